Source: an optimization exercise on an open RTL-to-GDS flow (aim: small area, a short achievable clock period and few clock cycles per item). Production flows keep margins and buffers that such runs may drop.
Where RTL was checked, it was by simulation tests only, not by an equivalence proof against the original.
The runs stand in the order in which they began. Some may have run side by side, so a run need not build on the results above it, and the first need not be the original design.
Some runs may be left out. An edit can pass the tests and still lose a function that they never use.
No functional check of the RTL was part of runs 4 to 9, 13, 14, 16, 19 and 23.
Power is estimated from default activity; no workload was simulated.

===== flow/run.sh =====
#!/bin/bash
# synth_recipe.tcl (not shown) runs the flow's synth.tcl, then flattens the netlist and writes it again
# the make line also repeats each setting of config.mk as NAME=value (left out here)
make -C /OpenROAD-flow-scripts/flow DESIGN_CONFIG=/design/flow/config.mk WORK_HOME=/design/flow/orfs CLKGATE_MAP_FILE= SYNTH_SCRIPT=/design/flow/synth_recipe.tcl finish

===== flow/config.mk =====
export PLATFORM = sky130hd
export DESIGN_NAME = iir_cascade_sched
export DESIGN_NICKNAME = iir_cascade_sched
export VERILOG_FILES = /design/flow/design.v
export SDC_FILE = /design/flow/constraint.sdc
export NUM_CORES = 4
export LEC_CHECK = 0
export CAP_MARGIN = 20
export CORE_MARGIN = 2
export CORE_UTILIZATION = 40
export SLEW_MARGIN = 20

===== flow/constraint.sdc =====
create_clock -name core_clock -period 12.5 [get_ports {clk}]
set_input_delay 2.5000 -clock core_clock [delete_from_list [all_inputs] [get_ports {clk}]]
set_output_delay 2.5000 -clock core_clock [all_outputs]
set_load 0.01 [all_outputs]

===== flow/design.v =====
`default_nettype none
package iir_pkg;
    typedef enum logic [1:0] {
        ST_IDLE = 2'd0,
        ST_MAC  = 2'd1,
        ST_WB   = 2'd2
    } iir_state_t;
    typedef enum logic [1:0] {
        MAC_HOLD = 2'd0,
        MAC_LOAD = 2'd1,
        MAC_ADD  = 2'd2,
        MAC_SUB  = 2'd3
    } mac_op_t;
    localparam logic [2:0] K_B0 = 3'd0;
    localparam logic [2:0] K_B1 = 3'd1;
    localparam logic [2:0] K_B2 = 3'd2;
    localparam logic [2:0] K_A1 = 3'd3;
    localparam logic [2:0] K_A2 = 3'd4;
    localparam int NUM_TAPS = 5;
    function automatic int data_width(input int nint, input int nfrac);
        data_width = nint + nfrac;
    endfunction
    function automatic int coef_width(input int nint, input int nfrac);
        coef_width = nint + nfrac;
    endfunction
    function automatic int acc_width(input int ndint, input int ndfrac,
                                     input int ncint, input int ncfrac);
        acc_width = (ndint + ncint + 3) + (ndfrac + ncfrac);
    endfunction
endpackage
`default_nettype wire
`default_nettype none
module round_n_sat #(
    parameter int IN_W  = 46,
    parameter int OUT_W = 25,
    parameter int SHIFT = 14
) (
    input  logic signed [IN_W-1:0]  din,
    output logic signed [OUT_W-1:0] dout
);
    localparam int c_sum_w = IN_W + 1;
    localparam int c_sh_w  = IN_W + 1 - SHIFT;
    localparam logic signed [c_sum_w-1:0] c_half =
        {{(c_sum_w-SHIFT){1'b0}}, 1'b1, {(SHIFT-1){1'b0}}};
    localparam logic signed [c_sh_w-1:0] c_max =
        {{(c_sh_w-OUT_W+1){1'b0}}, {(OUT_W-1){1'b1}}};
    localparam logic signed [c_sh_w-1:0] c_min =
        {{(c_sh_w-OUT_W+1){1'b1}}, {(OUT_W-1){1'b0}}};
    logic signed [c_sum_w-1:0] w_sum;
    logic signed [c_sh_w-1:0]  w_sh;
    assign w_sum = {din[IN_W-1], din} + c_half;
    assign w_sh  = c_sh_w'(w_sum >>> SHIFT);
    always_comb begin
        dout = w_sh[OUT_W-1:0];
        if (w_sh > c_max) begin
            dout = c_max[OUT_W-1:0];
        end else if (w_sh < c_min) begin
            dout = c_min[OUT_W-1:0];
        end
    end
endmodule
`default_nettype wire
`default_nettype none
module iir_mac_dsp48
#(
    parameter int A_W   = 25,
    parameter int B_W   = 18,
    parameter int ACC_W = 46
) (
    input  logic                    clk,
    input  logic                    reset,
    input  logic                    clr,
    input  iir_pkg::mac_op_t         op,
    input  logic signed [A_W-1:0]   a,
    input  logic signed [B_W-1:0]   b,
    output logic signed [ACC_W-1:0] acc
);
    localparam int c_prod_w = A_W + B_W;
    logic signed [c_prod_w-1:0] w_a_ext;
    logic signed [c_prod_w-1:0] w_b_ext;
    logic signed [c_prod_w-1:0] w_prod;
    logic signed [ACC_W-1:0]    w_prod_ext;
    logic signed [ACC_W-1:0]    r_acc;
    assign w_a_ext    = {{B_W{a[A_W-1]}}, a};
    assign w_b_ext    = {{A_W{b[B_W-1]}}, b};
    assign w_prod     = w_a_ext * w_b_ext;
    assign w_prod_ext = {{(ACC_W-c_prod_w){w_prod[c_prod_w-1]}}, w_prod};
    always_ff @(posedge clk or posedge reset) begin
        if (reset) begin
            r_acc <= '0;
        end else if (clr) begin
            r_acc <= '0;
        end else begin
            case (op)
                iir_pkg::MAC_LOAD: r_acc <= w_prod_ext;
                iir_pkg::MAC_ADD:  r_acc <= r_acc + w_prod_ext;
                iir_pkg::MAC_SUB:  r_acc <= r_acc - w_prod_ext;
                default:  r_acc <= r_acc;
            endcase
        end
    end
    assign acc = r_acc;
endmodule
`default_nettype wire
`default_nettype none
module iir_cascade_sched
#(
    parameter int Nsec   = 4,
    parameter int Ndint  = 3,
    parameter int Ndfrac = 22,
    parameter int Ncint  = 4,
    parameter int Ncfrac = 14
) (
    input  logic                       clk,
    input  logic                       reset,
    input  logic                       dv_in,
    input  logic [Ndint+Ndfrac-1:0]    d_in,
    output logic                       dv_out,
    output logic [Ndint+Ndfrac-1:0]    d_out,
    output logic                       busy,
    input  logic                       flush,
    input  logic                       coef_we,
    input  logic [$clog2(Nsec)+2:0]    coef_addr,
    input  logic [Ncint+Ncfrac-1:0]    coef_data,
    output logic                       ovr,
    output logic                       coef_err,
    input  logic                       err_clr
);
    localparam int c_dw   = iir_pkg::data_width(Ndint, Ndfrac);
    localparam int c_cw   = iir_pkg::coef_width(Ncint, Ncfrac);
    localparam int c_accw = iir_pkg::acc_width(Ndint, Ndfrac, Ncint, Ncfrac);
    localparam int c_aw   = $clog2(Nsec) + 3;
    localparam int c_sw   = (Nsec > 1) ? $clog2(Nsec) : 1;
    iir_pkg::iir_state_t r_state;
    iir_pkg::iir_state_t w_state_nxt;
    logic [c_sw-1:0]        r_sec;
    logic [2:0]             r_step;
    logic signed [c_dw-1:0] r_xin;
    logic signed [c_dw-1:0] r_x1 [Nsec];
    logic signed [c_dw-1:0] r_x2 [Nsec];
    logic signed [c_dw-1:0] r_y1 [Nsec];
    logic signed [c_dw-1:0] r_y2 [Nsec];
    logic signed [c_cw-1:0] r_coef [Nsec][iir_pkg::NUM_TAPS];
    logic                   r_dv_out;
    logic [c_dw-1:0]        r_d_out;
    logic                   r_ovr;
    logic                   r_coef_err;
    logic                   w_accept;
    logic                   w_wb_commit;
    logic                   w_last;
    logic                   w_busy;
    iir_pkg::mac_op_t                w_mac_op;
    logic signed [c_dw-1:0] w_mac_a;
    logic signed [c_cw-1:0] w_mac_b;
    logic signed [c_accw-1:0] w_acc;
    logic signed [c_dw-1:0] w_r;
    logic [c_aw-1:0]        w_addr_sec;
    logic                   w_coef_wr;
    assign w_busy = (r_state != iir_pkg::ST_IDLE);
    assign w_last = (r_sec == c_sw'(Nsec - 1));
    always_ff @(posedge clk or posedge reset) begin
        if (reset) begin
            r_state <= iir_pkg::ST_IDLE;
        end else begin
            r_state <= w_state_nxt;
        end
    end
    always_comb begin
        w_state_nxt = r_state;
        w_mac_op    = iir_pkg::MAC_HOLD;
        w_accept    = 1'b0;
        w_wb_commit = 1'b0;
        if (flush) begin
            w_state_nxt = iir_pkg::ST_IDLE;
        end else begin
            case (r_state)
                iir_pkg::ST_IDLE: begin
                    if (dv_in) begin
                        w_accept    = 1'b1;
                        w_state_nxt = iir_pkg::ST_MAC;
                    end
                end
                iir_pkg::ST_MAC: begin
                    case (r_step)
                        iir_pkg::K_B0:       w_mac_op = iir_pkg::MAC_LOAD;
                        iir_pkg::K_B1, iir_pkg::K_B2: w_mac_op = iir_pkg::MAC_ADD;
                        default:    w_mac_op = iir_pkg::MAC_SUB;
                    endcase
                    if (r_step == iir_pkg::K_A2) begin
                        w_state_nxt = iir_pkg::ST_WB;
                    end
                end
                iir_pkg::ST_WB: begin
                    w_wb_commit = 1'b1;
                    w_state_nxt = w_last ? iir_pkg::ST_IDLE : iir_pkg::ST_MAC;
                end
                default: w_state_nxt = iir_pkg::ST_IDLE;
            endcase
        end
    end
    always_comb begin
        w_mac_a = r_xin;
        w_mac_b = r_coef[r_sec][iir_pkg::K_B0];
        case (r_step)
            iir_pkg::K_B1: begin
                w_mac_a = r_x1[r_sec];
                w_mac_b = r_coef[r_sec][iir_pkg::K_B1];
            end
            iir_pkg::K_B2: begin
                w_mac_a = r_x2[r_sec];
                w_mac_b = r_coef[r_sec][iir_pkg::K_B2];
            end
            iir_pkg::K_A1: begin
                w_mac_a = r_y1[r_sec];
                w_mac_b = r_coef[r_sec][iir_pkg::K_A1];
            end
            iir_pkg::K_A2: begin
                w_mac_a = r_y2[r_sec];
                w_mac_b = r_coef[r_sec][iir_pkg::K_A2];
            end
            default: begin
                w_mac_a = r_xin;
                w_mac_b = r_coef[r_sec][iir_pkg::K_B0];
            end
        endcase
    end
    iir_mac_dsp48 #(
        .A_W   (c_dw),
        .B_W   (c_cw),
        .ACC_W (c_accw)
    ) u_mac (
        .clk   (clk),
        .reset (reset),
        .clr   (flush),
        .op    (w_mac_op),
        .a     (w_mac_a),
        .b     (w_mac_b),
        .acc   (w_acc)
    );
    round_n_sat #(
        .IN_W  (c_accw),
        .OUT_W (c_dw),
        .SHIFT (Ncfrac)
    ) u_rns (
        .din  (w_acc),
        .dout (w_r)
    );
    always_ff @(posedge clk or posedge reset) begin
        if (reset) begin
            r_sec  <= '0;
            r_step <= '0;
        end else if (flush || w_accept) begin
            r_sec  <= '0;
            r_step <= '0;
        end else if (r_state == iir_pkg::ST_MAC) begin
            r_step <= (r_step == iir_pkg::K_A2) ? 3'd0 : r_step + 3'd1;
        end else if (w_wb_commit && !w_last) begin
            r_sec <= r_sec + c_sw'(1);
        end
    end
    always_ff @(posedge clk or posedge reset) begin
        if (reset) begin
            r_xin <= '0;
            for (int i = 0; i < Nsec; i++) begin
                r_x1[i] <= '0;
                r_x2[i] <= '0;
                r_y1[i] <= '0;
                r_y2[i] <= '0;
            end
        end else if (flush) begin
            r_xin <= '0;
            for (int i = 0; i < Nsec; i++) begin
                r_x1[i] <= '0;
                r_x2[i] <= '0;
                r_y1[i] <= '0;
                r_y2[i] <= '0;
            end
        end else if (w_accept) begin
            r_xin <= d_in;
        end else if (w_wb_commit) begin
            r_xin        <= w_r;
            r_x2[r_sec]  <= r_x1[r_sec];
            r_x1[r_sec]  <= r_xin;
            r_y2[r_sec]  <= r_y1[r_sec];
            r_y1[r_sec]  <= w_r;
        end
    end
    assign w_addr_sec = coef_addr >> 3;
    assign w_coef_wr  = coef_we && !w_busy
                     && (coef_addr[2:0] < 3'd5)
                     && (w_addr_sec < c_aw'(Nsec));
    always_ff @(posedge clk or posedge reset) begin
        if (reset) begin
            for (int s = 0; s < Nsec; s++) begin
                for (int k = 0; k < iir_pkg::NUM_TAPS; k++) begin
                    r_coef[s][k] <= '0;
                end
            end
        end else if (w_coef_wr) begin
            r_coef[w_addr_sec[c_sw-1:0]][coef_addr[2:0]] <= coef_data;
        end
    end
    always_ff @(posedge clk or posedge reset) begin
        if (reset) begin
            r_dv_out   <= 1'b0;
            r_d_out    <= '0;
            r_ovr      <= 1'b0;
            r_coef_err <= 1'b0;
        end else begin
            r_dv_out <= w_wb_commit && w_last;
            if (w_wb_commit && w_last) begin
                r_d_out <= w_r;
            end
            r_ovr      <= (dv_in && w_busy && !flush) || (r_ovr && !err_clr);
            r_coef_err <= (coef_we && w_busy) || (r_coef_err && !err_clr);
        end
    end
    assign dv_out   = r_dv_out;
    assign d_out    = r_d_out;
    assign busy     = w_busy;
    assign ovr      = r_ovr;
    assign coef_err = r_coef_err;
endmodule
`default_nettype wire

==> results of run 1 <==
## synth_stat cells, types with 61 or more instances
| master | number |
|---|---|
| o31ai_1 | 61 |
| a21oi_1 | 402 |
| a221oi_1 | 97 |
| a211oi_1 | 107 |
| nand3_1 | 105 |
| clkbuf_1 | 416 |
| xnor2_1 | 96 |
| nor3_1 | 64 |
| ha_1 | 172 |
| o21ai_0 | 419 |
| dfrtp_1 | 866 |
| a22oi_1 | 160 |
| fa_1 | 444 |
| a222oi_1 | 158 |
| mux2_2 | 516 |
| a21o_1 | 73 |
| nor2_1 | 545 |
| buf_1 | 66 |
| inv_1 | 565 |
| nand4_1 | 83 |
| nand2_1 | 876 |
## worst max-delay path, delay by kind of cell, from the launching register on
kind / cells / cell delay [ns]
compound gates: 14 / 2.38
xor+xnor: 2 / 0.33
fa+ha+maj: 9 / 3.80
buf+inv: 10 / 1.67
flops: 1 / 0.38
simple gates: 11 / 3.38
## registers in the layout, summed over array words and instances, names as in the netlist
name,count
r_x1,100
r_y1,100
r_coef_err,1
r_state,2
r_y2,100
r_ovr,1
r_dv_out,1
u_mac.r_acc,46
r_step,3
r_x2,100
r_coef,360
r_xin,25
r_d_out,25
r_sec,2
## what timing repair did
| item | CTS | global route |
|---|---|---|
| hold endpoints to repair | 0 | 0 |
| resized for setup | 0 | 41 |
| setup endpoints to repair | 0 | 14 |
| setup buffers | 0 | 7 |
## how the worst max path moves through the flow
stage / cells after the start / to / slack, ns / start
detailed placement: 49 / u_mac.r_acc[45]$_DFFE_PP0P_ / 0.03 / r_sec[0]$_DFFE_PP0P_
global placement: 49 / u_mac.r_acc[45]$_DFFE_PP0P_ / 0.07 / r_sec[1]$_DFFE_PP0P_
finish: 46 / u_mac.r_acc[45]$_DFFE_PP0P_ / 0.54 / r_sec[1]$_DFFE_PP0P_
global route: 54 / u_mac.r_acc[43]$_DFFE_PP0P_ / 0.004 / r_sec[1]$_DFFE_PP0P_
floorplan: 1 / r_coef[0][0]$_DFFE_PP0P_ / -1.90 / reset
CTS: 49 / u_mac.r_acc[45]$_DFFE_PP0P_ / 0.03 / r_sec[0]$_DFFE_PP0P_
## metal layers
layer	GRT usage (%)	vias up	share of wire, %	wire length, um
met4	14.94	8	5.8	14590
met5	0	-	0.024	59
met1	38.45	29150	40	99600
li1	-	24860	-	-
met2	47.21	2969	46	115700
met3	5.701	743	8.4	21080
## cell type report
type / count / area [um2] / area share [%]
Antenna cell: 2 / 5.005 / 0.006762
Tap cell: 2175 / 2721 / 3.677
Clock inverter: 47 / 529.3 / 0.7151
Sequential cell: 866 / 21670 / 29.28
Clock buffer: 132 / 2771 / 3.744
Multi-Input combinational cell: 5068 / 39820 / 53.80
Inverter: 568 / 2150 / 2.904
Timing Repair Buffer: 507 / 4345 / 5.871
## cells in the final DEF (no fill, tap or decap), types with 30 or more instances in the layout
cell type and n:
clkdlybuf4s50_1 81, o31ai_1 61, xnor2_1 96, nand3_1 103
a22oi_1 160, mux2_2 516, a221oi_1 96, or2_2 30
a21oi_1 395, nor3_1 51, buf_4 397, a222oi_1 158
dfrtp_1 866, nand2_1 873, ha_1 166, a211oi_1 105
nand2b_1 57, nor2_1 517, clkbuf_16 100, fa_1 444
a21o_1 73, a31oi_1 42, inv_1 561, xor2_1 53
nor2b_1 43, a22o_1 30, o21ai_0 416, nand4_1 83
## per-stage QoR
step                      cells   TNS, ns  hold WS [ns]  setup WS, ns  cell area (um2)
after floorplan            7011  -1648.79        0.4383        -1.904            65110
after global placement     9177         0        0.4487       0.07076            70430
after detailed placement   9177         0        0.4551       0.02825            70450
after CTS                  9356         0        0.4687       0.03118            73750
after global routing       9365         0        0.4923      0.004007            74020
final                      9365         0        0.4690        0.5383            74020
## cell families (layout without fill, tap and decap cells)
family          Yosys count  in the layout  share of synthesized area (%)
compound gates         1839           1839                          19.20
xor+xnor                149            149                          2.004
fa+ha+maj               616            616                          16.96
buf+inv                1077           1254                          6.392
flops                   866            866                          33.28
mux                     524            524                          9.048
other cells               0              2                              0
simple gates           1940           1940                          13.12
==> results.cfg, run 1 <==
[synthesis]
synthArstFlopShare_pct = 100.0
netlist_instances = 7011
ys_ff_latch = 866
synth_area_leaders = dfrtp_1, fa_1, mux2_2
yosysUniqueCellTypes = 104
yosysTopAreaCell = dfrtp_1
ys_seq_area_share_pct = 33.28
synth-main-ff-cell = dfrtp_1
syn_avg_cell_area_um2 = 9.286
synth_top_area_share_pct = 33.28
ys_warn_count = 8
netlist_area_um2 = 65110
synth_edf_count = 0

[die]
dieArea_um2 = 166000
chipHeight_um = 407.4
die_w_um = 407.4
initial_core_util_pct = 40.14
rows = 148
core_area_um2 = 162200
io_pins = 83

[timing]
clock.fmax_ghz = 0.08360
slew_violations = 0
final-setup-viol-count = 0
fin_skew_ns = 0.07611
slew_headroom_pct = 22.67
report.final.hold_viol_count = 0
fin_crit_sh_pct = 95.69
min_period_ns = 11.96
tightest_slew_ns = 1.156
rsz0062_at_grt = no

[worst_hold_path]
hold_end = r_x1[1][8]$_DFFE_PP0P_
hold_class = register to register
min_from = r_x1[1][8]$_DFFE_PP0P_
hold-path-cell-count = 2

[global_routing]
grt_pass1_wl_um = 376000
track_usage_pct = 29.62
grt.overflow.total = 0
grt_pass1_vias = 57480
grt_antenna_before_repair = 7
grt_max_degree = 155

[placed_design]
place.gp.congestion = 0.9858
dpl.hpwl_um = 172500
io_buffers = 82

[routing]
drt-initial-drc-count = 7316
vias_per_cell = 6.165
wire_per_inst_um = 26.80
first_pass_iters = 11
routed_wirelength_um = 251000
vias = 57730
drc_errors = 0
ant_nets = 0

[clock_network]
htreeDepth = 3
clockBufferDepth = 3
clock_sinks = 866
root_buffer = clkbuf_16
cts.clk_slew.worst_paths_ns = 0.07
numCtsBuffers = 99
insertion_delay_ns = 0.79
cts_tree = built
hold_buffers = 0

[worst_setup_path]
crit_slowest_cell = nor2_1
reg2reg_from = r_sec[1]$_DFFE_PP0P_
cpPeakStageDelay_ns = 0.95
crit_arrival_ns = 12.68
path_max_fanout = 20
start_kind = register
cp-end-kind = register
cp.required_ns = 13.22
regToRegSetupSlack_ns = 0.54
reg2reg_depth = 46
reg2reg_to = u_mac.r_acc[45]$_DFFE_PP0P_
crit_type = register to register

[cells_and_area]
filler_cell_count = 15700
layout.nets = 7780
post-route-util_pct = 45.63
layout-drive-gt1-share_pct = 17.77
areaGrowthSynthToFinish_pct = 13.68

[run]
maxCapViolCount = 0

[outcome]
status = timing/DRC/antenna clean
Testbench counts, summed over its fixed seeds: cycles 60,008, items 2,400.
Power of run 1 is left out: the tool's default activity adds up to more than one toggle a clock period on the data nets, which glitch-free logic cannot reach.
==> inputs of run 2 (changes only) <==
==> flow/design.v (replaced) <==
`default_nettype none
package iir_pkg;
    typedef enum logic [1:0] {
        ST_IDLE = 2'd0,
        ST_MAC  = 2'd1,
        ST_WB   = 2'd2
    } iir_state_t;
    typedef enum logic [1:0] {
        MAC_HOLD = 2'd0,
        MAC_LOAD = 2'd1,
        MAC_ADD  = 2'd2,
        MAC_SUB  = 2'd3
    } mac_op_t;
    localparam logic [2:0] K_B0 = 3'd0;
    localparam logic [2:0] K_B1 = 3'd1;
    localparam logic [2:0] K_B2 = 3'd2;
    localparam logic [2:0] K_A1 = 3'd3;
    localparam logic [2:0] K_A2 = 3'd4;
    localparam int NUM_TAPS = 5;
    function automatic int data_width(input int nint, input int nfrac);
        data_width = nint + nfrac;
    endfunction
    function automatic int coef_width(input int nint, input int nfrac);
        coef_width = nint + nfrac;
    endfunction
    function automatic int acc_width(input int ndint, input int ndfrac,
                                     input int ncint, input int ncfrac);
        acc_width = (ndint + ncint + 3) + (ndfrac + ncfrac);
    endfunction
endpackage
`default_nettype wire
`default_nettype none
module round_n_sat #(
    parameter int IN_W  = 45,
    parameter int OUT_W = 25,
    parameter int SHIFT = 14
) (
    input  logic [IN_W-1:0]  din,
    output logic [OUT_W-1:0] dout
);
    localparam int c_sh_w = IN_W - SHIFT;
    logic [c_sh_w-1:0] w_sh;
    logic [c_sh_w-OUT_W:0] w_top;
    logic w_ovf;
    assign w_sh  = din[IN_W-1:SHIFT];
    assign w_top = w_sh[c_sh_w-1:OUT_W-1];
    assign w_ovf = !((&w_top) || !(|w_top));
    always_comb begin
        if (!w_ovf) begin
            dout = w_sh[OUT_W-1:0];
        end else if (w_sh[c_sh_w-1]) begin
            dout = {1'b1, {(OUT_W-1){1'b0}}};
        end else begin
            dout = {1'b0, {(OUT_W-1){1'b1}}};
        end
    end
endmodule
`default_nettype wire
`default_nettype none
module iir_mac_dsp48 (
    input  wire [24:0] a,
    input  wire [8:0] one,
    input  wire [8:0] two,
    input  wire [8:0] sg,
    input  wire [44:0] base,
    output wire [44:0] s
);
    wire one0 = one[0];
    wire two0 = two[0];
    wire sg0  = sg[0];
    wire one1 = one[1];
    wire two1 = two[1];
    wire sg1  = sg[1];
    wire one2 = one[2];
    wire two2 = two[2];
    wire sg2  = sg[2];
    wire one3 = one[3];
    wire two3 = two[3];
    wire sg3  = sg[3];
    wire one4 = one[4];
    wire two4 = two[4];
    wire sg4  = sg[4];
    wire one5 = one[5];
    wire two5 = two[5];
    wire sg5  = sg[5];
    wire one6 = one[6];
    wire two6 = two[6];
    wire sg6  = sg[6];
    wire one7 = one[7];
    wire two7 = two[7];
    wire sg7  = sg[7];
    wire one8 = one[8];
    wire two8 = two[8];
    wire sg8  = sg[8];
    wire [25:0] pp0;
    wire [25:0] pp1;
    wire [25:0] pp2;
    wire [25:0] pp3;
    wire [25:0] pp4;
    wire [25:0] pp5;
    wire [25:0] pp6;
    wire [25:0] pp7;
    wire [25:0] pp8;
    wire hs1, hc2;
    wire hs3, hc4;
    wire fs5, fc6;
    wire hs7, hc8;
    wire fs9, fc10;
    wire hs11, hc12;
    wire fs13, fc14;
    wire hs15, hc16;
    wire fs17, fc18;
    wire hs19, hc20;
    wire fs21, fc22;
    wire hs23, hc24;
    wire fs25, fc26;
    wire hs27, hc28;
    wire fs29, fc30;
    wire hs31, hc32;
    wire fs33, fc34;
    wire hs35, hc36;
    wire fs37, fc38;
    wire hs39, hc40;
    wire fs41, fc42;
    wire fs43, fc44;
    wire fs45, fc46;
    wire hs47, hc48;
    wire fs49, fc50;
    wire hs51, hc52;
    wire hs53, hc54;
    wire hs55, hc56;
    wire fs57, fc58;
    wire hs59, hc60;
    wire fs61, fc62;
    wire hs63, hc64;
    wire fs65, fc66;
    wire fs67, fc68;
    wire hs69, hc70;
    wire fs71, fc72;
    wire fs73, fc74;
    wire hs75, hc76;
    wire fs77, fc78;
    wire fs79, fc80;
    wire fs81, fc82;
    wire fs83, fc84;
    wire fs85, fc86;
    wire fs87, fc88;
    wire fs89, fc90;
    wire fs91, fc92;
    wire fs93, fc94;
    wire fs95, fc96;
    wire fs97, fc98;
    wire fs99, fc100;
    wire fs101, fc102;
    wire fs103, fc104;
    wire fs105, fc106;
    wire fs107, fc108;
    wire fs109, fc110;
    wire fs111, fc112;
    wire fs113, fc114;
    wire fs115, fc116;
    wire fs117, fc118;
    wire fs119, fc120;
    wire fs121, fc122;
    wire fs123, fc124;
    wire fs125, fc126;
    wire fs127, fc128;
    wire fs129, fc130;
    wire fs131, fc132;
    wire fs133, fc134;
    wire fs135, fc136;
    wire fs137, fc138;
    wire fs139, fc140;
    wire fs141, fc142;
    wire fs143, fc144;
    wire fs145, fc146;
    wire fs147, fc148;
    wire fs149, fc150;
    wire fs151, fc152;
    wire fs153, fc154;
    wire fs155, fc156;
    wire fs157, fc158;
    wire fs159, fc160;
    wire fs161, fc162;
    wire fs163, fc164;
    wire fs165, fc166;
    wire fs167, fc168;
    wire fs169, fc170;
    wire fs171, fc172;
    wire fs173, fc174;
    wire fs175, fc176;
    wire hs177, hc178;
    wire fs179, fc180;
    wire fs181, fc182;
    wire fs183, fc184;
    wire hs185, hc186;
    wire fs187, fc188;
    wire hs189, hc190;
    wire hs191, hc192;
    wire hs193, hc194;
    wire fs195, fc196;
    wire hs197, hc198;
    wire fs199, fc200;
    wire hs201, hc202;
    wire fs203, fc204;
    wire fs205, fc206;
    wire fs207, fc208;
    wire fs209, fc210;
    wire fs211, fc212;
    wire fs213, fc214;
    wire fs215, fc216;
    wire fs217, fc218;
    wire fs219, fc220;
    wire fs221, fc222;
    wire fs223, fc224;
    wire fs225, fc226;
    wire fs227, fc228;
    wire fs229, fc230;
    wire fs231, fc232;
    wire fs233, fc234;
    wire fs235, fc236;
    wire fs237, fc238;
    wire fs239, fc240;
    wire fs241, fc242;
    wire fs243, fc244;
    wire fs245, fc246;
    wire fs247, fc248;
    wire fs249, fc250;
    wire fs251, fc252;
    wire fs253, fc254;
    wire fs255, fc256;
    wire fs257, fc258;
    wire fs259, fc260;
    wire fs261, fc262;
    wire fs263, fc264;
    wire fs265, fc266;
    wire fs267, fc268;
    wire fs269, fc270;
    wire fs271, fc272;
    wire fs273, fc274;
    wire fs275, fc276;
    wire fs277, fc278;
    wire fs279, fc280;
    wire fs281, fc282;
    wire fs283, fc284;
    wire fs285, fc286;
    wire fs287, fc288;
    wire fs289, fc290;
    wire fs291, fc292;
    wire fs293, fc294;
    wire fs295, fc296;
    wire fs297, fc298;
    wire fs299, fc300;
    wire fs301, fc302;
    wire fs303, fc304;
    wire fs305, fc306;
    wire fs307, fc308;
    wire fs309, fc310;
    wire fs311, fc312;
    wire fs313, fc314;
    wire fs315, fc316;
    wire hs317, hc318;
    wire fs319, fc320;
    wire hs321, hc322;
    wire hs323, hc324;
    wire hs325, hc326;
    wire fs327, fc328;
    wire fs329, fc330;
    wire fs331, fc332;
    wire fs333, fc334;
    wire fs335, fc336;
    wire fs337, fc338;
    wire fs339, fc340;
    wire fs341, fc342;
    wire fs343, fc344;
    wire fs345, fc346;
    wire fs347, fc348;
    wire fs349, fc350;
    wire fs351, fc352;
    wire fs353, fc354;
    wire fs355, fc356;
    wire fs357, fc358;
    wire fs359, fc360;
    wire fs361, fc362;
    wire fs363, fc364;
    wire fs365, fc366;
    wire fs367, fc368;
    wire fs369, fc370;
    wire fs371, fc372;
    wire fs373, fc374;
    wire fs375, fc376;
    wire fs377, fc378;
    wire fs379, fc380;
    wire fs381, fc382;
    wire fs383, fc384;
    wire fs385, fc386;
    wire fs387, fc388;
    wire fs389, fc390;
    wire fs391, fc392;
    wire fs393, fc394;
    wire fs395, fc396;
    wire fs397, fc398;
    wire hs399, hc400;
    wire hs401, hc402;
    wire hs403, hc404;
    wire fs405, fc406;
    wire fs407, fc408;
    wire fs409, fc410;
    wire fs411, fc412;
    wire fs413, fc414;
    wire fs415, fc416;
    wire fs417, fc418;
    wire fs419, fc420;
    wire fs421, fc422;
    wire fs423, fc424;
    wire fs425, fc426;
    wire fs427, fc428;
    wire fs429, fc430;
    wire fs431, fc432;
    wire fs433, fc434;
    wire fs435, fc436;
    wire fs437, fc438;
    wire fs439, fc440;
    wire fs441, fc442;
    wire fs443, fc444;
    wire fs445, fc446;
    wire fs447, fc448;
    wire fs449, fc450;
    wire fs451, fc452;
    wire fs453, fc454;
    wire fs455, fc456;
    wire fs457, fc458;
    wire fs459, fc460;
    wire fs461, fc462;
    wire fs463, fc464;
    wire fs465, fc466;
    wire fs467, fc468;
    wire fs469, fc470;
    wire fs471, fc472;
    wire fs473, fc474;
    wire fs475, fc476;
    wire fs477, fc478;
    wire fs479, fc480;
    wire fs481, fc482;
    wire fs483, fc484;
    wire hs485, hc486;
    wire hs487, hc488;
    wire hs489, hc490;
    assign pp0[0] = ((one0 & a[0]) | (two0 & 1'b0)) ^ sg0;
    assign pp0[1] = ((one0 & a[1]) | (two0 & a[0])) ^ sg0;
    assign pp0[2] = ((one0 & a[2]) | (two0 & a[1])) ^ sg0;
    assign pp0[3] = ((one0 & a[3]) | (two0 & a[2])) ^ sg0;
    assign pp0[4] = ((one0 & a[4]) | (two0 & a[3])) ^ sg0;
    assign pp0[5] = ((one0 & a[5]) | (two0 & a[4])) ^ sg0;
    assign pp0[6] = ((one0 & a[6]) | (two0 & a[5])) ^ sg0;
    assign pp0[7] = ((one0 & a[7]) | (two0 & a[6])) ^ sg0;
    assign pp0[8] = ((one0 & a[8]) | (two0 & a[7])) ^ sg0;
    assign pp0[9] = ((one0 & a[9]) | (two0 & a[8])) ^ sg0;
    assign pp0[10] = ((one0 & a[10]) | (two0 & a[9])) ^ sg0;
    assign pp0[11] = ((one0 & a[11]) | (two0 & a[10])) ^ sg0;
    assign pp0[12] = ((one0 & a[12]) | (two0 & a[11])) ^ sg0;
    assign pp0[13] = ((one0 & a[13]) | (two0 & a[12])) ^ sg0;
    assign pp0[14] = ((one0 & a[14]) | (two0 & a[13])) ^ sg0;
    assign pp0[15] = ((one0 & a[15]) | (two0 & a[14])) ^ sg0;
    assign pp0[16] = ((one0 & a[16]) | (two0 & a[15])) ^ sg0;
    assign pp0[17] = ((one0 & a[17]) | (two0 & a[16])) ^ sg0;
    assign pp0[18] = ((one0 & a[18]) | (two0 & a[17])) ^ sg0;
    assign pp0[19] = ((one0 & a[19]) | (two0 & a[18])) ^ sg0;
    assign pp0[20] = ((one0 & a[20]) | (two0 & a[19])) ^ sg0;
    assign pp0[21] = ((one0 & a[21]) | (two0 & a[20])) ^ sg0;
    assign pp0[22] = ((one0 & a[22]) | (two0 & a[21])) ^ sg0;
    assign pp0[23] = ((one0 & a[23]) | (two0 & a[22])) ^ sg0;
    assign pp0[24] = ((one0 & a[24]) | (two0 & a[23])) ^ sg0;
    assign pp0[25] = ~(((one0 & a[24]) | (two0 & a[24])) ^ sg0);
    assign pp1[0] = ((one1 & a[0]) | (two1 & 1'b0)) ^ sg1;
    assign pp1[1] = ((one1 & a[1]) | (two1 & a[0])) ^ sg1;
    assign pp1[2] = ((one1 & a[2]) | (two1 & a[1])) ^ sg1;
    assign pp1[3] = ((one1 & a[3]) | (two1 & a[2])) ^ sg1;
    assign pp1[4] = ((one1 & a[4]) | (two1 & a[3])) ^ sg1;
    assign pp1[5] = ((one1 & a[5]) | (two1 & a[4])) ^ sg1;
    assign pp1[6] = ((one1 & a[6]) | (two1 & a[5])) ^ sg1;
    assign pp1[7] = ((one1 & a[7]) | (two1 & a[6])) ^ sg1;
    assign pp1[8] = ((one1 & a[8]) | (two1 & a[7])) ^ sg1;
    assign pp1[9] = ((one1 & a[9]) | (two1 & a[8])) ^ sg1;
    assign pp1[10] = ((one1 & a[10]) | (two1 & a[9])) ^ sg1;
    assign pp1[11] = ((one1 & a[11]) | (two1 & a[10])) ^ sg1;
    assign pp1[12] = ((one1 & a[12]) | (two1 & a[11])) ^ sg1;
    assign pp1[13] = ((one1 & a[13]) | (two1 & a[12])) ^ sg1;
    assign pp1[14] = ((one1 & a[14]) | (two1 & a[13])) ^ sg1;
    assign pp1[15] = ((one1 & a[15]) | (two1 & a[14])) ^ sg1;
    assign pp1[16] = ((one1 & a[16]) | (two1 & a[15])) ^ sg1;
    assign pp1[17] = ((one1 & a[17]) | (two1 & a[16])) ^ sg1;
    assign pp1[18] = ((one1 & a[18]) | (two1 & a[17])) ^ sg1;
    assign pp1[19] = ((one1 & a[19]) | (two1 & a[18])) ^ sg1;
    assign pp1[20] = ((one1 & a[20]) | (two1 & a[19])) ^ sg1;
    assign pp1[21] = ((one1 & a[21]) | (two1 & a[20])) ^ sg1;
    assign pp1[22] = ((one1 & a[22]) | (two1 & a[21])) ^ sg1;
    assign pp1[23] = ((one1 & a[23]) | (two1 & a[22])) ^ sg1;
    assign pp1[24] = ((one1 & a[24]) | (two1 & a[23])) ^ sg1;
    assign pp1[25] = ~(((one1 & a[24]) | (two1 & a[24])) ^ sg1);
    assign pp2[0] = ((one2 & a[0]) | (two2 & 1'b0)) ^ sg2;
    assign pp2[1] = ((one2 & a[1]) | (two2 & a[0])) ^ sg2;
    assign pp2[2] = ((one2 & a[2]) | (two2 & a[1])) ^ sg2;
    assign pp2[3] = ((one2 & a[3]) | (two2 & a[2])) ^ sg2;
    assign pp2[4] = ((one2 & a[4]) | (two2 & a[3])) ^ sg2;
    assign pp2[5] = ((one2 & a[5]) | (two2 & a[4])) ^ sg2;
    assign pp2[6] = ((one2 & a[6]) | (two2 & a[5])) ^ sg2;
    assign pp2[7] = ((one2 & a[7]) | (two2 & a[6])) ^ sg2;
    assign pp2[8] = ((one2 & a[8]) | (two2 & a[7])) ^ sg2;
    assign pp2[9] = ((one2 & a[9]) | (two2 & a[8])) ^ sg2;
    assign pp2[10] = ((one2 & a[10]) | (two2 & a[9])) ^ sg2;
    assign pp2[11] = ((one2 & a[11]) | (two2 & a[10])) ^ sg2;
    assign pp2[12] = ((one2 & a[12]) | (two2 & a[11])) ^ sg2;
    assign pp2[13] = ((one2 & a[13]) | (two2 & a[12])) ^ sg2;
    assign pp2[14] = ((one2 & a[14]) | (two2 & a[13])) ^ sg2;
    assign pp2[15] = ((one2 & a[15]) | (two2 & a[14])) ^ sg2;
    assign pp2[16] = ((one2 & a[16]) | (two2 & a[15])) ^ sg2;
    assign pp2[17] = ((one2 & a[17]) | (two2 & a[16])) ^ sg2;
    assign pp2[18] = ((one2 & a[18]) | (two2 & a[17])) ^ sg2;
    assign pp2[19] = ((one2 & a[19]) | (two2 & a[18])) ^ sg2;
    assign pp2[20] = ((one2 & a[20]) | (two2 & a[19])) ^ sg2;
    assign pp2[21] = ((one2 & a[21]) | (two2 & a[20])) ^ sg2;
    assign pp2[22] = ((one2 & a[22]) | (two2 & a[21])) ^ sg2;
    assign pp2[23] = ((one2 & a[23]) | (two2 & a[22])) ^ sg2;
    assign pp2[24] = ((one2 & a[24]) | (two2 & a[23])) ^ sg2;
    assign pp2[25] = ~(((one2 & a[24]) | (two2 & a[24])) ^ sg2);
    assign pp3[0] = ((one3 & a[0]) | (two3 & 1'b0)) ^ sg3;
    assign pp3[1] = ((one3 & a[1]) | (two3 & a[0])) ^ sg3;
    assign pp3[2] = ((one3 & a[2]) | (two3 & a[1])) ^ sg3;
    assign pp3[3] = ((one3 & a[3]) | (two3 & a[2])) ^ sg3;
    assign pp3[4] = ((one3 & a[4]) | (two3 & a[3])) ^ sg3;
    assign pp3[5] = ((one3 & a[5]) | (two3 & a[4])) ^ sg3;
    assign pp3[6] = ((one3 & a[6]) | (two3 & a[5])) ^ sg3;
    assign pp3[7] = ((one3 & a[7]) | (two3 & a[6])) ^ sg3;
    assign pp3[8] = ((one3 & a[8]) | (two3 & a[7])) ^ sg3;
    assign pp3[9] = ((one3 & a[9]) | (two3 & a[8])) ^ sg3;
    assign pp3[10] = ((one3 & a[10]) | (two3 & a[9])) ^ sg3;
    assign pp3[11] = ((one3 & a[11]) | (two3 & a[10])) ^ sg3;
    assign pp3[12] = ((one3 & a[12]) | (two3 & a[11])) ^ sg3;
    assign pp3[13] = ((one3 & a[13]) | (two3 & a[12])) ^ sg3;
    assign pp3[14] = ((one3 & a[14]) | (two3 & a[13])) ^ sg3;
    assign pp3[15] = ((one3 & a[15]) | (two3 & a[14])) ^ sg3;
    assign pp3[16] = ((one3 & a[16]) | (two3 & a[15])) ^ sg3;
    assign pp3[17] = ((one3 & a[17]) | (two3 & a[16])) ^ sg3;
    assign pp3[18] = ((one3 & a[18]) | (two3 & a[17])) ^ sg3;
    assign pp3[19] = ((one3 & a[19]) | (two3 & a[18])) ^ sg3;
    assign pp3[20] = ((one3 & a[20]) | (two3 & a[19])) ^ sg3;
    assign pp3[21] = ((one3 & a[21]) | (two3 & a[20])) ^ sg3;
    assign pp3[22] = ((one3 & a[22]) | (two3 & a[21])) ^ sg3;
    assign pp3[23] = ((one3 & a[23]) | (two3 & a[22])) ^ sg3;
    assign pp3[24] = ((one3 & a[24]) | (two3 & a[23])) ^ sg3;
    assign pp3[25] = ~(((one3 & a[24]) | (two3 & a[24])) ^ sg3);
    assign pp4[0] = ((one4 & a[0]) | (two4 & 1'b0)) ^ sg4;
    assign pp4[1] = ((one4 & a[1]) | (two4 & a[0])) ^ sg4;
    assign pp4[2] = ((one4 & a[2]) | (two4 & a[1])) ^ sg4;
    assign pp4[3] = ((one4 & a[3]) | (two4 & a[2])) ^ sg4;
    assign pp4[4] = ((one4 & a[4]) | (two4 & a[3])) ^ sg4;
    assign pp4[5] = ((one4 & a[5]) | (two4 & a[4])) ^ sg4;
    assign pp4[6] = ((one4 & a[6]) | (two4 & a[5])) ^ sg4;
    assign pp4[7] = ((one4 & a[7]) | (two4 & a[6])) ^ sg4;
    assign pp4[8] = ((one4 & a[8]) | (two4 & a[7])) ^ sg4;
    assign pp4[9] = ((one4 & a[9]) | (two4 & a[8])) ^ sg4;
    assign pp4[10] = ((one4 & a[10]) | (two4 & a[9])) ^ sg4;
    assign pp4[11] = ((one4 & a[11]) | (two4 & a[10])) ^ sg4;
    assign pp4[12] = ((one4 & a[12]) | (two4 & a[11])) ^ sg4;
    assign pp4[13] = ((one4 & a[13]) | (two4 & a[12])) ^ sg4;
    assign pp4[14] = ((one4 & a[14]) | (two4 & a[13])) ^ sg4;
    assign pp4[15] = ((one4 & a[15]) | (two4 & a[14])) ^ sg4;
    assign pp4[16] = ((one4 & a[16]) | (two4 & a[15])) ^ sg4;
    assign pp4[17] = ((one4 & a[17]) | (two4 & a[16])) ^ sg4;
    assign pp4[18] = ((one4 & a[18]) | (two4 & a[17])) ^ sg4;
    assign pp4[19] = ((one4 & a[19]) | (two4 & a[18])) ^ sg4;
    assign pp4[20] = ((one4 & a[20]) | (two4 & a[19])) ^ sg4;
    assign pp4[21] = ((one4 & a[21]) | (two4 & a[20])) ^ sg4;
    assign pp4[22] = ((one4 & a[22]) | (two4 & a[21])) ^ sg4;
    assign pp4[23] = ((one4 & a[23]) | (two4 & a[22])) ^ sg4;
    assign pp4[24] = ((one4 & a[24]) | (two4 & a[23])) ^ sg4;
    assign pp4[25] = ~(((one4 & a[24]) | (two4 & a[24])) ^ sg4);
    assign pp5[0] = ((one5 & a[0]) | (two5 & 1'b0)) ^ sg5;
    assign pp5[1] = ((one5 & a[1]) | (two5 & a[0])) ^ sg5;
    assign pp5[2] = ((one5 & a[2]) | (two5 & a[1])) ^ sg5;
    assign pp5[3] = ((one5 & a[3]) | (two5 & a[2])) ^ sg5;
    assign pp5[4] = ((one5 & a[4]) | (two5 & a[3])) ^ sg5;
    assign pp5[5] = ((one5 & a[5]) | (two5 & a[4])) ^ sg5;
    assign pp5[6] = ((one5 & a[6]) | (two5 & a[5])) ^ sg5;
    assign pp5[7] = ((one5 & a[7]) | (two5 & a[6])) ^ sg5;
    assign pp5[8] = ((one5 & a[8]) | (two5 & a[7])) ^ sg5;
    assign pp5[9] = ((one5 & a[9]) | (two5 & a[8])) ^ sg5;
    assign pp5[10] = ((one5 & a[10]) | (two5 & a[9])) ^ sg5;
    assign pp5[11] = ((one5 & a[11]) | (two5 & a[10])) ^ sg5;
    assign pp5[12] = ((one5 & a[12]) | (two5 & a[11])) ^ sg5;
    assign pp5[13] = ((one5 & a[13]) | (two5 & a[12])) ^ sg5;
    assign pp5[14] = ((one5 & a[14]) | (two5 & a[13])) ^ sg5;
    assign pp5[15] = ((one5 & a[15]) | (two5 & a[14])) ^ sg5;
    assign pp5[16] = ((one5 & a[16]) | (two5 & a[15])) ^ sg5;
    assign pp5[17] = ((one5 & a[17]) | (two5 & a[16])) ^ sg5;
    assign pp5[18] = ((one5 & a[18]) | (two5 & a[17])) ^ sg5;
    assign pp5[19] = ((one5 & a[19]) | (two5 & a[18])) ^ sg5;
    assign pp5[20] = ((one5 & a[20]) | (two5 & a[19])) ^ sg5;
    assign pp5[21] = ((one5 & a[21]) | (two5 & a[20])) ^ sg5;
    assign pp5[22] = ((one5 & a[22]) | (two5 & a[21])) ^ sg5;
    assign pp5[23] = ((one5 & a[23]) | (two5 & a[22])) ^ sg5;
    assign pp5[24] = ((one5 & a[24]) | (two5 & a[23])) ^ sg5;
    assign pp5[25] = ~(((one5 & a[24]) | (two5 & a[24])) ^ sg5);
    assign pp6[0] = ((one6 & a[0]) | (two6 & 1'b0)) ^ sg6;
    assign pp6[1] = ((one6 & a[1]) | (two6 & a[0])) ^ sg6;
    assign pp6[2] = ((one6 & a[2]) | (two6 & a[1])) ^ sg6;
    assign pp6[3] = ((one6 & a[3]) | (two6 & a[2])) ^ sg6;
    assign pp6[4] = ((one6 & a[4]) | (two6 & a[3])) ^ sg6;
    assign pp6[5] = ((one6 & a[5]) | (two6 & a[4])) ^ sg6;
    assign pp6[6] = ((one6 & a[6]) | (two6 & a[5])) ^ sg6;
    assign pp6[7] = ((one6 & a[7]) | (two6 & a[6])) ^ sg6;
    assign pp6[8] = ((one6 & a[8]) | (two6 & a[7])) ^ sg6;
    assign pp6[9] = ((one6 & a[9]) | (two6 & a[8])) ^ sg6;
    assign pp6[10] = ((one6 & a[10]) | (two6 & a[9])) ^ sg6;
    assign pp6[11] = ((one6 & a[11]) | (two6 & a[10])) ^ sg6;
    assign pp6[12] = ((one6 & a[12]) | (two6 & a[11])) ^ sg6;
    assign pp6[13] = ((one6 & a[13]) | (two6 & a[12])) ^ sg6;
    assign pp6[14] = ((one6 & a[14]) | (two6 & a[13])) ^ sg6;
    assign pp6[15] = ((one6 & a[15]) | (two6 & a[14])) ^ sg6;
    assign pp6[16] = ((one6 & a[16]) | (two6 & a[15])) ^ sg6;
    assign pp6[17] = ((one6 & a[17]) | (two6 & a[16])) ^ sg6;
    assign pp6[18] = ((one6 & a[18]) | (two6 & a[17])) ^ sg6;
    assign pp6[19] = ((one6 & a[19]) | (two6 & a[18])) ^ sg6;
    assign pp6[20] = ((one6 & a[20]) | (two6 & a[19])) ^ sg6;
    assign pp6[21] = ((one6 & a[21]) | (two6 & a[20])) ^ sg6;
    assign pp6[22] = ((one6 & a[22]) | (two6 & a[21])) ^ sg6;
    assign pp6[23] = ((one6 & a[23]) | (two6 & a[22])) ^ sg6;
    assign pp6[24] = ((one6 & a[24]) | (two6 & a[23])) ^ sg6;
    assign pp6[25] = ~(((one6 & a[24]) | (two6 & a[24])) ^ sg6);
    assign pp7[0] = ((one7 & a[0]) | (two7 & 1'b0)) ^ sg7;
    assign pp7[1] = ((one7 & a[1]) | (two7 & a[0])) ^ sg7;
    assign pp7[2] = ((one7 & a[2]) | (two7 & a[1])) ^ sg7;
    assign pp7[3] = ((one7 & a[3]) | (two7 & a[2])) ^ sg7;
    assign pp7[4] = ((one7 & a[4]) | (two7 & a[3])) ^ sg7;
    assign pp7[5] = ((one7 & a[5]) | (two7 & a[4])) ^ sg7;
    assign pp7[6] = ((one7 & a[6]) | (two7 & a[5])) ^ sg7;
    assign pp7[7] = ((one7 & a[7]) | (two7 & a[6])) ^ sg7;
    assign pp7[8] = ((one7 & a[8]) | (two7 & a[7])) ^ sg7;
    assign pp7[9] = ((one7 & a[9]) | (two7 & a[8])) ^ sg7;
    assign pp7[10] = ((one7 & a[10]) | (two7 & a[9])) ^ sg7;
    assign pp7[11] = ((one7 & a[11]) | (two7 & a[10])) ^ sg7;
    assign pp7[12] = ((one7 & a[12]) | (two7 & a[11])) ^ sg7;
    assign pp7[13] = ((one7 & a[13]) | (two7 & a[12])) ^ sg7;
    assign pp7[14] = ((one7 & a[14]) | (two7 & a[13])) ^ sg7;
    assign pp7[15] = ((one7 & a[15]) | (two7 & a[14])) ^ sg7;
    assign pp7[16] = ((one7 & a[16]) | (two7 & a[15])) ^ sg7;
    assign pp7[17] = ((one7 & a[17]) | (two7 & a[16])) ^ sg7;
    assign pp7[18] = ((one7 & a[18]) | (two7 & a[17])) ^ sg7;
    assign pp7[19] = ((one7 & a[19]) | (two7 & a[18])) ^ sg7;
    assign pp7[20] = ((one7 & a[20]) | (two7 & a[19])) ^ sg7;
    assign pp7[21] = ((one7 & a[21]) | (two7 & a[20])) ^ sg7;
    assign pp7[22] = ((one7 & a[22]) | (two7 & a[21])) ^ sg7;
    assign pp7[23] = ((one7 & a[23]) | (two7 & a[22])) ^ sg7;
    assign pp7[24] = ((one7 & a[24]) | (two7 & a[23])) ^ sg7;
    assign pp7[25] = ~(((one7 & a[24]) | (two7 & a[24])) ^ sg7);
    assign pp8[0] = ((one8 & a[0]) | (two8 & 1'b0)) ^ sg8;
    assign pp8[1] = ((one8 & a[1]) | (two8 & a[0])) ^ sg8;
    assign pp8[2] = ((one8 & a[2]) | (two8 & a[1])) ^ sg8;
    assign pp8[3] = ((one8 & a[3]) | (two8 & a[2])) ^ sg8;
    assign pp8[4] = ((one8 & a[4]) | (two8 & a[3])) ^ sg8;
    assign pp8[5] = ((one8 & a[5]) | (two8 & a[4])) ^ sg8;
    assign pp8[6] = ((one8 & a[6]) | (two8 & a[5])) ^ sg8;
    assign pp8[7] = ((one8 & a[7]) | (two8 & a[6])) ^ sg8;
    assign pp8[8] = ((one8 & a[8]) | (two8 & a[7])) ^ sg8;
    assign pp8[9] = ((one8 & a[9]) | (two8 & a[8])) ^ sg8;
    assign pp8[10] = ((one8 & a[10]) | (two8 & a[9])) ^ sg8;
    assign pp8[11] = ((one8 & a[11]) | (two8 & a[10])) ^ sg8;
    assign pp8[12] = ((one8 & a[12]) | (two8 & a[11])) ^ sg8;
    assign pp8[13] = ((one8 & a[13]) | (two8 & a[12])) ^ sg8;
    assign pp8[14] = ((one8 & a[14]) | (two8 & a[13])) ^ sg8;
    assign pp8[15] = ((one8 & a[15]) | (two8 & a[14])) ^ sg8;
    assign pp8[16] = ((one8 & a[16]) | (two8 & a[15])) ^ sg8;
    assign pp8[17] = ((one8 & a[17]) | (two8 & a[16])) ^ sg8;
    assign pp8[18] = ((one8 & a[18]) | (two8 & a[17])) ^ sg8;
    assign pp8[19] = ((one8 & a[19]) | (two8 & a[18])) ^ sg8;
    assign pp8[20] = ((one8 & a[20]) | (two8 & a[19])) ^ sg8;
    assign pp8[21] = ((one8 & a[21]) | (two8 & a[20])) ^ sg8;
    assign pp8[22] = ((one8 & a[22]) | (two8 & a[21])) ^ sg8;
    assign pp8[23] = ((one8 & a[23]) | (two8 & a[22])) ^ sg8;
    assign pp8[24] = ((one8 & a[24]) | (two8 & a[23])) ^ sg8;
    assign pp8[25] = ~(((one8 & a[24]) | (two8 & a[24])) ^ sg8);
    assign hs1 = base[14] ^ sg7;
    assign hc2 = base[14] & sg7;
    assign hs3 = base[15] ^ pp0[15];
    assign hc4 = base[15] & pp0[15];
    assign fs5 = base[16] ^ sg8 ^ pp0[16];
    assign fc6 = (base[16] & sg8) | (base[16] & pp0[16]) | (sg8 & pp0[16]);
    assign hs7 = pp1[14] ^ pp2[12];
    assign hc8 = pp1[14] & pp2[12];
    assign fs9 = base[17] ^ pp0[17] ^ pp1[15];
    assign fc10 = (base[17] & pp0[17]) | (base[17] & pp1[15]) | (pp0[17] & pp1[15]);
    assign hs11 = pp2[13] ^ pp3[11];
    assign hc12 = pp2[13] & pp3[11];
    assign fs13 = base[18] ^ pp0[18] ^ pp1[16];
    assign fc14 = (base[18] & pp0[18]) | (base[18] & pp1[16]) | (pp0[18] & pp1[16]);
    assign hs15 = pp2[14] ^ pp3[12];
    assign hc16 = pp2[14] & pp3[12];
    assign fs17 = base[19] ^ pp0[19] ^ pp1[17];
    assign fc18 = (base[19] & pp0[19]) | (base[19] & pp1[17]) | (pp0[19] & pp1[17]);
    assign hs19 = pp2[15] ^ pp3[13];
    assign hc20 = pp2[15] & pp3[13];
    assign fs21 = base[20] ^ pp0[20] ^ pp1[18];
    assign fc22 = (base[20] & pp0[20]) | (base[20] & pp1[18]) | (pp0[20] & pp1[18]);
    assign hs23 = pp2[16] ^ pp3[14];
    assign hc24 = pp2[16] & pp3[14];
    assign fs25 = base[21] ^ pp0[21] ^ pp1[19];
    assign fc26 = (base[21] & pp0[21]) | (base[21] & pp1[19]) | (pp0[21] & pp1[19]);
    assign hs27 = pp2[17] ^ pp3[15];
    assign hc28 = pp2[17] & pp3[15];
    assign fs29 = base[22] ^ pp0[22] ^ pp1[20];
    assign fc30 = (base[22] & pp0[22]) | (base[22] & pp1[20]) | (pp0[22] & pp1[20]);
    assign hs31 = pp2[18] ^ pp3[16];
    assign hc32 = pp2[18] & pp3[16];
    assign fs33 = base[23] ^ pp0[23] ^ pp1[21];
    assign fc34 = (base[23] & pp0[23]) | (base[23] & pp1[21]) | (pp0[23] & pp1[21]);
    assign hs35 = pp2[19] ^ pp3[17];
    assign hc36 = pp2[19] & pp3[17];
    assign fs37 = base[24] ^ pp0[24] ^ pp1[22];
    assign fc38 = (base[24] & pp0[24]) | (base[24] & pp1[22]) | (pp0[24] & pp1[22]);
    assign hs39 = pp2[20] ^ pp3[18];
    assign hc40 = pp2[20] & pp3[18];
    assign fs41 = 1'b1 ^ base[25] ^ pp0[25];
    assign fc42 = (1'b1 & base[25]) | (1'b1 & pp0[25]) | (base[25] & pp0[25]);
    assign fs43 = pp1[23] ^ pp2[21] ^ pp3[19];
    assign fc44 = (pp1[23] & pp2[21]) | (pp1[23] & pp3[19]) | (pp2[21] & pp3[19]);
    assign fs45 = 1'b1 ^ base[26] ^ pp1[24];
    assign fc46 = (1'b1 & base[26]) | (1'b1 & pp1[24]) | (base[26] & pp1[24]);
    assign hs47 = pp2[22] ^ pp3[20];
    assign hc48 = pp2[22] & pp3[20];
    assign fs49 = base[27] ^ pp1[25] ^ pp2[23];
    assign fc50 = (base[27] & pp1[25]) | (base[27] & pp2[23]) | (pp1[25] & pp2[23]);
    assign hs51 = 1'b1 ^ base[28];
    assign hc52 = 1'b1 & base[28];
    assign hs53 = base[8] ^ sg4;
    assign hc54 = base[8] & sg4;
    assign hs55 = base[9] ^ pp0[9];
    assign hc56 = base[9] & pp0[9];
    assign fs57 = base[10] ^ sg5 ^ pp0[10];
    assign fc58 = (base[10] & sg5) | (base[10] & pp0[10]) | (sg5 & pp0[10]);
    assign hs59 = pp1[8] ^ pp2[6];
    assign hc60 = pp1[8] & pp2[6];
    assign fs61 = base[11] ^ pp0[11] ^ pp1[9];
    assign fc62 = (base[11] & pp0[11]) | (base[11] & pp1[9]) | (pp0[11] & pp1[9]);
    assign hs63 = pp2[7] ^ pp3[5];
    assign hc64 = pp2[7] & pp3[5];
    assign fs65 = base[12] ^ sg6 ^ pp0[12];
    assign fc66 = (base[12] & sg6) | (base[12] & pp0[12]) | (sg6 & pp0[12]);
    assign fs67 = pp1[10] ^ pp2[8] ^ pp3[6];
    assign fc68 = (pp1[10] & pp2[8]) | (pp1[10] & pp3[6]) | (pp2[8] & pp3[6]);
    assign hs69 = pp4[4] ^ pp5[2];
    assign hc70 = pp4[4] & pp5[2];
    assign fs71 = base[13] ^ pp0[13] ^ pp1[11];
    assign fc72 = (base[13] & pp0[13]) | (base[13] & pp1[11]) | (pp0[13] & pp1[11]);
    assign fs73 = pp2[9] ^ pp3[7] ^ pp4[5];
    assign fc74 = (pp2[9] & pp3[7]) | (pp2[9] & pp4[5]) | (pp3[7] & pp4[5]);
    assign hs75 = pp5[3] ^ pp6[1];
    assign hc76 = pp5[3] & pp6[1];
    assign fs77 = pp0[14] ^ pp1[12] ^ pp2[10];
    assign fc78 = (pp0[14] & pp1[12]) | (pp0[14] & pp2[10]) | (pp1[12] & pp2[10]);
    assign fs79 = pp3[8] ^ pp4[6] ^ pp5[4];
    assign fc80 = (pp3[8] & pp4[6]) | (pp3[8] & pp5[4]) | (pp4[6] & pp5[4]);
    assign fs81 = pp6[2] ^ pp7[0] ^ hs1;
    assign fc82 = (pp6[2] & pp7[0]) | (pp6[2] & hs1) | (pp7[0] & hs1);
    assign fs83 = hc2 ^ pp1[13] ^ pp2[11];
    assign fc84 = (hc2 & pp1[13]) | (hc2 & pp2[11]) | (pp1[13] & pp2[11]);
    assign fs85 = pp3[9] ^ pp4[7] ^ pp5[5];
    assign fc86 = (pp3[9] & pp4[7]) | (pp3[9] & pp5[5]) | (pp4[7] & pp5[5]);
    assign fs87 = pp6[3] ^ pp7[1] ^ hs3;
    assign fc88 = (pp6[3] & pp7[1]) | (pp6[3] & hs3) | (pp7[1] & hs3);
    assign fs89 = pp3[10] ^ pp4[8] ^ pp5[6];
    assign fc90 = (pp3[10] & pp4[8]) | (pp3[10] & pp5[6]) | (pp4[8] & pp5[6]);
    assign fs91 = pp6[4] ^ pp7[2] ^ pp8[0];
    assign fc92 = (pp6[4] & pp7[2]) | (pp6[4] & pp8[0]) | (pp7[2] & pp8[0]);
    assign fs93 = hc4 ^ hs7 ^ fs5;
    assign fc94 = (hc4 & hs7) | (hc4 & fs5) | (hs7 & fs5);
    assign fs95 = pp4[9] ^ pp5[7] ^ pp6[5];
    assign fc96 = (pp4[9] & pp5[7]) | (pp4[9] & pp6[5]) | (pp5[7] & pp6[5]);
    assign fs97 = pp7[3] ^ pp8[1] ^ hc8;
    assign fc98 = (pp7[3] & pp8[1]) | (pp7[3] & hc8) | (pp8[1] & hc8);
    assign fs99 = hs11 ^ fc6 ^ fs9;
    assign fc100 = (hs11 & fc6) | (hs11 & fs9) | (fc6 & fs9);
    assign fs101 = pp4[10] ^ pp5[8] ^ pp6[6];
    assign fc102 = (pp4[10] & pp5[8]) | (pp4[10] & pp6[6]) | (pp5[8] & pp6[6]);
    assign fs103 = pp7[4] ^ pp8[2] ^ hc12;
    assign fc104 = (pp7[4] & pp8[2]) | (pp7[4] & hc12) | (pp8[2] & hc12);
    assign fs105 = hs15 ^ fc10 ^ fs13;
    assign fc106 = (hs15 & fc10) | (hs15 & fs13) | (fc10 & fs13);
    assign fs107 = pp4[11] ^ pp5[9] ^ pp6[7];
    assign fc108 = (pp4[11] & pp5[9]) | (pp4[11] & pp6[7]) | (pp5[9] & pp6[7]);
    assign fs109 = pp7[5] ^ pp8[3] ^ hc16;
    assign fc110 = (pp7[5] & pp8[3]) | (pp7[5] & hc16) | (pp8[3] & hc16);
    assign fs111 = hs19 ^ fc14 ^ fs17;
    assign fc112 = (hs19 & fc14) | (hs19 & fs17) | (fc14 & fs17);
    assign fs113 = pp4[12] ^ pp5[10] ^ pp6[8];
    assign fc114 = (pp4[12] & pp5[10]) | (pp4[12] & pp6[8]) | (pp5[10] & pp6[8]);
    assign fs115 = pp7[6] ^ pp8[4] ^ hc20;
    assign fc116 = (pp7[6] & pp8[4]) | (pp7[6] & hc20) | (pp8[4] & hc20);
    assign fs117 = hs23 ^ fc18 ^ fs21;
    assign fc118 = (hs23 & fc18) | (hs23 & fs21) | (fc18 & fs21);
    assign fs119 = pp4[13] ^ pp5[11] ^ pp6[9];
    assign fc120 = (pp4[13] & pp5[11]) | (pp4[13] & pp6[9]) | (pp5[11] & pp6[9]);
    assign fs121 = pp7[7] ^ pp8[5] ^ hc24;
    assign fc122 = (pp7[7] & pp8[5]) | (pp7[7] & hc24) | (pp8[5] & hc24);
    assign fs123 = hs27 ^ fc22 ^ fs25;
    assign fc124 = (hs27 & fc22) | (hs27 & fs25) | (fc22 & fs25);
    assign fs125 = pp4[14] ^ pp5[12] ^ pp6[10];
    assign fc126 = (pp4[14] & pp5[12]) | (pp4[14] & pp6[10]) | (pp5[12] & pp6[10]);
    assign fs127 = pp7[8] ^ pp8[6] ^ hc28;
    assign fc128 = (pp7[8] & pp8[6]) | (pp7[8] & hc28) | (pp8[6] & hc28);
    assign fs129 = hs31 ^ fc26 ^ fs29;
    assign fc130 = (hs31 & fc26) | (hs31 & fs29) | (fc26 & fs29);
    assign fs131 = pp4[15] ^ pp5[13] ^ pp6[11];
    assign fc132 = (pp4[15] & pp5[13]) | (pp4[15] & pp6[11]) | (pp5[13] & pp6[11]);
    assign fs133 = pp7[9] ^ pp8[7] ^ hc32;
    assign fc134 = (pp7[9] & pp8[7]) | (pp7[9] & hc32) | (pp8[7] & hc32);
    assign fs135 = hs35 ^ fc30 ^ fs33;
    assign fc136 = (hs35 & fc30) | (hs35 & fs33) | (fc30 & fs33);
    assign fs137 = pp4[16] ^ pp5[14] ^ pp6[12];
    assign fc138 = (pp4[16] & pp5[14]) | (pp4[16] & pp6[12]) | (pp5[14] & pp6[12]);
    assign fs139 = pp7[10] ^ pp8[8] ^ hc36;
    assign fc140 = (pp7[10] & pp8[8]) | (pp7[10] & hc36) | (pp8[8] & hc36);
    assign fs141 = hs39 ^ fc34 ^ fs37;
    assign fc142 = (hs39 & fc34) | (hs39 & fs37) | (fc34 & fs37);
    assign fs143 = pp4[17] ^ pp5[15] ^ pp6[13];
    assign fc144 = (pp4[17] & pp5[15]) | (pp4[17] & pp6[13]) | (pp5[15] & pp6[13]);
    assign fs145 = pp7[11] ^ pp8[9] ^ hc40;
    assign fc146 = (pp7[11] & pp8[9]) | (pp7[11] & hc40) | (pp8[9] & hc40);
    assign fs147 = fc38 ^ fs41 ^ fs43;
    assign fc148 = (fc38 & fs41) | (fc38 & fs43) | (fs41 & fs43);
    assign fs149 = pp4[18] ^ pp5[16] ^ pp6[14];
    assign fc150 = (pp4[18] & pp5[16]) | (pp4[18] & pp6[14]) | (pp5[16] & pp6[14]);
    assign fs151 = pp7[12] ^ pp8[10] ^ hs47;
    assign fc152 = (pp7[12] & pp8[10]) | (pp7[12] & hs47) | (pp8[10] & hs47);
    assign fs153 = fc42 ^ fc44 ^ fs45;
    assign fc154 = (fc42 & fc44) | (fc42 & fs45) | (fc44 & fs45);
    assign fs155 = pp3[21] ^ pp4[19] ^ pp5[17];
    assign fc156 = (pp3[21] & pp4[19]) | (pp3[21] & pp5[17]) | (pp4[19] & pp5[17]);
    assign fs157 = pp6[15] ^ pp7[13] ^ pp8[11];
    assign fc158 = (pp6[15] & pp7[13]) | (pp6[15] & pp8[11]) | (pp7[13] & pp8[11]);
    assign fs159 = hc48 ^ fc46 ^ fs49;
    assign fc160 = (hc48 & fc46) | (hc48 & fs49) | (fc46 & fs49);
    assign fs161 = hs51 ^ pp2[24] ^ pp3[22];
    assign fc162 = (hs51 & pp2[24]) | (hs51 & pp3[22]) | (pp2[24] & pp3[22]);
    assign fs163 = pp4[20] ^ pp5[18] ^ pp6[16];
    assign fc164 = (pp4[20] & pp5[18]) | (pp4[20] & pp6[16]) | (pp5[18] & pp6[16]);
    assign fs165 = pp7[14] ^ pp8[12] ^ fc50;
    assign fc166 = (pp7[14] & pp8[12]) | (pp7[14] & fc50) | (pp8[12] & fc50);
    assign fs167 = base[29] ^ hc52 ^ pp2[25];
    assign fc168 = (base[29] & hc52) | (base[29] & pp2[25]) | (hc52 & pp2[25]);
    assign fs169 = pp3[23] ^ pp4[21] ^ pp5[19];
    assign fc170 = (pp3[23] & pp4[21]) | (pp3[23] & pp5[19]) | (pp4[21] & pp5[19]);
    assign fs171 = pp6[17] ^ pp7[15] ^ pp8[13];
    assign fc172 = (pp6[17] & pp7[15]) | (pp6[17] & pp8[13]) | (pp7[15] & pp8[13]);
    assign fs173 = 1'b1 ^ base[30] ^ pp3[24];
    assign fc174 = (1'b1 & base[30]) | (1'b1 & pp3[24]) | (base[30] & pp3[24]);
    assign fs175 = pp4[22] ^ pp5[20] ^ pp6[18];
    assign fc176 = (pp4[22] & pp5[20]) | (pp4[22] & pp6[18]) | (pp5[20] & pp6[18]);
    assign hs177 = pp7[16] ^ pp8[14];
    assign hc178 = pp7[16] & pp8[14];
    assign fs179 = base[31] ^ pp3[25] ^ pp4[23];
    assign fc180 = (base[31] & pp3[25]) | (base[31] & pp4[23]) | (pp3[25] & pp4[23]);
    assign fs181 = pp5[21] ^ pp6[19] ^ pp7[17];
    assign fc182 = (pp5[21] & pp6[19]) | (pp5[21] & pp7[17]) | (pp6[19] & pp7[17]);
    assign fs183 = 1'b1 ^ base[32] ^ pp4[24];
    assign fc184 = (1'b1 & base[32]) | (1'b1 & pp4[24]) | (base[32] & pp4[24]);
    assign hs185 = pp5[22] ^ pp6[20];
    assign hc186 = pp5[22] & pp6[20];
    assign fs187 = base[33] ^ pp4[25] ^ pp5[23];
    assign fc188 = (base[33] & pp4[25]) | (base[33] & pp5[23]) | (pp4[25] & pp5[23]);
    assign hs189 = 1'b1 ^ base[34];
    assign hc190 = 1'b1 & base[34];
    assign hs191 = base[4] ^ sg2;
    assign hc192 = base[4] & sg2;
    assign hs193 = base[5] ^ pp0[5];
    assign hc194 = base[5] & pp0[5];
    assign fs195 = base[6] ^ sg3 ^ pp0[6];
    assign fc196 = (base[6] & sg3) | (base[6] & pp0[6]) | (sg3 & pp0[6]);
    assign hs197 = pp1[4] ^ pp2[2];
    assign hc198 = pp1[4] & pp2[2];
    assign fs199 = base[7] ^ pp0[7] ^ pp1[5];
    assign fc200 = (base[7] & pp0[7]) | (base[7] & pp1[5]) | (pp0[7] & pp1[5]);
    assign hs201 = pp2[3] ^ pp3[1];
    assign hc202 = pp2[3] & pp3[1];
    assign fs203 = pp0[8] ^ pp1[6] ^ pp2[4];
    assign fc204 = (pp0[8] & pp1[6]) | (pp0[8] & pp2[4]) | (pp1[6] & pp2[4]);
    assign fs205 = pp3[2] ^ pp4[0] ^ hs53;
    assign fc206 = (pp3[2] & pp4[0]) | (pp3[2] & hs53) | (pp4[0] & hs53);
    assign fs207 = hc54 ^ pp1[7] ^ pp2[5];
    assign fc208 = (hc54 & pp1[7]) | (hc54 & pp2[5]) | (pp1[7] & pp2[5]);
    assign fs209 = pp3[3] ^ pp4[1] ^ hs55;
    assign fc210 = (pp3[3] & pp4[1]) | (pp3[3] & hs55) | (pp4[1] & hs55);
    assign fs211 = pp3[4] ^ pp4[2] ^ pp5[0];
    assign fc212 = (pp3[4] & pp4[2]) | (pp3[4] & pp5[0]) | (pp4[2] & pp5[0]);
    assign fs213 = hc56 ^ hs59 ^ fs57;
    assign fc214 = (hc56 & hs59) | (hc56 & fs57) | (hs59 & fs57);
    assign fs215 = pp4[3] ^ pp5[1] ^ hc60;
    assign fc216 = (pp4[3] & pp5[1]) | (pp4[3] & hc60) | (pp5[1] & hc60);
    assign fs217 = hs63 ^ fc58 ^ fs61;
    assign fc218 = (hs63 & fc58) | (hs63 & fs61) | (fc58 & fs61);
    assign fs219 = pp6[0] ^ hc64 ^ hs69;
    assign fc220 = (pp6[0] & hc64) | (pp6[0] & hs69) | (hc64 & hs69);
    assign fs221 = fc62 ^ fs65 ^ fs67;
    assign fc222 = (fc62 & fs65) | (fc62 & fs67) | (fs65 & fs67);
    assign fs223 = hc70 ^ hs75 ^ fc66;
    assign fc224 = (hc70 & hs75) | (hc70 & fc66) | (hs75 & fc66);
    assign fs225 = fc68 ^ fs71 ^ fs73;
    assign fc226 = (fc68 & fs71) | (fc68 & fs73) | (fs71 & fs73);
    assign fs227 = hc76 ^ fc72 ^ fc74;
    assign fc228 = (hc76 & fc72) | (hc76 & fc74) | (fc72 & fc74);
    assign fs229 = fs77 ^ fs79 ^ fs81;
    assign fc230 = (fs77 & fs79) | (fs77 & fs81) | (fs79 & fs81);
    assign fs231 = fc78 ^ fc80 ^ fc82;
    assign fc232 = (fc78 & fc80) | (fc78 & fc82) | (fc80 & fc82);
    assign fs233 = fs83 ^ fs85 ^ fs87;
    assign fc234 = (fs83 & fs85) | (fs83 & fs87) | (fs85 & fs87);
    assign fs235 = fc84 ^ fc86 ^ fs89;
    assign fc236 = (fc84 & fc86) | (fc84 & fs89) | (fc86 & fs89);
    assign fs237 = fs91 ^ fc88 ^ fs93;
    assign fc238 = (fs91 & fc88) | (fs91 & fs93) | (fc88 & fs93);
    assign fs239 = fc90 ^ fc92 ^ fs95;
    assign fc240 = (fc90 & fc92) | (fc90 & fs95) | (fc92 & fs95);
    assign fs241 = fs97 ^ fc94 ^ fs99;
    assign fc242 = (fs97 & fc94) | (fs97 & fs99) | (fc94 & fs99);
    assign fs243 = fc96 ^ fs101 ^ fc98;
    assign fc244 = (fc96 & fs101) | (fc96 & fc98) | (fs101 & fc98);
    assign fs245 = fs103 ^ fc100 ^ fs105;
    assign fc246 = (fs103 & fc100) | (fs103 & fs105) | (fc100 & fs105);
    assign fs247 = fc102 ^ fs107 ^ fc104;
    assign fc248 = (fc102 & fs107) | (fc102 & fc104) | (fs107 & fc104);
    assign fs249 = fs109 ^ fc106 ^ fs111;
    assign fc250 = (fs109 & fc106) | (fs109 & fs111) | (fc106 & fs111);
    assign fs251 = fc108 ^ fs113 ^ fc110;
    assign fc252 = (fc108 & fs113) | (fc108 & fc110) | (fs113 & fc110);
    assign fs253 = fs115 ^ fc112 ^ fs117;
    assign fc254 = (fs115 & fc112) | (fs115 & fs117) | (fc112 & fs117);
    assign fs255 = fc114 ^ fs119 ^ fc116;
    assign fc256 = (fc114 & fs119) | (fc114 & fc116) | (fs119 & fc116);
    assign fs257 = fs121 ^ fc118 ^ fs123;
    assign fc258 = (fs121 & fc118) | (fs121 & fs123) | (fc118 & fs123);
    assign fs259 = fc120 ^ fs125 ^ fc122;
    assign fc260 = (fc120 & fs125) | (fc120 & fc122) | (fs125 & fc122);
    assign fs261 = fs127 ^ fc124 ^ fs129;
    assign fc262 = (fs127 & fc124) | (fs127 & fs129) | (fc124 & fs129);
    assign fs263 = fc126 ^ fs131 ^ fc128;
    assign fc264 = (fc126 & fs131) | (fc126 & fc128) | (fs131 & fc128);
    assign fs265 = fs133 ^ fc130 ^ fs135;
    assign fc266 = (fs133 & fc130) | (fs133 & fs135) | (fc130 & fs135);
    assign fs267 = fc132 ^ fs137 ^ fc134;
    assign fc268 = (fc132 & fs137) | (fc132 & fc134) | (fs137 & fc134);
    assign fs269 = fs139 ^ fc136 ^ fs141;
    assign fc270 = (fs139 & fc136) | (fs139 & fs141) | (fc136 & fs141);
    assign fs271 = fc138 ^ fs143 ^ fc140;
    assign fc272 = (fc138 & fs143) | (fc138 & fc140) | (fs143 & fc140);
    assign fs273 = fs145 ^ fc142 ^ fs147;
    assign fc274 = (fs145 & fc142) | (fs145 & fs147) | (fc142 & fs147);
    assign fs275 = fc144 ^ fs149 ^ fc146;
    assign fc276 = (fc144 & fs149) | (fc144 & fc146) | (fs149 & fc146);
    assign fs277 = fs151 ^ fc148 ^ fs153;
    assign fc278 = (fs151 & fc148) | (fs151 & fs153) | (fc148 & fs153);
    assign fs279 = fc150 ^ fs155 ^ fs157;
    assign fc280 = (fc150 & fs155) | (fc150 & fs157) | (fs155 & fs157);
    assign fs281 = fc152 ^ fc154 ^ fs159;
    assign fc282 = (fc152 & fc154) | (fc152 & fs159) | (fc154 & fs159);
    assign fs283 = fc156 ^ fc158 ^ fs161;
    assign fc284 = (fc156 & fc158) | (fc156 & fs161) | (fc158 & fs161);
    assign fs285 = fs163 ^ fc160 ^ fs165;
    assign fc286 = (fs163 & fc160) | (fs163 & fs165) | (fc160 & fs165);
    assign fs287 = fc162 ^ fc164 ^ fs167;
    assign fc288 = (fc162 & fc164) | (fc162 & fs167) | (fc164 & fs167);
    assign fs289 = fs169 ^ fs171 ^ fc166;
    assign fc290 = (fs169 & fs171) | (fs169 & fc166) | (fs171 & fc166);
    assign fs291 = hs177 ^ fc168 ^ fc170;
    assign fc292 = (hs177 & fc168) | (hs177 & fc170) | (fc168 & fc170);
    assign fs293 = fc172 ^ fs173 ^ fs175;
    assign fc294 = (fc172 & fs173) | (fc172 & fs175) | (fs173 & fs175);
    assign fs295 = pp8[15] ^ hc178 ^ fc174;
    assign fc296 = (pp8[15] & hc178) | (pp8[15] & fc174) | (hc178 & fc174);
    assign fs297 = fc176 ^ fs179 ^ fs181;
    assign fc298 = (fc176 & fs179) | (fc176 & fs181) | (fs179 & fs181);
    assign fs299 = pp7[18] ^ pp8[16] ^ hs185;
    assign fc300 = (pp7[18] & pp8[16]) | (pp7[18] & hs185) | (pp8[16] & hs185);
    assign fs301 = fc180 ^ fc182 ^ fs183;
    assign fc302 = (fc180 & fc182) | (fc180 & fs183) | (fc182 & fs183);
    assign fs303 = pp6[21] ^ pp7[19] ^ pp8[17];
    assign fc304 = (pp6[21] & pp7[19]) | (pp6[21] & pp8[17]) | (pp7[19] & pp8[17]);
    assign fs305 = hc186 ^ fc184 ^ fs187;
    assign fc306 = (hc186 & fc184) | (hc186 & fs187) | (fc184 & fs187);
    assign fs307 = hs189 ^ pp5[24] ^ pp6[22];
    assign fc308 = (hs189 & pp5[24]) | (hs189 & pp6[22]) | (pp5[24] & pp6[22]);
    assign fs309 = pp7[20] ^ pp8[18] ^ fc188;
    assign fc310 = (pp7[20] & pp8[18]) | (pp7[20] & fc188) | (pp8[18] & fc188);
    assign fs311 = base[35] ^ hc190 ^ pp5[25];
    assign fc312 = (base[35] & hc190) | (base[35] & pp5[25]) | (hc190 & pp5[25]);
    assign fs313 = pp6[23] ^ pp7[21] ^ pp8[19];
    assign fc314 = (pp6[23] & pp7[21]) | (pp6[23] & pp8[19]) | (pp7[21] & pp8[19]);
    assign fs315 = 1'b1 ^ base[36] ^ pp6[24];
    assign fc316 = (1'b1 & base[36]) | (1'b1 & pp6[24]) | (base[36] & pp6[24]);
    assign hs317 = pp7[22] ^ pp8[20];
    assign hc318 = pp7[22] & pp8[20];
    assign fs319 = base[37] ^ pp6[25] ^ pp7[23];
    assign fc320 = (base[37] & pp6[25]) | (base[37] & pp7[23]) | (pp6[25] & pp7[23]);
    assign hs321 = 1'b1 ^ base[38];
    assign hc322 = 1'b1 & base[38];
    assign hs323 = base[2] ^ sg1;
    assign hc324 = base[2] & sg1;
    assign hs325 = base[3] ^ pp0[3];
    assign hc326 = base[3] & pp0[3];
    assign fs327 = pp0[4] ^ pp1[2] ^ pp2[0];
    assign fc328 = (pp0[4] & pp1[2]) | (pp0[4] & pp2[0]) | (pp1[2] & pp2[0]);
    assign fs329 = hc192 ^ pp1[3] ^ pp2[1];
    assign fc330 = (hc192 & pp1[3]) | (hc192 & pp2[1]) | (pp1[3] & pp2[1]);
    assign fs331 = pp3[0] ^ hc194 ^ hs197;
    assign fc332 = (pp3[0] & hc194) | (pp3[0] & hs197) | (hc194 & hs197);
    assign fs333 = hc198 ^ hs201 ^ fc196;
    assign fc334 = (hc198 & hs201) | (hc198 & fc196) | (hs201 & fc196);
    assign fs335 = hc202 ^ fc200 ^ fs203;
    assign fc336 = (hc202 & fc200) | (hc202 & fs203) | (fc200 & fs203);
    assign fs337 = fc204 ^ fc206 ^ fs207;
    assign fc338 = (fc204 & fc206) | (fc204 & fs207) | (fc206 & fs207);
    assign fs339 = fc208 ^ fs211 ^ fc210;
    assign fc340 = (fc208 & fs211) | (fc208 & fc210) | (fs211 & fc210);
    assign fs341 = fc212 ^ fs215 ^ fc214;
    assign fc342 = (fc212 & fs215) | (fc212 & fc214) | (fs215 & fc214);
    assign fs343 = fc216 ^ fs219 ^ fc218;
    assign fc344 = (fc216 & fs219) | (fc216 & fc218) | (fs219 & fc218);
    assign fs345 = fc220 ^ fc222 ^ fs223;
    assign fc346 = (fc220 & fc222) | (fc220 & fs223) | (fc222 & fs223);
    assign fs347 = fc224 ^ fc226 ^ fs227;
    assign fc348 = (fc224 & fc226) | (fc224 & fs227) | (fc226 & fs227);
    assign fs349 = fc228 ^ fc230 ^ fs231;
    assign fc350 = (fc228 & fc230) | (fc228 & fs231) | (fc230 & fs231);
    assign fs351 = fc232 ^ fs235 ^ fc234;
    assign fc352 = (fc232 & fs235) | (fc232 & fc234) | (fs235 & fc234);
    assign fs353 = fc236 ^ fs239 ^ fc238;
    assign fc354 = (fc236 & fs239) | (fc236 & fc238) | (fs239 & fc238);
    assign fs355 = fc240 ^ fs243 ^ fc242;
    assign fc356 = (fc240 & fs243) | (fc240 & fc242) | (fs243 & fc242);
    assign fs357 = fc244 ^ fs247 ^ fc246;
    assign fc358 = (fc244 & fs247) | (fc244 & fc246) | (fs247 & fc246);
    assign fs359 = fc248 ^ fs251 ^ fc250;
    assign fc360 = (fc248 & fs251) | (fc248 & fc250) | (fs251 & fc250);
    assign fs361 = fc252 ^ fs255 ^ fc254;
    assign fc362 = (fc252 & fs255) | (fc252 & fc254) | (fs255 & fc254);
    assign fs363 = fc256 ^ fs259 ^ fc258;
    assign fc364 = (fc256 & fs259) | (fc256 & fc258) | (fs259 & fc258);
    assign fs365 = fc260 ^ fs263 ^ fc262;
    assign fc366 = (fc260 & fs263) | (fc260 & fc262) | (fs263 & fc262);
    assign fs367 = fc264 ^ fs267 ^ fc266;
    assign fc368 = (fc264 & fs267) | (fc264 & fc266) | (fs267 & fc266);
    assign fs369 = fc268 ^ fs271 ^ fc270;
    assign fc370 = (fc268 & fs271) | (fc268 & fc270) | (fs271 & fc270);
    assign fs371 = fc272 ^ fs275 ^ fc274;
    assign fc372 = (fc272 & fs275) | (fc272 & fc274) | (fs275 & fc274);
    assign fs373 = fs279 ^ fc276 ^ fc278;
    assign fc374 = (fs279 & fc276) | (fs279 & fc278) | (fc276 & fc278);
    assign fs375 = fc280 ^ fs283 ^ fc282;
    assign fc376 = (fc280 & fs283) | (fc280 & fc282) | (fs283 & fc282);
    assign fs377 = fc284 ^ fs287 ^ fc286;
    assign fc378 = (fc284 & fs287) | (fc284 & fc286) | (fs287 & fc286);
    assign fs379 = fc288 ^ fs291 ^ fs293;
    assign fc380 = (fc288 & fs291) | (fc288 & fs293) | (fs291 & fs293);
    assign fs381 = fc292 ^ fc294 ^ fs295;
    assign fc382 = (fc292 & fc294) | (fc292 & fs295) | (fc294 & fs295);
    assign fs383 = fc296 ^ fs299 ^ fc298;
    assign fc384 = (fc296 & fs299) | (fc296 & fc298) | (fs299 & fc298);
    assign fs385 = fs303 ^ fc300 ^ fc302;
    assign fc386 = (fs303 & fc300) | (fs303 & fc302) | (fc300 & fc302);
    assign fs387 = fc304 ^ fs307 ^ fc306;
    assign fc388 = (fc304 & fs307) | (fc304 & fc306) | (fs307 & fc306);
    assign fs389 = fc308 ^ fs311 ^ fs313;
    assign fc390 = (fc308 & fs311) | (fc308 & fs313) | (fs311 & fs313);
    assign fs391 = hs317 ^ fc312 ^ fc314;
    assign fc392 = (hs317 & fc312) | (hs317 & fc314) | (fc312 & fc314);
    assign fs393 = pp8[21] ^ hc318 ^ fc316;
    assign fc394 = (pp8[21] & hc318) | (pp8[21] & fc316) | (hc318 & fc316);
    assign fs395 = hs321 ^ pp7[24] ^ pp8[22];
    assign fc396 = (hs321 & pp7[24]) | (hs321 & pp8[22]) | (pp7[24] & pp8[22]);
    assign fs397 = base[39] ^ hc322 ^ pp7[25];
    assign fc398 = (base[39] & hc322) | (base[39] & pp7[25]) | (hc322 & pp7[25]);
    assign hs399 = 1'b1 ^ base[40];
    assign hc400 = 1'b1 & base[40];
    assign hs401 = base[0] ^ sg0;
    assign hc402 = base[0] & sg0;
    assign hs403 = base[1] ^ pp0[1];
    assign hc404 = base[1] & pp0[1];
    assign fs405 = pp0[2] ^ pp1[0] ^ hs323;
    assign fc406 = (pp0[2] & pp1[0]) | (pp0[2] & hs323) | (pp1[0] & hs323);
    assign fs407 = hc324 ^ pp1[1] ^ hs325;
    assign fc408 = (hc324 & pp1[1]) | (hc324 & hs325) | (pp1[1] & hs325);
    assign fs409 = hs191 ^ hc326 ^ fs327;
    assign fc410 = (hs191 & hc326) | (hs191 & fs327) | (hc326 & fs327);
    assign fs411 = hs193 ^ fc328 ^ fs329;
    assign fc412 = (hs193 & fc328) | (hs193 & fs329) | (fc328 & fs329);
    assign fs413 = fc330 ^ fs195 ^ fs331;
    assign fc414 = (fc330 & fs195) | (fc330 & fs331) | (fs195 & fs331);
    assign fs415 = fs199 ^ fc332 ^ fs333;
    assign fc416 = (fs199 & fc332) | (fs199 & fs333) | (fc332 & fs333);
    assign fs417 = fs205 ^ fc334 ^ fs335;
    assign fc418 = (fs205 & fc334) | (fs205 & fs335) | (fc334 & fs335);
    assign fs419 = fs209 ^ fc336 ^ fs337;
    assign fc420 = (fs209 & fc336) | (fs209 & fs337) | (fc336 & fs337);
    assign fs421 = fc338 ^ fs213 ^ fs339;
    assign fc422 = (fc338 & fs213) | (fc338 & fs339) | (fs213 & fs339);
    assign fs423 = fs217 ^ fc340 ^ fs341;
    assign fc424 = (fs217 & fc340) | (fs217 & fs341) | (fc340 & fs341);
    assign fs425 = fs221 ^ fc342 ^ fs343;
    assign fc426 = (fs221 & fc342) | (fs221 & fs343) | (fc342 & fs343);
    assign fs427 = fs225 ^ fc344 ^ fs345;
    assign fc428 = (fs225 & fc344) | (fs225 & fs345) | (fc344 & fs345);
    assign fs429 = fs229 ^ fc346 ^ fs347;
    assign fc430 = (fs229 & fc346) | (fs229 & fs347) | (fc346 & fs347);
    assign fs431 = fc348 ^ fs233 ^ fs349;
    assign fc432 = (fc348 & fs233) | (fc348 & fs349) | (fs233 & fs349);
    assign fs433 = fc350 ^ fs237 ^ fs351;
    assign fc434 = (fc350 & fs237) | (fc350 & fs351) | (fs237 & fs351);
    assign fs435 = fs241 ^ fc352 ^ fs353;
    assign fc436 = (fs241 & fc352) | (fs241 & fs353) | (fc352 & fs353);
    assign fs437 = fs245 ^ fc354 ^ fs355;
    assign fc438 = (fs245 & fc354) | (fs245 & fs355) | (fc354 & fs355);
    assign fs439 = fs249 ^ fc356 ^ fs357;
    assign fc440 = (fs249 & fc356) | (fs249 & fs357) | (fc356 & fs357);
    assign fs441 = fs253 ^ fc358 ^ fs359;
    assign fc442 = (fs253 & fc358) | (fs253 & fs359) | (fc358 & fs359);
    assign fs443 = fs257 ^ fc360 ^ fs361;
    assign fc444 = (fs257 & fc360) | (fs257 & fs361) | (fc360 & fs361);
    assign fs445 = fs261 ^ fc362 ^ fs363;
    assign fc446 = (fs261 & fc362) | (fs261 & fs363) | (fc362 & fs363);
    assign fs447 = fs265 ^ fc364 ^ fs365;
    assign fc448 = (fs265 & fc364) | (fs265 & fs365) | (fc364 & fs365);
    assign fs449 = fs269 ^ fc366 ^ fs367;
    assign fc450 = (fs269 & fc366) | (fs269 & fs367) | (fc366 & fs367);
    assign fs451 = fs273 ^ fc368 ^ fs369;
    assign fc452 = (fs273 & fc368) | (fs273 & fs369) | (fc368 & fs369);
    assign fs453 = fs277 ^ fc370 ^ fs371;
    assign fc454 = (fs277 & fc370) | (fs277 & fs371) | (fc370 & fs371);
    assign fs455 = fs281 ^ fc372 ^ fs373;
    assign fc456 = (fs281 & fc372) | (fs281 & fs373) | (fc372 & fs373);
    assign fs457 = fs285 ^ fc374 ^ fs375;
    assign fc458 = (fs285 & fc374) | (fs285 & fs375) | (fc374 & fs375);
    assign fs459 = fs289 ^ fc376 ^ fs377;
    assign fc460 = (fs289 & fc376) | (fs289 & fs377) | (fc376 & fs377);
    assign fs461 = fc290 ^ fs379 ^ fc378;
    assign fc462 = (fc290 & fs379) | (fc290 & fc378) | (fs379 & fc378);
    assign fs463 = fs297 ^ fc380 ^ fs381;
    assign fc464 = (fs297 & fc380) | (fs297 & fs381) | (fc380 & fs381);
    assign fs465 = fs301 ^ fc382 ^ fs383;
    assign fc466 = (fs301 & fc382) | (fs301 & fs383) | (fc382 & fs383);
    assign fs467 = fs305 ^ fc384 ^ fs385;
    assign fc468 = (fs305 & fc384) | (fs305 & fs385) | (fc384 & fs385);
    assign fs469 = fs309 ^ fc386 ^ fs387;
    assign fc470 = (fs309 & fc386) | (fs309 & fs387) | (fc386 & fs387);
    assign fs471 = fc310 ^ fs389 ^ fc388;
    assign fc472 = (fc310 & fs389) | (fc310 & fc388) | (fs389 & fc388);
    assign fs473 = fs315 ^ fc390 ^ fs391;
    assign fc474 = (fs315 & fc390) | (fs315 & fs391) | (fc390 & fs391);
    assign fs475 = fs319 ^ fc392 ^ fs393;
    assign fc476 = (fs319 & fc392) | (fs319 & fs393) | (fc392 & fs393);
    assign fs477 = fc320 ^ fs395 ^ fc394;
    assign fc478 = (fc320 & fs395) | (fc320 & fc394) | (fs395 & fc394);
    assign fs479 = pp8[23] ^ fc396 ^ fs397;
    assign fc480 = (pp8[23] & fc396) | (pp8[23] & fs397) | (fc396 & fs397);
    assign fs481 = hs399 ^ pp8[24] ^ fc398;
    assign fc482 = (hs399 & pp8[24]) | (hs399 & fc398) | (pp8[24] & fc398);
    assign fs483 = base[41] ^ hc400 ^ pp8[25];
    assign fc484 = (base[41] & hc400) | (base[41] & pp8[25]) | (hc400 & pp8[25]);
    assign hs485 = 1'b1 ^ base[42];
    assign hc486 = 1'b1 & base[42];
    assign hs487 = 1'b1 ^ base[43];
    assign hc488 = 1'b1 & base[43];
    assign hs489 = 1'b1 ^ base[44];
    assign hc490 = 1'b1 & base[44];
    wire [44:0] r0 = {hc488, hc486, hs485, fs483, fc480, fs479, fc476, fc474, fs473, fc470, fc468, fc466, fc464, fs463, fc460, fc458, fc456, fc454, fc452, fc450, fc448, fc446, fc444, fc442, fc440, fc438, fc436, fc434, fc432, fc430, fc428, fc426, fc424, fc422, fc420, fc418, fc416, fc414, fc412, fc410, fc408, fc406, hc404, hc402, pp0[0]};
    wire [44:0] r1 = {hs489, hs487, fc484, fc482, fs481, fc478, fs477, fs475, fc472, fs471, fs469, fs467, fs465, fc462, fs461, fs459, fs457, fs455, fs453, fs451, fs449, fs447, fs445, fs443, fs441, fs439, fs437, fs435, fs433, fs431, fs429, fs427, fs425, fs423, fs421, fs419, fs417, fs415, fs413, fs411, fs409, fs407, fs405, hs403, hs401};
    assign s = r0 + r1;
endmodule
`default_nettype wire
`default_nettype none
module iir_cascade_sched
#(
    parameter int Nsec   = 4,
    parameter int Ndint  = 3,
    parameter int Ndfrac = 22,
    parameter int Ncint  = 4,
    parameter int Ncfrac = 14
) (
    input  logic                       clk,
    input  logic                       reset,
    input  logic                       dv_in,
    input  logic [Ndint+Ndfrac-1:0]    d_in,
    output logic                       dv_out,
    output logic [Ndint+Ndfrac-1:0]    d_out,
    output logic                       busy,
    input  logic                       flush,
    input  logic                       coef_we,
    input  logic [$clog2(Nsec)+2:0]    coef_addr,
    input  logic [Ncint+Ncfrac-1:0]    coef_data,
    output logic                       ovr,
    output logic                       coef_err,
    input  logic                       err_clr
);
    localparam int DW = Ndint + Ndfrac;            
    localparam int CW = Ncint + Ncfrac;            
    localparam int SW = 45;                        
    localparam int ND = (CW + 1) / 2;              
    localparam logic [SW-1:0] INIT = SW'(1) << (Ncfrac - 1);
    logic           busy_q, dv_q, ovr_q, cerr_q, dirty_q;
    logic [7:0]     t_q;         
    logic [4:0]     p_q;         
    logic [DW-1:0]  xin_q;
    logic [DW-1:0]  x1_q, x2_q;
    logic           vx1_q, vx2_q;
    logic [2:0][DW-1:0] y1l_q;   
    logic [DW-1:0]  y13_q;       
    logic [3:0][DW-1:0] y2_q;
    logic [3:0]     vy1_q, vy2_q;
    logic [3:0][4:0][CW-1:0] coef_q;
    logic [3:0][4:0]         cv_q;
    logic [3:0][SW-1:0] acc_q;
    logic [3:0]         pv_q;
    logic [3:0][ND-1:0] one_q, two_q, sg_q;
    logic       w_accept, w_wr, w_prep;
    logic [7:0] w_t_n;
    logic [4:0] w_p_n;
    assign w_accept = dv_in && !busy_q && !flush;
    assign w_wr     = coef_we && !busy_q && (coef_addr[2:0] < 3'd5);
    assign w_prep   = dirty_q || w_wr;
    always_comb begin
        w_t_n[0] = !flush && ((w_accept && !w_prep) || p_q[4]);
        for (int k = 1; k < 8; k++)
            w_t_n[k] = !flush && !(w_accept && w_prep) && t_q[k-1];
        w_p_n[0] = !flush && w_accept && w_prep;
        for (int k = 1; k < 5; k++)
            w_p_n[k] = !flush && p_q[k-1];
    end
    logic [3:0]      w_ch;
    logic [3:0][4:1] w_st;
    logic [3:0][4:0] w_seln;     
    always_comb begin
        for (int s = 0; s < 4; s++) begin
            w_ch[s]      = t_q[s];
            w_seln[s][0] = w_t_n[s];
            for (int j = 1; j < 5; j++) begin
                w_st[s][j]   = t_q[s+j] || p_q[j];
                w_seln[s][j] = w_t_n[s+j] || w_p_n[j];
            end
        end
    end
    logic [3:0][CW-1:0] w_bn;
    logic [3:0]         w_negn;
    always_comb begin
        for (int s = 0; s < 4; s++) begin
            w_bn[s] = '0;
            for (int k = 0; k < 5; k++)
                if (w_seln[s][k] && cv_q[s][k])
                    w_bn[s] = w_bn[s] | coef_q[s][k];
            w_negn[s] = w_seln[s][3] || w_seln[s][4];
        end
    end
    logic [3:0][ND-1:0] w_one_n, w_two_n, w_sg_n;
    logic [3:0][CW:0]   w_bx;    
    always_comb begin
        for (int s = 0; s < 4; s++) begin
            w_bx[s] = {w_bn[s], 1'b0};
            for (int i = 0; i < ND; i++) begin
                w_one_n[s][i] = w_bx[s][2*i+1] ^ w_bx[s][2*i];
                w_two_n[s][i] = (w_bx[s][2*i+2] & ~w_bx[s][2*i+1] & ~w_bx[s][2*i])
                              | (~w_bx[s][2*i+2] & w_bx[s][2*i+1] & w_bx[s][2*i]);
                w_sg_n[s][i]  = w_bx[s][2*i+2] ^ w_negn[s];
            end
        end
    end
    logic [3:0][DW-1:0] w_y1;
    logic [3:0][DW-1:0] w_a;
    logic [3:0][SW-1:0] w_base;
    logic [3:0][SW-1:0] w_sum;
    logic [3:0][DW-1:0] w_y;
    assign w_y1 = {y13_q, y1l_q};
    always_comb begin
        w_a[0] = ({DW{w_ch[0]}} & xin_q)
               | ({DW{w_st[0][1] && vx1_q}} & x1_q)
               | ({DW{w_st[0][2] && vx2_q}} & x2_q)
               | ({DW{w_st[0][3] && vy1_q[0]}} & w_y1[0])
               | ({DW{w_st[0][4] && vy2_q[0]}} & y2_q[0]);
        for (int s = 1; s < 4; s++) begin
            w_a[s] = ({DW{w_ch[s] || (w_st[s][1] && vy1_q[s-1])}} & w_y1[s-1])
                   | ({DW{w_st[s][2] && vy2_q[s-1]}} & y2_q[s-1])
                   | ({DW{w_st[s][3] && vy1_q[s]}} & w_y1[s])
                   | ({DW{w_st[s][4] && vy2_q[s]}} & y2_q[s]);
        end
        for (int s = 0; s < 4; s++) begin
            w_base[s] = ((w_ch[s] && pv_q[s]) || w_st[s][2] || w_st[s][3] || w_st[s][4])
                      ? acc_q[s] : INIT;
        end
    end
    for (genvar s = 0; s < 4; s++) begin : g_sec
        iir_mac_dsp48 u_mac (
            .a    (w_a[s]),
            .one  (one_q[s]),
            .two  (two_q[s]),
            .sg   (sg_q[s]),
            .base (w_base[s]),
            .s    (w_sum[s])
        );
        round_n_sat #(
            .IN_W  (SW),
            .OUT_W (DW),
            .SHIFT (Ncfrac)
        ) u_rns (
            .din  (w_sum[s]),
            .dout (w_y[s])
        );
    end
    always_ff @(posedge clk) begin
        if (w_accept) begin
            xin_q <= d_in;
        end
        if (!flush && w_ch[0]) begin
            x1_q <= xin_q;
            x2_q <= x1_q;
        end
        for (int s = 0; s < 3; s++) begin
            if (!flush && w_ch[s]) begin
                y1l_q[s] <= w_y[s];
            end
        end
        for (int s = 0; s < 4; s++) begin
            if (!flush && w_ch[s]) begin
                y2_q[s] <= w_y1[s];
            end
            if (!flush && (w_st[s][1] || w_st[s][2] || w_st[s][3] || w_st[s][4])) begin
                acc_q[s] <= w_sum[s];
            end
        end
        if (w_wr) begin
            coef_q[coef_addr[4:3]][coef_addr[2:0]] <= coef_data;
        end
        one_q <= w_one_n;
        two_q <= w_two_n;
        sg_q  <= w_sg_n;
    end
    always_ff @(posedge clk or posedge reset) begin
        if (reset) begin
            y13_q <= '0;
        end else if (!flush && w_ch[3]) begin
            y13_q <= w_y[3];
        end
    end
    always_ff @(posedge clk or posedge reset) begin
        if (reset) begin
            busy_q  <= 1'b0;
            dv_q    <= 1'b0;
            ovr_q   <= 1'b0;
            cerr_q  <= 1'b0;
            dirty_q <= 1'b0;
            t_q     <= '0;
            p_q     <= '0;
            vx1_q   <= 1'b0;
            vx2_q   <= 1'b0;
            vy1_q   <= '0;
            vy2_q   <= '0;
            pv_q    <= '0;
            cv_q    <= '0;
        end else begin
            t_q    <= w_t_n;
            p_q    <= w_p_n;
            dv_q   <= !flush && t_q[3];
            ovr_q  <= (dv_in && busy_q && !flush) || (ovr_q && !err_clr);
            cerr_q <= (coef_we && busy_q) || (cerr_q && !err_clr);
            if (flush) begin
                busy_q <= 1'b0;
            end else if (w_accept) begin
                busy_q <= 1'b1;
            end else if (t_q[3]) begin
                busy_q <= 1'b0;
            end
            if (flush || w_accept) begin
                dirty_q <= 1'b0;
            end else if (w_wr) begin
                dirty_q <= 1'b1;
            end
            if (w_wr) begin
                cv_q[coef_addr[4:3]][coef_addr[2:0]] <= 1'b1;
            end
            if (flush) begin
                vx1_q <= 1'b0;
                vx2_q <= 1'b0;
                vy1_q <= '0;
                vy2_q <= '0;
                pv_q  <= '0;
            end else begin
                if (w_ch[0]) begin
                    vx1_q <= 1'b1;
                    vx2_q <= vx1_q;
                end
                for (int s = 0; s < 4; s++) begin
                    if (w_ch[s]) begin
                        vy1_q[s] <= 1'b1;
                        vy2_q[s] <= vy1_q[s];
                    end
                    if (w_st[s][1] || w_st[s][2] || w_st[s][3] || w_st[s][4]) begin
                        pv_q[s] <= 1'b1;
                    end
                end
            end
        end
    end
    assign dv_out   = dv_q;
    assign d_out    = y13_q;
    assign busy     = busy_q;
    assign ovr      = ovr_q;
    assign coef_err = cerr_q;
endmodule
`default_nettype wire
==> results.cfg, run 2 <==
[timing]
final-setup-viol-count = 0
clock.fmax_ghz = 0.1002
min_period_ns = 9.980
slew_violations = 0
tightest_slew_ns = 1.270
fin_crit_sh_pct = 79.84
report.final.hold_viol_count = 0
postLayoutSetupSlackWorst_ns = 2.520
setup_tns_ns = 0
rsz0062_at_grt = no
slew_headroom_pct = 14.77
fin_skew_ns = 0.08967

[cells_and_area]
areaGrowthSynthToFinish_pct = 8.520
layout.nets = 10520
layout-drive-gt1-share_pct = 6.006
post-route-util_pct = 43.66
final_cells = 12460
final_common_cell = inv_1
filler_cell_count = 22170
largest_register_ffs = 360
layout_common_cells = inv_1, a22oi_1, nand2_1

[synthesis]
yosysUniqueCellTypes = 91
netlist_area_um2 = 93550
yosysTopAreaCell = edfxtp_1
ys_warn_count = 2
synthArstFlopShare_pct = 7.708
synth_edf_count = 790
synth_area_leaders = edfxtp_1, fa_1, a22oi_1
ys_seq_area_share_pct = 29.68
yosysMostFrequentCell = inv_1
synth-main-ff-cell = edfxtp_1
ys_ff_latch = 973
ys_top_cells_by_count = inv_1, a22oi_1, nand2_1
netlist_instances = 9611
synth_top_area_share_pct = 25.36
syn_avg_cell_area_um2 = 9.733

[worst_setup_path]
start_kind = register
crit_type = register to register
cpPeakStageDelay_ns = 1.08
crit_arrival_ns = 10.48
path_max_fanout = 25
cp-end-kind = register
worstPathCellList = o21a_1 -> a222oi_1 -> nand2_1 -> a22oi_1 -> xor2_1 -> fa_1 -> inv_1 -> fa_1 -> inv_1 -> fa_1 -> inv_1 -> fa_1 -> fa_1 -> ha_1 -> nand4_1 -> nor4_1 -> nand4_1 -> a2111oi_0 -> nor3_1 -> nor4_1 -> nand2_1 -> o311ai_0
cp.required_ns = 13.00
timing.critical_path.mode_cell = fa_1
crit_slowest_cell = a2111oi_0
regToRegSetupSlack_ns = 2.52

[die]
die_w_um = 487.6
initial_core_util_pct = 40.23
io_pins = 83
dieArea_um2 = 237800
core_area_um2 = 232500
chipHeight_um = 487.6
rows = 177

[global_routing]
grt_antenna_before_repair = 6
grt_max_degree = 91
use_met2_pct = 44.37
grt_pass1_vias = 78140
top_usage_layer = met2
track_usage_pct = 29.39
use_met3_pct = 7.224
grt_pass1_wl_um = 525900
grt_use_met1_pct = 39.50
grt.overflow.total = 0

[placed_design]
io_buffers = 82
place.gp.congestion = 1.016
dp_cells = 12240
dpl.hpwl_um = 255200
dp_slack_ns = 2.898

[clock_network]
cts_tree = built
hold_buffers = 0
insertion_delay_ns = 0.83
cts_resized = 0
clock_sinks = 973
cts.clk_slew.worst_paths_ns = 0.07
htreeDepth = 3
clockBufferDepth = 3
numCtsBuffers = 112
root_buffer = clkbuf_16
post-cts-setup-buffers = 0

[worst_hold_path]
hold_class = register to register

[run]
maxCapViolCount = 0

[power_and_ir_drop]
irDropWorstVdd_uv = 119.6
power_leakage_nw = 40.46
p_per_area_nw_per_um2 = 148.9
p_total_mw = 15.11

[routing]
first_pass_iters = 11
vias = 77650
drc_errors = 0
vias_per_cell = 6.233
routed_wirelength_um = 355900
ant_nets = 0
drt-initial-drc-count = 10300
wire_per_inst_um = 28.57

[outcome]
status = timing/DRC/antenna clean
==> run 2: changes by cell type after synthesis, sizes merged, moves of 190 or more <==
cell	before	now
dfrtp	866	75
edfxtp	0	790
a22oi	160	947
inv	565	1309
xnor2	96	766
mux2	516	8
fa	444	821
xor2	53	403
nor2	545	249
o2bb2ai	2	270
o21ai	447	228
clkbuf	417	634
a21oi	409	219
==> run 2: worst paths after layout <==
kind                                     from                   end  depth (start not counted)
max                          p_q[3]$_DFF_PP0_   y1l_q[54]$_DFFE_PP_                         22
min                        x1_q[13]$_DFFE_PP_    x2_q[13]$_DFFE_PP_                          0
max reg2reg                  p_q[3]$_DFF_PP0_   y1l_q[54]$_DFFE_PP_                         22
min reg2reg                x1_q[13]$_DFFE_PP_    x2_q[13]$_DFFE_PP_                          0
max in group asynchronous               reset  cv_q[12]$_DFFE_PP0P_                          3
min in group asynchronous               reset  y13_q[5]$_DFFE_PP0P_                          2
==> run 2: where the power goes <==
group / internal [mW] / total, mW / switching [mW]
logic: 2.32 / 7.20 / 4.88
clock network: 2.07 / 3.64 / 1.57
registers: 4.04 / 4.27 / 0.230
==> run 2: area by class of cell <==
| type | count | area [um2] | share of cell area, % |
|---|---|---|---|
| inverter | 1312 | 4927 | 4.854 |
| clock buffer | 138 | 3088 | 3.042 |
| clock inverter | 74 | 914.6 | 0.9009 |
| multi-input combinational | 6565 | 58180 | 57.31 |
| timing repair buffer | 345 | 2813 | 2.771 |
| antenna | 7 | 17.52 | 0.01725 |
| sequential | 973 | 27770 | 27.35 |
| tap | 3043 | 3807 | 3.750 |
==> run 2: worst max-delay path, delay by kind of cell, from the launching register on <==
kind	cells	cell delay [ns]
buf+inv	3	0.19
simple gates	7	2.93
flops	1	0.44
fa+ha+maj	6	2.86
xor+xnor	1	0.21
compound gates	5	3.01
==> run 2: cell families after synthesis <==
logic type | share of synthesized area, %
flops | 29.68
xor+xnor | 10.94
simple gates | 8.242
mux | 0.5136
compound gates | 20.08
buf+inv | 8.453
fa+ha+maj | 22.09
==> run 2: metrics by stage <==
stage	hold WS [ns]	cell area [um2]
2_1_floorplan	0.4266	93550
3_3_place_gp	0.4314	97420
3_5_place_dp	0.4331	97480
4_1_cts	0.4450	101500
5_1_grt	0.4540	101500
6_report	0.4455	101500
==> run 2: per-layer routing <==
metal / up-vias / wire length, um
li1: 32950 / -
met1: 38960 / 142800
met2: 4796 / 153900
met3: 940 / 39490
met4: 4 / 19660
met5: - / 28
Testbench counts for the RTL of run 2, summed over its fixed seeds: cycles 12,048, items 2,400.
==> inputs of run 3 (changes only) <==
--- a/flow/design.v
+++ b/flow/design.v
@@ -581,498 +581,261 @@
     assign pp8[24] = ((one8 & a[24]) | (two8 & a[23])) ^ sg8;
     assign pp8[25] = ~(((one8 & a[24]) | (two8 & a[24])) ^ sg8);
-    assign hs1 = base[14] ^ sg7;
-    assign hc2 = base[14] & sg7;
-    assign hs3 = base[15] ^ pp0[15];
-    assign hc4 = base[15] & pp0[15];
-    assign fs5 = base[16] ^ sg8 ^ pp0[16];
-    assign fc6 = (base[16] & sg8) | (base[16] & pp0[16]) | (sg8 & pp0[16]);
-    assign hs7 = pp1[14] ^ pp2[12];
-    assign hc8 = pp1[14] & pp2[12];
-    assign fs9 = base[17] ^ pp0[17] ^ pp1[15];
-    assign fc10 = (base[17] & pp0[17]) | (base[17] & pp1[15]) | (pp0[17] & pp1[15]);
-    assign hs11 = pp2[13] ^ pp3[11];
-    assign hc12 = pp2[13] & pp3[11];
-    assign fs13 = base[18] ^ pp0[18] ^ pp1[16];
-    assign fc14 = (base[18] & pp0[18]) | (base[18] & pp1[16]) | (pp0[18] & pp1[16]);
-    assign hs15 = pp2[14] ^ pp3[12];
-    assign hc16 = pp2[14] & pp3[12];
-    assign fs17 = base[19] ^ pp0[19] ^ pp1[17];
-    assign fc18 = (base[19] & pp0[19]) | (base[19] & pp1[17]) | (pp0[19] & pp1[17]);
-    assign hs19 = pp2[15] ^ pp3[13];
-    assign hc20 = pp2[15] & pp3[13];
-    assign fs21 = base[20] ^ pp0[20] ^ pp1[18];
-    assign fc22 = (base[20] & pp0[20]) | (base[20] & pp1[18]) | (pp0[20] & pp1[18]);
-    assign hs23 = pp2[16] ^ pp3[14];
-    assign hc24 = pp2[16] & pp3[14];
-    assign fs25 = base[21] ^ pp0[21] ^ pp1[19];
-    assign fc26 = (base[21] & pp0[21]) | (base[21] & pp1[19]) | (pp0[21] & pp1[19]);
-    assign hs27 = pp2[17] ^ pp3[15];
-    assign hc28 = pp2[17] & pp3[15];
-    assign fs29 = base[22] ^ pp0[22] ^ pp1[20];
-    assign fc30 = (base[22] & pp0[22]) | (base[22] & pp1[20]) | (pp0[22] & pp1[20]);
-    assign hs31 = pp2[18] ^ pp3[16];
-    assign hc32 = pp2[18] & pp3[16];
-    assign fs33 = base[23] ^ pp0[23] ^ pp1[21];
-    assign fc34 = (base[23] & pp0[23]) | (base[23] & pp1[21]) | (pp0[23] & pp1[21]);
-    assign hs35 = pp2[19] ^ pp3[17];
-    assign hc36 = pp2[19] & pp3[17];
-    assign fs37 = base[24] ^ pp0[24] ^ pp1[22];
-    assign fc38 = (base[24] & pp0[24]) | (base[24] & pp1[22]) | (pp0[24] & pp1[22]);
-    assign hs39 = pp2[20] ^ pp3[18];
-    assign hc40 = pp2[20] & pp3[18];
-    assign fs41 = 1'b1 ^ base[25] ^ pp0[25];
-    assign fc42 = (1'b1 & base[25]) | (1'b1 & pp0[25]) | (base[25] & pp0[25]);
-    assign fs43 = pp1[23] ^ pp2[21] ^ pp3[19];
-    assign fc44 = (pp1[23] & pp2[21]) | (pp1[23] & pp3[19]) | (pp2[21] & pp3[19]);
-    assign fs45 = 1'b1 ^ base[26] ^ pp1[24];
-    assign fc46 = (1'b1 & base[26]) | (1'b1 & pp1[24]) | (base[26] & pp1[24]);
-    assign hs47 = pp2[22] ^ pp3[20];
-    assign hc48 = pp2[22] & pp3[20];
-    assign fs49 = base[27] ^ pp1[25] ^ pp2[23];
-    assign fc50 = (base[27] & pp1[25]) | (base[27] & pp2[23]) | (pp1[25] & pp2[23]);
-    assign hs51 = 1'b1 ^ base[28];
-    assign hc52 = 1'b1 & base[28];
-    assign hs53 = base[8] ^ sg4;
-    assign hc54 = base[8] & sg4;
-    assign hs55 = base[9] ^ pp0[9];
-    assign hc56 = base[9] & pp0[9];
-    assign fs57 = base[10] ^ sg5 ^ pp0[10];
-    assign fc58 = (base[10] & sg5) | (base[10] & pp0[10]) | (sg5 & pp0[10]);
-    assign hs59 = pp1[8] ^ pp2[6];
-    assign hc60 = pp1[8] & pp2[6];
-    assign fs61 = base[11] ^ pp0[11] ^ pp1[9];
-    assign fc62 = (base[11] & pp0[11]) | (base[11] & pp1[9]) | (pp0[11] & pp1[9]);
-    assign hs63 = pp2[7] ^ pp3[5];
-    assign hc64 = pp2[7] & pp3[5];
-    assign fs65 = base[12] ^ sg6 ^ pp0[12];
-    assign fc66 = (base[12] & sg6) | (base[12] & pp0[12]) | (sg6 & pp0[12]);
-    assign fs67 = pp1[10] ^ pp2[8] ^ pp3[6];
-    assign fc68 = (pp1[10] & pp2[8]) | (pp1[10] & pp3[6]) | (pp2[8] & pp3[6]);
-    assign hs69 = pp4[4] ^ pp5[2];
-    assign hc70 = pp4[4] & pp5[2];
-    assign fs71 = base[13] ^ pp0[13] ^ pp1[11];
-    assign fc72 = (base[13] & pp0[13]) | (base[13] & pp1[11]) | (pp0[13] & pp1[11]);
-    assign fs73 = pp2[9] ^ pp3[7] ^ pp4[5];
-    assign fc74 = (pp2[9] & pp3[7]) | (pp2[9] & pp4[5]) | (pp3[7] & pp4[5]);
-    assign hs75 = pp5[3] ^ pp6[1];
-    assign hc76 = pp5[3] & pp6[1];
-    assign fs77 = pp0[14] ^ pp1[12] ^ pp2[10];
-    assign fc78 = (pp0[14] & pp1[12]) | (pp0[14] & pp2[10]) | (pp1[12] & pp2[10]);
-    assign fs79 = pp3[8] ^ pp4[6] ^ pp5[4];
-    assign fc80 = (pp3[8] & pp4[6]) | (pp3[8] & pp5[4]) | (pp4[6] & pp5[4]);
-    assign fs81 = pp6[2] ^ pp7[0] ^ hs1;
-    assign fc82 = (pp6[2] & pp7[0]) | (pp6[2] & hs1) | (pp7[0] & hs1);
-    assign fs83 = hc2 ^ pp1[13] ^ pp2[11];
-    assign fc84 = (hc2 & pp1[13]) | (hc2 & pp2[11]) | (pp1[13] & pp2[11]);
-    assign fs85 = pp3[9] ^ pp4[7] ^ pp5[5];
-    assign fc86 = (pp3[9] & pp4[7]) | (pp3[9] & pp5[5]) | (pp4[7] & pp5[5]);
-    assign fs87 = pp6[3] ^ pp7[1] ^ hs3;
-    assign fc88 = (pp6[3] & pp7[1]) | (pp6[3] & hs3) | (pp7[1] & hs3);
-    assign fs89 = pp3[10] ^ pp4[8] ^ pp5[6];
-    assign fc90 = (pp3[10] & pp4[8]) | (pp3[10] & pp5[6]) | (pp4[8] & pp5[6]);
-    assign fs91 = pp6[4] ^ pp7[2] ^ pp8[0];
-    assign fc92 = (pp6[4] & pp7[2]) | (pp6[4] & pp8[0]) | (pp7[2] & pp8[0]);
-    assign fs93 = hc4 ^ hs7 ^ fs5;
-    assign fc94 = (hc4 & hs7) | (hc4 & fs5) | (hs7 & fs5);
-    assign fs95 = pp4[9] ^ pp5[7] ^ pp6[5];
-    assign fc96 = (pp4[9] & pp5[7]) | (pp4[9] & pp6[5]) | (pp5[7] & pp6[5]);
-    assign fs97 = pp7[3] ^ pp8[1] ^ hc8;
-    assign fc98 = (pp7[3] & pp8[1]) | (pp7[3] & hc8) | (pp8[1] & hc8);
-    assign fs99 = hs11 ^ fc6 ^ fs9;
-    assign fc100 = (hs11 & fc6) | (hs11 & fs9) | (fc6 & fs9);
-    assign fs101 = pp4[10] ^ pp5[8] ^ pp6[6];
-    assign fc102 = (pp4[10] & pp5[8]) | (pp4[10] & pp6[6]) | (pp5[8] & pp6[6]);
-    assign fs103 = pp7[4] ^ pp8[2] ^ hc12;
-    assign fc104 = (pp7[4] & pp8[2]) | (pp7[4] & hc12) | (pp8[2] & hc12);
-    assign fs105 = hs15 ^ fc10 ^ fs13;
-    assign fc106 = (hs15 & fc10) | (hs15 & fs13) | (fc10 & fs13);
-    assign fs107 = pp4[11] ^ pp5[9] ^ pp6[7];
-    assign fc108 = (pp4[11] & pp5[9]) | (pp4[11] & pp6[7]) | (pp5[9] & pp6[7]);
-    assign fs109 = pp7[5] ^ pp8[3] ^ hc16;
-    assign fc110 = (pp7[5] & pp8[3]) | (pp7[5] & hc16) | (pp8[3] & hc16);
-    assign fs111 = hs19 ^ fc14 ^ fs17;
-    assign fc112 = (hs19 & fc14) | (hs19 & fs17) | (fc14 & fs17);
-    assign fs113 = pp4[12] ^ pp5[10] ^ pp6[8];
-    assign fc114 = (pp4[12] & pp5[10]) | (pp4[12] & pp6[8]) | (pp5[10] & pp6[8]);
-    assign fs115 = pp7[6] ^ pp8[4] ^ hc20;
-    assign fc116 = (pp7[6] & pp8[4]) | (pp7[6] & hc20) | (pp8[4] & hc20);
-    assign fs117 = hs23 ^ fc18 ^ fs21;
-    assign fc118 = (hs23 & fc18) | (hs23 & fs21) | (fc18 & fs21);
-    assign fs119 = pp4[13] ^ pp5[11] ^ pp6[9];
-    assign fc120 = (pp4[13] & pp5[11]) | (pp4[13] & pp6[9]) | (pp5[11] & pp6[9]);
-    assign fs121 = pp7[7] ^ pp8[5] ^ hc24;
-    assign fc122 = (pp7[7] & pp8[5]) | (pp7[7] & hc24) | (pp8[5] & hc24);
-    assign fs123 = hs27 ^ fc22 ^ fs25;
-    assign fc124 = (hs27 & fc22) | (hs27 & fs25) | (fc22 & fs25);
-    assign fs125 = pp4[14] ^ pp5[12] ^ pp6[10];
-    assign fc126 = (pp4[14] & pp5[12]) | (pp4[14] & pp6[10]) | (pp5[12] & pp6[10]);
-    assign fs127 = pp7[8] ^ pp8[6] ^ hc28;
-    assign fc128 = (pp7[8] & pp8[6]) | (pp7[8] & hc28) | (pp8[6] & hc28);
-    assign fs129 = hs31 ^ fc26 ^ fs29;
-    assign fc130 = (hs31 & fc26) | (hs31 & fs29) | (fc26 & fs29);
-    assign fs131 = pp4[15] ^ pp5[13] ^ pp6[11];
-    assign fc132 = (pp4[15] & pp5[13]) | (pp4[15] & pp6[11]) | (pp5[13] & pp6[11]);
-    assign fs133 = pp7[9] ^ pp8[7] ^ hc32;
-    assign fc134 = (pp7[9] & pp8[7]) | (pp7[9] & hc32) | (pp8[7] & hc32);
-    assign fs135 = hs35 ^ fc30 ^ fs33;
-    assign fc136 = (hs35 & fc30) | (hs35 & fs33) | (fc30 & fs33);
-    assign fs137 = pp4[16] ^ pp5[14] ^ pp6[12];
-    assign fc138 = (pp4[16] & pp5[14]) | (pp4[16] & pp6[12]) | (pp5[14] & pp6[12]);
-    assign fs139 = pp7[10] ^ pp8[8] ^ hc36;
-    assign fc140 = (pp7[10] & pp8[8]) | (pp7[10] & hc36) | (pp8[8] & hc36);
-    assign fs141 = hs39 ^ fc34 ^ fs37;
-    assign fc142 = (hs39 & fc34) | (hs39 & fs37) | (fc34 & fs37);
-    assign fs143 = pp4[17] ^ pp5[15] ^ pp6[13];
-    assign fc144 = (pp4[17] & pp5[15]) | (pp4[17] & pp6[13]) | (pp5[15] & pp6[13]);
-    assign fs145 = pp7[11] ^ pp8[9] ^ hc40;
-    assign fc146 = (pp7[11] & pp8[9]) | (pp7[11] & hc40) | (pp8[9] & hc40);
-    assign fs147 = fc38 ^ fs41 ^ fs43;
-    assign fc148 = (fc38 & fs41) | (fc38 & fs43) | (fs41 & fs43);
-    assign fs149 = pp4[18] ^ pp5[16] ^ pp6[14];
-    assign fc150 = (pp4[18] & pp5[16]) | (pp4[18] & pp6[14]) | (pp5[16] & pp6[14]);
-    assign fs151 = pp7[12] ^ pp8[10] ^ hs47;
-    assign fc152 = (pp7[12] & pp8[10]) | (pp7[12] & hs47) | (pp8[10] & hs47);
-    assign fs153 = fc42 ^ fc44 ^ fs45;
-    assign fc154 = (fc42 & fc44) | (fc42 & fs45) | (fc44 & fs45);
-    assign fs155 = pp3[21] ^ pp4[19] ^ pp5[17];
-    assign fc156 = (pp3[21] & pp4[19]) | (pp3[21] & pp5[17]) | (pp4[19] & pp5[17]);
-    assign fs157 = pp6[15] ^ pp7[13] ^ pp8[11];
-    assign fc158 = (pp6[15] & pp7[13]) | (pp6[15] & pp8[11]) | (pp7[13] & pp8[11]);
-    assign fs159 = hc48 ^ fc46 ^ fs49;
-    assign fc160 = (hc48 & fc46) | (hc48 & fs49) | (fc46 & fs49);
-    assign fs161 = hs51 ^ pp2[24] ^ pp3[22];
-    assign fc162 = (hs51 & pp2[24]) | (hs51 & pp3[22]) | (pp2[24] & pp3[22]);
-    assign fs163 = pp4[20] ^ pp5[18] ^ pp6[16];
-    assign fc164 = (pp4[20] & pp5[18]) | (pp4[20] & pp6[16]) | (pp5[18] & pp6[16]);
-    assign fs165 = pp7[14] ^ pp8[12] ^ fc50;
-    assign fc166 = (pp7[14] & pp8[12]) | (pp7[14] & fc50) | (pp8[12] & fc50);
-    assign fs167 = base[29] ^ hc52 ^ pp2[25];
-    assign fc168 = (base[29] & hc52) | (base[29] & pp2[25]) | (hc52 & pp2[25]);
-    assign fs169 = pp3[23] ^ pp4[21] ^ pp5[19];
-    assign fc170 = (pp3[23] & pp4[21]) | (pp3[23] & pp5[19]) | (pp4[21] & pp5[19]);
-    assign fs171 = pp6[17] ^ pp7[15] ^ pp8[13];
-    assign fc172 = (pp6[17] & pp7[15]) | (pp6[17] & pp8[13]) | (pp7[15] & pp8[13]);
-    assign fs173 = 1'b1 ^ base[30] ^ pp3[24];
-    assign fc174 = (1'b1 & base[30]) | (1'b1 & pp3[24]) | (base[30] & pp3[24]);
-    assign fs175 = pp4[22] ^ pp5[20] ^ pp6[18];
-    assign fc176 = (pp4[22] & pp5[20]) | (pp4[22] & pp6[18]) | (pp5[20] & pp6[18]);
-    assign hs177 = pp7[16] ^ pp8[14];
-    assign hc178 = pp7[16] & pp8[14];
-    assign fs179 = base[31] ^ pp3[25] ^ pp4[23];
-    assign fc180 = (base[31] & pp3[25]) | (base[31] & pp4[23]) | (pp3[25] & pp4[23]);
-    assign fs181 = pp5[21] ^ pp6[19] ^ pp7[17];
-    assign fc182 = (pp5[21] & pp6[19]) | (pp5[21] & pp7[17]) | (pp6[19] & pp7[17]);
-    assign fs183 = 1'b1 ^ base[32] ^ pp4[24];
-    assign fc184 = (1'b1 & base[32]) | (1'b1 & pp4[24]) | (base[32] & pp4[24]);
-    assign hs185 = pp5[22] ^ pp6[20];
-    assign hc186 = pp5[22] & pp6[20];
-    assign fs187 = base[33] ^ pp4[25] ^ pp5[23];
-    assign fc188 = (base[33] & pp4[25]) | (base[33] & pp5[23]) | (pp4[25] & pp5[23]);
-    assign hs189 = 1'b1 ^ base[34];
-    assign hc190 = 1'b1 & base[34];
-    assign hs191 = base[4] ^ sg2;
-    assign hc192 = base[4] & sg2;
-    assign hs193 = base[5] ^ pp0[5];
-    assign hc194 = base[5] & pp0[5];
-    assign fs195 = base[6] ^ sg3 ^ pp0[6];
-    assign fc196 = (base[6] & sg3) | (base[6] & pp0[6]) | (sg3 & pp0[6]);
-    assign hs197 = pp1[4] ^ pp2[2];
-    assign hc198 = pp1[4] & pp2[2];
-    assign fs199 = base[7] ^ pp0[7] ^ pp1[5];
-    assign fc200 = (base[7] & pp0[7]) | (base[7] & pp1[5]) | (pp0[7] & pp1[5]);
-    assign hs201 = pp2[3] ^ pp3[1];
-    assign hc202 = pp2[3] & pp3[1];
-    assign fs203 = pp0[8] ^ pp1[6] ^ pp2[4];
-    assign fc204 = (pp0[8] & pp1[6]) | (pp0[8] & pp2[4]) | (pp1[6] & pp2[4]);
-    assign fs205 = pp3[2] ^ pp4[0] ^ hs53;
-    assign fc206 = (pp3[2] & pp4[0]) | (pp3[2] & hs53) | (pp4[0] & hs53);
-    assign fs207 = hc54 ^ pp1[7] ^ pp2[5];
-    assign fc208 = (hc54 & pp1[7]) | (hc54 & pp2[5]) | (pp1[7] & pp2[5]);
-    assign fs209 = pp3[3] ^ pp4[1] ^ hs55;
-    assign fc210 = (pp3[3] & pp4[1]) | (pp3[3] & hs55) | (pp4[1] & hs55);
-    assign fs211 = pp3[4] ^ pp4[2] ^ pp5[0];
-    assign fc212 = (pp3[4] & pp4[2]) | (pp3[4] & pp5[0]) | (pp4[2] & pp5[0]);
-    assign fs213 = hc56 ^ hs59 ^ fs57;
-    assign fc214 = (hc56 & hs59) | (hc56 & fs57) | (hs59 & fs57);
-    assign fs215 = pp4[3] ^ pp5[1] ^ hc60;
-    assign fc216 = (pp4[3] & pp5[1]) | (pp4[3] & hc60) | (pp5[1] & hc60);
-    assign fs217 = hs63 ^ fc58 ^ fs61;
-    assign fc218 = (hs63 & fc58) | (hs63 & fs61) | (fc58 & fs61);
-    assign fs219 = pp6[0] ^ hc64 ^ hs69;
-    assign fc220 = (pp6[0] & hc64) | (pp6[0] & hs69) | (hc64 & hs69);
-    assign fs221 = fc62 ^ fs65 ^ fs67;
-    assign fc222 = (fc62 & fs65) | (fc62 & fs67) | (fs65 & fs67);
-    assign fs223 = hc70 ^ hs75 ^ fc66;
-    assign fc224 = (hc70 & hs75) | (hc70 & fc66) | (hs75 & fc66);
-    assign fs225 = fc68 ^ fs71 ^ fs73;
-    assign fc226 = (fc68 & fs71) | (fc68 & fs73) | (fs71 & fs73);
-    assign fs227 = hc76 ^ fc72 ^ fc74;
-    assign fc228 = (hc76 & fc72) | (hc76 & fc74) | (fc72 & fc74);
-    assign fs229 = fs77 ^ fs79 ^ fs81;
-    assign fc230 = (fs77 & fs79) | (fs77 & fs81) | (fs79 & fs81);
-    assign fs231 = fc78 ^ fc80 ^ fc82;
-    assign fc232 = (fc78 & fc80) | (fc78 & fc82) | (fc80 & fc82);
-    assign fs233 = fs83 ^ fs85 ^ fs87;
-    assign fc234 = (fs83 & fs85) | (fs83 & fs87) | (fs85 & fs87);
-    assign fs235 = fc84 ^ fc86 ^ fs89;
-    assign fc236 = (fc84 & fc86) | (fc84 & fs89) | (fc86 & fs89);
-    assign fs237 = fs91 ^ fc88 ^ fs93;
-    assign fc238 = (fs91 & fc88) | (fs91 & fs93) | (fc88 & fs93);
-    assign fs239 = fc90 ^ fc92 ^ fs95;
-    assign fc240 = (fc90 & fc92) | (fc90 & fs95) | (fc92 & fs95);
-    assign fs241 = fs97 ^ fc94 ^ fs99;
-    assign fc242 = (fs97 & fc94) | (fs97 & fs99) | (fc94 & fs99);
-    assign fs243 = fc96 ^ fs101 ^ fc98;
-    assign fc244 = (fc96 & fs101) | (fc96 & fc98) | (fs101 & fc98);
-    assign fs245 = fs103 ^ fc100 ^ fs105;
-    assign fc246 = (fs103 & fc100) | (fs103 & fs105) | (fc100 & fs105);
-    assign fs247 = fc102 ^ fs107 ^ fc104;
-    assign fc248 = (fc102 & fs107) | (fc102 & fc104) | (fs107 & fc104);
-    assign fs249 = fs109 ^ fc106 ^ fs111;
-    assign fc250 = (fs109 & fc106) | (fs109 & fs111) | (fc106 & fs111);
-    assign fs251 = fc108 ^ fs113 ^ fc110;
-    assign fc252 = (fc108 & fs113) | (fc108 & fc110) | (fs113 & fc110);
-    assign fs253 = fs115 ^ fc112 ^ fs117;
-    assign fc254 = (fs115 & fc112) | (fs115 & fs117) | (fc112 & fs117);
-    assign fs255 = fc114 ^ fs119 ^ fc116;
-    assign fc256 = (fc114 & fs119) | (fc114 & fc116) | (fs119 & fc116);
-    assign fs257 = fs121 ^ fc118 ^ fs123;
-    assign fc258 = (fs121 & fc118) | (fs121 & fs123) | (fc118 & fs123);
-    assign fs259 = fc120 ^ fs125 ^ fc122;
-    assign fc260 = (fc120 & fs125) | (fc120 & fc122) | (fs125 & fc122);
-    assign fs261 = fs127 ^ fc124 ^ fs129;
-    assign fc262 = (fs127 & fc124) | (fs127 & fs129) | (fc124 & fs129);
-    assign fs263 = fc126 ^ fs131 ^ fc128;
-    assign fc264 = (fc126 & fs131) | (fc126 & fc128) | (fs131 & fc128);
-    assign fs265 = fs133 ^ fc130 ^ fs135;
-    assign fc266 = (fs133 & fc130) | (fs133 & fs135) | (fc130 & fs135);
-    assign fs267 = fc132 ^ fs137 ^ fc134;
-    assign fc268 = (fc132 & fs137) | (fc132 & fc134) | (fs137 & fc134);
-    assign fs269 = fs139 ^ fc136 ^ fs141;
-    assign fc270 = (fs139 & fc136) | (fs139 & fs141) | (fc136 & fs141);
-    assign fs271 = fc138 ^ fs143 ^ fc140;
-    assign fc272 = (fc138 & fs143) | (fc138 & fc140) | (fs143 & fc140);
-    assign fs273 = fs145 ^ fc142 ^ fs147;
-    assign fc274 = (fs145 & fc142) | (fs145 & fs147) | (fc142 & fs147);
-    assign fs275 = fc144 ^ fs149 ^ fc146;
-    assign fc276 = (fc144 & fs149) | (fc144 & fc146) | (fs149 & fc146);
-    assign fs277 = fs151 ^ fc148 ^ fs153;
-    assign fc278 = (fs151 & fc148) | (fs151 & fs153) | (fc148 & fs153);
-    assign fs279 = fc150 ^ fs155 ^ fs157;
-    assign fc280 = (fc150 & fs155) | (fc150 & fs157) | (fs155 & fs157);
-    assign fs281 = fc152 ^ fc154 ^ fs159;
-    assign fc282 = (fc152 & fc154) | (fc152 & fs159) | (fc154 & fs159);
-    assign fs283 = fc156 ^ fc158 ^ fs161;
-    assign fc284 = (fc156 & fc158) | (fc156 & fs161) | (fc158 & fs161);
-    assign fs285 = fs163 ^ fc160 ^ fs165;
-    assign fc286 = (fs163 & fc160) | (fs163 & fs165) | (fc160 & fs165);
-    assign fs287 = fc162 ^ fc164 ^ fs167;
-    assign fc288 = (fc162 & fc164) | (fc162 & fs167) | (fc164 & fs167);
-    assign fs289 = fs169 ^ fs171 ^ fc166;
-    assign fc290 = (fs169 & fs171) | (fs169 & fc166) | (fs171 & fc166);
-    assign fs291 = hs177 ^ fc168 ^ fc170;
-    assign fc292 = (hs177 & fc168) | (hs177 & fc170) | (fc168 & fc170);
-    assign fs293 = fc172 ^ fs173 ^ fs175;
-    assign fc294 = (fc172 & fs173) | (fc172 & fs175) | (fs173 & fs175);
-    assign fs295 = pp8[15] ^ hc178 ^ fc174;
-    assign fc296 = (pp8[15] & hc178) | (pp8[15] & fc174) | (hc178 & fc174);
-    assign fs297 = fc176 ^ fs179 ^ fs181;
-    assign fc298 = (fc176 & fs179) | (fc176 & fs181) | (fs179 & fs181);
-    assign fs299 = pp7[18] ^ pp8[16] ^ hs185;
-    assign fc300 = (pp7[18] & pp8[16]) | (pp7[18] & hs185) | (pp8[16] & hs185);
-    assign fs301 = fc180 ^ fc182 ^ fs183;
-    assign fc302 = (fc180 & fc182) | (fc180 & fs183) | (fc182 & fs183);
-    assign fs303 = pp6[21] ^ pp7[19] ^ pp8[17];
-    assign fc304 = (pp6[21] & pp7[19]) | (pp6[21] & pp8[17]) | (pp7[19] & pp8[17]);
-    assign fs305 = hc186 ^ fc184 ^ fs187;
-    assign fc306 = (hc186 & fc184) | (hc186 & fs187) | (fc184 & fs187);
-    assign fs307 = hs189 ^ pp5[24] ^ pp6[22];
-    assign fc308 = (hs189 & pp5[24]) | (hs189 & pp6[22]) | (pp5[24] & pp6[22]);
-    assign fs309 = pp7[20] ^ pp8[18] ^ fc188;
-    assign fc310 = (pp7[20] & pp8[18]) | (pp7[20] & fc188) | (pp8[18] & fc188);
-    assign fs311 = base[35] ^ hc190 ^ pp5[25];
-    assign fc312 = (base[35] & hc190) | (base[35] & pp5[25]) | (hc190 & pp5[25]);
-    assign fs313 = pp6[23] ^ pp7[21] ^ pp8[19];
-    assign fc314 = (pp6[23] & pp7[21]) | (pp6[23] & pp8[19]) | (pp7[21] & pp8[19]);
-    assign fs315 = 1'b1 ^ base[36] ^ pp6[24];
-    assign fc316 = (1'b1 & base[36]) | (1'b1 & pp6[24]) | (base[36] & pp6[24]);
-    assign hs317 = pp7[22] ^ pp8[20];
-    assign hc318 = pp7[22] & pp8[20];
-    assign fs319 = base[37] ^ pp6[25] ^ pp7[23];
-    assign fc320 = (base[37] & pp6[25]) | (base[37] & pp7[23]) | (pp6[25] & pp7[23]);
-    assign hs321 = 1'b1 ^ base[38];
-    assign hc322 = 1'b1 & base[38];
-    assign hs323 = base[2] ^ sg1;
-    assign hc324 = base[2] & sg1;
-    assign hs325 = base[3] ^ pp0[3];
-    assign hc326 = base[3] & pp0[3];
-    assign fs327 = pp0[4] ^ pp1[2] ^ pp2[0];
-    assign fc328 = (pp0[4] & pp1[2]) | (pp0[4] & pp2[0]) | (pp1[2] & pp2[0]);
-    assign fs329 = hc192 ^ pp1[3] ^ pp2[1];
-    assign fc330 = (hc192 & pp1[3]) | (hc192 & pp2[1]) | (pp1[3] & pp2[1]);
-    assign fs331 = pp3[0] ^ hc194 ^ hs197;
-    assign fc332 = (pp3[0] & hc194) | (pp3[0] & hs197) | (hc194 & hs197);
-    assign fs333 = hc198 ^ hs201 ^ fc196;
-    assign fc334 = (hc198 & hs201) | (hc198 & fc196) | (hs201 & fc196);
-    assign fs335 = hc202 ^ fc200 ^ fs203;
-    assign fc336 = (hc202 & fc200) | (hc202 & fs203) | (fc200 & fs203);
-    assign fs337 = fc204 ^ fc206 ^ fs207;
-    assign fc338 = (fc204 & fc206) | (fc204 & fs207) | (fc206 & fs207);
-    assign fs339 = fc208 ^ fs211 ^ fc210;
-    assign fc340 = (fc208 & fs211) | (fc208 & fc210) | (fs211 & fc210);
-    assign fs341 = fc212 ^ fs215 ^ fc214;
-    assign fc342 = (fc212 & fs215) | (fc212 & fc214) | (fs215 & fc214);
-    assign fs343 = fc216 ^ fs219 ^ fc218;
-    assign fc344 = (fc216 & fs219) | (fc216 & fc218) | (fs219 & fc218);
-    assign fs345 = fc220 ^ fc222 ^ fs223;
-    assign fc346 = (fc220 & fc222) | (fc220 & fs223) | (fc222 & fs223);
-    assign fs347 = fc224 ^ fc226 ^ fs227;
-    assign fc348 = (fc224 & fc226) | (fc224 & fs227) | (fc226 & fs227);
-    assign fs349 = fc228 ^ fc230 ^ fs231;
-    assign fc350 = (fc228 & fc230) | (fc228 & fs231) | (fc230 & fs231);
-    assign fs351 = fc232 ^ fs235 ^ fc234;
-    assign fc352 = (fc232 & fs235) | (fc232 & fc234) | (fs235 & fc234);
-    assign fs353 = fc236 ^ fs239 ^ fc238;
-    assign fc354 = (fc236 & fs239) | (fc236 & fc238) | (fs239 & fc238);
-    assign fs355 = fc240 ^ fs243 ^ fc242;
-    assign fc356 = (fc240 & fs243) | (fc240 & fc242) | (fs243 & fc242);
-    assign fs357 = fc244 ^ fs247 ^ fc246;
-    assign fc358 = (fc244 & fs247) | (fc244 & fc246) | (fs247 & fc246);
-    assign fs359 = fc248 ^ fs251 ^ fc250;
-    assign fc360 = (fc248 & fs251) | (fc248 & fc250) | (fs251 & fc250);
-    assign fs361 = fc252 ^ fs255 ^ fc254;
-    assign fc362 = (fc252 & fs255) | (fc252 & fc254) | (fs255 & fc254);
-    assign fs363 = fc256 ^ fs259 ^ fc258;
-    assign fc364 = (fc256 & fs259) | (fc256 & fc258) | (fs259 & fc258);
-    assign fs365 = fc260 ^ fs263 ^ fc262;
-    assign fc366 = (fc260 & fs263) | (fc260 & fc262) | (fs263 & fc262);
-    assign fs367 = fc264 ^ fs267 ^ fc266;
-    assign fc368 = (fc264 & fs267) | (fc264 & fc266) | (fs267 & fc266);
-    assign fs369 = fc268 ^ fs271 ^ fc270;
-    assign fc370 = (fc268 & fs271) | (fc268 & fc270) | (fs271 & fc270);
-    assign fs371 = fc272 ^ fs275 ^ fc274;
-    assign fc372 = (fc272 & fs275) | (fc272 & fc274) | (fs275 & fc274);
-    assign fs373 = fs279 ^ fc276 ^ fc278;
-    assign fc374 = (fs279 & fc276) | (fs279 & fc278) | (fc276 & fc278);
-    assign fs375 = fc280 ^ fs283 ^ fc282;
-    assign fc376 = (fc280 & fs283) | (fc280 & fc282) | (fs283 & fc282);
-    assign fs377 = fc284 ^ fs287 ^ fc286;
-    assign fc378 = (fc284 & fs287) | (fc284 & fc286) | (fs287 & fc286);
-    assign fs379 = fc288 ^ fs291 ^ fs293;
-    assign fc380 = (fc288 & fs291) | (fc288 & fs293) | (fs291 & fs293);
-    assign fs381 = fc292 ^ fc294 ^ fs295;
-    assign fc382 = (fc292 & fc294) | (fc292 & fs295) | (fc294 & fs295);
-    assign fs383 = fc296 ^ fs299 ^ fc298;
-    assign fc384 = (fc296 & fs299) | (fc296 & fc298) | (fs299 & fc298);
-    assign fs385 = fs303 ^ fc300 ^ fc302;
-    assign fc386 = (fs303 & fc300) | (fs303 & fc302) | (fc300 & fc302);
-    assign fs387 = fc304 ^ fs307 ^ fc306;
-    assign fc388 = (fc304 & fs307) | (fc304 & fc306) | (fs307 & fc306);
-    assign fs389 = fc308 ^ fs311 ^ fs313;
-    assign fc390 = (fc308 & fs311) | (fc308 & fs313) | (fs311 & fs313);
-    assign fs391 = hs317 ^ fc312 ^ fc314;
-    assign fc392 = (hs317 & fc312) | (hs317 & fc314) | (fc312 & fc314);
-    assign fs393 = pp8[21] ^ hc318 ^ fc316;
-    assign fc394 = (pp8[21] & hc318) | (pp8[21] & fc316) | (hc318 & fc316);
-    assign fs395 = hs321 ^ pp7[24] ^ pp8[22];
-    assign fc396 = (hs321 & pp7[24]) | (hs321 & pp8[22]) | (pp7[24] & pp8[22]);
-    assign fs397 = base[39] ^ hc322 ^ pp7[25];
-    assign fc398 = (base[39] & hc322) | (base[39] & pp7[25]) | (hc322 & pp7[25]);
-    assign hs399 = 1'b1 ^ base[40];
-    assign hc400 = 1'b1 & base[40];
-    assign hs401 = base[0] ^ sg0;
-    assign hc402 = base[0] & sg0;
-    assign hs403 = base[1] ^ pp0[1];
-    assign hc404 = base[1] & pp0[1];
-    assign fs405 = pp0[2] ^ pp1[0] ^ hs323;
-    assign fc406 = (pp0[2] & pp1[0]) | (pp0[2] & hs323) | (pp1[0] & hs323);
-    assign fs407 = hc324 ^ pp1[1] ^ hs325;
-    assign fc408 = (hc324 & pp1[1]) | (hc324 & hs325) | (pp1[1] & hs325);
-    assign fs409 = hs191 ^ hc326 ^ fs327;
-    assign fc410 = (hs191 & hc326) | (hs191 & fs327) | (hc326 & fs327);
-    assign fs411 = hs193 ^ fc328 ^ fs329;
-    assign fc412 = (hs193 & fc328) | (hs193 & fs329) | (fc328 & fs329);
-    assign fs413 = fc330 ^ fs195 ^ fs331;
-    assign fc414 = (fc330 & fs195) | (fc330 & fs331) | (fs195 & fs331);
-    assign fs415 = fs199 ^ fc332 ^ fs333;
-    assign fc416 = (fs199 & fc332) | (fs199 & fs333) | (fc332 & fs333);
-    assign fs417 = fs205 ^ fc334 ^ fs335;
-    assign fc418 = (fs205 & fc334) | (fs205 & fs335) | (fc334 & fs335);
-    assign fs419 = fs209 ^ fc336 ^ fs337;
-    assign fc420 = (fs209 & fc336) | (fs209 & fs337) | (fc336 & fs337);
-    assign fs421 = fc338 ^ fs213 ^ fs339;
-    assign fc422 = (fc338 & fs213) | (fc338 & fs339) | (fs213 & fs339);
-    assign fs423 = fs217 ^ fc340 ^ fs341;
-    assign fc424 = (fs217 & fc340) | (fs217 & fs341) | (fc340 & fs341);
-    assign fs425 = fs221 ^ fc342 ^ fs343;
-    assign fc426 = (fs221 & fc342) | (fs221 & fs343) | (fc342 & fs343);
-    assign fs427 = fs225 ^ fc344 ^ fs345;
-    assign fc428 = (fs225 & fc344) | (fs225 & fs345) | (fc344 & fs345);
-    assign fs429 = fs229 ^ fc346 ^ fs347;
-    assign fc430 = (fs229 & fc346) | (fs229 & fs347) | (fc346 & fs347);
-    assign fs431 = fc348 ^ fs233 ^ fs349;
-    assign fc432 = (fc348 & fs233) | (fc348 & fs349) | (fs233 & fs349);
-    assign fs433 = fc350 ^ fs237 ^ fs351;
-    assign fc434 = (fc350 & fs237) | (fc350 & fs351) | (fs237 & fs351);
-    assign fs435 = fs241 ^ fc352 ^ fs353;
-    assign fc436 = (fs241 & fc352) | (fs241 & fs353) | (fc352 & fs353);
-    assign fs437 = fs245 ^ fc354 ^ fs355;
-    assign fc438 = (fs245 & fc354) | (fs245 & fs355) | (fc354 & fs355);
-    assign fs439 = fs249 ^ fc356 ^ fs357;
-    assign fc440 = (fs249 & fc356) | (fs249 & fs357) | (fc356 & fs357);
-    assign fs441 = fs253 ^ fc358 ^ fs359;
-    assign fc442 = (fs253 & fc358) | (fs253 & fs359) | (fc358 & fs359);
-    assign fs443 = fs257 ^ fc360 ^ fs361;
-    assign fc444 = (fs257 & fc360) | (fs257 & fs361) | (fc360 & fs361);
-    assign fs445 = fs261 ^ fc362 ^ fs363;
-    assign fc446 = (fs261 & fc362) | (fs261 & fs363) | (fc362 & fs363);
-    assign fs447 = fs265 ^ fc364 ^ fs365;
-    assign fc448 = (fs265 & fc364) | (fs265 & fs365) | (fc364 & fs365);
-    assign fs449 = fs269 ^ fc366 ^ fs367;
-    assign fc450 = (fs269 & fc366) | (fs269 & fs367) | (fc366 & fs367);
-    assign fs451 = fs273 ^ fc368 ^ fs369;
-    assign fc452 = (fs273 & fc368) | (fs273 & fs369) | (fc368 & fs369);
-    assign fs453 = fs277 ^ fc370 ^ fs371;
-    assign fc454 = (fs277 & fc370) | (fs277 & fs371) | (fc370 & fs371);
-    assign fs455 = fs281 ^ fc372 ^ fs373;
-    assign fc456 = (fs281 & fc372) | (fs281 & fs373) | (fc372 & fs373);
-    assign fs457 = fs285 ^ fc374 ^ fs375;
-    assign fc458 = (fs285 & fc374) | (fs285 & fs375) | (fc374 & fs375);
-    assign fs459 = fs289 ^ fc376 ^ fs377;
-    assign fc460 = (fs289 & fc376) | (fs289 & fs377) | (fc376 & fs377);
-    assign fs461 = fc290 ^ fs379 ^ fc378;
-    assign fc462 = (fc290 & fs379) | (fc290 & fc378) | (fs379 & fc378);
-    assign fs463 = fs297 ^ fc380 ^ fs381;
-    assign fc464 = (fs297 & fc380) | (fs297 & fs381) | (fc380 & fs381);
-    assign fs465 = fs301 ^ fc382 ^ fs383;
-    assign fc466 = (fs301 & fc382) | (fs301 & fs383) | (fc382 & fs383);
-    assign fs467 = fs305 ^ fc384 ^ fs385;
-    assign fc468 = (fs305 & fc384) | (fs305 & fs385) | (fc384 & fs385);
-    assign fs469 = fs309 ^ fc386 ^ fs387;
-    assign fc470 = (fs309 & fc386) | (fs309 & fs387) | (fc386 & fs387);
-    assign fs471 = fc310 ^ fs389 ^ fc388;
-    assign fc472 = (fc310 & fs389) | (fc310 & fc388) | (fs389 & fc388);
-    assign fs473 = fs315 ^ fc390 ^ fs391;
-    assign fc474 = (fs315 & fc390) | (fs315 & fs391) | (fc390 & fs391);
-    assign fs475 = fs319 ^ fc392 ^ fs393;
-    assign fc476 = (fs319 & fc392) | (fs319 & fs393) | (fc392 & fs393);
-    assign fs477 = fc320 ^ fs395 ^ fc394;
-    assign fc478 = (fc320 & fs395) | (fc320 & fc394) | (fs395 & fc394);
-    assign fs479 = pp8[23] ^ fc396 ^ fs397;
-    assign fc480 = (pp8[23] & fc396) | (pp8[23] & fs397) | (fc396 & fs397);
-    assign fs481 = hs399 ^ pp8[24] ^ fc398;
-    assign fc482 = (hs399 & pp8[24]) | (hs399 & fc398) | (pp8[24] & fc398);
-    assign fs483 = base[41] ^ hc400 ^ pp8[25];
-    assign fc484 = (base[41] & hc400) | (base[41] & pp8[25]) | (hc400 & pp8[25]);
-    assign hs485 = 1'b1 ^ base[42];
-    assign hc486 = 1'b1 & base[42];
-    assign hs487 = 1'b1 ^ base[43];
-    assign hc488 = 1'b1 & base[43];
-    assign hs489 = 1'b1 ^ base[44];
-    assign hc490 = 1'b1 & base[44];
+    iir_ha u_hs1 (.a(base[14]), .b(sg7), .s(hs1), .co(hc2));
+    iir_ha u_hs3 (.a(base[15]), .b(pp0[15]), .s(hs3), .co(hc4));
+    iir_fa u_fs5 (.a(base[16]), .b(sg8), .c(pp0[16]), .s(fs5), .co(fc6));
+    iir_ha u_hs7 (.a(pp1[14]), .b(pp2[12]), .s(hs7), .co(hc8));
+    iir_fa u_fs9 (.a(base[17]), .b(pp0[17]), .c(pp1[15]), .s(fs9), .co(fc10));
+    iir_ha u_hs11 (.a(pp2[13]), .b(pp3[11]), .s(hs11), .co(hc12));
+    iir_fa u_fs13 (.a(base[18]), .b(pp0[18]), .c(pp1[16]), .s(fs13), .co(fc14));
+    iir_ha u_hs15 (.a(pp2[14]), .b(pp3[12]), .s(hs15), .co(hc16));
+    iir_fa u_fs17 (.a(base[19]), .b(pp0[19]), .c(pp1[17]), .s(fs17), .co(fc18));
+    iir_ha u_hs19 (.a(pp2[15]), .b(pp3[13]), .s(hs19), .co(hc20));
+    iir_fa u_fs21 (.a(base[20]), .b(pp0[20]), .c(pp1[18]), .s(fs21), .co(fc22));
+    iir_ha u_hs23 (.a(pp2[16]), .b(pp3[14]), .s(hs23), .co(hc24));
+    iir_fa u_fs25 (.a(base[21]), .b(pp0[21]), .c(pp1[19]), .s(fs25), .co(fc26));
+    iir_ha u_hs27 (.a(pp2[17]), .b(pp3[15]), .s(hs27), .co(hc28));
+    iir_fa u_fs29 (.a(base[22]), .b(pp0[22]), .c(pp1[20]), .s(fs29), .co(fc30));
+    iir_ha u_hs31 (.a(pp2[18]), .b(pp3[16]), .s(hs31), .co(hc32));
+    iir_fa u_fs33 (.a(base[23]), .b(pp0[23]), .c(pp1[21]), .s(fs33), .co(fc34));
+    iir_ha u_hs35 (.a(pp2[19]), .b(pp3[17]), .s(hs35), .co(hc36));
+    iir_fa u_fs37 (.a(base[24]), .b(pp0[24]), .c(pp1[22]), .s(fs37), .co(fc38));
+    iir_ha u_hs39 (.a(pp2[20]), .b(pp3[18]), .s(hs39), .co(hc40));
+    iir_fa u_fs41 (.a(1'b1), .b(base[25]), .c(pp0[25]), .s(fs41), .co(fc42));
+    iir_fa u_fs43 (.a(pp1[23]), .b(pp2[21]), .c(pp3[19]), .s(fs43), .co(fc44));
+    iir_fa u_fs45 (.a(1'b1), .b(base[26]), .c(pp1[24]), .s(fs45), .co(fc46));
+    iir_ha u_hs47 (.a(pp2[22]), .b(pp3[20]), .s(hs47), .co(hc48));
+    iir_fa u_fs49 (.a(base[27]), .b(pp1[25]), .c(pp2[23]), .s(fs49), .co(fc50));
+    iir_ha u_hs51 (.a(1'b1), .b(base[28]), .s(hs51), .co(hc52));
+    iir_ha u_hs53 (.a(base[8]), .b(sg4), .s(hs53), .co(hc54));
+    iir_ha u_hs55 (.a(base[9]), .b(pp0[9]), .s(hs55), .co(hc56));
+    iir_fa u_fs57 (.a(base[10]), .b(sg5), .c(pp0[10]), .s(fs57), .co(fc58));
+    iir_ha u_hs59 (.a(pp1[8]), .b(pp2[6]), .s(hs59), .co(hc60));
+    iir_fa u_fs61 (.a(base[11]), .b(pp0[11]), .c(pp1[9]), .s(fs61), .co(fc62));
+    iir_ha u_hs63 (.a(pp2[7]), .b(pp3[5]), .s(hs63), .co(hc64));
+    iir_fa u_fs65 (.a(base[12]), .b(sg6), .c(pp0[12]), .s(fs65), .co(fc66));
+    iir_fa u_fs67 (.a(pp1[10]), .b(pp2[8]), .c(pp3[6]), .s(fs67), .co(fc68));
+    iir_ha u_hs69 (.a(pp4[4]), .b(pp5[2]), .s(hs69), .co(hc70));
+    iir_fa u_fs71 (.a(base[13]), .b(pp0[13]), .c(pp1[11]), .s(fs71), .co(fc72));
+    iir_fa u_fs73 (.a(pp2[9]), .b(pp3[7]), .c(pp4[5]), .s(fs73), .co(fc74));
+    iir_ha u_hs75 (.a(pp5[3]), .b(pp6[1]), .s(hs75), .co(hc76));
+    iir_fa u_fs77 (.a(pp0[14]), .b(pp1[12]), .c(pp2[10]), .s(fs77), .co(fc78));
+    iir_fa u_fs79 (.a(pp3[8]), .b(pp4[6]), .c(pp5[4]), .s(fs79), .co(fc80));
+    iir_fa u_fs81 (.a(pp6[2]), .b(pp7[0]), .c(hs1), .s(fs81), .co(fc82));
+    iir_fa u_fs83 (.a(hc2), .b(pp1[13]), .c(pp2[11]), .s(fs83), .co(fc84));
+    iir_fa u_fs85 (.a(pp3[9]), .b(pp4[7]), .c(pp5[5]), .s(fs85), .co(fc86));
+    iir_fa u_fs87 (.a(pp6[3]), .b(pp7[1]), .c(hs3), .s(fs87), .co(fc88));
+    iir_fa u_fs89 (.a(pp3[10]), .b(pp4[8]), .c(pp5[6]), .s(fs89), .co(fc90));
+    iir_fa u_fs91 (.a(pp6[4]), .b(pp7[2]), .c(pp8[0]), .s(fs91), .co(fc92));
+    iir_fa u_fs93 (.a(hc4), .b(hs7), .c(fs5), .s(fs93), .co(fc94));
+    iir_fa u_fs95 (.a(pp4[9]), .b(pp5[7]), .c(pp6[5]), .s(fs95), .co(fc96));
+    iir_fa u_fs97 (.a(pp7[3]), .b(pp8[1]), .c(hc8), .s(fs97), .co(fc98));
+    iir_fa u_fs99 (.a(hs11), .b(fc6), .c(fs9), .s(fs99), .co(fc100));
+    iir_fa u_fs101 (.a(pp4[10]), .b(pp5[8]), .c(pp6[6]), .s(fs101), .co(fc102));
+    iir_fa u_fs103 (.a(pp7[4]), .b(pp8[2]), .c(hc12), .s(fs103), .co(fc104));
+    iir_fa u_fs105 (.a(hs15), .b(fc10), .c(fs13), .s(fs105), .co(fc106));
+    iir_fa u_fs107 (.a(pp4[11]), .b(pp5[9]), .c(pp6[7]), .s(fs107), .co(fc108));
+    iir_fa u_fs109 (.a(pp7[5]), .b(pp8[3]), .c(hc16), .s(fs109), .co(fc110));
+    iir_fa u_fs111 (.a(hs19), .b(fc14), .c(fs17), .s(fs111), .co(fc112));
+    iir_fa u_fs113 (.a(pp4[12]), .b(pp5[10]), .c(pp6[8]), .s(fs113), .co(fc114));
+    iir_fa u_fs115 (.a(pp7[6]), .b(pp8[4]), .c(hc20), .s(fs115), .co(fc116));
+    iir_fa u_fs117 (.a(hs23), .b(fc18), .c(fs21), .s(fs117), .co(fc118));
+    iir_fa u_fs119 (.a(pp4[13]), .b(pp5[11]), .c(pp6[9]), .s(fs119), .co(fc120));
+    iir_fa u_fs121 (.a(pp7[7]), .b(pp8[5]), .c(hc24), .s(fs121), .co(fc122));
+    iir_fa u_fs123 (.a(hs27), .b(fc22), .c(fs25), .s(fs123), .co(fc124));
+    iir_fa u_fs125 (.a(pp4[14]), .b(pp5[12]), .c(pp6[10]), .s(fs125), .co(fc126));
+    iir_fa u_fs127 (.a(pp7[8]), .b(pp8[6]), .c(hc28), .s(fs127), .co(fc128));
+    iir_fa u_fs129 (.a(hs31), .b(fc26), .c(fs29), .s(fs129), .co(fc130));
+    iir_fa u_fs131 (.a(pp4[15]), .b(pp5[13]), .c(pp6[11]), .s(fs131), .co(fc132));
+    iir_fa u_fs133 (.a(pp7[9]), .b(pp8[7]), .c(hc32), .s(fs133), .co(fc134));
+    iir_fa u_fs135 (.a(hs35), .b(fc30), .c(fs33), .s(fs135), .co(fc136));
+    iir_fa u_fs137 (.a(pp4[16]), .b(pp5[14]), .c(pp6[12]), .s(fs137), .co(fc138));
+    iir_fa u_fs139 (.a(pp7[10]), .b(pp8[8]), .c(hc36), .s(fs139), .co(fc140));
+    iir_fa u_fs141 (.a(hs39), .b(fc34), .c(fs37), .s(fs141), .co(fc142));
+    iir_fa u_fs143 (.a(pp4[17]), .b(pp5[15]), .c(pp6[13]), .s(fs143), .co(fc144));
+    iir_fa u_fs145 (.a(pp7[11]), .b(pp8[9]), .c(hc40), .s(fs145), .co(fc146));
+    iir_fa u_fs147 (.a(fc38), .b(fs41), .c(fs43), .s(fs147), .co(fc148));
+    iir_fa u_fs149 (.a(pp4[18]), .b(pp5[16]), .c(pp6[14]), .s(fs149), .co(fc150));
+    iir_fa u_fs151 (.a(pp7[12]), .b(pp8[10]), .c(hs47), .s(fs151), .co(fc152));
+    iir_fa u_fs153 (.a(fc42), .b(fc44), .c(fs45), .s(fs153), .co(fc154));
+    iir_fa u_fs155 (.a(pp3[21]), .b(pp4[19]), .c(pp5[17]), .s(fs155), .co(fc156));
+    iir_fa u_fs157 (.a(pp6[15]), .b(pp7[13]), .c(pp8[11]), .s(fs157), .co(fc158));
+    iir_fa u_fs159 (.a(hc48), .b(fc46), .c(fs49), .s(fs159), .co(fc160));
+    iir_fa u_fs161 (.a(hs51), .b(pp2[24]), .c(pp3[22]), .s(fs161), .co(fc162));
+    iir_fa u_fs163 (.a(pp4[20]), .b(pp5[18]), .c(pp6[16]), .s(fs163), .co(fc164));
+    iir_fa u_fs165 (.a(pp7[14]), .b(pp8[12]), .c(fc50), .s(fs165), .co(fc166));
+    iir_fa u_fs167 (.a(base[29]), .b(hc52), .c(pp2[25]), .s(fs167), .co(fc168));
+    iir_fa u_fs169 (.a(pp3[23]), .b(pp4[21]), .c(pp5[19]), .s(fs169), .co(fc170));
+    iir_fa u_fs171 (.a(pp6[17]), .b(pp7[15]), .c(pp8[13]), .s(fs171), .co(fc172));
+    iir_fa u_fs173 (.a(1'b1), .b(base[30]), .c(pp3[24]), .s(fs173), .co(fc174));
+    iir_fa u_fs175 (.a(pp4[22]), .b(pp5[20]), .c(pp6[18]), .s(fs175), .co(fc176));
+    iir_ha u_hs177 (.a(pp7[16]), .b(pp8[14]), .s(hs177), .co(hc178));
+    iir_fa u_fs179 (.a(base[31]), .b(pp3[25]), .c(pp4[23]), .s(fs179), .co(fc180));
+    iir_fa u_fs181 (.a(pp5[21]), .b(pp6[19]), .c(pp7[17]), .s(fs181), .co(fc182));
+    iir_fa u_fs183 (.a(1'b1), .b(base[32]), .c(pp4[24]), .s(fs183), .co(fc184));
+    iir_ha u_hs185 (.a(pp5[22]), .b(pp6[20]), .s(hs185), .co(hc186));
+    iir_fa u_fs187 (.a(base[33]), .b(pp4[25]), .c(pp5[23]), .s(fs187), .co(fc188));
+    iir_ha u_hs189 (.a(1'b1), .b(base[34]), .s(hs189), .co(hc190));
+    iir_ha u_hs191 (.a(base[4]), .b(sg2), .s(hs191), .co(hc192));
+    iir_ha u_hs193 (.a(base[5]), .b(pp0[5]), .s(hs193), .co(hc194));
+    iir_fa u_fs195 (.a(base[6]), .b(sg3), .c(pp0[6]), .s(fs195), .co(fc196));
+    iir_ha u_hs197 (.a(pp1[4]), .b(pp2[2]), .s(hs197), .co(hc198));
+    iir_fa u_fs199 (.a(base[7]), .b(pp0[7]), .c(pp1[5]), .s(fs199), .co(fc200));
+    iir_ha u_hs201 (.a(pp2[3]), .b(pp3[1]), .s(hs201), .co(hc202));
+    iir_fa u_fs203 (.a(pp0[8]), .b(pp1[6]), .c(pp2[4]), .s(fs203), .co(fc204));
+    iir_fa u_fs205 (.a(pp3[2]), .b(pp4[0]), .c(hs53), .s(fs205), .co(fc206));
+    iir_fa u_fs207 (.a(hc54), .b(pp1[7]), .c(pp2[5]), .s(fs207), .co(fc208));
+    iir_fa u_fs209 (.a(pp3[3]), .b(pp4[1]), .c(hs55), .s(fs209), .co(fc210));
+    iir_fa u_fs211 (.a(pp3[4]), .b(pp4[2]), .c(pp5[0]), .s(fs211), .co(fc212));
+    iir_fa u_fs213 (.a(hc56), .b(hs59), .c(fs57), .s(fs213), .co(fc214));
+    iir_fa u_fs215 (.a(pp4[3]), .b(pp5[1]), .c(hc60), .s(fs215), .co(fc216));
+    iir_fa u_fs217 (.a(hs63), .b(fc58), .c(fs61), .s(fs217), .co(fc218));
+    iir_fa u_fs219 (.a(pp6[0]), .b(hc64), .c(hs69), .s(fs219), .co(fc220));
+    iir_fa u_fs221 (.a(fc62), .b(fs65), .c(fs67), .s(fs221), .co(fc222));
+    iir_fa u_fs223 (.a(hc70), .b(hs75), .c(fc66), .s(fs223), .co(fc224));
+    iir_fa u_fs225 (.a(fc68), .b(fs71), .c(fs73), .s(fs225), .co(fc226));
+    iir_fa u_fs227 (.a(hc76), .b(fc72), .c(fc74), .s(fs227), .co(fc228));
+    iir_fa u_fs229 (.a(fs77), .b(fs79), .c(fs81), .s(fs229), .co(fc230));
+    iir_fa u_fs231 (.a(fc78), .b(fc80), .c(fc82), .s(fs231), .co(fc232));
+    iir_fa u_fs233 (.a(fs83), .b(fs85), .c(fs87), .s(fs233), .co(fc234));
+    iir_fa u_fs235 (.a(fc84), .b(fc86), .c(fs89), .s(fs235), .co(fc236));
+    iir_fa u_fs237 (.a(fs91), .b(fc88), .c(fs93), .s(fs237), .co(fc238));
+    iir_fa u_fs239 (.a(fc90), .b(fc92), .c(fs95), .s(fs239), .co(fc240));
+    iir_fa u_fs241 (.a(fs97), .b(fc94), .c(fs99), .s(fs241), .co(fc242));
+    iir_fa u_fs243 (.a(fc96), .b(fs101), .c(fc98), .s(fs243), .co(fc244));
+    iir_fa u_fs245 (.a(fs103), .b(fc100), .c(fs105), .s(fs245), .co(fc246));
+    iir_fa u_fs247 (.a(fc102), .b(fs107), .c(fc104), .s(fs247), .co(fc248));
+    iir_fa u_fs249 (.a(fs109), .b(fc106), .c(fs111), .s(fs249), .co(fc250));
+    iir_fa u_fs251 (.a(fc108), .b(fs113), .c(fc110), .s(fs251), .co(fc252));
+    iir_fa u_fs253 (.a(fs115), .b(fc112), .c(fs117), .s(fs253), .co(fc254));
+    iir_fa u_fs255 (.a(fc114), .b(fs119), .c(fc116), .s(fs255), .co(fc256));
+    iir_fa u_fs257 (.a(fs121), .b(fc118), .c(fs123), .s(fs257), .co(fc258));
+    iir_fa u_fs259 (.a(fc120), .b(fs125), .c(fc122), .s(fs259), .co(fc260));
+    iir_fa u_fs261 (.a(fs127), .b(fc124), .c(fs129), .s(fs261), .co(fc262));
+    iir_fa u_fs263 (.a(fc126), .b(fs131), .c(fc128), .s(fs263), .co(fc264));
+    iir_fa u_fs265 (.a(fs133), .b(fc130), .c(fs135), .s(fs265), .co(fc266));
+    iir_fa u_fs267 (.a(fc132), .b(fs137), .c(fc134), .s(fs267), .co(fc268));
+    iir_fa u_fs269 (.a(fs139), .b(fc136), .c(fs141), .s(fs269), .co(fc270));
+    iir_fa u_fs271 (.a(fc138), .b(fs143), .c(fc140), .s(fs271), .co(fc272));
+    iir_fa u_fs273 (.a(fs145), .b(fc142), .c(fs147), .s(fs273), .co(fc274));
+    iir_fa u_fs275 (.a(fc144), .b(fs149), .c(fc146), .s(fs275), .co(fc276));
+    iir_fa u_fs277 (.a(fs151), .b(fc148), .c(fs153), .s(fs277), .co(fc278));
+    iir_fa u_fs279 (.a(fc150), .b(fs155), .c(fs157), .s(fs279), .co(fc280));
+    iir_fa u_fs281 (.a(fc152), .b(fc154), .c(fs159), .s(fs281), .co(fc282));
+    iir_fa u_fs283 (.a(fc156), .b(fc158), .c(fs161), .s(fs283), .co(fc284));
+    iir_fa u_fs285 (.a(fs163), .b(fc160), .c(fs165), .s(fs285), .co(fc286));
+    iir_fa u_fs287 (.a(fc162), .b(fc164), .c(fs167), .s(fs287), .co(fc288));
+    iir_fa u_fs289 (.a(fs169), .b(fs171), .c(fc166), .s(fs289), .co(fc290));
+    iir_fa u_fs291 (.a(hs177), .b(fc168), .c(fc170), .s(fs291), .co(fc292));
+    iir_fa u_fs293 (.a(fc172), .b(fs173), .c(fs175), .s(fs293), .co(fc294));
+    iir_fa u_fs295 (.a(pp8[15]), .b(hc178), .c(fc174), .s(fs295), .co(fc296));
+    iir_fa u_fs297 (.a(fc176), .b(fs179), .c(fs181), .s(fs297), .co(fc298));
+    iir_fa u_fs299 (.a(pp7[18]), .b(pp8[16]), .c(hs185), .s(fs299), .co(fc300));
+    iir_fa u_fs301 (.a(fc180), .b(fc182), .c(fs183), .s(fs301), .co(fc302));
+    iir_fa u_fs303 (.a(pp6[21]), .b(pp7[19]), .c(pp8[17]), .s(fs303), .co(fc304));
+    iir_fa u_fs305 (.a(hc186), .b(fc184), .c(fs187), .s(fs305), .co(fc306));
+    iir_fa u_fs307 (.a(hs189), .b(pp5[24]), .c(pp6[22]), .s(fs307), .co(fc308));
+    iir_fa u_fs309 (.a(pp7[20]), .b(pp8[18]), .c(fc188), .s(fs309), .co(fc310));
+    iir_fa u_fs311 (.a(base[35]), .b(hc190), .c(pp5[25]), .s(fs311), .co(fc312));
+    iir_fa u_fs313 (.a(pp6[23]), .b(pp7[21]), .c(pp8[19]), .s(fs313), .co(fc314));
+    iir_fa u_fs315 (.a(1'b1), .b(base[36]), .c(pp6[24]), .s(fs315), .co(fc316));
+    iir_ha u_hs317 (.a(pp7[22]), .b(pp8[20]), .s(hs317), .co(hc318));
+    iir_fa u_fs319 (.a(base[37]), .b(pp6[25]), .c(pp7[23]), .s(fs319), .co(fc320));
+    iir_ha u_hs321 (.a(1'b1), .b(base[38]), .s(hs321), .co(hc322));
+    iir_ha u_hs323 (.a(base[2]), .b(sg1), .s(hs323), .co(hc324));
+    iir_ha u_hs325 (.a(base[3]), .b(pp0[3]), .s(hs325), .co(hc326));
+    iir_fa u_fs327 (.a(pp0[4]), .b(pp1[2]), .c(pp2[0]), .s(fs327), .co(fc328));
+    iir_fa u_fs329 (.a(hc192), .b(pp1[3]), .c(pp2[1]), .s(fs329), .co(fc330));
+    iir_fa u_fs331 (.a(pp3[0]), .b(hc194), .c(hs197), .s(fs331), .co(fc332));
+    iir_fa u_fs333 (.a(hc198), .b(hs201), .c(fc196), .s(fs333), .co(fc334));
+    iir_fa u_fs335 (.a(hc202), .b(fc200), .c(fs203), .s(fs335), .co(fc336));
+    iir_fa u_fs337 (.a(fc204), .b(fc206), .c(fs207), .s(fs337), .co(fc338));
+    iir_fa u_fs339 (.a(fc208), .b(fs211), .c(fc210), .s(fs339), .co(fc340));
+    iir_fa u_fs341 (.a(fc212), .b(fs215), .c(fc214), .s(fs341), .co(fc342));
+    iir_fa u_fs343 (.a(fc216), .b(fs219), .c(fc218), .s(fs343), .co(fc344));
+    iir_fa u_fs345 (.a(fc220), .b(fc222), .c(fs223), .s(fs345), .co(fc346));
+    iir_fa u_fs347 (.a(fc224), .b(fc226), .c(fs227), .s(fs347), .co(fc348));
+    iir_fa u_fs349 (.a(fc228), .b(fc230), .c(fs231), .s(fs349), .co(fc350));
+    iir_fa u_fs351 (.a(fc232), .b(fs235), .c(fc234), .s(fs351), .co(fc352));
+    iir_fa u_fs353 (.a(fc236), .b(fs239), .c(fc238), .s(fs353), .co(fc354));
+    iir_fa u_fs355 (.a(fc240), .b(fs243), .c(fc242), .s(fs355), .co(fc356));
+    iir_fa u_fs357 (.a(fc244), .b(fs247), .c(fc246), .s(fs357), .co(fc358));
+    iir_fa u_fs359 (.a(fc248), .b(fs251), .c(fc250), .s(fs359), .co(fc360));
+    iir_fa u_fs361 (.a(fc252), .b(fs255), .c(fc254), .s(fs361), .co(fc362));
+    iir_fa u_fs363 (.a(fc256), .b(fs259), .c(fc258), .s(fs363), .co(fc364));
+    iir_fa u_fs365 (.a(fc260), .b(fs263), .c(fc262), .s(fs365), .co(fc366));
+    iir_fa u_fs367 (.a(fc264), .b(fs267), .c(fc266), .s(fs367), .co(fc368));
+    iir_fa u_fs369 (.a(fc268), .b(fs271), .c(fc270), .s(fs369), .co(fc370));
+    iir_fa u_fs371 (.a(fc272), .b(fs275), .c(fc274), .s(fs371), .co(fc372));
+    iir_fa u_fs373 (.a(fs279), .b(fc276), .c(fc278), .s(fs373), .co(fc374));
+    iir_fa u_fs375 (.a(fc280), .b(fs283), .c(fc282), .s(fs375), .co(fc376));
+    iir_fa u_fs377 (.a(fc284), .b(fs287), .c(fc286), .s(fs377), .co(fc378));
+    iir_fa u_fs379 (.a(fc288), .b(fs291), .c(fs293), .s(fs379), .co(fc380));
+    iir_fa u_fs381 (.a(fc292), .b(fc294), .c(fs295), .s(fs381), .co(fc382));
+    iir_fa u_fs383 (.a(fc296), .b(fs299), .c(fc298), .s(fs383), .co(fc384));
+    iir_fa u_fs385 (.a(fs303), .b(fc300), .c(fc302), .s(fs385), .co(fc386));
+    iir_fa u_fs387 (.a(fc304), .b(fs307), .c(fc306), .s(fs387), .co(fc388));
+    iir_fa u_fs389 (.a(fc308), .b(fs311), .c(fs313), .s(fs389), .co(fc390));
+    iir_fa u_fs391 (.a(hs317), .b(fc312), .c(fc314), .s(fs391), .co(fc392));
+    iir_fa u_fs393 (.a(pp8[21]), .b(hc318), .c(fc316), .s(fs393), .co(fc394));
+    iir_fa u_fs395 (.a(hs321), .b(pp7[24]), .c(pp8[22]), .s(fs395), .co(fc396));
+    iir_fa u_fs397 (.a(base[39]), .b(hc322), .c(pp7[25]), .s(fs397), .co(fc398));
+    iir_ha u_hs399 (.a(1'b1), .b(base[40]), .s(hs399), .co(hc400));
+    iir_ha u_hs401 (.a(base[0]), .b(sg0), .s(hs401), .co(hc402));
+    iir_ha u_hs403 (.a(base[1]), .b(pp0[1]), .s(hs403), .co(hc404));
+    iir_fa u_fs405 (.a(pp0[2]), .b(pp1[0]), .c(hs323), .s(fs405), .co(fc406));
+    iir_fa u_fs407 (.a(hc324), .b(pp1[1]), .c(hs325), .s(fs407), .co(fc408));
+    iir_fa u_fs409 (.a(hs191), .b(hc326), .c(fs327), .s(fs409), .co(fc410));
+    iir_fa u_fs411 (.a(hs193), .b(fc328), .c(fs329), .s(fs411), .co(fc412));
+    iir_fa u_fs413 (.a(fc330), .b(fs195), .c(fs331), .s(fs413), .co(fc414));
+    iir_fa u_fs415 (.a(fs199), .b(fc332), .c(fs333), .s(fs415), .co(fc416));
+    iir_fa u_fs417 (.a(fs205), .b(fc334), .c(fs335), .s(fs417), .co(fc418));
+    iir_fa u_fs419 (.a(fs209), .b(fc336), .c(fs337), .s(fs419), .co(fc420));
+    iir_fa u_fs421 (.a(fc338), .b(fs213), .c(fs339), .s(fs421), .co(fc422));
+    iir_fa u_fs423 (.a(fs217), .b(fc340), .c(fs341), .s(fs423), .co(fc424));
+    iir_fa u_fs425 (.a(fs221), .b(fc342), .c(fs343), .s(fs425), .co(fc426));
+    iir_fa u_fs427 (.a(fs225), .b(fc344), .c(fs345), .s(fs427), .co(fc428));
+    iir_fa u_fs429 (.a(fs229), .b(fc346), .c(fs347), .s(fs429), .co(fc430));
+    iir_fa u_fs431 (.a(fc348), .b(fs233), .c(fs349), .s(fs431), .co(fc432));
+    iir_fa u_fs433 (.a(fc350), .b(fs237), .c(fs351), .s(fs433), .co(fc434));
+    iir_fa u_fs435 (.a(fs241), .b(fc352), .c(fs353), .s(fs435), .co(fc436));
+    iir_fa u_fs437 (.a(fs245), .b(fc354), .c(fs355), .s(fs437), .co(fc438));
+    iir_fa u_fs439 (.a(fs249), .b(fc356), .c(fs357), .s(fs439), .co(fc440));
+    iir_fa u_fs441 (.a(fs253), .b(fc358), .c(fs359), .s(fs441), .co(fc442));
+    iir_fa u_fs443 (.a(fs257), .b(fc360), .c(fs361), .s(fs443), .co(fc444));
+    iir_fa u_fs445 (.a(fs261), .b(fc362), .c(fs363), .s(fs445), .co(fc446));
+    iir_fa u_fs447 (.a(fs265), .b(fc364), .c(fs365), .s(fs447), .co(fc448));
+    iir_fa u_fs449 (.a(fs269), .b(fc366), .c(fs367), .s(fs449), .co(fc450));
+    iir_fa u_fs451 (.a(fs273), .b(fc368), .c(fs369), .s(fs451), .co(fc452));
+    iir_fa u_fs453 (.a(fs277), .b(fc370), .c(fs371), .s(fs453), .co(fc454));
+    iir_fa u_fs455 (.a(fs281), .b(fc372), .c(fs373), .s(fs455), .co(fc456));
+    iir_fa u_fs457 (.a(fs285), .b(fc374), .c(fs375), .s(fs457), .co(fc458));
+    iir_fa u_fs459 (.a(fs289), .b(fc376), .c(fs377), .s(fs459), .co(fc460));
+    iir_fa u_fs461 (.a(fc290), .b(fs379), .c(fc378), .s(fs461), .co(fc462));
+    iir_fa u_fs463 (.a(fs297), .b(fc380), .c(fs381), .s(fs463), .co(fc464));
+    iir_fa u_fs465 (.a(fs301), .b(fc382), .c(fs383), .s(fs465), .co(fc466));
+    iir_fa u_fs467 (.a(fs305), .b(fc384), .c(fs385), .s(fs467), .co(fc468));
+    iir_fa u_fs469 (.a(fs309), .b(fc386), .c(fs387), .s(fs469), .co(fc470));
+    iir_fa u_fs471 (.a(fc310), .b(fs389), .c(fc388), .s(fs471), .co(fc472));
+    iir_fa u_fs473 (.a(fs315), .b(fc390), .c(fs391), .s(fs473), .co(fc474));
+    iir_fa u_fs475 (.a(fs319), .b(fc392), .c(fs393), .s(fs475), .co(fc476));
+    iir_fa u_fs477 (.a(fc320), .b(fs395), .c(fc394), .s(fs477), .co(fc478));
+    iir_fa u_fs479 (.a(pp8[23]), .b(fc396), .c(fs397), .s(fs479), .co(fc480));
+    iir_fa u_fs481 (.a(hs399), .b(pp8[24]), .c(fc398), .s(fs481), .co(fc482));
+    iir_fa u_fs483 (.a(base[41]), .b(hc400), .c(pp8[25]), .s(fs483), .co(fc484));
+    iir_ha u_hs485 (.a(1'b1), .b(base[42]), .s(hs485), .co(hc486));
+    iir_ha u_hs487 (.a(1'b1), .b(base[43]), .s(hs487), .co(hc488));
+    iir_ha u_hs489 (.a(1'b1), .b(base[44]), .s(hs489), .co(hc490));
     wire [44:0] r0 = {hc488, hc486, hs485, fs483, fc480, fs479, fc476, fc474, fs473, fc470, fc468, fc466, fc464, fs463, fc460, fc458, fc456, fc454, fc452, fc450, fc448, fc446, fc444, fc442, fc440, fc438, fc436, fc434, fc432, fc430, fc428, fc426, fc424, fc422, fc420, fc418, fc416, fc414, fc412, fc410, fc408, fc406, hc404, hc402, pp0[0]};
     wire [44:0] r1 = {hs489, hs487, fc484, fc482, fs481, fc478, fs477, fs475, fc472, fs471, fs469, fs467, fs465, fc462, fs461, fs459, fs457, fs455, fs453, fs451, fs449, fs447, fs445, fs443, fs441, fs439, fs437, fs435, fs433, fs431, fs429, fs427, fs425, fs423, fs421, fs419, fs417, fs415, fs413, fs411, fs409, fs407, fs405, hs403, hs401};
     assign s = r0 + r1;
 endmodule
+module iir_fa (input wire a, input wire b, input wire c, output wire s, output wire co);
+    assign s  = a ^ b ^ c;
+    assign co = (a & b) | (a & c) | (b & c);
+endmodule
+module iir_ha (input wire a, input wire b, output wire s, output wire co);
+    assign s  = a ^ b;
+    assign co = a & b;
+endmodule
 `default_nettype wire
 `default_nettype none
@@ -1233,6 +996,10 @@
             end
         end
-        if (w_wr) begin
-            coef_q[coef_addr[4:3]][coef_addr[2:0]] <= coef_data;
+        for (int s = 0; s < 4; s++) begin
+            for (int k = 0; k < 5; k++) begin
+                if (w_wr && coef_addr == 5'(s * 8 + k)) begin
+                    coef_q[s][k] <= coef_data;
+                end
+            end
         end
         one_q <= w_one_n;
@@ -1280,6 +1047,10 @@
                 dirty_q <= 1'b1;
             end
-            if (w_wr) begin
-                cv_q[coef_addr[4:3]][coef_addr[2:0]] <= 1'b1;
+            for (int s = 0; s < 4; s++) begin
+                for (int k = 0; k < 5; k++) begin
+                    if (w_wr && coef_addr == 5'(s * 8 + k)) begin
+                        cv_q[s][k] <= 1'b1;
+                    end
+                end
             end
             if (flush) begin
--- a/flow/config.mk
+++ b/flow/config.mk
@@ -10,2 +10,3 @@
 export CORE_UTILIZATION = 40
 export SLEW_MARGIN = 20
+export SYNTH_HIERARCHICAL = 1
==> results.cfg, run 3 <==
[outcome]
status = timing/DRC/antenna clean

[synthesis]
netlist_instances = 7396
ys_ff_latch = 973
ys_warn_count = 8
yosysMostFrequentCell = xnor2_1
yosysTopAreaCell = edfxtp_1
synth_edf_count = 790
synth-main-ff-cell = edfxtp_1
ys_top_cells_by_count = xnor2_1, a22oi_1, fa_1
synthArstFlopShare_pct = 7.708
synth_area_leaders = edfxtp_1, fa_1, xnor2_1
syn_avg_cell_area_um2 = 11.49
netlist_area_um2 = 84990
synth_top_area_share_pct = 27.91
yosysUniqueCellTypes = 101
ys_seq_area_share_pct = 32.67

[clock_network]
cts_tree = built
root_buffer = clkbuf_16
clockBufferDepth = 3
htreeDepth = 3
post-cts-setup-buffers = 0
clock_sinks = 973
numCtsBuffers = 107
cts.clk_slew.worst_paths_ns = 0.06
cts_resized = 0
hold_buffers = 0
insertion_delay_ns = 0.76

[power_and_ir_drop]
power_leakage_nw = 34.00
p_seq_share_pct = 28.9
p_int_mw = 7.972
irDropWorstVdd_uv = 139.5
pwr-share-comb_pct = 46.8
p_sw_share_pct = 42.35
p_per_area_nw_per_um2 = 151.0
p_sw_mw = 5.855
clkPwrFrac_pct = 24.4

[die]
die_w_um = 464.9
io_pins = 83
chipHeight_um = 464.9
core_area_um2 = 211700
rows = 169
dieArea_um2 = 216200
initial_core_util_pct = 40.15

[worst_setup_path]
crit_type = register to register
cp-end-kind = register
regToRegSetupSlack_ns = 3.01
cpPeakStageDelay_ns = 0.76
crit_slowest_cell = or4_4
crit_arrival_ns = 10.13
crit_family = simple AND/OR/NAND/NOR gates
reg2reg_from = p_q[2]$_DFF_PP0_
path_buf_inv = 1
path_max_fanout = 29
cp.required_ns = 13.14
start_kind = register
crit_start = p_q[2]$_DFF_PP0_
timing.critical_path.mode_cell = fa_1

[global_routing]
grt.overflow.total = 0
grt_pass1_wl_um = 415100
grt_max_degree = 72
grt_antenna_before_repair = 7
track_usage_pct = 25.05
grt_pass1_vias = 63480

[routing]
first_pass_iters = 10
drt-initial-drc-count = 7697
drc_errors = 0
vias_per_cell = 6.231
wire_per_inst_um = 27.69
ant_nets = 0
vias = 62060
routed_wirelength_um = 275800

[cells_and_area]
final_cells = 9960
filler_cell_count = 19520
layout.nets = 8254
final_common_cell = xnor2_1
layout-drive-gt1-share_pct = 9.602
layout_common_cells = xnor2_1, a22oi_1, fa_1
largest_register_ffs = 360
areaGrowthSynthToFinish_pct = 7.713
post-route-util_pct = 43.25

[timing]
slew_violations = 0
tightest_slew_ns = 1.163
setup_tns_ns = 0
report.final.hold_viol_count = 0
fin_crit_sh_pct = 75.95
slew_headroom_pct = 22.25
rsz0062_at_grt = no
min_period_ns = 9.494
final-setup-viol-count = 0
fin_skew_ns = 0.03724
clock.fmax_ghz = 0.1053

[run]
maxCapViolCount = 0

[placed_design]
dpl.hpwl_um = 188700
place.gp.congestion = 0.9111
dp_cells = 9750
io_buffers = 82

[worst_hold_path]
hold_class = register to register
min_from = x1_q[5]$_DFFE_PP_
## run 3: worst paths after layout
check / end / depth (start not counted)
max in group asynchronous: pv_q[1]$_DFFE_PP0P_ / 3
hold / removal: x2_q[5]$_DFFE_PP_ / 0
hold reg to reg: x2_q[5]$_DFFE_PP_ / 0
setup / recovery: y13_q[2]$_DFFE_PP0P_ / 25
setup reg to reg: y13_q[2]$_DFFE_PP0P_ / 25
min in group asynchronous: y13_q[24]$_DFFE_PP0P_ / 2
## run 3: final cells by class
type                    instances  area (um2)  area share, %
well taps                    2821        3530          3.856
flip-flops and latches        973       27780          30.35
repair buffers                270        2250          2.457
clock inverters                51       641.9         0.7012
diodes                          5       12.51        0.01367
inverters                      67       254.0         0.2775
multi-input cells            5621       54030          59.02
clock buffers                 152        3043          3.324
## run 3: per-stage QoR
step                power (mW)  worst slack [ns]  hold slack (ns)  instance area (um2)
floorplan                8.623             3.918           0.4262                85150
global placement         10.34             3.144           0.4300                87790
detailed placement       10.40             3.109           0.4343                87800
CTS                      13.79             3.079           0.4488                91490
global route             14.52             2.516           0.4538                91540
finish                   13.83             3.006           0.4485                91540
## run 3: metal layers
layer | vias to the layer above | track usage [%] | wire [um]
li1 | 26160 | - | -
met1 | 32030 | 34.04 | 112900
met2 | 3296 | 39.76 | 126900
met3 | 575 | 4.603 | 24870
met4 | 0 | 9.509 | 11070
met5 | - | 0 | 0
## run 3: kinds of logic after synthesis
logic type / synth area share, %
mux: 0.7022
xor+xnor: 12.00
compound gates: 17.54
buf+inv: 4.315
flops: 32.67
simple gates: 8.262
fa+ha+maj: 24.50
other cells: 0.01766
## run 3: power groups by stage
stage | Combinational, mW | Clock [mW] | Sequential, mW
after floorplan | 4.65 | 0 | 3.97
after global placement | 6.29 | 0 | 4.05
after detailed placement | 6.34 | 0 | 4.05
after CTS | 6.39 | 3.42 | 3.99
after global routing | 6.99 | 3.53 | 4.00
final | 6.47 | 3.37 | 3.99
## run 3: per-module statistics from Yosys (local to each module, per instance), excerpt
module             flops+latches  cells inside  area (um2)
iir_mac_dsp48                  0           950        6810
iir_cascade_sched            973          2348       36730
iir_fa                         0             1       20.02
iir_ha                         0             1       12.51
Testbench counts for the RTL of run 3, summed over its fixed seeds: cycles 12,048, items 2,400.
==> inputs of run 4 (changes only) <==
--- a/flow/design.v
+++ b/flow/design.v
@@ -940,19 +940,48 @@
     logic [3:0][DW-1:0] w_y;
     assign w_y1 = {y13_q, y1l_q};
+    logic       w_vx1_n, w_vx2_n;
+    logic [3:0] w_vy1_n, w_vy2_n, w_pv_n;
     always_comb begin
-        w_a[0] = ({DW{w_ch[0]}} & xin_q)
-               | ({DW{w_st[0][1] && vx1_q}} & x1_q)
-               | ({DW{w_st[0][2] && vx2_q}} & x2_q)
-               | ({DW{w_st[0][3] && vy1_q[0]}} & w_y1[0])
-               | ({DW{w_st[0][4] && vy2_q[0]}} & y2_q[0]);
+        w_vx1_n = !flush && (w_ch[0] || vx1_q);
+        w_vx2_n = !flush && (w_ch[0] ? vx1_q : vx2_q);
+        for (int s = 0; s < 4; s++) begin
+            w_vy1_n[s] = !flush && (w_ch[s] || vy1_q[s]);
+            w_vy2_n[s] = !flush && (w_ch[s] ? vy1_q[s] : vy2_q[s]);
+            w_pv_n[s]  = !flush && (w_st[s][1] || w_st[s][2] || w_st[s][3] || w_st[s][4]
+                                    || pv_q[s]);
+        end
+    end
+    logic [3:0][4:0] asel_q, w_asel_n;
+    logic [3:0]      bsel_q, w_bsel_n;
+    always_comb begin
+        w_asel_n[0][0] = w_seln[0][0];
+        w_asel_n[0][1] = w_seln[0][1] && w_vx1_n;
+        w_asel_n[0][2] = w_seln[0][2] && w_vx2_n;
+        for (int s = 1; s < 4; s++) begin
+            w_asel_n[s][0] = w_seln[s][0] || (w_seln[s][1] && w_vy1_n[s-1]);
+            w_asel_n[s][1] = 1'b0;
+            w_asel_n[s][2] = w_seln[s][2] && w_vy2_n[s-1];
+        end
+        for (int s = 0; s < 4; s++) begin
+            w_asel_n[s][3] = w_seln[s][3] && w_vy1_n[s];
+            w_asel_n[s][4] = w_seln[s][4] && w_vy2_n[s];
+            w_bsel_n[s]    = (w_seln[s][0] && w_pv_n[s])
+                          || w_seln[s][2] || w_seln[s][3] || w_seln[s][4];
+        end
+    end
+    always_comb begin
+        w_a[0] = ({DW{asel_q[0][0]}} & xin_q)
+               | ({DW{asel_q[0][1]}} & x1_q)
+               | ({DW{asel_q[0][2]}} & x2_q)
+               | ({DW{asel_q[0][3]}} & w_y1[0])
+               | ({DW{asel_q[0][4]}} & y2_q[0]);
         for (int s = 1; s < 4; s++) begin
-            w_a[s] = ({DW{w_ch[s] || (w_st[s][1] && vy1_q[s-1])}} & w_y1[s-1])
-                   | ({DW{w_st[s][2] && vy2_q[s-1]}} & y2_q[s-1])
-                   | ({DW{w_st[s][3] && vy1_q[s]}} & w_y1[s])
-                   | ({DW{w_st[s][4] && vy2_q[s]}} & y2_q[s]);
+            w_a[s] = ({DW{asel_q[s][0]}} & w_y1[s-1])
+                   | ({DW{asel_q[s][2]}} & y2_q[s-1])
+                   | ({DW{asel_q[s][3]}} & w_y1[s])
+                   | ({DW{asel_q[s][4]}} & y2_q[s]);
         end
         for (int s = 0; s < 4; s++) begin
-            w_base[s] = ((w_ch[s] && pv_q[s]) || w_st[s][2] || w_st[s][3] || w_st[s][4])
-                      ? acc_q[s] : INIT;
+            w_base[s] = bsel_q[s] ? acc_q[s] : INIT;
         end
     end
@@ -1029,4 +1058,6 @@
             pv_q    <= '0;
             cv_q    <= '0;
+            asel_q  <= '0;
+            bsel_q  <= '0;
         end else begin
             t_q    <= w_t_n;
@@ -1054,25 +1085,11 @@
                 end
             end
-            if (flush) begin
-                vx1_q <= 1'b0;
-                vx2_q <= 1'b0;
-                vy1_q <= '0;
-                vy2_q <= '0;
-                pv_q  <= '0;
-            end else begin
-                if (w_ch[0]) begin
-                    vx1_q <= 1'b1;
-                    vx2_q <= vx1_q;
-                end
-                for (int s = 0; s < 4; s++) begin
-                    if (w_ch[s]) begin
-                        vy1_q[s] <= 1'b1;
-                        vy2_q[s] <= vy1_q[s];
-                    end
-                    if (w_st[s][1] || w_st[s][2] || w_st[s][3] || w_st[s][4]) begin
-                        pv_q[s] <= 1'b1;
-                    end
-                end
-            end
+            vx1_q  <= w_vx1_n;
+            vx2_q  <= w_vx2_n;
+            vy1_q  <= w_vy1_n;
+            vy2_q  <= w_vy2_n;
+            pv_q   <= w_pv_n;
+            asel_q <= w_asel_n;
+            bsel_q <= w_bsel_n;
         end
     end
--- a/flow/config.mk
+++ b/flow/config.mk
@@ -9,4 +9,5 @@
 export CORE_MARGIN = 2
 export CORE_UTILIZATION = 40
+export SETUP_SLACK_MARGIN = 3
 export SLEW_MARGIN = 20
 export SYNTH_HIERARCHICAL = 1
==> results.cfg, run 4 <==
[cells_and_area]
areaGrowthSynthToFinish_pct = 7.789
layout-drive-gt1-share_pct = 9.869
largest_register_ffs = 360
final_common_cell = a22oi_1
post-route-util_pct = 43.34
final_cells = 9945
layout.nets = 8242
filler_cell_count = 19620
layout_common_cells = a22oi_1, xnor2_1, fa_1

[placed_design]
io_buffers = 82
dp_cells = 9738
dpl.hpwl_um = 182000
place.gp.congestion = 0.9532

[worst_setup_path]
crit_arrival_ns = 9.12
cp-end-kind = register
path_max_fanout = 25
crit_type = register to register
cp.required_ns = 12.99
start_kind = register

[routing]
highest_layer = met5
vias_per_cell = 6.129
vias = 60950
drt-met1-wl_um = 109900
wire_per_inst_um = 26.85
ant_nets = 0
first_pass_iters = 8
drt-initial-drc-count = 6441
met3WireLength_um = 21790
drc_errors = 0
wl_met2_um = 124700
routed_wirelength_um = 267100

[synthesis]
netlist_instances = 7374
syn_avg_cell_area_um2 = 11.55
synth_top_area_share_pct = 27.84
synth-main-ff-cell = edfxtp_1
netlist_area_um2 = 85200
synth_area_leaders = edfxtp_1, fa_1, xnor2_1
ys_warn_count = 8
yosysUniqueCellTypes = 97
yosysTopAreaCell = edfxtp_1
synth_edf_count = 790
ys_seq_area_share_pct = 33.23
ys_ff_latch = 995
yosysMostFrequentCell = a22oi_1
synthArstFlopShare_pct = 9.749
ys_top_cells_by_count = a22oi_1, xnor2_1, fa_1

[timing]
slew_violations = 0
clock.fmax_ghz = 0.1159
whs_ns = 0.4467
setup_tns_ns = 0
rsz0062_at_grt = no
fin_skew_ns = 0.03718
slew_headroom_pct = 23.99
min_period_ns = 8.626
report.final.hold_viol_count = 0
tightest_slew_ns = 1.138
fin_crit_sh_pct = 69.01
final-setup-viol-count = 0

[clock_network]
post-cts-setup-buffers = 0
clockBufferDepth = 3
insertion_delay_ns = 0.76
hold_buffers = 0
cts_resized = 0
clock_sinks = 995
root_buffer = clkbuf_16
numCtsBuffers = 107
htreeDepth = 3
cts_tree = built
cts.clk_slew.worst_paths_ns = 0.07

[die]
io_pins = 83
chipHeight_um = 465.5
dieArea_um2 = 216700
initial_core_util_pct = 40.21
rows = 169
core_area_um2 = 211900
die_w_um = 465.5

[global_routing]
grt_max_degree = 61
grt_antenna_before_repair = 3
track_usage_pct = 24.34
grt_pass1_wl_um = 404800
grt.overflow.total = 0
grt_pass1_vias = 63360

[run]
maxCapViolCount = 0

[power_and_ir_drop]
irDropWorstVdd_uv = 145.4
p_per_area_nw_per_um2 = 131.1
p_total_mw = 12.04
power_leakage_nw = 34.22

[outcome]
status = timing/DRC/antenna clean

[worst_hold_path]
hold_class = register to register
run 4: changes by cell type in the layout (fill, tap and decap cells not counted), sizes merged, moves of 20 or more:
cell,delta
and3,-21
a22oi,+167
dfrtp,+22
and2,+81
nor2b,-97
nand3,-20
a222oi,-93
nand2,-91
run 4: area by class of cell:
| class | instances | area [um2] | area share (%) |
|---|---|---|---|
| Inverter | 69 | 264.0 | 0.2875 |
| Clock buffer | 138 | 2947 | 3.209 |
| Timing Repair Buffer | 287 | 2362 | 2.572 |
| Clock inverter | 66 | 833.3 | 0.9074 |
| Tap cell | 2821 | 3530 | 3.844 |
| Antenna cell | 1 | 2.502 | 0.002725 |
| Sequential cell | 995 | 28320 | 30.84 |
| Multi-Input combinational cell | 5568 | 53570 | 58.33 |
run 4: logic make-up (layout without fill, tap and decap cells):
family | Yosys count | after routing | synth area share, %
other cells | 4 | 49 | 0.01762
xor+xnor | 1164 | 1164 | 11.97
buf+inv | 855 | 560 | 4.354
compound gates | 2008 | 2008 | 17.71
mux | 53 | 53 | 0.6653
flops | 995 | 995 | 33.23
simple gates | 1135 | 1135 | 7.613
fa+ha+maj | 1160 | 1160 | 24.44
run 4: metrics by stage:
stage / cell area [um2] / setup WS (ns)
2_1_floorplan: 85360 / 5.001
3_5_place_dp: 88010 / 4.075
5_1_grt: 91830 / 3.410
4_1_cts: 91790 / 4.036
6_report: 91830 / 3.874
3_3_place_gp: 88000 / 4.126
run 4: worst max-delay path, stage by stage (launching register included):
cell and delay [ns]:
dfrtp_1 0.71, a222oi_1 0.51, nand2_1 0.66, a22oi_1 0.44, xnor2_1 0.19, fa_1 0.47
fa_1 0.52, fa_1 0.41, fa_1 0.51, fa_1 0.41, ha_1 0.38, a21oi_1 0.23
o21ai_0 0.10, a21o_1 0.18, or3_1 0.42, a211oi_2 0.30, o21ai_2 0.12, a21oi_1 0.34
o31ai_1 0.15, xnor2_1 0.18, or4_4 0.75, nor4_1 0.25, o2bb2ai_1 0.11
run 4: final timing paths:
path / from / end / slack (ns) / cells past startpoint
worst max-delay path: asel_q[3]$_DFF_PP0_ / y1l_q[1]$_DFFE_PP_ / 3.87 / 22
worst min-delay path: x1_q[1]$_DFFE_PP_ / x2_q[1]$_DFFE_PP_ / 0.45 / 0
max in group asynchronous: reset / cerr_q$_DFF_PP0_ / 9.00 / 3
min in group asynchronous: reset / y13_q[9]$_DFFE_PP0P_ / 2.25 / 2
worst max register to register: asel_q[3]$_DFF_PP0_ / y1l_q[1]$_DFFE_PP_ / 3.87 / 22
worst min register to register: x1_q[1]$_DFFE_PP_ / x2_q[1]$_DFFE_PP_ / 0.45 / 0
run 4: routing by layer:
metal / global-route usage (%) / up-vias
met3: 3.950 / 566
met2: 39.25 / 3001
met5: 0 / -
met4: 9.509 / 4
met1: 32.75 / 31360
li1: - / 26020
run 4: power by group:
group / internal (mW) / leakage, nW / switching, mW / total [mW]
combinational: 1.58 / 23.1 / 3.07 / 4.66
sequential: 3.85 / 9.31 / 0.121 / 3.97
clock: 1.96 / 1.81 / 1.46 / 3.42
run 4: Yosys stat by module (local to each module, per instance), excerpt:
module / cells / times used / flip-flops and latches / cell area, um2
iir_cascade_sched: 2326 / 1 / 995 / 36940
iir_mac_dsp48: 950 / 4 / 0 / 6810
iir_fa: 1 / 836 / 0 / 20.02
iir_ha: 1 / 144 / 0 / 12.51
==> inputs of run 5 (changes only) <==
--- a/flow/config.mk
+++ b/flow/config.mk
@@ -9,5 +9,5 @@
 export CORE_MARGIN = 2
 export CORE_UTILIZATION = 40
-export SETUP_SLACK_MARGIN = 3
+export SETUP_SLACK_MARGIN = 5
 export SLEW_MARGIN = 20
 export SYNTH_HIERARCHICAL = 1
==> results.cfg, run 5 <==
[cells_and_area]
filler_cell_count = 19100
layout.nets = 8487
layout-drive-gt1-share_pct = 18.13
final_common_cell = xnor2_1
layout_common_cells = xnor2_1, a22oi_1, fa_1
areaGrowthSynthToFinish_pct = 13.78
largest_register_ffs = 360

[timing]
postLayoutSetupSlackWorst_ns = 4.898
rsz0062_at_grt = yes
fin_skew_ns = 0.03931
final-setup-viol-count = 0
report.final.hold_viol_count = 0
clock.fmax_ghz = 0.1316
slew_headroom_pct = 26.40
min_period_ns = 7.602
slew_violations = 0
fin_crit_sh_pct = 60.81
tightest_slew_ns = 1.103
setup_tns_ns = 0

[synthesis]
synth_area_leaders = edfxtp_1, fa_1, xnor2_1
ys_warn_count = 8
syn_avg_cell_area_um2 = 11.55
ys_ff_latch = 995
netlist_area_um2 = 85200
synthArstFlopShare_pct = 9.749
synth_edf_count = 790
yosysUniqueCellTypes = 97
netlist_instances = 7374
yosysTopAreaCell = edfxtp_1
synth_top_area_share_pct = 27.84
ys_top_cells_by_count = a22oi_1, xnor2_1, fa_1
ys_seq_area_share_pct = 33.23
yosysMostFrequentCell = a22oi_1
synth-main-ff-cell = edfxtp_1

[die]
die_w_um = 465.5
chipHeight_um = 465.5
io_pins = 83
core_area_um2 = 211900
dieArea_um2 = 216700
initial_core_util_pct = 40.21
rows = 169

[routing]
first_pass_iters = 7
drc_errors = 0
drt-initial-drc-count = 7233
wire_per_inst_um = 27.24
vias_per_cell = 6.170
routed_wirelength_um = 277700
ant_nets = 0
vias = 62890

[global_routing]
grt.overflow.total = 0
grt_pass1_vias = 64730
track_usage_pct = 24.95
grt_pass1_wl_um = 414500
grt_max_degree = 61
grt_antenna_before_repair = 3

[worst_hold_path]
hold_class = register to register
hold-path-cell-count = 0

[clock_network]
clock_sinks = 995
insertion_delay_ns = 0.76
htreeDepth = 3
root_buffer = clkbuf_16
cts_tree = built
cts.clk_slew.worst_paths_ns = 0.07
clockBufferDepth = 3
numCtsBuffers = 107

[worst_setup_path]
timing.critical_path.mode_cell = fa_1
crit_family = adder cells
cpPeakStageDelay_ns = 0.60
cp.depth = 25
crit_slowest_cell = fa_2
path_buf_inv = 3
regToRegSetupSlack_ns = 4.90
crit_type = register to register
cp-end-kind = register
cp.required_ns = 13.00
reg2reg_depth = 25
start_kind = register
crit_arrival_ns = 8.10
path_max_fanout = 7

[outcome]
status = timing/DRC/antenna clean

[placed_design]
place.gp.congestion = 0.9532
dpl.hpwl_um = 182000
dp_slack_ns = 4.075
io_buffers = 82

[power_and_ir_drop]
power_leakage_nw = 35.80
p_per_area_nw_per_um2 = 131.1
irDropWorstVdd_uv = 142.0

[run]
maxCapViolCount = 0
==> run 5: final cells by class <==
class	count	area [um2]	share of cell area, %
Multi-Input combinational cell	5583	56370	58.16
Sequential cell	995	28380	29.28
Timing Repair Buffer	517	4599	4.745
Tap cell	2821	3530	3.641
Clock buffer	138	2947	3.040
Clock inverter	66	833.3	0.8597
Inverter	69	264.0	0.2724
Antenna cell	4	10.01	0.01033
==> run 5: per-stage QoR <==
step           cells  area, um2  power, mW  hold WS, ns  util [%]
6_report       10190      96930      12.71       0.4478     45.75
5_1_grt        10190      96920      13.28       0.4495     45.75
4_1_cts        10090      94590      12.36       0.4503     44.65
3_5_place_dp    9738      88010      8.613       0.4370     41.54
3_3_place_gp    9738      88000      8.575       0.4309     41.53
2_1_floorplan   7418      85360      7.309       0.4260         -
==> run 5: power breakdown <==
group	switching, mW	total (mW)	internal [mW]
sequential	0.124	3.97	3.85
combinational	3.41	5.31	1.90
clock	1.47	3.43	1.96
total	5.00	12.7	7.71
==> run 5: path summary, 6_finish.rpt <==
kind	start	endpoint
min	x1_q[1]$_DFFE_PP_	x2_q[1]$_DFFE_PP_
max	asel_q[3]$_DFF_PP0_	y1l_q[13]$_DFFE_PP_
max in group asynchronous	reset	asel_q[15]$_DFF_PP0_
min in group asynchronous	reset	t_q[3]$_DFF_PP0_
min reg2reg	x1_q[1]$_DFFE_PP_	x2_q[1]$_DFFE_PP_
max reg2reg	asel_q[3]$_DFF_PP0_	y1l_q[13]$_DFFE_PP_
==> run 5: timing repair <==
item | in CTS | in global routing
setup endpoints to repair | 105 | 96
cloned | 14 | 7
resized for setup | 353 | 260
hold buffers | 0 | 0
setup buffers | 129 | 95
pin swaps | 92 | 102
==> run 5: per-layer routing <==
metal	vias to the layer above	part of all wire (%)	global-route usage (%)
li1	26570	-	-
met2	3343	47	40.02
met5	-	0	0
met1	32340	40	33.55
met3	636	8.4	4.039
met4	0	4.4	10.37
==> run 5: Yosys stat by module, one instance, submodules excluded, excerpt <==
module,flops+latches,copies in the design
iir_cascade_sched,995,1
iir_ha,0,144
iir_fa,0,836
iir_mac_dsp48,0,4
==> run 5: kinds of logic (layout without fill, tap and decap cells) <==
| family | count (synthesis) | in the layout | synth area share (%) |
|---|---|---|---|
| multiplexers | 53 | 53 | 0.6653 |
| buffers and inverters | 855 | 790 | 4.354 |
| AO/OA/AOI/OAI | 2008 | 2008 | 17.71 |
| flip-flops | 995 | 995 | 33.23 |
| other | 4 | 52 | 0.01762 |
| XOR/XNOR | 1164 | 1167 | 11.97 |
| AND/OR/NAND/NOR | 1135 | 1147 | 7.613 |
| adder cells (fa/ha/maj) | 1160 | 1160 | 24.44 |
==> inputs of run 6 (changes only) <==
--- a/flow/design.v
+++ b/flow/design.v
@@ -39,18 +39,15 @@
     output logic [OUT_W-1:0] dout
 );
-    localparam int c_sh_w = IN_W - SHIFT;
-    logic [c_sh_w-1:0] w_sh;
-    logic [c_sh_w-OUT_W:0] w_top;
-    logic w_ovf;
-    assign w_sh  = din[IN_W-1:SHIFT];
-    assign w_top = w_sh[c_sh_w-1:OUT_W-1];
-    assign w_ovf = !((&w_top) || !(|w_top));
+    localparam int c_top = SHIFT + OUT_W;    
+    logic w_neg, w_pos;
+    assign w_neg = din[IN_W-1];
+    assign w_pos = !din[IN_W-1] && (|din[IN_W-2:c_top]);
     always_comb begin
-        if (!w_ovf) begin
-            dout = w_sh[OUT_W-1:0];
-        end else if (w_sh[c_sh_w-1]) begin
+        if (w_neg) begin
             dout = {1'b1, {(OUT_W-1){1'b0}}};
-        end else begin
+        end else if (w_pos) begin
             dout = {1'b0, {(OUT_W-1){1'b1}}};
+        end else begin
+            dout = {~din[c_top-1], din[c_top-2:SHIFT]};
         end
     end
@@ -867,5 +864,5 @@
     localparam int SW = 45;                        
     localparam int ND = (CW + 1) / 2;              
-    localparam logic [SW-1:0] INIT = SW'(1) << (Ncfrac - 1);
+    localparam logic [SW-1:0] INIT = (SW'(1) << (Ncfrac - 1)) | (SW'(1) << (Ncfrac + DW - 1));
     logic           busy_q, dv_q, ovr_q, cerr_q, dirty_q;
     logic [7:0]     t_q;         
@@ -952,34 +949,26 @@
         end
     end
-    logic [3:0][4:0] asel_q, w_asel_n;
-    logic [3:0]      bsel_q, w_bsel_n;
+    logic [3:0][DW-1:0] a_q, w_a_n, w_h_n;
+    logic [3:0]         bsel_q, w_bsel_n;
     always_comb begin
-        w_asel_n[0][0] = w_seln[0][0];
-        w_asel_n[0][1] = w_seln[0][1] && w_vx1_n;
-        w_asel_n[0][2] = w_seln[0][2] && w_vx2_n;
+        w_h_n[0] = ({DW{w_seln[0][1] && w_vx1_n}} & (w_ch[0] ? xin_q : x1_q))
+                 | ({DW{w_seln[0][2] && w_vx2_n}} & x2_q)
+                 | ({DW{w_seln[0][3] && w_vy1_n[0]}} & w_y1[0])
+                 | ({DW{w_seln[0][4] && w_vy2_n[0]}} & y2_q[0]);
+        w_a_n[0] = w_seln[0][0] ? (p_q[4] ? xin_q : d_in) : w_h_n[0];
         for (int s = 1; s < 4; s++) begin
-            w_asel_n[s][0] = w_seln[s][0] || (w_seln[s][1] && w_vy1_n[s-1]);
-            w_asel_n[s][1] = 1'b0;
-            w_asel_n[s][2] = w_seln[s][2] && w_vy2_n[s-1];
+            w_h_n[s] = ({DW{w_seln[s][1] && w_vy1_n[s-1]}} & w_y1[s-1])
+                     | ({DW{w_seln[s][2] && w_vy2_n[s-1]}} & y2_q[s-1])
+                     | ({DW{w_seln[s][3] && w_vy1_n[s]}} & w_y1[s])
+                     | ({DW{w_seln[s][4] && w_vy2_n[s]}} & y2_q[s]);
+            w_a_n[s] = w_seln[s][0] ? w_y[s-1] : w_h_n[s];
         end
         for (int s = 0; s < 4; s++) begin
-            w_asel_n[s][3] = w_seln[s][3] && w_vy1_n[s];
-            w_asel_n[s][4] = w_seln[s][4] && w_vy2_n[s];
-            w_bsel_n[s]    = (w_seln[s][0] && w_pv_n[s])
-                          || w_seln[s][2] || w_seln[s][3] || w_seln[s][4];
+            w_bsel_n[s] = (w_seln[s][0] && w_pv_n[s])
+                       || w_seln[s][2] || w_seln[s][3] || w_seln[s][4];
         end
     end
     always_comb begin
-        w_a[0] = ({DW{asel_q[0][0]}} & xin_q)
-               | ({DW{asel_q[0][1]}} & x1_q)
-               | ({DW{asel_q[0][2]}} & x2_q)
-               | ({DW{asel_q[0][3]}} & w_y1[0])
-               | ({DW{asel_q[0][4]}} & y2_q[0]);
-        for (int s = 1; s < 4; s++) begin
-            w_a[s] = ({DW{asel_q[s][0]}} & w_y1[s-1])
-                   | ({DW{asel_q[s][2]}} & y2_q[s-1])
-                   | ({DW{asel_q[s][3]}} & w_y1[s])
-                   | ({DW{asel_q[s][4]}} & y2_q[s]);
-        end
+        w_a = a_q;
         for (int s = 0; s < 4; s++) begin
             w_base[s] = bsel_q[s] ? acc_q[s] : INIT;
@@ -1032,4 +1021,5 @@
             end
         end
+        a_q   <= w_a_n;
         one_q <= w_one_n;
         two_q <= w_two_n;
@@ -1058,5 +1048,4 @@
             pv_q    <= '0;
             cv_q    <= '0;
-            asel_q  <= '0;
             bsel_q  <= '0;
         end else begin
@@ -1090,5 +1079,4 @@
             vy2_q  <= w_vy2_n;
             pv_q   <= w_pv_n;
-            asel_q <= w_asel_n;
             bsel_q <= w_bsel_n;
         end
--- a/flow/config.mk
+++ b/flow/config.mk
@@ -9,5 +9,4 @@
 export CORE_MARGIN = 2
 export CORE_UTILIZATION = 40
-export SETUP_SLACK_MARGIN = 5
 export SLEW_MARGIN = 20
 export SYNTH_HIERARCHICAL = 1
==> results.cfg, run 6 <==
[outcome]
status = timing/DRC/antenna clean

[placed_design]
dpl.hpwl_um = 186600
place.gp.congestion = 0.9105
io_buffers = 82
dp_cells = 10020

[worst_setup_path]
regToRegSetupSlack_ns = 4.71
cpPeakStageDelay_ns = 1.08
path_buf_inv = 0
cp-end-kind = register
start_kind = register
crit_arrival_ns = 8.39
worstPathCellList = a22oi_1 -> xnor2_1 -> fa_1 -> fa_1 -> fa_1 -> fa_1 -> fa_1 -> ha_1 -> nand4_1 -> or3_1 -> a211oi_2 -> o311ai_1 -> a211oi_2 -> nor3_1 -> o41ai_2 -> a21oi_1 -> xnor2_1 -> nor2_4 -> a31oi_1 -> nor2_1 -> a41oi_1
path_max_fanout = 25
crit_type = register to register
crit_slowest_cell = dfxtp_1
crit_family = adder cells
timing.critical_path.mode_cell = fa_1
cp.required_ns = 13.10

[die]
die_w_um = 470.4
rows = 171
chipHeight_um = 470.4
io_pins = 83
initial_core_util_pct = 40.14
dieArea_um2 = 221300
core_area_um2 = 216700

[timing]
clock.fmax_ghz = 0.1283
tightest_slew_ns = 1.221
slew_violations = 0
min_period_ns = 7.795
setup_tns_ns = 0
fin_crit_sh_pct = 62.36
report.final.hold_viol_count = 0
slew_headroom_pct = 18.48
final-setup-viol-count = 0
fin_skew_ns = 0.03906
rsz0062_at_grt = no

[global_routing]
grt_max_degree = 74
track_usage_pct = 24.20
grt.overflow.total = 0
grt_pass1_wl_um = 414900
grt_pass1_vias = 65080
grt_antenna_before_repair = 8

[routing]
first_pass_iters = 8
drc_errors = 0
ant_nets = 0
vias = 62650
drt-initial-drc-count = 6793
routed_wirelength_um = 272000
wire_per_inst_um = 26.54
vias_per_cell = 6.113

[cells_and_area]
layout_common_cells = xnor2_1, a22oi_1, fa_1
areaGrowthSynthToFinish_pct = 7.671
layout.nets = 8502
final_cells = 10250
layout-drive-gt1-share_pct = 8.888
post-route-util_pct = 43.22
filler_cell_count = 20060
final_common_cell = xnor2_1
largest_register_ffs = 360

[synthesis]
netlist_area_um2 = 87000
synth-main-ff-cell = edfxtp_1
ys_warn_count = 8
syn_avg_cell_area_um2 = 11.38
ys_seq_area_share_pct = 34.38
synth_edf_count = 790
synthArstFlopShare_pct = 7.507
synth_top_area_share_pct = 27.27
ys_top_cells_by_count = xnor2_1, a22oi_1, fa_1
yosysUniqueCellTypes = 97
yosysMostFrequentCell = xnor2_1
netlist_instances = 7642
yosysTopAreaCell = edfxtp_1
ys_ff_latch = 1079
synth_area_leaders = edfxtp_1, fa_1, xnor2_1

[clock_network]
post-cts-setup-buffers = 0
htreeDepth = 3
cts_resized = 0
clock_sinks = 1079
numCtsBuffers = 119
root_buffer = clkbuf_16
clockBufferDepth = 3
hold_buffers = 0
insertion_delay_ns = 0.77
cts_tree = built
cts.clk_slew.worst_paths_ns = 0.07

[power_and_ir_drop]
p_per_area_nw_per_um2 = 136.0
irDropWorstVdd_uv = 130.4
power_leakage_nw = 34.67

[run]
maxCapViolCount = 0

[worst_hold_path]
hold_class = register to register
==> run 6: changes by cell type after synthesis, sizes merged, moves of 29 or more <==
| cell | change |
|---|---|
| nor2b | +29 |
| dfxtp | +100 |
| a41oi | +50 |
| o2bb2ai | -96 |
| a31oi | +146 |
| a22oi | -121 |
| a32oi | +76 |
| nor2 | +186 |
| nor4 | -96 |
==> run 6: final timing paths <==
path / from / cells after the start / end
min reg2reg: x1_q[12]$_DFFE_PP_ / 0 / x2_q[12]$_DFFE_PP_
max in group asynchronous: reset / 3 / p_q[4]$_DFF_PP0_
min in group asynchronous: reset / 2 / y13_q[7]$_DFFE_PP0P_
min: x1_q[12]$_DFFE_PP_ / 0 / x2_q[12]$_DFFE_PP_
max reg2reg: two_q[0]$_DFF_P_ / 21 / a_q[46]$_DFF_P_
max: two_q[0]$_DFF_P_ / 21 / a_q[46]$_DFF_P_
==> run 6: per-layer routing <==
layer	vias to the layer above	global-route usage, %	share of wire, %	routed length, um
met2	2955	39.62	47	129100
met5	-	0	0.017	47
met1	32140	32.28	41	111700
met4	8	8.267	3.7	10080
li1	26920	-	-	-
met3	633	4.309	7.7	21030
==> run 6: layout make-up <==
type | instances | area [um2] | area share [%]
flip-flops and latches | 1079 | 29940 | 31.96
diodes | 2 | 5.005 | 0.005343
multi-input cells | 5759 | 53780 | 57.40
clock buffers | 153 | 3261 | 3.481
repair buffers | 263 | 2190 | 2.337
clock inverters | 72 | 686.9 | 0.7333
inverters | 66 | 251.5 | 0.2685
well taps | 2854 | 3571 | 3.812
==> run 6: stage by stage <==
step	area [um2]	total power [mW]	setup slack [ns]	hold slack, ns
final	93680	12.74	4.705	0.4363
after global routing	93670	13.38	4.290	0.4551
after CTS	93620	12.76	4.831	0.4423
after detailed placement	89670	9.124	4.876	0.4310
after global placement	89610	9.107	4.920	0.4255
after floorplan	87170	7.754	3.369	0.4222
==> run 6: kinds of logic (layout without fill, tap and decap cells) <==
| group | count (synthesis) | count (layout) | synth area share, % |
|---|---|---|---|
| AOI/OAI and AO/OA | 2068 | 2068 | 17.62 |
| and+or+nand+nor | 1252 | 1252 | 7.145 |
| xor gates and xnor gates | 1164 | 1164 | 11.72 |
| adders and majority gates | 1160 | 1160 | 23.93 |
| DFF | 1079 | 1079 | 34.38 |
| buffers and inverters | 848 | 554 | 4.340 |
| muxes | 67 | 67 | 0.8485 |
| other | 4 | 50 | 0.01725 |
==> run 6: report_power, final <==
part	leakage [nW]	switching [mW]	total (mW)	internal (mW)
Clock	1.91	1.58	3.60	2.02
Combinational	22.8	3.09	4.81	1.73
Sequential	9.93	0.191	4.33	4.14
Total	34.7	4.86	12.7	7.88
==> run 6: Yosys stat by module, one instance, submodules excluded, excerpt <==
module | copies in the design | cell area [um2] | flip-flops and latches
iir_cascade_sched | 1 | 39730 | 1079
iir_fa | 836 | 20.02 | 0
iir_ha | 144 | 12.51 | 0
iir_mac_dsp48 | 4 | 6810 | 0
==> inputs of run 7 (changes only) <==
--- a/flow/config.mk
+++ b/flow/config.mk
@@ -9,4 +9,5 @@
 export CORE_MARGIN = 2
 export CORE_UTILIZATION = 40
+export SETUP_SLACK_MARGIN = 5
 export SLEW_MARGIN = 20
 export SYNTH_HIERARCHICAL = 1
==> results.cfg, run 7 <==
[global_routing]
grt_max_degree = 70
track_usage_pct = 24.17
grt_antenna_before_repair = 9
grt_pass1_vias = 65470
grt.overflow.total = 0
grt_pass1_wl_um = 415500

[worst_setup_path]
path_buf_inv = 0
crit_family = adder cells
cpPeakStageDelay_ns = 0.71
cp.depth = 21
crit_arrival_ns = 7.83
cp-end-kind = register
reg2reg_from = two_q[0]$_DFF_P_
start_kind = register
cp.required_ns = 13.10
path_max_fanout = 25
worstPathCellList = a22oi_1 -> xnor2_1 -> fa_1 -> fa_1 -> fa_1 -> fa_1 -> fa_1 -> ha_1 -> nand4_1 -> or3_1 -> a211oi_2 -> o311ai_1 -> a211oi_2 -> nor3_1 -> o41ai_2 -> a21oi_1 -> xnor2_1 -> nor2_2 -> a31oi_1 -> nor2_1 -> a41oi_1
crit_slowest_cell = dfxtp_2
timing.critical_path.mode_cell = fa_1
reg2reg_depth = 21
crit_start = two_q[0]$_DFF_P_
crit_type = register to register

[die]
initial_core_util_pct = 40.14
core_area_um2 = 216700
rows = 171
dieArea_um2 = 221300
chipHeight_um = 470.4
io_pins = 83
die_w_um = 470.4

[synthesis]
synth-main-ff-cell = edfxtp_1
netlist_instances = 7642
synthArstFlopShare_pct = 7.507
ys_top_cells_by_count = xnor2_1, a22oi_1, fa_1
syn_avg_cell_area_um2 = 11.38
yosysTopAreaCell = edfxtp_1
netlist_area_um2 = 87000
yosysMostFrequentCell = xnor2_1
ys_ff_latch = 1079
ys_seq_area_share_pct = 34.38
synth_top_area_share_pct = 27.27
synth_area_leaders = edfxtp_1, fa_1, xnor2_1
ys_warn_count = 8
synth_edf_count = 790
yosysUniqueCellTypes = 97

[worst_hold_path]
hold_class = register to register
hold-path-cell-count = 0
min_from = x1_q[16]$_DFFE_PP_

[clock_network]
post-cts-setup-buffers = 0
cts.clk_slew.worst_paths_ns = 0.07
clockBufferDepth = 3
htreeDepth = 3
clock_sinks = 1079
root_buffer = clkbuf_16
cts_tree = built
numCtsBuffers = 117
hold_buffers = 0
insertion_delay_ns = 0.78

[cells_and_area]
final_cells = 10260
areaGrowthSynthToFinish_pct = 7.859
multiInputGateArea_um2 = 53790
final_common_cell = xnor2_1
seqCellArea_um2 = 30010
layout-drive-gt1-share_pct = 9.715
largest_register_ffs = 360
layout_common_cells = xnor2_1, a22oi_1, fa_1
layout.nets = 8511
filler_cell_count = 20070

[timing]
tightest_slew_ns = 1.178
fin_skew_ns = 0.04024
report.final.hold_viol_count = 0
final-setup-viol-count = 0
fin_crit_sh_pct = 57.86
slew_violations = 0
clock.fmax_ghz = 0.1383
rsz0062_at_grt = yes
slew_headroom_pct = 21.34
setup_tns_ns = 0
min_period_ns = 7.232

[routing]
vias_per_cell = 6.113
ant_nets = 0
first_pass_iters = 6
vias = 62720
wire_per_inst_um = 26.44
drc_errors = 0
routed_wirelength_um = 271300
drt-initial-drc-count = 6974

[power_and_ir_drop]
p_per_area_nw_per_um2 = 136.0
irDropWorstVdd_uv = 115.6
power_leakage_nw = 34.76

[placed_design]
dp_cells = 10030
dpl.hpwl_um = 186500
io_buffers = 82
place.gp.congestion = 0.9174

[run]
maxCapViolCount = 0

[outcome]
status = timing/DRC/antenna clean
-- run 7: changes by cell type in the layout (fill, tap and decap cells not counted), sizes merged --
cell      delta
buf          +9
clkinvlp     -3
inv          +1
nor2         +2
diode        +3
clkinv       -6
clkbuf       +6
-- run 7: cell type report --
type	instances	share of cell area, %
Inverter	66	0.2680
Sequential cell	1079	31.97
Multi-Input combinational cell	5761	57.32
Timing Repair Buffer	272	2.411
Tap cell	2854	3.805
Antenna cell	5	0.01333
Clock inverter	64	0.7267
Clock buffer	159	3.484
-- run 7: kinds of logic after synthesis --
group / after synthesis / synth area share (%)
other cells: 4 / 0.01725
mux: 67 / 0.8485
compound gates: 2068 / 17.62
buf+inv: 848 / 4.340
xor+xnor: 1164 / 11.72
flops: 1079 / 34.38
simple gates: 1252 / 7.145
fa+ha+maj: 1160 / 23.93
-- run 7: worst paths after layout --
path                                          to  slack [ns]
setup / recovery                 a_q[37]$_DFF_P_        5.27
hold / removal                x2_q[16]$_DFFE_PP_        0.41
setup reg to reg                 a_q[37]$_DFF_P_        5.27
hold reg to reg               x2_q[16]$_DFFE_PP_        0.41
max in group asynchronous       p_q[4]$_DFF_PP0_        9.18
min in group asynchronous  y13_q[12]$_DFFE_PP0P_        2.06
-- run 7: Yosys stat by module (local to each module, per instance), a selection --
module / cell area [um2] / flip-flops and latches / copies in the design / cells
iir_cascade_sched: 39730 / 1079 / 1 / 2614
iir_mac_dsp48: 6810 / 0 / 4 / 950
iir_fa: 20.02 / 0 / 836 / 1
iir_ha: 12.51 / 0 / 144 / 1
-- run 7: stage by stage --
step	hold WS (ns)	area [um2]	setup slack [ns]	util (%)	power, mW
global route	0.4422	93840	4.953	43.30	13.38
global placement	0.4242	89690	5.091	41.38	9.135
floorplan	0.4222	87170	5.438	-	7.753
CTS	0.4150	93660	5.011	43.22	12.77
detailed placement	0.4303	89710	4.974	41.39	9.160
finish	0.4139	93840	5.268	43.30	12.76
-- run 7: power by group --
part	internal [mW]	switching, mW
logic	1.72	3.13
clock network	2.02	1.57
registers	4.14	0.186
total	7.87	4.89
-- run 7: what timing repair did --
action / 4_1_cts / 5_1_grt
gates cloned: 0 / 2
gates resized for setup: 2 / 53
pin swaps: 0 / 2
setup endpoints to repair: 4 / 175
-- run 7: metal layers --
layer  vias to the layer above  global-route usage [%]  wire, um
met3                       566                   4.503     22060
met4                         8                   8.373      9776
met5                         -                       0        55
met2                      2999                   39.57    128900
met1                     32220                   32.07    110500
li1                      26930                       -         -
==> inputs of run 8 (changes only) <==
--- a/flow/design.v
+++ b/flow/design.v
@@ -36,11 +36,17 @@
     parameter int SHIFT = 14
 ) (
-    input  logic [IN_W-1:0]  din,
-    output logic [OUT_W-1:0] dout
+    input  logic [IN_W-1:0]  r0,
+    input  logic [IN_W-1:0]  r1,
+    output logic [IN_W-1:0]  sum,
+    output logic [OUT_W-1:0] dout,
+    input  logic             sel,
+    input  logic [OUT_W-1:0] h,
+    output logic [OUT_W-1:0] nxt
 );
     localparam int c_top = SHIFT + OUT_W;    
     logic w_neg, w_pos;
-    assign w_neg = din[IN_W-1];
-    assign w_pos = !din[IN_W-1] && (|din[IN_W-2:c_top]);
+    assign sum = r0 + r1;
+    assign w_neg = sum[IN_W-1];
+    assign w_pos = !sum[IN_W-1] && (|sum[IN_W-2:c_top]);
     always_comb begin
         if (w_neg) begin
@@ -49,7 +55,8 @@
             dout = {1'b0, {(OUT_W-1){1'b1}}};
         end else begin
-            dout = {~din[c_top-1], din[c_top-2:SHIFT]};
+            dout = {~sum[c_top-1], sum[c_top-2:SHIFT]};
         end
     end
+    assign nxt = sel ? dout : h;
 endmodule
 `default_nettype wire
@@ -61,5 +68,6 @@
     input  wire [8:0] sg,
     input  wire [44:0] base,
-    output wire [44:0] s
+    output wire [44:0] r0,
+    output wire [44:0] r1
 );
     wire one0 = one[0];
@@ -823,7 +831,6 @@
     iir_ha u_hs487 (.a(1'b1), .b(base[43]), .s(hs487), .co(hc488));
     iir_ha u_hs489 (.a(1'b1), .b(base[44]), .s(hs489), .co(hc490));
-    wire [44:0] r0 = {hc488, hc486, hs485, fs483, fc480, fs479, fc476, fc474, fs473, fc470, fc468, fc466, fc464, fs463, fc460, fc458, fc456, fc454, fc452, fc450, fc448, fc446, fc444, fc442, fc440, fc438, fc436, fc434, fc432, fc430, fc428, fc426, fc424, fc422, fc420, fc418, fc416, fc414, fc412, fc410, fc408, fc406, hc404, hc402, pp0[0]};
-    wire [44:0] r1 = {hs489, hs487, fc484, fc482, fs481, fc478, fs477, fs475, fc472, fs471, fs469, fs467, fs465, fc462, fs461, fs459, fs457, fs455, fs453, fs451, fs449, fs447, fs445, fs443, fs441, fs439, fs437, fs435, fs433, fs431, fs429, fs427, fs425, fs423, fs421, fs419, fs417, fs415, fs413, fs411, fs409, fs407, fs405, hs403, hs401};
-    assign s = r0 + r1;
+    assign r0 = {hc488, hc486, hs485, fs483, fc480, fs479, fc476, fc474, fs473, fc470, fc468, fc466, fc464, fs463, fc460, fc458, fc456, fc454, fc452, fc450, fc448, fc446, fc444, fc442, fc440, fc438, fc436, fc434, fc432, fc430, fc428, fc426, fc424, fc422, fc420, fc418, fc416, fc414, fc412, fc410, fc408, fc406, hc404, hc402, pp0[0]};
+    assign r1 = {hs489, hs487, fc484, fc482, fs481, fc478, fs477, fs475, fc472, fs471, fs469, fs467, fs465, fc462, fs461, fs459, fs457, fs455, fs453, fs451, fs449, fs447, fs445, fs443, fs441, fs439, fs437, fs435, fs433, fs431, fs429, fs427, fs425, fs423, fs421, fs419, fs417, fs415, fs413, fs411, fs409, fs407, fs405, hs403, hs401};
 endmodule
 module iir_fa (input wire a, input wire b, input wire c, output wire s, output wire co);
@@ -934,7 +941,9 @@
     logic [3:0][DW-1:0] w_a;
     logic [3:0][SW-1:0] w_base;
-    logic [3:0][SW-1:0] w_sum;
-    logic [3:0][DW-1:0] w_y;
+    logic [3:0][SW-1:0] w_r0, w_r1, w_sum;
+    logic [3:0][DW-1:0] w_y, w_nxt;
     assign w_y1 = {y13_q, y1l_q};
+    logic [3:0] w_yld;
+    assign w_yld = {w_ch[3], w_ch[3:1]};
     logic       w_vx1_n, w_vx2_n;
     logic [3:0] w_vy1_n, w_vy2_n, w_pv_n;
@@ -943,6 +952,6 @@
         w_vx2_n = !flush && (w_ch[0] ? vx1_q : vx2_q);
         for (int s = 0; s < 4; s++) begin
-            w_vy1_n[s] = !flush && (w_ch[s] || vy1_q[s]);
-            w_vy2_n[s] = !flush && (w_ch[s] ? vy1_q[s] : vy2_q[s]);
+            w_vy1_n[s] = !flush && (w_yld[s] || vy1_q[s]);
+            w_vy2_n[s] = !flush && (w_yld[s] ? vy1_q[s] : vy2_q[s]);
             w_pv_n[s]  = !flush && (w_st[s][1] || w_st[s][2] || w_st[s][3] || w_st[s][4]
                                     || pv_q[s]);
@@ -958,9 +967,9 @@
         w_a_n[0] = w_seln[0][0] ? (p_q[4] ? xin_q : d_in) : w_h_n[0];
         for (int s = 1; s < 4; s++) begin
-            w_h_n[s] = ({DW{w_seln[s][1] && w_vy1_n[s-1]}} & w_y1[s-1])
+            w_h_n[s] = ({DW{w_seln[s][1] && w_vy1_n[s-1]}} & (w_ch[s] ? a_q[s] : w_y1[s-1]))
                      | ({DW{w_seln[s][2] && w_vy2_n[s-1]}} & y2_q[s-1])
                      | ({DW{w_seln[s][3] && w_vy1_n[s]}} & w_y1[s])
                      | ({DW{w_seln[s][4] && w_vy2_n[s]}} & y2_q[s]);
-            w_a_n[s] = w_seln[s][0] ? w_y[s-1] : w_h_n[s];
+            w_a_n[s] = w_nxt[s-1];
         end
         for (int s = 0; s < 4; s++) begin
@@ -982,5 +991,6 @@
             .sg   (sg_q[s]),
             .base (w_base[s]),
-            .s    (w_sum[s])
+            .r0   (w_r0[s]),
+            .r1   (w_r1[s])
         );
         round_n_sat #(
@@ -989,6 +999,11 @@
             .SHIFT (Ncfrac)
         ) u_rns (
-            .din  (w_sum[s]),
-            .dout (w_y[s])
+            .r0   (w_r0[s]),
+            .r1   (w_r1[s]),
+            .sum  (w_sum[s]),
+            .dout (w_y[s]),
+            .sel  ((s < 3) ? w_seln[(s + 1) % 4][0] : 1'b0),
+            .h    ((s < 3) ? w_h_n[(s + 1) % 4] : '0),
+            .nxt  (w_nxt[s])
         );
     end
@@ -1002,10 +1017,10 @@
         end
         for (int s = 0; s < 3; s++) begin
-            if (!flush && w_ch[s]) begin
-                y1l_q[s] <= w_y[s];
+            if (!flush && w_yld[s]) begin
+                y1l_q[s] <= a_q[s+1];
             end
         end
         for (int s = 0; s < 4; s++) begin
-            if (!flush && w_ch[s]) begin
+            if (!flush && w_yld[s]) begin
                 y2_q[s] <= w_y1[s];
             end
--- a/flow/config.mk
+++ b/flow/config.mk
@@ -8,5 +8,5 @@
 export CAP_MARGIN = 20
 export CORE_MARGIN = 2
-export CORE_UTILIZATION = 40
+export CORE_UTILIZATION = 55
 export SETUP_SLACK_MARGIN = 5
 export SLEW_MARGIN = 20
==> results.cfg, run 8 <==
[synthesis]
netlist_instances = 8230
netlist_area_um2 = 99740
ys_warn_count = 8
syn_avg_cell_area_um2 = 12.12

[timing]
slew_violations = 0
fin_crit_sh_pct = 56.97
clock.fmax_ghz = 0.1404
fin_skew_ns = 0.06734
setup_tns_ns = 0
tightest_slew_ns = 1.188
slew_headroom_pct = 20.77
final-setup-viol-count = 0
whs_ns = 0.3884
rsz0062_at_grt = no
report.final.hold_viol_count = 0
min_period_ns = 7.122

[routing]
drc_errors = 0
vias_per_cell = 6.420
ant_nets = 0
wire_per_inst_um = 29.05
routed_wirelength_um = 292300
drt-initial-drc-count = 6176
first_pass_iters = 8
vias = 64600

[power_and_ir_drop]
p_sw_mw = 5.716
pwr-share-comb_pct = 41.7
p_sw_share_pct = 40.52
power_leakage_nw = 36.60
p_seq_share_pct = 30.2
p_int_mw = 8.391
irDropWorstVdd_uv = 163.4
p_per_area_nw_per_um2 = 140.9
clkPwrFrac_pct = 28.1

[cells_and_area]
final_cells = 10060
final_common_cell = xnor2_1
areaGrowthSynthToFinish_pct = 0.4154
layout_common_cells = xnor2_1, a22oi_2, fa_1
largest_register_ffs = 360
layout.nets = 8794
filler_cell_count = 15260
stdcell_area_um2 = 100200
layout-drive-gt1-share_pct = 21.83

[clock_network]
hold_buffers = 0
insertion_delay_ns = 0.81
numCtsBuffers = 131
cts.clk_slew.worst_paths_ns = 0.06
cts_tree = built
cts_resized = 0
clock_sinks = 1079
htreeDepth = 4
clockBufferDepth = 3
post-cts-setup-buffers = 0
root_buffer = clkbuf_16

[worst_setup_path]
path_max_fanout = 45
start_kind = register
crit_arrival_ns = 7.81
cp.required_ns = 13.18
crit_type = register to register
cp-end-kind = register
reg2reg_depth = 18

[die]
chipHeight_um = 429.9
die_w_um = 429.9
core_area_um2 = 180500
rows = 156
io_pins = 83
initial_core_util_pct = 55.24
dieArea_um2 = 184800

[placed_design]
dp_cells = 9817
dpl.hpwl_um = 203500
place.gp.congestion = 0.9158
dpl_cell_area_um2 = 95690
io_buffers = 82

[global_routing]
grt_antenna_before_repair = 4
track_usage_pct = 31.73
grt_pass1_wl_um = 443400
grt_pass1_vias = 66690
grt.overflow.total = 0
grt_max_degree = 56

[outcome]
status = timing/DRC/antenna clean

[worst_hold_path]
hold-path-cell-count = 0
hold_class = register to register

[run]
maxCapViolCount = 0
## run 8: worst paths after layout
path | endpoint | slack (ns) | from
max | y13_q[4]$_DFFE_PP0P_ | 5.38 | bsel_q[3]$_DFF_PP0_
min | x2_q[16]$_DFFE_PP_ | 0.39 | x1_q[16]$_DFFE_PP_
max reg2reg | y13_q[4]$_DFFE_PP0P_ | 5.38 | bsel_q[3]$_DFF_PP0_
min reg2reg | x2_q[16]$_DFFE_PP_ | 0.39 | x1_q[16]$_DFFE_PP_
max in group asynchronous | t_q[3]$_DFF_PP0_ | 9.19 | reset
min in group asynchronous | y13_q[22]$_DFFE_PP0P_ | 2.03 | reset
## run 8: per-layer routing
metal | global-route usage (%) | part of all wire (%) | up-vias
li1 | - | - | 27820
met1 | 42.70 | 41 | 33480
met2 | 51.24 | 47 | 2716
met3 | 4.981 | 6.9 | 573
met4 | 13.05 | 4.5 | 4
met5 | 0 | 0.0079 | -
## run 8: layout make-up
class                      count  area [um2]  area share [%]
timing repair buffer         346        2800           2.796
multi-input combinational   5906       59560           59.47
clock inverter                71       775.7          0.7745
sequential                  1079       29940           29.89
tap                         2370        2965           2.961
clock buffer                 172        3670           3.664
antenna                        2       5.005        0.004997
inverter                     116       437.9          0.4372
## run 8: worst max-delay path: stages, from the launching register on
cell and delay [ns]:
dfrtp_2 1.00, and2_1 0.28, fa_1 0.42, fa_1 0.46, fa_1 0.40, fa_1 0.53
fa_1 0.44, ha_1 0.48, nand4_1 0.22, or4_1 0.59, nor2_1 0.24, o311ai_1 0.24
nand2_1 0.15, mux2i_1 0.29, xnor2_1 0.18, nor4b_4 0.29, buf_4 0.31, a21oi_1 0.13
mux2_2 0.30
## run 8: through the flow
step | total power [mW] | setup slack [ns] | util, %
after floorplan | 8.812 | 6.003 | -
after global placement | 10.16 | 5.390 | 52.99
after detailed placement | 10.17 | 5.330 | 53.00
after CTS | 14.15 | 5.299 | 55.46
after global routing | 14.78 | 5.088 | 55.47
final | 14.11 | 5.378 | 55.47
## run 8: power groups by stage
stage / Combinational (mW) / Sequential, mW / Clock, mW
6_report: 5.88 / 4.27 / 3.96
3_5_place_dp: 5.83 / 4.34 / 0
2_1_floorplan: 4.55 / 4.27 / 0
5_1_grt: 6.36 / 4.28 / 4.14
3_3_place_gp: 5.82 / 4.34 / 0
4_1_cts: 5.87 / 4.27 / 4.01
==> inputs of run 9 (changes only) <==
--- a/flow/config.mk
+++ b/flow/config.mk
@@ -8,5 +8,5 @@
 export CAP_MARGIN = 20
 export CORE_MARGIN = 2
-export CORE_UTILIZATION = 55
+export CORE_UTILIZATION = 40
 export SETUP_SLACK_MARGIN = 5
 export SLEW_MARGIN = 20
==> results.cfg, run 9 <==
[routing]
vias = 64690
drc_errors = 0
first_pass_iters = 8
vias_per_cell = 5.874
routed_wirelength_um = 292800
ant_nets = 0
wire_per_inst_um = 26.59
drt-initial-drc-count = 6196

[outcome]
status = timing/DRC/antenna clean

[synthesis]
netlist_instances = 8230
syn_avg_cell_area_um2 = 12.12
ys_warn_count = 8
netlist_area_um2 = 99740

[clock_network]
cts_tree = built
clockBufferDepth = 3
post-cts-setup-buffers = 0
numCtsBuffers = 119
insertion_delay_ns = 0.81
hold_buffers = 0
cts.clk_slew.worst_paths_ns = 0.06
cts_resized = 0
root_buffer = clkbuf_16
htreeDepth = 3
clock_sinks = 1079

[timing]
fin_crit_sh_pct = 55.16
report.final.hold_viol_count = 0
clock.fmax_ghz = 0.1450
tightest_slew_ns = 1.179
slew_headroom_pct = 21.21
postLayoutSetupSlackWorst_ns = 5.605
slew_violations = 0
fin_skew_ns = 0.07947
min_period_ns = 6.895
setup_tns_ns = 0
rsz0062_at_grt = no
final-setup-viol-count = 0

[worst_setup_path]
path_max_fanout = 26
reg2reg_from = one_q[28]$_DFF_P_
crit_start = one_q[28]$_DFF_P_
cp.required_ns = 13.14
crit_type = register to register
worstPathCellList = buf_4 -> o21ai_0 -> xor2_1 -> fa_1 -> fa_1 -> fa_1 -> fa_1 -> fa_1 -> ha_1 -> nand4_1 -> or4_1 -> nor2_1 -> o311ai_1 -> nand2_1 -> mux2i_1 -> xnor2_1 -> nor4b_4 -> buf_4 -> a21oi_1 -> mux2_2
start_kind = register
cp-end-kind = register
path_buf_inv = 2
crit_slowest_cell = or4_1
crit_arrival_ns = 7.53
timing.critical_path.mode_cell = fa_1
crit_family = adder cells
cpPeakStageDelay_ns = 0.57

[placed_design]
dpl_cell_area_um2 = 96940
dpl.hpwl_um = 204100
dp_slack_ns = 5.621
place.gp.congestion = 0.9016
io_buffers = 82

[die]
io_pins = 83
rows = 183
die_w_um = 503.4
core_area_um2 = 248200
initial_core_util_pct = 40.19
dieArea_um2 = 253400
chipHeight_um = 503.4

[cells_and_area]
areaGrowthSynthToFinish_pct = 1.366
stdcell_area_um2 = 101100
multiInputGateArea_um2 = 59570
layout.nets = 8788
seqCellArea_um2 = 29930
layout-drive-gt1-share_pct = 21.72
final_common_cell = xnor2_1
largest_register_ffs = 360
layout_common_cells = xnor2_1, a22oi_2, fa_1
filler_cell_count = 23420

[global_routing]
grt.overflow.total = 0
grt_antenna_before_repair = 4
grt_max_degree = 66
grt_pass1_vias = 68410
grt_pass1_wl_um = 447900
track_usage_pct = 23.17

[worst_hold_path]
min_from = x1_q[19]$_DFFE_PP_
hold_class = register to register

[run]
maxCapViolCount = 0

[power_and_ir_drop]
p_per_area_nw_per_um2 = 136.1
power_leakage_nw = 36.49
irDropWorstVdd_uv = 149.2
-- run 9: path summary, 6_finish.rpt --
check,end,slack [ns],cells past startpoint
hold reg to reg,x2_q[19]$_DFFE_PP_,0.38,0
min in group asynchronous,dv_q$_DFF_PP0_,2.04,2
setup / recovery,y13_q[18]$_DFFE_PP0P_,5.61,20
max in group asynchronous,t_q[3]$_DFF_PP0_,9.09,3
hold / removal,x2_q[19]$_DFFE_PP_,0.38,0
setup reg to reg,y13_q[18]$_DFFE_PP0P_,5.61,20
-- run 9: layout make-up --
class	count	share of cell area, %
Antenna cell	4	0.009900
Clock buffer	141	3.107
Clock inverter	85	0.9777
Inverter	116	0.4344
Multi-Input combinational cell	5906	58.92
Sequential cell	1079	29.60
Tap cell	3330	4.121
Timing Repair Buffer	352	2.825
-- run 9: report_power, final --
part           total, mW  switching, mW  leakage (nW)  internal [mW]
Combinational       5.73           3.73          24.6           2.00
Clock               3.77           1.64          2.00           2.12
Sequential          4.26          0.117          9.92           4.15
Total               13.8           5.49          36.5           8.27
-- run 9: worst reg2reg max path, stage by stage (launching register included) --
cell	delay (ns)
dfxtp_1	0.32
buf_4	0.40
o21ai_0	0.22
xor2_1	0.24
fa_1	0.47
fa_1	0.46
fa_1	0.40
fa_1	0.52
fa_1	0.44
ha_1	0.46
nand4_1	0.17
or4_1	0.57
nor2_1	0.17
o311ai_1	0.23
nand2_1	0.18
mux2i_1	0.30
xnor2_1	0.19
nor4b_4	0.29
buf_4	0.31
a21oi_1	0.13
mux2_2	0.30
-- run 9: stage by stage --
stage          power, mW  util [%]  cells  hold slack [ns]
4_1_cts            13.81     40.72  11010           0.3752
2_1_floorplan      8.812         -   8274           0.4199
3_3_place_gp       10.01     39.03  10780           0.4286
3_5_place_dp       10.02     39.06  10780           0.4336
6_report           13.76     40.73  11010           0.3760
5_1_grt            14.52     40.73  11010           0.4221
-- run 9: routing by layer --
layer | part of all wire [%] | wire (um) | global-route usage (%) | vias to the layer above
met5 | 0 | 0 | 0 | -
met4 | 4.3 | 12620 | 9.094 | 0
met3 | 7.0 | 20480 | 4.339 | 623
met2 | 48 | 139800 | 38.35 | 2591
met1 | 41 | 119900 | 29.89 | 33670
li1 | - | - | - | 27820
==> inputs of run 10 (changes only) <==
--- a/flow/design.v
+++ b/flow/design.v
@@ -36,17 +36,11 @@
     parameter int SHIFT = 14
 ) (
-    input  logic [IN_W-1:0]  r0,
-    input  logic [IN_W-1:0]  r1,
-    output logic [IN_W-1:0]  sum,
-    output logic [OUT_W-1:0] dout,
-    input  logic             sel,
-    input  logic [OUT_W-1:0] h,
-    output logic [OUT_W-1:0] nxt
+    input  logic [IN_W-1:0]  din,
+    output logic [OUT_W-1:0] dout
 );
     localparam int c_top = SHIFT + OUT_W;    
     logic w_neg, w_pos;
-    assign sum = r0 + r1;
-    assign w_neg = sum[IN_W-1];
-    assign w_pos = !sum[IN_W-1] && (|sum[IN_W-2:c_top]);
+    assign w_neg = din[IN_W-1];
+    assign w_pos = !din[IN_W-1] && (|din[IN_W-2:c_top]);
     always_comb begin
         if (w_neg) begin
@@ -55,8 +49,7 @@
             dout = {1'b0, {(OUT_W-1){1'b1}}};
         end else begin
-            dout = {~sum[c_top-1], sum[c_top-2:SHIFT]};
+            dout = {~din[c_top-1], din[c_top-2:SHIFT]};
         end
     end
-    assign nxt = sel ? dout : h;
 endmodule
 `default_nettype wire
@@ -68,6 +61,9 @@
     input  wire [8:0] sg,
     input  wire [44:0] base,
-    output wire [44:0] r0,
-    output wire [44:0] r1
+    output wire [44:0] s,
+    output wire [24:0] y,
+    input  wire        sel,
+    input  wire [24:0] h,
+    output wire [24:0] nxt
 );
     wire one0 = one[0];
@@ -831,6 +827,11 @@
     iir_ha u_hs487 (.a(1'b1), .b(base[43]), .s(hs487), .co(hc488));
     iir_ha u_hs489 (.a(1'b1), .b(base[44]), .s(hs489), .co(hc490));
-    assign r0 = {hc488, hc486, hs485, fs483, fc480, fs479, fc476, fc474, fs473, fc470, fc468, fc466, fc464, fs463, fc460, fc458, fc456, fc454, fc452, fc450, fc448, fc446, fc444, fc442, fc440, fc438, fc436, fc434, fc432, fc430, fc428, fc426, fc424, fc422, fc420, fc418, fc416, fc414, fc412, fc410, fc408, fc406, hc404, hc402, pp0[0]};
-    assign r1 = {hs489, hs487, fc484, fc482, fs481, fc478, fs477, fs475, fc472, fs471, fs469, fs467, fs465, fc462, fs461, fs459, fs457, fs455, fs453, fs451, fs449, fs447, fs445, fs443, fs441, fs439, fs437, fs435, fs433, fs431, fs429, fs427, fs425, fs423, fs421, fs419, fs417, fs415, fs413, fs411, fs409, fs407, fs405, hs403, hs401};
+    wire [44:0] r0 = {hc488, hc486, hs485, fs483, fc480, fs479, fc476, fc474, fs473, fc470, fc468, fc466, fc464, fs463, fc460, fc458, fc456, fc454, fc452, fc450, fc448, fc446, fc444, fc442, fc440, fc438, fc436, fc434, fc432, fc430, fc428, fc426, fc424, fc422, fc420, fc418, fc416, fc414, fc412, fc410, fc408, fc406, hc404, hc402, pp0[0]};
+    wire [44:0] r1 = {hs489, hs487, fc484, fc482, fs481, fc478, fs477, fs475, fc472, fs471, fs469, fs467, fs465, fc462, fs461, fs459, fs457, fs455, fs453, fs451, fs449, fs447, fs445, fs443, fs441, fs439, fs437, fs435, fs433, fs431, fs429, fs427, fs425, fs423, fs421, fs419, fs417, fs415, fs413, fs411, fs409, fs407, fs405, hs403, hs401};
+    assign s = r0 + r1;
+    wire neg = s[44];
+    wire pos = !s[44] && (|s[43:39]);
+    assign y = neg ? {1'b1, 24'h000000} : pos ? {1'b0, 24'hffffff} : {~s[38], s[37:14]};
+    assign nxt = sel ? y : h;
 endmodule
 module iir_fa (input wire a, input wire b, input wire c, output wire s, output wire co);
@@ -941,5 +942,5 @@
     logic [3:0][DW-1:0] w_a;
     logic [3:0][SW-1:0] w_base;
-    logic [3:0][SW-1:0] w_r0, w_r1, w_sum;
+    logic [3:0][SW-1:0] w_sum;
     logic [3:0][DW-1:0] w_y, w_nxt;
     assign w_y1 = {y13_q, y1l_q};
@@ -991,16 +992,6 @@
             .sg   (sg_q[s]),
             .base (w_base[s]),
-            .r0   (w_r0[s]),
-            .r1   (w_r1[s])
-        );
-        round_n_sat #(
-            .IN_W  (SW),
-            .OUT_W (DW),
-            .SHIFT (Ncfrac)
-        ) u_rns (
-            .r0   (w_r0[s]),
-            .r1   (w_r1[s]),
-            .sum  (w_sum[s]),
-            .dout (w_y[s]),
+            .s    (w_sum[s]),
+            .y    (w_y[s]),
             .sel  ((s < 3) ? w_seln[(s + 1) % 4][0] : 1'b0),
             .h    ((s < 3) ? w_h_n[(s + 1) % 4] : '0),
==> results.cfg, run 10 <==
[die]
rows = 172
die_w_um = 472.6
initial_core_util_pct = 40.09
dieArea_um2 = 223300
core_area_um2 = 219100
chipHeight_um = 472.6
io_pins = 83

[worst_setup_path]
worstPathCellList = a22oi_1 -> xnor2_1 -> fa_1 -> fa_1 -> fa_1 -> fa_1 -> ha_1 -> a21oi_1 -> o221ai_1 -> a21oi_1 -> o21ai_1 -> a31oi_1 -> o21ai_0 -> xor2_1 -> and4bb_1 -> a311oi_1
cp.depth = 16
regToRegSetupSlack_ns = 5.25
path_buf_inv = 0
cp.required_ns = 13.17
cp-end-kind = register
reg2reg_from = a_q[8]$_DFF_P_
timing.critical_path.mode_cell = fa_1
crit_slowest_cell = dfxtp_1
crit_family = compound AO/OA/AOI/OAI gates
crit_arrival_ns = 7.92
reg2reg_depth = 16
reg2reg_to = a_q[46]$_DFF_P_
crit_type = register to register
path_max_fanout = 18
cpPeakStageDelay_ns = 1.04
start_kind = register

[cells_and_area]
largest_register_ffs = 360
final_common_cell = a22oi_1
stdcell_area_um2 = 95370
layout_common_cells = a22oi_1, xnor2_1, fa_1
post-route-util_pct = 43.53
filler_cell_count = 20400
layout-drive-gt1-share_pct = 8.703
multiInputGateArea_um2 = 54550
areaGrowthSynthToFinish_pct = 8.587
seqCellArea_um2 = 29950
layout.nets = 8656

[placed_design]
io_buffers = 82
dpl_cell_area_um2 = 90900
dpl.hpwl_um = 196400
place.gp.congestion = 0.9341
dp_slack_ns = 5.258

[routing]
wire_per_inst_um = 26.75
vias_per_cell = 6.063
first_pass_iters = 7
drc_errors = 0
drt-initial-drc-count = 6884
vias = 63220
routed_wirelength_um = 278900
ant_nets = 0

[timing]
final-setup-viol-count = 0
fin_skew_ns = 0.05636
postLayoutSetupSlackWorst_ns = 5.246
tightest_slew_ns = 1.212
slew_headroom_pct = 19.07
rsz0062_at_grt = yes
min_period_ns = 7.254
clock.fmax_ghz = 0.1378
fin_crit_sh_pct = 58.04
slew_violations = 0
report.final.hold_viol_count = 0
setup_tns_ns = 0

[global_routing]
grt_max_degree = 73
grt.overflow.total = 0
grt_pass1_wl_um = 426800
grt_antenna_before_repair = 15
track_usage_pct = 24.87
grt_pass1_vias = 65800

[outcome]
status = timing/DRC/antenna clean

[clock_network]
cts_resized = 0
cts.clk_slew.worst_paths_ns = 0.06
clockBufferDepth = 3
numCtsBuffers = 130
htreeDepth = 4
cts_tree = built
clock_sinks = 1079
insertion_delay_ns = 0.81
post-cts-setup-buffers = 0
root_buffer = clkbuf_16
hold_buffers = 0

[run]
maxCapViolCount = 0

[synthesis]
netlist_instances = 7770
netlist_area_um2 = 87830
ys_warn_count = 7
syn_avg_cell_area_um2 = 11.30

[worst_hold_path]
min_from = x1_q[4]$_DFFE_PP_
hold-path-cell-count = 0
hold_end = x2_q[4]$_DFFE_PP_
hold_class = register to register

[power_and_ir_drop]
power_leakage_nw = 35.74
p_per_area_nw_per_um2 = 144.5
irDropWorstVdd_uv = 162.4
p_total_mw = 13.78
run 10: per-stage QoR:
stage          std cells  hold slack (ns)
2_1_floorplan       7814           0.4227
3_3_place_gp       10180           0.4328
3_5_place_dp       10180           0.4384
4_1_cts            10420           0.4139
5_1_grt            10420           0.4298
6_report           10430           0.4175
run 10: layer usage:
metal | global-route usage [%] | wire length (um) | vias up
met2 | 39.92 | 129600 | 3033
met1 | 33.31 | 116300 | 32220
met4 | 7.940 | 8951 | 10
met3 | 5.617 | 24030 | 563
li1 | - | - | 27400
met5 | 0 | 57 | -
run 10: worst max path at each step:
stage / startpoint / endpoint / slack [ns]
floorplan: flush / two_q[10]$_DFF_P_ / 6.07
global placement: two_q[28]$_DFF_P_ / y13_q[13]$_DFFE_PP0P_ / 5.21
detailed placement: two_q[28]$_DFF_P_ / y13_q[13]$_DFFE_PP0P_ / 5.26
CTS: two_q[28]$_DFF_P_ / y13_q[13]$_DFFE_PP0P_ / 5.21
global route: a_q[80]$_DFF_P_ / y13_q[13]$_DFFE_PP0P_ / 5.00
finish: a_q[8]$_DFF_P_ / a_q[46]$_DFF_P_ / 5.25
run 10: layout make-up:
type                            count  area share, %
Antenna cell                        7        0.01837
Clock buffer                      179          3.836
Clock inverter                     60         0.7753
Inverter                          153         0.6074
Multi-Input combinational cell   5800          57.20
Sequential cell                  1079          31.40
Tap cell                         2871          3.766
Timing Repair Buffer              278          2.399
run 10: power breakdown:
part	switching [mW]	internal, mW
clock	1.66	2.22
combinational	3.63	1.98
sequential	0.156	4.14
Testbench counts for the RTL of run 10, summed over its fixed seeds: cycles 12,048, items 2,400.
==> inputs of run 11 (changes only) <==
==> flow/flow/run.sh (new file) <==
#!/bin/bash
set -euo pipefail
cd "$(dirname "${BASH_SOURCE[0]}")/.."
bash standard.sh SETUP_SLACK_MARGIN=7 finish > standard_flow.log 2>&1
==> flow/standard.sh (new file) <==
#!/bin/bash
# synth_recipe.tcl (not shown) runs the flow's synth.tcl, then flattens the netlist and writes it again
# the make line also repeats each setting of config.mk as NAME=value (left out here)
make -C /OpenROAD-flow-scripts/flow DESIGN_CONFIG=/design/flow/config.mk WORK_HOME=/design/flow/orfs CLKGATE_MAP_FILE= SYNTH_SCRIPT=/design/flow/synth_recipe.tcl "${@:-finish}"
--- a/flow/config.mk
+++ b/flow/config.mk
@@ -9,5 +9,4 @@
 export CORE_MARGIN = 2
 export CORE_UTILIZATION = 40
-export SETUP_SLACK_MARGIN = 5
 export SLEW_MARGIN = 20
 export SYNTH_HIERARCHICAL = 1
removed: flow/run.sh
==> results.cfg, run 11 <==
[worst_hold_path]
hold_class = register to register

[synthesis]
syn_avg_cell_area_um2 = 11.30
ys_warn_count = 7
netlist_instances = 7770
netlist_area_um2 = 87830

[worst_setup_path]
timing.critical_path.mode_cell = fa_1
cp.required_ns = 13.14
reg2reg_from = one_q[27]$_DFF_P_
crit_start = one_q[27]$_DFF_P_
reg2reg_depth = 19
crit_slowest_cell = fa_1
path_max_fanout = 9
regToRegSetupSlack_ns = 6.51
reg2reg_to = y13_q[22]$_DFFE_PP0P_
crit_arrival_ns = 6.63
cpPeakStageDelay_ns = 0.55
cp-end-kind = register
start_kind = register
worstPathCellList = buf_4 -> a22oi_2 -> xnor2_2 -> fa_1 -> fa_1 -> fa_2 -> fa_1 -> fa_1 -> ha_4 -> nand2_4 -> or3_4 -> o221ai_4 -> a2bb2oi_4 -> mux2i_1 -> a211oi_2 -> nor2_4 -> and4bb_2 -> a21oi_1 -> mux2_2
crit_type = register to register
timing.critical_path.to = y13_q[22]$_DFFE_PP0P_

[placed_design]
place.gp.congestion = 0.9285
dpl.hpwl_um = 194900
io_buffers = 82

[power_and_ir_drop]
power_leakage_nw = 37.82
p_total_mw = 15.21
irDropWorstVdd_uv = 215.9
p_per_area_nw_per_um2 = 148.5

[clock_network]
cts.clk_slew.worst_paths_ns = 0.07
hold_buffers = 0
htreeDepth = 3
root_buffer = clkbuf_16
clockBufferDepth = 3
insertion_delay_ns = 0.76
numCtsBuffers = 117
clock_sinks = 1079
cts_tree = built

[routing]
first_pass_iters = 6
drc_errors = 0
vias = 65880
drt-initial-drc-count = 6760
wire_per_inst_um = 27.63
routed_wirelength_um = 294600
vias_per_cell = 6.179
ant_nets = 0

[cells_and_area]
layout.nets = 8898
post-route-util_pct = 46.76
layout-drive-gt1-share_pct = 19.36
areaGrowthSynthToFinish_pct = 16.63
layout_common_cells = a22oi_1, xnor2_1, edfxtp_1
largest_register_ffs = 360
final_common_cell = a22oi_1

[timing]
slew_violations = 0
setup_tns_ns = 0
clock.fmax_ghz = 0.1670
rsz0062_at_grt = yes
final-setup-viol-count = 0
report.final.hold_viol_count = 0
fin_crit_sh_pct = 47.90
tightest_slew_ns = 1.143
slew_headroom_pct = 23.46
fin_skew_ns = 0.03198
min_period_ns = 5.987

[global_routing]
track_usage_pct = 25.77
grt.overflow.total = 0
grt_pass1_vias = 67890
grt_max_degree = 66
grt_antenna_before_repair = 8
grt_pass1_wl_um = 442800

[run]
maxCapViolCount = 0

[die]
dieArea_um2 = 223300
rows = 172
core_area_um2 = 219100
initial_core_util_pct = 40.09
io_pins = 83
die_w_um = 472.6
chipHeight_um = 472.6

[outcome]
status = timing/DRC/antenna clean
-- run 11: stage by stage --
step	hold slack, ns	worst slack, ns	cell area [um2]	std cells
final	0.4463	6.513	102400	10660
after global routing	0.4632	6.374	102400	10660
after CTS	0.4476	6.626	99730	10570
after detailed placement	0.4365	5.356	91120	10170
after global placement	0.4290	5.383	91080	10170
after floorplan	0.4227	6.663	88880	7814
-- run 11: how the worst min path moves through the flow --
stage                            start            endpoint  slack, ns  cells past startpoint
floorplan              a_q[25]$_DFF_P_  y1l_q[0]$_DFFE_PP_       0.42                      0
global placement    x1_q[24]$_DFFE_PP_  x2_q[24]$_DFFE_PP_       0.43                      0
detailed placement   x1_q[2]$_DFFE_PP_   x2_q[2]$_DFFE_PP_       0.44                      0
CTS                  x1_q[2]$_DFFE_PP_   x2_q[2]$_DFFE_PP_       0.45                      0
global route        x1_q[10]$_DFFE_PP_  x2_q[10]$_DFFE_PP_       0.46                      0
finish               x1_q[2]$_DFFE_PP_   x2_q[2]$_DFFE_PP_       0.45                      0
-- run 11: cell type report --
type | count | area (um2)
antenna | 5 | 12.51
clock buffer | 154 | 3229
inverter | 153 | 593.1
fill | 19660 | 116600
timing repair inverter | 1 | 6.256
tap | 2871 | 3592
sequential | 1079 | 30260
multi-input combinational | 5804 | 58180
timing repair buffer | 528 | 5918
clock inverter | 67 | 643.1
-- run 11: worst max-delay path, delay by kind of cell, from the launching register on --
| kind | cells | cell delay, ns |
|---|---|---|
| AOI/OAI and AO/OA | 5 | 0.87 |
| xor gates and xnor gates | 1 | 0.11 |
| adders and majority gates | 6 | 2.72 |
| buffers and inverters | 1 | 0.15 |
| DFF | 1 | 0.40 |
| muxes | 2 | 0.51 |
| and+or+nand+nor | 4 | 1.08 |
-- run 11: where the power goes --
part / switching (mW) / internal [mW] / leakage (nW) / total, mW
logic: 4.34 / 3.06 / 25.9 / 7.40
clock network: 1.56 / 1.98 / 1.91 / 3.53
registers: 0.156 / 4.13 / 9.99 / 4.28
-- run 11: layer usage --
layer,global-route usage [%],wire length (um)
met2,40.86,135700
met3,5.867,26960
met1,34.34,119600
met5,0,42
met4,9.780,12250
-- run 11: repair_timing --
item,4_1_cts,5_1_grt
gates resized for setup,727,393
endpoints found under the setup margin,235,171
pin swaps,175,184
setup buffers,158,80
gates cloned,20,6
==> inputs of run 12 (changes only) <==
==> flow/flow/run.sh (replaced) <==
#!/bin/bash
set -euo pipefail
cd "$(dirname "${BASH_SOURCE[0]}")/.."
bash standard.sh SETUP_SLACK_MARGIN=6 finish > standard_flow.log 2>&1
==> results.cfg, run 12 <==
[routing]
vias_per_cell = 6.064
first_pass_iters = 6
drc_errors = 0
drt-initial-drc-count = 6536
routed_wirelength_um = 279600
ant_nets = 0
wire_per_inst_um = 26.76
vias = 63370

[worst_setup_path]
timing.critical_path.mode_cell = fa_1
crit_slowest_cell = fa_1
crit_type = register to register
cp-end-kind = register
reg2reg_to = a_q[45]$_DFF_P_
worstPathCellList = buf_4 -> xnor2_1 -> fa_1 -> fa_1 -> fa_1 -> fa_1 -> fa_1 -> ha_2 -> nand4_1 -> or3_1 -> o221ai_4 -> a2bb2oi_4 -> mux2i_1 -> a211oi_2 -> nor2_4 -> and4bb_2 -> a31oi_1
start_kind = register
regToRegSetupSlack_ns = 6.14
reg2reg_from = sg_q[1]$_DFF_P_
path_max_fanout = 27
cp.required_ns = 13.11
crit_family = adder cells
crit_arrival_ns = 6.97
cpPeakStageDelay_ns = 0.52
path_buf_inv = 1
reg2reg_depth = 17

[die]
dieArea_um2 = 223300
die_w_um = 472.6
io_pins = 83
rows = 172
core_area_um2 = 219100
chipHeight_um = 472.6
initial_core_util_pct = 40.09

[clock_network]
root_buffer = clkbuf_16
cts_tree = built
htreeDepth = 4
clock_sinks = 1079
cts.clk_slew.worst_paths_ns = 0.06
insertion_delay_ns = 0.81
numCtsBuffers = 130
clockBufferDepth = 3

[synthesis]
netlist_area_um2 = 87830
syn_avg_cell_area_um2 = 11.30
ys_warn_count = 7
netlist_instances = 7770

[cells_and_area]
final_common_cell = a22oi_1
seqCellArea_um2 = 30110
filler_cell_count = 20320
layout_common_cells = a22oi_1, xnor2_1, fa_1
largest_register_ffs = 360
layout-drive-gt1-share_pct = 10.23
multiInputGateArea_um2 = 54860
areaGrowthSynthToFinish_pct = 9.463
post-route-util_pct = 43.89
layout.nets = 8680

[power_and_ir_drop]
irDropWorstVdd_uv = 145.5
p_total_mw = 13.93
power_leakage_nw = 35.96
p_per_area_nw_per_um2 = 144.9

[timing]
report.final.hold_viol_count = 0
slew_violations = 0
setup_tns_ns = 0
rsz0062_at_grt = yes
min_period_ns = 6.362
slew_headroom_pct = 23.78
whs_ns = 0.4205
tightest_slew_ns = 1.143
fin_crit_sh_pct = 50.89
fin_skew_ns = 0.04909
clock.fmax_ghz = 0.1572
final-setup-viol-count = 0

[placed_design]
place.gp.congestion = 0.9341
io_buffers = 82
dpl.hpwl_um = 196400

[global_routing]
grt.overflow.total = 0
grt_max_degree = 73
grt_pass1_vias = 65820
track_usage_pct = 24.86
grt_antenna_before_repair = 16
grt_pass1_wl_um = 426800

[worst_hold_path]
hold_end = x2_q[4]$_DFFE_PP_
hold-path-cell-count = 0
min_from = x1_q[4]$_DFFE_PP_
hold_class = register to register

[run]
maxCapViolCount = 0

[outcome]
status = timing/DRC/antenna clean
## run 12: cell type report
class                   instances  area share, %
multi-input cells            5801          57.06
flip-flops and latches       1079          31.31
clock buffers                 179          3.805
well taps                    2871          3.736
repair buffers                301          2.706
clock inverters                60         0.7691
inverters                     153         0.6025
diodes                          5        0.01301
## run 12: metal layers
layer	vias up	routed length (um)	GRT usage, %
met5	-	106	0
met4	16	9426	8.102
met3	589	23890	5.658
met2	2868	129800	39.87
met1	32470	116400	33.25
li1	27420	-	-
## run 12: worst max-delay path by stage
| stage | start | to | slack [ns] | cells past startpoint |
|---|---|---|---|---|
| 2_1_floorplan | flush | two_q[10]$_DFF_P_ | 6.07 | 9 |
| 3_3_place_gp | two_q[28]$_DFF_P_ | y13_q[13]$_DFFE_PP0P_ | 5.21 | 19 |
| 3_5_place_dp | two_q[28]$_DFF_P_ | y13_q[13]$_DFFE_PP0P_ | 5.26 | 19 |
| 4_1_cts | a_q[65]$_DFF_P_ | a_q[90]$_DFF_P_ | 6.02 | 18 |
| 5_1_grt | one_q[19]$_DFF_P_ | a_q[96]$_DFF_P_ | 5.96 | 18 |
| 6_report | sg_q[1]$_DFF_P_ | a_q[45]$_DFF_P_ | 6.14 | 17 |
## run 12: per-stage QoR
step / instances / setup slack, ns / area (um2)
after floorplan: 7814 / 6.070 / 88000
after global placement: 10180 / 5.209 / 90840
after detailed placement: 10180 / 5.258 / 90900
after CTS: 10420 / 6.017 / 95600
after global routing: 10450 / 5.963 / 96130
final: 10450 / 6.138 / 96140
## run 12: repair_timing
action	CTS	global route
pin swaps	1	13
hold buffers	0	0
setup endpoints to repair	104	100
gates resized for setup	106	94
gates cloned	0	1
setup buffers	5	19
## run 12: where the power goes
part | switching (mW) | leakage (nW) | internal [mW]
clock network | 1.66 | 2.13 | 2.22
registers | 0.157 | 9.97 | 4.13
logic | 3.68 | 23.9 | 2.08
==> inputs of run 13 (changes only) <==
--- a/flow/design.v
+++ b/flow/design.v
@@ -63,7 +63,11 @@
     output wire [44:0] s,
     output wire [24:0] y,
+    output wire        neg,
+    output wire        pos,
     input  wire        sel,
     input  wire [24:0] h,
-    output wire [24:0] nxt
+    output wire [24:0] nxt,
+    output wire        nneg,
+    output wire        npos
 );
     wire one0 = one[0];
@@ -830,8 +834,10 @@
     wire [44:0] r1 = {hs489, hs487, fc484, fc482, fs481, fc478, fs477, fs475, fc472, fs471, fs469, fs467, fs465, fc462, fs461, fs459, fs457, fs455, fs453, fs451, fs449, fs447, fs445, fs443, fs441, fs439, fs437, fs435, fs433, fs431, fs429, fs427, fs425, fs423, fs421, fs419, fs417, fs415, fs413, fs411, fs409, fs407, fs405, hs403, hs401};
     assign s = r0 + r1;
-    wire neg = s[44];
-    wire pos = !s[44] && (|s[43:39]);
-    assign y = neg ? {1'b1, 24'h000000} : pos ? {1'b0, 24'hffffff} : {~s[38], s[37:14]};
-    assign nxt = sel ? y : h;
+    assign neg = s[44];
+    assign pos = !s[44] && (|s[43:39]);
+    assign y = {~s[38], s[37:14]};
+    assign nxt  = sel ? y : h;
+    assign nneg = sel && neg;
+    assign npos = sel && pos;
 endmodule
 module iir_fa (input wire a, input wire b, input wire c, output wire s, output wire co);
@@ -881,4 +887,5 @@
     logic [2:0][DW-1:0] y1l_q;   
     logic [DW-1:0]  y13_q;       
+    logic           n13_q, p13_q;    
     logic [3:0][DW-1:0] y2_q;
     logic [3:0]     vy1_q, vy2_q;
@@ -944,5 +951,12 @@
     logic [3:0][SW-1:0] w_sum;
     logic [3:0][DW-1:0] w_y, w_nxt;
-    assign w_y1 = {y13_q, y1l_q};
+    logic [3:0]         w_neg, w_pos, w_nneg, w_npos;
+    logic [DW-1:0]      w_y13;       
+    function automatic logic [DW-1:0] sat(input logic [DW-1:0] v, input logic n,
+                                          input logic p);
+        sat = n ? {1'b1, {(DW-1){1'b0}}} : p ? {1'b0, {(DW-1){1'b1}}} : v;
+    endfunction
+    assign w_y13 = sat(y13_q, n13_q, p13_q);
+    assign w_y1  = {w_y13, y1l_q};
     logic [3:0] w_yld;
     assign w_yld = {w_ch[3], w_ch[3:1]};
@@ -960,4 +974,5 @@
     end
     logic [3:0][DW-1:0] a_q, w_a_n, w_h_n;
+    logic [3:1]         an_q, ap_q, w_an_n, w_ap_n;    
     logic [3:0]         bsel_q, w_bsel_n;
     always_comb begin
@@ -968,9 +983,11 @@
         w_a_n[0] = w_seln[0][0] ? (p_q[4] ? xin_q : d_in) : w_h_n[0];
         for (int s = 1; s < 4; s++) begin
-            w_h_n[s] = ({DW{w_seln[s][1] && w_vy1_n[s-1]}} & (w_ch[s] ? a_q[s] : w_y1[s-1]))
+            w_h_n[s] = ({DW{w_seln[s][1] && w_vy1_n[s-1]}} & (w_ch[s] ? w_a[s] : w_y1[s-1]))
                      | ({DW{w_seln[s][2] && w_vy2_n[s-1]}} & y2_q[s-1])
                      | ({DW{w_seln[s][3] && w_vy1_n[s]}} & w_y1[s])
                      | ({DW{w_seln[s][4] && w_vy2_n[s]}} & y2_q[s]);
-            w_a_n[s] = w_nxt[s-1];
+            w_a_n[s]  = w_nxt[s-1];
+            w_an_n[s] = w_nneg[s-1];
+            w_ap_n[s] = w_npos[s-1];
         end
         for (int s = 0; s < 4; s++) begin
@@ -980,5 +997,8 @@
     end
     always_comb begin
-        w_a = a_q;
+        w_a[0] = a_q[0];
+        for (int s = 1; s < 4; s++) begin
+            w_a[s] = sat(a_q[s], an_q[s], ap_q[s]);
+        end
         for (int s = 0; s < 4; s++) begin
             w_base[s] = bsel_q[s] ? acc_q[s] : INIT;
@@ -994,7 +1014,11 @@
             .s    (w_sum[s]),
             .y    (w_y[s]),
+            .neg  (w_neg[s]),
+            .pos  (w_pos[s]),
             .sel  ((s < 3) ? w_seln[(s + 1) % 4][0] : 1'b0),
             .h    ((s < 3) ? w_h_n[(s + 1) % 4] : '0),
-            .nxt  (w_nxt[s])
+            .nxt  (w_nxt[s]),
+            .nneg (w_nneg[s]),
+            .npos (w_npos[s])
         );
     end
@@ -1009,5 +1033,5 @@
         for (int s = 0; s < 3; s++) begin
             if (!flush && w_yld[s]) begin
-                y1l_q[s] <= a_q[s+1];
+                y1l_q[s] <= w_a[s+1];
             end
         end
@@ -1028,4 +1052,6 @@
         end
         a_q   <= w_a_n;
+        an_q  <= w_an_n;
+        ap_q  <= w_ap_n;
         one_q <= w_one_n;
         two_q <= w_two_n;
@@ -1035,6 +1061,10 @@
         if (reset) begin
             y13_q <= '0;
+            n13_q <= 1'b0;
+            p13_q <= 1'b0;
         end else if (!flush && w_ch[3]) begin
             y13_q <= w_y[3];
+            n13_q <= w_neg[3];
+            p13_q <= w_pos[3];
         end
     end
@@ -1089,5 +1119,5 @@
     end
     assign dv_out   = dv_q;
-    assign d_out    = y13_q;
+    assign d_out    = w_y13;
     assign busy     = busy_q;
     assign ovr      = ovr_q;
==> results.cfg, run 13 <==
[outcome]
status = timing/DRC/antenna clean

[global_routing]
grt_pass1_wl_um = 432900
grt_antenna_before_repair = 12
track_usage_pct = 25.27
grt_pass1_vias = 66380
grt.overflow.total = 0
grt_max_degree = 66

[routing]
routed_wirelength_um = 286500
vias = 64210
drc_errors = 0
vias_per_cell = 6.101
wire_per_inst_um = 27.22
ant_nets = 0
first_pass_iters = 7
drt-initial-drc-count = 7096

[worst_setup_path]
cp.required_ns = 13.09
crit_arrival_ns = 7.01
crit_start = dv_in
start_kind = input port
reg2reg_from = a_q[14]$_DFF_P_
cp-end-kind = register
path_max_fanout = 26
crit_type = input port to register

[placed_design]
dpl.hpwl_um = 197100
place.gp.congestion = 0.9289
io_buffers = 82

[timing]
fin_crit_sh_pct = 51.40
whs_ns = 0.4424
min_period_ns = 6.425
rsz0062_at_grt = yes
tightest_slew_ns = 1.173
final-setup-viol-count = 0
setup_tns_ns = 0
clock.fmax_ghz = 0.1556
fin_skew_ns = 0.04636
report.final.hold_viol_count = 0
slew_violations = 0
slew_headroom_pct = 21.69

[run]
maxCapViolCount = 0

[die]
core_area_um2 = 219300
dieArea_um2 = 224100
initial_core_util_pct = 40.19
io_pins = 83
chipHeight_um = 473.4
rows = 172
die_w_um = 473.4

[worst_hold_path]
min_from = x1_q[1]$_DFFE_PP_
hold_class = register to register

[clock_network]
insertion_delay_ns = 0.76
hold_buffers = 0
htreeDepth = 3
cts_tree = built
numCtsBuffers = 117
root_buffer = clkbuf_16
clock_sinks = 1087
clockBufferDepth = 3
cts.clk_slew.worst_paths_ns = 0.06

[cells_and_area]
filler_cell_count = 20290
post-route-util_pct = 43.72
final_common_cell = xnor2_1
layout-drive-gt1-share_pct = 10.48
layout_common_cells = xnor2_1, a22oi_1, fa_1
multiInputGateArea_um2 = 54880
areaGrowthSynthToFinish_pct = 8.786
seqCellArea_um2 = 30130
largest_register_ffs = 360
layout.nets = 8759

[power_and_ir_drop]
irDropWorstVdd_uv = 119.1
p_total_mw = 13.23
p_per_area_nw_per_um2 = 138.0
power_leakage_nw = 36.49

[synthesis]
netlist_instances = 7842
ys_warn_count = 7
netlist_area_um2 = 88140
syn_avg_cell_area_um2 = 11.24
run 13: cell types whose count changed in the layout (fill, tap and decap cells not counted), moves of 48 or more:
cell / delta
a21oi_1: -57
a22oi_1: -66
and4b_1: -48
buf_4: +55
dfxtp_1: +67
mux2_2: +73
nand2_1: +65
nor2_1: +136
run 13: layout make-up:
| type | count | area share, % |
|---|---|---|
| clock inverter | 56 | 0.5924 |
| sequential | 1087 | 31.42 |
| antenna | 4 | 0.01044 |
| clock buffer | 168 | 3.454 |
| tap | 2871 | 3.746 |
| inverter | 126 | 0.4998 |
| timing repair buffer | 348 | 3.038 |
| multi-input combinational | 5865 | 57.24 |
run 13: metrics by stage:
step,worst slack (ns),area [um2],instances
final,6.075,95880,10530
after global routing,5.838,95880,10520
after CTS,5.903,95470,10510
after detailed placement,5.350,91560,10290
after global placement,5.410,91520,10280
after floorplan,6.013,88310,7886
run 13: worst paths after layout:
| check | to | slack [ns] | depth (start not counted) |
|---|---|---|---|
| max in group asynchronous | p_q[4]$_DFF_PP0_ | 9.08 | 3 |
| min reg2reg | x2_q[1]$_DFFE_PP_ | 0.44 | 0 |
| min in group asynchronous | dv_q$_DFF_PP0_ | 2.10 | 2 |
| max | two_q[13]$_DFF_P_ | 6.08 | 8 |
| min | x2_q[1]$_DFFE_PP_ | 0.44 | 0 |
| max reg2reg | a_q[44]$_DFF_P_ | 6.15 | 17 |
run 13: critical path, stage by stage:
cell             delay, ns
clkdlybuf4s50_1       0.70
or3b_1                0.46
inv_2                 0.75
o221ai_4              0.53
o2111ai_2             1.00
o2111ai_1             0.69
nand2b_1              0.27
o22ai_1               0.09
run 13: report_power, final:
group	total [mW]	switching [mW]	internal [mW]
sequential	4.26	0.0834	4.17
combinational	5.44	3.62	1.82
clock	3.54	1.57	1.97
run 13: metal layers:
metal	vias up	global-route usage, %	part of all wire, %
li1	27500	-	-
met1	33020	33.90	41
met2	3123	40.77	47
met3	566	5.460	8.8
met4	12	7.849	3.5
met5	-	0	0.025
run 13: repair_timing:
item	CTS	global route
setup buffers	0	10
cloned	0	1
gates resized for setup	13	61
pin swaps	0	1
endpoints found under the setup margin	104	60
==> inputs of run 14 (changes only) <==
--- a/flow/design.v
+++ b/flow/design.v
@@ -992,6 +992,5 @@
         end
         for (int s = 0; s < 4; s++) begin
-            w_bsel_n[s] = (w_seln[s][0] && w_pv_n[s])
-                       || w_seln[s][2] || w_seln[s][3] || w_seln[s][4];
+            w_bsel_n[s] = !w_seln[s][1] && w_pv_n[s];
         end
     end
@@ -1040,7 +1039,5 @@
                 y2_q[s] <= w_y1[s];
             end
-            if (!flush && (w_st[s][1] || w_st[s][2] || w_st[s][3] || w_st[s][4])) begin
-                acc_q[s] <= w_sum[s];
-            end
+            acc_q[s] <= w_sum[s];
         end
         for (int s = 0; s < 4; s++) begin
--- a/flow/config.mk
+++ b/flow/config.mk
@@ -9,4 +9,5 @@
 export CORE_MARGIN = 2
 export CORE_UTILIZATION = 40
+export CTS_BUF_LIST = sky130_fd_sc_hd__clkbuf_4 sky130_fd_sc_hd__clkbuf_8
 export SLEW_MARGIN = 20
 export SYNTH_HIERARCHICAL = 1
==> results.cfg, run 14 <==
[outcome]
status = timing/DRC/antenna clean

[timing]
slew_headroom_pct = 22.44
min_period_ns = 6.339
fin_skew_ns = 0.08388
fin_crit_sh_pct = 50.71
whs_ns = 0.4425
tightest_slew_ns = 1.160
setup_tns_ns = 0
rsz0062_at_grt = yes
final-setup-viol-count = 0
slew_violations = 0
postLayoutSetupSlackWorst_ns = 6.161
report.final.hold_viol_count = 0
clock.fmax_ghz = 0.1578

[clock_network]
cts_tree = built
numCtsBuffers = 194
htreeDepth = 4
insertion_delay_ns = 0.97
clockBufferDepth = 3
cts.clk_slew.worst_paths_ns = 0.08
clock_sinks = 1087
hold_buffers = 0
root_buffer = clkbuf_8

[cells_and_area]
largest_register_ffs = 360
stdcell_area_um2 = 94360
layout.nets = 8846
layout-drive-gt1-share_pct = 11.87
layout_common_cells = xnor2_1, a22oi_1, fa_1
areaGrowthSynthToFinish_pct = 9.240
filler_cell_count = 19970
final_common_cell = xnor2_1

[worst_setup_path]
crit_family = adder cells
path_buf_inv = 3
worstPathCellList = buf_6 -> nor2_1 -> nor2_1 -> buf_6 -> a22oi_1 -> xnor2_1 -> fa_1 -> fa_1 -> fa_1 -> fa_1 -> fa_1 -> ha_1 -> nand4_1 -> nor4_2 -> o211ai_1 -> o211ai_1 -> a221oi_1 -> o21ai_0 -> xor2_1 -> buf_4 -> mux2_2
cpPeakStageDelay_ns = 0.55
reg2reg_from = ap_q[1]$_DFF_P_
regToRegSetupSlack_ns = 6.16
timing.critical_path.mode_cell = fa_1
crit_type = register to register
reg2reg_depth = 21
cp-end-kind = register
crit_slowest_cell = fa_1
start_kind = register
path_max_fanout = 25
cp.required_ns = 13.36
crit_arrival_ns = 7.20
reg2reg_to = a_q[69]$_DFF_P_

[die]
dieArea_um2 = 219700
core_area_um2 = 214600
io_pins = 83
rows = 170
die_w_um = 468.7
chipHeight_um = 468.7
initial_core_util_pct = 40.25

[synthesis]
ys_warn_count = 7
syn_avg_cell_area_um2 = 10.98
netlist_area_um2 = 86380
netlist_instances = 7870

[routing]
first_pass_iters = 6
highest_layer = met5
drt-met1-wl_um = 114700
vias_per_cell = 5.976
ant_nets = 0
drc_errors = 0
met3WireLength_um = 26190
vias = 63600
drt-initial-drc-count = 6508
wl_met2_um = 124200
wire_per_inst_um = 26.04
routed_wirelength_um = 277100

[global_routing]
grt.overflow.total = 0
grt_max_degree = 58
grt_pass1_wl_um = 422800
track_usage_pct = 25.13
grt_pass1_vias = 65810
grt_antenna_before_repair = 14

[worst_hold_path]
hold_end = x2_q[3]$_DFFE_PP_
hold_class = register to register
hold-path-cell-count = 0
min_from = x1_q[3]$_DFFE_PP_

[placed_design]
io_buffers = 82
place.gp.congestion = 0.9459
dpl_cell_area_um2 = 89600
dpl.hpwl_um = 194100
dp_slack_ns = 5.152

[power_and_ir_drop]
power_leakage_nw = 36.55
p_per_area_nw_per_um2 = 152.9
irDropWorstVdd_uv = 165.4

[run]
maxCapViolCount = 0
[run 14: cell types whose count changed in the layout (fill, tap and decap cells not counted), sizes merged, moves of 17 or more]
| cell | previous run | this run |
|---|---|---|
| edfxtp | 790 | 610 |
| a222oi | 36 | 19 |
| clkbuf | 170 | 272 |
| inv | 136 | 114 |
| nand2 | 395 | 377 |
| clkinv | 37 | 66 |
| a21oi | 225 | 256 |
| mux2i | 93 | 124 |
| and3 | 44 | 68 |
| a22o | 14 | 33 |
| mux2 | 152 | 127 |
| o2111ai | 17 | 0 |
| dfxtp | 214 | 394 |
[run 14: timing repair]
item                                    4_1_cts  5_1_grt
setup buffers                                 1        9
pin swaps                                     0        5
gates cloned                                  0        1
resized for setup                            21       66
endpoints found under the setup margin       65       41
[run 14: final cells by class]
cell class | count | area (um2) | share of cell area (%)
clock buffer | 271 | 3361 | 3.561
clock inverter | 94 | 942.2 | 0.9984
timing repair buffer | 337 | 2848 | 3.018
sequential | 1087 | 28330 | 30.02
tap | 2838 | 3551 | 3.763
inverter | 106 | 400.4 | 0.4243
multi-input combinational | 5906 | 54920 | 58.20
antenna | 4 | 10.01 | 0.01061
[run 14: worst max path at each step]
stage,startpoint,endpoint,depth (start not counted)
after floorplan,ap_q[3]$_DFF_P_,p13_q$_DFFE_PP0P_,26
after global placement,an_q[3]$_DFF_P_,p13_q$_DFFE_PP0P_,20
after detailed placement,an_q[3]$_DFF_P_,p13_q$_DFFE_PP0P_,20
after CTS,ap_q[3]$_DFF_P_,p13_q$_DFFE_PP0P_,21
after global routing,ap_q[3]$_DFF_P_,p13_q$_DFFE_PP0P_,20
final,ap_q[1]$_DFF_P_,a_q[69]$_DFF_P_,21
[run 14: worst reg2reg max path, stage by stage, from the launching register on]
cell      delay (ns)
dfxtp_1         0.32
buf_6           0.23
nor2_1          0.09
nor2_1          0.24
buf_6           0.27
a22oi_1         0.12
xnor2_1         0.17
fa_1            0.55
fa_1            0.43
fa_1            0.39
fa_1            0.51
fa_1            0.49
ha_1            0.46
nand4_1         0.24
nor4_2          0.32
o211ai_1        0.20
o211ai_1        0.24
a221oi_1        0.19
o21ai_0         0.29
xor2_1          0.11
buf_4           0.18
mux2_2          0.26
[run 14: per-layer routing]
metal	vias to the layer above	track usage [%]
met4	14	9.680
met3	633	6.408
li1	27510	-
met2	3189	38.87
met5	-	0
met1	32250	33.76
[run 14: per-stage QoR]
step,instances,utilization (%),total power [mW]
2_1_floorplan,7914,-,8.520
3_3_place_gp,10260,41.73,10.56
3_5_place_dp,10260,41.75,10.58
4_1_cts,10630,43.78,14.36
5_1_grt,10640,43.97,15.18
6_report,10640,43.97,14.42
[run 14: report_power, final]
group | switching (mW) | internal (mW)
Combinational | 4.18 | 2.22
Clock | 1.66 | 2.04
Sequential | 0.151 | 4.18
Total | 5.99 | 8.43
==> inputs of run 15 (changes only) <==
--- a/flow/design.v
+++ b/flow/design.v
@@ -911,12 +911,12 @@
     logic [3:0]      w_ch;
     logic [3:0][4:1] w_st;
-    logic [3:0][4:0] w_seln;     
+    logic [3:0][4:0] w_seln;
     always_comb begin
         for (int s = 0; s < 4; s++) begin
             w_ch[s]      = t_q[s];
-            w_seln[s][0] = w_t_n[s];
+            w_seln[s][0] = (s == 0) ? w_t_n[0] : t_q[(s + 3) % 4];
             for (int j = 1; j < 5; j++) begin
                 w_st[s][j]   = t_q[s+j] || p_q[j];
-                w_seln[s][j] = w_t_n[s+j] || w_p_n[j];
+                w_seln[s][j] = t_q[s+j-1] || p_q[j-1];
             end
         end
@@ -973,18 +973,29 @@
         end
     end
+    logic       w_vx1_s, w_vx2_s;
+    logic [3:0] w_vy1_s, w_vy2_s, w_pv_s;
+    always_comb begin
+        w_vx1_s = w_ch[0] || vx1_q;
+        w_vx2_s = w_ch[0] ? vx1_q : vx2_q;
+        for (int s = 0; s < 4; s++) begin
+            w_vy1_s[s] = w_yld[s] || vy1_q[s];
+            w_vy2_s[s] = w_yld[s] ? vy1_q[s] : vy2_q[s];
+            w_pv_s[s]  = w_st[s][1] || w_st[s][2] || w_st[s][3] || w_st[s][4] || pv_q[s];
+        end
+    end
     logic [3:0][DW-1:0] a_q, w_a_n, w_h_n;
     logic [3:1]         an_q, ap_q, w_an_n, w_ap_n;    
     logic [3:0]         bsel_q, w_bsel_n;
     always_comb begin
-        w_h_n[0] = ({DW{w_seln[0][1] && w_vx1_n}} & (w_ch[0] ? xin_q : x1_q))
-                 | ({DW{w_seln[0][2] && w_vx2_n}} & x2_q)
-                 | ({DW{w_seln[0][3] && w_vy1_n[0]}} & w_y1[0])
-                 | ({DW{w_seln[0][4] && w_vy2_n[0]}} & y2_q[0]);
+        w_h_n[0] = ({DW{w_seln[0][1] && w_vx1_s}} & (w_ch[0] ? xin_q : x1_q))
+                 | ({DW{w_seln[0][2] && w_vx2_s}} & x2_q)
+                 | ({DW{w_seln[0][3] && w_vy1_s[0]}} & w_y1[0])
+                 | ({DW{w_seln[0][4] && w_vy2_s[0]}} & y2_q[0]);
         w_a_n[0] = w_seln[0][0] ? (p_q[4] ? xin_q : d_in) : w_h_n[0];
         for (int s = 1; s < 4; s++) begin
-            w_h_n[s] = ({DW{w_seln[s][1] && w_vy1_n[s-1]}} & (w_ch[s] ? w_a[s] : w_y1[s-1]))
-                     | ({DW{w_seln[s][2] && w_vy2_n[s-1]}} & y2_q[s-1])
-                     | ({DW{w_seln[s][3] && w_vy1_n[s]}} & w_y1[s])
-                     | ({DW{w_seln[s][4] && w_vy2_n[s]}} & y2_q[s]);
+            w_h_n[s] = ({DW{w_seln[s][1] && w_vy1_s[s-1]}} & (w_ch[s] ? w_a[s] : w_y1[s-1]))
+                     | ({DW{w_seln[s][2] && w_vy2_s[s-1]}} & y2_q[s-1])
+                     | ({DW{w_seln[s][3] && w_vy1_s[s]}} & w_y1[s])
+                     | ({DW{w_seln[s][4] && w_vy2_s[s]}} & y2_q[s]);
             w_a_n[s]  = w_nxt[s-1];
             w_an_n[s] = w_nneg[s-1];
@@ -992,5 +1003,5 @@
         end
         for (int s = 0; s < 4; s++) begin
-            w_bsel_n[s] = !w_seln[s][1] && w_pv_n[s];
+            w_bsel_n[s] = !w_seln[s][1] && w_pv_s[s];
         end
     end
==> results.cfg, run 15 <==
[die]
io_pins = 83
dieArea_um2 = 217900
chipHeight_um = 466.8
die_w_um = 466.8
initial_core_util_pct = 40.31
rows = 169
core_area_um2 = 212500

[timing]
fin_skew_ns = 0.07910
rsz0062_at_grt = yes
tightest_slew_ns = 1.155
final-setup-viol-count = 0
report.final.hold_viol_count = 0
slew_violations = 0
fin_crit_sh_pct = 50.43
clock.fmax_ghz = 0.1586
slew_headroom_pct = 22.97
setup_tns_ns = 0
min_period_ns = 6.304

[clock_network]
root_buffer = clkbuf_8
cts_tree = built
clockBufferDepth = 3
cts.clk_slew.worst_paths_ns = 0.07
numCtsBuffers = 190
htreeDepth = 4
clock_sinks = 1087
insertion_delay_ns = 0.99

[cells_and_area]
layout.nets = 8704
areaGrowthSynthToFinish_pct = 8.876
final_common_cell = xnor2_1
layout_common_cells = xnor2_1, a22oi_1, fa_1
largest_register_ffs = 360
layout-drive-gt1-share_pct = 11.39

[global_routing]
grt_pass1_wl_um = 431000
grt_max_degree = 72
grt.overflow.total = 0
track_usage_pct = 26.02
grt_pass1_vias = 65300
grt_antenna_before_repair = 15

[worst_setup_path]
start_kind = register
timing.critical_path.mode_cell = fa_1
crit_type = register to register
cp-end-kind = register
crit_start = ap_q[1]$_DFF_P_
cpPeakStageDelay_ns = 0.49
crit_arrival_ns = 7.14
regToRegSetupSlack_ns = 6.20
timing.critical_path.to = a_q[69]$_DFF_P_
path_max_fanout = 25
cp.required_ns = 13.34
reg2reg_depth = 22
reg2reg_to = a_q[69]$_DFF_P_
crit_slowest_cell = fa_1
reg2reg_from = ap_q[1]$_DFF_P_
worstPathCellList = buf_8 -> nor2_1 -> nor2_2 -> buf_6 -> a22oi_1 -> xnor2_1 -> fa_1 -> fa_1 -> fa_1 -> fa_1 -> fa_1 -> ha_2 -> nand4_1 -> buf_4 -> nor4_4 -> o211ai_1 -> o211ai_1 -> a221oi_1 -> o21ai_1 -> xor2_1 -> buf_4 -> mux2_2

[routing]
ant_nets = 0
first_pass_iters = 12
vias_per_cell = 6.084
drt-initial-drc-count = 7980
wire_per_inst_um = 27.34
drc_errors = 0
routed_wirelength_um = 286600
vias = 63790

[synthesis]
netlist_instances = 7752
netlist_area_um2 = 85670
syn_avg_cell_area_um2 = 11.05
ys_warn_count = 7

[placed_design]
place.gp.congestion = 0.9555
dpl.hpwl_um = 198600
io_buffers = 82

[worst_hold_path]
hold_class = register to register
min_from = x1_q[15]$_DFFE_PP_

[outcome]
status = timing/DRC/antenna clean

[run]
maxCapViolCount = 0
run 15: how the worst min path moves through the flow:
stage	end	slack (ns)	depth (start not counted)
global route	x2_q[15]$_DFFE_PP_	0.46	0
detailed placement	x2_q[12]$_DFFE_PP_	0.43	0
global placement	x2_q[13]$_DFFE_PP_	0.43	0
floorplan	x2_q[23]$_DFFE_PP_	0.43	0
CTS	x2_q[12]$_DFFE_PP_	0.45	0
finish	x2_q[15]$_DFFE_PP_	0.45	0
run 15: timing repair:
item,CTS,global route
setup endpoints to repair,45,60
pin swaps,0,12
hold buffers,0,0
setup buffers,0,10
gates cloned,0,4
resized for setup,14,67
endpoints found under the hold margin,0,0
run 15: through the flow:
| stage | util [%] | cell area [um2] | hold WS (ns) | setup slack, ns | cells |
|---|---|---|---|---|---|
| after floorplan | - | 85840 | 0.4271 | 6.015 | 7796 |
| after detailed placement | 41.75 | 88720 | 0.4343 | 5.381 | 10110 |
| after global placement | 41.74 | 88710 | 0.4307 | 5.245 | 10110 |
| final | 43.89 | 93280 | 0.4529 | 6.196 | 10480 |
| after global routing | 43.89 | 93270 | 0.4578 | 5.967 | 10480 |
| after CTS | 43.73 | 92920 | 0.4498 | 5.902 | 10460 |
run 15: critical path, delay by kind of cell (launching register included):
kind | cells | cell delay [ns]
compound gates | 5 | 1.06
xor+xnor | 2 | 0.31
fa+ha+maj | 6 | 2.68
buf+inv | 4 | 0.75
flops | 1 | 0.35
mux | 1 | 0.25
simple gates | 4 | 0.74
run 15: final cells by class:
type                    instances  area (um2)
fillers                     19780      119200
diodes                          6       15.01
clock buffers                 261        3248
flip-flops and latches       1087       28330
inverters                      91       344.1
repair buffers                345        2861
well taps                    2821        3530
multi-input cells            5775       54040
clock inverters                98       909.6
run 15: per-layer routing:
layer	share of wire (%)	global-route usage [%]
met3	10	6.800
met5	0.032	0.1098
met1	41	35.74
met2	44	39.55
met4	3.8	9.111
Testbench counts for the RTL of run 15, summed over its fixed seeds: cycles 12,048, items 2,400.
Power of run 15 is not shown: the default activity estimate is doubtful for this run.
==> inputs of run 16 (changes only) <==
--- a/flow/design.v
+++ b/flow/design.v
@@ -894,5 +894,6 @@
     logic [3:0][SW-1:0] acc_q;
     logic [3:0]         pv_q;
-    logic [3:0][ND-1:0] one_q, two_q, sg_q;
+    logic [3:0][CW-1:0] b_q;         
+    logic [3:0]         neg_q;       
     logic       w_accept, w_wr, w_prep;
     logic [7:0] w_t_n;
@@ -933,14 +934,14 @@
         end
     end
-    logic [3:0][ND-1:0] w_one_n, w_two_n, w_sg_n;
+    logic [3:0][ND-1:0] w_one, w_two, w_sg;
     logic [3:0][CW:0]   w_bx;    
     always_comb begin
         for (int s = 0; s < 4; s++) begin
-            w_bx[s] = {w_bn[s], 1'b0};
+            w_bx[s] = {b_q[s], 1'b0};
             for (int i = 0; i < ND; i++) begin
-                w_one_n[s][i] = w_bx[s][2*i+1] ^ w_bx[s][2*i];
-                w_two_n[s][i] = (w_bx[s][2*i+2] & ~w_bx[s][2*i+1] & ~w_bx[s][2*i])
-                              | (~w_bx[s][2*i+2] & w_bx[s][2*i+1] & w_bx[s][2*i]);
-                w_sg_n[s][i]  = w_bx[s][2*i+2] ^ w_negn[s];
+                w_one[s][i] = w_bx[s][2*i+1] ^ w_bx[s][2*i];
+                w_two[s][i] = (w_bx[s][2*i+2] & ~w_bx[s][2*i+1] & ~w_bx[s][2*i])
+                            | (~w_bx[s][2*i+2] & w_bx[s][2*i+1] & w_bx[s][2*i]);
+                w_sg[s][i]  = w_bx[s][2*i+2] ^ neg_q[s];
             end
         end
@@ -1018,7 +1019,7 @@
         iir_mac_dsp48 u_mac (
             .a    (w_a[s]),
-            .one  (one_q[s]),
-            .two  (two_q[s]),
-            .sg   (sg_q[s]),
+            .one  (w_one[s]),
+            .two  (w_two[s]),
+            .sg   (w_sg[s]),
             .base (w_base[s]),
             .s    (w_sum[s]),
@@ -1062,7 +1063,6 @@
         an_q  <= w_an_n;
         ap_q  <= w_ap_n;
-        one_q <= w_one_n;
-        two_q <= w_two_n;
-        sg_q  <= w_sg_n;
+        b_q   <= w_bn;
+        neg_q <= w_negn;
     end
     always_ff @(posedge clk or posedge reset) begin
--- a/flow/config.mk
+++ b/flow/config.mk
@@ -9,5 +9,7 @@
 export CORE_MARGIN = 2
 export CORE_UTILIZATION = 40
-export CTS_BUF_LIST = sky130_fd_sc_hd__clkbuf_4 sky130_fd_sc_hd__clkbuf_8
+export CTS_BUF_LIST = sky130_fd_sc_hd__clkbuf_16
+export CTS_CLUSTER_DIAMETER = 120
+export CTS_CLUSTER_SIZE = 24
 export SLEW_MARGIN = 20
 export SYNTH_HIERARCHICAL = 1
==> results.cfg, run 16 <==
[outcome]
status = timing/DRC/antenna clean

[worst_setup_path]
cp.required_ns = 13.21
timing.critical_path.mode_cell = fa_1
reg2reg_from = a_q[12]$_DFF_P_
regToRegSetupSlack_ns = 6.05
worstPathCellList = a22oi_1 -> xnor2_1 -> ha_1 -> fa_1 -> fa_1 -> fa_1 -> fa_1 -> ha_1 -> nand4_1 -> nor4_2 -> o211ai_1 -> o211ai_1 -> a221oi_1 -> o21ai_0 -> xor2_1 -> mux2_2
crit_family = adder cells
crit_type = register to register
reg2reg_depth = 16
cpPeakStageDelay_ns = 1.04
crit_slowest_cell = dfxtp_1
reg2reg_to = a_q[44]$_DFF_P_
start_kind = register
crit_arrival_ns = 7.16
path_max_fanout = 18
path_buf_inv = 0
cp-end-kind = register

[worst_hold_path]
hold_class = register to register
hold_end = b_q[57]$_DFF_P_
hold-path-cell-count = 2
min_from = coef_q[327]$_DFFE_PP_

[clock_network]
cts.clk_slew.worst_paths_ns = 0.11
numCtsBuffers = 55
clockBufferDepth = 3
clock_sinks = 1055
root_buffer = clkbuf_16
insertion_delay_ns = 0.79
htreeDepth = 2
cts_tree = built

[routing]
drt-initial-drc-count = 7871
wire_per_inst_um = 27.68
vias_per_cell = 6.134
first_pass_iters = 8
vias = 62320
routed_wirelength_um = 281200
ant_nets = 0
drc_errors = 0

[cells_and_area]
layout_common_cells = xnor2_1, a22oi_1, fa_1
filler_cell_count = 19690
final_common_cell = xnor2_1
stdcell_area_um2 = 92000
largest_register_ffs = 360
areaGrowthSynthToFinish_pct = 8.131
post-route-util_pct = 43.47
layout-drive-gt1-share_pct = 10.98
layout.nets = 8506

[timing]
report.final.hold_viol_count = 0
fin_skew_ns = 0.09897
fin_crit_sh_pct = 51.60
min_period_ns = 6.450
clock.fmax_ghz = 0.1550
final-setup-viol-count = 0
rsz0062_at_grt = yes
tightest_slew_ns = 1.115
slew_violations = 0
slew_headroom_pct = 25.56
setup_tns_ns = 0

[global_routing]
grt.overflow.total = 0
grt_pass1_wl_um = 420900
track_usage_pct = 25.46
grt_max_degree = 61
grt_antenna_before_repair = 19
grt_pass1_vias = 63260

[power_and_ir_drop]
p_total_mw = 23.19
power_leakage_nw = 34.58
irDropWorstVdd_uv = 331.0
p_per_area_nw_per_um2 = 252.0

[die]
chipHeight_um = 465.2
die_w_um = 465.2
initial_core_util_pct = 40.20
io_pins = 83
rows = 169
dieArea_um2 = 216400
core_area_um2 = 211700

[placed_design]
dpl.hpwl_um = 195000
place.gp.congestion = 0.9676
io_buffers = 82
dpl_cell_area_um2 = 89240

[run]
maxCapViolCount = 0

[synthesis]
netlist_instances = 7640
ys_warn_count = 7
syn_avg_cell_area_um2 = 11.14
netlist_area_um2 = 85080
## run 16: worst max path at each step
| stage | from | to | slack (ns) | cells after the start |
|---|---|---|---|---|
| 3_5_place_dp | an_q[2]$_DFF_P_ | ap_q[3]$_DFF_P_ | 5.35 | 19 |
| 4_1_cts | b_q[39]$_DFF_P_ | ap_q[3]$_DFF_P_ | 5.96 | 20 |
| 5_1_grt | b_q[39]$_DFF_P_ | ap_q[3]$_DFF_P_ | 5.97 | 19 |
| 2_1_floorplan | neg_q[3]$_DFF_P_ | p13_q$_DFFE_PP0P_ | 6.09 | 23 |
| 6_report | a_q[12]$_DFF_P_ | a_q[44]$_DFF_P_ | 6.05 | 16 |
| 3_3_place_gp | an_q[2]$_DFF_P_ | ap_q[3]$_DFF_P_ | 5.35 | 19 |
## run 16: worst register-to-register path, stage by stage, from the launching register on
cell      delay, ns
dfxtp_1        1.04
a22oi_1        0.31
xnor2_1        0.21
ha_1           0.32
fa_1           0.52
fa_1           0.40
fa_1           0.42
fa_1           0.51
ha_1           0.45
nand4_1        0.23
nor4_2         0.39
o211ai_1       0.24
o211ai_1       0.30
a221oi_1       0.22
o21ai_0        0.24
xor2_1         0.38
mux2_2         0.23
## run 16: timing repair
item | CTS | global route
cloned | 6 | 4
pin swaps | 10 | 4
hold buffers | 0 | 0
gates resized for setup | 37 | 158
setup buffers | 10 | 12
endpoints found under the setup margin | 71 | 72
## run 16: per-stage QoR
step / worst slack [ns] / hold slack (ns) / cells
final: 6.050 / 0.4113 / 10160
after global routing: 5.967 / 0.4422 / 10160
after CTS: 5.962 / 0.4236 / 10140
after detailed placement: 5.352 / 0.4303 / 10020
after global placement: 5.353 / 0.4289 / 10020
after floorplan: 6.085 / 0.4182 / 7684
## run 16: power by group
group / switching, mW / leakage [nW] / internal (mW)
clock network: 1.28 / 0.953 / 0.839
registers: 0.222 / 9.61 / 4.31
logic: 10.6 / 24.0 / 5.95
total: 12.1 / 34.6 / 11.1
## run 16: area by class of cell
class | instances | area, um2 | share of cell area, %
flip-flops and latches | 1055 | 27720 | 30.13
well taps | 2821 | 3530 | 3.836
clock inverters | 48 | 355.3 | 0.3862
clock buffers | 55 | 1376 | 1.496
inverters | 93 | 361.6 | 0.3930
diodes | 1 | 2.502 | 0.002720
multi-input cells | 5730 | 55550 | 60.38
repair buffers | 357 | 3108 | 3.378
## run 16: metal layers
layer / vias to the layer above / routed length [um] / track usage, %
met4: 24 / 9388 / 7.979
li1: 26510 / - / -
met2: 3271 / 124800 / 38.81
met1: 32020 / 118700 / 35.73
met3: 496 / 28230 / 6.022
met5: - / 181 / 0
==> inputs of run 17 (changes only) <==
--- a/flow/design.v
+++ b/flow/design.v
@@ -894,6 +894,5 @@
     logic [3:0][SW-1:0] acc_q;
     logic [3:0]         pv_q;
-    logic [3:0][CW-1:0] b_q;         
-    logic [3:0]         neg_q;       
+    logic [3:0][ND-1:0] one_q, two_q, sg_q;
     logic       w_accept, w_wr, w_prep;
     logic [7:0] w_t_n;
@@ -934,14 +933,14 @@
         end
     end
-    logic [3:0][ND-1:0] w_one, w_two, w_sg;
+    logic [3:0][ND-1:0] w_one_n, w_two_n, w_sg_n;
     logic [3:0][CW:0]   w_bx;    
     always_comb begin
         for (int s = 0; s < 4; s++) begin
-            w_bx[s] = {b_q[s], 1'b0};
+            w_bx[s] = {w_bn[s], 1'b0};
             for (int i = 0; i < ND; i++) begin
-                w_one[s][i] = w_bx[s][2*i+1] ^ w_bx[s][2*i];
-                w_two[s][i] = (w_bx[s][2*i+2] & ~w_bx[s][2*i+1] & ~w_bx[s][2*i])
-                            | (~w_bx[s][2*i+2] & w_bx[s][2*i+1] & w_bx[s][2*i]);
-                w_sg[s][i]  = w_bx[s][2*i+2] ^ neg_q[s];
+                w_one_n[s][i] = w_bx[s][2*i+1] ^ w_bx[s][2*i];
+                w_two_n[s][i] = (w_bx[s][2*i+2] & ~w_bx[s][2*i+1] & ~w_bx[s][2*i])
+                              | (~w_bx[s][2*i+2] & w_bx[s][2*i+1] & w_bx[s][2*i]);
+                w_sg_n[s][i]  = w_bx[s][2*i+2] ^ w_negn[s];
             end
         end
@@ -1019,7 +1018,7 @@
         iir_mac_dsp48 u_mac (
             .a    (w_a[s]),
-            .one  (w_one[s]),
-            .two  (w_two[s]),
-            .sg   (w_sg[s]),
+            .one  (one_q[s]),
+            .two  (two_q[s]),
+            .sg   (sg_q[s]),
             .base (w_base[s]),
             .s    (w_sum[s]),
@@ -1063,6 +1062,7 @@
         an_q  <= w_an_n;
         ap_q  <= w_ap_n;
-        b_q   <= w_bn;
-        neg_q <= w_negn;
+        one_q <= w_one_n;
+        two_q <= w_two_n;
+        sg_q  <= w_sg_n;
     end
     always_ff @(posedge clk or posedge reset) begin
==> flow/flow/run.sh (replaced) <==
#!/bin/bash
set -euo pipefail
cd "$(dirname "${BASH_SOURCE[0]}")/.."
bash standard.sh SETUP_SLACK_MARGIN=6.5 finish > standard_flow.log 2>&1
==> results.cfg, run 17 <==
[outcome]
status = timing/DRC/antenna clean

[timing]
final-setup-viol-count = 0
clock.fmax_ghz = 0.1662
min_period_ns = 6.017
report.final.hold_viol_count = 0
fin_crit_sh_pct = 48.13
tightest_slew_ns = 1.108
slew_headroom_pct = 25.88
slew_violations = 0
fin_skew_ns = 0.06883
whs_ns = 0.4543
setup_tns_ns = 0
rsz0062_at_grt = yes

[routing]
vias = 64170
drt-initial-drc-count = 8823
routed_wirelength_um = 294100
first_pass_iters = 13
wire_per_inst_um = 28.23
ant_nets = 0
vias_per_cell = 6.161
drc_errors = 0

[synthesis]
netlist_area_um2 = 85670
ys_warn_count = 7
syn_avg_cell_area_um2 = 11.05
netlist_instances = 7752

[cells_and_area]
layout-drive-gt1-share_pct = 13.71
post-route-util_pct = 44.42
areaGrowthSynthToFinish_pct = 10.18
final_common_cell = xnor2_1
layout_common_cells = xnor2_1, a22oi_1, fa_1
largest_register_ffs = 360
layout.nets = 8755
final_cells = 10420

[clock_network]
root_buffer = clkbuf_16
numCtsBuffers = 58
clockBufferDepth = 3
insertion_delay_ns = 0.76
cts_tree = built
cts.clk_slew.worst_paths_ns = 0.11
clock_sinks = 1087
htreeDepth = 2

[die]
initial_core_util_pct = 40.31
die_w_um = 466.8
chipHeight_um = 466.8
core_area_um2 = 212500
rows = 169
io_pins = 83
dieArea_um2 = 217900

[placed_design]
io_buffers = 82
dp_cells = 10110
place.gp.congestion = 0.9531
dpl.hpwl_um = 198200

[global_routing]
track_usage_pct = 26.11
grt_pass1_vias = 64570
grt_pass1_wl_um = 433600
grt.overflow.total = 0
grt_antenna_before_repair = 17
grt_max_degree = 55

[worst_setup_path]
crit_arrival_ns = 6.67
cp.required_ns = 13.15
path_max_fanout = 14
cp-end-kind = register
start_kind = register
crit_type = register to register

[run]
maxCapViolCount = 0

[worst_hold_path]
hold_class = register to register
-- run 17: repair_timing --
action                                  4_1_cts  5_1_grt
setup buffers                                35      116
endpoints found under the setup margin      142       97
gates cloned                                 18       26
pin swaps                                    30      158
gates resized for setup                     166      384
hold buffers                                  0        0
hold endpoints to repair                      0        0
-- run 17: path summary, 6_finish.rpt --
check / start / end / slack, ns / cells past startpoint
setup reg to reg: an_q[1]$_DFF_P_ / a_q[69]$_DFF_P_ / 6.48 / 21
min in group asynchronous: reset / y13_q[6]$_DFFE_PP0P_ / 2.15 / 2
hold reg to reg: x1_q[6]$_DFFE_PP_ / x2_q[6]$_DFFE_PP_ / 0.45 / 0
setup / recovery: an_q[1]$_DFF_P_ / a_q[69]$_DFF_P_ / 6.48 / 21
hold / removal: x1_q[6]$_DFFE_PP_ / x2_q[6]$_DFFE_PP_ / 0.45 / 0
max in group asynchronous: reset / t_q[2]$_DFF_PP0_ / 9.04 / 3
-- run 17: per-stage QoR --
stage / setup slack (ns) / cell area (um2)
floorplan: 6.490 / 85950
global placement: 5.415 / 88720
detailed placement: 5.355 / 88730
CTS: 6.420 / 91690
global route: 6.289 / 94390
finish: 6.483 / 94390
-- run 17: metal layers --
layer	vias up	global-route usage, %	part of all wire, %
met5	-	0	0.027
met2	3628	39.32	44
met4	12	8.360	3.6
li1	27140	-	-
met3	558	6.078	10
met1	32830	36.98	42
-- run 17: area by class of cell --
type                            count  area [um2]
Multi-Input combinational cell   5778       55680
Clock inverter                     51       364.1
Tap cell                         2821        3530
Fill cell                       19580      118100
Inverter                           91       351.6
Timing Repair Buffer              525        4631
Antenna cell                        5       12.51
Clock buffer                       59        1476
Sequential cell                  1087       28340
-- run 17: worst max-delay path: stages, from the launching register on --
cell	delay [ns]
dfxtp_4	0.43
buf_12	0.20
nor2_4	0.07
buf_8	0.15
a22oi_2	0.20
xnor2_2	0.11
fa_2	0.61
fa_2	0.44
fa_2	0.38
fa_1	0.55
fa_2	0.49
ha_4	0.30
nand4_1	0.22
nor4_4	0.41
o211ai_1	0.25
o211ai_1	0.16
buf_4	0.18
a221oi_4	0.08
o21ai_2	0.16
xor2_1	0.08
buf_4	0.16
mux2_4	0.26
Testbench counts for the RTL of run 17, summed over its fixed seeds: cycles 12,048, items 2,400.
Power of run 17 is not shown: the default activity estimate is doubtful for this run.
==> inputs of run 18 (changes only) <==
==> flow/flow/run.sh (replaced) <==
#!/bin/bash
set -euo pipefail
cd "$(dirname "${BASH_SOURCE[0]}")/.."
bash standard.sh SETUP_SLACK_MARGIN=6 finish > standard_flow.log 2>&1
==> results.cfg, run 18 <==
[worst_setup_path]
crit_type = register to register
crit_start = ap_q[3]$_DFF_P_
timing.critical_path.to = p13_q$_DFFE_PP0P_
reg2reg_from = ap_q[3]$_DFF_P_
cp-end-kind = register
reg2reg_depth = 23
crit_arrival_ns = 6.88
path_max_fanout = 20
reg2reg_to = p13_q$_DFFE_PP0P_
cp.required_ns = 13.09
start_kind = register
regToRegSetupSlack_ns = 6.20

[outcome]
status = timing/DRC/antenna clean

[routing]
routed_wirelength_um = 283800
ant_nets = 0
drc_errors = 0
vias_per_cell = 6.129
wire_per_inst_um = 27.74
drt-initial-drc-count = 8000
first_pass_iters = 10
vias = 62690

[clock_network]
htreeDepth = 2
cts_tree = built
clock_sinks = 1087
clockBufferDepth = 3
cts.clk_slew.worst_paths_ns = 0.10
insertion_delay_ns = 0.76
hold_buffers = 0
root_buffer = clkbuf_16
numCtsBuffers = 58

[global_routing]
track_usage_pct = 25.66
grt_max_degree = 72
grt_pass1_wl_um = 425700
grt_pass1_vias = 63940
grt_antenna_before_repair = 22
grt.overflow.total = 0

[placed_design]
dp_slack_ns = 5.381
dpl.hpwl_um = 198600
io_buffers = 82
place.gp.congestion = 0.9555

[cells_and_area]
largest_register_ffs = 360
final_common_cell = xnor2_1
seqCellArea_um2 = 28330
layout.nets = 8573
post-route-util_pct = 42.86
multiInputGateArea_um2 = 54100
layout-drive-gt1-share_pct = 8.412
areaGrowthSynthToFinish_pct = 6.302
layout_common_cells = xnor2_1, a22oi_1, fa_1
filler_cell_count = 19920

[timing]
tightest_slew_ns = 1.146
final-setup-viol-count = 0
postLayoutSetupSlackWorst_ns = 6.202
min_period_ns = 6.298
whs_ns = 0.4508
clock.fmax_ghz = 0.1588
setup_tns_ns = 0
fin_crit_sh_pct = 50.38
rsz0062_at_grt = yes
slew_violations = 0
report.final.hold_viol_count = 0
slew_headroom_pct = 23.37
fin_skew_ns = 0.06322

[die]
die_w_um = 466.8
dieArea_um2 = 217900
chipHeight_um = 466.8
io_pins = 83
initial_core_util_pct = 40.31
core_area_um2 = 212500
rows = 169

[synthesis]
netlist_area_um2 = 85670
syn_avg_cell_area_um2 = 11.05
netlist_instances = 7752
ys_warn_count = 7

[run]
maxCapViolCount = 0

[worst_hold_path]
hold_class = register to register
## run 18: metrics by stage
step	cells	instance area [um2]
6_report	10230	91070
5_1_grt	10230	91070
4_1_cts	10210	90680
3_5_place_dp	10110	88720
3_3_place_gp	10110	88710
2_1_floorplan	7796	85840
## run 18: routing by layer
metal / vias up / track usage, % / part of all wire, %
li1: 26760 / - / -
met1: 31940 / 35.80 / 41
met2: 3491 / 39.46 / 45
met3: 484 / 5.919 / 11
met4: 16 / 7.870 / 3.4
met5: - / 0.1098 / 0.038
## run 18: worst min path at each step
stage,startpoint,to,slack (ns),depth (start not counted)
3_5_place_dp,x1_q[12]$_DFFE_PP_,x2_q[12]$_DFFE_PP_,0.43,0
3_3_place_gp,x1_q[13]$_DFFE_PP_,x2_q[13]$_DFFE_PP_,0.43,0
6_report,x1_q[6]$_DFFE_PP_,x2_q[6]$_DFFE_PP_,0.45,0
2_1_floorplan,x1_q[23]$_DFFE_PP_,x2_q[23]$_DFFE_PP_,0.43,0
5_1_grt,x1_q[6]$_DFFE_PP_,x2_q[6]$_DFFE_PP_,0.46,0
4_1_cts,x1_q[12]$_DFFE_PP_,x2_q[12]$_DFFE_PP_,0.45,0
## run 18: worst max-delay path, stage by stage, from the launching register on
cell       delay, ns
dfxtp_4         0.46
buf_4           0.24
nor2_1          0.07
nor2_1          0.13
buf_6           0.27
a22oi_1         0.15
xnor2_1         0.15
ha_1            0.32
fa_1            0.50
fa_1            0.39
fa_1            0.51
fa_1            0.43
ha_1            0.41
a21oi_1         0.28
o21a_1          0.20
a2bb2oi_2       0.20
nand4_1         0.17
o21ai_4         0.25
a21oi_1         0.11
or3_1           0.34
a211oi_1        0.25
a31oi_1         0.11
nand2_1         0.07
o21ai_0         0.10
## run 18: layout make-up
class	count	share of cell area [%]
multi-input combinational	5774	59.41
sequential	1087	31.11
tap	2821	3.876
timing repair buffer	347	3.156
clock buffer	62	1.704
inverter	91	0.3778
clock inverter	45	0.3627
antenna	2	0.005495
## run 18: repair_timing
item | 4_1_cts | 5_1_grt
setup buffers | 2 | 9
cloned | 0 | 4
gates resized for setup | 21 | 69
setup endpoints to repair | 49 | 59
pin swaps | 3 | 10
Power of run 18 is not shown: the default activity estimate is doubtful for this run.
==> inputs of run 19 (changes only) <==
--- a/flow/design.v
+++ b/flow/design.v
@@ -833,5 +833,424 @@
     wire [44:0] r0 = {hc488, hc486, hs485, fs483, fc480, fs479, fc476, fc474, fs473, fc470, fc468, fc466, fc464, fs463, fc460, fc458, fc456, fc454, fc452, fc450, fc448, fc446, fc444, fc442, fc440, fc438, fc436, fc434, fc432, fc430, fc428, fc426, fc424, fc422, fc420, fc418, fc416, fc414, fc412, fc410, fc408, fc406, hc404, hc402, pp0[0]};
     wire [44:0] r1 = {hs489, hs487, fc484, fc482, fs481, fc478, fs477, fs475, fc472, fs471, fs469, fs467, fs465, fc462, fs461, fs459, fs457, fs455, fs453, fs451, fs449, fs447, fs445, fs443, fs441, fs439, fs437, fs435, fs433, fs431, fs429, fs427, fs425, fs423, fs421, fs419, fs417, fs415, fs413, fs411, fs409, fs407, fs405, hs403, hs401};
-    assign s = r0 + r1;
+    wire kp0, kg0;
+    wire kp1, kg1;
+    wire kp2, kg2;
+    wire kp3, kg3;
+    wire kp4, kg4;
+    wire kp5, kg5;
+    wire kp6, kg6;
+    wire kp7, kg7;
+    wire kp8, kg8;
+    wire kp9, kg9;
+    wire kp10, kg10;
+    wire kp11, kg11;
+    wire kp12, kg12;
+    wire kp13, kg13;
+    wire kp14, kg14;
+    wire kp15, kg15;
+    wire kp16, kg16;
+    wire kp17, kg17;
+    wire kp18, kg18;
+    wire kp19, kg19;
+    wire kp20, kg20;
+    wire kp21, kg21;
+    wire kp22, kg22;
+    wire kp23, kg23;
+    wire kp24, kg24;
+    wire kp25, kg25;
+    wire kp26, kg26;
+    wire kp27, kg27;
+    wire kp28, kg28;
+    wire kp29, kg29;
+    wire kp30, kg30;
+    wire kp31, kg31;
+    wire kp32, kg32;
+    wire kp33, kg33;
+    wire kp34, kg34;
+    wire kp35, kg35;
+    wire kp36, kg36;
+    wire kp37, kg37;
+    wire kp38, kg38;
+    wire kp39, kg39;
+    wire kp40, kg40;
+    wire kp41, kg41;
+    wire kp42, kg42;
+    wire kp43, kg43;
+    wire kp44, kg44;
+    wire kG1_1;
+    wire kG1_3, kP1_3;
+    wire kG1_5, kP1_5;
+    wire kG1_7, kP1_7;
+    wire kG1_9, kP1_9;
+    wire kG1_11, kP1_11;
+    wire kG1_13, kP1_13;
+    wire kG1_15, kP1_15;
+    wire kG1_17, kP1_17;
+    wire kG1_19, kP1_19;
+    wire kG1_21, kP1_21;
+    wire kG1_23, kP1_23;
+    wire kG1_25, kP1_25;
+    wire kG1_27, kP1_27;
+    wire kG1_29, kP1_29;
+    wire kG1_31, kP1_31;
+    wire kG1_33, kP1_33;
+    wire kG1_35, kP1_35;
+    wire kG1_37, kP1_37;
+    wire kG1_39, kP1_39;
+    wire kG1_41, kP1_41;
+    wire kG1_43, kP1_43;
+    wire kG2_3;
+    wire kG2_5, kP2_5;
+    wire kG2_7, kP2_7;
+    wire kG2_9, kP2_9;
+    wire kG2_11, kP2_11;
+    wire kG2_13, kP2_13;
+    wire kG2_15, kP2_15;
+    wire kG2_17, kP2_17;
+    wire kG2_19, kP2_19;
+    wire kG2_21, kP2_21;
+    wire kG2_23, kP2_23;
+    wire kG2_25, kP2_25;
+    wire kG2_27, kP2_27;
+    wire kG2_29, kP2_29;
+    wire kG2_31, kP2_31;
+    wire kG2_33, kP2_33;
+    wire kG2_35, kP2_35;
+    wire kG2_37, kP2_37;
+    wire kG2_39, kP2_39;
+    wire kG2_41, kP2_41;
+    wire kG2_43, kP2_43;
+    wire kig2_1;
+    wire kG3_5;
+    wire kG3_7;
+    wire kG3_9, kP3_9;
+    wire kG3_11, kP3_11;
+    wire kG3_13, kP3_13;
+    wire kG3_15, kP3_15;
+    wire kG3_17, kP3_17;
+    wire kG3_19, kP3_19;
+    wire kG3_21, kP3_21;
+    wire kG3_23, kP3_23;
+    wire kG3_25, kP3_25;
+    wire kG3_27, kP3_27;
+    wire kG3_29, kP3_29;
+    wire kG3_31, kP3_31;
+    wire kG3_33, kP3_33;
+    wire kG3_35, kP3_35;
+    wire kG3_37, kP3_37;
+    wire kG3_39, kP3_39;
+    wire kG3_41, kP3_41;
+    wire kG3_43, kP3_43;
+    wire kG4_9;
+    wire kig3_3;
+    wire kG4_11;
+    wire kG4_13;
+    wire kG4_15;
+    wire kG4_17, kP4_17;
+    wire kG4_19, kP4_19;
+    wire kG4_21, kP4_21;
+    wire kG4_23, kP4_23;
+    wire kG4_25, kP4_25;
+    wire kG4_27, kP4_27;
+    wire kG4_29, kP4_29;
+    wire kG4_31, kP4_31;
+    wire kG4_33, kP4_33;
+    wire kG4_35, kP4_35;
+    wire kG4_37, kP4_37;
+    wire kG4_39, kP4_39;
+    wire kG4_41, kP4_41;
+    wire kG4_43, kP4_43;
+    wire kig4_1;
+    wire kG5_17;
+    wire kG5_19;
+    wire kig4_5;
+    wire kG5_21;
+    wire kig4_7;
+    wire kG5_23;
+    wire kG5_25;
+    wire kG5_27;
+    wire kG5_29;
+    wire kG5_31;
+    wire kG5_33, kP5_33;
+    wire kG5_35, kP5_35;
+    wire kG5_37, kP5_37;
+    wire kG5_39, kP5_39;
+    wire kG5_41, kP5_41;
+    wire kG5_43, kP5_43;
+    wire kG6_33;
+    wire kig5_3;
+    wire kG6_35;
+    wire kG6_37;
+    wire kG6_39;
+    wire kig5_9;
+    wire kG6_41;
+    wire kig5_11;
+    wire kG6_43;
+    wire kig6_1;
+    wire kG7_2;
+    wire kG7_4;
+    wire kig6_5;
+    wire kG7_6;
+    wire kig6_7;
+    wire kG7_8;
+    wire kG7_10;
+    wire kG7_12;
+    wire kG7_14;
+    wire kG7_16;
+    wire kig6_17;
+    wire kG7_18;
+    wire kig6_19;
+    wire kG7_20;
+    wire kig6_21;
+    wire kG7_22;
+    wire kig6_23;
+    wire kG7_24;
+    wire kig6_25;
+    wire kG7_26;
+    wire kig6_27;
+    wire kG7_28;
+    wire kig6_29;
+    wire kG7_30;
+    wire kig6_31;
+    wire kG7_32;
+    wire kG7_34;
+    wire kG7_36;
+    wire kG7_38;
+    wire kG7_40;
+    wire kG7_42;
+    wire kG7_44;
+    assign kp0 = pp0[0] ^ hs401;
+    assign kg0 = pp0[0] & hs401;
+    assign kp1 = hc402 ^ hs403;
+    assign kg1 = hc402 & hs403;
+    assign kp2 = hc404 ^ fs405;
+    assign kg2 = hc404 & fs405;
+    assign kp3 = fc406 ^ fs407;
+    assign kg3 = fc406 & fs407;
+    assign kp4 = fc408 ^ fs409;
+    assign kg4 = fc408 & fs409;
+    assign kp5 = fc410 ^ fs411;
+    assign kg5 = fc410 & fs411;
+    assign kp6 = fc412 ^ fs413;
+    assign kg6 = fc412 & fs413;
+    assign kp7 = fc414 ^ fs415;
+    assign kg7 = fc414 & fs415;
+    assign kp8 = fc416 ^ fs417;
+    assign kg8 = fc416 & fs417;
+    assign kp9 = fc418 ^ fs419;
+    assign kg9 = fc418 & fs419;
+    assign kp10 = fc420 ^ fs421;
+    assign kg10 = fc420 & fs421;
+    assign kp11 = fc422 ^ fs423;
+    assign kg11 = fc422 & fs423;
+    assign kp12 = fc424 ^ fs425;
+    assign kg12 = fc424 & fs425;
+    assign kp13 = fc426 ^ fs427;
+    assign kg13 = fc426 & fs427;
+    assign kp14 = fc428 ^ fs429;
+    assign kg14 = fc428 & fs429;
+    assign kp15 = fc430 ^ fs431;
+    assign kg15 = fc430 & fs431;
+    assign kp16 = fc432 ^ fs433;
+    assign kg16 = fc432 & fs433;
+    assign kp17 = fc434 ^ fs435;
+    assign kg17 = fc434 & fs435;
+    assign kp18 = fc436 ^ fs437;
+    assign kg18 = fc436 & fs437;
+    assign kp19 = fc438 ^ fs439;
+    assign kg19 = fc438 & fs439;
+    assign kp20 = fc440 ^ fs441;
+    assign kg20 = fc440 & fs441;
+    assign kp21 = fc442 ^ fs443;
+    assign kg21 = fc442 & fs443;
+    assign kp22 = fc444 ^ fs445;
+    assign kg22 = fc444 & fs445;
+    assign kp23 = fc446 ^ fs447;
+    assign kg23 = fc446 & fs447;
+    assign kp24 = fc448 ^ fs449;
+    assign kg24 = fc448 & fs449;
+    assign kp25 = fc450 ^ fs451;
+    assign kg25 = fc450 & fs451;
+    assign kp26 = fc452 ^ fs453;
+    assign kg26 = fc452 & fs453;
+    assign kp27 = fc454 ^ fs455;
+    assign kg27 = fc454 & fs455;
+    assign kp28 = fc456 ^ fs457;
+    assign kg28 = fc456 & fs457;
+    assign kp29 = fc458 ^ fs459;
+    assign kg29 = fc458 & fs459;
+    assign kp30 = fc460 ^ fs461;
+    assign kg30 = fc460 & fs461;
+    assign kp31 = fs463 ^ fc462;
+    assign kg31 = fs463 & fc462;
+    assign kp32 = fc464 ^ fs465;
+    assign kg32 = fc464 & fs465;
+    assign kp33 = fc466 ^ fs467;
+    assign kg33 = fc466 & fs467;
+    assign kp34 = fc468 ^ fs469;
+    assign kg34 = fc468 & fs469;
+    assign kp35 = fc470 ^ fs471;
+    assign kg35 = fc470 & fs471;
+    assign kp36 = fs473 ^ fc472;
+    assign kg36 = fs473 & fc472;
+    assign kp37 = fc474 ^ fs475;
+    assign kg37 = fc474 & fs475;
+    assign kp38 = fc476 ^ fs477;
+    assign kg38 = fc476 & fs477;
+    assign kp39 = fs479 ^ fc478;
+    assign kg39 = fs479 & fc478;
+    assign kp40 = fc480 ^ fs481;
+    assign kg40 = fc480 & fs481;
+    assign kp41 = fs483 ^ fc482;
+    assign kg41 = fs483 & fc482;
+    assign kp42 = hs485 ^ fc484;
+    assign kg42 = hs485 & fc484;
+    assign kp43 = hc486 ^ hs487;
+    assign kg43 = hc486 & hs487;
+    assign kp44 = hc488 ^ hs489;
+    assign kg44 = hc488 & hs489;
+    iir_genn u_kG1_1 (.g1(kg1), .p1(kp1), .g0(kg0), .g(kG1_1));
+    iir_pren u_kG1_3 (.g1(kg3), .p1(kp3), .g0(kg2), .p0(kp2), .g(kG1_3), .p(kP1_3));
+    iir_pren u_kG1_5 (.g1(kg5), .p1(kp5), .g0(kg4), .p0(kp4), .g(kG1_5), .p(kP1_5));
+    iir_pren u_kG1_7 (.g1(kg7), .p1(kp7), .g0(kg6), .p0(kp6), .g(kG1_7), .p(kP1_7));
+    iir_pren u_kG1_9 (.g1(kg9), .p1(kp9), .g0(kg8), .p0(kp8), .g(kG1_9), .p(kP1_9));
+    iir_pren u_kG1_11 (.g1(kg11), .p1(kp11), .g0(kg10), .p0(kp10), .g(kG1_11), .p(kP1_11));
+    iir_pren u_kG1_13 (.g1(kg13), .p1(kp13), .g0(kg12), .p0(kp12), .g(kG1_13), .p(kP1_13));
+    iir_pren u_kG1_15 (.g1(kg15), .p1(kp15), .g0(kg14), .p0(kp14), .g(kG1_15), .p(kP1_15));
+    iir_pren u_kG1_17 (.g1(kg17), .p1(kp17), .g0(kg16), .p0(kp16), .g(kG1_17), .p(kP1_17));
+    iir_pren u_kG1_19 (.g1(kg19), .p1(kp19), .g0(kg18), .p0(kp18), .g(kG1_19), .p(kP1_19));
+    iir_pren u_kG1_21 (.g1(kg21), .p1(kp21), .g0(kg20), .p0(kp20), .g(kG1_21), .p(kP1_21));
+    iir_pren u_kG1_23 (.g1(kg23), .p1(kp23), .g0(kg22), .p0(kp22), .g(kG1_23), .p(kP1_23));
+    iir_pren u_kG1_25 (.g1(kg25), .p1(kp25), .g0(kg24), .p0(kp24), .g(kG1_25), .p(kP1_25));
+    iir_pren u_kG1_27 (.g1(kg27), .p1(kp27), .g0(kg26), .p0(kp26), .g(kG1_27), .p(kP1_27));
+    iir_pren u_kG1_29 (.g1(kg29), .p1(kp29), .g0(kg28), .p0(kp28), .g(kG1_29), .p(kP1_29));
+    iir_pren u_kG1_31 (.g1(kg31), .p1(kp31), .g0(kg30), .p0(kp30), .g(kG1_31), .p(kP1_31));
+    iir_pren u_kG1_33 (.g1(kg33), .p1(kp33), .g0(kg32), .p0(kp32), .g(kG1_33), .p(kP1_33));
+    iir_pren u_kG1_35 (.g1(kg35), .p1(kp35), .g0(kg34), .p0(kp34), .g(kG1_35), .p(kP1_35));
+    iir_pren u_kG1_37 (.g1(kg37), .p1(kp37), .g0(kg36), .p0(kp36), .g(kG1_37), .p(kP1_37));
+    iir_pren u_kG1_39 (.g1(kg39), .p1(kp39), .g0(kg38), .p0(kp38), .g(kG1_39), .p(kP1_39));
+    iir_pren u_kG1_41 (.g1(kg41), .p1(kp41), .g0(kg40), .p0(kp40), .g(kG1_41), .p(kP1_41));
+    iir_pren u_kG1_43 (.g1(kg43), .p1(kp43), .g0(kg42), .p0(kp42), .g(kG1_43), .p(kP1_43));
+    iir_genp u_kG2_3 (.g1(kG1_3), .p1(kP1_3), .g0(kG1_1), .g(kG2_3));
+    iir_prep u_kG2_5 (.g1(kG1_5), .p1(kP1_5), .g0(kG1_3), .p0(kP1_3), .g(kG2_5), .p(kP2_5));
+    iir_prep u_kG2_7 (.g1(kG1_7), .p1(kP1_7), .g0(kG1_5), .p0(kP1_5), .g(kG2_7), .p(kP2_7));
+    iir_prep u_kG2_9 (.g1(kG1_9), .p1(kP1_9), .g0(kG1_7), .p0(kP1_7), .g(kG2_9), .p(kP2_9));
+    iir_prep u_kG2_11 (.g1(kG1_11), .p1(kP1_11), .g0(kG1_9), .p0(kP1_9), .g(kG2_11), .p(kP2_11));
+    iir_prep u_kG2_13 (.g1(kG1_13), .p1(kP1_13), .g0(kG1_11), .p0(kP1_11), .g(kG2_13), .p(kP2_13));
+    iir_prep u_kG2_15 (.g1(kG1_15), .p1(kP1_15), .g0(kG1_13), .p0(kP1_13), .g(kG2_15), .p(kP2_15));
+    iir_prep u_kG2_17 (.g1(kG1_17), .p1(kP1_17), .g0(kG1_15), .p0(kP1_15), .g(kG2_17), .p(kP2_17));
+    iir_prep u_kG2_19 (.g1(kG1_19), .p1(kP1_19), .g0(kG1_17), .p0(kP1_17), .g(kG2_19), .p(kP2_19));
+    iir_prep u_kG2_21 (.g1(kG1_21), .p1(kP1_21), .g0(kG1_19), .p0(kP1_19), .g(kG2_21), .p(kP2_21));
+    iir_prep u_kG2_23 (.g1(kG1_23), .p1(kP1_23), .g0(kG1_21), .p0(kP1_21), .g(kG2_23), .p(kP2_23));
+    iir_prep u_kG2_25 (.g1(kG1_25), .p1(kP1_25), .g0(kG1_23), .p0(kP1_23), .g(kG2_25), .p(kP2_25));
+    iir_prep u_kG2_27 (.g1(kG1_27), .p1(kP1_27), .g0(kG1_25), .p0(kP1_25), .g(kG2_27), .p(kP2_27));
+    iir_prep u_kG2_29 (.g1(kG1_29), .p1(kP1_29), .g0(kG1_27), .p0(kP1_27), .g(kG2_29), .p(kP2_29));
+    iir_prep u_kG2_31 (.g1(kG1_31), .p1(kP1_31), .g0(kG1_29), .p0(kP1_29), .g(kG2_31), .p(kP2_31));
+    iir_prep u_kG2_33 (.g1(kG1_33), .p1(kP1_33), .g0(kG1_31), .p0(kP1_31), .g(kG2_33), .p(kP2_33));
+    iir_prep u_kG2_35 (.g1(kG1_35), .p1(kP1_35), .g0(kG1_33), .p0(kP1_33), .g(kG2_35), .p(kP2_35));
+    iir_prep u_kG2_37 (.g1(kG1_37), .p1(kP1_37), .g0(kG1_35), .p0(kP1_35), .g(kG2_37), .p(kP2_37));
+    iir_prep u_kG2_39 (.g1(kG1_39), .p1(kP1_39), .g0(kG1_37), .p0(kP1_37), .g(kG2_39), .p(kP2_39));
+    iir_prep u_kG2_41 (.g1(kG1_41), .p1(kP1_41), .g0(kG1_39), .p0(kP1_39), .g(kG2_41), .p(kP2_41));
+    iir_prep u_kG2_43 (.g1(kG1_43), .p1(kP1_43), .g0(kG1_41), .p0(kP1_41), .g(kG2_43), .p(kP2_43));
+    assign kig2_1 = ~kG1_1;
+    iir_genn u_kG3_5 (.g1(kG2_5), .p1(kP2_5), .g0(kig2_1), .g(kG3_5));
+    iir_genn u_kG3_7 (.g1(kG2_7), .p1(kP2_7), .g0(kG2_3), .g(kG3_7));
+    iir_pren u_kG3_9 (.g1(kG2_9), .p1(kP2_9), .g0(kG2_5), .p0(kP2_5), .g(kG3_9), .p(kP3_9));
+    iir_pren u_kG3_11 (.g1(kG2_11), .p1(kP2_11), .g0(kG2_7), .p0(kP2_7), .g(kG3_11), .p(kP3_11));
+    iir_pren u_kG3_13 (.g1(kG2_13), .p1(kP2_13), .g0(kG2_9), .p0(kP2_9), .g(kG3_13), .p(kP3_13));
+    iir_pren u_kG3_15 (.g1(kG2_15), .p1(kP2_15), .g0(kG2_11), .p0(kP2_11), .g(kG3_15), .p(kP3_15));
+    iir_pren u_kG3_17 (.g1(kG2_17), .p1(kP2_17), .g0(kG2_13), .p0(kP2_13), .g(kG3_17), .p(kP3_17));
+    iir_pren u_kG3_19 (.g1(kG2_19), .p1(kP2_19), .g0(kG2_15), .p0(kP2_15), .g(kG3_19), .p(kP3_19));
+    iir_pren u_kG3_21 (.g1(kG2_21), .p1(kP2_21), .g0(kG2_17), .p0(kP2_17), .g(kG3_21), .p(kP3_21));
+    iir_pren u_kG3_23 (.g1(kG2_23), .p1(kP2_23), .g0(kG2_19), .p0(kP2_19), .g(kG3_23), .p(kP3_23));
+    iir_pren u_kG3_25 (.g1(kG2_25), .p1(kP2_25), .g0(kG2_21), .p0(kP2_21), .g(kG3_25), .p(kP3_25));
+    iir_pren u_kG3_27 (.g1(kG2_27), .p1(kP2_27), .g0(kG2_23), .p0(kP2_23), .g(kG3_27), .p(kP3_27));
+    iir_pren u_kG3_29 (.g1(kG2_29), .p1(kP2_29), .g0(kG2_25), .p0(kP2_25), .g(kG3_29), .p(kP3_29));
+    iir_pren u_kG3_31 (.g1(kG2_31), .p1(kP2_31), .g0(kG2_27), .p0(kP2_27), .g(kG3_31), .p(kP3_31));
+    iir_pren u_kG3_33 (.g1(kG2_33), .p1(kP2_33), .g0(kG2_29), .p0(kP2_29), .g(kG3_33), .p(kP3_33));
+    iir_pren u_kG3_35 (.g1(kG2_35), .p1(kP2_35), .g0(kG2_31), .p0(kP2_31), .g(kG3_35), .p(kP3_35));
+    iir_pren u_kG3_37 (.g1(kG2_37), .p1(kP2_37), .g0(kG2_33), .p0(kP2_33), .g(kG3_37), .p(kP3_37));
+    iir_pren u_kG3_39 (.g1(kG2_39), .p1(kP2_39), .g0(kG2_35), .p0(kP2_35), .g(kG3_39), .p(kP3_39));
+    iir_pren u_kG3_41 (.g1(kG2_41), .p1(kP2_41), .g0(kG2_37), .p0(kP2_37), .g(kG3_41), .p(kP3_41));
+    iir_pren u_kG3_43 (.g1(kG2_43), .p1(kP2_43), .g0(kG2_39), .p0(kP2_39), .g(kG3_43), .p(kP3_43));
+    iir_genp u_kG4_9 (.g1(kG3_9), .p1(kP3_9), .g0(kG1_1), .g(kG4_9));
+    assign kig3_3 = ~kG2_3;
+    iir_genp u_kG4_11 (.g1(kG3_11), .p1(kP3_11), .g0(kig3_3), .g(kG4_11));
+    iir_genp u_kG4_13 (.g1(kG3_13), .p1(kP3_13), .g0(kG3_5), .g(kG4_13));
+    iir_genp u_kG4_15 (.g1(kG3_15), .p1(kP3_15), .g0(kG3_7), .g(kG4_15));
+    iir_prep u_kG4_17 (.g1(kG3_17), .p1(kP3_17), .g0(kG3_9), .p0(kP3_9), .g(kG4_17), .p(kP4_17));
+    iir_prep u_kG4_19 (.g1(kG3_19), .p1(kP3_19), .g0(kG3_11), .p0(kP3_11), .g(kG4_19), .p(kP4_19));
+    iir_prep u_kG4_21 (.g1(kG3_21), .p1(kP3_21), .g0(kG3_13), .p0(kP3_13), .g(kG4_21), .p(kP4_21));
+    iir_prep u_kG4_23 (.g1(kG3_23), .p1(kP3_23), .g0(kG3_15), .p0(kP3_15), .g(kG4_23), .p(kP4_23));
+    iir_prep u_kG4_25 (.g1(kG3_25), .p1(kP3_25), .g0(kG3_17), .p0(kP3_17), .g(kG4_25), .p(kP4_25));
+    iir_prep u_kG4_27 (.g1(kG3_27), .p1(kP3_27), .g0(kG3_19), .p0(kP3_19), .g(kG4_27), .p(kP4_27));
+    iir_prep u_kG4_29 (.g1(kG3_29), .p1(kP3_29), .g0(kG3_21), .p0(kP3_21), .g(kG4_29), .p(kP4_29));
+    iir_prep u_kG4_31 (.g1(kG3_31), .p1(kP3_31), .g0(kG3_23), .p0(kP3_23), .g(kG4_31), .p(kP4_31));
+    iir_prep u_kG4_33 (.g1(kG3_33), .p1(kP3_33), .g0(kG3_25), .p0(kP3_25), .g(kG4_33), .p(kP4_33));
+    iir_prep u_kG4_35 (.g1(kG3_35), .p1(kP3_35), .g0(kG3_27), .p0(kP3_27), .g(kG4_35), .p(kP4_35));
+    iir_prep u_kG4_37 (.g1(kG3_37), .p1(kP3_37), .g0(kG3_29), .p0(kP3_29), .g(kG4_37), .p(kP4_37));
+    iir_prep u_kG4_39 (.g1(kG3_39), .p1(kP3_39), .g0(kG3_31), .p0(kP3_31), .g(kG4_39), .p(kP4_39));
+    iir_prep u_kG4_41 (.g1(kG3_41), .p1(kP3_41), .g0(kG3_33), .p0(kP3_33), .g(kG4_41), .p(kP4_41));
+    iir_prep u_kG4_43 (.g1(kG3_43), .p1(kP3_43), .g0(kG3_35), .p0(kP3_35), .g(kG4_43), .p(kP4_43));
+    assign kig4_1 = ~kG1_1;
+    iir_genn u_kG5_17 (.g1(kG4_17), .p1(kP4_17), .g0(kig4_1), .g(kG5_17));
+    iir_genn u_kG5_19 (.g1(kG4_19), .p1(kP4_19), .g0(kG2_3), .g(kG5_19));
+    assign kig4_5 = ~kG3_5;
+    iir_genn u_kG5_21 (.g1(kG4_21), .p1(kP4_21), .g0(kig4_5), .g(kG5_21));
+    assign kig4_7 = ~kG3_7;
+    iir_genn u_kG5_23 (.g1(kG4_23), .p1(kP4_23), .g0(kig4_7), .g(kG5_23));
+    iir_genn u_kG5_25 (.g1(kG4_25), .p1(kP4_25), .g0(kG4_9), .g(kG5_25));
+    iir_genn u_kG5_27 (.g1(kG4_27), .p1(kP4_27), .g0(kG4_11), .g(kG5_27));
+    iir_genn u_kG5_29 (.g1(kG4_29), .p1(kP4_29), .g0(kG4_13), .g(kG5_29));
+    iir_genn u_kG5_31 (.g1(kG4_31), .p1(kP4_31), .g0(kG4_15), .g(kG5_31));
+    iir_pren u_kG5_33 (.g1(kG4_33), .p1(kP4_33), .g0(kG4_17), .p0(kP4_17), .g(kG5_33), .p(kP5_33));
+    iir_pren u_kG5_35 (.g1(kG4_35), .p1(kP4_35), .g0(kG4_19), .p0(kP4_19), .g(kG5_35), .p(kP5_35));
+    iir_pren u_kG5_37 (.g1(kG4_37), .p1(kP4_37), .g0(kG4_21), .p0(kP4_21), .g(kG5_37), .p(kP5_37));
+    iir_pren u_kG5_39 (.g1(kG4_39), .p1(kP4_39), .g0(kG4_23), .p0(kP4_23), .g(kG5_39), .p(kP5_39));
+    iir_pren u_kG5_41 (.g1(kG4_41), .p1(kP4_41), .g0(kG4_25), .p0(kP4_25), .g(kG5_41), .p(kP5_41));
+    iir_pren u_kG5_43 (.g1(kG4_43), .p1(kP4_43), .g0(kG4_27), .p0(kP4_27), .g(kG5_43), .p(kP5_43));
+    iir_genp u_kG6_33 (.g1(kG5_33), .p1(kP5_33), .g0(kG1_1), .g(kG6_33));
+    assign kig5_3 = ~kG2_3;
+    iir_genp u_kG6_35 (.g1(kG5_35), .p1(kP5_35), .g0(kig5_3), .g(kG6_35));
+    iir_genp u_kG6_37 (.g1(kG5_37), .p1(kP5_37), .g0(kG3_5), .g(kG6_37));
+    iir_genp u_kG6_39 (.g1(kG5_39), .p1(kP5_39), .g0(kG3_7), .g(kG6_39));
+    assign kig5_9 = ~kG4_9;
+    iir_genp u_kG6_41 (.g1(kG5_41), .p1(kP5_41), .g0(kig5_9), .g(kG6_41));
+    assign kig5_11 = ~kG4_11;
+    iir_genp u_kG6_43 (.g1(kG5_43), .p1(kP5_43), .g0(kig5_11), .g(kG6_43));
+    assign kig6_1 = ~kG1_1;
+    iir_genn u_kG7_2 (.g1(kg2), .p1(kp2), .g0(kig6_1), .g(kG7_2));
+    iir_genn u_kG7_4 (.g1(kg4), .p1(kp4), .g0(kG2_3), .g(kG7_4));
+    assign kig6_5 = ~kG3_5;
+    iir_genn u_kG7_6 (.g1(kg6), .p1(kp6), .g0(kig6_5), .g(kG7_6));
+    assign kig6_7 = ~kG3_7;
+    iir_genn u_kG7_8 (.g1(kg8), .p1(kp8), .g0(kig6_7), .g(kG7_8));
+    iir_genn u_kG7_10 (.g1(kg10), .p1(kp10), .g0(kG4_9), .g(kG7_10));
+    iir_genn u_kG7_12 (.g1(kg12), .p1(kp12), .g0(kG4_11), .g(kG7_12));
+    iir_genn u_kG7_14 (.g1(kg14), .p1(kp14), .g0(kG4_13), .g(kG7_14));
+    iir_genn u_kG7_16 (.g1(kg16), .p1(kp16), .g0(kG4_15), .g(kG7_16));
+    assign kig6_17 = ~kG5_17;
+    iir_genn u_kG7_18 (.g1(kg18), .p1(kp18), .g0(kig6_17), .g(kG7_18));
+    assign kig6_19 = ~kG5_19;
+    iir_genn u_kG7_20 (.g1(kg20), .p1(kp20), .g0(kig6_19), .g(kG7_20));
+    assign kig6_21 = ~kG5_21;
+    iir_genn u_kG7_22 (.g1(kg22), .p1(kp22), .g0(kig6_21), .g(kG7_22));
+    assign kig6_23 = ~kG5_23;
+    iir_genn u_kG7_24 (.g1(kg24), .p1(kp24), .g0(kig6_23), .g(kG7_24));
+    assign kig6_25 = ~kG5_25;
+    iir_genn u_kG7_26 (.g1(kg26), .p1(kp26), .g0(kig6_25), .g(kG7_26));
+    assign kig6_27 = ~kG5_27;
+    iir_genn u_kG7_28 (.g1(kg28), .p1(kp28), .g0(kig6_27), .g(kG7_28));
+    assign kig6_29 = ~kG5_29;
+    iir_genn u_kG7_30 (.g1(kg30), .p1(kp30), .g0(kig6_29), .g(kG7_30));
+    assign kig6_31 = ~kG5_31;
+    iir_genn u_kG7_32 (.g1(kg32), .p1(kp32), .g0(kig6_31), .g(kG7_32));
+    iir_genn u_kG7_34 (.g1(kg34), .p1(kp34), .g0(kG6_33), .g(kG7_34));
+    iir_genn u_kG7_36 (.g1(kg36), .p1(kp36), .g0(kG6_35), .g(kG7_36));
+    iir_genn u_kG7_38 (.g1(kg38), .p1(kp38), .g0(kG6_37), .g(kG7_38));
+    iir_genn u_kG7_40 (.g1(kg40), .p1(kp40), .g0(kG6_39), .g(kG7_40));
+    iir_genn u_kG7_42 (.g1(kg42), .p1(kp42), .g0(kG6_41), .g(kG7_42));
+    iir_genn u_kG7_44 (.g1(kg44), .p1(kp44), .g0(kG6_43), .g(kG7_44));
+    assign s = {(kp44 ^ kG6_43), (kp43 ^ ~kG7_42), (kp42 ^ kG6_41), (kp41 ^ ~kG7_40), (kp40 ^ kG6_39), (kp39 ^ ~kG7_38), (kp38 ^ kG6_37), (kp37 ^ ~kG7_36), (kp36 ^ kG6_35), (kp35 ^ ~kG7_34), (kp34 ^ kG6_33), (kp33 ^ ~kG7_32), (kp32 ^ ~kG5_31), (kp31 ^ ~kG7_30), (kp30 ^ ~kG5_29), (kp29 ^ ~kG7_28), (kp28 ^ ~kG5_27), (kp27 ^ ~kG7_26), (kp26 ^ ~kG5_25), (kp25 ^ ~kG7_24), (kp24 ^ ~kG5_23), (kp23 ^ ~kG7_22), (kp22 ^ ~kG5_21), (kp21 ^ ~kG7_20), (kp20 ^ ~kG5_19), (kp19 ^ ~kG7_18), (kp18 ^ ~kG5_17), (kp17 ^ ~kG7_16), (kp16 ^ kG4_15), (kp15 ^ ~kG7_14), (kp14 ^ kG4_13), (kp13 ^ ~kG7_12), (kp12 ^ kG4_11), (kp11 ^ ~kG7_10), (kp10 ^ kG4_9), (kp9 ^ ~kG7_8), (kp8 ^ ~kG3_7), (kp7 ^ ~kG7_6), (kp6 ^ ~kG3_5), (kp5 ^ ~kG7_4), (kp4 ^ kG2_3), (kp3 ^ ~kG7_2), (kp2 ^ ~kG1_1), (kp1 ^ kg0), kp0};
     assign neg = s[44];
     assign pos = !s[44] && (|s[43:39]);
@@ -849,4 +1268,20 @@
     assign co = a & b;
 endmodule
+module iir_pren (input wire g1, input wire p1, input wire g0, input wire p0,
+                 output wire g, output wire p);
+    assign g = ~(g1 | (p1 & g0));
+    assign p = ~(p1 & p0);
+endmodule
+module iir_prep (input wire g1, input wire p1, input wire g0, input wire p0,
+                 output wire g, output wire p);
+    assign g = ~(g1 & (p1 | g0));
+    assign p = ~(p1 | p0);
+endmodule
+module iir_genn (input wire g1, input wire p1, input wire g0, output wire g);
+    assign g = ~(g1 | (p1 & g0));
+endmodule
+module iir_genp (input wire g1, input wire p1, input wire g0, output wire g);
+    assign g = ~(g1 & (p1 | g0));
+endmodule
 `default_nettype wire
 `default_nettype none
==> results.cfg, run 19 <==
[routing]
drt-initial-drc-count = 6091
wl_met2_um = 128100
drc_errors = 0
routed_wirelength_um = 278000
highest_layer = met5
ant_nets = 0
wire_per_inst_um = 27.35
drt-met1-wl_um = 117800
vias_per_cell = 5.844
met3WireLength_um = 21710
vias = 59400
first_pass_iters = 10

[cells_and_area]
layout_common_cells = xnor2_1, fa_1, a22oi_2
layout-drive-gt1-share_pct = 24.80
largest_register_ffs = 360
filler_cell_count = 21450
final_common_cell = xnor2_1
layout.nets = 8315
areaGrowthSynthToFinish_pct = 2.727

[worst_setup_path]
crit_type = register to register
crit_slowest_cell = nor2_4
start_kind = register
reg2reg_from = ap_q[1]$_DFF_P_
worstPathCellList = nor2_1 -> nor2_4 -> a22oi_2 -> xnor2_1 -> fa_1 -> fa_1 -> fa_1 -> fa_1 -> ha_1 -> nand2_1 -> nor2_1 -> nand2_1 -> nor2_1 -> nand2_1 -> o21ai_1 -> a21oi_2 -> xnor2_1 -> mux2_2
path_max_fanout = 25
path_buf_inv = 0
cp-end-kind = register
cp.required_ns = 13.11
timing.critical_path.mode_cell = fa_1
crit_arrival_ns = 6.87
crit_start = ap_q[1]$_DFF_P_
cpPeakStageDelay_ns = 0.81
crit_family = adder cells

[timing]
min_period_ns = 6.253
rsz0062_at_grt = yes
setup_tns_ns = 0
slew_headroom_pct = 25.44
report.final.hold_viol_count = 0
fin_crit_sh_pct = 50.03
slew_violations = 0
fin_skew_ns = 0.06357
final-setup-viol-count = 0
clock.fmax_ghz = 0.1599
tightest_slew_ns = 1.118

[die]
io_pins = 83
chipHeight_um = 481.9
core_area_um2 = 227300
rows = 175
die_w_um = 481.9
dieArea_um2 = 232200
initial_core_util_pct = 40.20

[placed_design]
place.gp.congestion = 0.9174
dpl.hpwl_um = 197400
io_buffers = 82

[outcome]
status = timing/DRC/antenna clean

[clock_network]
clock_sinks = 1087
clockBufferDepth = 3
root_buffer = clkbuf_16
numCtsBuffers = 56
cts.clk_slew.worst_paths_ns = 0.10
insertion_delay_ns = 0.77
cts_tree = built
hold_buffers = 0
htreeDepth = 2

[global_routing]
track_usage_pct = 23.88
grt.overflow.total = 0
grt_antenna_before_repair = 10
grt_max_degree = 66
grt_pass1_vias = 63120
grt_pass1_wl_um = 419800

[run]
maxCapViolCount = 0

[synthesis]
netlist_area_um2 = 91360
syn_avg_cell_area_um2 = 12.27
ys_warn_count = 7
netlist_instances = 7444

[worst_hold_path]
min_from = x1_q[19]$_DFFE_PP_
hold_class = register to register
-- run 19: cell count changes in the layout (fill, tap and decap cells not counted), moves of 40 or more --
cell and delta:
o21ai_0 -101, xnor2_1 +40, a22oi_2 +748, a22oi_1 -748, a21oi_1 -189, a21oi_2 +302, a21o_1 -96, nor2_2 +63
o21ai_2 +131, o21ai_1 +44, nand4_1 -68
-- run 19: layout make-up --
cell class | count | area [um2] | area share, %
clock buffers | 56 | 1401 | 1.493
diodes | 2 | 5.005 | 0.005333
well taps | 3009 | 3765 | 4.011
repair buffers | 330 | 2696 | 2.873
inverters | 75 | 284.0 | 0.3026
multi-input cells | 5555 | 57010 | 60.75
clock inverters | 50 | 359.1 | 0.3826
flip-flops and latches | 1087 | 28330 | 30.18
-- run 19: routing by layer --
metal | vias up | GRT usage, %
li1 | 25450 | -
met1 | 30940 | 32.57
met2 | 2541 | 38.18
met3 | 466 | 4.118
met4 | 8 | 8.438
met5 | - | 0
-- run 19: metrics by stage --
| step | instance area [um2] | cells | hold WS [ns] | utilization [%] | setup slack [ns] |
|---|---|---|---|---|---|
| after detailed placement | 91990 | 10050 | 0.4365 | 40.47 | 5.812 |
| after global placement | 91960 | 10050 | 0.4313 | 40.46 | 5.824 |
| after global routing | 93850 | 10160 | 0.4667 | 41.29 | 5.965 |
| after floorplan | 91530 | 7488 | 0.4271 | - | 6.558 |
| final | 93850 | 10160 | 0.4623 | 41.29 | 6.247 |
| after CTS | 93760 | 10160 | 0.4605 | 41.25 | 6.109 |
-- run 19: path summary, 6_finish.rpt --
path | to | slack, ns | cells after the start
setup / recovery | a_q[71]$_DFF_P_ | 6.25 | 18
hold / removal | x2_q[19]$_DFFE_PP_ | 0.46 | 0
setup reg to reg | a_q[71]$_DFF_P_ | 6.25 | 18
hold reg to reg | x2_q[19]$_DFFE_PP_ | 0.46 | 0
max in group asynchronous | t_q[1]$_DFF_PP0_ | 9.14 | 3
min in group asynchronous | cv_q[10]$_DFFE_PP0P_ | 2.09 | 2
-- run 19: what timing repair did --
| item | CTS | global route |
|---|---|---|
| setup buffers | 0 | 3 |
| pin swaps | 1 | 1 |
| setup endpoints to repair | 25 | 28 |
| resized for setup | 6 | 7 |
| gates cloned | 1 | 0 |
Power of run 19 is not shown: the default activity estimate is doubtful for this run.
==> inputs of run 20 (changes only) <==
==> flow/design.v: back to that of run 15 <==
==> flow/flow/run.sh (replaced) <==
#!/bin/bash
set -euo pipefail
cd "$(dirname "${BASH_SOURCE[0]}")/.."
bash standard.sh SETUP_SLACK_MARGIN=7 finish > standard_flow.log 2>&1
--- a/flow/config.mk
+++ b/flow/config.mk
@@ -11,5 +11,5 @@
 export CTS_BUF_LIST = sky130_fd_sc_hd__clkbuf_16
 export CTS_CLUSTER_DIAMETER = 120
-export CTS_CLUSTER_SIZE = 24
+export CTS_CLUSTER_SIZE = 20
 export SLEW_MARGIN = 20
 export SYNTH_HIERARCHICAL = 1
==> results.cfg, run 20 <==
[timing]
report.final.hold_viol_count = 0
clock.fmax_ghz = 0.1684
slew_violations = 0
slew_headroom_pct = 25.47
setup_tns_ns = 0
tightest_slew_ns = 1.114
postLayoutSetupSlackWorst_ns = 6.561
final-setup-viol-count = 0
fin_crit_sh_pct = 47.51
rsz0062_at_grt = yes
whs_ns = 0.4589
min_period_ns = 5.939
fin_skew_ns = 0.05497

[die]
core_area_um2 = 212500
dieArea_um2 = 217900
rows = 169
initial_core_util_pct = 40.31
chipHeight_um = 466.8
die_w_um = 466.8
io_pins = 83

[global_routing]
grt.overflow.total = 0
grt_pass1_vias = 66500
grt_antenna_before_repair = 29
grt_max_degree = 87
track_usage_pct = 26.38
grt_pass1_wl_um = 437500

[placed_design]
dpl.hpwl_um = 195300
dpl_cell_area_um2 = 88900
io_buffers = 82
dp_slack_ns = 5.488
place.gp.congestion = 0.9434

[clock_network]
root_buffer = clkbuf_16
htreeDepth = 3
cts.clk_slew.worst_paths_ns = 0.09
insertion_delay_ns = 0.75
numCtsBuffers = 68
clock_sinks = 1087
cts_tree = built
clockBufferDepth = 3

[routing]
drt-initial-drc-count = 8411
drc_errors = 0
vias = 66330
routed_wirelength_um = 299600
first_pass_iters = 10
vias_per_cell = 6.160
wire_per_inst_um = 27.83
ant_nets = 0

[worst_hold_path]
hold_class = register to register
hold-path-cell-count = 0

[cells_and_area]
layout.nets = 9098
layout_common_cells = xnor2_1, a22oi_1, fa_1
final_common_cell = xnor2_1
filler_cell_count = 18850
largest_register_ffs = 360
layout-drive-gt1-share_pct = 23.73
areaGrowthSynthToFinish_pct = 18.47
seqCellArea_um2 = 28440
stdcell_area_um2 = 101500
multiInputGateArea_um2 = 58970

[worst_setup_path]
crit_family = adder cells
crit_type = register to register
cpPeakStageDelay_ns = 0.62
cp.depth = 20
path_max_fanout = 10
cp-end-kind = register
timing.critical_path.mode_cell = fa_1
path_buf_inv = 4
cp.required_ns = 13.09
start_kind = register
reg2reg_depth = 20
worstPathCellList = buf_8 -> nor2_1 -> nor2_2 -> buf_4 -> buf_2 -> a22oi_1 -> xnor2_1 -> fa_1 -> fa_1 -> fa_1 -> fa_1 -> ha_4 -> nand4_1 -> or2_4 -> o31a_1 -> buf_4 -> o211ai_1 -> o311ai_4 -> a211oi_4 -> a311oi_2
crit_arrival_ns = 6.53
crit_slowest_cell = fa_1

[synthesis]
netlist_area_um2 = 85670
ys_warn_count = 7
syn_avg_cell_area_um2 = 11.05
netlist_instances = 7752

[outcome]
status = timing/DRC/antenna clean

[run]
maxCapViolCount = 0
[run 20: metal layers]
layer / routed length, um / global-route usage, %
met5: 196 / 0
met4: 13970 / 10.14
met3: 29610 / 5.694
met2: 134900 / 40.58
met1: 120900 / 36.26
[run 20: repair_timing]
item | 4_1_cts | 5_1_grt
gates resized for setup | 745 | 602
hold buffers | 0 | 0
cloned | 47 | 21
setup buffers | 275 | 202
endpoints found under the setup margin | 213 | 163
pin swaps | 262 | 318
[run 20: path summary, 6_finish.rpt]
check                                   start                   to  slack [ns]
max                           ap_q[2]$_DFF_P_      ap_q[3]$_DFF_P_        6.56
min reg2reg                x1_q[15]$_DFFE_PP_   x2_q[15]$_DFFE_PP_        0.46
min                        x1_q[15]$_DFFE_PP_   x2_q[15]$_DFFE_PP_        0.46
min in group asynchronous               reset  dirty_q$_DFFE_PP0P_        2.13
max reg2reg                   ap_q[2]$_DFF_P_      ap_q[3]$_DFF_P_        6.56
max in group asynchronous               reset  bsel_q[2]$_DFF_PP0_        9.10
[run 20: area by class of cell]
type	count	share of cell area, %
clock inverters	57	0.4031
multi-input cells	5776	58.10
repair buffers	860	7.958
diodes	8	0.01972
well taps	2821	3.477
inverters	91	0.3452
clock buffers	68	1.676
flip-flops and latches	1087	28.02
[run 20: per-stage QoR]
stage               util [%]  std cells
floorplan                  -       7796
global placement       41.84      10090
detailed placement     41.84      10090
CTS                    45.61      10540
global route           47.76      10760
finish                 47.76      10770
Testbench counts for the RTL of run 20, summed over its fixed seeds: cycles 12,048, items 2,400.
Power of run 20 is not shown: the default activity estimate is doubtful for this run.
==> inputs of run 21 (changes only) <==
==> flow/flow/run.sh (replaced) <==
#!/bin/bash
set -euo pipefail
cd "$(dirname "${BASH_SOURCE[0]}")/.."
bash standard.sh SETUP_SLACK_MARGIN=6.5 finish > standard_flow.log 2>&1
==> results.cfg, run 21 <==
[outcome]
status = timing/DRC/antenna clean

[die]
io_pins = 83
dieArea_um2 = 217900
initial_core_util_pct = 40.31
core_area_um2 = 212500
rows = 169
chipHeight_um = 466.8
die_w_um = 466.8

[worst_setup_path]
reg2reg_from = ap_q[1]$_DFF_P_
cpPeakStageDelay_ns = 0.55
worstPathCellList = buf_12 -> nor2_2 -> nor2_4 -> buf_6 -> a22oi_2 -> xnor2_1 -> fa_1 -> fa_1 -> fa_2 -> fa_1 -> fa_1 -> ha_4 -> nand4_1 -> nor4_4 -> o211ai_1 -> o211ai_1 -> buf_4 -> a221oi_4 -> o21ai_2 -> xor2_1 -> buf_4 -> mux2_4
cp.required_ns = 13.10
start_kind = register
regToRegSetupSlack_ns = 6.45
crit_family = adder cells
timing.critical_path.mode_cell = fa_1
cp-end-kind = register
crit_arrival_ns = 6.65
reg2reg_depth = 22
crit_slowest_cell = fa_1
path_max_fanout = 7
crit_type = register to register
path_buf_inv = 4
reg2reg_to = a_q[69]$_DFF_P_

[cells_and_area]
multiInputGateArea_um2 = 55600
stdcell_area_um2 = 94530
final_common_cell = xnor2_1
post-route-util_pct = 44.48
layout-drive-gt1-share_pct = 13.52
largest_register_ffs = 360
seqCellArea_um2 = 28340
layout_common_cells = xnor2_1, a22oi_1, fa_1
filler_cell_count = 19570
layout.nets = 8754
areaGrowthSynthToFinish_pct = 10.33

[timing]
tightest_slew_ns = 1.091
min_period_ns = 6.052
rsz0062_at_grt = yes
clock.fmax_ghz = 0.1652
report.final.hold_viol_count = 0
slew_headroom_pct = 27.27
setup_tns_ns = 0
final-setup-viol-count = 0
fin_skew_ns = 0.06538
slew_violations = 0
fin_crit_sh_pct = 48.42
whs_ns = 0.4337

[routing]
wire_per_inst_um = 28.26
routed_wirelength_um = 294600
drt-initial-drc-count = 8903
vias = 64370
drc_errors = 0
vias_per_cell = 6.175
ant_nets = 0
first_pass_iters = 10

[placed_design]
io_buffers = 82
dpl_cell_area_um2 = 88730
dpl.hpwl_um = 198200
place.gp.congestion = 0.9531

[clock_network]
insertion_delay_ns = 0.74
hold_buffers = 0
clock_sinks = 1087
clockBufferDepth = 3
numCtsBuffers = 69
cts_tree = built
htreeDepth = 3
root_buffer = clkbuf_16
cts.clk_slew.worst_paths_ns = 0.09

[run]
maxCapViolCount = 0

[global_routing]
top_usage_layer = met2
grt_antenna_before_repair = 19
grt_max_degree = 55
track_usage_pct = 26.13
grt_pass1_vias = 64690
grt_use_met1_pct = 36.94
use_met3_pct = 6.058
grt.overflow.total = 0
use_met2_pct = 39.29
grt_pass1_wl_um = 433400

[synthesis]
ys_warn_count = 7
netlist_instances = 7752
netlist_area_um2 = 85670
syn_avg_cell_area_um2 = 11.05

[worst_hold_path]
hold_end = x2_q[4]$_DFFE_PP_
hold-path-cell-count = 0
min_from = x1_q[4]$_DFFE_PP_
hold_class = register to register
## run 21: changes by cell type in the layout (fill, tap and decap cells not counted), moves of 81 or more
cell	delta
fa_2	-94
buf_6	-81
a22oi_1	+89
buf_4	-211
a22oi_2	-89
fa_1	+94
## run 21: area by class of cell
class | count | area share, %
timing repair buffer | 512 | 4.757
tap | 2821 | 3.734
antenna | 6 | 0.01588
inverter | 91 | 0.3759
sequential | 1087 | 29.99
multi-input combinational | 5779 | 58.82
clock inverter | 55 | 0.3772
clock buffer | 73 | 1.933
## run 21: repair_timing
action                     4_1_cts  5_1_grt
hold endpoints to repair         0        0
gates resized for setup        153      365
setup buffers                   29      108
gates cloned                    15       31
pin swaps                       23      142
setup endpoints to repair      140       95
## run 21: how the worst max path moves through the flow
| stage | start | to | slack, ns | cells past startpoint |
|---|---|---|---|---|
| 2_1_floorplan | ap_q[3]$_DFF_P_ | p13_q$_DFFE_PP0P_ | 6.49 | 25 |
| 3_3_place_gp | ap_q[1]$_DFF_P_ | a_q[69]$_DFF_P_ | 5.42 | 18 |
| 3_5_place_dp | ap_q[1]$_DFF_P_ | a_q[69]$_DFF_P_ | 5.35 | 18 |
| 4_1_cts | ap_q[1]$_DFF_P_ | a_q[69]$_DFF_P_ | 6.43 | 21 |
| 5_1_grt | ap_q[2]$_DFF_P_ | ap_q[3]$_DFF_P_ | 6.32 | 19 |
| 6_report | ap_q[1]$_DFF_P_ | a_q[69]$_DFF_P_ | 6.45 | 22 |
## run 21: per-stage QoR
step           worst slack, ns  cells
2_1_floorplan            6.490   7796
3_3_place_gp             5.415  10110
3_5_place_dp             5.355  10110
4_1_cts                  6.425  10280
5_1_grt                  6.323  10420
6_report                 6.448  10420
## run 21: per-layer routing
metal  wire length, um  vias up
met5                78        -
met4             11160       10
met3             30690      607
met2            129000     3713
met1            123600    32860
li1                  -    27180
Power of run 21 is not shown: the default activity estimate is doubtful for this run.
==> inputs of run 22 (changes only) <==
--- a/flow/config.mk
+++ b/flow/config.mk
@@ -8,5 +8,5 @@
 export CAP_MARGIN = 20
 export CORE_MARGIN = 2
-export CORE_UTILIZATION = 40
+export CORE_UTILIZATION = 33
 export CTS_BUF_LIST = sky130_fd_sc_hd__clkbuf_16
 export CTS_CLUSTER_DIAMETER = 120
==> results.cfg, run 22 <==
[outcome]
status = timing/DRC/antenna clean

[synthesis]
ys_warn_count = 7
netlist_instances = 7752
netlist_area_um2 = 85670
syn_avg_cell_area_um2 = 11.05

[global_routing]
grt_antenna_before_repair = 20
grt_pass1_wl_um = 431000
track_usage_pct = 21.38
grt.overflow.total = 0
grt_max_degree = 63
grt_pass1_vias = 64660

[routing]
vias_per_cell = 5.853
vias = 64310
drt-initial-drc-count = 7692
first_pass_iters = 13
drc_errors = 0
ant_nets = 0
wire_per_inst_um = 26.44
routed_wirelength_um = 290500

[cells_and_area]
final_common_cell = xnor2_1
largest_register_ffs = 360
areaGrowthSynthToFinish_pct = 11.20
layout_common_cells = xnor2_1, a22oi_1, fa_1
layout.nets = 8739
layout-drive-gt1-share_pct = 13.65

[die]
core_area_um2 = 259000
chipHeight_um = 513.5
rows = 187
dieArea_um2 = 263700
die_w_um = 513.5
initial_core_util_pct = 33.08
io_pins = 83

[clock_network]
clock_sinks = 1087
clockBufferDepth = 3
insertion_delay_ns = 0.78
numCtsBuffers = 70
htreeDepth = 3
hold_buffers = 0
cts.clk_slew.worst_paths_ns = 0.09
root_buffer = clkbuf_16
cts_tree = built

[timing]
slew_violations = 0
tightest_slew_ns = 1.126
slew_headroom_pct = 24.57
final-setup-viol-count = 0
rsz0062_at_grt = yes
fin_skew_ns = 0.06602
clock.fmax_ghz = 0.1628
fin_crit_sh_pct = 49.14
min_period_ns = 6.142
setup_tns_ns = 0
postLayoutSetupSlackWorst_ns = 6.358
report.final.hold_viol_count = 0

[run]
maxCapViolCount = 0

[worst_setup_path]
cp.required_ns = 13.16
cpPeakStageDelay_ns = 0.60
timing.critical_path.mode_cell = fa_2
crit_type = register to register
start_kind = register
crit_arrival_ns = 6.81
cp-end-kind = register
worstPathCellList = buf_8 -> nor2_1 -> nor2_2 -> buf_6 -> a22oi_2 -> xnor2_2 -> fa_2 -> fa_2 -> fa_2 -> fa_1 -> fa_2 -> ha_4 -> nand4_1 -> nor4_2 -> o211ai_1 -> o211ai_1 -> a221oi_2 -> o21ai_1 -> xor2_1 -> buf_4 -> mux2_4
regToRegSetupSlack_ns = 6.36
path_max_fanout = 8
crit_slowest_cell = fa_2

[placed_design]
dp_slack_ns = 5.192
dpl.hpwl_um = 196700
io_buffers = 82
place.gp.congestion = 0.9479

[worst_hold_path]
hold_class = register to register
==> run 22: cell types whose count changed in the layout (fill, tap and decap cells not counted), sizes merged <==
cell,delta
clkbuf,-3
buf,-15
diode,-4
clkinv,+6
a21o,-2
bufinv,-1
clkdlybuf4s50,+1
==> run 22: routing by layer <==
metal / vias to the layer above / GRT usage, % / part of all wire, % / wire (um)
met5: - / 0 / 0.067 / 195
met4: 30 / 6.525 / 3.3 / 9668
met3: 601 / 5.518 / 10 / 30280
met2: 3528 / 33.30 / 45 / 131100
met1: 33040 / 29.01 / 41 / 119200
li1: 27110 / - / - / -
==> run 22: what timing repair did <==
| action | 4_1_cts | 5_1_grt |
|---|---|---|
| setup endpoints to repair | 164 | 100 |
| pin swaps | 56 | 145 |
| gates cloned | 19 | 13 |
| gates resized for setup | 257 | 268 |
| setup buffers | 72 | 89 |
==> run 22: area by class of cell <==
class | count | area (um2)
inverters | 91 | 347.8
repair buffers | 498 | 4417
multi-input cells | 5777 | 55610
flip-flops and latches | 1087 | 28410
fillers | 24950 | 163700
well taps | 3402 | 4257
diodes | 2 | 5.005
clock buffers | 70 | 1752
clock inverters | 60 | 480.5
==> run 22: path summary, 6_finish.rpt <==
check / from / endpoint / cells past startpoint
setup reg to reg: ap_q[2]$_DFF_P_ / a_q[94]$_DFF_P_ / 21
hold reg to reg: x1_q[19]$_DFFE_PP_ / x2_q[19]$_DFFE_PP_ / 0
min in group asynchronous: reset / p13_q$_DFFE_PP0P_ / 2
hold / removal: x1_q[19]$_DFFE_PP_ / x2_q[19]$_DFFE_PP_ / 0
setup / recovery: ap_q[2]$_DFF_P_ / a_q[94]$_DFF_P_ / 21
max in group asynchronous: reset / t_q[2]$_DFF_PP0_ / 3
==> run 22: critical path: cells and delay by family, from the launching register on <==
kind | cells | cell delay, ns
simple gates | 4 | 0.81
compound gates | 5 | 1.03
buf+inv | 3 | 0.49
flops | 1 | 0.40
fa+ha+maj | 6 | 2.77
xor+xnor | 2 | 0.26
mux | 1 | 0.25
==> run 22: metrics by stage <==
step / instances / cell area (um2) / hold slack (ns) / utilization (%)
after global routing: 10990 / 95270 / 0.4558 / 36.78
after global placement: 10660 / 89260 / 0.4344 / 34.46
after detailed placement: 10660 / 89260 / 0.4373 / 34.46
after floorplan: 7796 / 85950 / 0.4271 / -
after CTS: 10880 / 93220 / 0.4517 / 35.99
final: 10990 / 95270 / 0.4603 / 36.78
Power of run 22 is not shown: the default activity estimate is doubtful for this run.
==> inputs of run 23 (changes only) <==
--- a/flow/design.v
+++ b/flow/design.v
@@ -67,7 +67,5 @@
     input  wire        sel,
     input  wire [24:0] h,
-    output wire [24:0] nxt,
-    output wire        nneg,
-    output wire        npos
+    output wire [24:0] nxt
 );
     wire one0 = one[0];
@@ -837,7 +835,5 @@
     assign pos = !s[44] && (|s[43:39]);
     assign y = {~s[38], s[37:14]};
-    assign nxt  = sel ? y : h;
-    assign nneg = sel && neg;
-    assign npos = sel && pos;
+    assign nxt  = !sel ? h : neg ? {1'b1, 24'h000000} : pos ? {1'b0, 24'hffffff} : y;
 endmodule
 module iir_fa (input wire a, input wire b, input wire c, output wire s, output wire co);
@@ -951,5 +947,5 @@
     logic [3:0][SW-1:0] w_sum;
     logic [3:0][DW-1:0] w_y, w_nxt;
-    logic [3:0]         w_neg, w_pos, w_nneg, w_npos;
+    logic [3:0]         w_neg, w_pos;
     logic [DW-1:0]      w_y13;       
     function automatic logic [DW-1:0] sat(input logic [DW-1:0] v, input logic n,
@@ -985,5 +981,4 @@
     end
     logic [3:0][DW-1:0] a_q, w_a_n, w_h_n;
-    logic [3:1]         an_q, ap_q, w_an_n, w_ap_n;    
     logic [3:0]         bsel_q, w_bsel_n;
     always_comb begin
@@ -999,6 +994,4 @@
                      | ({DW{w_seln[s][4] && w_vy2_s[s]}} & y2_q[s]);
             w_a_n[s]  = w_nxt[s-1];
-            w_an_n[s] = w_nneg[s-1];
-            w_ap_n[s] = w_npos[s-1];
         end
         for (int s = 0; s < 4; s++) begin
@@ -1007,8 +1000,5 @@
     end
     always_comb begin
-        w_a[0] = a_q[0];
-        for (int s = 1; s < 4; s++) begin
-            w_a[s] = sat(a_q[s], an_q[s], ap_q[s]);
-        end
+        w_a = a_q;
         for (int s = 0; s < 4; s++) begin
             w_base[s] = bsel_q[s] ? acc_q[s] : INIT;
@@ -1028,7 +1018,5 @@
             .sel  ((s < 3) ? w_seln[(s + 1) % 4][0] : 1'b0),
             .h    ((s < 3) ? w_h_n[(s + 1) % 4] : '0),
-            .nxt  (w_nxt[s]),
-            .nneg (w_nneg[s]),
-            .npos (w_npos[s])
+            .nxt  (w_nxt[s])
         );
     end
@@ -1060,6 +1048,4 @@
         end
         a_q   <= w_a_n;
-        an_q  <= w_an_n;
-        ap_q  <= w_ap_n;
         one_q <= w_one_n;
         two_q <= w_two_n;
--- a/flow/config.mk
+++ b/flow/config.mk
@@ -8,5 +8,5 @@
 export CAP_MARGIN = 20
 export CORE_MARGIN = 2
-export CORE_UTILIZATION = 33
+export CORE_UTILIZATION = 40
 export CTS_BUF_LIST = sky130_fd_sc_hd__clkbuf_16
 export CTS_CLUSTER_DIAMETER = 120
==> results.cfg, run 23 <==
[global_routing]
grt_antenna_before_repair = 12
grt.overflow.total = 0
grt_pass1_vias = 65540
grt_pass1_wl_um = 435700
track_usage_pct = 25.83
grt_max_degree = 77

[die]
dieArea_um2 = 221000
initial_core_util_pct = 40.14
rows = 171
io_pins = 83
core_area_um2 = 216500
die_w_um = 470.1
chipHeight_um = 470.1

[worst_setup_path]
path_max_fanout = 13
cp.required_ns = 13.08
worstPathCellList = buf_12 -> bufbuf_16 -> a22oi_1 -> xnor2_1 -> fa_1 -> fa_1 -> fa_1 -> fa_1 -> ha_1 -> or2_2 -> nand4_1 -> a21oi_1 -> o311a_1 -> o211ai_1 -> a21o_1 -> a211oi_2 -> nor4_4 -> buf_4 -> buf_12 -> a22oi_1
crit_arrival_ns = 6.79
cp-end-kind = register
timing.critical_path.mode_cell = fa_1
cpPeakStageDelay_ns = 0.61
crit_slowest_cell = o211ai_1
crit_type = register to register
start_kind = register

[cells_and_area]
multiInputGateArea_um2 = 56300
final_common_cell = xnor2_1
layout_common_cells = xnor2_1, a22oi_1, fa_1
layout-drive-gt1-share_pct = 12.49
final_cells = 10550
areaGrowthSynthToFinish_pct = 10.40
seqCellArea_um2 = 28540
filler_cell_count = 20000
layout.nets = 8847
post-route-util_pct = 44.31
largest_register_ffs = 360

[clock_network]
numCtsBuffers = 71
clockBufferDepth = 3
hold_buffers = 0
clock_sinks = 1081
root_buffer = clkbuf_16
insertion_delay_ns = 0.74
htreeDepth = 3
cts.clk_slew.worst_paths_ns = 0.09
cts_tree = built

[timing]
final-setup-viol-count = 0
fin_skew_ns = 0.03779
whs_ns = 0.4614
slew_violations = 0
rsz0062_at_grt = yes
tightest_slew_ns = 1.139
slew_headroom_pct = 23.83
clock.fmax_ghz = 0.1611
report.final.hold_viol_count = 0
min_period_ns = 6.206
setup_tns_ns = 0
fin_crit_sh_pct = 49.65

[run]
maxCapViolCount = 0

[outcome]
status = timing/DRC/antenna clean

[power_and_ir_drop]
p_total_mw = 25.09
irDropWorstVdd_uv = 552.9
p_per_area_nw_per_um2 = 261.5
power_leakage_nw = 35.34

[synthesis]
netlist_instances = 7940
ys_warn_count = 7
netlist_area_um2 = 86900
syn_avg_cell_area_um2 = 10.95

[placed_design]
dpl.hpwl_um = 200800
place.gp.congestion = 0.9637
io_buffers = 82
dp_cells = 10260

[routing]
vias = 64850
routed_wirelength_um = 293000
wire_per_inst_um = 27.77
drt-initial-drc-count = 7862
drc_errors = 0
vias_per_cell = 6.147
ant_nets = 0
first_pass_iters = 9

[worst_hold_path]
hold_class = register to register
run 23: cell count changes in the layout (fill, tap and decap cells not counted), moves of 68 or more:
cell | previous run | this run
a222oi_1 | 154 | 80
inv_1 | 123 | 212
a221o_1 | 13 | 84
dfxtp_4 | 21 | 89
mux2_2 | 95 | 26
dfxtp_1 | 348 | 271
nor2_1 | 289 | 216
nand2_1 | 306 | 383
buf_4 | 312 | 194
run 23: worst paths after layout:
path | from | endpoint | slack (ns) | depth (start not counted)
max reg2reg | two_q[0]$_DFF_P_ | a_q[26]$_DFF_P_ | 6.29 | 20
min in group asynchronous | reset | dv_q$_DFF_PP0_ | 2.22 | 2
max in group asynchronous | reset | p_q[4]$_DFF_PP0_ | 9.11 | 3
min reg2reg | x1_q[15]$_DFFE_PP_ | x2_q[15]$_DFFE_PP_ | 0.46 | 0
min | x1_q[15]$_DFFE_PP_ | x2_q[15]$_DFFE_PP_ | 0.46 | 0
max | two_q[0]$_DFF_P_ | a_q[26]$_DFF_P_ | 6.29 | 20
run 23: power by group:
part / internal, mW / switching (mW)
clock: 1.14 / 1.39
combinational: 6.95 / 10.9
sequential: 4.34 / 0.390
run 23: routing by layer:
metal / GRT usage, % / up-vias / part of all wire (%)
li1: - / 27590 / -
met1: 35.73 / 33340 / 41
met2: 39.82 / 3322 / 45
met3: 4.377 / 582 / 8.6
met4: 11.33 / 10 / 5.1
met5: 0 / - / 0.023
run 23: what timing repair did:
action                     in CTS  in global routing
setup buffers                  79                 51
setup endpoints to repair     161                 85
pin swaps                      36                109
cloned                         11                 13
gates resized for setup       426                194
run 23: cell type report:
class	count	area share, %
well taps	2854	3.722
flip-flops and latches	1081	29.75
clock buffers	74	1.930
repair buffers	401	4.718
clock inverters	58	0.4630
inverters	185	0.7264
diodes	4	0.01043
multi-input cells	5893	58.68
run 23: stage by stage:
step	cell area [um2]	setup slack (ns)
2_1_floorplan	87420	6.506
3_3_place_gp	89430	5.193
3_5_place_dp	89470	5.114
4_1_cts	94340	6.385
5_1_grt	95940	6.219
6_report	95940	6.294
run 23: critical path: cells and delay by family (launching register included):
kind	cells	cell delay [ns]
compound gates	7	1.73
xor+xnor	1	0.16
simple gates	3	0.83
fa+ha+maj	5	2.19
buf+inv	4	0.75
flops	1	0.39
==> inputs of run 24 (changes only) <==
--- a/flow/design.v
+++ b/flow/design.v
@@ -67,5 +67,7 @@
     input  wire        sel,
     input  wire [24:0] h,
-    output wire [24:0] nxt
+    output wire [24:0] nxt,
+    output wire        nneg,
+    output wire        npos
 );
     wire one0 = one[0];
@@ -835,5 +837,7 @@
     assign pos = !s[44] && (|s[43:39]);
     assign y = {~s[38], s[37:14]};
-    assign nxt  = !sel ? h : neg ? {1'b1, 24'h000000} : pos ? {1'b0, 24'hffffff} : y;
+    assign nxt  = sel ? y : h;
+    assign nneg = sel && neg;
+    assign npos = sel && pos;
 endmodule
 module iir_fa (input wire a, input wire b, input wire c, output wire s, output wire co);
@@ -947,5 +951,5 @@
     logic [3:0][SW-1:0] w_sum;
     logic [3:0][DW-1:0] w_y, w_nxt;
-    logic [3:0]         w_neg, w_pos;
+    logic [3:0]         w_neg, w_pos, w_nneg, w_npos;
     logic [DW-1:0]      w_y13;       
     function automatic logic [DW-1:0] sat(input logic [DW-1:0] v, input logic n,
@@ -981,4 +985,5 @@
     end
     logic [3:0][DW-1:0] a_q, w_a_n, w_h_n;
+    logic [3:1]         an_q, ap_q, w_an_n, w_ap_n;    
     logic [3:0]         bsel_q, w_bsel_n;
     always_comb begin
@@ -994,4 +999,6 @@
                      | ({DW{w_seln[s][4] && w_vy2_s[s]}} & y2_q[s]);
             w_a_n[s]  = w_nxt[s-1];
+            w_an_n[s] = w_nneg[s-1];
+            w_ap_n[s] = w_npos[s-1];
         end
         for (int s = 0; s < 4; s++) begin
@@ -1000,5 +1007,8 @@
     end
     always_comb begin
-        w_a = a_q;
+        w_a[0] = a_q[0];
+        for (int s = 1; s < 4; s++) begin
+            w_a[s] = sat(a_q[s], an_q[s], ap_q[s]);
+        end
         for (int s = 0; s < 4; s++) begin
             w_base[s] = bsel_q[s] ? acc_q[s] : INIT;
@@ -1018,5 +1028,7 @@
             .sel  ((s < 3) ? w_seln[(s + 1) % 4][0] : 1'b0),
             .h    ((s < 3) ? w_h_n[(s + 1) % 4] : '0),
-            .nxt  (w_nxt[s])
+            .nxt  (w_nxt[s]),
+            .nneg (w_nneg[s]),
+            .npos (w_npos[s])
         );
     end
@@ -1048,4 +1060,6 @@
         end
         a_q   <= w_a_n;
+        an_q  <= w_an_n;
+        ap_q  <= w_ap_n;
         one_q <= w_one_n;
         two_q <= w_two_n;
--- a/flow/config.mk
+++ b/flow/config.mk
@@ -8,5 +8,5 @@
 export CAP_MARGIN = 20
 export CORE_MARGIN = 2
-export CORE_UTILIZATION = 40
+export CORE_UTILIZATION = 46
 export CTS_BUF_LIST = sky130_fd_sc_hd__clkbuf_16
 export CTS_CLUSTER_DIAMETER = 120
==> results.cfg, run 24 <==
[routing]
first_pass_iters = 14
drt-initial-drc-count = 8487
drc_errors = 0
routed_wirelength_um = 284400
wire_per_inst_um = 28.04
vias_per_cell = 6.327
ant_nets = 0
vias = 64170

[clock_network]
insertion_delay_ns = 0.73
numCtsBuffers = 69
cts_tree = built
cts.clk_slew.worst_paths_ns = 0.09
root_buffer = clkbuf_16
htreeDepth = 3
clockBufferDepth = 3
clock_sinks = 1087

[timing]
slew_headroom_pct = 19.37
slew_violations = 0
setup_tns_ns = 0
fin_skew_ns = 0.05259
clock.fmax_ghz = 0.1623
report.final.hold_viol_count = 0
fin_crit_sh_pct = 49.30
final-setup-viol-count = 0
whs_ns = 0.4571
postLayoutSetupSlackWorst_ns = 6.337
tightest_slew_ns = 1.201
rsz0062_at_grt = yes
min_period_ns = 6.163

[outcome]
status = timing/DRC/antenna clean

[worst_setup_path]
crit_arrival_ns = 6.72
cp-end-kind = register
start_kind = register
cp.required_ns = 13.05
crit_type = register to register
reg2reg_depth = 23
path_max_fanout = 12

[cells_and_area]
final_common_cell = xnor2_1
areaGrowthSynthToFinish_pct = 11.22
largest_register_ffs = 360
layout-drive-gt1-share_pct = 15.72
filler_cell_count = 16290
layout.nets = 8815
layout_common_cells = xnor2_1, a22oi_1, fa_1

[placed_design]
dp_slack_ns = 5.387
place.gp.congestion = 0.9407
io_buffers = 82
dpl.hpwl_um = 193800

[global_routing]
grt_antenna_before_repair = 19
grt_pass1_wl_um = 423100
grt_pass1_vias = 64190
grt_max_degree = 67
grt.overflow.total = 0
track_usage_pct = 29.02

[die]
core_area_um2 = 185200
initial_core_util_pct = 46.25
io_pins = 83
die_w_um = 435.6
chipHeight_um = 435.6
rows = 158
dieArea_um2 = 189700

[run]
maxCapViolCount = 0

[worst_hold_path]
hold_class = register to register
hold-path-cell-count = 0

[synthesis]
netlist_area_um2 = 85670
syn_avg_cell_area_um2 = 11.05
netlist_instances = 7752
ys_warn_count = 7
==> run 24: per-layer routing <==
layer  vias to the layer above  GRT usage, %  wire, um
li1                      27280             -         -
met1                     32780         40.58    116700
met2                      3480         46.13    131000
met3                       616         4.364     25450
met4                        16         9.694     11230
met5                         -             0       101
==> run 24: final cells by class <==
cell class              instances  area, um2  share of cell area (%)
clock buffers                  69       1727                   1.812
repair buffers                576       5096                   5.348
clock inverters                59      481.7                  0.5055
flip-flops and latches       1087      28420                   29.82
inverters                      91      347.8                  0.3650
well taps                    2480       3103                   3.257
multi-input cells            5776      56100                   58.88
diodes                          4      10.01                 0.01050
==> run 24: critical path, stage by stage (launching register included) <==
cell and delay [ns]:
dfxtp_4 0.42, buf_4 0.16, buf_16 0.14, nor2_1 0.06
nor2_2 0.15, buf_4 0.16, buf_6 0.19, a22oi_1 0.10
xnor2_1 0.17, fa_1 0.60, fa_1 0.45, fa_1 0.56
fa_1 0.49, ha_4 0.36, nand4_1 0.16, or2_2 0.33
o31a_1 0.33, buf_6 0.16, o211ai_1 0.27, o311ai_4 0.18
a211oi_4 0.19, a31oi_2 0.15, nand2_1 0.10, o21ai_1 0.08
==> run 24: through the flow <==
stage          area (um2)  cells  utilization [%]
3_3_place_gp        88050   9732            47.53
4_1_cts             92130   9955            49.74
5_1_grt             95280  10140            51.44
6_report            95290  10140            51.44
2_1_floorplan       85950   7796                -
3_5_place_dp        88070   9733            47.55
==> run 24: what timing repair did <==
item,4_1_cts,5_1_grt
hold buffers,0,0
resized for setup,266,368
gates cloned,17,21
setup buffers,77,161
endpoints found under the setup margin,177,120
pin swaps,58,189
==> run 24: final timing paths <==
path,end,start,slack [ns]
max,p13_q$_DFFE_PP0P_,ap_q[3]$_DFF_P_,6.34
min,x2_q[18]$_DFFE_PP_,x1_q[18]$_DFFE_PP_,0.46
max in group asynchronous,t_q[2]$_DFF_PP0_,reset,9.00
min reg2reg,x2_q[18]$_DFFE_PP_,x1_q[18]$_DFFE_PP_,0.46
max reg2reg,p13_q$_DFFE_PP0P_,ap_q[3]$_DFF_P_,6.34
min in group asynchronous,dv_q$_DFF_PP0_,reset,2.16
Testbench counts for the RTL of run 24, summed over its fixed seeds: cycles 12,048, items 2,400.
Power of run 24 is not shown: the default activity estimate is doubtful for this run.
==> inputs of run 25 (changes only) <==
==> flow/flow/run.sh (replaced) <==
#!/bin/bash
set -euo pipefail
cd "$(dirname "${BASH_SOURCE[0]}")/.."
bash standard.sh SETUP_SLACK_MARGIN=6.25 finish > standard_flow.log 2>&1
--- a/flow/config.mk
+++ b/flow/config.mk
@@ -8,5 +8,5 @@
 export CAP_MARGIN = 20
 export CORE_MARGIN = 2
-export CORE_UTILIZATION = 46
+export CORE_UTILIZATION = 40
 export CTS_BUF_LIST = sky130_fd_sc_hd__clkbuf_16
 export CTS_CLUSTER_DIAMETER = 120
==> results.cfg, run 25 <==
[cells_and_area]
layout-drive-gt1-share_pct = 10.09
largest_register_ffs = 360
filler_cell_count = 19880
layout.nets = 8638
layout_common_cells = xnor2_1, a22oi_1, fa_1
post-route-util_pct = 43.42
final_common_cell = xnor2_1
areaGrowthSynthToFinish_pct = 7.704

[clock_network]
htreeDepth = 3
insertion_delay_ns = 0.74
clock_sinks = 1087
clockBufferDepth = 3
hold_buffers = 0
cts.clk_slew.worst_paths_ns = 0.09
cts_tree = built
numCtsBuffers = 70
root_buffer = clkbuf_16

[global_routing]
grt.overflow.total = 0
grt_max_degree = 60
grt_antenna_before_repair = 12
grt_pass1_wl_um = 430100
grt_pass1_vias = 63830
track_usage_pct = 26.03

[die]
io_pins = 83
core_area_um2 = 212500
chipHeight_um = 466.8
initial_core_util_pct = 40.31
dieArea_um2 = 217900
die_w_um = 466.8
rows = 169

[placed_design]
io_buffers = 82
place.gp.congestion = 0.9371
dpl.hpwl_um = 199200

[routing]
drt-initial-drc-count = 8476
vias = 63460
first_pass_iters = 10
routed_wirelength_um = 289200
drc_errors = 0
wire_per_inst_um = 28.07
vias_per_cell = 6.158
ant_nets = 0

[timing]
fin_skew_ns = 0.03292
slew_violations = 0
report.final.hold_viol_count = 0
fin_crit_sh_pct = 49.76
final-setup-viol-count = 0
tightest_slew_ns = 1.070
min_period_ns = 6.220
slew_headroom_pct = 28.69
clock.fmax_ghz = 0.1608
whs_ns = 0.4340
setup_tns_ns = 0
rsz0062_at_grt = yes

[worst_setup_path]
cpPeakStageDelay_ns = 0.59
cp-end-kind = register
path_max_fanout = 13
worstPathCellList = buf_12 -> nor2_2 -> nor2_2 -> buf_6 -> a22oi_1 -> xnor2_1 -> fa_1 -> fa_1 -> fa_1 -> fa_1 -> fa_1 -> ha_4 -> nand4_1 -> or3_4 -> a31oi_4 -> nor2_1 -> a21o_1 -> o221a_2 -> a211oi_2 -> a311oi_2
crit_slowest_cell = fa_1
path_buf_inv = 2
start_kind = register
crit_arrival_ns = 6.81
timing.critical_path.mode_cell = fa_1
crit_type = register to register
cp.required_ns = 13.09
crit_family = adder cells

[worst_hold_path]
hold_class = register to register

[synthesis]
ys_warn_count = 7
netlist_area_um2 = 85670
syn_avg_cell_area_um2 = 11.05
netlist_instances = 7752

[outcome]
status = timing/DRC/antenna clean

[run]
maxCapViolCount = 0
## run 25: cell types whose count changed in the layout (fill, tap and decap cells not counted), moves of 30 or more
cell,delta
fa_2,-35
ha_1,+30
nor2_1,+50
fa_1,+35
buf_4,-106
dfxtp_1,+30
buf_6,-36
## run 25: final timing paths
check                                        start                    to  slack [ns]  depth (start not counted)
min in group asynchronous                    reset  y13_q[7]$_DFFE_PP0P_        2.12                          2
worst max register to register     ap_q[1]$_DFF_P_       ap_q[2]$_DFF_P_        6.28                         20
worst min-delay path            x1_q[24]$_DFFE_PP_    x2_q[24]$_DFFE_PP_        0.43                          0
worst min register to register  x1_q[24]$_DFFE_PP_    x2_q[24]$_DFFE_PP_        0.43                          0
worst max-delay path               ap_q[1]$_DFF_P_       ap_q[2]$_DFF_P_        6.28                         20
max in group asynchronous                    reset      t_q[0]$_DFF_PP0_        9.05                          3
## run 25: stage by stage
stage / instance area [um2] / setup WS [ns] / cells
final: 92270 / 6.280 / 10310
after global routing: 92270 / 6.151 / 10300
after detailed placement: 88750 / 5.344 / 10110
after CTS: 91200 / 6.193 / 10250
after floorplan: 85860 / 6.242 / 7796
after global placement: 88730 / 5.310 / 10110
## run 25: cell type report
type                            count  area [um2]  share of cell area [%]
Antenna cell                        3       7.507                0.008136
Clock buffer                       70        1752                   1.898
Clock inverter                     59       411.6                  0.4461
Inverter                           91       347.8                  0.3770
Multi-Input combinational cell   5776       54520                   59.09
Sequential cell                  1087       28340                   30.71
Tap cell                         2821        3530                   3.825
Timing Repair Buffer              398        3362                   3.643
## run 25: routing by layer
layer | vias to the layer above | track usage, % | wire, um
li1 | 26910 | - | -
met1 | 32420 | 36.83 | 121700
met2 | 3587 | 39.59 | 127700
met3 | 537 | 5.809 | 30090
met4 | 12 | 8.007 | 9654
met5 | - | 0.08783 | 77
## run 25: what timing repair did
item / 4_1_cts / 5_1_grt
resized for setup: 63 / 152
pin swaps: 3 / 42
setup buffers: 5 / 40
cloned: 2 / 17
setup endpoints to repair: 91 / 80
Power of run 25 is not shown: the default activity estimate is doubtful for this run.
==> inputs of run 26 (changes only) <==
==> flow/flow/run.sh (replaced) <==
#!/bin/bash
set -euo pipefail
cd "$(dirname "${BASH_SOURCE[0]}")/.."
bash standard.sh SETUP_SLACK_MARGIN=6.75 finish > standard_flow.log 2>&1
==> results.cfg, run 26 <==
[cells_and_area]
areaGrowthSynthToFinish_pct = 13.41
layout.nets = 8858
layout_common_cells = xnor2_1, a22oi_1, fa_1
largest_register_ffs = 360
layout-drive-gt1-share_pct = 17.64
final_common_cell = xnor2_1

[worst_setup_path]
cp-end-kind = register
crit_family = adder cells
worstPathCellList = buf_4 -> nor2_2 -> nor2_4 -> buf_8 -> a22oi_2 -> xnor2_2 -> fa_1 -> fa_1 -> fa_2 -> fa_1 -> fa_1 -> ha_4 -> nand4_1 -> nor4_4 -> o211ai_1 -> o211ai_1 -> a221oi_2 -> o21ai_1 -> xor2_1 -> buf_4 -> mux2_4
path_max_fanout = 7
crit_slowest_cell = fa_1
crit_arrival_ns = 6.61
cp.required_ns = 13.11
timing.critical_path.mode_cell = fa_1
crit_type = register to register
cpPeakStageDelay_ns = 0.54
start_kind = register
path_buf_inv = 3

[routing]
drt-initial-drc-count = 8451
vias = 65170
drc_errors = 0
vias_per_cell = 6.189
routed_wirelength_um = 296400
first_pass_iters = 11
ant_nets = 0
wire_per_inst_um = 28.15

[clock_network]
clock_sinks = 1087
clockBufferDepth = 3
cts.clk_slew.worst_paths_ns = 0.09
insertion_delay_ns = 0.74
cts_tree = built
numCtsBuffers = 68
root_buffer = clkbuf_16
htreeDepth = 3

[synthesis]
syn_avg_cell_area_um2 = 11.05
netlist_area_um2 = 85670
ys_warn_count = 7
netlist_instances = 7752

[timing]
final-setup-viol-count = 0
slew_headroom_pct = 23.87
clock.fmax_ghz = 0.1666
rsz0062_at_grt = yes
slew_violations = 0
setup_tns_ns = 0
fin_crit_sh_pct = 48.03
report.final.hold_viol_count = 0
min_period_ns = 6.004
tightest_slew_ns = 1.138
fin_skew_ns = 0.04841

[placed_design]
io_buffers = 82
place.gp.congestion = 0.9155
dpl.hpwl_um = 194200

[die]
chipHeight_um = 466.8
io_pins = 83
dieArea_um2 = 217900
die_w_um = 466.8
core_area_um2 = 212500
rows = 169
initial_core_util_pct = 40.31

[global_routing]
grt_max_degree = 86
track_usage_pct = 26.25
grt.overflow.total = 0
grt_pass1_vias = 65620
grt_antenna_before_repair = 19
grt_pass1_wl_um = 434100

[run]
maxCapViolCount = 0

[worst_hold_path]
hold_class = register to register

[outcome]
status = timing/DRC/antenna clean
[run 26: cell count changes in the layout (fill, tap and decap cells not counted), sizes merged]
cell,delta
clkbuf,+6
inv,-6
clkinvlp,+2
clkinv,-1
diode,+7
clkdlybuf4s50,+1
buf,+216
[run 26: final timing paths]
| path | from | to | slack [ns] | cells past startpoint |
|---|---|---|---|---|
| setup / recovery | ap_q[2]$_DFF_P_ | a_q[94]$_DFF_P_ | 6.50 | 21 |
| hold / removal | x1_q[5]$_DFFE_PP_ | x2_q[5]$_DFFE_PP_ | 0.45 | 0 |
| setup reg to reg | ap_q[2]$_DFF_P_ | a_q[94]$_DFF_P_ | 6.50 | 21 |
| hold reg to reg | x1_q[5]$_DFFE_PP_ | x2_q[5]$_DFFE_PP_ | 0.45 | 0 |
| max in group asynchronous | reset | p13_q$_DFFE_PP0P_ | 9.18 | 3 |
| min in group asynchronous | reset | pv_q[0]$_DFF_PP0_ | 2.25 | 2 |
[run 26: cell type report]
cell class / count / area (um2)
fill: 19330 / 115300
multi-input combinational: 5776 / 57080
sequential: 1087 / 28440
timing repair buffer: 620 / 5643
tap: 2821 / 3530
clock buffer: 71 / 1777
inverter: 91 / 351.6
clock inverter: 54 / 310.3
antenna: 10 / 25.02
[run 26: stage by stage]
step	hold WS (ns)	utilization [%]	cells	area, um2	worst slack (ns)
6_report	0.4503	45.72	10530	97160	6.496
5_1_grt	0.4613	45.71	10520	97150	6.385
4_1_cts	0.4570	44.18	10370	93900	6.590
3_5_place_dp	0.4410	41.68	10080	88580	5.454
3_3_place_gp	0.4290	41.68	10080	88570	5.411
2_1_floorplan	0.4271	-	7796	86200	6.579
[run 26: timing repair]
action,in CTS,in global routing
resized for setup,454,441
setup endpoints to repair,208,137
setup buffers,138,133
pin swaps,125,223
hold buffers,0,0
cloned,31,18
[run 26: layer usage]
metal,global-route usage [%],routed length (um)
met2,41.22,133500
met3,5.066,27830
met4,10.77,14330
met5,0,98
met1,35.48,120600
Power of run 26 is not shown: the default activity estimate is doubtful for this run.
==> inputs of run 27 (changes only) <==
==> flow/flow/run.sh (replaced) <==
#!/bin/bash
set -euo pipefail
cd "$(dirname "${BASH_SOURCE[0]}")/.."
bash standard.sh SETUP_SLACK_MARGIN=7 finish > standard_flow.log 2>&1
--- a/flow/config.mk
+++ b/flow/config.mk
@@ -14,2 +14,3 @@
 export SLEW_MARGIN = 20
 export SYNTH_HIERARCHICAL = 1
+export TNS_END_PERCENT = 30.0
==> results.cfg, run 27 <==
[outcome]
status = timing/DRC/antenna clean

[worst_setup_path]
regToRegSetupSlack_ns = 6.64
timing.critical_path.mode_cell = fa_2
start_kind = register
path_max_fanout = 7
cp.required_ns = 13.10
cp-end-kind = register
cpPeakStageDelay_ns = 0.59
crit_arrival_ns = 6.46
crit_slowest_cell = fa_1
crit_type = register to register
path_buf_inv = 3
crit_family = adder cells
worstPathCellList = buf_4 -> nor2_1 -> nor2_2 -> buf_6 -> a22oi_2 -> xnor2_1 -> fa_1 -> fa_2 -> fa_2 -> fa_1 -> fa_2 -> ha_4 -> nand4_1 -> or2_4 -> o31a_1 -> buf_6 -> o211ai_1 -> o311ai_2 -> a211oi_2 -> a311oi_2

[die]
core_area_um2 = 212500
initial_core_util_pct = 40.31
io_pins = 83
rows = 169
dieArea_um2 = 217900
die_w_um = 466.8
chipHeight_um = 466.8

[cells_and_area]
layout-drive-gt1-share_pct = 19.44
layout.nets = 8938
final_common_cell = xnor2_1
layout_common_cells = xnor2_1, a22oi_1, fa_1
largest_register_ffs = 360
areaGrowthSynthToFinish_pct = 14.71
final_cells = 10610
stdcell_area_um2 = 98280

[routing]
routed_wirelength_um = 288500
vias = 65170
ant_nets = 0
vias_per_cell = 6.145
drt-initial-drc-count = 8198
wire_per_inst_um = 27.20
drc_errors = 0
first_pass_iters = 13

[clock_network]
insertion_delay_ns = 0.75
htreeDepth = 3
clock_sinks = 1087
hold_buffers = 0
clockBufferDepth = 3
numCtsBuffers = 69
cts.clk_slew.worst_paths_ns = 0.09
root_buffer = clkbuf_16
cts_tree = built

[global_routing]
grt_max_degree = 75
grt_pass1_vias = 65940
grt_antenna_before_repair = 22
grt.overflow.total = 0
track_usage_pct = 25.79
grt_pass1_wl_um = 430000

[worst_hold_path]
hold_class = register to register

[placed_design]
dp_cells = 10090
dpl_cell_area_um2 = 88940
io_buffers = 82
place.gp.congestion = 0.9313
dpl.hpwl_um = 193600

[timing]
setup_tns_ns = 0
clock.fmax_ghz = 0.1707
final-setup-viol-count = 0
fin_crit_sh_pct = 46.85
report.final.hold_viol_count = 0
rsz0062_at_grt = yes
slew_headroom_pct = 21.43
fin_skew_ns = 0.06677
tightest_slew_ns = 1.175
min_period_ns = 5.857
slew_violations = 0

[synthesis]
syn_avg_cell_area_um2 = 11.05
ys_warn_count = 7
netlist_area_um2 = 85670
netlist_instances = 7752

[run]
maxCapViolCount = 0
run 27: layout make-up:
type	instances	area, um2
Antenna cell	4	10.01
Clock buffer	70	1752
Clock inverter	58	469.2
Fill cell	19230	114200
Inverter	91	347.8
Multi-Input combinational cell	5776	57420
Sequential cell	1087	28420
Tap cell	2821	3530
Timing Repair Buffer	699	6337
run 27: metrics by stage:
stage	hold WS (ns)	worst slack (ns)	utilization [%]
after CTS	0.4547	6.668	44.88
after global routing	0.4734	6.449	46.24
final	0.4619	6.643	46.25
after floorplan	0.4271	6.611	-
after global placement	0.4296	5.750	41.83
after detailed placement	0.4385	5.768	41.85
run 27: worst paths after layout:
kind,start,to,cells past startpoint
setup / recovery,ap_q[2]$_DFF_P_,ap_q[3]$_DFF_P_,20
hold / removal,x1_q[21]$_DFFE_PP_,x2_q[21]$_DFFE_PP_,0
setup reg to reg,ap_q[2]$_DFF_P_,ap_q[3]$_DFF_P_,20
hold reg to reg,x1_q[21]$_DFFE_PP_,x2_q[21]$_DFFE_PP_,0
max in group asynchronous,reset,bsel_q[2]$_DFF_PP0_,3
min in group asynchronous,reset,y13_q[16]$_DFFE_PP0P_,2
run 27: per-layer routing:
metal  routed length [um]  global-route usage (%)  vias to the layer above
met3                27170                   4.998                      626
met5                  214                 0.04392                        -
met1               119000                   35.84                    33410
met2               130300                   39.84                     3588
met4                11820                   9.513                       30
li1                     -                       -                    27520
run 27: repair_timing:
| item | 4_1_cts | 5_1_grt |
|---|---|---|
| gates cloned | 36 | 16 |
| endpoints found under the hold margin | 0 | 0 |
| endpoints found under the setup margin | 216 | 182 |
| gates resized for setup | 542 | 398 |
| pin swaps | 191 | 233 |
| setup buffers | 203 | 126 |
Power of run 27 is not shown: the default activity estimate is doubtful for this run.
==> inputs of run 28 (changes only) <==
==> flow/flow/run.sh (replaced) <==
#!/bin/bash
set -euo pipefail
cd "$(dirname "${BASH_SOURCE[0]}")/.."
bash standard.sh SETUP_SLACK_MARGIN=6.5 finish > standard_flow.log 2>&1
--- a/flow/config.mk
+++ b/flow/config.mk
@@ -14,3 +14,3 @@
 export SLEW_MARGIN = 20
 export SYNTH_HIERARCHICAL = 1
-export TNS_END_PERCENT = 30.0
+export TNS_END_PERCENT = 50.0
==> results.cfg, run 28 <==
[worst_setup_path]
timing.critical_path.mode_cell = fa_2
crit_arrival_ns = 6.62
crit_type = register to register
path_max_fanout = 7
cp-end-kind = register
path_buf_inv = 3
cpPeakStageDelay_ns = 0.57
crit_slowest_cell = fa_2
cp.required_ns = 13.08
crit_family = adder cells
start_kind = register
worstPathCellList = buf_12 -> nor2_2 -> nor2_4 -> buf_6 -> a22oi_2 -> xnor2_2 -> fa_2 -> fa_2 -> fa_2 -> fa_1 -> fa_2 -> ha_4 -> buf_4 -> nand4_1 -> or3_4 -> a31oi_4 -> nor2_2 -> a21o_1 -> o221a_2 -> a211oi_2 -> a311oi_2

[die]
core_area_um2 = 212500
initial_core_util_pct = 40.31
io_pins = 83
die_w_um = 466.8
rows = 169
dieArea_um2 = 217900
chipHeight_um = 466.8

[placed_design]
place.gp.congestion = 0.9531
dpl.hpwl_um = 198200
io_buffers = 82

[timing]
fin_crit_sh_pct = 48.33
min_period_ns = 6.041
fin_skew_ns = 0.06493
slew_violations = 0
final-setup-viol-count = 0
clock.fmax_ghz = 0.1655
rsz0062_at_grt = yes
tightest_slew_ns = 1.094
report.final.hold_viol_count = 0
slew_headroom_pct = 26.85
setup_tns_ns = 0

[routing]
ant_nets = 0
vias_per_cell = 6.171
drc_errors = 0
wire_per_inst_um = 28.22
routed_wirelength_um = 294100
drt-initial-drc-count = 8703
first_pass_iters = 11
vias = 64320

[synthesis]
netlist_area_um2 = 85670
ys_warn_count = 7
syn_avg_cell_area_um2 = 11.05
netlist_instances = 7752

[run]
maxCapViolCount = 0

[global_routing]
grt_antenna_before_repair = 20
grt_max_degree = 55
track_usage_pct = 26.13
grt_pass1_wl_um = 433500
grt_pass1_vias = 64670
grt.overflow.total = 0

[cells_and_area]
largest_register_ffs = 360
final_common_cell = xnor2_1
layout_common_cells = xnor2_1, a22oi_1, fa_1
layout.nets = 8754
seqCellArea_um2 = 28340
filler_cell_count = 19580
multiInputGateArea_um2 = 55580
layout-drive-gt1-share_pct = 13.51
areaGrowthSynthToFinish_pct = 10.30

[worst_hold_path]
hold_class = register to register

[clock_network]
htreeDepth = 3
numCtsBuffers = 69
root_buffer = clkbuf_16
hold_buffers = 0
cts.clk_slew.worst_paths_ns = 0.09
clock_sinks = 1087
insertion_delay_ns = 0.74
clockBufferDepth = 3
cts_tree = built

[outcome]
status = timing/DRC/antenna clean
[run 28: layout make-up]
class                      count  share of cell area (%)
multi-input combinational   5779                   58.81
sequential                  1087                   30.00
timing repair buffer         512                   4.759
tap                         2821                   3.735
clock buffer                  73                   1.933
clock inverter                55                  0.3774
inverter                      91                  0.3760
antenna                        4                 0.01059
[run 28: worst paths after layout]
kind                                   start                    to  slack, ns  cells past startpoint
max                          ap_q[1]$_DFF_P_       ap_q[2]$_DFF_P_       6.46                     21
min                        x1_q[4]$_DFFE_PP_     x2_q[4]$_DFFE_PP_       0.43                      0
max reg2reg                  ap_q[1]$_DFF_P_       ap_q[2]$_DFF_P_       6.46                     21
min reg2reg                x1_q[4]$_DFFE_PP_     x2_q[4]$_DFFE_PP_       0.43                      0
max in group asynchronous              reset      t_q[1]$_DFF_PP0_       9.04                      3
min in group asynchronous              reset  y13_q[1]$_DFFE_PP0P_       2.17                      2
[run 28: stage by stage]
step	setup WS, ns	hold WS (ns)	cell area, um2	util [%]	cells
after CTS	6.425	0.4324	91890	43.24	10280
after floorplan	6.490	0.4271	85950	-	7796
after global placement	5.415	0.4289	88720	41.75	10110
after detailed placement	5.355	0.4381	88730	41.75	10110
after global routing	6.323	0.4437	94490	44.46	10420
final	6.459	0.4274	94500	44.47	10420
[run 28: timing repair]
action | in CTS | in global routing
pin swaps | 23 | 141
setup buffers | 29 | 108
cloned | 15 | 31
endpoints found under the setup margin | 140 | 95
resized for setup | 149 | 365
[run 28: per-layer routing]
layer / GRT usage [%] / vias to the layer above / wire length (um)
met5: 0 / - / 78
met4: 8.615 / 10 / 10980
met3: 6.067 / 575 / 30390
met2: 39.33 / 3720 / 129200
met1: 36.94 / 32840 / 123500
li1: - / 27170 / -
Power of run 28 is not shown: the default activity estimate is doubtful for this run.

==> what the ideal ports hide <==
Ports are ideal in the flow. The routed layouts listed here were re-timed in OpenROAD.
Step 1 assumes that a clkbuf_16 drives the clock port and a buf_2 every other input.
Step 2 adds t to the input delays and takes it off the output delays; t is the mean of the earliest and latest rising clock arrival at the registers after step 1. Input paths then give back, and output paths get back, about the clock's delay inside the block.
a / b / c = no drivers / after step 1 / after step 2; a / b = the first two.
| run | t, ns | slack for setup (ns) | hold WS [ns] | worst setup path after step 2 | clock arrival spread, ns |
|---|---|---|---|---|---|
| run 1 | 0.832 | 0.538 / 0.538 / 0.538 | 0.469 / 0.469 / 0.469 | register to register | 0.080 / 0.080 |
| run 2 | 0.881 | 2.520 / 2.520 / 2.520 | 0.445 / 0.445 / 0.445 | register to register | 0.104 / 0.103 |
| run 3 | 0.841 | 3.006 / 3.006 / 3.006 | 0.448 / 0.448 / 0.448 | register to register | 0.043 / 0.042 |
| run 4 | 0.835 | 3.874 / 3.874 / 3.874 | 0.447 / 0.447 / 0.447 | register to register | 0.039 / 0.039 |
| run 5 | 0.834 | 4.898 / 4.898 / 4.898 | 0.448 / 0.448 / 0.448 | register to register | 0.046 / 0.045 |
| run 6 | 0.848 | 4.705 / 4.705 / 4.705 | 0.436 / 0.436 / 0.436 | register to register | 0.042 / 0.042 |
| run 7 | 0.859 | 5.268 / 5.268 / 5.268 | 0.414 / 0.414 / 0.414 | register to register | 0.041 / 0.041 |
| run 8 | 0.862 | 5.378 / 5.378 / 5.378 | 0.388 / 0.388 / 0.388 | register to register | 0.068 / 0.068 |
| run 9 | 0.863 | 5.605 / 5.605 / 5.605 | 0.376 / 0.376 / 0.376 | register to register | 0.081 / 0.082 |
| run 10 | 0.876 | 5.246 / 5.246 / 5.246 | 0.418 / 0.418 / 0.418 | register to register | 0.056 / 0.056 |
| run 11 | 0.835 | 6.513 / 6.513 / 6.272 | 0.446 / 0.446 / 0.446 | input to register | 0.045 / 0.045 |
| run 12 | 0.879 | 6.138 / 6.138 / 5.754 | 0.420 / 0.420 / 0.420 | input to register | 0.052 / 0.052 |
| run 13 | 0.838 | 6.075 / 6.149 / 5.311 | 0.442 / 0.442 / 0.442 | input to register | 0.054 / 0.055 |
| run 14 | 1.014 | 6.161 / 6.161 / 5.186 | 0.442 / 0.442 / 0.442 | input to register | 0.084 / 0.085 |
| run 15 | 1.032 | 6.196 / 6.196 / 6.196 | 0.453 / 0.453 / 0.453 | register to register | 0.089 / 0.089 |
| run 16 | 0.824 | 6.050 / 6.050 / 6.050 | 0.411 / 0.411 / 0.411 | register to register | 0.106 / 0.106 |
| run 17 | 0.814 | 6.483 / 6.483 / 6.483 | 0.454 / 0.454 / 0.454 | register to register | 0.070 / 0.069 |
| run 18 | 0.809 | 6.202 / 6.202 / 6.202 | 0.451 / 0.451 / 0.451 | register to register | 0.067 / 0.068 |
| run 19 | 0.834 | 6.247 / 6.247 / 6.247 | 0.462 / 0.462 / 0.462 | register to register | 0.074 / 0.073 |
| run 20 | 0.819 | 6.561 / 6.561 / 6.561 | 0.459 / 0.459 / 0.459 | register to register | 0.056 / 0.055 |
| run 21 | 0.787 | 6.448 / 6.448 / 6.448 | 0.434 / 0.434 / 0.434 | register to register | 0.072 / 0.072 |
| run 22 | 0.835 | 6.358 / 6.358 / 6.358 | 0.460 / 0.460 / 0.460 | register to register | 0.071 / 0.071 |
| run 23 | 0.815 | 6.294 / 6.294 / 6.294 | 0.461 / 0.461 / 0.461 | register to register | 0.051 / 0.051 |
| run 24 | 0.782 | 6.337 / 6.337 / 6.337 | 0.457 / 0.457 / 0.457 | register to register | 0.054 / 0.055 |
| run 25 | 0.800 | 6.280 / 6.280 / 6.280 | 0.434 / 0.434 / 0.434 | register to register | 0.043 / 0.044 |
| run 26 | 0.799 | 6.496 / 6.496 / 6.496 | 0.450 / 0.450 / 0.450 | register to register | 0.051 / 0.050 |
| run 27 | 0.814 | 6.643 / 6.643 / 6.643 | 0.462 / 0.462 / 0.462 | register to register | 0.085 / 0.086 |
| run 28 | 0.789 | 6.459 / 6.459 / 6.459 | 0.427 / 0.427 / 0.427 | register to register | 0.070 / 0.070 |
After both steps setup and hold are still met in every run listed. For run 14, which loses most, drivers alone change the setup slack by 0.000 ns; drivers and shift together by -0.975 ns.
